Context: an optimization exercise on an open-source flow, tuned for small area, a short achievable clock period and few clock cycles per item. The choices shown serve that exercise and are no tape-out recipe. At most, simulation tests tie the RTL to the original design; equivalence was not proved. The runs stand in the order in which they began. Some may have run side by side, so a run need not build on the results above it, and the first need not be the original design. The series may have gaps, and a smaller design here may also do less where the tests do not look. The RTL of runs 2, 4, 5, 9 to 12, 15, 18, 21, 27 and 28 was laid out without a check of its function.

<file path="flow/design.v">
package board_pkg;
   localparam logic [2:0] EMPTY  = 3'd0;
   localparam logic [2:0] PAWN   = 3'd1;
   localparam logic [2:0] KNIGHT = 3'd2;
   localparam logic [2:0] BISHOP = 3'd3;
   localparam logic [2:0] ROOK   = 3'd4;
   localparam logic [2:0] QUEEN  = 3'd5;
   localparam logic [2:0] KING   = 3'd6;
   localparam int SQUARE_BITS = 4;
   localparam int NUM_SQUARES = 64;    
   localparam int BOARD_BITS  = SQUARE_BITS * NUM_SQUARES;
endpackage
package score_pkg;
   localparam int ACC_WIDTH = 20;      
   localparam int PHASE_MAX   = 62;   
   localparam int PHASE_WIDTH = 6;    
   localparam int SCALE_SHIFT = 20;
   localparam int SCALE_MUL   = (1 << SCALE_SHIFT) / PHASE_MAX;    
   localparam int BLEND_LATENCY = 5;  
   localparam logic [2:0] IDLE        = 3'd0;   
   localparam logic [2:0] WAIT_ATTACK = 3'd1;   
   localparam logic [2:0] WAIT_EVAL   = 3'd2;   
   localparam logic [2:0] WAIT_DRAIN  = 3'd3;   
   localparam logic [2:0] HOLD        = 3'd4;   
endpackage
`timescale 1ns/1ps
module material_eval
(
   input  logic                                   clk,
   input  logic                                   reset,
   input  logic [board_pkg::BOARD_BITS-1:0]       board,
   input  logic                                   start,
   input  logic                                   clear,
   output logic [2*score_pkg::ACC_WIDTH-1:0]      material,    
   output logic                                   done
);
   localparam int W          = score_pkg::ACC_WIDTH;
   localparam int NSQ        = board_pkg::NUM_SQUARES;
   localparam int GROUPS     = 8;                     
   localparam int GROUP_SIZE = NSQ / GROUPS;
   logic [NSQ*W-1:0]    square_mg, square_eg;         
   logic [GROUPS*W-1:0] group_mg_next, group_eg_next;  
   logic [GROUPS*W-1:0] group_mg, group_eg;           
   logic [W-1:0]        total_mg_next, total_eg_next;  
   logic                start_d;                      
   genvar sq;
   generate
      for (sq = 0; sq < NSQ; sq = sq + 1)
      begin : g_square
         logic [2:0]   kind;
         logic         black;
         logic [W-1:0] mg_val, eg_val;
         assign kind  = board[4*sq +: 3];
         assign black = board[4*sq + 3];
         always_comb
         begin
            case (kind)
               3'd1:    begin mg_val = W'(82);   eg_val = W'(94);  end    
               3'd2:    begin mg_val = W'(337);  eg_val = W'(281); end    
               3'd3:    begin mg_val = W'(365);  eg_val = W'(297); end    
               3'd4:    begin mg_val = W'(477);  eg_val = W'(512); end    
               3'd5:    begin mg_val = W'(1025); eg_val = W'(936); end    
               default: begin mg_val = '0;       eg_val = '0;      end    
            endcase
         end
         assign square_mg[W*sq +: W] = black ? -mg_val : mg_val;
         assign square_eg[W*sq +: W] = black ? -eg_val : eg_val;
      end
   endgenerate
   always_comb
   begin
      for (int g = 0; g < GROUPS; g++)
      begin
         group_mg_next[W*g +: W] = '0;
         group_eg_next[W*g +: W] = '0;
         for (int k = 0; k < GROUP_SIZE; k++)
         begin
            group_mg_next[W*g +: W] = group_mg_next[W*g +: W] + square_mg[W*(g*GROUP_SIZE + k) +: W];
            group_eg_next[W*g +: W] = group_eg_next[W*g +: W] + square_eg[W*(g*GROUP_SIZE + k) +: W];
         end
      end
   end
   always_ff @(posedge clk)
   begin
      group_mg <= group_mg_next;                       
      group_eg <= group_eg_next;
   end
   always_comb
   begin
      total_mg_next = '0;
      total_eg_next = '0;
      for (int g = 0; g < GROUPS; g++)
      begin
         total_mg_next = total_mg_next + group_mg[W*g +: W];
         total_eg_next = total_eg_next + group_eg[W*g +: W];
      end
   end
   always_ff @(posedge clk)
   begin
      material <= {total_mg_next, total_eg_next};      
   end
   always_ff @(posedge clk)
   begin
      if (reset)
      begin
         start_d <= 1'b0;
         done    <= 1'b0;
      end
      else
      begin
         start_d <= start;
         if (clear)
            done <= 1'b0;
         else if (start_d)
            done <= 1'b1;
      end
   end
endmodule
`timescale 1ns/1ps
module phase_count
(
   input  logic                              clk,
   input  logic                              reset,
   input  logic [board_pkg::BOARD_BITS-1:0]  board,
   input  logic                              start,
   input  logic                              clear,
   output logic [score_pkg::PHASE_WIDTH-1:0] phase,
   output logic                              done
);
   localparam int NSQ        = board_pkg::NUM_SQUARES;
   localparam int HALF       = NSQ / 2;
   localparam int HALF_WIDTH = $clog2(HALF + 1);      
   localparam int PW         = score_pkg::PHASE_WIDTH;
   logic [NSQ-1:0]        officer_mask;               
   logic [HALF_WIDTH-1:0] count_lo_next, count_hi_next;
   logic [HALF_WIDTH-1:0] count_lo, count_hi;         
   logic [HALF_WIDTH:0]   count_sum;                  
   logic                  start_d;
   always_comb
   begin
      for (int sq = 0; sq < NSQ; sq++)
         officer_mask[sq] = (board[4*sq +: 3] != board_pkg::EMPTY) &&
                            (board[4*sq +: 3] != board_pkg::PAWN);
   end
   always_comb
   begin
      count_lo_next = '0;
      count_hi_next = '0;
      for (int i = 0; i < HALF; i++)
      begin
         count_lo_next = count_lo_next + HALF_WIDTH'(officer_mask[i]);
         count_hi_next = count_hi_next + HALF_WIDTH'(officer_mask[HALF + i]);
      end
   end
   assign count_sum = count_lo + count_hi;
   always_ff @(posedge clk)
   begin
      count_lo <= count_lo_next;
      count_hi <= count_hi_next;
      if (count_sum > score_pkg::PHASE_MAX)            
         phase <= PW'(score_pkg::PHASE_MAX);
      else
         phase <= count_sum[PW-1:0];
   end
   always_ff @(posedge clk)
   begin
      if (reset)
      begin
         start_d <= 1'b0;
         done    <= 1'b0;
      end
      else
      begin
         start_d <= start;
         if (clear)
            done <= 1'b0;
         else if (start_d)
            done <= 1'b1;
      end
   end
endmodule
`timescale 1ns/1ps
module taper_blend
#(
   parameter int EVAL_WIDTH = 16
)
(
   input  logic                                clk,
   input  logic [2*score_pkg::ACC_WIDTH-1:0]   material,    
   input  logic [score_pkg::PHASE_WIDTH-1:0]   phase,
   output logic signed [EVAL_WIDTH-1:0]        eval
);
   localparam int ACC_WIDTH    = score_pkg::ACC_WIDTH;
   localparam int PHASE_WIDTH  = score_pkg::PHASE_WIDTH;
   localparam int SCALE_SHIFT  = score_pkg::SCALE_SHIFT;
   localparam int SCALE_MUL    = score_pkg::SCALE_MUL;
   localparam int WEIGHT_WIDTH = PHASE_WIDTH + 1;            
   localparam int PROD_WIDTH   = ACC_WIDTH + WEIGHT_WIDTH;   
   localparam int SUM_WIDTH    = PROD_WIDTH + 1;
   localparam int MUL_WIDTH    = $clog2(SCALE_MUL + 1) + 1;  
   localparam int SCALED_WIDTH = SUM_WIDTH + MUL_WIDTH;
   localparam int QUOT_WIDTH   = SCALED_WIDTH - SCALE_SHIFT;
   localparam logic signed [MUL_WIDTH-1:0]    SCALE      = MUL_WIDTH'(SCALE_MUL);
   localparam logic signed [SCALED_WIDTH-1:0] ROUND_BIAS = (SCALED_WIDTH'(1) << SCALE_SHIFT) - 1;
   logic signed [ACC_WIDTH-1:0]    material_mg, material_eg;
   logic signed [WEIGHT_WIDTH-1:0] mg_weight, eg_weight;
   logic signed [PROD_WIDTH-1:0]   mg_term, eg_term;    
   logic signed [SUM_WIDTH-1:0]    blend_sum;           
   logic signed [SCALED_WIDTH-1:0] scaled;              
   logic signed [SCALED_WIDTH-1:0] rounded;
   logic signed [QUOT_WIDTH-1:0]   quotient;            
   assign material_mg = material[2*ACC_WIDTH-1:ACC_WIDTH];
   assign material_eg = material[ACC_WIDTH-1:0];
   always_comb
   begin
      mg_weight = $signed({1'b0, phase});
      eg_weight = WEIGHT_WIDTH'(score_pkg::PHASE_MAX - phase);
   end
   always_comb
   begin
      if (scaled[SCALED_WIDTH-1])
         rounded = scaled + ROUND_BIAS;
      else
         rounded = scaled;
   end
   always_ff @(posedge clk)
   begin
      mg_term   <= material_mg * mg_weight;
      eg_term   <= material_eg * eg_weight;
      blend_sum <= mg_term + eg_term;
      scaled    <= blend_sum * SCALE;                   
      quotient  <= QUOT_WIDTH'(rounded >>> SCALE_SHIFT);
      eval      <= EVAL_WIDTH'(quotient);               
   end
endmodule
`timescale 1ns/1ps
module eval_control
(
   input  logic clk,
   input  logic reset,
   input  logic board_valid,
   input  logic attack_done,
   input  logic clear_eval,
   input  logic material_done,
   input  logic phase_done,
   output logic capture,
   output logic start,
   output logic clear,
   output logic eval_valid
);
   localparam int DRAIN_WIDTH = $clog2(score_pkg::BLEND_LATENCY) + 1;
   logic [2:0]             state;
   logic                   board_valid_r;              
   logic [DRAIN_WIDTH-1:0] drain_cnt;                  
   assign capture = (state == score_pkg::IDLE) && board_valid && !board_valid_r;
   always_ff @(posedge clk)
   begin
      if (reset)
      begin
         state         <= score_pkg::IDLE;
         board_valid_r <= 1'b0;
         drain_cnt     <= '0;
         start         <= 1'b0;
         clear         <= 1'b0;
         eval_valid    <= 1'b0;
      end
      else
      begin
         board_valid_r <= board_valid;
         start         <= 1'b0;                        
         clear         <= 1'b0;
         case (state)
            score_pkg::IDLE:
            begin
               drain_cnt <= '0;
               if (capture)
                  state <= score_pkg::WAIT_ATTACK;
            end
            score_pkg::WAIT_ATTACK:
            begin
               if (attack_done)
               begin
                  start <= 1'b1;                       
                  state <= score_pkg::WAIT_EVAL;
               end
            end
            score_pkg::WAIT_EVAL:
            begin
               if (material_done && phase_done)
                  state <= score_pkg::WAIT_DRAIN;
            end
            score_pkg::WAIT_DRAIN:
            begin
               drain_cnt <= drain_cnt + 1'b1;
               if (drain_cnt == DRAIN_WIDTH'(score_pkg::BLEND_LATENCY - 1))
               begin
                  state      <= score_pkg::HOLD;                  
                  eval_valid <= 1'b1;
               end
            end
            score_pkg::HOLD:
            begin
               if (clear_eval)
               begin
                  state      <= score_pkg::IDLE;
                  eval_valid <= 1'b0;
                  clear      <= 1'b1;                  
               end
            end
            default:
               state <= score_pkg::IDLE;
         endcase
      end
   end
endmodule
`timescale 1ns/1ps
module board_eval
#(
   parameter int EVAL_WIDTH = 16                       
)
(
   input  logic                         clk,
   input  logic                         reset,
   input  logic [255:0]                 board_in,
   input  logic                         board_valid,
   input  logic                         attack_done,
   input  logic                         clear_eval,
   output logic signed [EVAL_WIDTH-1:0] eval,
   output logic                         eval_valid
);
   logic [board_pkg::BOARD_BITS-1:0] board;                    
   logic                   capture;
   logic                   start;
   logic                   clear;
   logic                   material_done;
   logic                   phase_done;
   logic [2*score_pkg::ACC_WIDTH-1:0] material;                 
   logic [score_pkg::PHASE_WIDTH-1:0] phase;
   always_ff @(posedge clk)
   begin
      if (capture)
         board <= board_in;
   end
   eval_control u_eval_control
   (
      .clk           (clk),
      .reset         (reset),
      .board_valid   (board_valid),
      .attack_done   (attack_done),
      .clear_eval    (clear_eval),
      .material_done (material_done),
      .phase_done    (phase_done),
      .capture       (capture),
      .start         (start),
      .clear         (clear),
      .eval_valid    (eval_valid)
   );
   material_eval u_material_eval
   (
      .clk      (clk),
      .reset    (reset),
      .board    (board),
      .start    (start),
      .clear    (clear),
      .material (material),
      .done     (material_done)
   );
   phase_count u_phase_count
   (
      .clk   (clk),
      .reset (reset),
      .board (board),
      .start (start),
      .clear (clear),
      .phase (phase),
      .done  (phase_done)
   );
   taper_blend #(
      .EVAL_WIDTH (EVAL_WIDTH)
   ) u_taper_blend
   (
      .clk      (clk),
      .material (material),
      .phase    (phase),
      .eval     (eval)
   );
endmodule
</file>
<file path="flow/run.sh">
#!/bin/bash
# synth_recipe.tcl (not shown) runs the flow's synth.tcl, then flattens the netlist and writes it again
# the make line also repeats each setting of config.mk as NAME=value (left out here)
make -C /OpenROAD-flow-scripts/flow DESIGN_CONFIG=/design/flow/config.mk WORK_HOME=/design/flow/orfs CLKGATE_MAP_FILE= SYNTH_SCRIPT=/design/flow/synth_recipe.tcl finish
</file>
<file path="flow/config.mk">
export PLATFORM = sky130hd
export DESIGN_NAME = board_eval
export DESIGN_NICKNAME = board_eval
export VERILOG_FILES = /design/flow/design.v
export SDC_FILE = /design/flow/constraint.sdc
export NUM_CORES = 4
export LEC_CHECK = 0
export CAP_MARGIN = 20
export CORE_MARGIN = 2
export CORE_UTILIZATION = 40
export SLEW_MARGIN = 20
</file>
<file path="flow/constraint.sdc">
create_clock -name core_clock -period 7.0 [get_ports {clk}]
set_input_delay 1.4000 -clock core_clock [delete_from_list [all_inputs] [get_ports {clk}]]
set_output_delay 1.4000 -clock core_clock [all_outputs]
set_load 0.01 [all_outputs]
</file>
==> qor.yml, run 1 <==
finish:
  layout-drive-gt1-share: 0.0419
  final_nets: 17800
  final_area_um2: 139000
  syn2layout_area_growth_pct: 9.53
  fill_cells: 31100
  fin_util: 0.441
critical_path:
  cp.arrival_ns: 7.33
  worst_setup_path_end_kind: "flip-flop"
  crit_path_frequent_cell: "fa_1"
  critPathSlowestCell: "fa_1"
  slowest_delay_ns: 0.56
  path_delay_family: "adder cells"
  crit_type: "flip-flop to flip-flop"
  critPathMaxFanout: 9
  required_ns: 7.74
  path_cells: "nand2b_1 > clkinv_1 > a21boi_0 > ha_1 > nor2_1 > a21o_1 > fa_1 > inv_1 > fa_1 > fa_1 > fa_1 > ha_1 > inv_1 > fa_1 > nor2b_1 > o21ai_0 > a21boi_0 > o21ai_0 > a211oi_1 > nor4_2 > o31ai_1 > a21oi_1 > xnor2_1"
  crit_path_start_kind: "flip-flop"
  path_buf_inv: 3
route:
  antenna_left: 0
  wire_per_inst_um: 21.4
  drt_wl_total_um: 400000
  drc: 0
  vias_per_cell: 5.12
  dr.pass1.iters: 7
  drt_iter0_markers: 7949
  vias: 95500
timing:
  timing.fmax_ghz: 0.152
  finalWorstSetupSlack_ns: 0.418
  layout_min_cycle_time_ns: 6.58
  timing.final.crit_share: 0.940
  holdWs_ns: 0.324
  slew_headroom: 0.240
  setup_violations: 0
  slew_viol_final: 0
  tightest_slew_ns: 1.14
  fin_skew_ns: 0.0790
  rsz0062_at_grt: "false"
  finalHoldViolCount: 0
clock_network:
  cts_tree: "done"
  clock_path_buffers: 4
  clk_latency_ns: 0.92
  clockRootBuffer: "clkbuf_16"
  path_clk_slew_ns: 0.06
  cts.sinks: 794
  postCtsHoldBufs: 0
  cts-buffers-inserted: 106
  h-tree-depth: 3
die:
  fp.dieW_um: 567
  initial_core_util: 0.402
  die_h_um: 567
  die_area_um2: 321000
  io_pins: 278
  coreArea_um2: 315000
  rows: 206
synthesis:
  ys.flop_type: "dfxtp_1"
  syn_avg_cell_area_um2: 8.88
  synthCells: 14300
  yosysUniqueCellTypes: 86
  ys_seq_area_frac: 0.146
  postSynth.asyncResetShare: 0
  synthesis.area_um2: 127000
  ys_seq_elements: 794
  synth_edf_count: 256
  synth_nets: 17600
  ys_warn_count: 5
grt:
  grt_pass1_vias: 95900
  grt_usage: 0.249
  grt_max_degree: 98
  antenna_found_initial: 26
  grt_overflow: 0
  grt_pass1_wl_um: 603000
placed_design:
  place_area_um2: 135000
  dpl_worst_slack_ns: 0.307
  portBuffers: 277
  hpwlAfterDp_um: 348000
  gp_congestion: 1.01
status:
  outcome: "timing/DRC/antenna clean"
worst_hold_path:
  holdCritPathClass: "flip-flop to flip-flop"
job:
  cap_violations: 0
Yosys cell counts, drive strengths merged, types with 67 or more instances:
| cell | instances | area share |
|---|---|---|
| dfxtp | 538 | 0.085 |
| nand3 | 128 | 0.0051 |
| o21ai | 510 | 0.020 |
| nand2b | 309 | 0.015 |
| and3 | 87 | 0.0043 |
| nor3 | 159 | 0.0063 |
| nand2 | 940 | 0.028 |
| nor2b | 237 | 0.012 |
| xnor2 | 654 | 0.045 |
| a22oi | 68 | 0.0040 |
| nor2 | 963 | 0.029 |
| a31oi | 88 | 0.0043 |
| inv | 3210 | 0.095 |
| xor2 | 215 | 0.015 |
| a21o | 218 | 0.013 |
| edfxtp | 256 | 0.061 |
| and2 | 212 | 0.010 |
| fa | 2241 | 0.35 |
| a21oi | 867 | 0.034 |
| o21a | 80 | 0.0047 |
| o21bai | 67 | 0.0040 |
| o22ai | 108 | 0.0053 |
| clkbuf | 498 | 0.015 |
| ha | 841 | 0.083 |
timing repair:
action,in CTS,in global routing
gates resized for setup,0,18
endpoints found under the setup margin,0,23
setup buffers,0,3
endpoints found under the hold margin,0,0
routing by layer:
layer / up-vias / share of wire / GRT usage
met5: - / 0.000092 / 0
met4: 6 / 0.044 / 0.0951
met3: 566 / 0.064 / 0.0316
met2: 3138 / 0.46 / 0.405
met1: 47200 / 0.43 / 0.339
li1: 44700 / - / -
final timing paths:
check                                                  startpoint                              endpoint  slack (ns)  cells past startpoint
worst max-delay path                         board[105]$_DFFE_PP_  u_material_eval.group_mg[78]$_DFF_P_        0.42                     23
worst min register to register  u_taper_blend.quotient[7]$_DFF_P_         u_taper_blend.eval[7]$_DFF_P_        0.32                      0
worst min-delay path            u_taper_blend.quotient[7]$_DFF_P_         u_taper_blend.eval[7]$_DFF_P_        0.32                      0
worst max register to register               board[105]$_DFFE_PP_  u_material_eval.group_mg[78]$_DFF_P_        0.42                     23
cell usage in the layout (no fill, tap or decap), drive strengths merged, types with 24 or more instances in the layout:
| cell type | count |
|---|---|
| xnor2 | 654 |
| and2 | 212 |
| a21oi | 867 |
| o32a | 24 |
| and3 | 87 |
| ha | 841 |
| nand3 | 128 |
| or2 | 43 |
| mux2i | 48 |
| fa | 2241 |
| a22oi | 68 |
| nor3b | 27 |
| clkdlybuf4s50 | 277 |
| a21o | 218 |
| clkbuf | 130 |
| a311oi | 24 |
| or3 | 59 |
| nand2b | 309 |
| buf | 324 |
| o21ai | 510 |
| nor3 | 159 |
| a21boi | 53 |
| a211oi | 50 |
| edfxtp | 256 |
| inv | 3227 |
| o211ai | 27 |
| clkinv | 41 |
| o22ai | 108 |
| nand2 | 940 |
| o21a | 80 |
| dfxtp | 538 |
| xor2 | 215 |
| o31ai | 56 |
| o21bai | 67 |
| nor2b | 237 |
| nor2 | 963 |
| a31oi | 88 |
kinds of logic (layout without fill, tap and decap cells):
group	after synthesis	after routing	share of synthesized area
xor gates and xnor gates	869	869	0.0601
and+or+nand+nor	3217	3217	0.119
muxes	68	68	0.00557
adders and majority gates	3091	3091	0.438
DFF	794	794	0.146
buffers and inverters	3777	4012	0.112
other	0	9	0
AOI/OAI and AO/OA	2450	2450	0.120
cell type report:
| class | count | area [um^2] | area share |
|---|---|---|---|
| sequential | 794 | 18500 | 0.133 |
| multi-input combinational | 9695 | 94200 | 0.679 |
| timing repair buffer | 601 | 5260 | 0.0379 |
| clock buffer | 130 | 2930 | 0.0211 |
| clock inverter | 58 | 646 | 0.00465 |
| antenna | 9 | 22.5 | 0.000162 |
| inverter | 3223 | 12100 | 0.0872 |
| tap | 4160 | 5200 | 0.0375 |
sequential cells by signal, indices dropped and copies added (netlist names), 6 cells and up:
signal,count
board,256
u_material_eval.group_eg,160
u_material_eval.group_mg,160
u_material_eval.material,40
u_phase_count.count_hi,6
u_phase_count.count_lo,6
u_phase_count.phase,6
u_taper_blend.blend_sum,28
u_taper_blend.eg_term,27
u_taper_blend.eval,16
u_taper_blend.mg_term,27
u_taper_blend.quotient,16
u_taper_blend.scaled,33
stage by stage:
| step | std cells | TNS (ns) |
|---|---|---|
| 2_1_floorplan | 14300 | -773.97 |
| 3_5_place_dp | 18500 | 0 |
| 4_1_cts | 18700 | 0 |
| 6_report | 18700 | 0 |
| 3_3_place_gp | 18500 | 0 |
| 5_1_grt | 18700 | 0 |
Testbench counts, summed over its fixed seeds: cycles 5,632, boards 512.
Power of run 1 is left out: the tool's default activity adds up to more than one toggle a clock period on the data nets, which glitch-free logic cannot reach.
## Run 2: large edit since run 1, in outline
flow/design.v: 387 -> 5697 lines; modules unchanged: 0
  material_eval: edited, 92 -> 2953 lines, shown in part
  phase_count: edited, 62 -> 375 lines, not shown
  taper_blend: edited, 53 -> 2240 lines, not shown
  eval_control: edited, 79 -> 57 lines
  board_eval: edited, 71 -> 50 lines
  code outside the modules changed too, not shown
==> module material_eval as of run 2, first 120 of 2953 lines <==
module material_eval
(
   input  logic                                 clk,
   input  logic [board_pkg::BOARD_BITS-1:0]     board,
   output logic [score_pkg::CNT_BITS-1:0]       cnt
);
   logic m0;
   logic m1;
   logic m2;
   logic m3;
   logic m4;
   logic m5;
   logic m6;
   logic m7;
   logic m8;
   logic m9;
   logic m10;
   logic m11;
   logic m12;
   logic m13;
   logic m14;
   logic m15;
   logic m16;
   logic m17;
   logic m18;
   logic m19;
   logic m20;
   logic m21;
   logic m22;
   logic m23;
   logic m24;
   logic m25;
   logic m26;
   logic m27;
   logic m28;
   logic m29;
   logic m30;
   logic m31;
   logic m32;
   logic m33;
   logic m34;
   logic m35;
   logic m36;
   logic m37;
   logic m38;
   logic m39;
   logic m40;
   logic m41;
   logic m42;
   logic m43;
   logic m44;
   logic m45;
   logic m46;
   logic m47;
   logic m48;
   logic m49;
   logic m50;
   logic m51;
   logic m52;
   logic m53;
   logic m54;
   logic m55;
   logic m56;
   logic m57;
   logic m58;
   logic m59;
   logic m60;
   logic m61;
   logic m62;
   logic m63;
   logic m64;
   logic m65;
   logic m66;
   logic m67;
   logic m68;
   logic m69;
   logic m70;
   logic m71;
   logic m72;
   logic m73;
   logic m74;
   logic m75;
   logic m76;
   logic m77;
   logic m78;
   logic m79;
   logic m80;
   logic m81;
   logic m82;
   logic m83;
   logic m84;
   logic m85;
   logic m86;
   logic m87;
   logic m88;
   logic m89;
   logic m90;
   logic m91;
   logic m92;
   logic m93;
   logic m94;
   logic m95;
   logic m96;
   logic m97;
   logic m98;
   logic m99;
   logic m100;
   logic m101;
   logic m102;
   logic m103;
   logic m104;
   logic m105;
   logic m106;
   logic m107;
   logic m108;
   logic m109;
   logic m110;
   logic m111;
   logic m112;
   logic m113;
==> module eval_control as of run 2 <==
module eval_control
(
   input  logic clk,
   input  logic reset,
   input  logic board_valid,
   input  logic attack_done,
   input  logic clear_eval,
   output logic load,                                  
   output logic eval_valid
);
   logic busy;
   logic board_valid_r;                                
   logic capture;
   logic capture_d;                                    
   logic loaded;                                       
   logic attack_seen;
   assign capture = !busy && !eval_valid && board_valid && !board_valid_r;
   always_ff @(posedge clk)
   begin
      if (reset)
      begin
         busy          <= 1'b0;
         eval_valid    <= 1'b0;
         board_valid_r <= 1'b0;
         capture_d     <= 1'b0;
         load          <= 1'b0;
         loaded        <= 1'b0;
         attack_seen   <= 1'b0;
      end
      else
      begin
         board_valid_r <= board_valid;
         capture_d     <= capture;
         load          <= capture_d;
         if (capture)
         begin
            busy        <= 1'b1;
            loaded      <= 1'b0;
            attack_seen <= 1'b0;
         end
         else if (busy)
         begin
            if (load)
               loaded <= 1'b1;
            if (attack_done)
               attack_seen <= 1'b1;
            if ((load || loaded) && (attack_done || attack_seen))
            begin
               busy       <= 1'b0;
               eval_valid <= 1'b1;
            end
         end
         else if (eval_valid && clear_eval)
            eval_valid <= 1'b0;
      end
   end
endmodule
==> module board_eval as of run 2 <==
module board_eval
#(
   parameter int EVAL_WIDTH = 16                       
)
(
   input  logic                         clk,
   input  logic                         reset,
   input  logic [255:0]                 board_in,
   input  logic                         board_valid,
   input  logic                         attack_done,
   input  logic                         clear_eval,
   output logic signed [EVAL_WIDTH-1:0] eval,
   output logic                         eval_valid
);
   logic                              load;
   logic [score_pkg::CNT_BITS-1:0]    cnt;
   logic [score_pkg::OFF_BITS-1:0]    officers;
   eval_control u_eval_control
   (
      .clk         (clk),
      .reset       (reset),
      .board_valid (board_valid),
      .attack_done (attack_done),
      .clear_eval  (clear_eval),
      .load        (load),
      .eval_valid  (eval_valid)
   );
   material_eval u_material_eval
   (
      .clk   (clk),
      .board (board_in),
      .cnt   (cnt)
   );
   phase_count u_phase_count
   (
      .clk      (clk),
      .board    (board_in),
      .officers (officers)
   );
   taper_blend #(
      .EVAL_WIDTH (EVAL_WIDTH)
   ) u_taper_blend
   (
      .clk      (clk),
      .load     (load),
      .cnt      (cnt),
      .officers (officers),
      .eval     (eval)
   );
endmodule
==> qor.yml, run 2 <==
critical_path:
  critPathMaxFanout: 14  # +5
  worst_setup_path_end_kind: "flip-flop"
  cp.arrival_ns: 7.01  # -0.32 ns
  crit_type: "flip-flop to flip-flop"
  crit_path_start_kind: "flip-flop"
  required_ns: 7.21  # -0.53 ns
route:
  vias_per_cell: 5.23  # +2.1%
  wire_per_inst_um: 20.6  # -4.1%
  vias: 29000  # -70%
  dr.pass1.iters: 6  # -1
  antenna_left: 0  # unchanged
  drt_wl_total_um: 114000  # -72%
  drc: 0  # unchanged
  drt_iter0_markers: 2261  # -72%
timing:
  layout_min_cycle_time_ns: 6.80  # +0.223 ns
  finalHoldViolCount: 0  # unchanged
  fin_skew_ns: 0.0168  # -0.0622 ns
  slew_viol_final: 0  # unchanged
  finalWorstSetupSlack_ns: 0.196  # -0.223 ns
  slew_headroom: 0.462  # +0.223
  tightest_slew_ns: 0.805  # -0.335 ns
  setup_violations: 0  # unchanged
  timing.final.crit_share: 0.972  # +0.0318
  timing.fmax_ghz: 0.147  # -3.3%
synthesis:
  ys_seq_area_frac: 0.0847  # -0.0610
  synth_nets: 5331  # -70%
  synthCells: 4162  # -71%
  synthTopCellsByArea: "fa_1, inv_1, dfxtp_1"
  synth_top_area_frac: 0.396  # +0.0422
  syn_avg_cell_area_um2: 8.75  # -1.5%
  synthesis.area_um2: 36400  # -71%
  yosys.area_share.adder: 0.461  # +0.0227
  yosysTopAreaCell: "fa_1"
  synthSimpleGateAreaFrac: 0.0959  # -0.0232
  yosys.area_share.xor_xnor: 0.0637  # +0.00366
  yosysMostFrequentCell: "inv_1"
  ys.flop_type: "dfxtp_1"
  synth.mux.area_fraction: 0.0133  # +0.00769
  postSynth.asyncResetShare: 0  # unchanged
  ys_warn_count: 4  # -1
  synth_edf_count: 16  # -94%
  synth_common_cells: "inv_1, fa_1, a21oi_1, nor2_1, nand2_1"
  ys_seq_elements: 146  # -82%
  synth_compound_area_frac: 0.164  # +0.0442
  synth_comb_area_leader: "adder cells"
  yosysUniqueCellTypes: 74  # -14%
finish:
  largest_reg_flops: 42  # -84%
  final_cell_mix: "inv_1, fa_1, clkdlybuf4s50_1, a21oi_1, nor2_1"
  final_nets: 5520  # -69%
  syn2layout_area_growth_pct: 13.9
  final_common_cell: "inv_1"
  fin_util: 0.460  # +0.0197
  regMostFlops: "u_material_eval.cnt"
  layout-drive-gt1-share: 0.0474  # +0.00557
  largestRegisters: "u_material_eval.cnt x42, u_taper_blend.booth x24"
clock_network:
  cts-buffers-inserted: 17  # -84%
  clock_path_buffers: 2  # -2
  h-tree-depth: 4  # +1
  postCtsHoldBufs: 0  # unchanged
  clk_latency_ns: 0.47  # -0.45 ns
  cts.sinks: 146  # -82%
  clockRootBuffer: "clkbuf_16"
  cts_tree: "done"
  path_clk_slew_ns: 0.07  # about the same
status:
  outcome: "timing/DRC/antenna clean"
placed_design:
  portBuffers: 277  # unchanged
  gp_congestion: 0.952  # -5.7%
  dpl_worst_slack_ns: 0.00186  # -0.305 ns
  hpwlAfterDp_um: 102000  # -71%
job:
  cap_violations: 0  # unchanged
die:
  coreArea_um2: 90100  # -71%
  fp.dieW_um: 306  # -46%
  initial_core_util: 0.404  # +0.00174
  rows: 110  # -47%
  die_area_um2: 93500  # -71%
  die_h_um: 306  # -46%
  io_pins: 278  # unchanged
grt:
  grt_overflow: 0  # unchanged
  grt_usage: 0.247  # -0.00243
  grt_pass1_vias: 29600  # -69%
  grt_pass1_wl_um: 174000  # -71%
  antenna_found_initial: 4  # -85%
  grt_max_degree: 23  # -77%
worst_hold_path:
  holdCritPathClass: "flip-flop to flip-flop"
[run 2: what timing repair did]
item | 4_1_cts | 5_1_grt
hold endpoints to repair | 0 | 0
pin swaps | 1 | 19
setup endpoints to repair | 1 | 4
setup buffers | 0 | 6
gates resized for setup | 2 | 51
[run 2: worst paths after layout]
check,start,end,slack (ns),cells past startpoint
worst max-delay path,u_taper_blend.booth[9]$_DFF_P_,u_taper_blend.eval[15]$_DFFE_PP_,0.20,24
worst min-delay path,u_eval_control.capture_d$_SDFF_PP0_,u_eval_control.load$_SDFF_PP0_,0.44,1
worst max register to register,u_taper_blend.booth[9]$_DFF_P_,u_taper_blend.eval[15]$_DFFE_PP_,0.20,24
worst min register to register,u_eval_control.capture_d$_SDFF_PP0_,u_eval_control.load$_SDFF_PP0_,0.44,1
[run 2: cell type report]
cell class | instances | area, um^2
fillers | 8536 | 48700
diodes | 3 | 7.51
clock buffers | 18 | 439
inverters | 946 | 3550
repair buffers | 366 | 3510
well taps | 1176 | 1470
multi-input cells | 2874 | 29200
clock inverters | 14 | 188
flip-flops and latches | 146 | 3090
[run 2: layer usage]
| layer | global-route usage | up-vias | wire length (um) | share of wire |
|---|---|---|---|---|
| met4 | 0.112 | 2 | 5770 | 0.051 |
| met5 | 0 | - | 20 | 0.00018 |
| met1 | 0.305 | 14200 | 46200 | 0.41 |
| li1 | - | 13700 | - | - |
| met3 | 0.0280 | 203 | 5710 | 0.050 |
| met2 | 0.432 | 964 | 56200 | 0.49 |
[run 2: logic make-up after synthesis]
family | Yosys count
xor gates and xnor gates | 265
and+or+nand+nor | 735
AOI/OAI and AO/OA | 918
muxes | 48
adders and majority gates | 908
DFF | 146
buffers and inverters | 1142
[run 2: critical path, stage by stage, from the launching register on]
cell,delay (ns)
dfxtp_2,0.34
buf_12,0.15
a22oi_1,0.20
xor2_1,0.12
fa_1,0.53
inv_1,0.05
fa_1,0.37
fa_1,0.42
fa_2,0.41
fa_2,0.43
fa_1,0.38
ha_1,0.33
buf_4,0.18
and4_4,0.20
and3_1,0.15
a32oi_2,0.27
o211ai_1,0.20
xnor2_1,0.28
nand3_1,0.15
or4_4,0.57
or2_4,0.26
buf_4,0.14
o211ai_1,0.19
a211oi_2,0.06
xnor2_1,0.13
[run 2: stage by stage]
stage                     setup TNS [ns]  instance area, um^2  hold slack (ns)  instances
after floorplan                        0                36400            0.395       4162
after global placement                 0                40600            0.419       5502
after detailed placement               0                40600            0.431       5502
after CTS                              0                41200            0.444       5534
after global routing             -0.0729                41500            0.462       5541
final                                  0                41500            0.439       5543
Power of run 2 is left out for the same reason.
==> run 3, diff against run 2 <==
--- a/flow/design.v
+++ b/flow/design.v
@@ -12,8 +12,8 @@
 endpackage
 package score_pkg;
    localparam int PHASE_MAX = 62;      
-   localparam int CNT_BITS = 42;
-   localparam int OFF_BITS = 7;
+   localparam int CNT_BITS = 66;
+   localparam int OFF_BITS = 11;
 endpackage
 `timescale 1ns/1ps
 module material_eval
@@ -904,9 +904,6 @@
    logic m879;
    logic m880;
    logic m881;
-   logic [6:0] cnt_h1_cs_s;
-   logic [6:0] cnt_h1_cs_c;
-   logic [6:0] cnt_h1;
    logic m882;
    logic m883;
    logic m884;
@@ -1021,9 +1018,6 @@
    logic m993;
    logic m994;
    logic m995;
-   logic [6:0] cnt_h2_cs_s;
-   logic [6:0] cnt_h2_cs_c;
-   logic [6:0] cnt_h2;
    logic m996;
    logic m997;
    logic m998;
@@ -1138,9 +1132,6 @@
    logic m1107;
    logic m1108;
    logic m1109;
-   logic [6:0] cnt_h3_cs_s;
-   logic [6:0] cnt_h3_cs_c;
-   logic [6:0] cnt_h3;
    logic m1110;
    logic m1111;
    logic m1112;
@@ -1255,9 +1246,6 @@
    logic m1221;
    logic m1222;
    logic m1223;
-   logic [6:0] cnt_h4_cs_s;
-   logic [6:0] cnt_h4_cs_c;
-   logic [6:0] cnt_h4;
    logic m1224;
    logic m1225;
    logic m1226;
@@ -1372,9 +1360,6 @@
    logic m1335;
    logic m1336;
    logic m1337;
-   logic [6:0] cnt_h5_cs_s;
-   logic [6:0] cnt_h5_cs_c;
-   logic [6:0] cnt_h5;
    logic m1338;
    logic m1339;
    logic m1340;
@@ -1489,10 +1474,7 @@
    logic m1449;
    logic m1450;
    logic m1451;
-   logic [6:0] cnt_nh6_cs_s;
-   logic [6:0] cnt_nh6_cs_c;
-   logic [6:0] cnt_nh6;
-   logic [41:0] cnt_next;
+   logic [65:0] cnt_next;
    assign m0 = board[0] & ~board[1] & ~board[2];
    assign m1 = ~board[0] & board[1] & ~board[2];
    assign m2 = board[0] & board[1] & ~board[2];
@@ -2375,9 +2357,6 @@
    assign m879 = m871 & m873;
    assign m880 = m875 ^ m877;
    assign m881 = m875 & m877;
-   assign cnt_h1_cs_s = {1'b0, m881, m879, m876, m870, m856, m826};
-   assign cnt_h1_cs_c = {1'b0, 1'b0, m880, m878, m872, m858, m828};
-   assign cnt_h1 = cnt_h1_cs_s + cnt_h1_cs_c;
    assign m882 = m7 ^ m19 ^ m31;
    assign m883 = (m7 & m19) | (m7 & m31) | (m19 & m31);
    assign m884 = m43 ^ m55 ^ m67;
@@ -2492,9 +2471,6 @@
    assign m993 = m985 & m987;
    assign m994 = m989 ^ m991;
    assign m995 = m989 & m991;
-   assign cnt_h2_cs_s = {1'b0, m995, m993, m990, m984, m970, m940};
-   assign cnt_h2_cs_c = {1'b0, 1'b0, m994, m992, m986, m972, m942};
-   assign cnt_h2 = cnt_h2_cs_s + cnt_h2_cs_c;
    assign m996 = m8 ^ m20 ^ m32;
    assign m997 = (m8 & m20) | (m8 & m32) | (m20 & m32);
    assign m998 = m44 ^ m56 ^ m68;
@@ -2609,9 +2585,6 @@
    assign m1107 = m1099 & m1101;
    assign m1108 = m1103 ^ m1105;
    assign m1109 = m1103 & m1105;
-   assign cnt_h3_cs_s = {1'b0, m1109, m1107, m1104, m1098, m1084, m1054};
-   assign cnt_h3_cs_c = {1'b0, 1'b0, m1108, m1106, m1100, m1086, m1056};
-   assign cnt_h3 = cnt_h3_cs_s + cnt_h3_cs_c;
    assign m1110 = m9 ^ m21 ^ m33;
    assign m1111 = (m9 & m21) | (m9 & m33) | (m21 & m33);
    assign m1112 = m45 ^ m57 ^ m69;
@@ -2726,9 +2699,6 @@
    assign m1221 = m1213 & m1215;
    assign m1222 = m1217 ^ m1219;
    assign m1223 = m1217 & m1219;
-   assign cnt_h4_cs_s = {1'b0, m1223, m1221, m1218, m1212, m1198, m1168};
-   assign cnt_h4_cs_c = {1'b0, 1'b0, m1222, m1220, m1214, m1200, m1170};
-   assign cnt_h4 = cnt_h4_cs_s + cnt_h4_cs_c;
    assign m1224 = m10 ^ m22 ^ m34;
    assign m1225 = (m10 & m22) | (m10 & m34) | (m22 & m34);
    assign m1226 = m46 ^ m58 ^ m70;
@@ -2843,9 +2813,6 @@
    assign m1335 = m1327 & m1329;
    assign m1336 = m1331 ^ m1333;
    assign m1337 = m1331 & m1333;
-   assign cnt_h5_cs_s = {1'b0, m1337, m1335, m1332, m1326, m1312, m1282};
-   assign cnt_h5_cs_c = {1'b0, 1'b0, m1336, m1334, m1328, m1314, m1284};
-   assign cnt_h5 = cnt_h5_cs_s + cnt_h5_cs_c;
    assign m1338 = m11 ^ m23 ^ m35;
    assign m1339 = (m11 & m23) | (m11 & m35) | (m23 & m35);
    assign m1340 = m47 ^ m59 ^ m71;
@@ -2960,10 +2927,7 @@
    assign m1449 = m1441 & m1443;
    assign m1450 = m1445 ^ m1447;
    assign m1451 = m1445 & m1447;
-   assign cnt_nh6_cs_s = {1'b0, m1451, m1449, m1446, m1440, m1426, m1396};
-   assign cnt_nh6_cs_c = {1'b0, 1'b0, m1450, m1448, m1442, m1428, m1398};
-   assign cnt_nh6 = cnt_nh6_cs_s + cnt_nh6_cs_c;
-   assign cnt_next = {cnt_nh6[6], cnt_nh6[5], cnt_nh6[4], cnt_nh6[3], cnt_nh6[2], cnt_nh6[1], cnt_nh6[0], cnt_h5[6], cnt_h5[5], cnt_h5[4], cnt_h5[3], cnt_h5[2], cnt_h5[1], cnt_h5[0], cnt_h4[6], cnt_h4[5], cnt_h4[4], cnt_h4[3], cnt_h4[2], cnt_h4[1], cnt_h4[0], cnt_h3[6], cnt_h3[5], cnt_h3[4], cnt_h3[3], cnt_h3[2], cnt_h3[1], cnt_h3[0], cnt_h2[6], cnt_h2[5], cnt_h2[4], cnt_h2[3], cnt_h2[2], cnt_h2[1], cnt_h2[0], cnt_h1[6], cnt_h1[5], cnt_h1[4], cnt_h1[3], cnt_h1[2], cnt_h1[1], cnt_h1[0]};
+   assign cnt_next = {m1451, m1450, m1449, m1448, m1446, m1442, m1440, m1428, m1426, m1398, m1396, m1337, m1336, m1335, m1334, m1332, m1328, m1326, m1314, m1312, m1284, m1282, m1223, m1222, m1221, m1220, m1218, m1214, m1212, m1200, m1198, m1170, m1168, m1109, m1108, m1107, m1106, m1104, m1100, m1098, m1086, m1084, m1056, m1054, m995, m994, m993, m992, m990, m986, m984, m972, m970, m942, m940, m881, m880, m879, m878, m876, m872, m870, m858, m856, m828, m826};
    always_ff @(posedge clk)
    begin
       cnt <= cnt_next;
@@ -3154,10 +3118,7 @@
    logic p175;
    logic p176;
    logic p177;
-   logic [6:0] ocnt_cs_s;
-   logic [6:0] ocnt_cs_c;
-   logic [6:0] ocnt;
-   logic [6:0] officers_next;
+   logic [10:0] officers_next;
    assign p0 = board[2] | board[1];
    assign p1 = board[6] | board[5];
    assign p2 = board[10] | board[9];
@@ -3336,10 +3297,7 @@
    assign p175 = p167 & p169;
    assign p176 = p171 ^ p173;
    assign p177 = p171 & p173;
-   assign ocnt_cs_s = {1'b0, p177, p175, p172, p166, p152, p122};
-   assign ocnt_cs_c = {1'b0, 1'b0, p176, p174, p168, p154, p124};
-   assign ocnt = ocnt_cs_s + ocnt_cs_c;
-   assign officers_next = {ocnt[6], ocnt[5], ocnt[4], ocnt[3], ocnt[2], ocnt[1], ocnt[0]};
+   assign officers_next = {p177, p176, p175, p174, p172, p168, p166, p154, p152, p124, p122};
    always_ff @(posedge clk)
    begin
       officers <= officers_next;
@@ -3360,12 +3318,26 @@
    logic [24:0] booth;                   
    logic [13:0] d_sum;
    logic [17:0] e_s, e_c;
+   logic [6:0] count_h1_cs_s;
+   logic [6:0] count_h1_cs_c;
    logic [6:0] count_h1;
+   logic [6:0] count_h2_cs_s;
+   logic [6:0] count_h2_cs_c;
    logic [6:0] count_h2;
+   logic [6:0] count_h3_cs_s;
+   logic [6:0] count_h3_cs_c;
    logic [6:0] count_h3;
+   logic [6:0] count_h4_cs_s;
+   logic [6:0] count_h4_cs_c;
    logic [6:0] count_h4;
+   logic [6:0] count_h5_cs_s;
+   logic [6:0] count_h5_cs_c;
    logic [6:0] count_h5;
+   logic [6:0] count_nh6_cs_s;
+   logic [6:0] count_nh6_cs_c;
    logic [6:0] count_nh6;
+   logic [6:0] ocount_cs_s;
+   logic [6:0] ocount_cs_c;
    logic [6:0] ocount;
    logic [5:0] phase;
    logic [15:0] pscale;
@@ -4468,13 +4440,27 @@
    logic t1086;
    logic t1087;
    logic [15:0] q;
-   assign count_h1 = {cnt[6], cnt[5], cnt[4], cnt[3], cnt[2], cnt[1], cnt[0]};
-   assign count_h2 = {cnt[13], cnt[12], cnt[11], cnt[10], cnt[9], cnt[8], cnt[7]};
-   assign count_h3 = {cnt[20], cnt[19], cnt[18], cnt[17], cnt[16], cnt[15], cnt[14]};
-   assign count_h4 = {cnt[27], cnt[26], cnt[25], cnt[24], cnt[23], cnt[22], cnt[21]};
-   assign count_h5 = {cnt[34], cnt[33], cnt[32], cnt[31], cnt[30], cnt[29], cnt[28]};
-   assign count_nh6 = {cnt[41], cnt[40], cnt[39], cnt[38], cnt[37], cnt[36], cnt[35]};
-   assign ocount = officers;
+   assign count_h1_cs_s = {1'b0, cnt[10], cnt[8], cnt[6], cnt[4], cnt[2], cnt[0]};
+   assign count_h1_cs_c = {1'b0, 1'b0, cnt[9], cnt[7], cnt[5], cnt[3], cnt[1]};
+   assign count_h1 = count_h1_cs_s + count_h1_cs_c;
+   assign count_h2_cs_s = {1'b0, cnt[21], cnt[19], cnt[17], cnt[15], cnt[13], cnt[11]};
+   assign count_h2_cs_c = {1'b0, 1'b0, cnt[20], cnt[18], cnt[16], cnt[14], cnt[12]};
+   assign count_h2 = count_h2_cs_s + count_h2_cs_c;
+   assign count_h3_cs_s = {1'b0, cnt[32], cnt[30], cnt[28], cnt[26], cnt[24], cnt[22]};
+   assign count_h3_cs_c = {1'b0, 1'b0, cnt[31], cnt[29], cnt[27], cnt[25], cnt[23]};
+   assign count_h3 = count_h3_cs_s + count_h3_cs_c;
+   assign count_h4_cs_s = {1'b0, cnt[43], cnt[41], cnt[39], cnt[37], cnt[35], cnt[33]};
+   assign count_h4_cs_c = {1'b0, 1'b0, cnt[42], cnt[40], cnt[38], cnt[36], cnt[34]};
+   assign count_h4 = count_h4_cs_s + count_h4_cs_c;
+   assign count_h5_cs_s = {1'b0, cnt[54], cnt[52], cnt[50], cnt[48], cnt[46], cnt[44]};
+   assign count_h5_cs_c = {1'b0, 1'b0, cnt[53], cnt[51], cnt[49], cnt[47], cnt[45]};
+   assign count_h5 = count_h5_cs_s + count_h5_cs_c;
+   assign count_nh6_cs_s = {1'b0, cnt[65], cnt[63], cnt[61], cnt[59], cnt[57], cnt[55]};
+   assign count_nh6_cs_c = {1'b0, 1'b0, cnt[64], cnt[62], cnt[60], cnt[58], cnt[56]};
+   assign count_nh6 = count_nh6_cs_s + count_nh6_cs_c;
+   assign ocount_cs_s = {1'b0, officers[10], officers[8], officers[6], officers[4], officers[2], officers[0]};
+   assign ocount_cs_c = {1'b0, 1'b0, officers[9], officers[7], officers[5], officers[3], officers[1]};
+   assign ocount = ocount_cs_s + ocount_cs_c;
    assign phase = (ocount > 7'd62) ? 6'd62 : ocount[5:0];
    assign pscale = {phase, 10'd0} + {5'd0, phase, 5'd0} + {10'd0, phase};
    assign t0 = pscale[0] ^ 1'b0;
==> qor.yml, run 3 <==
route:
  wire_per_inst_um: 19.7  # -4.0%
  vias_per_cell: 5.07  # -3.0%
  antenna_left: 0  # unchanged
  drt_iter0_markers: 2473  # +9.4%
  dr.pass1.iters: 6  # unchanged
  drt_wl_total_um: 115000  # +1.2%
  vias: 29600  # +2.2%
  drc: 0  # unchanged
job:
  cap_violations: 0  # unchanged
timing:
  layout_min_cycle_time_ns: 6.65  # -0.149 ns
  setup_violations: 0  # unchanged
  timing.fmax_ghz: 0.150  # +2.2%
  timing.final.crit_share: 0.951  # -0.0214
  slew_headroom: 0.331  # -0.131
  tightest_slew_ns: 0.997  # +0.191 ns
  finalHoldViolCount: 0  # unchanged
  fin_skew_ns: 0.0110  # -0.00585 ns
  rsz0062_at_grt: "false"
  slew_viol_final: 0  # unchanged
  setup_tns_ns: 0  # unchanged
clock_network:
  postCtsHoldBufs: 0  # unchanged
  cts_tree: "done"
  clock_path_buffers: 2  # unchanged
  cts.sinks: 174  # +19%
  clk_latency_ns: 0.48  # about the same
  clockRootBuffer: "clkbuf_16"
  h-tree-depth: 4  # unchanged
  cts-buffers-inserted: 17  # unchanged
  path_clk_slew_ns: 0.07  # about the same
synthesis:
  yosysUniqueCellTypes: 65  # -12%
  synth_edf_count: 16  # unchanged
  postSynth.asyncResetShare: 0  # unchanged
  synth_nets: 5624  # +5.5%
  synthesis.area_um2: 37600  # +3.3%
  synthCells: 4451  # +6.9%
  ys.flop_type: "dfxtp_1"
  synth_top_area_frac: 0.384  # -0.0127
  synthTopCellsByArea: "fa_1, inv_1, dfxtp_1"
  synth_common_cells: "inv_1, fa_1, a21oi_1, nand2_1, nor2_1"
  ys_seq_elements: 174  # +19%
  ys_seq_area_frac: 0.0968  # +0.0122
  ys_warn_count: 4  # unchanged
  yosysTopAreaCell: "fa_1"
  yosysMostFrequentCell: "inv_1"
  syn_avg_cell_area_um2: 8.45  # -3.4%
finish:
  layout-drive-gt1-share: 0.0393  # -0.00814
  final_nets: 5741  # +4.0%
  largestRegisters: "u_material_eval.cnt x66, u_taper_blend.booth x24"
  largest_reg_flops: 66  # +57%
  final_area_um2: 42300  # +1.9%
  regMostFlops: "u_material_eval.cnt"
  syn2layout_area_growth_pct: 12.4
  final_cell_mix: "inv_1, fa_1, a21oi_1, nand2_1, clkdlybuf4s50_1"
  final_common_cell: "inv_1"
grt:
  grt_max_degree: 23  # unchanged
  grt_usage: 0.240  # -0.00726
  antenna_found_initial: 15  # +11
  grt_pass1_wl_um: 175000  # +0.59%
  grt_overflow: 0  # unchanged
  grt_pass1_vias: 29500  # -0.47%
placed_design:
  portBuffers: 277  # unchanged
  place_area_um2: 41600  # +2.5%
  hpwlAfterDp_um: 103000  # +1.7%
  gp_congestion: 0.998  # +4.8%
critical_path:
  crit_path_start_kind: "flip-flop"
  crit_type: "flip-flop to flip-flop"
  cp.arrival_ns: 6.87  # -0.14 ns
  worst_setup_path_end_kind: "flip-flop"
  critPathMaxFanout: 12  # -2
  required_ns: 7.21  # about the same
die:
  die_area_um2: 96500  # +3.3%
  rows: 112  # +1.8%
  initial_core_util: 0.403  # -0.000898
  die_h_um: 311  # +1.6%
  fp.dieW_um: 311  # +1.6%
  coreArea_um2: 93300  # +3.5%
  io_pins: 278  # unchanged
status:
  outcome: "timing/DRC/antenna clean"
worst_hold_path:
  holdCritPathClass: "flip-flop to flip-flop"
## run 3: changes by cell type in the layout (fill, tap and decap cells not counted), moves of 45 or more
cell / previous run / this run
nand2_1: 210 / 302
o31ai_1: 56 / 1
nand2b_1: 120 / 51
o21ai_0: 203 / 248
a21oi_1: 237 / 319
nor2_1: 211 / 261
## run 3: per-stage QoR
stage	setup slack, ns	utilization	hold slack [ns]	cells
6_report	0.345	0.453	0.442	5841
5_1_grt	0.0274	0.453	0.463	5840
4_1_cts	0.210	0.452	0.448	5833
3_5_place_dp	0.207	0.446	0.432	5801
3_3_place_gp	0.331	0.446	0.418	5801
2_1_floorplan	0.147	-	0.414	4451
## run 3: timing repair
item                                    4_1_cts  5_1_grt
setup buffers                                 0        2
resized for setup                             0        8
endpoints found under the setup margin        0        4
## run 3: cell families after synthesis
group | after synthesis | synth area share
mux | 12 | 0.00349
fa+ha+maj | 912 | 0.447
simple gates | 934 | 0.118
flops | 174 | 0.0968
compound gates | 949 | 0.151
xor+xnor | 279 | 0.0650
buf+inv | 1191 | 0.119
## run 3: cell type report
type                    count  area (um^2)
clock buffers              17          425
fillers                  9169        51100
repair buffers            359         3390
well taps                1254         1570
flip-flops and latches    174         3650
clock inverters            15          214
diodes                      6         15.0
multi-input cells        3086        29500
inverters                 930         3490
## run 3: critical path, stage by stage (launching register included)
cell and delay, ns:
dfxtp_2 0.49, buf_4 0.20, a22oi_1 0.09, xnor2_1 0.17, fa_1 0.56, inv_1 0.06, fa_1 0.50, inv_1 0.05
fa_1 0.39, fa_1 0.46, fa_1 0.54, inv_1 0.05, ha_1 0.38, a21oi_1 0.20, o21ai_1 0.13, a311oi_1 0.22
buf_4 0.18, o21ai_0 0.10, xor2_1 0.26, ha_1 0.22, nand4_1 0.20, nor4_4 0.31, buf_4 0.19, a21oi_1 0.07
a311oi_1 0.24, o211ai_1 0.12
## run 3: worst paths after layout
path	start	end	slack (ns)	cells past startpoint
worst min-delay path	u_eval_control.capture_d$_SDFF_PP0_	u_eval_control.load$_SDFF_PP0_	0.44	1
worst max-delay path	u_taper_blend.d_sum[7]$_DFF_P_	u_taper_blend.eval[14]$_DFFE_PP_	0.35	25
worst min register to register	u_eval_control.capture_d$_SDFF_PP0_	u_eval_control.load$_SDFF_PP0_	0.44	1
worst max register to register	u_taper_blend.d_sum[7]$_DFF_P_	u_taper_blend.eval[14]$_DFFE_PP_	0.35	25
## run 3: routing by layer
metal / wire (um) / GRT usage / vias to the layer above
li1: - / - / 14300
met1: 48200 / 0.305 / 14400
met2: 56500 / 0.413 / 854
met3: 5300 / 0.0284 / 152
met4: 5260 / 0.0993 / 8
met5: 55 / 0 / -
Testbench counts for the RTL of run 3, summed over its fixed seeds: cycles 2,048, boards 512.
Power of run 3 is left out for the same reason.
==> run 4, diff against run 3 <==
==> flow/design.v: back to that of run 2 <==
--- a/flow/config.mk
+++ b/flow/config.mk
@@ -8,4 +8,5 @@
 export CAP_MARGIN = 20
 export CORE_MARGIN = 2
 export CORE_UTILIZATION = 40
+export SETUP_SLACK_MARGIN = 0.6
 export SLEW_MARGIN = 20
==> qor.yml, run 4 <==
clock_network:
  postCtsHoldBufs: 0  # unchanged
  clockRootBuffer: "clkbuf_16"
  clk_latency_ns: 0.46  # -0.02 ns
  cts-buffers-inserted: 17  # unchanged
  h-tree-depth: 4  # unchanged
  clock_path_buffers: 2  # unchanged
  cts_tree: "done"
  cts.sinks: 146  # -16%
  path_clk_slew_ns: 0.07  # about the same
grt:
  grt_overflow: 0  # unchanged
  antenna_found_initial: 7  # -8
  grt_pass1_vias: 29600  # +0.47%
  grt_usage: 0.242  # +0.00197
  grt_max_degree: 20  # -13%
  grt_pass1_wl_um: 171000  # -2.2%
route:
  vias: 29000  # -2.2%
  wire_per_inst_um: 20.0  # +1.5%
  drc: 0  # unchanged
  drt_wl_total_um: 111000  # -3.4%
  dr.pass1.iters: 6  # unchanged
  drt_iter0_markers: 2062  # -17%
  antenna_left: 0  # unchanged
  vias_per_cell: 5.21  # +2.7%
timing:
  timing.final.crit_share: 0.954  # +0.00303
  fin_skew_ns: 0.0116  # +0.000590 ns
  finalHoldViolCount: 0  # unchanged
  tightest_slew_ns: 0.812  # -0.184 ns
  layout_min_cycle_time_ns: 6.68  # +0.0212 ns
  slew_viol_final: 0  # unchanged
  slew_headroom: 0.458  # +0.127
  rsz0062_at_grt: "true"
  timing.fmax_ghz: 0.150  # -0.32%
  setup_violations: 0  # unchanged
  setup_tns_ns: 0  # unchanged
synthesis:
  synth.mux.area_fraction: 0.0133  # +0.00977
  synthCells: 4162  # -6.5%
  syn_avg_cell_area_um2: 8.75  # +3.5%
  yosys.area_share.adder: 0.461  # +0.0134
  yosysMostFrequentCell: "inv_1"
  ys.flop_type: "dfxtp_1"
  yosysTopAreaCell: "fa_1"
  synth_edf_count: 16  # unchanged
  synth_top_area_frac: 0.396  # +0.0127
  synth_compound_area_frac: 0.164  # +0.0132
  yosys.area_share.xor_xnor: 0.0637  # -0.00122
  synth_nets: 5331  # -5.2%
  synth_common_cells: "inv_1, fa_1, a21oi_1, nor2_1, nand2_1"
  postSynth.asyncResetShare: 0  # unchanged
  yosysUniqueCellTypes: 74  # +14%
  synthesis.area_um2: 36400  # -3.2%
  synthTopCellsByArea: "fa_1, inv_1, dfxtp_1"
  synth_comb_area_leader: "adder cells"
  ys_seq_elements: 146  # -16%
  ys_warn_count: 4  # unchanged
  synthSimpleGateAreaFrac: 0.0959  # -0.0220
  ys_seq_area_frac: 0.0847  # -0.0122
die:
  die_h_um: 306  # -1.6%
  fp.dieW_um: 306  # -1.6%
  io_pins: 278  # unchanged
  die_area_um2: 93500  # -3.2%
  rows: 110  # -1.8%
  initial_core_util: 0.404  # +0.000898
  coreArea_um2: 90100  # -3.4%
finish:
  final_cell_mix: "inv_1, fa_1, clkdlybuf4s50_1, a21oi_1, nand2_1"
  largestRegisters: "u_material_eval.cnt x42, u_taper_blend.booth x24"
  largest_reg_flops: 42  # -36%
  final_common_cell: "inv_1"
  syn2layout_area_growth_pct: 14.9
  final_nets: 5541  # -3.5%
  regMostFlops: "u_material_eval.cnt"
  layout-drive-gt1-share: 0.0620  # +0.0227
critical_path:
  worst_setup_path_end_kind: "flip-flop"
  crit_type: "flip-flop to flip-flop"
  critPathSlowestCell: "fa_2"
  r2r-end: "u_taper_blend.eval[15]$_DFFE_PP_"
  reg2reg_from: "u_taper_blend.booth[18]$_DFF_P_"
  slowest_delay_ns: 0.63  # +0.07 ns
  path_buf_inv: 3  # -3
  crit_path_start_kind: "flip-flop"
  cp.arrival_ns: 6.88  # about the same
  r2r_slack_ns: 0.32  # -0.02 ns
  path_delay_family: "adder cells"
  crit_path_frequent_cell: "fa_2"
  critPathMaxFanout: 6  # -6
  required_ns: 7.20  # about the same
  path_cells: "a22oi_2 > xor2_1 > fa_2 > inv_1 > fa_1 > inv_1 > fa_2 > inv_2 > fa_2 > fa_2 > fa_2 > ha_4 > a21o_1 > o21bai_4 > a32oi_2 > o211ai_1 > xnor2_1 > nand3_1 > or4_4 > or2_4 > o41ai_2 > a211oi_2 > xnor2_1"
  ff2ff_path_depth: 23  # -8.0%
status:
  outcome: "timing/DRC/antenna clean"
placed_design:
  hpwlAfterDp_um: 99500  # -3.8%
  gp_congestion: 0.951  # -4.7%
  portBuffers: 277  # unchanged
worst_hold_path:
  hold_depth: 1  # unchanged
  holdCritPathClass: "flip-flop to flip-flop"
  min_to: "u_eval_control.load$_SDFF_PP0_"
  hold_start: "u_eval_control.capture_d$_SDFF_PP0_"
job:
  cap_violations: 0  # unchanged
## run 4: worst max path at each step
stage	start	end	slack, ns	cells past startpoint
floorplan	u_taper_blend.d_sum[3]$_DFF_P_	u_taper_blend.eval[12]$_DFFE_PP_	0.56	23
global placement	u_taper_blend.d_sum[7]$_DFF_P_	u_taper_blend.eval[12]$_DFFE_PP_	0.16	22
detailed placement	u_taper_blend.d_sum[7]$_DFF_P_	u_taper_blend.eval[15]$_DFFE_PP_	0.07	22
CTS	u_taper_blend.d_sum[2]$_DFF_P_	u_taper_blend.eval[15]$_DFFE_PP_	0.41	23
global route	u_taper_blend.d_sum[11]$_DFF_P_	u_taper_blend.eval[12]$_DFFE_PP_	0.1	23
finish	u_taper_blend.booth[18]$_DFF_P_	u_taper_blend.eval[15]$_DFFE_PP_	0.32	23
## run 4: routing by layer
metal | GRT usage | vias up | routed length (um)
met5 | 0 | - | 57
met4 | 0.104 | 8 | 5600
met3 | 0.0277 | 190 | 5720
met2 | 0.420 | 928 | 54400
met1 | 0.303 | 14200 | 45600
li1 | - | 13700 | -
## run 4: what timing repair did
item | CTS | global route
gates resized for setup | 37 | 51
endpoints found under the setup margin | 6 | 11
setup buffers | 22 | 14
pin swaps | 20 | 14
## run 4: cell families (layout without fill, tap and decap cells)
| logic type | after synthesis | after routing |
|---|---|---|
| flip-flops | 146 | 146 |
| other | 0 | 3 |
| buffers and inverters | 1142 | 1365 |
| XOR/XNOR | 265 | 265 |
| multiplexers | 48 | 48 |
| AND/OR/NAND/NOR | 735 | 735 |
| AO/OA/AOI/OAI | 918 | 918 |
| adder cells (fa/ha/maj) | 908 | 908 |
## run 4: layout make-up
class | instances | area [um^2]
sequential | 146 | 3130
clock buffer | 17 | 425
multi-input combinational | 2874 | 29400
antenna | 3 | 7.51
timing repair buffer | 387 | 3660
clock inverter | 15 | 209
inverter | 946 | 3550
tap | 1176 | 1470
fill | 8696 | 48300
## run 4: through the flow
step	instance area (um^2)	hold slack (ns)	util	worst slack, ns	instances
floorplan	36700	0.395	-	0.561	4162
global placement	40600	0.418	0.451	0.158	5493
detailed placement	40600	0.429	0.451	0.0721	5493
CTS	41500	0.441	0.461	0.409	5547
global route	41800	0.471	0.464	0.0952	5563
finish	41900	0.439	0.464	0.324	5564
## run 4: worst reg2reg max path, stage by stage, from the launching register on
cell and delay [ns]:
dfxtp_2 0.36, a22oi_2 0.20, xor2_1 0.25, fa_2 0.23
inv_1 0.05, fa_1 0.52, inv_1 0.06, fa_2 0.63
inv_2 0.05, fa_2 0.33, fa_2 0.36, fa_2 0.60
ha_4 0.22, a21o_1 0.20, o21bai_4 0.19, a32oi_2 0.26
o211ai_1 0.21, xnor2_1 0.30, nand3_1 0.11, or4_4 0.46
or2_4 0.29, o41ai_2 0.31, a211oi_2 0.09, xnor2_1 0.14
Power of run 4 is left out for the same reason.
==> run 5: too many edits to list; what changed since run 4 <==
flow/design.v: 5697 -> 5174 lines; modules unchanged: 2
  material_eval: edited, 2953 -> 2917 lines, not shown
  phase_count: edited, 375 -> 369 lines
  taper_blend: edited, 2240 -> 1759 lines, shown in part
  code outside the modules changed too, not shown
==> module phase_count, changes in run 5 <==
@@ -182,10 +182,7 @@
    logic p175;
    logic p176;
    logic p177;
-   logic [6:0] ocnt_cs_s;
-   logic [6:0] ocnt_cs_c;
-   logic [6:0] ocnt;
-   logic [6:0] officers_next;
+   logic [10:0] officers_next;
    assign p0 = board[2] | board[1];
    assign p1 = board[6] | board[5];
    assign p2 = board[10] | board[9];
@@ -364,10 +361,7 @@
    assign p175 = p167 & p169;
    assign p176 = p171 ^ p173;
    assign p177 = p171 & p173;
-   assign ocnt_cs_s = {1'b0, p177, p175, p172, p166, p152, p122};
-   assign ocnt_cs_c = {1'b0, 1'b0, p176, p174, p168, p154, p124};
-   assign ocnt = ocnt_cs_s + ocnt_cs_c;
-   assign officers_next = {ocnt[6], ocnt[5], ocnt[4], ocnt[3], ocnt[2], ocnt[1], ocnt[0]};
+   assign officers_next = {p177, p176, p175, p174, p172, p168, p166, p154, p152, p124, p122};
    always_ff @(posedge clk)
    begin
       officers <= officers_next;
==> module taper_blend, changes in run 5, first 75 of 2357 lines <==
@@ -9,18 +9,34 @@
    input  logic [score_pkg::OFF_BITS-1:0] officers,
    output logic signed [EVAL_WIDTH-1:0]   eval
 );
-   logic [24:0] booth;                   
-   logic [13:0] d_sum;
-   logic [17:0] e_s, e_c;
+   logic [24:0] dig;                     
+   logic [15:0] p1;
+   logic [17:0] p3;
+   logic [16:0] e_sum;
+   logic [6:0] count_h1_cs_s;
+   logic [6:0] count_h1_cs_c;
    logic [6:0] count_h1;
+   logic [6:0] count_h2_cs_s;
+   logic [6:0] count_h2_cs_c;
    logic [6:0] count_h2;
+   logic [6:0] count_h3_cs_s;
+   logic [6:0] count_h3_cs_c;
    logic [6:0] count_h3;
+   logic [6:0] count_h4_cs_s;
+   logic [6:0] count_h4_cs_c;
    logic [6:0] count_h4;
+   logic [6:0] count_h5_cs_s;
+   logic [6:0] count_h5_cs_c;
    logic [6:0] count_h5;
+   logic [6:0] count_nh6_cs_s;
+   logic [6:0] count_nh6_cs_c;
    logic [6:0] count_nh6;
+   logic [6:0] ocount_cs_s;
+   logic [6:0] ocount_cs_c;
    logic [6:0] ocount;
    logic [5:0] phase;
-   logic [15:0] pscale;
+   logic [15:0] p1_next;
+   logic [17:0] p3_next;
    logic t0;
    logic t1;
    logic t2;
@@ -37,7 +53,6 @@
    logic t13;
    logic t14;
    logic t15;
-   logic [24:0] booth_next;
    logic t16;
    logic t17;
    logic t18;
@@ -222,6 +237,9 @@
    logic t197;
    logic t198;
    logic t199;
+   logic [13:0] d_next_cs_s;
+   logic [13:0] d_next_cs_c;
+   logic [13:0] d_next;
    logic t200;
    logic t201;
    logic t202;
@@ -238,9 +256,6 @@
    logic t213;
    logic t214;
    logic t215;
-   logic [13:0] d_next_cs_s;
-   logic [13:0] d_next_cs_c;
-   logic [13:0] d_next;
    logic t216;
    logic t217;
    logic t218;
@@ -447,6 +462,9 @@
    logic t419;
    logic t420;
    logic t421;
+   logic [16:0] e_next_cs_s;
+   logic [16:0] e_next_cs_c;
+   logic [16:0] e_next;
    logic t422;
--- a/flow/config.mk
+++ b/flow/config.mk
@@ -8,5 +8,4 @@
 export CAP_MARGIN = 20
 export CORE_MARGIN = 2
 export CORE_UTILIZATION = 40
-export SETUP_SLACK_MARGIN = 0.6
 export SLEW_MARGIN = 20
==> qor.yml, run 5 <==
synthesis:
  postSynth.asyncResetShare: 0  # unchanged
  yosysTopAreaCell: "fa_1"
  synth_edf_count: 16  # unchanged
  synthesis.area_um2: 36300  # -0.42%
  yosysMostFrequentCell: "inv_1"
  yosysUniqueCellTypes: 74  # unchanged
  synth_top_area_frac: 0.346  # -0.0502
  ys.flop_type: "dfxtp_1"
  synth_compound_area_frac: 0.177  # +0.0130
  ys_warn_count: 4  # unchanged
  synth_common_cells: "inv_1, fa_1, a21oi_1, nand2_1, nor2_1"
  ys_seq_elements: 173  # +18%
  yosys.area_share.adder: 0.424  # -0.0365
  yosys.area_share.xor_xnor: 0.0686  # +0.00486
  syn_avg_cell_area_um2: 8.44  # -3.5%
  synthCells: 4296  # +3.2%
  synth.mux.area_fraction: 0.00228  # -0.0110
  synth_comb_area_leader: "adder cells"
  ys_seq_area_frac: 0.0999  # +0.0153
  synthTopCellsByArea: "fa_1, inv_1, dfxtp_1"
  synthSimpleGateAreaFrac: 0.115  # +0.0194
  synth_nets: 5410  # +1.5%
critical_path:
  path_delay_family: "compound AO/OA/AOI/OAI gates"
  critPathMaxFanout: 17  # +11
  worst_setup_path_end_kind: "flip-flop"
  slowest_delay_ns: 0.58  # -0.05 ns
  cp.arrival_ns: 6.93  # +0.05 ns
  reg2reg_from: "u_taper_blend.dig[7]$_DFF_P_"
  critPathSlowestCell: "or4b_4"
  ff2ff_path_depth: 21  # -8.7%
  path_cells: "buf_4 > a22o_1 > a221oi_1 > xnor2_1 > fa_1 > fa_1 > fa_1 > fa_1 > ha_1 > a2111o_1 > o21ai_1 > a31oi_4 > a22oi_2 > o21ai_1 > a221oi_2 > nand4b_1 > or4b_4 > and2_4 > a31o_1 > a221oi_2 > xnor2_1"
  crit_path_start_kind: "flip-flop"
  path_buf_inv: 1  # -2
  r2r_slack_ns: 0.29  # -0.04 ns
  crit_type: "flip-flop to flip-flop"
  required_ns: 7.21  # about the same
  crit_path_frequent_cell: "fa_1"
  r2r-end: "u_taper_blend.eval[8]$_DFFE_PP_"
worst_hold_path:
  holdCritPathClass: "flip-flop to flip-flop"
  hold_start: "u_eval_control.capture_d$_SDFF_PP0_"
  hold_depth: 1  # unchanged
  min_to: "u_eval_control.load$_SDFF_PP0_"
timing:
  finalHoldViolCount: 0  # unchanged
  setup_violations: 0  # unchanged
  setup_tns_ns: 0  # unchanged
  slew_headroom: 0.439  # -0.0181
  rsz0062_at_grt: "false"
  holdWs_ns: 0.444  # +0.00498 ns
  timing.fmax_ghz: 0.149  # -0.57%
  fin_skew_ns: 0.0132  # +0.00167 ns
  layout_min_cycle_time_ns: 6.71  # +0.0380 ns
  slew_viol_final: 0  # unchanged
  tightest_slew_ns: 0.835  # +0.0223 ns
  timing.final.crit_share: 0.959  # +0.00543
clock_network:
  postCtsHoldBufs: 0  # unchanged
  post-cts-setup-buffers: 0  # -100%
  clock_path_buffers: 2  # unchanged
  h-tree-depth: 4  # unchanged
  clockRootBuffer: "clkbuf_16"
  post_cts_resized: 0  # -100%
  cts_tree: "done"
  clk_latency_ns: 0.47  # about the same
  cts-buffers-inserted: 17  # unchanged
  path_clk_slew_ns: 0.07  # about the same
  cts.sinks: 173  # +18%
die:
  fp.dieW_um: 305  # -0.21%
  die_h_um: 305  # -0.21%
  initial_core_util: 0.404  # -0.000461
  coreArea_um2: 89900  # -0.31%
  die_area_um2: 93100  # -0.41%
  rows: 110  # unchanged
  io_pins: 278  # unchanged
finish:
  final_cell_mix: "inv_1, fa_1, a21oi_1, clkdlybuf4s50_1, nand2_1"
  largest_reg_flops: 66  # +57%
  regMostFlops: "u_material_eval.cnt"
  largestRegisters: "u_material_eval.cnt x66, u_taper_blend.dig x24, u_taper_blend.p3 x18"
  final_common_cell: "inv_1"
  layout-drive-gt1-share: 0.0387  # -0.0233
  syn2layout_area_growth_pct: 12.1
  final_nets: 5520  # -0.38%
  final_area_um2: 40600  # -2.9%
  fin_util: 0.452  # -0.0121
route:
  vias: 29100  # +0.32%
  wire_per_inst_um: 19.5  # -2.5%
  drt_iter0_markers: 2221  # +7.7%
  drc: 0  # unchanged
  vias_per_cell: 5.19  # -0.36%
  dr.pass1.iters: 11  # +5
  drt_wl_total_um: 109000  # -1.8%
  antenna_left: 0  # unchanged
grt:
  grt_max_degree: 30  # +50%
  grt_pass1_vias: 28800  # -2.9%
  grt_overflow: 0  # unchanged
  antenna_found_initial: 14  # +7
  grt_pass1_wl_um: 167000  # -2.3%
  grt_usage: 0.236  # -0.00578
placed_design:
  portBuffers: 277  # unchanged
  place_area_um2: 40100  # -1.4%
  gp_congestion: 0.963  # +1.4%
  hpwlAfterDp_um: 96700  # -2.8%
job:
  cap_violations: 0  # unchanged
status:
  outcome: "timing/DRC/antenna clean"
-- run 5: cell count changes in the layout (fill, tap and decap cells not counted), moves of 51 or more --
cell,before,now
o31ai_1,56,1
inv_1,943,838
nand2_1,210,261
a22oi_1,112,6
a221oi_1,1,55
nand2b_1,118,46
a21oi_1,235,325
fa_1,712,626
-- run 5: kinds of logic after synthesis --
| group | Yosys count |
|---|---|
| buffers and inverters | 1090 |
| and+or+nand+nor | 875 |
| other | 1 |
| DFF | 173 |
| adders and majority gates | 853 |
| muxes | 7 |
| xor gates and xnor gates | 284 |
| AOI/OAI and AO/OA | 1013 |
-- run 5: cell type report --
| type | instances | area (um^2) |
|---|---|---|
| fill | 8877 | 49200 |
| multi-input combinational | 3033 | 28600 |
| sequential | 173 | 3620 |
| timing repair buffer | 341 | 3250 |
| inverter | 840 | 3150 |
| tap | 1176 | 1470 |
| clock buffer | 19 | 453 |
| clock inverter | 12 | 104 |
| antenna | 8 | 20.0 |
-- run 5: through the flow --
stage                     worst slack [ns]  std cells
after floorplan                      0.302       4296
after global placement               0.257       5563
after detailed placement             0.173       5563
after CTS                            0.162       5594
after global routing               0.00735       5600
final                                0.286       5602
-- run 5: worst max path at each step --
stage	start	endpoint	slack (ns)	depth (start not counted)
6_report	u_taper_blend.dig[7]$_DFF_P_	u_taper_blend.eval[8]$_DFFE_PP_	0.29	21
5_1_grt	u_taper_blend.p3[15]$_DFF_P_	u_taper_blend.eval[8]$_DFFE_PP_	0.007	24
4_1_cts	u_taper_blend.dig[5]$_DFF_P_	u_taper_blend.eval[8]$_DFFE_PP_	0.16	24
3_3_place_gp	u_taper_blend.dig[5]$_DFF_P_	u_taper_blend.eval[8]$_DFFE_PP_	0.26	24
3_5_place_dp	u_taper_blend.dig[5]$_DFF_P_	u_taper_blend.eval[8]$_DFFE_PP_	0.17	24
2_1_floorplan	u_taper_blend.dig[9]$_DFF_P_	u_taper_blend.eval[8]$_DFFE_PP_	0.30	24
-- run 5: worst register-to-register path, stage by stage (launching register included) --
cell and delay, ns:
dfxtp_1 0.34, buf_4 0.21, a22o_1 0.24, a221oi_1 0.42, xnor2_1 0.19, fa_1 0.51
fa_1 0.46, fa_1 0.43, fa_1 0.40, ha_1 0.34, a2111o_1 0.43, o21ai_1 0.16
a31oi_4 0.10, a22oi_2 0.32, o21ai_1 0.13, a221oi_2 0.25, nand4b_1 0.20, or4b_4 0.58
and2_4 0.16, a31o_1 0.25, a221oi_2 0.26, xnor2_1 0.09
-- run 5: layer usage --
layer	GRT usage	part of all wire	up-vias	wire [um]
met1	0.293	0.41	14000	45200
met4	0.0922	0.040	8	4380
met5	0	0.00048	-	53
met3	0.0236	0.043	166	4730
li1	-	-	14100	-
met2	0.420	0.50	824	55100
Power of run 5 is left out for the same reason.
==> run 6, diff against run 5 <==
--- a/flow/design.v
+++ b/flow/design.v
@@ -12,8 +12,8 @@
 endpackage
 package score_pkg;
    localparam int PHASE_MAX = 62;      
-   localparam int CNT_BITS = 66;
-   localparam int OFF_BITS = 11;
+   localparam int CNT_BITS = 42;
+   localparam int OFF_BITS = 7;
 endpackage
 `timescale 1ns/1ps
 module material_eval
@@ -904,6 +904,9 @@
    logic m879;
    logic m880;
    logic m881;
+   logic [6:0] cnt_h1_cs_s;
+   logic [6:0] cnt_h1_cs_c;
+   logic [6:0] cnt_h1;
    logic m882;
    logic m883;
    logic m884;
@@ -1018,6 +1021,9 @@
    logic m993;
    logic m994;
    logic m995;
+   logic [6:0] cnt_h2_cs_s;
+   logic [6:0] cnt_h2_cs_c;
+   logic [6:0] cnt_h2;
    logic m996;
    logic m997;
    logic m998;
@@ -1132,6 +1138,9 @@
    logic m1107;
    logic m1108;
    logic m1109;
+   logic [6:0] cnt_h3_cs_s;
+   logic [6:0] cnt_h3_cs_c;
+   logic [6:0] cnt_h3;
    logic m1110;
    logic m1111;
    logic m1112;
@@ -1246,6 +1255,9 @@
    logic m1221;
    logic m1222;
    logic m1223;
+   logic [6:0] cnt_h4_cs_s;
+   logic [6:0] cnt_h4_cs_c;
+   logic [6:0] cnt_h4;
    logic m1224;
    logic m1225;
    logic m1226;
@@ -1360,6 +1372,9 @@
    logic m1335;
    logic m1336;
    logic m1337;
+   logic [6:0] cnt_h5_cs_s;
+   logic [6:0] cnt_h5_cs_c;
+   logic [6:0] cnt_h5;
    logic m1338;
    logic m1339;
    logic m1340;
@@ -1474,7 +1489,10 @@
    logic m1449;
    logic m1450;
    logic m1451;
-   logic [65:0] cnt_next;
+   logic [6:0] cnt_nh6_cs_s;
+   logic [6:0] cnt_nh6_cs_c;
+   logic [6:0] cnt_nh6;
+   logic [41:0] cnt_next;
    assign m0 = board[0] & ~board[1] & ~board[2];
    assign m1 = ~board[0] & board[1] & ~board[2];
    assign m2 = board[0] & board[1] & ~board[2];
@@ -2357,6 +2375,9 @@
    assign m879 = m871 & m873;
    assign m880 = m875 ^ m877;
    assign m881 = m875 & m877;
+   assign cnt_h1_cs_s = {1'b0, m881, m879, m876, m870, m856, m826};
+   assign cnt_h1_cs_c = {1'b0, 1'b0, m880, m878, m872, m858, m828};
+   assign cnt_h1 = cnt_h1_cs_s + cnt_h1_cs_c;
    assign m882 = m7 ^ m19 ^ m31;
    assign m883 = (m7 & m19) | (m7 & m31) | (m19 & m31);
    assign m884 = m43 ^ m55 ^ m67;
@@ -2471,6 +2492,9 @@
    assign m993 = m985 & m987;
    assign m994 = m989 ^ m991;
    assign m995 = m989 & m991;
+   assign cnt_h2_cs_s = {1'b0, m995, m993, m990, m984, m970, m940};
+   assign cnt_h2_cs_c = {1'b0, 1'b0, m994, m992, m986, m972, m942};
+   assign cnt_h2 = cnt_h2_cs_s + cnt_h2_cs_c;
    assign m996 = m8 ^ m20 ^ m32;
    assign m997 = (m8 & m20) | (m8 & m32) | (m20 & m32);
    assign m998 = m44 ^ m56 ^ m68;
@@ -2585,6 +2609,9 @@
    assign m1107 = m1099 & m1101;
    assign m1108 = m1103 ^ m1105;
    assign m1109 = m1103 & m1105;
+   assign cnt_h3_cs_s = {1'b0, m1109, m1107, m1104, m1098, m1084, m1054};
+   assign cnt_h3_cs_c = {1'b0, 1'b0, m1108, m1106, m1100, m1086, m1056};
+   assign cnt_h3 = cnt_h3_cs_s + cnt_h3_cs_c;
    assign m1110 = m9 ^ m21 ^ m33;
    assign m1111 = (m9 & m21) | (m9 & m33) | (m21 & m33);
    assign m1112 = m45 ^ m57 ^ m69;
@@ -2699,6 +2726,9 @@
    assign m1221 = m1213 & m1215;
    assign m1222 = m1217 ^ m1219;
    assign m1223 = m1217 & m1219;
+   assign cnt_h4_cs_s = {1'b0, m1223, m1221, m1218, m1212, m1198, m1168};
+   assign cnt_h4_cs_c = {1'b0, 1'b0, m1222, m1220, m1214, m1200, m1170};
+   assign cnt_h4 = cnt_h4_cs_s + cnt_h4_cs_c;
    assign m1224 = m10 ^ m22 ^ m34;
    assign m1225 = (m10 & m22) | (m10 & m34) | (m22 & m34);
    assign m1226 = m46 ^ m58 ^ m70;
@@ -2813,6 +2843,9 @@
    assign m1335 = m1327 & m1329;
    assign m1336 = m1331 ^ m1333;
    assign m1337 = m1331 & m1333;
+   assign cnt_h5_cs_s = {1'b0, m1337, m1335, m1332, m1326, m1312, m1282};
+   assign cnt_h5_cs_c = {1'b0, 1'b0, m1336, m1334, m1328, m1314, m1284};
+   assign cnt_h5 = cnt_h5_cs_s + cnt_h5_cs_c;
    assign m1338 = m11 ^ m23 ^ m35;
    assign m1339 = (m11 & m23) | (m11 & m35) | (m23 & m35);
    assign m1340 = m47 ^ m59 ^ m71;
@@ -2927,7 +2960,10 @@
    assign m1449 = m1441 & m1443;
    assign m1450 = m1445 ^ m1447;
    assign m1451 = m1445 & m1447;
-   assign cnt_next = {m1451, m1450, m1449, m1448, m1446, m1442, m1440, m1428, m1426, m1398, m1396, m1337, m1336, m1335, m1334, m1332, m1328, m1326, m1314, m1312, m1284, m1282, m1223, m1222, m1221, m1220, m1218, m1214, m1212, m1200, m1198, m1170, m1168, m1109, m1108, m1107, m1106, m1104, m1100, m1098, m1086, m1084, m1056, m1054, m995, m994, m993, m992, m990, m986, m984, m972, m970, m942, m940, m881, m880, m879, m878, m876, m872, m870, m858, m856, m828, m826};
+   assign cnt_nh6_cs_s = {1'b0, m1451, m1449, m1446, m1440, m1426, m1396};
+   assign cnt_nh6_cs_c = {1'b0, 1'b0, m1450, m1448, m1442, m1428, m1398};
+   assign cnt_nh6 = cnt_nh6_cs_s + cnt_nh6_cs_c;
+   assign cnt_next = {cnt_nh6[6], cnt_nh6[5], cnt_nh6[4], cnt_nh6[3], cnt_nh6[2], cnt_nh6[1], cnt_nh6[0], cnt_h5[6], cnt_h5[5], cnt_h5[4], cnt_h5[3], cnt_h5[2], cnt_h5[1], cnt_h5[0], cnt_h4[6], cnt_h4[5], cnt_h4[4], cnt_h4[3], cnt_h4[2], cnt_h4[1], cnt_h4[0], cnt_h3[6], cnt_h3[5], cnt_h3[4], cnt_h3[3], cnt_h3[2], cnt_h3[1], cnt_h3[0], cnt_h2[6], cnt_h2[5], cnt_h2[4], cnt_h2[3], cnt_h2[2], cnt_h2[1], cnt_h2[0], cnt_h1[6], cnt_h1[5], cnt_h1[4], cnt_h1[3], cnt_h1[2], cnt_h1[1], cnt_h1[0]};
    always_ff @(posedge clk)
    begin
       cnt <= cnt_next;
@@ -3118,7 +3154,10 @@
    logic p175;
    logic p176;
    logic p177;
-   logic [10:0] officers_next;
+   logic [6:0] ocnt_cs_s;
+   logic [6:0] ocnt_cs_c;
+   logic [6:0] ocnt;
+   logic [6:0] officers_next;
    assign p0 = board[2] | board[1];
    assign p1 = board[6] | board[5];
    assign p2 = board[10] | board[9];
@@ -3297,7 +3336,10 @@
    assign p175 = p167 & p169;
    assign p176 = p171 ^ p173;
    assign p177 = p171 & p173;
-   assign officers_next = {p177, p176, p175, p174, p172, p168, p166, p154, p152, p124, p122};
+   assign ocnt_cs_s = {1'b0, p177, p175, p172, p166, p152, p122};
+   assign ocnt_cs_c = {1'b0, 1'b0, p176, p174, p168, p154, p124};
+   assign ocnt = ocnt_cs_s + ocnt_cs_c;
+   assign officers_next = {ocnt[6], ocnt[5], ocnt[4], ocnt[3], ocnt[2], ocnt[1], ocnt[0]};
    always_ff @(posedge clk)
    begin
       officers <= officers_next;
@@ -3319,26 +3361,12 @@
    logic [15:0] p1;
    logic [17:0] p3;
    logic [16:0] e_sum;
-   logic [6:0] count_h1_cs_s;
-   logic [6:0] count_h1_cs_c;
    logic [6:0] count_h1;
-   logic [6:0] count_h2_cs_s;
-   logic [6:0] count_h2_cs_c;
    logic [6:0] count_h2;
-   logic [6:0] count_h3_cs_s;
-   logic [6:0] count_h3_cs_c;
    logic [6:0] count_h3;
-   logic [6:0] count_h4_cs_s;
-   logic [6:0] count_h4_cs_c;
    logic [6:0] count_h4;
-   logic [6:0] count_h5_cs_s;
-   logic [6:0] count_h5_cs_c;
    logic [6:0] count_h5;
-   logic [6:0] count_nh6_cs_s;
-   logic [6:0] count_nh6_cs_c;
    logic [6:0] count_nh6;
-   logic [6:0] ocount_cs_s;
-   logic [6:0] ocount_cs_c;
    logic [6:0] ocount;
    logic [5:0] phase;
    logic [15:0] p1_next;
@@ -4186,27 +4214,13 @@
    logic t827;
    logic t828;
    logic [15:0] q;
-   assign count_h1_cs_s = {1'b0, cnt[10], cnt[8], cnt[6], cnt[4], cnt[2], cnt[0]};
-   assign count_h1_cs_c = {1'b0, 1'b0, cnt[9], cnt[7], cnt[5], cnt[3], cnt[1]};
-   assign count_h1 = count_h1_cs_s + count_h1_cs_c;
-   assign count_h2_cs_s = {1'b0, cnt[21], cnt[19], cnt[17], cnt[15], cnt[13], cnt[11]};
-   assign count_h2_cs_c = {1'b0, 1'b0, cnt[20], cnt[18], cnt[16], cnt[14], cnt[12]};
-   assign count_h2 = count_h2_cs_s + count_h2_cs_c;
-   assign count_h3_cs_s = {1'b0, cnt[32], cnt[30], cnt[28], cnt[26], cnt[24], cnt[22]};
-   assign count_h3_cs_c = {1'b0, 1'b0, cnt[31], cnt[29], cnt[27], cnt[25], cnt[23]};
-   assign count_h3 = count_h3_cs_s + count_h3_cs_c;
-   assign count_h4_cs_s = {1'b0, cnt[43], cnt[41], cnt[39], cnt[37], cnt[35], cnt[33]};
-   assign count_h4_cs_c = {1'b0, 1'b0, cnt[42], cnt[40], cnt[38], cnt[36], cnt[34]};
-   assign count_h4 = count_h4_cs_s + count_h4_cs_c;
-   assign count_h5_cs_s = {1'b0, cnt[54], cnt[52], cnt[50], cnt[48], cnt[46], cnt[44]};
-   assign count_h5_cs_c = {1'b0, 1'b0, cnt[53], cnt[51], cnt[49], cnt[47], cnt[45]};
-   assign count_h5 = count_h5_cs_s + count_h5_cs_c;
-   assign count_nh6_cs_s = {1'b0, cnt[65], cnt[63], cnt[61], cnt[59], cnt[57], cnt[55]};
-   assign count_nh6_cs_c = {1'b0, 1'b0, cnt[64], cnt[62], cnt[60], cnt[58], cnt[56]};
-   assign count_nh6 = count_nh6_cs_s + count_nh6_cs_c;
-   assign ocount_cs_s = {1'b0, officers[10], officers[8], officers[6], officers[4], officers[2], officers[0]};
-   assign ocount_cs_c = {1'b0, 1'b0, officers[9], officers[7], officers[5], officers[3], officers[1]};
-   assign ocount = ocount_cs_s + ocount_cs_c;
+   assign count_h1 = {cnt[6], cnt[5], cnt[4], cnt[3], cnt[2], cnt[1], cnt[0]};
+   assign count_h2 = {cnt[13], cnt[12], cnt[11], cnt[10], cnt[9], cnt[8], cnt[7]};
+   assign count_h3 = {cnt[20], cnt[19], cnt[18], cnt[17], cnt[16], cnt[15], cnt[14]};
+   assign count_h4 = {cnt[27], cnt[26], cnt[25], cnt[24], cnt[23], cnt[22], cnt[21]};
+   assign count_h5 = {cnt[34], cnt[33], cnt[32], cnt[31], cnt[30], cnt[29], cnt[28]};
+   assign count_nh6 = {cnt[41], cnt[40], cnt[39], cnt[38], cnt[37], cnt[36], cnt[35]};
+   assign ocount = officers;
    assign phase = (ocount > 7'd62) ? 6'd62 : ocount[5:0];
    assign p1_next = {phase, 10'd0} + {5'd0, phase, 5'd0} + {10'd0, phase};
    assign p3_next = {1'b0, p1_next, 1'b0} + {2'b0, p1_next};
==> flow/flow/run.sh (new file) <==
#!/bin/bash
# The standard layout, except that the input and output ports are buffered with
# buf_2 cells (buffer_ports otherwise picks a slow delay buffer for every port).
set -euo pipefail
bash standard.sh finish BUFFER_PORTS_ARGS="-buffer_cell sky130_fd_sc_hd__buf_2" > standard_flow.log 2>&1
==> flow/standard.sh (new file) <==
#!/bin/bash
# synth_recipe.tcl (not shown) runs the flow's synth.tcl, then flattens the netlist and writes it again
# the make line also repeats each setting of config.mk as NAME=value (left out here)
make -C /OpenROAD-flow-scripts/flow DESIGN_CONFIG=/design/flow/config.mk WORK_HOME=/design/flow/orfs CLKGATE_MAP_FILE= SYNTH_SCRIPT=/design/flow/synth_recipe.tcl "${@:-finish}"
removed: flow/run.sh
==> qor.yml, run 6 <==
clock_network:
  cts.sinks: 145  # -16%
  path_clk_slew_ns: 0.07  # about the same
  postCtsHoldBufs: 0  # unchanged
  h-tree-depth: 4  # unchanged
  clockRootBuffer: "clkbuf_16"
  cts-buffers-inserted: 17  # unchanged
  clk_latency_ns: 0.48  # about the same
  clock_path_buffers: 2  # unchanged
  cts_tree: "done"
grt:
  antenna_found_initial: 22  # +8
  grt_usage: 0.240  # +0.00395
  grt_pass1_wl_um: 170000  # +1.6%
  grt_pass1_vias: 29200  # +1.5%
  grt_overflow: 0  # unchanged
  grt_max_degree: 20  # -33%
placed_design:
  gp_congestion: 1.01  # +5.2%
  portBuffers: 277  # unchanged
  dp_cells: 5542  # -0.38%
  hpwlAfterDp_um: 98600  # +1.9%
  dpl_worst_slack_ns: 0.286  # +0.113 ns
timing:
  slew_headroom: 0.496  # +0.0561
  tightest_slew_ns: 0.757  # -0.0782 ns
  layout_min_cycle_time_ns: 6.67  # -0.0404 ns
  timing.final.crit_share: 0.953  # -0.00578
  finalWorstSetupSlack_ns: 0.327  # +0.0404 ns
  holdWs_ns: 0.444  # -0.0000620 ns
  fin_skew_ns: 0.0241  # +0.0109 ns
  setup_violations: 0  # unchanged
  finalHoldViolCount: 0  # unchanged
  slew_viol_final: 0  # unchanged
  timing.fmax_ghz: 0.150  # +0.61%
critical_path:
  cp.arrival_ns: 6.88  # -0.05 ns
  worst_setup_path_end_kind: "flip-flop"
  critPathMaxFanout: 7  # -10
  required_ns: 7.21  # about the same
  crit_path_start_kind: "flip-flop"
  r2r_slack_ns: 0.33  # +0.04 ns
  crit_type: "flip-flop to flip-flop"
synthesis:
  postSynth.asyncResetShare: 0  # unchanged
  ys_warn_count: 4  # unchanged
  synth_nets: 5404  # -0.11%
  synth_compound_area_frac: 0.178  # +0.000818
  ys_seq_area_frac: 0.0846  # -0.0153
  synthesis.area_um2: 36200  # -0.17%
  synth_common_cells: "inv_1, fa_1, a21oi_1, nor2_1, clkbuf_1"
  yosysTopAreaCell: "fa_1"
  synthCells: 4288  # -0.19%
  synthTopCellsByArea: "fa_1, inv_1, ha_1"
  ys.flop_type: "dfxtp_1"
  yosysMostFrequentCell: "inv_1"
  ys_seq_elements: 145  # -16%
  yosys.area_share.xor_xnor: 0.0668  # -0.00182
  synth_comb_area_leader: "adder cells"
  synth.mux.area_fraction: 0.00968  # +0.00740
  synthSimpleGateAreaFrac: 0.117  # +0.00151
  syn_avg_cell_area_um2: 8.44  # about the same
  synth_edf_count: 16  # unchanged
  synth_top_area_frac: 0.347  # +0.000586
  yosys.area_share.adder: 0.426  # +0.00169
  yosysUniqueCellTypes: 79  # +6.8%
status:
  outcome: "timing/DRC/antenna clean"
route:
  drt_iter0_markers: 2234  # +0.59%
  wire_per_inst_um: 19.8  # +1.3%
  vias: 29500  # +1.5%
  antenna_left: 0  # unchanged
  drc: 0  # unchanged
  vias_per_cell: 5.28  # +1.7%
  drt_wl_total_um: 111000  # +1.1%
  dr.pass1.iters: 6  # -5
die:
  die_h_um: 305  # about the same
  fp.dieW_um: 305  # about the same
  initial_core_util: 0.403  # -0.000682
  io_pins: 278  # unchanged
  die_area_um2: 92900  # -0.17%
  rows: 110  # unchanged
  coreArea_um2: 89900  # unchanged
finish:
  final_cells: 5592  # -0.18%
  syn2layout_area_growth_pct: 8.08
  layout-drive-gt1-share: 0.0945  # +0.0558
  final_nets: 5504  # -0.29%
  final_common_cell: "inv_1"
  regMostFlops: "u_material_eval.cnt"
  largest_reg_flops: 42  # -36%
  fin_util: 0.435  # -0.0168
  final_cell_mix: "inv_1, fa_1, a21oi_1, nor2_1, buf_2"
  largestRegisters: "u_material_eval.cnt x42, u_taper_blend.dig x24, u_taper_blend.p3 x18"
worst_hold_path:
  holdCritPathClass: "flip-flop to flip-flop"
job:
  cap_violations: 0  # unchanged
run 6: changes by cell type after synthesis, moves of 28 or more:
cell,before,now
a211oi_1,24,57
dfxtp_1,157,129
inv_1,838,890
nand2_1,261,182
nor2_1,258,299
nor3_1,41,99
o21ai_0,230,135
o32a_1,0,35
o32ai_1,11,44
run 6: final cells by class:
cell class,instances,area [um^2]
fill,9061,50700
multi-input combinational,3003,28900
inverter,892,3350
sequential,145,3060
timing repair buffer,329,1780
tap,1176,1470
clock buffer,18,439
clock inverter,14,119
antenna,15,37.5
run 6: final timing paths:
check | startpoint | depth (start not counted) | end
max | u_taper_blend.dig[17]$_DFF_P_ | 23 | u_taper_blend.eval[4]$_DFFE_PP_
min reg2reg | u_eval_control.capture_d$_SDFF_PP0_ | 1 | u_eval_control.load$_SDFF_PP0_
max reg2reg | u_taper_blend.dig[17]$_DFF_P_ | 23 | u_taper_blend.eval[4]$_DFFE_PP_
min | u_eval_control.capture_d$_SDFF_PP0_ | 1 | u_eval_control.load$_SDFF_PP0_
run 6: what timing repair did:
action                                  CTS  global route
endpoints found under the setup margin    0             6
setup buffers                             0             3
gates resized for setup                   0             5
endpoints found under the hold margin     0             0
run 6: routing by layer:
metal	routed length [um]	GRT usage	share of wire
met1	45300	0.300	0.41
met2	53500	0.411	0.48
met3	7390	0.0430	0.067
met4	4340	0.0918	0.039
met5	71	0	0.00064
run 6: logic make-up after synthesis:
family / after synthesis
AOI/OAI and AO/OA: 956
adders and majority gates: 856
and+or+nand+nor: 880
xor gates and xnor gates: 276
DFF: 145
muxes: 34
buffers and inverters: 1140
other: 1
run 6: metrics by stage:
step / TNS, ns / cell area (um^2)
global placement: 0 / 38500
CTS: 0 / 39000
global route: -0.0214 / 39100
floorplan: 0 / 36200
finish: 0 / 39100
detailed placement: 0 / 38500
run 6: critical path, cell delays in order, from the launching register on:
cell and delay (ns):
dfxtp_1 0.38, a22o_1 0.22, a221oi_1 0.35, xnor2_1 0.16, fa_1 0.48, fa_1 0.52
inv_1 0.05, fa_1 0.36, inv_1 0.08, fa_1 0.43, ha_1 0.26, fa_1 0.43
a21o_1 0.24, a221oi_4 0.34, buf_4 0.18, o2111a_1 0.19, o22ai_1 0.07, o211ai_2 0.12
and4_1 0.27, nor4b_4 0.35, nor2_1 0.10, a221o_1 0.38, a32o_1 0.31, xor2_1 0.13
Testbench counts for the RTL of run 6, summed over its fixed seeds: cycles 2,048, boards 512.
Power of run 6 is left out for the same reason.
==> run 7, diff against run 6 <==
==> flow/run.sh (new file) <==
#!/bin/bash
# synth_recipe.tcl (not shown) runs the flow's synth.tcl, then flattens the netlist and writes it again
# the make line also repeats each setting of config.mk as NAME=value (left out here)
make -C /OpenROAD-flow-scripts/flow DESIGN_CONFIG=/design/flow/config.mk WORK_HOME=/design/flow/orfs CLKGATE_MAP_FILE= SYNTH_SCRIPT=/design/flow/synth_recipe.tcl finish
removed: flow/flow/run.sh
removed: flow/standard.sh
==> qor.yml, run 7 <==
status:
  outcome: "timing/DRC/antenna clean"
synthesis:
  synth_comb_area_leader: "adder cells"
  yosys.area_share.xor_xnor: 0.0668  # unchanged
  syn_avg_cell_area_um2: 8.44  # unchanged
  synthCells: 4288  # unchanged
  yosysUniqueCellTypes: 79  # unchanged
  ys_seq_area_frac: 0.0846  # unchanged
  yosysTopAreaCell: "fa_1"
  synthesis.area_um2: 36200  # unchanged
  synthTopCellsByArea: "fa_1, inv_1, ha_1"
  synth_common_cells: "inv_1, fa_1, a21oi_1, nor2_1, clkbuf_1"
  yosysMostFrequentCell: "inv_1"
  ys_warn_count: 4  # unchanged
  yosys.area_share.adder: 0.426  # unchanged
  synth_compound_area_frac: 0.178  # unchanged
  ys.flop_type: "dfxtp_1"
  postSynth.asyncResetShare: 0  # unchanged
  synth_top_area_frac: 0.347  # unchanged
  synthSimpleGateAreaFrac: 0.117  # unchanged
  ys_seq_elements: 145  # unchanged
  synth_edf_count: 16  # unchanged
  synth_nets: 5404  # unchanged
  synth.mux.area_fraction: 0.00968  # unchanged
grt:
  antenna_found_initial: 10  # -55%
  grt_overflow: 0  # unchanged
  grt_pass1_wl_um: 172000  # +1.0%
  grtUsageMet2: 0.406  # -0.00461
  grt_busiest_layer: "met2"
  grt_usage: 0.242  # +0.00235
  use_met1: 0.302  # +0.00190
  grt_pass1_vias: 29300  # +0.27%
  met3_usage: 0.0451  # +0.00202
  grt_max_degree: 20  # unchanged
critical_path:
  path_cells: "a22o_1 > a221oi_1 > xor2_1 > fa_1 > inv_1 > fa_1 > inv_1 > fa_1 > inv_1 > fa_1 > ha_1 > fa_1 > a21o_1 > a221oi_4 > o21ai_1 > a221oi_1 > o21a_1 > xor2_1 > buf_4 > nor4b_4 > xor2_1 > nor3_4 > a22oi_1 > xor2_1"
  required_ns: 7.22  # about the same
  cp.arrival_ns: 6.79  # -0.09 ns
  slowest_delay_ns: 0.54  # +0.02 ns
  critPathSlowestCell: "fa_1"
  crit_type: "flip-flop to flip-flop"
  critPathMaxFanout: 10  # +3
  worst_setup_path_end_kind: "flip-flop"
  crit_path_frequent_cell: "fa_1"
  crit_path_start_kind: "flip-flop"
clock_network:
  clock_path_buffers: 2  # unchanged
  cts.sinks: 145  # unchanged
  path_clk_slew_ns: 0.08  # about the same
  cts-buffers-inserted: 17  # unchanged
  cts_tree: "done"
  clk_latency_ns: 0.49  # about the same
  clockRootBuffer: "clkbuf_16"
  h-tree-depth: 4  # unchanged
  postCtsHoldBufs: 0  # unchanged
  post-cts-setup-buffers: 0  # unchanged
  post_cts_resized: 0  # unchanged
finish:
  final_common_cell: "inv_1"
  final_nets: 5515  # +0.20%
  fill_cells: 8818  # -2.7%
  layout-drive-gt1-share: 0.0329  # -0.0617
  largestRegisters: "u_material_eval.cnt x42, u_taper_blend.dig x24, u_taper_blend.p3 x18"
  regMostFlops: "u_material_eval.cnt"
  largest_reg_flops: 42  # unchanged
  final_cell_mix: "inv_1, fa_1, a21oi_1, nor2_1, clkdlybuf4s50_1"
  syn2layout_area_growth_pct: 12.0
route:
  drt_iter0_markers: 2196  # -1.7%
  vias_per_cell: 5.31  # +0.58%
  drt_wl_total_um: 111000  # +0.41%
  antenna_left: 0  # unchanged
  drc: 0  # unchanged
  dr.pass1.iters: 10  # +4
  vias: 29700  # +0.56%
  wire_per_inst_um: 19.9  # +0.43%
timing:
  timing.fmax_ghz: 0.152  # +1.6%
  fin_skew_ns: 0.0212  # -0.00291 ns
  tightest_slew_ns: 0.757  # +0.000797 ns
  layout_min_cycle_time_ns: 6.57  # -0.106 ns
  slew_headroom: 0.494  # -0.00122
  setup_tns_ns: 0  # unchanged
  rsz0062_at_grt: "false"
  finalHoldViolCount: 0  # unchanged
  setup_violations: 0  # unchanged
  slew_viol_final: 0  # unchanged
  timing.final.crit_share: 0.938  # -0.0151
worst_hold_path:
  holdCritPathClass: "flip-flop to flip-flop"
die:
  rows: 110  # unchanged
  die_h_um: 305  # unchanged
  die_area_um2: 92900  # unchanged
  coreArea_um2: 89900  # unchanged
  fp.dieW_um: 305  # unchanged
  io_pins: 278  # unchanged
  initial_core_util: 0.403  # unchanged
placed_design:
  hpwlAfterDp_um: 98800  # +0.26%
  portBuffers: 277  # unchanged
  gp_congestion: 0.978  # -3.5%
job:
  cap_violations: 0  # unchanged
==> run 7: cell counts after synthesis <==
No cell type changed its count.
==> run 7: per-stage QoR <==
stage	utilization	setup WS [ns]	hold WS [ns]	area [um^2]	std cells
after floorplan	-	0.577	0.414	36200	4288
after global placement	0.445	0.404	0.420	40000	5556
after detailed placement	0.445	0.367	0.436	40000	5556
after CTS	0.451	0.491	0.455	40500	5588
after global routing	0.451	0.0925	0.483	40500	5590
final	0.451	0.433	0.452	40500	5591
==> run 7: worst paths after layout <==
kind	cells after the start	slack, ns	end	from
max reg2reg	24	0.43	u_taper_blend.eval[6]$_DFFE_PP_	u_taper_blend.p1[12]$_DFF_P_
min	1	0.45	u_eval_control.load$_SDFF_PP0_	u_eval_control.capture_d$_SDFF_PP0_
min reg2reg	1	0.45	u_eval_control.load$_SDFF_PP0_	u_eval_control.capture_d$_SDFF_PP0_
max	24	0.43	u_taper_blend.eval[6]$_DFFE_PP_	u_taper_blend.p1[12]$_DFF_P_
==> run 7: worst max-delay path, delay by kind of cell, from the launching register on <==
| kind | cells | cell delay, ns |
|---|---|---|
| fa+ha+maj | 6 | 2.48 |
| compound gates | 8 | 1.86 |
| simple gates | 2 | 0.69 |
| xor+xnor | 4 | 0.59 |
| flops | 1 | 0.38 |
| buf+inv | 4 | 0.32 |
==> run 7: cells by family (layout without fill, tap and decap cells) <==
group | count (synthesis) | after routing
other | 1 | 4
buffers and inverters | 1140 | 1264
AO/OA/AOI/OAI | 956 | 956
AND/OR/NAND/NOR | 880 | 880
multiplexers | 34 | 34
flip-flops | 145 | 145
XOR/XNOR | 276 | 276
adder cells (fa/ha/maj) | 856 | 856
==> run 7: final cells by class <==
cell class                      count  area, um^2  area share
Antenna cell                        3        7.51    0.000185
Clock inverter                     14         119     0.00293
Timing Repair Buffer              340        3250      0.0801
Multi-Input combinational cell   3003       28900       0.712
Inverter                          892        3350      0.0826
Tap cell                         1176        1470      0.0363
Clock buffer                       18         429      0.0106
Sequential cell                   145        3060      0.0756
==> run 7: metal layers <==
layer / wire (um) / up-vias
met5: 80 / -
met4: 5440 / 12
met3: 6860 / 199
met2: 52800 / 964
met1: 45900 / 14300
li1: - / 14200
Power of run 7 is left out for the same reason.
==> run 8, diff against run 7 <==
==> flow/flow/run.sh (new file) <==
#!/bin/bash
# The standard layout with two changes:
#  - after the standard synthesis, fapol.py removes inverters around the full adders
#    by using some adders with all pins inverted (a full adder is self-dual); the
#    registers are not touched;
#  - the input and output ports are buffered with buf_2 cells.
set -euo pipefail
R=orfs/results/sky130hd/board_eval/base
bash standard.sh synth > synth_flow.log 2>&1
cp $R/1_2_yosys.v synth_standard.v
python3 flow/fapol.py synth_standard.v $R/1_2_yosys.v > fapol.log 2>&1
touch $R/1_2_yosys.v
bash standard.sh finish BUFFER_PORTS_ARGS="-buffer_cell sky130_fd_sc_hd__buf_2" > finish_flow.log 2>&1
==> flow/flow/fapol.py (new file) <==
#!/usr/bin/env python3
"""Removes inverters around full-adder cells in a Yosys gate netlist.

A full adder is self-dual: FA(~a, ~b, ~c) = (~sum, ~cout). Synthesis extracts full
adders with arbitrary input and output polarities and fills the gaps with inverters.
This script picks, for every full adder, whether to use it as is or with all of its
pins inverted, so as to need as few inverters as possible, then rewires the netlist:
every inverter is removed and one inverter per net is put back where some load
needs the inverted value. Registers and all other cells are left as they are.

usage: fapol.py in.v out.v
"""
import math
import random
import re
import sys
from collections import defaultdict

OUT_PINS = {'X', 'Y', 'Q', 'Q_N', 'SUM', 'COUT', 'HI', 'LO'}

src = open(sys.argv[1]).read()
m = re.search(r'^module\s.*?;\n', src, re.S | re.M)
head_end = m.end()
body = src[head_end:]
inst_re = re.compile(r'^\s*(sky130_fd_sc_hd__\w+)\s+(\S+)\s*\((.*?)\);\n', re.S | re.M)
pin_re = re.compile(r'\.(\w+)\(([^()]*)\)')

decls = []       # text lines that are not instances (ports, wires)
insts = []       # [type, name, [(pin, net)]]
pos = 0
for mm in inst_re.finditer(body):
    decls.append(body[pos:mm.start()])
    insts.append([mm.group(1), mm.group(2), [(p, n.strip()) for p, n in pin_re.findall(mm.group(3))]])
    pos = mm.end()
tail = body[pos:]
assert 'assign' not in ''.join(decls) + tail, 'assign statements not handled'

outputs = set()
for line in src[:head_end].split('\n') + ''.join(decls).split('\n'):
    mo = re.match(r'\s*output\s+(\[(\d+):(\d+)\]\s+)?(\S+);', line)
    if mo:
        if mo.group(1):
            hi, lo = int(mo.group(2)), int(mo.group(3))
            for i in range(min(hi, lo), max(hi, lo) + 1):
                outputs.add('%s[%d]' % (mo.group(4), i))
        else:
            outputs.add(mo.group(4))


def is_inv(t):
    return re.match(r'sky130_fd_sc_hd__inv_\d+$', t) is not None


def is_fa(t):
    return re.match(r'sky130_fd_sc_hd__fa_\d+$', t) is not None


driver = {}
for idx, (t, name, pins) in enumerate(insts):
    for p, n in pins:
        if p in OUT_PINS:
            driver[n] = idx

# Inverters that may be removed: not driving an output port
removable = set()
for idx, (t, name, pins) in enumerate(insts):
    if is_inv(t):
        y = dict(pins)['Y']
        if y not in outputs:
            removable.add(idx)


def resolve(n):
    """(base net, parity) through removable inverters."""
    par = 0
    seen = 0
    while n in driver and driver[n] in removable:
        n = dict(insts[driver[n]][2])['A']
        par ^= 1
        seen += 1
        assert seen < 100
    return n, par


# Loads: (instance index, pin, base, parity)
loads = []
for idx, (t, name, pins) in enumerate(insts):
    if idx in removable:
        continue
    for p, n in pins:
        if p in OUT_PINS:
            continue
        b, par = resolve(n)
        loads.append((idx, p, b, par))

fa_ids = [i for i, x in enumerate(insts) if is_fa(x[0])]
flip = defaultdict(int)
loads_of_base = defaultdict(list)
for li, (idx, p, b, par) in enumerate(loads):
    loads_of_base[b].append(li)


def drv_flip(b):
    d = driver.get(b)
    return flip[d] if d is not None and is_fa(insts[d][0]) else 0


def need_inv(li):
    idx, p, b, par = loads[li]
    lf = flip[idx] if is_fa(insts[idx][0]) else 0
    return par ^ lf ^ drv_flip(b)


def base_cost(b):
    return 1 if any(need_inv(li) for li in loads_of_base[b]) else 0


def fa_bases(i):
    out = set()
    for p, n in insts[i][2]:
        if p in OUT_PINS:
            out.add(n)
        else:
            out.add(resolve(n)[0])
    return out


bases_of_fa = {i: fa_bases(i) for i in fa_ids}
all_bases = set(loads_of_base)
before = sum(base_cost(b) for b in all_bases)
def local_cost(i):
    return sum(base_cost(b) for b in bases_of_fa[i])


# Greedy single flips, then simulated annealing with a fixed seed
def greedy():
    for sweep in range(50):
        changed = 0
        for i in fa_ids:
            c0 = local_cost(i)
            flip[i] ^= 1
            if local_cost(i) < c0:
                changed += 1
            else:
                flip[i] ^= 1
        if not changed:
            break


greedy()
rng = random.Random(1)
cur = sum(base_cost(b) for b in all_bases)
best = cur
best_flip = dict(flip)
steps = 300000
for step in range(steps):
    temp = 1.5 * (1 - step / steps) + 0.05
    i = rng.choice(fa_ids)
    c0 = local_cost(i)
    flip[i] ^= 1
    d = local_cost(i) - c0
    if d <= 0 or rng.random() < math.exp(-d / temp):
        cur += d
        if cur < best:
            best = cur
            best_flip = dict(flip)
    else:
        flip[i] ^= 1
flip.clear()
flip.update(best_flip)
greedy()
after = sum(base_cost(b) for b in all_bases)
n_removable = len(removable)

# Rewire
inv_net = {}
new_insts = []
k = 0
for b in sorted(all_bases):
    if base_cost(b):
        w = '_fapol_n%d_' % k
        inv_net[b] = w
        new_insts.append(['sky130_fd_sc_hd__inv_1', '_fapol_i%d_' % k, [('A', b), ('Y', w)]])
        k += 1
pin_net = {}
for li, (idx, p, b, par) in enumerate(loads):
    pin_net[(idx, p)] = inv_net[b] if need_inv(li) else b

dead = set(dict(insts[i][2])['Y'] for i in removable)


def drop_dead(text):
    keep = []
    for line in text.split('\n'):
        mo = re.match(r'\s*wire\s+(\S+)\s*;\s*$', line)
        if mo and mo.group(1) in dead:
            continue
        keep.append(line)
    return '\n'.join(keep)


decls = [drop_dead(x) for x in decls]
out = [src[:head_end]]
out.append(''.join(decls[:1]))
for b, w in sorted(inv_net.items(), key=lambda x: x[1]):
    out.append('  wire %s;\n' % w)
out.append(''.join(decls[1:]))


def emit(t, name, pins):
    s = '  %s %s (\n' % (t, name)
    s += ',\n'.join('    .%s(%s%s)' % (p, n, ' ' if n.startswith('\\') else '') for p, n in pins)
    return s + '\n  );\n'


for idx, (t, name, pins) in enumerate(insts):
    if idx in removable:
        continue
    pins = [(p, n if p in OUT_PINS else pin_net[(idx, p)]) for p, n in pins]
    out.append(emit(t, name, pins))
for t, name, pins in new_insts:
    out.append(emit(t, name, pins))
out.append(tail)
open(sys.argv[2], 'w').write(''.join(out))
print('fapol: %d full adders, %d flipped; inverters %d -> %d'
      % (len(fa_ids), sum(flip[i] for i in fa_ids), n_removable, after))
if len(sys.argv) > 3:
    from collections import Counter
    c = Counter()
    for b in inv_net:
        allinv = all(need_inv(li) for li in loads_of_base[b])
        d = driver.get(b)
        dt = insts[d][0].replace('sky130_fd_sc_hd__', '') if d is not None else 'port'
        c[(allinv, dt)] += 1
    for k, v in c.most_common(30):
        print(v, k)
==> flow/standard.sh (new file) <==
#!/bin/bash
# synth_recipe.tcl (not shown) runs the flow's synth.tcl, then flattens the netlist and writes it again
# the make line also repeats each setting of config.mk as NAME=value (left out here)
make -C /OpenROAD-flow-scripts/flow DESIGN_CONFIG=/design/flow/config.mk WORK_HOME=/design/flow/orfs CLKGATE_MAP_FILE= SYNTH_SCRIPT=/design/flow/synth_recipe.tcl "${@:-finish}"
removed: flow/run.sh
==> qor.yml, run 8 <==
placed_design:
  portBuffers: 277  # unchanged
  hpwlAfterDp_um: 95800  # -3.0%
  gp_congestion: 0.987  # +0.93%
clock_network:
  h-tree-depth: 4  # unchanged
  cts.sinks: 145  # unchanged
  postCtsHoldBufs: 0  # unchanged
  post_cts_resized: 0  # unchanged
  post-cts-setup-buffers: 0  # unchanged
  clk_latency_ns: 0.45  # -0.04 ns
  cts-buffers-inserted: 17  # unchanged
  path_clk_slew_ns: 0.06  # -0.02 ns
  clock_path_buffers: 2  # unchanged
  clockRootBuffer: "clkbuf_16"
  cts_tree: "done"
route:
  antenna_left: 0  # unchanged
  wire_per_inst_um: 20.9  # +5.0%
  vias: 28100  # -5.5%
  drt_wl_total_um: 108000  # -3.1%
  dr.pass1.iters: 10  # unchanged
  drt_iter0_markers: 2511  # +14%
  vias_per_cell: 5.44  # +2.4%
  drc: 0  # unchanged
timing:
  setup_violations: 0  # unchanged
  tightest_slew_ns: 0.766  # +0.00834 ns
  fin_skew_ns: 0.0153  # -0.00587 ns
  layout_min_cycle_time_ns: 6.60  # +0.0286 ns
  finalHoldViolCount: 0  # unchanged
  setup_tns_ns: 0  # unchanged
  slew_headroom: 0.489  # -0.00557
  rsz0062_at_grt: "false"
  timing.final.crit_share: 0.942  # +0.00408
  slew_viol_final: 0  # unchanged
  timing.fmax_ghz: 0.152  # -0.43%
synthesis:
  synth_nets: 5002  # -7.4%
  synthesis.area_um2: 34700  # -4.2%
  ys_warn_count: 4  # unchanged
  syn_avg_cell_area_um2: 8.93  # +5.7%
  synthCells: 3886  # -9.4%
finish:
  fill_cells: 8444  # -4.2%
  multi_input_area_um2: 28900  # unchanged
  regArea_um2: 3060  # unchanged
  syn2layout_area_growth_pct: 8.22
  final_common_cell: "fa_1"
  final_cell_mix: "fa_1, inv_1, a21oi_1, nor2_1, buf_2"
  regMostFlops: "u_material_eval.cnt"
  final_nets: 5100  # -7.5%
  largestRegisters: "u_material_eval.cnt x42, u_taper_blend.dig x24, u_taper_blend.p3 x18"
  layout-drive-gt1-share: 0.102  # +0.0690
  largest_reg_flops: 42  # unchanged
grt:
  grt_pass1_wl_um: 164000  # -4.5%
  grtUsageMet2: 0.416  # +0.0100
  use_met1: 0.308  # +0.00618
  grt_usage: 0.242  # about the same
  met3_usage: 0.0351  # -0.00994
  grt_busiest_layer: "met2"
  antenna_found_initial: 13  # +3
  grt_max_degree: 20  # unchanged
  grt_pass1_vias: 27500  # -6.3%
  grt_overflow: 0  # unchanged
critical_path:
  required_ns: 7.19  # -0.03 ns
  cp.arrival_ns: 6.79  # about the same
  reg2reg_from: "u_taper_blend.dig[16]$_DFF_P_"
  crit_path_start_kind: "flip-flop"
  r2r_slack_ns: 0.40  # -0.03 ns
  critPathMaxFanout: 16  # +6
  r2r-end: "u_taper_blend.eval[4]$_DFFE_PP_"
  ff2ff_path_depth: 19  # -21%
  worst_setup_path_end_kind: "flip-flop"
  crit_type: "flip-flop to flip-flop"
die:
  initial_core_util: 0.402  # -0.00103
  fp.dieW_um: 299  # -2.1%
  coreArea_um2: 86300  # -3.9%
  die_h_um: 299  # -2.1%
  rows: 108  # -1.8%
  io_pins: 278  # unchanged
  die_area_um2: 89100  # -4.1%
status:
  outcome: "timing/DRC/antenna clean"
worst_hold_path:
  min_to: "u_eval_control.load$_SDFF_PP0_"
  hold_depth: 1  # unchanged
  hold_start: "u_eval_control.capture_d$_SDFF_PP0_"
  holdCritPathClass: "flip-flop to flip-flop"
job:
  cap_violations: 0  # unchanged
[run 8: how the worst max path moves through the flow]
stage	endpoint	slack, ns	from	cells after the start
6_report	u_taper_blend.eval[4]$_DFFE_PP_	0.40	u_taper_blend.dig[16]$_DFF_P_	19
5_1_grt	u_taper_blend.eval[4]$_DFFE_PP_	0.04	u_taper_blend.p1[11]$_DFF_P_	22
4_1_cts	u_taper_blend.eval[4]$_DFFE_PP_	0.44	u_taper_blend.p3[15]$_DFF_P_	21
3_5_place_dp	u_taper_blend.eval[4]$_DFFE_PP_	0.44	u_taper_blend.dig[2]$_DFF_P_	21
3_3_place_gp	u_taper_blend.eval[4]$_DFFE_PP_	0.51	u_taper_blend.dig[2]$_DFF_P_	21
2_1_floorplan	u_taper_blend.eval[4]$_DFFE_PP_	0.50	u_taper_blend.dig[4]$_DFF_P_	21
[run 8: cell type report]
type | instances | share of cell area
well taps | 1155 | 0.0385
inverters | 490 | 0.0490
multi-input cells | 3003 | 0.768
clock inverters | 14 | 0.00367
flip-flops and latches | 145 | 0.0816
clock buffers | 18 | 0.0114
repair buffers | 327 | 0.0469
diodes | 9 | 0.000600
[run 8: worst max-delay path: stages, from the launching register on]
cell      delay, ns
dfxtp_1        0.49
a221oi_1       0.57
xnor2_1        0.17
fa_1           0.50
fa_1           0.45
fa_1           0.43
fa_1           0.47
ha_1           0.26
fa_1           0.44
a21o_1         0.25
a221oi_4       0.31
o21ai_1        0.13
a221oi_1       0.32
o21a_1         0.19
xor2_1         0.09
nor4b_4        0.36
nor2_1         0.09
a221o_1        0.38
a32o_1         0.31
xor2_1         0.14
[run 8: routing by layer]
layer / up-vias / part of all wire / wire length [um]
li1: 13400 / - / -
met1: 13700 / 0.41 / 44000
met2: 871 / 0.49 / 52700
met3: 145 / 0.059 / 6390
met4: 6 / 0.042 / 4470
met5: - / 0.00032 / 34
[run 8: metrics by stage]
stage | std cells | worst slack (ns) | hold WS, ns | area (um^2) | util
after floorplan | 3886 | 0.501 | 0.414 | 34700 | -
after global placement | 5120 | 0.505 | 0.421 | 37000 | 0.428
after detailed placement | 5120 | 0.441 | 0.428 | 37000 | 0.428
after CTS | 5152 | 0.445 | 0.443 | 37500 | 0.435
after global routing | 5158 | 0.0399 | 0.474 | 37500 | 0.435
final | 5161 | 0.404 | 0.438 | 37500 | 0.435
Power of run 8 is left out for the same reason.
==> run 9, diff against run 8 <==
--- a/flow/design.v
+++ b/flow/design.v
@@ -4207,12 +4207,9 @@
    logic [33:0] y_s;
    logic [33:0] y_c;
    logic t826;
-   logic [16:0] y_lo;
-   logic [17:0] y_hi0;
-   logic [17:0] y_hi1;
-   logic [17:0] y_hi2;
+   logic [33:0] y0;
+   logic [33:0] y1;
    logic t827;
-   logic t828;
    logic [15:0] q;
    assign count_h1 = {cnt[6], cnt[5], cnt[4], cnt[3], cnt[2], cnt[1], cnt[0]};
    assign count_h2 = {cnt[13], cnt[12], cnt[11], cnt[10], cnt[9], cnt[8], cnt[7]};
@@ -5060,13 +5057,10 @@
    assign y_s = {1'b1, ~e_sum[16], t825, t823, t819, t815, t811, t805, t799, t793, t785, t777, t769, t759, t749, t739, t727, t717, t707, t697, t687, t677, t669, t666, t653, t647, t641, t638, t631, t627, t624, t445, ~e_sum[0], t443};
    assign y_c = {1'b0, e_sum[15], ~e_sum[15], t824, t822, t818, t814, t810, t804, t798, t792, t784, t776, t768, t758, t748, t738, t726, t716, t706, t696, t686, t676, t668, t660, t652, t646, t640, t634, t630, t626, t622, ~t445, dig[4]};
    assign t826 = (y_s[0] ^ y_c[0]) | ((y_s[1] ^ y_c[1]) != (y_s[0] | y_c[0])) | ((y_s[2] ^ y_c[2]) != (y_s[1] | y_c[1])) | ((y_s[3] ^ y_c[3]) != (y_s[2] | y_c[2])) | ((y_s[4] ^ y_c[4]) != (y_s[3] | y_c[3])) | ((y_s[5] ^ y_c[5]) != (y_s[4] | y_c[4])) | ((y_s[6] ^ y_c[6]) != (y_s[5] | y_c[5])) | ((y_s[7] ^ y_c[7]) != (y_s[6] | y_c[6])) | ((y_s[8] ^ y_c[8]) != (y_s[7] | y_c[7])) | ((y_s[9] ^ y_c[9]) != (y_s[8] | y_c[8])) | ((y_s[10] ^ y_c[10]) != (y_s[9] | y_c[9])) | ((y_s[11] ^ y_c[11]) != (y_s[10] | y_c[10])) | ((y_s[12] ^ y_c[12]) != (y_s[11] | y_c[11])) | ((y_s[13] ^ y_c[13]) != (y_s[12] | y_c[12])) | ((y_s[14] ^ y_c[14]) != (y_s[13] | y_c[13])) | ((y_s[15] ^ y_c[15]) != (y_s[14] | y_c[14]));
-   assign y_lo = {1'b0, y_s[15:0]} + {1'b0, y_c[15:0]};
-   assign y_hi0 = y_s[33:16] + y_c[33:16];
-   assign y_hi1 = y_s[33:16] + y_c[33:16] + 18'd1;
-   assign y_hi2 = y_s[33:16] + y_c[33:16] + 18'd2;
-   assign t827 = y_lo[16] ? y_hi1[17] : y_hi0[17];
-   assign t828 = t827 & t826;
-   assign q = (y_lo[16] & t828) ? y_hi2[15:0] : (y_lo[16] | t828) ? y_hi1[15:0] : y_hi0[15:0];
+   assign y0 = y_s + y_c;
+   assign y1 = y_s + y_c + 34'h10000;
+   assign t827 = y0[33] & t826;
+   assign q = t827 ? y1[31:16] : y0[31:16];
    always_ff @(posedge clk)
    begin
       dig   <= dig_next;
--- a/flow/config.mk
+++ b/flow/config.mk
@@ -8,4 +8,5 @@
 export CAP_MARGIN = 20
 export CORE_MARGIN = 2
 export CORE_UTILIZATION = 40
+export SETUP_SLACK_MARGIN = 1.0
 export SLEW_MARGIN = 20
==> qor.yml, run 9 <==
grt:
  grt_pass1_wl_um: 163000  # -0.47%
  grt_pass1_vias: 27300  # -0.63%
  grt_max_degree: 20  # unchanged
  grt_overflow: 0  # unchanged
  antenna_found_initial: 33  # +20
  grt_usage: 0.247  # +0.00471
timing:
  slew_viol_final: 0  # unchanged
  rsz0062_at_grt: "true"
  finalHoldViolCount: 0  # unchanged
  holdWs_ns: 0.443  # +0.00533 ns
  setup_violations: 0  # unchanged
  setup_tns_ns: 0  # unchanged
  tightest_slew_ns: 0.765  # -0.000555 ns
  fin_skew_ns: 0.0232  # +0.00790 ns
  timing.final.crit_share: 0.875  # -0.0673
  layout_min_cycle_time_ns: 6.12  # -0.471 ns
  timing.fmax_ghz: 0.163  # +7.7%
  slew_headroom: 0.483  # -0.00541
critical_path:
  path_delay_family: "compound AO/OA/AOI/OAI gates"
  required_ns: 7.19  # about the same
  ff2ff_path_depth: 19  # unchanged
  path_cells: "a22o_1 > a221oi_1 > xnor2_1 > fa_1 > inv_1 > fa_1 > ha_1 > inv_1 > ha_4 > a21o_2 > a211oi_1 > or3_1 > a31o_1 > and3_4 > o31ai_4 > a211oi_2 > or4_4 > a2bb2oi_1 > or4_1"
  critPathMaxFanout: 15  # -1
  path_depth: 19  # unchanged
  cp.arrival_ns: 6.31  # -0.48 ns
  path_buf_inv: 2  # +2
  worst_setup_path_end_kind: "flip-flop"
  critPathSlowestCell: "fa_1"
  crit_path_start_kind: "flip-flop"
  crit_type: "flip-flop to flip-flop"
  r2r_slack_ns: 0.88  # +0.47 ns
  slowest_delay_ns: 0.56  # about the same
clock_network:
  cts.sinks: 145  # unchanged
  cts-buffers-inserted: 17  # unchanged
  clk_latency_ns: 0.46  # about the same
  clockRootBuffer: "clkbuf_16"
  path_clk_slew_ns: 0.06  # about the same
  h-tree-depth: 4  # unchanged
  postCtsHoldBufs: 0  # unchanged
  clock_path_buffers: 2  # unchanged
  cts_tree: "done"
finish:
  final_area_um2: 37600  # +0.21%
  final_common_cell: "fa_1"
  syn2layout_area_growth_pct: 10.2
  fin_util: 0.443  # +0.00847
  largestRegisters: "u_material_eval.cnt x42, u_taper_blend.dig x24, u_taper_blend.p3 x18"
  final_cell_mix: "fa_1, inv_1, buf_2, a21oi_1, nor2_1"
  regMostFlops: "u_material_eval.cnt"
  layout-drive-gt1-share: 0.127  # +0.0251
  final_nets: 5031  # -1.4%
  largest_reg_flops: 42  # unchanged
route:
  wire_per_inst_um: 21.3  # +2.2%
  top_layer: "met5"
  routed-wl-met2_um: 53000  # +0.55%
  antenna_left: 0  # unchanged
  drt_wl_total_um: 108000  # +0.78%
  drc: 0  # unchanged
  vias: 27800  # -1.1%
  wl_met3_um: 6770  # +5.8%
  vias_per_cell: 5.45  # +0.29%
  dr.pass1.iters: 10  # unchanged
  wl_met1_um: 43500  # -1.2%
  drt_iter0_markers: 2477  # -1.4%
die:
  die_area_um2: 87700  # -1.5%
  rows: 107  # -0.93%
  coreArea_um2: 84900  # -1.7%
  fp.dieW_um: 296  # -0.78%
  die_h_um: 296  # -0.78%
  io_pins: 278  # unchanged
  initial_core_util: 0.402  # +0.000542
synthesis:
  ys_warn_count: 4  # unchanged
  syn_avg_cell_area_um2: 9.02  # +0.98%
  synthCells: 3788  # -2.5%
  synthesis.area_um2: 34200  # -1.6%
  synth_nets: 4902  # -2.0%
placed_design:
  portBuffers: 277  # unchanged
  hpwlAfterDp_um: 95200  # -0.62%
  place_area_um2: 36500  # -1.2%
  gp_congestion: 0.988  # +0.17%
worst_hold_path:
  hold_depth: 1  # unchanged
  holdCritPathClass: "flip-flop to flip-flop"
status:
  outcome: "timing/DRC/antenna clean"
job:
  cap_violations: 0  # unchanged
## run 9: layout make-up
| type | instances | area (um^2) |
|---|---|---|
| Multi-Input combinational cell | 2974 | 29100 |
| Clock inverter | 9 | 81.3 |
| Sequential cell | 145 | 3120 |
| Antenna cell | 17 | 42.5 |
| Inverter | 471 | 1770 |
| Fill cell | 8283 | 47300 |
| Clock buffer | 23 | 478 |
| Timing Repair Buffer | 308 | 1630 |
| Tap cell | 1144 | 1430 |
## run 9: timing repair
item	4_1_cts	5_1_grt
pin swaps	14	7
resized for setup	87	18
setup endpoints to repair	8	7
setup buffers	8	1
## run 9: through the flow
step                      setup WS, ns  instances
after floorplan                   1.00       3788
after global placement           0.542       5033
after detailed placement         0.510       5033
after CTS                         1.00       5073
after global routing             0.804       5085
final                            0.875       5091
## run 9: worst paths after layout
path / start / endpoint
min: u_eval_control.capture_d$_SDFF_PP0_ / u_eval_control.load$_SDFF_PP0_
max: u_taper_blend.p3[0]$_DFF_P_ / u_taper_blend.eval[15]$_DFFE_PP_
min reg2reg: u_eval_control.capture_d$_SDFF_PP0_ / u_eval_control.load$_SDFF_PP0_
max reg2reg: u_taper_blend.p3[0]$_DFF_P_ / u_taper_blend.eval[15]$_DFFE_PP_
## run 9: layer usage
metal	track usage	vias to the layer above
met1	0.304	13400
met4	0.100	30
li1	-	13100
met2	0.427	987
met5	0	-
met3	0.0437	246
Power of run 9 is left out for the same reason.
==> run 10, diff against run 9 <==
--- a/flow/config.mk
+++ b/flow/config.mk
@@ -8,5 +8,4 @@
 export CAP_MARGIN = 20
 export CORE_MARGIN = 2
 export CORE_UTILIZATION = 40
-export SETUP_SLACK_MARGIN = 1.0
 export SLEW_MARGIN = 20
==> qor.yml, run 10 <==
clock_network:
  cts.sinks: 145  # unchanged
  h-tree-depth: 4  # unchanged
  clk_latency_ns: 0.45  # about the same
  clockRootBuffer: "clkbuf_16"
  cts_tree: "done"
  cts-buffers-inserted: 17  # unchanged
  path_clk_slew_ns: 0.06  # about the same
  post-cts-setup-buffers: 0  # -8
  clock_path_buffers: 2  # unchanged
timing:
  slew_viol_final: 0  # unchanged
  fin_skew_ns: 0.0175  # -0.00576 ns
  slew_headroom: 0.412  # -0.0713
  timing.fmax_ghz: 0.151  # -7.7%
  timing.final.crit_share: 0.948  # +0.0726
  tightest_slew_ns: 0.871  # +0.106 ns
  rsz0062_at_grt: "false"
  finalHoldViolCount: 0  # unchanged
  setup_tns_ns: 0  # unchanged
  layout_min_cycle_time_ns: 6.63  # +0.508 ns
  setup_violations: 0  # unchanged
die:
  rows: 107  # unchanged
  die_h_um: 296  # unchanged
  coreArea_um2: 84900  # unchanged
  die_area_um2: 87700  # unchanged
  fp.dieW_um: 296  # unchanged
  io_pins: 278  # unchanged
  initial_core_util: 0.402  # unchanged
synthesis:
  ys_warn_count: 4  # unchanged
  synthesis.area_um2: 34200  # unchanged
  synthCells: 3788  # unchanged
  synth_nets: 4902  # unchanged
  syn_avg_cell_area_um2: 9.02  # unchanged
critical_path:
  cp.arrival_ns: 6.81  # +0.50 ns
  cp-startpoint: "u_taper_blend.p1[11]$_DFF_P_"
  required_ns: 7.18  # about the same
  worst_setup_path_end_kind: "flip-flop"
  crit_type: "flip-flop to flip-flop"
  reg2reg_from: "u_taper_blend.p1[11]$_DFF_P_"
  critPathMaxFanout: 16  # +1
  crit_path_start_kind: "flip-flop"
route:
  wire_per_inst_um: 21.2  # -0.32%
  dr.pass1.iters: 6  # -4
  vias: 27600  # -0.53%
  drc: 0  # unchanged
  drt_wl_total_um: 108000  # -0.48%
  antenna_left: 0  # unchanged
  drt_iter0_markers: 2360  # -4.7%
  vias_per_cell: 5.43  # -0.37%
placed_design:
  dp_cells: 5036  # +0.060%
  hpwlAfterDp_um: 95200  # about the same
  gp_congestion: 0.994  # +0.56%
  portBuffers: 277  # unchanged
grt:
  use_met1: 0.314  # +0.0101
  met3_usage: 0.0340  # -0.00967
  grt_busiest_layer: "met2"
  grt_usage: 0.247  # about the same
  grt_overflow: 0  # unchanged
  grtUsageMet2: 0.424  # -0.00308
  grt_pass1_wl_um: 162000  # -0.58%
  grt_max_degree: 20  # unchanged
  antenna_found_initial: 27  # -18%
  grt_pass1_vias: 26900  # -1.6%
status:
  outcome: "timing/DRC/antenna clean"
finish:
  final_nets: 5025  # -0.12%
  layout-drive-gt1-share: 0.102  # -0.0253
  fill_cells: 8337  # +0.65%
  syn2layout_area_growth_pct: 8.62
  final_common_cell: "fa_1"
  regArea_um2: 3060  # -1.8%
  multi_input_area_um2: 28600  # -1.7%
  largest_reg_flops: 42  # unchanged
  largestRegisters: "u_material_eval.cnt x42, u_taper_blend.dig x24, u_taper_blend.p3 x18"
  regMostFlops: "u_material_eval.cnt"
  final_cells: 5083  # -0.16%
  final_cell_mix: "fa_1, inv_1, buf_2, a21oi_1, nor2_1"
job:
  cap_violations: 0  # unchanged
worst_hold_path:
  hold_start: "u_eval_control.capture_d$_SDFF_PP0_"
  holdCritPathClass: "flip-flop to flip-flop"
-- run 10: path summary, 6_finish.rpt --
kind | to | slack (ns) | cells after the start
worst max register to register | u_taper_blend.eval[15]$_DFFE_PP_ | 0.37 | 20
worst min register to register | u_eval_control.load$_SDFF_PP0_ | 0.44 | 1
worst min-delay path | u_eval_control.load$_SDFF_PP0_ | 0.44 | 1
worst max-delay path | u_taper_blend.eval[15]$_DFFE_PP_ | 0.37 | 20
-- run 10: area by class of cell --
| type | count | share of cell area |
|---|---|---|
| diodes | 16 | 0.00108 |
| well taps | 1144 | 0.0386 |
| flip-flops and latches | 145 | 0.0826 |
| repair buffers | 302 | 0.0424 |
| clock buffers | 19 | 0.0122 |
| clock inverters | 12 | 0.00486 |
| inverters | 471 | 0.0477 |
| multi-input cells | 2974 | 0.771 |
-- run 10: critical path, stage by stage (launching register included) --
cell and delay, ns:
dfxtp_1 0.49, buf_4 0.30, a22o_1 0.22, a221oi_1 0.37
xnor2_1 0.20, o21ai_0 0.13, nand2b_1 0.11, fa_1 0.45
fa_1 0.48, ha_1 0.29, ha_1 0.40, a21oi_1 0.24
o21ai_1 0.18, a2111oi_4 0.41, nand4_1 0.19, a31oi_1 0.34
xnor2_1 0.20, nand3_1 0.17, or4_1 0.54, a2bb2oi_1 0.15
or4_1 0.50
-- run 10: repair_timing --
item / CTS / global route
gates resized for setup: 0 / 2
hold endpoints to repair: 0 / 0
hold buffers: 0 / 0
setup endpoints to repair: 0 / 1
-- run 10: metrics by stage --
| stage | setup slack (ns) | instance area, um^2 | hold slack, ns | utilization |
|---|---|---|---|---|
| 2_1_floorplan | 0.621 | 34200 | 0.414 | - |
| 5_1_grt | 0.0120 | 37100 | 0.463 | 0.437 |
| 6_report | 0.367 | 37100 | 0.441 | 0.437 |
| 3_5_place_dp | 0.323 | 36400 | 0.430 | 0.429 |
| 3_3_place_gp | 0.330 | 36400 | 0.417 | 0.429 |
| 4_1_cts | 0.328 | 37000 | 0.445 | 0.436 |
-- run 10: layer usage --
metal  up-vias  share of wire
met5         -        0.00084
met4        14          0.040
met3       187          0.063
met2       984           0.49
met1     13300           0.41
li1      13100              -
Power of run 10 is left out for the same reason.
==> run 11, diff against run 10 <==
--- a/flow/config.mk
+++ b/flow/config.mk
@@ -8,4 +8,5 @@
 export CAP_MARGIN = 20
 export CORE_MARGIN = 2
 export CORE_UTILIZATION = 40
+export SETUP_SLACK_MARGIN = 1.5
 export SLEW_MARGIN = 20
==> qor.yml, run 11 <==
status:
  outcome: "timing/DRC/antenna clean"
route:
  drt_wl_total_um: 110000  # +1.9%
  vias: 28100  # +2.0%
  drt_iter0_markers: 2200  # -6.8%
  wire_per_inst_um: 21.6  # +1.8%
  vias_per_cell: 5.53  # +1.8%
  antenna_left: 0  # unchanged
  dr.pass1.iters: 11  # +5
  drc: 0  # unchanged
die:
  coreArea_um2: 84900  # unchanged
  initial_core_util: 0.402  # unchanged
  io_pins: 278  # unchanged
  die_area_um2: 87700  # unchanged
  die_h_um: 296  # unchanged
  fp.dieW_um: 296  # unchanged
  rows: 107  # unchanged
clock_network:
  cts-buffers-inserted: 17  # unchanged
  h-tree-depth: 4  # unchanged
  clk_latency_ns: 0.46  # about the same
  cts.sinks: 145  # unchanged
  cts_tree: "done"
  clock_path_buffers: 2  # unchanged
  path_clk_slew_ns: 0.06  # about the same
  clockRootBuffer: "clkbuf_16"
timing:
  finalHoldViolCount: 0  # unchanged
  slew_headroom: 0.498  # +0.0861
  rsz0062_at_grt: "true"
  fin_skew_ns: 0.0177  # +0.000228 ns
  tightest_slew_ns: 0.752  # -0.119 ns
  setup_tns_ns: 0  # unchanged
  timing.fmax_ghz: 0.169  # +12%
  slew_viol_final: 0  # unchanged
  holdWs_ns: 0.434  # -0.00707 ns
  setup_violations: 0  # unchanged
  layout_min_cycle_time_ns: 5.92  # -0.708 ns
  timing.final.crit_share: 0.846  # -0.101
critical_path:
  required_ns: 7.20  # +0.02 ns
  crit_path_start_kind: "flip-flop"
  cp-startpoint: "u_taper_blend.p1[11]$_DFF_P_"
  cp.arrival_ns: 6.12  # -0.69 ns
  crit_type: "flip-flop to flip-flop"
  worst_setup_path_end_kind: "flip-flop"
  critPathMaxFanout: 14  # -2
  reg2reg_from: "u_taper_blend.p1[11]$_DFF_P_"
placed_design:
  place_area_um2: 36900  # +1.2%
  gp_congestion: 0.952  # -4.2%
  portBuffers: 277  # unchanged
  hpwlAfterDp_um: 96100  # +0.93%
synthesis:
  synth_nets: 4902  # unchanged
  syn_avg_cell_area_um2: 9.02  # unchanged
  synthesis.area_um2: 34200  # unchanged
  ys_warn_count: 4  # unchanged
  synthCells: 3788  # unchanged
finish:
  fill_cells: 8264  # -0.88%
  layout-drive-gt1-share: 0.188  # +0.0858
  final_nets: 5042  # +0.34%
  largestRegisters: "u_material_eval.cnt x42, u_taper_blend.dig x24, u_taper_blend.p3 x18"
  final_common_cell: "fa_1"
  regMostFlops: "u_material_eval.cnt"
  fin_util: 0.458  # +0.0208
  largest_reg_flops: 42  # unchanged
  syn2layout_area_growth_pct: 13.8
  final_area_um2: 38900  # +4.8%
  final_cell_mix: "fa_1, inv_1, buf_2, a21oi_1, nor2_1"
grt:
  grt_usage: 0.252  # +0.00545
  grt_max_degree: 20  # unchanged
  grt_pass1_vias: 27600  # +2.8%
  grt_overflow: 0  # unchanged
  antenna_found_initial: 9  # -67%
  grt_pass1_wl_um: 166000  # +2.3%
worst_hold_path:
  hold_start: "u_eval_control.capture_d$_SDFF_PP0_"
  holdCritPathClass: "flip-flop to flip-flop"
job:
  cap_violations: 0  # unchanged
## run 11: area by class of cell
| cell class | count | area, um^2 | share of cell area |
|---|---|---|---|
| multi-input cells | 2974 | 30100 | 0.775 |
| flip-flops and latches | 145 | 3170 | 0.0816 |
| inverters | 471 | 1780 | 0.0458 |
| repair buffers | 319 | 1770 | 0.0457 |
| well taps | 1144 | 1430 | 0.0368 |
| clock buffers | 21 | 460 | 0.0118 |
| clock inverters | 11 | 106 | 0.00274 |
| diodes | 4 | 10.0 | 0.000258 |
## run 11: per-stage QoR
step | cells | setup WS (ns)
2_1_floorplan | 3788 | 1.12
3_3_place_gp | 5022 | 0.716
3_5_place_dp | 5022 | 0.640
4_1_cts | 5075 | 1.09
5_1_grt | 5088 | 0.862
6_report | 5089 | 1.08
## run 11: per-layer routing
layer	part of all wire	track usage	up-vias
met4	0.048	0.0992	4
met1	0.42	0.324	13800
met3	0.050	0.0320	212
met2	0.48	0.431	996
li1	-	-	13100
met5	0.00030	0	-
## run 11: repair_timing
| action | 4_1_cts | 5_1_grt |
|---|---|---|
| hold buffers | 0 | 0 |
| endpoints found under the setup margin | 27 | 41 |
| pin swaps | 47 | 75 |
| setup buffers | 21 | 10 |
| resized for setup | 108 | 222 |
## run 11: worst paths after layout
path / endpoint / cells after the start / slack [ns]
setup / recovery: u_taper_blend.eval[15]$_DFFE_PP_ / 18 / 1.08
hold reg to reg: u_eval_control.load$_SDFF_PP0_ / 1 / 0.43
hold / removal: u_eval_control.load$_SDFF_PP0_ / 1 / 0.43
setup reg to reg: u_taper_blend.eval[15]$_DFFE_PP_ / 18 / 1.08
## run 11: critical path, cell delays in order, from the launching register on
cell	delay (ns)
dfxtp_4	0.37
buf_6	0.16
a222oi_1	0.44
xnor2_1	0.15
fa_1	0.45
fa_1	0.43
fa_1	0.49
inv_1	0.05
fa_1	0.50
ha_2	0.34
a2111oi_4	0.33
a32oi_2	0.16
inv_1	0.12
and3_4	0.22
or4_4	0.16
nand3_4	0.14
or4_4	0.59
a2bb2oi_1	0.14
or4_1	0.45
Power of run 11 is left out for the same reason.
==> run 12, diff against run 11 <==
--- a/flow/config.mk
+++ b/flow/config.mk
@@ -8,5 +8,5 @@
 export CAP_MARGIN = 20
 export CORE_MARGIN = 2
 export CORE_UTILIZATION = 40
-export SETUP_SLACK_MARGIN = 1.5
+export SETUP_SLACK_MARGIN = 2.0
 export SLEW_MARGIN = 20
==> qor.yml, run 12 <==
critical_path:
  crit_path_start_kind: "flip-flop"
  cp-startpoint: "u_taper_blend.dig[7]$_DFF_P_"
  path_delay_family: "adder cells"
  reg2reg_from: "u_taper_blend.dig[7]$_DFF_P_"
  path_cells: "a22o_1 > a221oi_1 > xor2_1 > fa_1 > fa_1 > fa_1 > inv_1 > fa_1 > ha_2 > a2111oi_4 > a32oi_2 > buf_4 > buf_4 > nor3_2 > and3b_1 > nand4_1 > buf_4 > a2111oi_0 > or4_1"
  crit_type: "flip-flop to flip-flop"
  ff2ff_path_depth: 19  # +1
  worst_setup_path_end_kind: "flip-flop"
  r2r_slack_ns: 0.99  # -0.08 ns
  r2r-end: "u_taper_blend.eval[15]$_DFFE_PP_"
  cp.arrival_ns: 6.22  # +0.10 ns
  critPathSlowestCell: "or4_1"
  required_ns: 7.21  # about the same
  critPathMaxFanout: 18  # +4
  slowest_delay_ns: 0.50  # -0.09 ns
  crit_path_frequent_cell: "fa_1"
  path_buf_inv: 4  # +1
die:
  coreArea_um2: 84900  # unchanged
  initial_core_util: 0.402  # unchanged
  rows: 107  # unchanged
  io_pins: 278  # unchanged
  die_area_um2: 87700  # unchanged
  die_h_um: 296  # unchanged
  fp.dieW_um: 296  # unchanged
finish:
  final_cell_mix: "fa_1, inv_1, a21oi_1, buf_2, nor2_1"
  syn2layout_area_growth_pct: 24.2
  largestRegisters: "u_material_eval.cnt x42, u_taper_blend.dig x24, u_taper_blend.p3 x18"
  largest_reg_flops: 42  # unchanged
  fin_util: 0.500  # +0.0421
  fill_cells: 7864  # -4.8%
  layout-drive-gt1-share: 0.301  # +0.114
  final_common_cell: "fa_1"
  final_nets: 5137  # +1.9%
  regMostFlops: "u_material_eval.cnt"
timing:
  fin_skew_ns: 0.0145  # -0.00317 ns
  timing.fmax_ghz: 0.166  # -1.4%
  slew_headroom: 0.226  # -0.272
  slew_viol_final: 0  # unchanged
  layout_min_cycle_time_ns: 6.01  # +0.0831 ns
  setup_tns_ns: 0  # unchanged
  finalHoldViolCount: 0  # unchanged
  timing.final.crit_share: 0.858  # +0.0119
  setup_violations: 0  # unchanged
  rsz0062_at_grt: "true"
  tightest_slew_ns: 1.15  # +0.401 ns
route:
  vias: 28800  # +2.2%
  antenna_left: 0  # unchanged
  wire_per_inst_um: 22.0  # +1.9%
  routed-wl-met2_um: 57600  # +8.3%
  wl_met1_um: 43700  # -4.9%
  wl_met3_um: 6940  # +25%
  vias_per_cell: 5.53  # about the same
  drt_iter0_markers: 1956  # -11%
  drc: 0  # unchanged
  dr.pass1.iters: 8  # -3
  top_layer: "met5"
  drt_wl_total_um: 115000  # +4.1%
clock_network:
  path_clk_slew_ns: 0.07  # about the same
  cts-buffers-inserted: 17  # unchanged
  h-tree-depth: 4  # unchanged
  clock_path_buffers: 2  # unchanged
  clk_latency_ns: 0.47  # about the same
  cts.sinks: 145  # unchanged
  cts_tree: "done"
  clockRootBuffer: "clkbuf_16"
grt:
  grt_max_degree: 20  # unchanged
  grt_usage: 0.259  # +0.00723
  grt_overflow: 0  # unchanged
  antenna_found_initial: 36  # +27
  grt_pass1_wl_um: 171000  # +2.7%
  grt_pass1_vias: 29000  # +5.0%
placed_design:
  portBuffers: 277  # unchanged
  hpwlAfterDp_um: 96500  # +0.42%
  gp_congestion: 0.969  # +1.8%
synthesis:
  synth_nets: 4902  # unchanged
  synthCells: 3788  # unchanged
  synthesis.area_um2: 34200  # unchanged
  ys_warn_count: 4  # unchanged
  syn_avg_cell_area_um2: 9.02  # unchanged
worst_hold_path:
  holdCritPathClass: "flip-flop to flip-flop"
  hold_depth: 1  # unchanged
  min_to: "u_eval_control.load$_SDFF_PP0_"
  hold_start: "u_eval_control.capture_d$_SDFF_PP0_"
job:
  cap_violations: 0  # unchanged
status:
  outcome: "timing/DRC/antenna clean"
[run 12: changes by cell type in the layout (fill, tap and decap cells not counted), sizes merged]
cell	delta
buf	+92
diode	+18
clkinv	-3
clkinvlp	+3
inv	+2
bufbuf	+1
[run 12: per-stage QoR]
| stage | hold WS, ns | setup slack, ns | area, um^2 | instances |
|---|---|---|---|---|
| after global routing | 0.467 | 0.790 | 42400 | 5191 |
| after global placement | 0.419 | 0.693 | 37400 | 5021 |
| after CTS | 0.445 | 1.04 | 40800 | 5124 |
| after floorplan | 0.414 | 1.12 | 35800 | 3788 |
| after detailed placement | 0.429 | 0.651 | 37400 | 5021 |
| final | 0.440 | 0.992 | 42400 | 5202 |
[run 12: worst reg2reg max path: stages (launching register included)]
cell and delay (ns):
dfxtp_4 0.42, a22o_1 0.25, a221oi_1 0.28, xor2_1 0.21
fa_1 0.48, fa_1 0.47, fa_1 0.40, inv_1 0.08
fa_1 0.43, ha_2 0.37, a2111oi_4 0.38, a32oi_2 0.17
buf_4 0.16, buf_4 0.13, nor3_2 0.31, and3b_1 0.27
nand4_1 0.25, buf_4 0.16, a2111oi_0 0.05, or4_1 0.50
[run 12: layout make-up]
class / count / area, um^2 / area share
Timing Repair Buffer: 414 / 3160 / 0.0745
Sequential cell: 145 / 3200 / 0.0754
Multi-Input combinational cell: 2974 / 32200 / 0.759
Tap cell: 1144 / 1430 / 0.0337
Inverter: 471 / 1810 / 0.0426
Antenna cell: 22 / 55.1 / 0.00130
Clock buffer: 19 / 454 / 0.0107
Clock inverter: 13 / 125 / 0.00295
[run 12: worst max-delay path by stage]
stage / endpoint / cells after the start
2_1_floorplan: u_taper_blend.eval[15]$_DFFE_PP_ / 22
6_report: u_taper_blend.eval[15]$_DFFE_PP_ / 19
5_1_grt: u_taper_blend.eval[15]$_DFFE_PP_ / 20
4_1_cts: u_taper_blend.eval[15]$_DFFE_PP_ / 20
3_3_place_gp: u_taper_blend.eval[15]$_DFFE_PP_ / 19
3_5_place_dp: u_taper_blend.eval[15]$_DFFE_PP_ / 19
[run 12: routing by layer]
layer | track usage | up-vias
li1 | - | 13400
met1 | 0.306 | 14300
met2 | 0.454 | 861
met3 | 0.0468 | 254
met4 | 0.125 | 30
met5 | 0 | -
[run 12: timing repair]
item | CTS | global route
pin swaps | 177 | 161
resized for setup | 577 | 302
hold buffers | 0 | 0
setup buffers | 70 | 56
cloned | 1 | 0
endpoints found under the setup margin | 63 | 60
Power of run 12 is left out for the same reason.
==> run 13: too many edits to list; what changed since run 12 <==
flow/design.v: 5182 -> 4310 lines; modules unchanged: 3
  material_eval: edited, 2953 -> 2313 lines, shown in part
  taper_blend: edited, 1725 -> 1493 lines, not shown
==> module material_eval, changes in run 13, first 90 of 3030 lines <==
@@ -566,6 +566,9 @@
    logic m559;
    logic m560;
    logic m561;
+   logic [6:0] cnt_h1_cs_s;
+   logic [6:0] cnt_h1_cs_c;
+   logic [6:0] cnt_h1;
    logic m562;
    logic m563;
    logic m564;
@@ -680,6 +683,9 @@
    logic m673;
    logic m674;
    logic m675;
+   logic [6:0] cnt_h2_cs_s;
+   logic [6:0] cnt_h2_cs_c;
+   logic [6:0] cnt_h2;
    logic m676;
    logic m677;
    logic m678;
@@ -794,6 +800,9 @@
    logic m787;
    logic m788;
    logic m789;
+   logic [6:0] cnt_h3_cs_s;
+   logic [6:0] cnt_h3_cs_c;
+   logic [6:0] cnt_h3;
    logic m790;
    logic m791;
    logic m792;
@@ -886,9 +895,6 @@
    logic m879;
    logic m880;
    logic m881;
-   logic [6:0] cnt_h1_cs_s;
-   logic [6:0] cnt_h1_cs_c;
-   logic [6:0] cnt_h1;
    logic m882;
    logic m883;
    logic m884;
@@ -911,6 +917,9 @@
    logic m901;
    logic m902;
    logic m903;
+   logic [6:0] cnt_h4_cs_s;
+   logic [6:0] cnt_h4_cs_c;
+   logic [6:0] cnt_h4;
    logic m904;
    logic m905;
    logic m906;
@@ -1003,9 +1012,6 @@
    logic m993;
    logic m994;
    logic m995;
-   logic [6:0] cnt_h2_cs_s;
-   logic [6:0] cnt_h2_cs_c;
-   logic [6:0] cnt_h2;
    logic m996;
    logic m997;
    logic m998;
@@ -1028,6 +1034,9 @@
    logic m1015;
    logic m1016;
    logic m1017;
+   logic [6:0] cnt_h5_cs_s;
+   logic [6:0] cnt_h5_cs_c;
+   logic [6:0] cnt_h5;
    logic m1018;
    logic m1019;
    logic m1020;
@@ -1120,9 +1129,6 @@
    logic m1107;
    logic m1108;
    logic m1109;
-   logic [6:0] cnt_h3_cs_s;
-   logic [6:0] cnt_h3_cs_c;
-   logic [6:0] cnt_h3;
    logic m1110;
    logic m1111;
    logic m1112;
@@ -1145,1805 +1151,1159 @@
    logic m1129;
    logic m1130;
    logic m1131;
-   logic m1132;
-   logic m1133;
-   logic m1134;
-   logic m1135;
-   logic m1136;
-   logic m1137;
--- a/flow/config.mk
+++ b/flow/config.mk
@@ -8,5 +8,5 @@
 export CAP_MARGIN = 20
 export CORE_MARGIN = 2
 export CORE_UTILIZATION = 40
-export SETUP_SLACK_MARGIN = 2.0
+export SETUP_SLACK_MARGIN = 1.5
 export SLEW_MARGIN = 20
==> qor.yml, run 13 <==
timing:
  tightest_slew_ns: 0.929  # -0.224 ns
  rsz0062_at_grt: "true"
  fin_skew_ns: 0.0118  # -0.00272 ns
  timing.fmax_ghz: 0.175  # +5.3%
  finalHoldViolCount: 0  # unchanged
  slew_headroom: 0.374  # +0.148
  setup_tns_ns: 0  # unchanged
  slew_viol_final: 0  # unchanged
  setup_violations: 0  # unchanged
  timing.final.crit_share: 0.815  # -0.0434
  layout_min_cycle_time_ns: 5.70  # -0.304 ns
finish:
  final_cell_mix: "fa_1, inv_1, nor2_1, a21oi_1, buf_2"
  largest_reg_flops: 42  # unchanged
  final_nets: 5009  # -2.5%
  layout-drive-gt1-share: 0.190  # -0.111
  largestRegisters: "u_material_eval.cnt x42, u_taper_blend.dig x24, u_taper_blend.p3 x18"
  final_common_cell: "fa_1"
  fill_cells: 8033  # +2.1%
  syn2layout_area_growth_pct: 14.0
  regArea_um2: 3140  # -2.0%
  multi_input_area_um2: 29700  # -7.7%
  regMostFlops: "u_material_eval.cnt"
critical_path:
  path_cells: "buf_8 > a22o_1 > a221oi_2 > xnor2_2 > fa_1 > fa_2 > fa_2 > inv_1 > ha_1 > ha_4 > and2_4 > nand3_1 > o2111a_2 > buf_6 > o41ai_4 > xor2_1 > and2_4 > a41oi_2 > a41o_1 > a2111oi_4"
  critPathMaxFanout: 8  # -10
  path_delay_family: "adder cells"
  crit_path_start_kind: "flip-flop"
  cp-startpoint: "u_taper_blend.p1[11]$_DFF_P_"
  reg2reg_from: "u_taper_blend.p1[11]$_DFF_P_"
  crit_end: "u_taper_blend.eval[15]$_DFFE_PP_"
  crit_type: "flip-flop to flip-flop"
  required_ns: 7.28  # +0.07 ns
  ff2ff_path_depth: 20  # +1
  path_buf_inv: 3  # -1
  slowest_delay_ns: 0.60  # +0.10 ns
  cp.arrival_ns: 5.99  # -0.23 ns
  worst_setup_path_end_kind: "flip-flop"
  r2r-end: "u_taper_blend.eval[15]$_DFFE_PP_"
  r2r_slack_ns: 1.30  # +0.30 ns
  path_depth: 20  # +1
  critPathSlowestCell: "fa_1"
grt:
  grt_overflow: 0  # unchanged
  grt_max_degree: 20  # unchanged
  grt_pass1_vias: 27000  # -6.8%
  grt_pass1_wl_um: 159000  # -6.9%
  antenna_found_initial: 21  # -42%
  grt_usage: 0.242  # -0.0169
die:
  die_h_um: 295  # -0.53%
  fp.dieW_um: 295  # -0.53%
  io_pins: 278  # unchanged
  die_area_um2: 86800  # -1.1%
  rows: 106  # -0.93%
  initial_core_util: 0.404  # +0.00133
  coreArea_um2: 83700  # -1.4%
placed_design:
  hpwlAfterDp_um: 91300  # -5.3%
  portBuffers: 277  # unchanged
  gp_congestion: 0.971  # +0.19%
clock_network:
  clockRootBuffer: "clkbuf_16"
  cts_tree: "done"
  clock_path_buffers: 2  # unchanged
  clk_latency_ns: 0.46  # about the same
  cts.sinks: 145  # unchanged
  h-tree-depth: 4  # unchanged
  path_clk_slew_ns: 0.07  # about the same
  cts-buffers-inserted: 17  # unchanged
route:
  drt_wl_total_um: 106000  # -7.2%
  dr.pass1.iters: 8  # unchanged
  wire_per_inst_um: 20.8  # -5.5%
  vias: 27700  # -3.7%
  vias_per_cell: 5.43  # -1.8%
  drc: 0  # unchanged
  drt_iter0_markers: 1871  # -4.3%
  antenna_left: 0  # unchanged
worst_hold_path:
  holdCritPathClass: "flip-flop to flip-flop"
synthesis:
  syn_avg_cell_area_um2: 8.78  # -2.6%
  synthesis.area_um2: 33800  # -1.1%
  synth_nets: 4907  # +0.10%
  synthCells: 3846  # +1.5%
  ys_warn_count: 4  # unchanged
job:
  cap_violations: 0  # unchanged
status:
  outcome: "timing/DRC/antenna clean"
-- run 13: timing repair --
| item | CTS | global route |
|---|---|---|
| pin swaps | 29 | 92 |
| gates cloned | 0 | 0 |
| hold buffers | 0 | 0 |
| setup endpoints to repair | 21 | 34 |
| setup buffers | 24 | 40 |
| gates resized for setup | 120 | 189 |
-- run 13: worst min-delay path by stage --
stage | to | from | depth (start not counted) | slack [ns]
final | u_eval_control.load$_SDFF_PP0_ | u_eval_control.capture_d$_SDFF_PP0_ | 1 | 0.45
after global routing | u_eval_control.load$_SDFF_PP0_ | u_eval_control.capture_d$_SDFF_PP0_ | 1 | 0.46
after CTS | u_eval_control.load$_SDFF_PP0_ | u_eval_control.capture_d$_SDFF_PP0_ | 1 | 0.44
after detailed placement | u_eval_control.load$_SDFF_PP0_ | u_eval_control.capture_d$_SDFF_PP0_ | 1 | 0.42
after global placement | u_eval_control.load$_SDFF_PP0_ | u_eval_control.capture_d$_SDFF_PP0_ | 1 | 0.42
after floorplan | u_eval_control.load$_SDFF_PP0_ | u_eval_control.capture_d$_SDFF_PP0_ | 1 | 0.41
-- run 13: layout make-up --
type,instances,area share
Timing Repair Buffer,357,0.0554
Clock inverter,12,0.00370
Clock buffer,19,0.0118
Tap cell,1134,0.0368
Antenna cell,12,0.000780
Sequential cell,145,0.0814
Inverter,397,0.0389
Multi-Input combinational cell,3030,0.771
-- run 13: metrics by stage --
stage | hold WS, ns | setup slack, ns | utilization | instance area (um^2) | cells
final | 0.445 | 1.30 | 0.460 | 38500 | 5106
after global placement | 0.423 | 0.891 | 0.435 | 36400 | 4999
after detailed placement | 0.420 | 0.775 | 0.435 | 36400 | 4999
after floorplan | 0.414 | 1.47 | - | 34800 | 3846
after global routing | 0.461 | 1.11 | 0.460 | 38500 | 5101
after CTS | 0.443 | 1.36 | 0.450 | 37600 | 5054
-- run 13: per-layer routing --
| metal | GRT usage | part of all wire | vias to the layer above | routed length (um) |
|---|---|---|---|---|
| li1 | - | - | 13200 | - |
| met1 | 0.292 | 0.40 | 13400 | 42400 |
| met2 | 0.427 | 0.49 | 886 | 52400 |
| met3 | 0.0354 | 0.056 | 223 | 5930 |
| met4 | 0.109 | 0.052 | 14 | 5510 |
| met5 | 0 | 0.00076 | - | 81 |
Testbench counts for the RTL of run 13, summed over its fixed seeds: cycles 2,048, boards 512.
Power of run 13 is left out for the same reason.
==> run 14, diff against run 13 <==
--- a/flow/config.mk
+++ b/flow/config.mk
@@ -8,5 +8,5 @@
 export CAP_MARGIN = 20
 export CORE_MARGIN = 2
 export CORE_UTILIZATION = 40
-export SETUP_SLACK_MARGIN = 1.5
+export SETUP_SLACK_MARGIN = 1.0
 export SLEW_MARGIN = 20
==> qor.yml, run 14 <==
clock_network:
  cts.sinks: 145  # unchanged
  h-tree-depth: 4  # unchanged
  clk_latency_ns: 0.45  # about the same
  clock_path_buffers: 2  # unchanged
  path_clk_slew_ns: 0.07  # about the same
  clockRootBuffer: "clkbuf_16"
  postCtsHoldBufs: 0  # unchanged
  cts_tree: "done"
  cts-buffers-inserted: 17  # unchanged
route:
  wire_per_inst_um: 19.7  # -5.1%
  drc: 0  # unchanged
  vias: 27000  # -2.6%
  drt_wl_total_um: 99700  # -6.2%
  antenna_left: 0  # unchanged
  drt_iter0_markers: 1841  # -1.6%
  dr.pass1.iters: 8  # unchanged
  vias_per_cell: 5.34  # -1.5%
timing:
  layout_min_cycle_time_ns: 5.76  # +0.0583 ns
  setup_tns_ns: 0  # unchanged
  slew_viol_final: 0  # unchanged
  setup_violations: 0  # unchanged
  fin_skew_ns: 0.0158  # +0.00398 ns
  finalHoldViolCount: 0  # unchanged
  timing.final.crit_share: 0.823  # +0.00833
  rsz0062_at_grt: "false"
  tightest_slew_ns: 0.813  # -0.115 ns
  slew_headroom: 0.451  # +0.0763
  timing.fmax_ghz: 0.174  # -1.0%
critical_path:
  cp.arrival_ns: 6.01  # +0.02 ns
  required_ns: 7.25  # -0.03 ns
  crit_path_start_kind: "flip-flop"
  critPathSlowestCell: "fa_1"
  slowest_delay_ns: 0.51  # -0.09 ns
  path_buf_inv: 5  # +2
  crit_path_frequent_cell: "fa_1"
  path_cells: "buf_6 > clkinvlp_4 > buf_4 > xnor2_1 > fa_1 > fa_1 > inv_1 > fa_1 > ha_1 > inv_1 > ha_1 > a21oi_1 > o211ai_1 > and3_4 > o21ai_4 > nor3_1 > o31a_2 > nor4_4 > a41oi_1 > a41o_1 > a2111oi_4"
  ff2ff_path_depth: 21  # +5.0%
  worst_setup_path_end_kind: "flip-flop"
  r2r-end: "u_taper_blend.eval[15]$_DFFE_PP_"
  critPathMaxFanout: 12  # +4
  path_delay_family: "adder cells"
  crit_type: "flip-flop to flip-flop"
  reg2reg_from: "u_taper_blend.dig[4]$_DFF_P_"
  r2r_slack_ns: 1.24  # -0.06 ns
finish:
  largestRegisters: "u_material_eval.cnt x42, u_taper_blend.dig x24, u_taper_blend.p3 x18"
  layout-drive-gt1-share: 0.119  # -0.0714
  regMostFlops: "u_material_eval.cnt"
  largest_reg_flops: 42  # unchanged
  final_nets: 4954  # -1.1%
  final_common_cell: "fa_1"
  syn2layout_area_growth_pct: 8.41
  final_cell_mix: "fa_1, inv_1, nor2_1, a21oi_1, buf_2"
placed_design:
  portBuffers: 277  # unchanged
  gp_congestion: 0.950  # -2.2%
  hpwlAfterDp_um: 87200  # -4.5%
synthesis:
  synth_nets: 4907  # unchanged
  synthCells: 3846  # unchanged
  synthesis.area_um2: 33800  # unchanged
  ys_warn_count: 4  # unchanged
  syn_avg_cell_area_um2: 8.78  # unchanged
grt:
  grt_pass1_wl_um: 154000  # -3.4%
  grt_usage: 0.231  # -0.0112
  grt_pass1_vias: 26500  # -1.8%
  antenna_found_initial: 13  # -38%
  grt_overflow: 0  # unchanged
  grt_max_degree: 25  # +25%
status:
  outcome: "timing/DRC/antenna clean"
die:
  die_h_um: 295  # unchanged
  fp.dieW_um: 295  # unchanged
  initial_core_util: 0.404  # unchanged
  die_area_um2: 86800  # unchanged
  io_pins: 278  # unchanged
  rows: 106  # unchanged
  coreArea_um2: 83700  # unchanged
worst_hold_path:
  hold_start: "u_eval_control.capture_d$_SDFF_PP0_"
  hold_depth: 1  # unchanged
  min_to: "u_eval_control.load$_SDFF_PP0_"
  holdCritPathClass: "flip-flop to flip-flop"
job:
  cap_violations: 0  # unchanged
run 14: cell count changes in the layout (fill, tap and decap cells not counted), moves of 20 or more:
cell      previous run  this run
fa_2                70         1
a221oi_2            31        11
nor2_2              22         0
nor2_1             294       321
fa_1               497       566
a221oi_1            26        46
ha_1               190       227
o21ai_1             30         0
o21ai_0            208       243
buf_4               72        24
ha_4                37         1
run 14: metal layers:
| layer | up-vias | global-route usage | wire length (um) |
|---|---|---|---|
| met5 | - | 0 | 34 |
| met4 | 4 | 0.0935 | 4160 |
| met3 | 157 | 0.0250 | 4380 |
| met2 | 770 | 0.423 | 51300 |
| met1 | 13000 | 0.275 | 39900 |
| li1 | 13100 | - | - |
run 14: what timing repair did:
item	4_1_cts	5_1_grt
pin swaps	0	13
endpoints found under the setup margin	8	11
setup buffers	6	10
gates resized for setup	16	71
run 14: how the worst max path moves through the flow:
stage                                      start  slack [ns]                               end  depth (start not counted)
floorplan                           board_in[33]        1.14   u_material_eval.cnt[33]$_DFF_P_                         19
global placement    u_taper_blend.p1[11]$_DFF_P_        0.84  u_taper_blend.eval[15]$_DFFE_PP_                         19
detailed placement  u_taper_blend.p1[11]$_DFF_P_        0.74  u_taper_blend.eval[15]$_DFFE_PP_                         19
CTS                 u_taper_blend.p1[12]$_DFF_P_        1.01  u_taper_blend.eval[15]$_DFFE_PP_                         20
global route        u_taper_blend.dig[4]$_DFF_P_        0.94  u_taper_blend.eval[15]$_DFFE_PP_                         21
finish              u_taper_blend.dig[4]$_DFF_P_        1.24  u_taper_blend.eval[15]$_DFFE_PP_                         21
run 14: final cells by class:
class,instances,area (um^2)
antenna,10,25.0
clock buffer,21,460
clock inverter,11,93.8
fill,8207,47100
inverter,397,1500
multi-input combinational,3030,28400
sequential,145,3130
tap,1134,1420
timing repair buffer,302,1580
run 14: per-stage QoR:
stage	util	setup WS (ns)	std cells	cell area, um^2	hold WS, ns
final	0.438	1.24	5050	36600	0.433
after global routing	0.438	0.945	5050	36600	0.455
after CTS	0.433	1.01	5030	36300	0.441
after detailed placement	0.426	0.739	4992	35600	0.427
after global placement	0.426	0.839	4992	35600	0.417
after floorplan	-	1.14	3846	33800	0.414
Power of run 14 is left out for the same reason.
==> run 15, diff against run 14 <==
--- a/flow/design.v
+++ b/flow/design.v
@@ -3451,9 +3451,12 @@
    logic [33:0] y_s;
    logic [33:0] y_c;
    logic t710;
-   logic [33:0] y0;
-   logic [33:0] y1;
+   logic [16:0] y_lo;
+   logic [17:0] y_hi0;
+   logic [17:0] y_hi1;
+   logic [17:0] y_hi2;
    logic t711;
+   logic t712;
    logic [15:0] q;
    assign count_h1 = {cnt[6], cnt[5], cnt[4], cnt[3], cnt[2], cnt[1], cnt[0]};
    assign count_h2 = {cnt[13], cnt[12], cnt[11], cnt[10], cnt[9], cnt[8], cnt[7]};
@@ -4185,10 +4188,13 @@
    assign y_s = {1'b1, ~e_sum[16], t709, t707, t703, t699, t695, t689, t683, t677, t669, t661, t653, t643, t633, t623, t611, t601, t591, t581, t571, t561, t553, t550, t537, t531, t525, t522, t515, t511, t508, t329, ~e_sum[0], t327};
    assign y_c = {1'b0, e_sum[15], ~e_sum[15], t708, t706, t702, t698, t694, t688, t682, t676, t668, t660, t652, t642, t632, t622, t610, t600, t590, t580, t570, t560, t552, t544, t536, t530, t524, t518, t514, t510, t506, ~t329, dig[4]};
    assign t710 = (y_s[0] ^ y_c[0]) | ((y_s[1] ^ y_c[1]) != (y_s[0] | y_c[0])) | ((y_s[2] ^ y_c[2]) != (y_s[1] | y_c[1])) | ((y_s[3] ^ y_c[3]) != (y_s[2] | y_c[2])) | ((y_s[4] ^ y_c[4]) != (y_s[3] | y_c[3])) | ((y_s[5] ^ y_c[5]) != (y_s[4] | y_c[4])) | ((y_s[6] ^ y_c[6]) != (y_s[5] | y_c[5])) | ((y_s[7] ^ y_c[7]) != (y_s[6] | y_c[6])) | ((y_s[8] ^ y_c[8]) != (y_s[7] | y_c[7])) | ((y_s[9] ^ y_c[9]) != (y_s[8] | y_c[8])) | ((y_s[10] ^ y_c[10]) != (y_s[9] | y_c[9])) | ((y_s[11] ^ y_c[11]) != (y_s[10] | y_c[10])) | ((y_s[12] ^ y_c[12]) != (y_s[11] | y_c[11])) | ((y_s[13] ^ y_c[13]) != (y_s[12] | y_c[12])) | ((y_s[14] ^ y_c[14]) != (y_s[13] | y_c[13])) | ((y_s[15] ^ y_c[15]) != (y_s[14] | y_c[14]));
-   assign y0 = y_s + y_c;
-   assign y1 = y_s + y_c + 34'h10000;
-   assign t711 = y0[33] & t710;
-   assign q = t711 ? y1[31:16] : y0[31:16];
+   assign y_lo = {1'b0, y_s[15:0]} + {1'b0, y_c[15:0]};
+   assign y_hi0 = y_s[33:16] + y_c[33:16];
+   assign y_hi1 = y_s[33:16] + y_c[33:16] + 18'd1;
+   assign y_hi2 = y_s[33:16] + y_c[33:16] + 18'd2;
+   assign t711 = y_lo[16] ? y_hi1[17] : y_hi0[17];
+   assign t712 = t711 & t710;
+   assign q = (y_lo[16] & t712) ? y_hi2[15:0] : (y_lo[16] | t712) ? y_hi1[15:0] : y_hi0[15:0];
    always_ff @(posedge clk)
    begin
       dig   <= dig_next;
==> qor.yml, run 15 <==
route:
  vias_per_cell: 5.40  # +1.1%
  vias: 27000  # +0.18%
  drt_iter0_markers: 2060  # +12%
  dr.pass1.iters: 10  # +2
  drt_wl_total_um: 103000  # +3.7%
  drc: 0  # unchanged
  wire_per_inst_um: 20.6  # +4.6%
  antenna_left: 0  # unchanged
finish:
  final_area_um2: 37100  # +1.3%
  regMostFlops: "u_material_eval.cnt"
  regArea_um2: 3120  # -0.20%
  largestRegisters: "u_material_eval.cnt x42, u_taper_blend.dig x24, u_taper_blend.p3 x18"
  layout-drive-gt1-share: 0.141  # +0.0220
  final_cell_mix: "fa_1, inv_1, buf_2, nor2_1, xnor2_1"
  largest_reg_flops: 42  # unchanged
  final_nets: 4920  # -0.69%
  final_cells: 5006  # -0.87%
  fill_cells: 8135  # -0.88%
  syn2layout_area_growth_pct: 9.72
  multi_input_area_um2: 28300  # -0.59%
  final_common_cell: "fa_1"
  fin_util: 0.443  # +0.00576
placed_design:
  portBuffers: 277  # unchanged
  place_area_um2: 35800  # +0.54%
  hpwlAfterDp_um: 89700  # +2.8%
  dp_cells: 4931  # -1.2%
  gp_congestion: 0.952  # +0.24%
synthesis:
  synth_nets: 4851  # -1.1%
  ys_warn_count: 4  # unchanged
  synthesis.area_um2: 33800  # +0.11%
  syn_avg_cell_area_um2: 8.93  # +1.6%
  synthCells: 3788  # -1.5%
critical_path:
  critPathSlowestCell: "or4_4"
  path_buf_inv: 4  # -1
  crit_path_start_kind: "flip-flop"
  path_cells: "buf_4 > a22o_1 > a221oi_1 > xor2_1 > ha_1 > fa_1 > inv_1 > fa_1 > fa_1 > ha_1 > or4_4 > o21ai_2 > or3_4 > o311ai_4 > or2_1 > nor4_4 > buf_6 > buf_6 > nand4_1 > o311ai_2 > a211o_1 > nand4_1 > xnor2_1"
  critPathMaxFanout: 11  # -1
  path_delay_family: "adder cells"
  slowest_delay_ns: 0.57  # +0.06 ns
  worst_setup_path_end_kind: "flip-flop"
  cp-startpoint: "u_taper_blend.p1[11]$_DFF_P_"
  cp.arrival_ns: 6.44  # +0.43 ns
  reg2reg_from: "u_taper_blend.p1[11]$_DFF_P_"
  required_ns: 7.21  # -0.04 ns
  crit_path_frequent_cell: "fa_1"
  crit_type: "flip-flop to flip-flop"
clock_network:
  h-tree-depth: 4  # unchanged
  cts-buffers-inserted: 17  # unchanged
  clock_path_buffers: 2  # unchanged
  postCtsHoldBufs: 0  # unchanged
  clk_latency_ns: 0.47  # +0.02 ns
  clockRootBuffer: "clkbuf_16"
  path_clk_slew_ns: 0.07  # about the same
  cts_tree: "done"
  cts.sinks: 145  # unchanged
die:
  initial_core_util: 0.404  # +0.000449
  die_h_um: 295  # about the same
  fp.dieW_um: 295  # about the same
  coreArea_um2: 83700  # unchanged
  die_area_um2: 86900  # +0.11%
  rows: 106  # unchanged
  io_pins: 278  # unchanged
timing:
  finalHoldViolCount: 0  # unchanged
  slew_viol_final: 0  # unchanged
  slew_headroom: 0.488  # +0.0374
  rsz0062_at_grt: "true"
  tightest_slew_ns: 0.767  # -0.0465 ns
  setup_tns_ns: 0  # unchanged
  timing.fmax_ghz: 0.161  # -7.5%
  fin_skew_ns: 0.0152  # -0.000602 ns
  timing.final.crit_share: 0.890  # +0.0668
  layout_min_cycle_time_ns: 6.23  # +0.467 ns
  setup_violations: 0  # unchanged
grt:
  grt_usage: 0.239  # +0.00793
  grt_max_degree: 20  # -20%
  grt_pass1_wl_um: 157000  # +2.4%
  grt_overflow: 0  # unchanged
  antenna_found_initial: 6  # -7
  grt_pass1_vias: 26900  # +1.3%
job:
  cap_violations: 0  # unchanged
worst_hold_path:
  holdCritPathClass: "flip-flop to flip-flop"
  hold_start: "u_eval_control.capture_d$_SDFF_PP0_"
status:
  outcome: "timing/DRC/antenna clean"
==> run 15: cell count changes in the layout (fill, tap and decap cells not counted), sizes merged, moves of 48 or more <==
cell   change
nor2      -82
a21oi     -69
nor3b     -66
buf       +48
xor2      +65
inv       +67
==> run 15: area by class of cell <==
type | count | share of cell area
Antenna cell | 2 | 0.000135
Clock inverter | 15 | 0.00529
Timing Repair Buffer | 350 | 0.0529
Multi-Input combinational cell | 2884 | 0.761
Inverter | 459 | 0.0464
Sequential cell | 145 | 0.0842
Tap cell | 1134 | 0.0382
Clock buffer | 17 | 0.0115
==> run 15: what timing repair did <==
action	CTS	global route
resized for setup	61	28
setup buffers	32	9
setup endpoints to repair	16	19
pin swaps	36	26
==> run 15: per-stage QoR <==
stage | hold WS [ns] | setup slack (ns)
after global routing | 0.490 | 0.525
after detailed placement | 0.430 | 0.336
after global placement | 0.418 | 0.395
after CTS | 0.462 | 0.935
final | 0.445 | 0.771
after floorplan | 0.414 | 0.911
==> run 15: routing by layer <==
layer  GRT usage  routed length (um)  vias to the layer above
met3      0.0310                5290                      185
li1            -                   -                    12800
met2       0.417               50600                      845
met4       0.104                5000                        4
met5           0                  27                        -
met1       0.296               42400                    13200
==> run 15: path summary, 6_finish.rpt <==
check | endpoint | slack (ns) | depth (start not counted)
max | u_taper_blend.eval[8]$_DFFE_PP_ | 0.77 | 23
min | u_eval_control.load$_SDFF_PP0_ | 0.45 | 1
max reg2reg | u_taper_blend.eval[8]$_DFFE_PP_ | 0.77 | 23
min reg2reg | u_eval_control.load$_SDFF_PP0_ | 0.45 | 1
Power of run 15 is left out for the same reason.
==> run 16, diff against run 15 <==
--- a/flow/design.v
+++ b/flow/design.v
@@ -3451,12 +3451,9 @@
    logic [33:0] y_s;
    logic [33:0] y_c;
    logic t710;
-   logic [16:0] y_lo;
-   logic [17:0] y_hi0;
-   logic [17:0] y_hi1;
-   logic [17:0] y_hi2;
+   logic [33:0] y0;
+   logic [33:0] y1;
    logic t711;
-   logic t712;
    logic [15:0] q;
    assign count_h1 = {cnt[6], cnt[5], cnt[4], cnt[3], cnt[2], cnt[1], cnt[0]};
    assign count_h2 = {cnt[13], cnt[12], cnt[11], cnt[10], cnt[9], cnt[8], cnt[7]};
@@ -4188,13 +4185,10 @@
    assign y_s = {1'b1, ~e_sum[16], t709, t707, t703, t699, t695, t689, t683, t677, t669, t661, t653, t643, t633, t623, t611, t601, t591, t581, t571, t561, t553, t550, t537, t531, t525, t522, t515, t511, t508, t329, ~e_sum[0], t327};
    assign y_c = {1'b0, e_sum[15], ~e_sum[15], t708, t706, t702, t698, t694, t688, t682, t676, t668, t660, t652, t642, t632, t622, t610, t600, t590, t580, t570, t560, t552, t544, t536, t530, t524, t518, t514, t510, t506, ~t329, dig[4]};
    assign t710 = (y_s[0] ^ y_c[0]) | ((y_s[1] ^ y_c[1]) != (y_s[0] | y_c[0])) | ((y_s[2] ^ y_c[2]) != (y_s[1] | y_c[1])) | ((y_s[3] ^ y_c[3]) != (y_s[2] | y_c[2])) | ((y_s[4] ^ y_c[4]) != (y_s[3] | y_c[3])) | ((y_s[5] ^ y_c[5]) != (y_s[4] | y_c[4])) | ((y_s[6] ^ y_c[6]) != (y_s[5] | y_c[5])) | ((y_s[7] ^ y_c[7]) != (y_s[6] | y_c[6])) | ((y_s[8] ^ y_c[8]) != (y_s[7] | y_c[7])) | ((y_s[9] ^ y_c[9]) != (y_s[8] | y_c[8])) | ((y_s[10] ^ y_c[10]) != (y_s[9] | y_c[9])) | ((y_s[11] ^ y_c[11]) != (y_s[10] | y_c[10])) | ((y_s[12] ^ y_c[12]) != (y_s[11] | y_c[11])) | ((y_s[13] ^ y_c[13]) != (y_s[12] | y_c[12])) | ((y_s[14] ^ y_c[14]) != (y_s[13] | y_c[13])) | ((y_s[15] ^ y_c[15]) != (y_s[14] | y_c[14]));
-   assign y_lo = {1'b0, y_s[15:0]} + {1'b0, y_c[15:0]};
-   assign y_hi0 = y_s[33:16] + y_c[33:16];
-   assign y_hi1 = y_s[33:16] + y_c[33:16] + 18'd1;
-   assign y_hi2 = y_s[33:16] + y_c[33:16] + 18'd2;
-   assign t711 = y_lo[16] ? y_hi1[17] : y_hi0[17];
-   assign t712 = t711 & t710;
-   assign q = (y_lo[16] & t712) ? y_hi2[15:0] : (y_lo[16] | t712) ? y_hi1[15:0] : y_hi0[15:0];
+   assign y0 = y_s + y_c;
+   assign y1 = y_s + y_c + 34'h10000;
+   assign t711 = y0[33] & t710;
+   assign q = t711 ? y1[31:16] : y0[31:16];
    always_ff @(posedge clk)
    begin
       dig   <= dig_next;
==> flow/config.mk (replaced) <==
export PLATFORM = sky130hd
export DESIGN_NAME = board_eval
export DESIGN_NICKNAME = board_eval
export VERILOG_FILES = /design/flow/design.v
export SDC_FILE = /design/flow/constraint.sdc
export NUM_CORES = 4
export LEC_CHECK = 0
export CAP_MARGIN = 0
export CORE_MARGIN = 2
export CORE_UTILIZATION = 55
export SETUP_SLACK_MARGIN = 1.0
export SLEW_MARGIN = 0
==> qor.yml, run 16 <==
clock_network:
  postCtsHoldBufs: 0  # unchanged
  cts_tree: "done"
  clk_latency_ns: 0.45  # -0.02 ns
  clockRootBuffer: "clkbuf_16"
  path_clk_slew_ns: 0.07  # about the same
  h-tree-depth: 4  # unchanged
  clock_path_buffers: 2  # unchanged
  cts.sinks: 145  # unchanged
  cts-buffers-inserted: 17  # unchanged
grt:
  grt_max_degree: 21  # +5.0%
  grt_overflow: 0  # unchanged
  grt_pass1_wl_um: 165000  # +5.2%
  grt_usage: 0.344  # +0.105
  antenna_found_initial: 14  # +8
  grt_pass1_vias: 27800  # +3.4%
worst_hold_path:
  holdCritPathClass: "flip-flop to flip-flop"
  hold_start: "u_eval_control.capture_d$_SDFF_PP0_"
route:
  vias_per_cell: 6.02  # +12%
  drt_iter0_markers: 2643  # +28%
  dr.pass1.iters: 10  # unchanged
  drt_wl_total_um: 108000  # +4.9%
  antenna_left: 0  # unchanged
  drc: 0  # unchanged
  vias: 28400  # +4.9%
  wire_per_inst_um: 23.0  # +11%
critical_path:
  critPathMaxFanout: 12  # +1
  reg2reg_from: "u_taper_blend.dig[3]$_DFF_P_"
  crit_path_start_kind: "flip-flop"
  cp.arrival_ns: 6.20  # -0.24 ns
  required_ns: 7.24  # +0.03 ns
  worst_setup_path_end_kind: "flip-flop"
  cp-startpoint: "u_taper_blend.dig[3]$_DFF_P_"
  crit_type: "flip-flop to flip-flop"
die:
  fp.dieW_um: 252  # -15%
  io_pins: 278  # unchanged
  die_area_um2: 63400  # -27%
  coreArea_um2: 60600  # -28%
  initial_core_util: 0.558  # +0.154
  rows: 90  # -15%
  die_h_um: 252  # -15%
timing:
  tightest_slew_ns: 0.828  # +0.0614 ns
  setup_violations: 0  # unchanged
  finalHoldViolCount: 0  # unchanged
  layout_min_cycle_time_ns: 5.96  # -0.272 ns
  slew_viol_final: 0  # unchanged
  setup_tns_ns: 0  # unchanged
  timing.fmax_ghz: 0.168  # +4.6%
  fin_skew_ns: 0.0177  # +0.00254 ns
  timing.final.crit_share: 0.851  # -0.0389
  slew_headroom: 0.441  # -0.0475
  rsz0062_at_grt: "true"
finish:
  regMostFlops: "u_material_eval.cnt"
  final_cell_mix: "fa_1, inv_1, nor2_1, a21oi_1, buf_2"
  largestRegisters: "u_material_eval.cnt x42, u_taper_blend.dig x24, u_taper_blend.p3 x18"
  syn2layout_area_growth_pct: 7.47
  largest_reg_flops: 42  # unchanged
  final_common_cell: "fa_1"
  final_area_um2: 36300  # -2.2%
  final_nets: 4966  # +0.93%
  layout-drive-gt1-share: 0.121  # -0.0198
status:
  outcome: "timing/DRC/antenna clean"
placed_design:
  hpwlAfterDp_um: 94900  # +5.9%
  place_area_um2: 35300  # -1.4%
  portBuffers: 277  # unchanged
  gp_congestion: 0.978  # +2.7%
synthesis:
  synth_nets: 4907  # +1.2%
  synthesis.area_um2: 33800  # -0.11%
  ys_warn_count: 4  # unchanged
  synthCells: 3846  # +1.5%
  syn_avg_cell_area_um2: 8.78  # -1.6%
job:
  cap_violations: 0  # unchanged
## run 16: layout make-up
cell class	instances	area [um^2]
fill	5322	24300
sequential	145	3120
multi-input combinational	3030	28400
inverter	397	1500
clock buffer	17	425
clock inverter	15	188
tap	782	978
timing repair buffer	314	1680
antenna	9	22.5
## run 16: metal layers
layer  global-route usage  vias up  wire length, um  share of wire
li1                     -    13100                -              -
met1                0.469    14000            46200           0.43
met2                0.569     1071            51400           0.47
met3               0.0488      156             7190          0.066
met4                0.111       12             3510          0.032
met5                    0        -               80        0.00074
## run 16: critical path, stage by stage (launching register included)
cell	delay, ns
dfxtp_4	0.41
buf_4	0.18
a22o_1	0.17
a221oi_1	0.34
xnor2_1	0.17
fa_1	0.53
fa_1	0.42
inv_1	0.08
fa_1	0.41
ha_1	0.31
inv_1	0.05
ha_1	0.37
inv_1	0.09
or2_4	0.28
o211ai_4	0.22
o21ai_4	0.10
o41ai_4	0.39
xor2_1	0.16
and2_2	0.25
and4_2	0.26
a41o_1	0.28
a2111oi_4	0.30
## run 16: metrics by stage
stage	hold slack [ns]	utilization	instances	setup WS, ns
floorplan	0.414	-	3846	1.14
global placement	0.435	0.583	4658	0.757
detailed placement	0.459	0.583	4658	0.696
CTS	0.472	0.594	4690	1.00
global route	0.473	0.599	4707	0.911
finish	0.466	0.599	4709	1.04
## run 16: timing repair
action,4_1_cts,5_1_grt
endpoints found under the setup margin,5,13
setup buffers,0,10
resized for setup,20,60
pin swaps,0,11
## run 16: path summary, 6_finish.rpt
kind         slack (ns)  cells after the start                          endpoint
max                1.04                     21  u_taper_blend.eval[15]$_DFFE_PP_
min                0.47                      1    u_eval_control.load$_SDFF_PP0_
max reg2reg        1.04                     21  u_taper_blend.eval[15]$_DFFE_PP_
min reg2reg        0.47                      1    u_eval_control.load$_SDFF_PP0_
Testbench counts for the RTL of run 16, summed over its fixed seeds: cycles 2,048, boards 512.
Power of run 16 is left out for the same reason.
## Run 17: large edit since run 16, in outline
flow/design.v: 4310 -> 4306 lines; modules unchanged: 3
  material_eval: edited, 2313 -> 2313 lines, not shown
  taper_blend: edited, 1493 -> 1489 lines, shown in part
==> module taper_blend, changes in run 17, first 69 of 1417 lines <==
@@ -141,13 +141,13 @@
    logic t115;
    logic t116;
    logic t117;
-   logic [13:0] d_next_cs_s;
-   logic [13:0] d_next_cs_c;
-   logic [13:0] d_next;
    logic t118;
    logic t119;
    logic t120;
    logic t121;
+   logic [13:0] d_next_cs_s;
+   logic [13:0] d_next_cs_c;
+   logic [13:0] d_next;
    logic t122;
    logic t123;
    logic t124;
@@ -330,11 +330,11 @@
    logic t301;
    logic t302;
    logic t303;
-   logic t304;
-   logic t305;
    logic [16:0] e_next_cs_s;
    logic [16:0] e_next_cs_c;
    logic [16:0] e_next;
+   logic t304;
+   logic t305;
    logic t306;
    logic t307;
    logic t308;
@@ -353,9 +353,9 @@
    logic t321;
    logic t322;
    logic t323;
+   logic [24:0] dig_next;
    logic t324;
    logic t325;
-   logic [24:0] dig_next;
    logic t326;
    logic t327;
    logic t328;
@@ -738,14 +738,12 @@
    logic t705;
    logic t706;
    logic t707;
-   logic t708;
-   logic t709;
    logic [33:0] y_s;
    logic [33:0] y_c;
-   logic t710;
+   logic t708;
    logic [33:0] y0;
    logic [33:0] y1;
-   logic t711;
+   logic t709;
    logic [15:0] q;
    assign count_h1 = {cnt[6], cnt[5], cnt[4], cnt[3], cnt[2], cnt[1], cnt[0]};
    assign count_h2 = {cnt[13], cnt[12], cnt[11], cnt[10], cnt[9], cnt[8], cnt[7]};
@@ -757,730 +755,728 @@
    assign phase = (ocount > 7'd62) ? 6'd62 : ocount[5:0];
    assign p1_next = {phase, 10'd0} + {5'd0, phase, 5'd0} + {10'd0, phase};
    assign p3_next = {1'b0, p1_next, 1'b0} + {2'b0, p1_next};
-   assign t0 = ~count_h1[1] ^ count_h4[1];
-   assign t1 = ~count_h1[1] & count_h4[1];
-   assign t2 = ~count_h1[2] ^ count_h3[0] ^ count_h4[2];
-   assign t3 = (~count_h1[2] & count_h3[0]) | (~count_h1[2] & count_h4[2]) | (count_h3[0] & count_h4[2]);
-   assign t4 = count_h5[0] ^ t1;
-   assign t5 = count_h5[0] & t1;
==> flow/config.mk (replaced) <==
export PLATFORM = sky130hd
export DESIGN_NAME = board_eval
export DESIGN_NICKNAME = board_eval
export VERILOG_FILES = /design/flow/design.v
export SDC_FILE = /design/flow/constraint.sdc
export NUM_CORES = 4
export LEC_CHECK = 0
export CAP_MARGIN = 20
export CORE_MARGIN = 2
export CORE_UTILIZATION = 40
export SETUP_SLACK_MARGIN = 1.0
export SLEW_MARGIN = 20
==> qor.yml, run 17 <==
timing:
  timing.fmax_ghz: 0.171  # +2.1%
  rsz0062_at_grt: "true"
  setup_tns_ns: 0  # unchanged
  fin_skew_ns: 0.0130  # -0.00472 ns
  layout_min_cycle_time_ns: 5.84  # -0.121 ns
  setup_violations: 0  # unchanged
  tightest_slew_ns: 0.758  # -0.0707 ns
  slew_viol_final: 0  # unchanged
  slew_headroom: 0.494  # +0.0536
  finalHoldViolCount: 0  # unchanged
  timing.final.crit_share: 0.834  # -0.0172
finish:
  final_common_cell: "fa_1"
  largestRegisters: "u_material_eval.cnt x42, u_taper_blend.dig x24, u_taper_blend.p3 x18"
  largest_reg_flops: 42  # unchanged
  syn2layout_area_growth_pct: 9.54
  final_nets: 4768  # -4.0%
  multi_input_area_um2: 27200  # -4.2%
  final_cell_mix: "fa_1, inv_1, nor2_1, buf_2, ha_1"
  regMostFlops: "u_material_eval.cnt"
  regArea_um2: 3100  # -0.88%
  layout-drive-gt1-share: 0.129  # +0.00805
  fill_cells: 7854  # +48%
die:
  fp.dieW_um: 288  # +14%
  die_h_um: 288  # +14%
  die_area_um2: 82900  # +31%
  rows: 104  # +16%
  initial_core_util: 0.402  # -0.155
  coreArea_um2: 80200  # +32%
  io_pins: 278  # unchanged
grt:
  grt_max_degree: 31  # +48%
  grt_pass1_wl_um: 148000  # -10%
  grt_overflow: 0  # unchanged
  grt_usage: 0.237  # -0.107
  grt_pass1_vias: 25200  # -9.2%
  antenna_found_initial: 25  # +11
job:
  cap_violations: 0  # unchanged
clock_network:
  clock_path_buffers: 2  # unchanged
  path_clk_slew_ns: 0.07  # about the same
  cts.sinks: 145  # unchanged
  h-tree-depth: 4  # unchanged
  clockRootBuffer: "clkbuf_16"
  cts_tree: "done"
  clk_latency_ns: 0.48  # +0.03 ns
  postCtsHoldBufs: 0  # unchanged
  cts-buffers-inserted: 17  # unchanged
route:
  dr.pass1.iters: 8  # -2
  drt_iter0_markers: 1799  # -32%
  antenna_left: 0  # unchanged
  wire_per_inst_um: 20.3  # -12%
  drt_wl_total_um: 97400  # -10%
  vias: 25500  # -10%
  drc: 0  # unchanged
  vias_per_cell: 5.32  # -12%
critical_path:
  critPathMaxFanout: 30  # +18
  crit_type: "flip-flop to flip-flop"
  cp-startpoint: "u_taper_blend.p1[11]$_DFF_P_"
  reg2reg_from: "u_taper_blend.p1[11]$_DFF_P_"
  path_cells: "buf_6 > a22o_1 > a221oi_1 > xnor2_1 > fa_1 > fa_1 > fa_1 > ha_1 > inv_1 > ha_2 > and4_1 > nand2_2 > and3b_2 > o211a_1 > a2111oi_4 > and2_4 > nand4_1 > buf_4 > nor2_2 > nand4_1 > a21oi_2 > xnor2_1"
  critPathSlowestCell: "fa_1"
  worst_setup_path_end_kind: "flip-flop"
  r2r_slack_ns: 1.16  # +0.12 ns
  crit_path_frequent_cell: "fa_1"
  slowest_delay_ns: 0.57  # +0.04 ns
  crit_path_start_kind: "flip-flop"
  r2r-end: "u_taper_blend.eval[15]$_DFFE_PP_"
  cp.arrival_ns: 6.06  # -0.14 ns
  required_ns: 7.22  # -0.02 ns
  ff2ff_path_depth: 22  # +4.8%
synthesis:
  synthCells: 3565  # -7.3%
  ys_warn_count: 4  # unchanged
  synthesis.area_um2: 32200  # -4.6%
  synth_nets: 4626  # -5.7%
  syn_avg_cell_area_um2: 9.04  # +2.9%
worst_hold_path:
  hold_depth: 1  # unchanged
  holdCritPathClass: "flip-flop to flip-flop"
  min_to: "u_eval_control.load$_SDFF_PP0_"
  hold_start: "u_eval_control.capture_d$_SDFF_PP0_"
status:
  outcome: "timing/DRC/antenna clean"
placed_design:
  portBuffers: 277  # unchanged
  hpwlAfterDp_um: 85800  # -9.6%
  gp_congestion: 0.953  # -2.6%
==> run 17: final cells by class <==
cell class,instances,share of cell area
timing repair buffer,300,0.0443
inverter,395,0.0421
clock buffer,17,0.0120
antenna,8,0.000567
clock inverter,15,0.00574
tap,1060,0.0376
sequential,145,0.0877
multi-input combinational,2848,0.770
==> run 17: worst max path at each step <==
| stage | end | cells after the start | slack, ns |
|---|---|---|---|
| 3_5_place_dp | u_material_eval.cnt[5]$_DFF_P_ | 15 | 0.78 |
| 6_report | u_taper_blend.eval[15]$_DFFE_PP_ | 22 | 1.16 |
| 4_1_cts | u_taper_blend.eval[15]$_DFFE_PP_ | 23 | 1.03 |
| 3_3_place_gp | u_material_eval.cnt[5]$_DFF_P_ | 15 | 0.77 |
| 2_1_floorplan | u_material_eval.cnt[5]$_DFF_P_ | 15 | 1.02 |
| 5_1_grt | u_taper_blend.eval[15]$_DFFE_PP_ | 20 | 0.91 |
==> run 17: through the flow <==
step | cells | area [um^2] | setup WS [ns] | util | hold WS [ns]
floorplan | 3565 | 32200 | 1.02 | - | 0.414
global placement | 4737 | 34400 | 0.769 | 0.429 | 0.424
detailed placement | 4737 | 34400 | 0.782 | 0.429 | 0.440
CTS | 4774 | 35100 | 1.03 | 0.437 | 0.457
global route | 4783 | 35300 | 0.913 | 0.440 | 0.472
finish | 4788 | 35300 | 1.16 | 0.441 | 0.451
==> run 17: timing repair <==
action | 4_1_cts | 5_1_grt
gates resized for setup | 12 | 54
gates cloned | 0 | 0
setup buffers | 5 | 6
endpoints found under the setup margin | 2 | 10
pin swaps | 2 | 15
==> run 17: worst max-delay path: cells and delay by family (launching register included) <==
kind	cells	cell delay, ns
compound gates	5	1.26
xor+xnor	2	0.28
fa+ha+maj	5	2.08
buf+inv	3	0.45
flops	1	0.31
simple gates	7	1.20
==> run 17: per-layer routing <==
metal	up-vias	wire [um]	GRT usage
li1	12200	-	-
met1	12300	39000	0.284
met2	731	48800	0.422
met3	168	5330	0.0425
met4	26	4060	0.0902
met5	-	175	0
Testbench counts for the RTL of run 17, summed over its fixed seeds: cycles 2,048, boards 512.
Power of run 17 is left out for the same reason.
==> run 18, diff against run 17 <==
--- a/flow/design.v
+++ b/flow/design.v
@@ -2717,9 +2717,7 @@
    input  logic [score_pkg::OFF_BITS-1:0] officers,
    output logic signed [EVAL_WIDTH-1:0]   eval
 );
-   logic [24:0] dig;                     
-   logic [15:0] p1;
-   logic [17:0] p3;
+   logic [99:0] pp;                      
    logic [16:0] e_sum;
    logic [6:0] count_h1;
    logic [6:0] count_h2;
@@ -3242,6 +3240,7 @@
    logic t501;
    logic t502;
    logic t503;
+   logic [99:0] pp_next;
    logic t504;
    logic t505;
    logic t506;
@@ -3794,296 +3793,297 @@
    assign t322 = (d_next[12] ^ d_next[11]) & (d_next[13] != d_next[13]);
    assign t323 = (d_next[12] & d_next[11] & d_next[13] & ~d_next[13]) | (~d_next[12] & ~d_next[11] & ~d_next[13] & d_next[13]);
    assign dig_next = {d_next[13], t323, t322, t321, t320, d_next[11], t319, t318, t317, t316, d_next[8], t315, t314, t313, t312, d_next[5], t311, t310, t309, t308, d_next[2], t307, t306, t305, t304};
-   assign t324 = (dig[0] & p1[0]) | (dig[2] & p3[0]);
-   assign t325 = t324 ^ dig[4];
-   assign t326 = (dig[0] & p1[1]) | (dig[1] & p1[0]) | (dig[2] & p3[1]);
-   assign t327 = t326 ^ dig[4];
-   assign t328 = (dig[0] & p1[2]) | (dig[1] & p1[1]) | (dig[2] & p3[2]) | (dig[3] & p1[0]);
-   assign t329 = t328 ^ dig[4];
-   assign t330 = (dig[0] & p1[3]) | (dig[1] & p1[2]) | (dig[2] & p3[3]) | (dig[3] & p1[1]);
-   assign t331 = t330 ^ dig[4];
-   assign t332 = (dig[0] & p1[4]) | (dig[1] & p1[3]) | (dig[2] & p3[4]) | (dig[3] & p1[2]);
-   assign t333 = t332 ^ dig[4];
-   assign t334 = (dig[0] & p1[5]) | (dig[1] & p1[4]) | (dig[2] & p3[5]) | (dig[3] & p1[3]);
-   assign t335 = t334 ^ dig[4];
-   assign t336 = (dig[0] & p1[6]) | (dig[1] & p1[5]) | (dig[2] & p3[6]) | (dig[3] & p1[4]);
-   assign t337 = t336 ^ dig[4];
-   assign t338 = (dig[0] & p1[7]) | (dig[1] & p1[6]) | (dig[2] & p3[7]) | (dig[3] & p1[5]);
-   assign t339 = t338 ^ dig[4];
-   assign t340 = (dig[0] & p1[8]) | (dig[1] & p1[7]) | (dig[2] & p3[8]) | (dig[3] & p1[6]);
-   assign t341 = t340 ^ dig[4];
-   assign t342 = (dig[0] & p1[9]) | (dig[1] & p1[8]) | (dig[2] & p3[9]) | (dig[3] & p1[7]);
-   assign t343 = t342 ^ dig[4];
-   assign t344 = (dig[0] & p1[10]) | (dig[1] & p1[9]) | (dig[2] & p3[10]) | (dig[3] & p1[8]);
-   assign t345 = t344 ^ dig[4];
-   assign t346 = (dig[0] & p1[11]) | (dig[1] & p1[10]) | (dig[2] & p3[11]) | (dig[3] & p1[9]);
-   assign t347 = t346 ^ dig[4];
-   assign t348 = (dig[0] & p1[12]) | (dig[1] & p1[11]) | (dig[2] & p3[12]) | (dig[3] & p1[10]);
-   assign t349 = t348 ^ dig[4];
-   assign t350 = (dig[0] & p1[13]) | (dig[1] & p1[12]) | (dig[2] & p3[13]) | (dig[3] & p1[11]);
-   assign t351 = t350 ^ dig[4];
-   assign t352 = (dig[0] & p1[14]) | (dig[1] & p1[13]) | (dig[2] & p3[14]) | (dig[3] & p1[12]);
-   assign t353 = t352 ^ dig[4];
-   assign t354 = (dig[0] & p1[15]) | (dig[1] & p1[14]) | (dig[2] & p3[15]) | (dig[3] & p1[13]);
-   assign t355 = t354 ^ dig[4];
-   assign t356 = (dig[1] & p1[15]) | (dig[2] & p3[16]) | (dig[3] & p1[14]);
-   assign t357 = t356 ^ dig[4];
-   assign t358 = (dig[2] & p3[17]) | (dig[3] & p1[15]);
-   assign t359 = t358 ^ dig[4];
-   assign t360 = (dig[5] & p1[0]) | (dig[7] & p3[0]);
-   assign t361 = t360 ^ dig[9];
-   assign t362 = (dig[5] & p1[1]) | (dig[6] & p1[0]) | (dig[7] & p3[1]);
-   assign t363 = t362 ^ dig[9];
-   assign t364 = (dig[5] & p1[2]) | (dig[6] & p1[1]) | (dig[7] & p3[2]) | (dig[8] & p1[0]);
-   assign t365 = t364 ^ dig[9];
-   assign t366 = (dig[5] & p1[3]) | (dig[6] & p1[2]) | (dig[7] & p3[3]) | (dig[8] & p1[1]);
-   assign t367 = t366 ^ dig[9];
-   assign t368 = (dig[5] & p1[4]) | (dig[6] & p1[3]) | (dig[7] & p3[4]) | (dig[8] & p1[2]);
-   assign t369 = t368 ^ dig[9];
-   assign t370 = (dig[5] & p1[5]) | (dig[6] & p1[4]) | (dig[7] & p3[5]) | (dig[8] & p1[3]);
-   assign t371 = t370 ^ dig[9];
-   assign t372 = (dig[5] & p1[6]) | (dig[6] & p1[5]) | (dig[7] & p3[6]) | (dig[8] & p1[4]);
-   assign t373 = t372 ^ dig[9];
-   assign t374 = (dig[5] & p1[7]) | (dig[6] & p1[6]) | (dig[7] & p3[7]) | (dig[8] & p1[5]);
-   assign t375 = t374 ^ dig[9];
-   assign t376 = (dig[5] & p1[8]) | (dig[6] & p1[7]) | (dig[7] & p3[8]) | (dig[8] & p1[6]);
-   assign t377 = t376 ^ dig[9];
-   assign t378 = (dig[5] & p1[9]) | (dig[6] & p1[8]) | (dig[7] & p3[9]) | (dig[8] & p1[7]);
-   assign t379 = t378 ^ dig[9];
-   assign t380 = (dig[5] & p1[10]) | (dig[6] & p1[9]) | (dig[7] & p3[10]) | (dig[8] & p1[8]);
-   assign t381 = t380 ^ dig[9];
-   assign t382 = (dig[5] & p1[11]) | (dig[6] & p1[10]) | (dig[7] & p3[11]) | (dig[8] & p1[9]);
-   assign t383 = t382 ^ dig[9];
-   assign t384 = (dig[5] & p1[12]) | (dig[6] & p1[11]) | (dig[7] & p3[12]) | (dig[8] & p1[10]);
-   assign t385 = t384 ^ dig[9];
-   assign t386 = (dig[5] & p1[13]) | (dig[6] & p1[12]) | (dig[7] & p3[13]) | (dig[8] & p1[11]);
-   assign t387 = t386 ^ dig[9];
-   assign t388 = (dig[5] & p1[14]) | (dig[6] & p1[13]) | (dig[7] & p3[14]) | (dig[8] & p1[12]);
-   assign t389 = t388 ^ dig[9];
-   assign t390 = (dig[5] & p1[15]) | (dig[6] & p1[14]) | (dig[7] & p3[15]) | (dig[8] & p1[13]);
-   assign t391 = t390 ^ dig[9];
-   assign t392 = (dig[6] & p1[15]) | (dig[7] & p3[16]) | (dig[8] & p1[14]);
-   assign t393 = t392 ^ dig[9];
-   assign t394 = (dig[7] & p3[17]) | (dig[8] & p1[15]);
-   assign t395 = t394 ^ dig[9];
-   assign t396 = (dig[10] & p1[0]) | (dig[12] & p3[0]);
-   assign t397 = t396 ^ dig[14];
-   assign t398 = (dig[10] & p1[1]) | (dig[11] & p1[0]) | (dig[12] & p3[1]);
-   assign t399 = t398 ^ dig[14];
-   assign t400 = (dig[10] & p1[2]) | (dig[11] & p1[1]) | (dig[12] & p3[2]) | (dig[13] & p1[0]);
-   assign t401 = t400 ^ dig[14];
-   assign t402 = (dig[10] & p1[3]) | (dig[11] & p1[2]) | (dig[12] & p3[3]) | (dig[13] & p1[1]);
-   assign t403 = t402 ^ dig[14];
-   assign t404 = (dig[10] & p1[4]) | (dig[11] & p1[3]) | (dig[12] & p3[4]) | (dig[13] & p1[2]);
-   assign t405 = t404 ^ dig[14];
-   assign t406 = (dig[10] & p1[5]) | (dig[11] & p1[4]) | (dig[12] & p3[5]) | (dig[13] & p1[3]);
-   assign t407 = t406 ^ dig[14];
-   assign t408 = (dig[10] & p1[6]) | (dig[11] & p1[5]) | (dig[12] & p3[6]) | (dig[13] & p1[4]);
-   assign t409 = t408 ^ dig[14];
-   assign t410 = (dig[10] & p1[7]) | (dig[11] & p1[6]) | (dig[12] & p3[7]) | (dig[13] & p1[5]);
-   assign t411 = t410 ^ dig[14];
-   assign t412 = (dig[10] & p1[8]) | (dig[11] & p1[7]) | (dig[12] & p3[8]) | (dig[13] & p1[6]);
-   assign t413 = t412 ^ dig[14];
-   assign t414 = (dig[10] & p1[9]) | (dig[11] & p1[8]) | (dig[12] & p3[9]) | (dig[13] & p1[7]);
-   assign t415 = t414 ^ dig[14];
-   assign t416 = (dig[10] & p1[10]) | (dig[11] & p1[9]) | (dig[12] & p3[10]) | (dig[13] & p1[8]);
-   assign t417 = t416 ^ dig[14];
-   assign t418 = (dig[10] & p1[11]) | (dig[11] & p1[10]) | (dig[12] & p3[11]) | (dig[13] & p1[9]);
-   assign t419 = t418 ^ dig[14];
-   assign t420 = (dig[10] & p1[12]) | (dig[11] & p1[11]) | (dig[12] & p3[12]) | (dig[13] & p1[10]);
-   assign t421 = t420 ^ dig[14];
-   assign t422 = (dig[10] & p1[13]) | (dig[11] & p1[12]) | (dig[12] & p3[13]) | (dig[13] & p1[11]);
-   assign t423 = t422 ^ dig[14];
-   assign t424 = (dig[10] & p1[14]) | (dig[11] & p1[13]) | (dig[12] & p3[14]) | (dig[13] & p1[12]);
-   assign t425 = t424 ^ dig[14];
-   assign t426 = (dig[10] & p1[15]) | (dig[11] & p1[14]) | (dig[12] & p3[15]) | (dig[13] & p1[13]);
-   assign t427 = t426 ^ dig[14];
-   assign t428 = (dig[11] & p1[15]) | (dig[12] & p3[16]) | (dig[13] & p1[14]);
-   assign t429 = t428 ^ dig[14];
-   assign t430 = (dig[12] & p3[17]) | (dig[13] & p1[15]);
-   assign t431 = t430 ^ dig[14];
-   assign t432 = (dig[15] & p1[0]) | (dig[17] & p3[0]);
-   assign t433 = t432 ^ dig[19];
-   assign t434 = (dig[15] & p1[1]) | (dig[16] & p1[0]) | (dig[17] & p3[1]);
-   assign t435 = t434 ^ dig[19];
-   assign t436 = (dig[15] & p1[2]) | (dig[16] & p1[1]) | (dig[17] & p3[2]) | (dig[18] & p1[0]);
-   assign t437 = t436 ^ dig[19];
-   assign t438 = (dig[15] & p1[3]) | (dig[16] & p1[2]) | (dig[17] & p3[3]) | (dig[18] & p1[1]);
-   assign t439 = t438 ^ dig[19];
-   assign t440 = (dig[15] & p1[4]) | (dig[16] & p1[3]) | (dig[17] & p3[4]) | (dig[18] & p1[2]);
-   assign t441 = t440 ^ dig[19];
-   assign t442 = (dig[15] & p1[5]) | (dig[16] & p1[4]) | (dig[17] & p3[5]) | (dig[18] & p1[3]);
-   assign t443 = t442 ^ dig[19];
-   assign t444 = (dig[15] & p1[6]) | (dig[16] & p1[5]) | (dig[17] & p3[6]) | (dig[18] & p1[4]);
-   assign t445 = t444 ^ dig[19];
-   assign t446 = (dig[15] & p1[7]) | (dig[16] & p1[6]) | (dig[17] & p3[7]) | (dig[18] & p1[5]);
-   assign t447 = t446 ^ dig[19];
-   assign t448 = (dig[15] & p1[8]) | (dig[16] & p1[7]) | (dig[17] & p3[8]) | (dig[18] & p1[6]);
-   assign t449 = t448 ^ dig[19];
-   assign t450 = (dig[15] & p1[9]) | (dig[16] & p1[8]) | (dig[17] & p3[9]) | (dig[18] & p1[7]);
-   assign t451 = t450 ^ dig[19];
-   assign t452 = (dig[15] & p1[10]) | (dig[16] & p1[9]) | (dig[17] & p3[10]) | (dig[18] & p1[8]);
-   assign t453 = t452 ^ dig[19];
-   assign t454 = (dig[15] & p1[11]) | (dig[16] & p1[10]) | (dig[17] & p3[11]) | (dig[18] & p1[9]);
-   assign t455 = t454 ^ dig[19];
-   assign t456 = (dig[15] & p1[12]) | (dig[16] & p1[11]) | (dig[17] & p3[12]) | (dig[18] & p1[10]);
-   assign t457 = t456 ^ dig[19];
-   assign t458 = (dig[15] & p1[13]) | (dig[16] & p1[12]) | (dig[17] & p3[13]) | (dig[18] & p1[11]);
-   assign t459 = t458 ^ dig[19];
-   assign t460 = (dig[15] & p1[14]) | (dig[16] & p1[13]) | (dig[17] & p3[14]) | (dig[18] & p1[12]);
-   assign t461 = t460 ^ dig[19];
-   assign t462 = (dig[15] & p1[15]) | (dig[16] & p1[14]) | (dig[17] & p3[15]) | (dig[18] & p1[13]);
-   assign t463 = t462 ^ dig[19];
-   assign t464 = (dig[16] & p1[15]) | (dig[17] & p3[16]) | (dig[18] & p1[14]);
-   assign t465 = t464 ^ dig[19];
-   assign t466 = (dig[17] & p3[17]) | (dig[18] & p1[15]);
-   assign t467 = t466 ^ dig[19];
-   assign t468 = (dig[20] & p1[0]) | (dig[22] & p3[0]);
-   assign t469 = t468 ^ dig[24];
-   assign t470 = (dig[20] & p1[1]) | (dig[21] & p1[0]) | (dig[22] & p3[1]);
-   assign t471 = t470 ^ dig[24];
-   assign t472 = (dig[20] & p1[2]) | (dig[21] & p1[1]) | (dig[22] & p3[2]) | (dig[23] & p1[0]);
-   assign t473 = t472 ^ dig[24];
-   assign t474 = (dig[20] & p1[3]) | (dig[21] & p1[2]) | (dig[22] & p3[3]) | (dig[23] & p1[1]);
-   assign t475 = t474 ^ dig[24];
-   assign t476 = (dig[20] & p1[4]) | (dig[21] & p1[3]) | (dig[22] & p3[4]) | (dig[23] & p1[2]);
-   assign t477 = t476 ^ dig[24];
-   assign t478 = (dig[20] & p1[5]) | (dig[21] & p1[4]) | (dig[22] & p3[5]) | (dig[23] & p1[3]);
-   assign t479 = t478 ^ dig[24];
-   assign t480 = (dig[20] & p1[6]) | (dig[21] & p1[5]) | (dig[22] & p3[6]) | (dig[23] & p1[4]);
-   assign t481 = t480 ^ dig[24];
-   assign t482 = (dig[20] & p1[7]) | (dig[21] & p1[6]) | (dig[22] & p3[7]) | (dig[23] & p1[5]);
-   assign t483 = t482 ^ dig[24];
-   assign t484 = (dig[20] & p1[8]) | (dig[21] & p1[7]) | (dig[22] & p3[8]) | (dig[23] & p1[6]);
-   assign t485 = t484 ^ dig[24];
-   assign t486 = (dig[20] & p1[9]) | (dig[21] & p1[8]) | (dig[22] & p3[9]) | (dig[23] & p1[7]);
-   assign t487 = t486 ^ dig[24];
-   assign t488 = (dig[20] & p1[10]) | (dig[21] & p1[9]) | (dig[22] & p3[10]) | (dig[23] & p1[8]);
-   assign t489 = t488 ^ dig[24];
-   assign t490 = (dig[20] & p1[11]) | (dig[21] & p1[10]) | (dig[22] & p3[11]) | (dig[23] & p1[9]);
-   assign t491 = t490 ^ dig[24];
-   assign t492 = (dig[20] & p1[12]) | (dig[21] & p1[11]) | (dig[22] & p3[12]) | (dig[23] & p1[10]);
-   assign t493 = t492 ^ dig[24];
-   assign t494 = (dig[20] & p1[13]) | (dig[21] & p1[12]) | (dig[22] & p3[13]) | (dig[23] & p1[11]);
-   assign t495 = t494 ^ dig[24];
-   assign t496 = (dig[20] & p1[14]) | (dig[21] & p1[13]) | (dig[22] & p3[14]) | (dig[23] & p1[12]);
-   assign t497 = t496 ^ dig[24];
-   assign t498 = (dig[20] & p1[15]) | (dig[21] & p1[14]) | (dig[22] & p3[15]) | (dig[23] & p1[13]);
-   assign t499 = t498 ^ dig[24];
-   assign t500 = (dig[21] & p1[15]) | (dig[22] & p3[16]) | (dig[23] & p1[14]);
-   assign t501 = t500 ^ dig[24];
-   assign t502 = (dig[22] & p3[17]) | (dig[23] & p1[15]);
-   assign t503 = t502 ^ dig[24];
-   assign t504 = t329 ^ ~e_sum[1];
-   assign t505 = t329 & ~e_sum[1];
-   assign t506 = t331 ^ t361 ^ dig[9];
-   assign t507 = (t331 & t361) | (t331 & dig[9]) | (t361 & dig[9]);
+   assign t324 = (dig_next[0] & p1_next[0]) | (dig_next[2] & p3_next[0]);
+   assign t325 = t324 ^ dig_next[4];
+   assign t326 = (dig_next[0] & p1_next[1]) | (dig_next[1] & p1_next[0]) | (dig_next[2] & p3_next[1]);
+   assign t327 = t326 ^ dig_next[4];
+   assign t328 = (dig_next[0] & p1_next[2]) | (dig_next[1] & p1_next[1]) | (dig_next[2] & p3_next[2]) | (dig_next[3] & p1_next[0]);
+   assign t329 = t328 ^ dig_next[4];
+   assign t330 = (dig_next[0] & p1_next[3]) | (dig_next[1] & p1_next[2]) | (dig_next[2] & p3_next[3]) | (dig_next[3] & p1_next[1]);
+   assign t331 = t330 ^ dig_next[4];
+   assign t332 = (dig_next[0] & p1_next[4]) | (dig_next[1] & p1_next[3]) | (dig_next[2] & p3_next[4]) | (dig_next[3] & p1_next[2]);
+   assign t333 = t332 ^ dig_next[4];
+   assign t334 = (dig_next[0] & p1_next[5]) | (dig_next[1] & p1_next[4]) | (dig_next[2] & p3_next[5]) | (dig_next[3] & p1_next[3]);
+   assign t335 = t334 ^ dig_next[4];
+   assign t336 = (dig_next[0] & p1_next[6]) | (dig_next[1] & p1_next[5]) | (dig_next[2] & p3_next[6]) | (dig_next[3] & p1_next[4]);
+   assign t337 = t336 ^ dig_next[4];
+   assign t338 = (dig_next[0] & p1_next[7]) | (dig_next[1] & p1_next[6]) | (dig_next[2] & p3_next[7]) | (dig_next[3] & p1_next[5]);
+   assign t339 = t338 ^ dig_next[4];
+   assign t340 = (dig_next[0] & p1_next[8]) | (dig_next[1] & p1_next[7]) | (dig_next[2] & p3_next[8]) | (dig_next[3] & p1_next[6]);
+   assign t341 = t340 ^ dig_next[4];
+   assign t342 = (dig_next[0] & p1_next[9]) | (dig_next[1] & p1_next[8]) | (dig_next[2] & p3_next[9]) | (dig_next[3] & p1_next[7]);
+   assign t343 = t342 ^ dig_next[4];
+   assign t344 = (dig_next[0] & p1_next[10]) | (dig_next[1] & p1_next[9]) | (dig_next[2] & p3_next[10]) | (dig_next[3] & p1_next[8]);
+   assign t345 = t344 ^ dig_next[4];
+   assign t346 = (dig_next[0] & p1_next[11]) | (dig_next[1] & p1_next[10]) | (dig_next[2] & p3_next[11]) | (dig_next[3] & p1_next[9]);
+   assign t347 = t346 ^ dig_next[4];
+   assign t348 = (dig_next[0] & p1_next[12]) | (dig_next[1] & p1_next[11]) | (dig_next[2] & p3_next[12]) | (dig_next[3] & p1_next[10]);
+   assign t349 = t348 ^ dig_next[4];
+   assign t350 = (dig_next[0] & p1_next[13]) | (dig_next[1] & p1_next[12]) | (dig_next[2] & p3_next[13]) | (dig_next[3] & p1_next[11]);
+   assign t351 = t350 ^ dig_next[4];
+   assign t352 = (dig_next[0] & p1_next[14]) | (dig_next[1] & p1_next[13]) | (dig_next[2] & p3_next[14]) | (dig_next[3] & p1_next[12]);
+   assign t353 = t352 ^ dig_next[4];
+   assign t354 = (dig_next[0] & p1_next[15]) | (dig_next[1] & p1_next[14]) | (dig_next[2] & p3_next[15]) | (dig_next[3] & p1_next[13]);
+   assign t355 = t354 ^ dig_next[4];
+   assign t356 = (dig_next[1] & p1_next[15]) | (dig_next[2] & p3_next[16]) | (dig_next[3] & p1_next[14]);
+   assign t357 = t356 ^ dig_next[4];
+   assign t358 = (dig_next[2] & p3_next[17]) | (dig_next[3] & p1_next[15]);
+   assign t359 = t358 ^ dig_next[4];
+   assign t360 = (dig_next[5] & p1_next[0]) | (dig_next[7] & p3_next[0]);
+   assign t361 = t360 ^ dig_next[9];
+   assign t362 = (dig_next[5] & p1_next[1]) | (dig_next[6] & p1_next[0]) | (dig_next[7] & p3_next[1]);
+   assign t363 = t362 ^ dig_next[9];
+   assign t364 = (dig_next[5] & p1_next[2]) | (dig_next[6] & p1_next[1]) | (dig_next[7] & p3_next[2]) | (dig_next[8] & p1_next[0]);
+   assign t365 = t364 ^ dig_next[9];
+   assign t366 = (dig_next[5] & p1_next[3]) | (dig_next[6] & p1_next[2]) | (dig_next[7] & p3_next[3]) | (dig_next[8] & p1_next[1]);
+   assign t367 = t366 ^ dig_next[9];
+   assign t368 = (dig_next[5] & p1_next[4]) | (dig_next[6] & p1_next[3]) | (dig_next[7] & p3_next[4]) | (dig_next[8] & p1_next[2]);
+   assign t369 = t368 ^ dig_next[9];
+   assign t370 = (dig_next[5] & p1_next[5]) | (dig_next[6] & p1_next[4]) | (dig_next[7] & p3_next[5]) | (dig_next[8] & p1_next[3]);
+   assign t371 = t370 ^ dig_next[9];
+   assign t372 = (dig_next[5] & p1_next[6]) | (dig_next[6] & p1_next[5]) | (dig_next[7] & p3_next[6]) | (dig_next[8] & p1_next[4]);
+   assign t373 = t372 ^ dig_next[9];
+   assign t374 = (dig_next[5] & p1_next[7]) | (dig_next[6] & p1_next[6]) | (dig_next[7] & p3_next[7]) | (dig_next[8] & p1_next[5]);
+   assign t375 = t374 ^ dig_next[9];
+   assign t376 = (dig_next[5] & p1_next[8]) | (dig_next[6] & p1_next[7]) | (dig_next[7] & p3_next[8]) | (dig_next[8] & p1_next[6]);
+   assign t377 = t376 ^ dig_next[9];
+   assign t378 = (dig_next[5] & p1_next[9]) | (dig_next[6] & p1_next[8]) | (dig_next[7] & p3_next[9]) | (dig_next[8] & p1_next[7]);
+   assign t379 = t378 ^ dig_next[9];
+   assign t380 = (dig_next[5] & p1_next[10]) | (dig_next[6] & p1_next[9]) | (dig_next[7] & p3_next[10]) | (dig_next[8] & p1_next[8]);
+   assign t381 = t380 ^ dig_next[9];
+   assign t382 = (dig_next[5] & p1_next[11]) | (dig_next[6] & p1_next[10]) | (dig_next[7] & p3_next[11]) | (dig_next[8] & p1_next[9]);
+   assign t383 = t382 ^ dig_next[9];
+   assign t384 = (dig_next[5] & p1_next[12]) | (dig_next[6] & p1_next[11]) | (dig_next[7] & p3_next[12]) | (dig_next[8] & p1_next[10]);
+   assign t385 = t384 ^ dig_next[9];
+   assign t386 = (dig_next[5] & p1_next[13]) | (dig_next[6] & p1_next[12]) | (dig_next[7] & p3_next[13]) | (dig_next[8] & p1_next[11]);
+   assign t387 = t386 ^ dig_next[9];
+   assign t388 = (dig_next[5] & p1_next[14]) | (dig_next[6] & p1_next[13]) | (dig_next[7] & p3_next[14]) | (dig_next[8] & p1_next[12]);
+   assign t389 = t388 ^ dig_next[9];
+   assign t390 = (dig_next[5] & p1_next[15]) | (dig_next[6] & p1_next[14]) | (dig_next[7] & p3_next[15]) | (dig_next[8] & p1_next[13]);
+   assign t391 = t390 ^ dig_next[9];
+   assign t392 = (dig_next[6] & p1_next[15]) | (dig_next[7] & p3_next[16]) | (dig_next[8] & p1_next[14]);
+   assign t393 = t392 ^ dig_next[9];
+   assign t394 = (dig_next[7] & p3_next[17]) | (dig_next[8] & p1_next[15]);
+   assign t395 = t394 ^ dig_next[9];
+   assign t396 = (dig_next[10] & p1_next[0]) | (dig_next[12] & p3_next[0]);
+   assign t397 = t396 ^ dig_next[14];
+   assign t398 = (dig_next[10] & p1_next[1]) | (dig_next[11] & p1_next[0]) | (dig_next[12] & p3_next[1]);
+   assign t399 = t398 ^ dig_next[14];
+   assign t400 = (dig_next[10] & p1_next[2]) | (dig_next[11] & p1_next[1]) | (dig_next[12] & p3_next[2]) | (dig_next[13] & p1_next[0]);
+   assign t401 = t400 ^ dig_next[14];
+   assign t402 = (dig_next[10] & p1_next[3]) | (dig_next[11] & p1_next[2]) | (dig_next[12] & p3_next[3]) | (dig_next[13] & p1_next[1]);
+   assign t403 = t402 ^ dig_next[14];
+   assign t404 = (dig_next[10] & p1_next[4]) | (dig_next[11] & p1_next[3]) | (dig_next[12] & p3_next[4]) | (dig_next[13] & p1_next[2]);
+   assign t405 = t404 ^ dig_next[14];
+   assign t406 = (dig_next[10] & p1_next[5]) | (dig_next[11] & p1_next[4]) | (dig_next[12] & p3_next[5]) | (dig_next[13] & p1_next[3]);
+   assign t407 = t406 ^ dig_next[14];
+   assign t408 = (dig_next[10] & p1_next[6]) | (dig_next[11] & p1_next[5]) | (dig_next[12] & p3_next[6]) | (dig_next[13] & p1_next[4]);
+   assign t409 = t408 ^ dig_next[14];
+   assign t410 = (dig_next[10] & p1_next[7]) | (dig_next[11] & p1_next[6]) | (dig_next[12] & p3_next[7]) | (dig_next[13] & p1_next[5]);
+   assign t411 = t410 ^ dig_next[14];
+   assign t412 = (dig_next[10] & p1_next[8]) | (dig_next[11] & p1_next[7]) | (dig_next[12] & p3_next[8]) | (dig_next[13] & p1_next[6]);
+   assign t413 = t412 ^ dig_next[14];
+   assign t414 = (dig_next[10] & p1_next[9]) | (dig_next[11] & p1_next[8]) | (dig_next[12] & p3_next[9]) | (dig_next[13] & p1_next[7]);
+   assign t415 = t414 ^ dig_next[14];
+   assign t416 = (dig_next[10] & p1_next[10]) | (dig_next[11] & p1_next[9]) | (dig_next[12] & p3_next[10]) | (dig_next[13] & p1_next[8]);
+   assign t417 = t416 ^ dig_next[14];
+   assign t418 = (dig_next[10] & p1_next[11]) | (dig_next[11] & p1_next[10]) | (dig_next[12] & p3_next[11]) | (dig_next[13] & p1_next[9]);
+   assign t419 = t418 ^ dig_next[14];
+   assign t420 = (dig_next[10] & p1_next[12]) | (dig_next[11] & p1_next[11]) | (dig_next[12] & p3_next[12]) | (dig_next[13] & p1_next[10]);
+   assign t421 = t420 ^ dig_next[14];
+   assign t422 = (dig_next[10] & p1_next[13]) | (dig_next[11] & p1_next[12]) | (dig_next[12] & p3_next[13]) | (dig_next[13] & p1_next[11]);
+   assign t423 = t422 ^ dig_next[14];
+   assign t424 = (dig_next[10] & p1_next[14]) | (dig_next[11] & p1_next[13]) | (dig_next[12] & p3_next[14]) | (dig_next[13] & p1_next[12]);
+   assign t425 = t424 ^ dig_next[14];
+   assign t426 = (dig_next[10] & p1_next[15]) | (dig_next[11] & p1_next[14]) | (dig_next[12] & p3_next[15]) | (dig_next[13] & p1_next[13]);
+   assign t427 = t426 ^ dig_next[14];
+   assign t428 = (dig_next[11] & p1_next[15]) | (dig_next[12] & p3_next[16]) | (dig_next[13] & p1_next[14]);
+   assign t429 = t428 ^ dig_next[14];
+   assign t430 = (dig_next[12] & p3_next[17]) | (dig_next[13] & p1_next[15]);
+   assign t431 = t430 ^ dig_next[14];
+   assign t432 = (dig_next[15] & p1_next[0]) | (dig_next[17] & p3_next[0]);
+   assign t433 = t432 ^ dig_next[19];
+   assign t434 = (dig_next[15] & p1_next[1]) | (dig_next[16] & p1_next[0]) | (dig_next[17] & p3_next[1]);
+   assign t435 = t434 ^ dig_next[19];
+   assign t436 = (dig_next[15] & p1_next[2]) | (dig_next[16] & p1_next[1]) | (dig_next[17] & p3_next[2]) | (dig_next[18] & p1_next[0]);
+   assign t437 = t436 ^ dig_next[19];
+   assign t438 = (dig_next[15] & p1_next[3]) | (dig_next[16] & p1_next[2]) | (dig_next[17] & p3_next[3]) | (dig_next[18] & p1_next[1]);
+   assign t439 = t438 ^ dig_next[19];
+   assign t440 = (dig_next[15] & p1_next[4]) | (dig_next[16] & p1_next[3]) | (dig_next[17] & p3_next[4]) | (dig_next[18] & p1_next[2]);
+   assign t441 = t440 ^ dig_next[19];
+   assign t442 = (dig_next[15] & p1_next[5]) | (dig_next[16] & p1_next[4]) | (dig_next[17] & p3_next[5]) | (dig_next[18] & p1_next[3]);
+   assign t443 = t442 ^ dig_next[19];
+   assign t444 = (dig_next[15] & p1_next[6]) | (dig_next[16] & p1_next[5]) | (dig_next[17] & p3_next[6]) | (dig_next[18] & p1_next[4]);
+   assign t445 = t444 ^ dig_next[19];
+   assign t446 = (dig_next[15] & p1_next[7]) | (dig_next[16] & p1_next[6]) | (dig_next[17] & p3_next[7]) | (dig_next[18] & p1_next[5]);
+   assign t447 = t446 ^ dig_next[19];
+   assign t448 = (dig_next[15] & p1_next[8]) | (dig_next[16] & p1_next[7]) | (dig_next[17] & p3_next[8]) | (dig_next[18] & p1_next[6]);
+   assign t449 = t448 ^ dig_next[19];
+   assign t450 = (dig_next[15] & p1_next[9]) | (dig_next[16] & p1_next[8]) | (dig_next[17] & p3_next[9]) | (dig_next[18] & p1_next[7]);
+   assign t451 = t450 ^ dig_next[19];
+   assign t452 = (dig_next[15] & p1_next[10]) | (dig_next[16] & p1_next[9]) | (dig_next[17] & p3_next[10]) | (dig_next[18] & p1_next[8]);
+   assign t453 = t452 ^ dig_next[19];
+   assign t454 = (dig_next[15] & p1_next[11]) | (dig_next[16] & p1_next[10]) | (dig_next[17] & p3_next[11]) | (dig_next[18] & p1_next[9]);
+   assign t455 = t454 ^ dig_next[19];
+   assign t456 = (dig_next[15] & p1_next[12]) | (dig_next[16] & p1_next[11]) | (dig_next[17] & p3_next[12]) | (dig_next[18] & p1_next[10]);
+   assign t457 = t456 ^ dig_next[19];
+   assign t458 = (dig_next[15] & p1_next[13]) | (dig_next[16] & p1_next[12]) | (dig_next[17] & p3_next[13]) | (dig_next[18] & p1_next[11]);
+   assign t459 = t458 ^ dig_next[19];
+   assign t460 = (dig_next[15] & p1_next[14]) | (dig_next[16] & p1_next[13]) | (dig_next[17] & p3_next[14]) | (dig_next[18] & p1_next[12]);
+   assign t461 = t460 ^ dig_next[19];
+   assign t462 = (dig_next[15] & p1_next[15]) | (dig_next[16] & p1_next[14]) | (dig_next[17] & p3_next[15]) | (dig_next[18] & p1_next[13]);
+   assign t463 = t462 ^ dig_next[19];
+   assign t464 = (dig_next[16] & p1_next[15]) | (dig_next[17] & p3_next[16]) | (dig_next[18] & p1_next[14]);
+   assign t465 = t464 ^ dig_next[19];
+   assign t466 = (dig_next[17] & p3_next[17]) | (dig_next[18] & p1_next[15]);
+   assign t467 = t466 ^ dig_next[19];
+   assign t468 = (dig_next[20] & p1_next[0]) | (dig_next[22] & p3_next[0]);
+   assign t469 = t468 ^ dig_next[24];
+   assign t470 = (dig_next[20] & p1_next[1]) | (dig_next[21] & p1_next[0]) | (dig_next[22] & p3_next[1]);
+   assign t471 = t470 ^ dig_next[24];
+   assign t472 = (dig_next[20] & p1_next[2]) | (dig_next[21] & p1_next[1]) | (dig_next[22] & p3_next[2]) | (dig_next[23] & p1_next[0]);
+   assign t473 = t472 ^ dig_next[24];
+   assign t474 = (dig_next[20] & p1_next[3]) | (dig_next[21] & p1_next[2]) | (dig_next[22] & p3_next[3]) | (dig_next[23] & p1_next[1]);
+   assign t475 = t474 ^ dig_next[24];
+   assign t476 = (dig_next[20] & p1_next[4]) | (dig_next[21] & p1_next[3]) | (dig_next[22] & p3_next[4]) | (dig_next[23] & p1_next[2]);
+   assign t477 = t476 ^ dig_next[24];
+   assign t478 = (dig_next[20] & p1_next[5]) | (dig_next[21] & p1_next[4]) | (dig_next[22] & p3_next[5]) | (dig_next[23] & p1_next[3]);
+   assign t479 = t478 ^ dig_next[24];
+   assign t480 = (dig_next[20] & p1_next[6]) | (dig_next[21] & p1_next[5]) | (dig_next[22] & p3_next[6]) | (dig_next[23] & p1_next[4]);
+   assign t481 = t480 ^ dig_next[24];
+   assign t482 = (dig_next[20] & p1_next[7]) | (dig_next[21] & p1_next[6]) | (dig_next[22] & p3_next[7]) | (dig_next[23] & p1_next[5]);
+   assign t483 = t482 ^ dig_next[24];
+   assign t484 = (dig_next[20] & p1_next[8]) | (dig_next[21] & p1_next[7]) | (dig_next[22] & p3_next[8]) | (dig_next[23] & p1_next[6]);
+   assign t485 = t484 ^ dig_next[24];
+   assign t486 = (dig_next[20] & p1_next[9]) | (dig_next[21] & p1_next[8]) | (dig_next[22] & p3_next[9]) | (dig_next[23] & p1_next[7]);
+   assign t487 = t486 ^ dig_next[24];
+   assign t488 = (dig_next[20] & p1_next[10]) | (dig_next[21] & p1_next[9]) | (dig_next[22] & p3_next[10]) | (dig_next[23] & p1_next[8]);
+   assign t489 = t488 ^ dig_next[24];
+   assign t490 = (dig_next[20] & p1_next[11]) | (dig_next[21] & p1_next[10]) | (dig_next[22] & p3_next[11]) | (dig_next[23] & p1_next[9]);
+   assign t491 = t490 ^ dig_next[24];
+   assign t492 = (dig_next[20] & p1_next[12]) | (dig_next[21] & p1_next[11]) | (dig_next[22] & p3_next[12]) | (dig_next[23] & p1_next[10]);
+   assign t493 = t492 ^ dig_next[24];
+   assign t494 = (dig_next[20] & p1_next[13]) | (dig_next[21] & p1_next[12]) | (dig_next[22] & p3_next[13]) | (dig_next[23] & p1_next[11]);
+   assign t495 = t494 ^ dig_next[24];
+   assign t496 = (dig_next[20] & p1_next[14]) | (dig_next[21] & p1_next[13]) | (dig_next[22] & p3_next[14]) | (dig_next[23] & p1_next[12]);
+   assign t497 = t496 ^ dig_next[24];
+   assign t498 = (dig_next[20] & p1_next[15]) | (dig_next[21] & p1_next[14]) | (dig_next[22] & p3_next[15]) | (dig_next[23] & p1_next[13]);
+   assign t499 = t498 ^ dig_next[24];
+   assign t500 = (dig_next[21] & p1_next[15]) | (dig_next[22] & p3_next[16]) | (dig_next[23] & p1_next[14]);
+   assign t501 = t500 ^ dig_next[24];
+   assign t502 = (dig_next[22] & p3_next[17]) | (dig_next[23] & p1_next[15]);
+   assign t503 = t502 ^ dig_next[24];
+   assign pp_next = {dig_next[24], dig_next[24], t503, t501, t499, t497, t495, t493, t491, t489, t487, t485, t483, t481, t479, t477, t475, t473, t471, t469, dig_next[19], dig_next[19], t467, t465, t463, t461, t459, t457, t455, t453, t451, t449, t447, t445, t443, t441, t439, t437, t435, t433, dig_next[14], dig_next[14], t431, t429, t427, t425, t423, t421, t419, t417, t415, t413, t411, t409, t407, t405, t403, t401, t399, t397, dig_next[9], dig_next[9], t395, t393, t391, t389, t387, t385, t383, t381, t379, t377, t375, t373, t371, t369, t367, t365, t363, t361, dig_next[4], dig_next[4], t359, t357, t355, t353, t351, t349, t347, t345, t343, t341, t339, t337, t335, t333, t331, t329, t327, t325};
+   assign t504 = pp[2] ^ ~e_sum[1];
+   assign t505 = pp[2] & ~e_sum[1];
+   assign t506 = pp[3] ^ pp[20] ^ pp[39];
+   assign t507 = (pp[3] & pp[20]) | (pp[3] & pp[39]) | (pp[20] & pp[39]);
    assign t508 = ~e_sum[2] ^ t505;
    assign t509 = ~e_sum[2] & t505;
-   assign t510 = t333 ^ t363 ^ ~e_sum[3];
-   assign t511 = (t333 & t363) | (t333 & ~e_sum[3]) | (t363 & ~e_sum[3]);
+   assign t510 = pp[4] ^ pp[21] ^ ~e_sum[3];
+   assign t511 = (pp[4] & pp[21]) | (pp[4] & ~e_sum[3]) | (pp[21] & ~e_sum[3]);
    assign t512 = t507 ^ t510;
    assign t513 = t507 & t510;
-   assign t514 = t335 ^ t365 ^ ~e_sum[4];
-   assign t515 = (t335 & t365) | (t335 & ~e_sum[4]) | (t365 & ~e_sum[4]);
+   assign t514 = pp[5] ^ pp[22] ^ ~e_sum[4];
+   assign t515 = (pp[5] & pp[22]) | (pp[5] & ~e_sum[4]) | (pp[22] & ~e_sum[4]);
    assign t516 = t511 ^ t514;
    assign t517 = t511 & t514;
-   assign t518 = t337 ^ t367 ^ t397;
-   assign t519 = (t337 & t367) | (t337 & t397) | (t367 & t397);
-   assign t520 = dig[14] ^ ~e_sum[5] ^ t515;
-   assign t521 = (dig[14] & ~e_sum[5]) | (dig[14] & t515) | (~e_sum[5] & t515);
+   assign t518 = pp[6] ^ pp[23] ^ pp[40];
+   assign t519 = (pp[6] & pp[23]) | (pp[6] & pp[40]) | (pp[23] & pp[40]);
+   assign t520 = pp[59] ^ ~e_sum[5] ^ t515;
+   assign t521 = (pp[59] & ~e_sum[5]) | (pp[59] & t515) | (~e_sum[5] & t515);
    assign t522 = t518 ^ t517;
    assign t523 = t518 & t517;
-   assign t524 = t339 ^ t369 ^ t399;
-   assign t525 = (t339 & t369) | (t339 & t399) | (t369 & t399);
+   assign t524 = pp[7] ^ pp[24] ^ pp[41];
+   assign t525 = (pp[7] & pp[24]) | (pp[7] & pp[41]) | (pp[24] & pp[41]);
    assign t526 = ~e_sum[6] ^ t519 ^ t524;
    assign t527 = (~e_sum[6] & t519) | (~e_sum[6] & t524) | (t519 & t524);
    assign t528 = t521 ^ t526;
    assign t529 = t521 & t526;
-   assign t530 = t341 ^ t371 ^ t401;
-   assign t531 = (t341 & t371) | (t341 & t401) | (t371 & t401);
+   assign t530 = pp[8] ^ pp[25] ^ pp[42];
+   assign t531 = (pp[8] & pp[25]) | (pp[8] & pp[42]) | (pp[25] & pp[42]);
    assign t532 = ~e_sum[7] ^ t525 ^ t530;
    assign t533 = (~e_sum[7] & t525) | (~e_sum[7] & t530) | (t525 & t530);
    assign t534 = t527 ^ t532;
    assign t535 = t527 & t532;
-   assign t536 = t343 ^ t373 ^ t403;
-   assign t537 = (t343 & t373) | (t343 & t403) | (t373 & t403);
-   assign t538 = t433 ^ dig[19] ^ ~e_sum[8];
-   assign t539 = (t433 & dig[19]) | (t433 & ~e_sum[8]) | (dig[19] & ~e_sum[8]);
+   assign t536 = pp[9] ^ pp[26] ^ pp[43];
+   assign t537 = (pp[9] & pp[26]) | (pp[9] & pp[43]) | (pp[26] & pp[43]);
+   assign t538 = pp[60] ^ pp[79] ^ ~e_sum[8];
+   assign t539 = (pp[60] & pp[79]) | (pp[60] & ~e_sum[8]) | (pp[79] & ~e_sum[8]);
    assign t540 = t531 ^ t536 ^ t538;
    assign t541 = (t531 & t536) | (t531 & t538) | (t536 & t538);
    assign t542 = t533 ^ t540;
    assign t543 = t533 & t540;
-   assign t544 = t345 ^ t375 ^ t405;
-   assign t545 = (t345 & t375) | (t345 & t405) | (t375 & t405);
-   assign t546 = t435 ^ ~e_sum[9] ^ t537;
-   assign t547 = (t435 & ~e_sum[9]) | (t435 & t537) | (~e_sum[9] & t537);
+   assign t544 = pp[10] ^ pp[27] ^ pp[44];
+   assign t545 = (pp[10] & pp[27]) | (pp[10] & pp[44]) | (pp[27] & pp[44]);
+   assign t546 = pp[61] ^ ~e_sum[9] ^ t537;
+   assign t547 = (pp[61] & ~e_sum[9]) | (pp[61] & t537) | (~e_sum[9] & t537);
    assign t548 = t539 ^ t544 ^ t541;
    assign t549 = (t539 & t544) | (t539 & t541) | (t544 & t541);
    assign t550 = t546 ^ t543;
    assign t551 = t546 & t543;
-   assign t552 = t347 ^ t377 ^ t407;
-   assign t553 = (t347 & t377) | (t347 & t407) | (t377 & t407);
-   assign t554 = t437 ^ ~e_sum[10] ^ t545;
-   assign t555 = (t437 & ~e_sum[10]) | (t437 & t545) | (~e_sum[10] & t545);
+   assign t552 = pp[11] ^ pp[28] ^ pp[45];
+   assign t553 = (pp[11] & pp[28]) | (pp[11] & pp[45]) | (pp[28] & pp[45]);
+   assign t554 = pp[62] ^ ~e_sum[10] ^ t545;
+   assign t555 = (pp[62] & ~e_sum[10]) | (pp[62] & t545) | (~e_sum[10] & t545);
    assign t556 = t552 ^ t547 ^ t554;
    assign t557 = (t552 & t547) | (t552 & t554) | (t547 & t554);
    assign t558 = t549 ^ t556;
    assign t559 = t549 & t556;
-   assign t560 = t349 ^ t379 ^ t409;
-   assign t561 = (t349 & t379) | (t349 & t409) | (t379 & t409);
-   assign t562 = t439 ^ t469 ^ dig[24];
-   assign t563 = (t439 & t469) | (t439 & dig[24]) | (t469 & dig[24]);
+   assign t560 = pp[12] ^ pp[29] ^ pp[46];
+   assign t561 = (pp[12] & pp[29]) | (pp[12] & pp[46]) | (pp[29] & pp[46]);
+   assign t562 = pp[63] ^ pp[80] ^ pp[99];
+   assign t563 = (pp[63] & pp[80]) | (pp[63] & pp[99]) | (pp[80] & pp[99]);
    assign t564 = ~e_sum[11] ^ t553 ^ t560;
    assign t565 = (~e_sum[11] & t553) | (~e_sum[11] & t560) | (t553 & t560);
    assign t566 = t562 ^ t555 ^ t564;
    assign t567 = (t562 & t555) | (t562 & t564) | (t555 & t564);
    assign t568 = t557 ^ t566;
    assign t569 = t557 & t566;
-   assign t570 = t351 ^ t381 ^ t411;
-   assign t571 = (t351 & t381) | (t351 & t411) | (t381 & t411);
-   assign t572 = t441 ^ t471 ^ ~e_sum[12];
-   assign t573 = (t441 & t471) | (t441 & ~e_sum[12]) | (t471 & ~e_sum[12]);
+   assign t570 = pp[13] ^ pp[30] ^ pp[47];
+   assign t571 = (pp[13] & pp[30]) | (pp[13] & pp[47]) | (pp[30] & pp[47]);
+   assign t572 = pp[64] ^ pp[81] ^ ~e_sum[12];
+   assign t573 = (pp[64] & pp[81]) | (pp[64] & ~e_sum[12]) | (pp[81] & ~e_sum[12]);
    assign t574 = t561 ^ t563 ^ t570;
    assign t575 = (t561 & t563) | (t561 & t570) | (t563 & t570);
    assign t576 = t572 ^ t565 ^ t574;
    assign t577 = (t572 & t565) | (t572 & t574) | (t565 & t574);
    assign t578 = t567 ^ t576;
    assign t579 = t567 & t576;
-   assign t580 = t353 ^ t383 ^ t413;
-   assign t581 = (t353 & t383) | (t353 & t413) | (t383 & t413);
-   assign t582 = t443 ^ t473 ^ ~e_sum[13];
-   assign t583 = (t443 & t473) | (t443 & ~e_sum[13]) | (t473 & ~e_sum[13]);
+   assign t580 = pp[14] ^ pp[31] ^ pp[48];
+   assign t581 = (pp[14] & pp[31]) | (pp[14] & pp[48]) | (pp[31] & pp[48]);
+   assign t582 = pp[65] ^ pp[82] ^ ~e_sum[13];
+   assign t583 = (pp[65] & pp[82]) | (pp[65] & ~e_sum[13]) | (pp[82] & ~e_sum[13]);
    assign t584 = t571 ^ t573 ^ t580;
    assign t585 = (t571 & t573) | (t571 & t580) | (t573 & t580);
    assign t586 = t582 ^ t575 ^ t584;
    assign t587 = (t582 & t575) | (t582 & t584) | (t575 & t584);
    assign t588 = t577 ^ t586;
    assign t589 = t577 & t586;
-   assign t590 = t355 ^ t385 ^ t415;
-   assign t591 = (t355 & t385) | (t355 & t415) | (t385 & t415);
-   assign t592 = t445 ^ t475 ^ ~e_sum[14];
-   assign t593 = (t445 & t475) | (t445 & ~e_sum[14]) | (t475 & ~e_sum[14]);
+   assign t590 = pp[15] ^ pp[32] ^ pp[49];
+   assign t591 = (pp[15] & pp[32]) | (pp[15] & pp[49]) | (pp[32] & pp[49]);
+   assign t592 = pp[66] ^ pp[83] ^ ~e_sum[14];
+   assign t593 = (pp[66] & pp[83]) | (pp[66] & ~e_sum[14]) | (pp[83] & ~e_sum[14]);
    assign t594 = t581 ^ t583 ^ t590;
    assign t595 = (t581 & t583) | (t581 & t590) | (t583 & t590);
    assign t596 = t592 ^ t585 ^ t594;
    assign t597 = (t592 & t585) | (t592 & t594) | (t585 & t594);
    assign t598 = t587 ^ t596;
    assign t599 = t587 & t596;
-   assign t600 = t357 ^ t387 ^ t417;
-   assign t601 = (t357 & t387) | (t357 & t417) | (t387 & t417);
-   assign t602 = t447 ^ t477 ^ e_sum[0];
-   assign t603 = (t447 & t477) | (t447 & e_sum[0]) | (t477 & e_sum[0]);
+   assign t600 = pp[16] ^ pp[33] ^ pp[50];
+   assign t601 = (pp[16] & pp[33]) | (pp[16] & pp[50]) | (pp[33] & pp[50]);
+   assign t602 = pp[67] ^ pp[84] ^ e_sum[0];
+   assign t603 = (pp[67] & pp[84]) | (pp[67] & e_sum[0]) | (pp[84] & e_sum[0]);
    assign t604 = ~e_sum[15] ^ t591 ^ t593;
    assign t605 = (~e_sum[15] & t591) | (~e_sum[15] & t593) | (t591 & t593);
    assign t606 = t600 ^ t602 ^ t595;
    assign t607 = (t600 & t602) | (t600 & t595) | (t602 & t595);
    assign t608 = t604 ^ t597 ^ t606;
    assign t609 = (t604 & t597) | (t604 & t606) | (t597 & t606);
-   assign t610 = ~(t359 ^ t389);
-   assign t611 = t359 | t389;
-   assign t612 = t419 ^ t449 ^ t479;
-   assign t613 = (t419 & t449) | (t419 & t479) | (t449 & t479);
+   assign t610 = ~(pp[17] ^ pp[34]);
+   assign t611 = pp[17] | pp[34];
+   assign t612 = pp[51] ^ pp[68] ^ pp[85];
+   assign t613 = (pp[51] & pp[68]) | (pp[51] & pp[85]) | (pp[68] & pp[85]);
    assign t614 = e_sum[1] ^ e_sum[16] ^ t601;
    assign t615 = (e_sum[1] & e_sum[16]) | (e_sum[1] & t601) | (e_sum[16] & t601);
    assign t616 = t603 ^ t610 ^ t612;
@@ -4092,94 +4092,94 @@
    assign t619 = (t605 & t614) | (t605 & t616) | (t614 & t616);
    assign t620 = t607 ^ t618;
    assign t621 = t607 & t618;
-   assign t622 = ~dig[4] ^ t391 ^ t421;
-   assign t623 = (~dig[4] & t391) | (~dig[4] & t421) | (t391 & t421);
-   assign t624 = t451 ^ t481 ^ e_sum[2];
-   assign t625 = (t451 & t481) | (t451 & e_sum[2]) | (t481 & e_sum[2]);
+   assign t622 = ~pp[18] ^ pp[35] ^ pp[52];
+   assign t623 = (~pp[18] & pp[35]) | (~pp[18] & pp[52]) | (pp[35] & pp[52]);
+   assign t624 = pp[69] ^ pp[86] ^ e_sum[2];
+   assign t625 = (pp[69] & pp[86]) | (pp[69] & e_sum[2]) | (pp[86] & e_sum[2]);
    assign t626 = t611 ^ t613 ^ t622;
    assign t627 = (t611 & t613) | (t611 & t622) | (t613 & t622);
    assign t628 = t624 ^ t615 ^ t617;
    assign t629 = (t624 & t615) | (t624 & t617) | (t615 & t617);
    assign t630 = t626 ^ t619 ^ t628;
    assign t631 = (t626 & t619) | (t626 & t628) | (t619 & t628);
-   assign t632 = ~(t393 ^ t423);
-   assign t633 = t393 | t423;
-   assign t634 = t453 ^ t483 ^ e_sum[3];
-   assign t635 = (t453 & t483) | (t453 & e_sum[3]) | (t483 & e_sum[3]);
+   assign t632 = ~(pp[36] ^ pp[53]);
+   assign t633 = pp[36] | pp[53];
+   assign t634 = pp[70] ^ pp[87] ^ e_sum[3];
+   assign t635 = (pp[70] & pp[87]) | (pp[70] & e_sum[3]) | (pp[87] & e_sum[3]);
    assign t636 = t623 ^ t625 ^ t632;
    assign t637 = (t623 & t625) | (t623 & t632) | (t625 & t632);
    assign t638 = t634 ^ t627 ^ t636;
    assign t639 = (t634 & t627) | (t634 & t636) | (t627 & t636);
    assign t640 = t629 ^ t638;
    assign t641 = t629 & t638;
-   assign t642 = ~(t395 ^ t425);
-   assign t643 = t395 | t425;
-   assign t644 = t455 ^ t485 ^ e_sum[4];
-   assign t645 = (t455 & t485) | (t455 & e_sum[4]) | (t485 & e_sum[4]);
+   assign t642 = ~(pp[37] ^ pp[54]);
+   assign t643 = pp[37] | pp[54];
+   assign t644 = pp[71] ^ pp[88] ^ e_sum[4];
+   assign t645 = (pp[71] & pp[88]) | (pp[71] & e_sum[4]) | (pp[88] & e_sum[4]);
    assign t646 = t633 ^ t635 ^ t642;
    assign t647 = (t633 & t635) | (t633 & t642) | (t635 & t642);
    assign t648 = t644 ^ t637 ^ t646;
    assign t649 = (t644 & t637) | (t644 & t646) | (t637 & t646);
    assign t650 = t639 ^ t648;
    assign t651 = t639 & t648;
-   assign t652 = ~dig[9] ^ t427 ^ t457;
-   assign t653 = (~dig[9] & t427) | (~dig[9] & t457) | (t427 & t457);
-   assign t654 = t487 ^ e_sum[5] ^ t643;
-   assign t655 = (t487 & e_sum[5]) | (t487 & t643) | (e_sum[5] & t643);
+   assign t652 = ~pp[38] ^ pp[55] ^ pp[72];
+   assign t653 = (~pp[38] & pp[55]) | (~pp[38] & pp[72]) | (pp[55] & pp[72]);
+   assign t654 = pp[89] ^ e_sum[5] ^ t643;
+   assign t655 = (pp[89] & e_sum[5]) | (pp[89] & t643) | (e_sum[5] & t643);
    assign t656 = t645 ^ t652 ^ t647;
    assign t657 = (t645 & t652) | (t645 & t647) | (t652 & t647);
    assign t658 = t654 ^ t649 ^ t656;
    assign t659 = (t654 & t649) | (t654 & t656) | (t649 & t656);
-   assign t660 = ~(t429 ^ t459);
-   assign t661 = t429 | t459;
-   assign t662 = t489 ^ e_sum[6] ^ t653;
-   assign t663 = (t489 & e_sum[6]) | (t489 & t653) | (e_sum[6] & t653);
+   assign t660 = ~(pp[56] ^ pp[73]);
+   assign t661 = pp[56] | pp[73];
+   assign t662 = pp[90] ^ e_sum[6] ^ t653;
+   assign t663 = (pp[90] & e_sum[6]) | (pp[90] & t653) | (e_sum[6] & t653);
    assign t664 = t660 ^ t655 ^ t662;
    assign t665 = (t660 & t655) | (t660 & t662) | (t655 & t662);
    assign t666 = t657 ^ t664;
    assign t667 = t657 & t664;
-   assign t668 = ~(t431 ^ t461);
-   assign t669 = t431 | t461;
-   assign t670 = t491 ^ e_sum[7] ^ t661;
-   assign t671 = (t491 & e_sum[7]) | (t491 & t661) | (e_sum[7] & t661);
+   assign t668 = ~(pp[57] ^ pp[74]);
+   assign t669 = pp[57] | pp[74];
+   assign t670 = pp[91] ^ e_sum[7] ^ t661;
+   assign t671 = (pp[91] & e_sum[7]) | (pp[91] & t661) | (e_sum[7] & t661);
    assign t672 = t668 ^ t663 ^ t670;
    assign t673 = (t668 & t663) | (t668 & t670) | (t663 & t670);
    assign t674 = t665 ^ t672;
    assign t675 = t665 & t672;
-   assign t676 = ~dig[14] ^ t463 ^ t493;
-   assign t677 = (~dig[14] & t463) | (~dig[14] & t493) | (t463 & t493);
+   assign t676 = ~pp[58] ^ pp[75] ^ pp[92];
+   assign t677 = (~pp[58] & pp[75]) | (~pp[58] & pp[92]) | (pp[75] & pp[92]);
    assign t678 = e_sum[8] ^ t669 ^ t676;
    assign t679 = (e_sum[8] & t669) | (e_sum[8] & t676) | (t669 & t676);
    assign t680 = t671 ^ t678 ^ t673;
    assign t681 = (t671 & t678) | (t671 & t673) | (t678 & t673);
-   assign t682 = ~(t465 ^ t495);
-   assign t683 = t465 | t495;
+   assign t682 = ~(pp[76] ^ pp[93]);
+   assign t683 = pp[76] | pp[93];
    assign t684 = e_sum[9] ^ t677 ^ t682;
    assign t685 = (e_sum[9] & t677) | (e_sum[9] & t682) | (t677 & t682);
    assign t686 = t679 ^ t684;
    assign t687 = t679 & t684;
-   assign t688 = ~(t467 ^ t497);
-   assign t689 = t467 | t497;
+   assign t688 = ~(pp[77] ^ pp[94]);
+   assign t689 = pp[77] | pp[94];
    assign t690 = e_sum[10] ^ t683 ^ t688;
    assign t691 = (e_sum[10] & t683) | (e_sum[10] & t688) | (t683 & t688);
    assign t692 = t685 ^ t690;
    assign t693 = t685 & t690;
-   assign t694 = ~dig[19] ^ t499 ^ e_sum[11];
-   assign t695 = (~dig[19] & t499) | (~dig[19] & e_sum[11]) | (t499 & e_sum[11]);
+   assign t694 = ~pp[78] ^ pp[95] ^ e_sum[11];
+   assign t695 = (~pp[78] & pp[95]) | (~pp[78] & e_sum[11]) | (pp[95] & e_sum[11]);
    assign t696 = t689 ^ t694 ^ t691;
    assign t697 = (t689 & t694) | (t689 & t691) | (t694 & t691);
-   assign t698 = ~(t501 ^ e_sum[12]);
-   assign t699 = t501 | e_sum[12];
+   assign t698 = ~(pp[96] ^ e_sum[12]);
+   assign t699 = pp[96] | e_sum[12];
    assign t700 = t695 ^ t698;
    assign t701 = t695 & t698;
-   assign t702 = ~(t503 ^ e_sum[13]);
-   assign t703 = t503 | e_sum[13];
+   assign t702 = ~(pp[97] ^ e_sum[13]);
+   assign t703 = pp[97] | e_sum[13];
    assign t704 = t699 ^ t702;
    assign t705 = t699 & t702;
-   assign t706 = ~dig[24] ^ e_sum[14] ^ t703;
-   assign t707 = (~dig[24] & e_sum[14]) | (~dig[24] & t703) | (e_sum[14] & t703);
-   assign y_s = {1'b1, ~e_sum[16], t707, t705, t701, t697, t693, t687, t681, t675, t667, t659, t651, t641, t631, t621, t609, t599, t589, t579, t569, t559, t551, t548, t535, t529, t523, t520, t513, t509, t506, t327, ~e_sum[0], t325};
-   assign y_c = {1'b0, e_sum[15], ~e_sum[15], t706, t704, t700, t696, t692, t686, t680, t674, t666, t658, t650, t640, t630, t620, t608, t598, t588, t578, t568, t558, t550, t542, t534, t528, t522, t516, t512, t508, t504, ~t327, dig[4]};
+   assign t706 = ~pp[98] ^ e_sum[14] ^ t703;
+   assign t707 = (~pp[98] & e_sum[14]) | (~pp[98] & t703) | (e_sum[14] & t703);
+   assign y_s = {1'b1, ~e_sum[16], t707, t705, t701, t697, t693, t687, t681, t675, t667, t659, t651, t641, t631, t621, t609, t599, t589, t579, t569, t559, t551, t548, t535, t529, t523, t520, t513, t509, t506, pp[1], ~e_sum[0], pp[0]};
+   assign y_c = {1'b0, e_sum[15], ~e_sum[15], t706, t704, t700, t696, t692, t686, t680, t674, t666, t658, t650, t640, t630, t620, t608, t598, t588, t578, t568, t558, t550, t542, t534, t528, t522, t516, t512, t508, t504, ~pp[1], pp[19]};
    assign t708 = (y_s[0] ^ y_c[0]) | ((y_s[1] ^ y_c[1]) != (y_s[0] | y_c[0])) | ((y_s[2] ^ y_c[2]) != (y_s[1] | y_c[1])) | ((y_s[3] ^ y_c[3]) != (y_s[2] | y_c[2])) | ((y_s[4] ^ y_c[4]) != (y_s[3] | y_c[3])) | ((y_s[5] ^ y_c[5]) != (y_s[4] | y_c[4])) | ((y_s[6] ^ y_c[6]) != (y_s[5] | y_c[5])) | ((y_s[7] ^ y_c[7]) != (y_s[6] | y_c[6])) | ((y_s[8] ^ y_c[8]) != (y_s[7] | y_c[7])) | ((y_s[9] ^ y_c[9]) != (y_s[8] | y_c[8])) | ((y_s[10] ^ y_c[10]) != (y_s[9] | y_c[9])) | ((y_s[11] ^ y_c[11]) != (y_s[10] | y_c[10])) | ((y_s[12] ^ y_c[12]) != (y_s[11] | y_c[11])) | ((y_s[13] ^ y_c[13]) != (y_s[12] | y_c[12])) | ((y_s[14] ^ y_c[14]) != (y_s[13] | y_c[13])) | ((y_s[15] ^ y_c[15]) != (y_s[14] | y_c[14]));
    assign y0 = y_s + y_c;
    assign y1 = y_s + y_c + 34'h10000;
@@ -4187,9 +4187,7 @@
    assign q = t709 ? y1[31:16] : y0[31:16];
    always_ff @(posedge clk)
    begin
-      dig   <= dig_next;
-      p1    <= p1_next;
-      p3    <= p3_next;
+      pp    <= pp_next;
       e_sum <= e_next;
       if (load)
          eval <= EVAL_WIDTH'(q);
==> qor.yml, run 18 <==
status:
  outcome: "timing/DRC/antenna clean"
worst_hold_path:
  holdCritPathClass: "flip-flop to flip-flop"
  hold_depth: 1  # unchanged
  hold_start: "u_eval_control.capture_d$_SDFF_PP0_"
  min_to: "u_eval_control.load$_SDFF_PP0_"
synthesis:
  synthesis.area_um2: 35000  # +8.6%
  ys_warn_count: 4  # unchanged
  syn_avg_cell_area_um2: 8.62  # -4.6%
  synth_nets: 5122  # +11%
  synthCells: 4059  # +14%
placed_design:
  gp_congestion: 0.981  # +3.0%
  portBuffers: 277  # unchanged
  place_area_um2: 37400  # +8.9%
  hpwlAfterDp_um: 98400  # +15%
  dpl_worst_slack_ns: 0.798  # +0.0167 ns
finish:
  syn2layout_area_growth_pct: 8.87
  largestRegisters: "u_taper_blend.pp x95, u_material_eval.cnt x42, u_taper_blend.e_sum x17"
  final_nets: 5242  # +9.9%
  final_common_cell: "fa_1"
  final_cell_mix: "fa_1, inv_1, nor2_1, nand2_1, o21ai_0"
  regArea_um2: 3850  # +24%
  fill_cells: 8587  # +9.3%
  largest_reg_flops: 95  # +130%
  fin_util: 0.439  # -0.00133
  layout-drive-gt1-share: 0.115  # -0.0141
  final_area_um2: 38100  # +7.9%
  multi_input_area_um2: 28900  # +6.3%
  regMostFlops: "u_taper_blend.pp"
clock_network:
  cts_tree: "done"
  cts.sinks: 184  # +27%
  clock_path_buffers: 2  # unchanged
  clk_latency_ns: 0.49  # about the same
  cts-buffers-inserted: 17  # unchanged
  path_clk_slew_ns: 0.08  # about the same
  h-tree-depth: 4  # unchanged
  clockRootBuffer: "clkbuf_16"
die:
  io_pins: 278  # unchanged
  die_h_um: 300  # +4.1%
  fp.dieW_um: 300  # +4.1%
  coreArea_um2: 86800  # +8.2%
  die_area_um2: 89900  # +8.4%
  initial_core_util: 0.403  # +0.00127
  rows: 108  # +3.8%
critical_path:
  worst_setup_path_end_kind: "flip-flop"
  r2r-end: "u_taper_blend.pp[73]$_DFF_P_"
  ff2ff_path_depth: 18  # -18%
  cp.arrival_ns: 6.12  # +0.06 ns
  critPathMaxFanout: 10  # -67%
  crit_path_start_kind: "flip-flop"
  reg2reg_from: "u_material_eval.cnt[35]$_DFF_P_"
  crit_type: "flip-flop to flip-flop"
  required_ns: 7.37  # +0.15 ns
  r2r_slack_ns: 1.26  # +0.09 ns
grt:
  grt_pass1_vias: 28500  # +13%
  grt_usage: 0.254  # +0.0168
  grt_overflow: 0  # unchanged
  grt_pass1_wl_um: 172000  # +16%
  antenna_found_initial: 19  # -24%
  grt_max_degree: 55  # +77%
timing:
  setup_tns_ns: 0  # unchanged
  layout_min_cycle_time_ns: 5.74  # -0.0928 ns
  finalWorstSetupSlack_ns: 1.26  # +0.0928 ns
  setup_violations: 0  # unchanged
  timing.final.crit_share: 0.821  # -0.0133
  tightest_slew_ns: 1.07  # +0.313 ns
  finalHoldViolCount: 0  # unchanged
  slew_headroom: 0.266  # -0.229
  fin_skew_ns: 0.0187  # +0.00570 ns
  slew_viol_final: 0  # unchanged
  rsz0062_at_grt: "false"
  timing.fmax_ghz: 0.174  # +1.6%
route:
  dr.pass1.iters: 8  # unchanged
  drt_iter0_markers: 2127  # +18%
  wire_per_inst_um: 21.3  # +4.8%
  drc: 0  # unchanged
  vias: 29400  # +16%
  vias_per_cell: 5.49  # +3.2%
  antenna_left: 0  # unchanged
  drt_wl_total_um: 114000  # +17%
job:
  cap_violations: 0  # unchanged
-- run 18: what timing repair did --
item | CTS | global route
setup buffers | 0 | 2
hold buffers | 0 | 0
gates resized for setup | 0 | 12
setup endpoints to repair | 0 | 30
-- run 18: area by class of cell --
cell class | count | area share
multi-input cells | 3255 | 0.759
flip-flops and latches | 184 | 0.101
repair buffers | 332 | 0.0477
inverters | 389 | 0.0383
well taps | 1155 | 0.0379
clock buffers | 18 | 0.0113
clock inverters | 14 | 0.00424
diodes | 14 | 0.000919
-- run 18: worst max path at each step --
stage / startpoint / end / slack, ns / cells after the start
2_1_floorplan: board_in[31] / u_material_eval.cnt[5]$_DFF_P_ / 1.03 / 15
5_1_grt: u_material_eval.cnt[38]$_DFF_P_ / u_taper_blend.pp[73]$_DFF_P_ / 1.04 / 18
4_1_cts: u_material_eval.cnt[31]$_DFF_P_ / u_taper_blend.pp[61]$_DFF_P_ / 1.03 / 16
3_5_place_dp: board_in[15] / u_material_eval.cnt[6]$_DFF_P_ / 0.80 / 15
6_report: u_material_eval.cnt[35]$_DFF_P_ / u_taper_blend.pp[73]$_DFF_P_ / 1.26 / 18
3_3_place_gp: board_in[19] / u_material_eval.cnt[5]$_DFF_P_ / 0.82 / 15
-- run 18: worst max-delay path: stages (launching register included) --
cell and delay (ns):
dfxtp_1 0.46, inv_1 0.15, fa_1 0.44, fa_1 0.43, fa_1 0.42, fa_1 0.51, fa_1 0.43, ha_1 0.37
and2_1 0.20, a22oi_1 0.20, nand3_1 0.13, and3_1 0.25, nor2_2 0.24, inv_2 0.17, buf_4 0.21, mux2i_1 0.15
a311o_1 0.37, or3_1 0.34, o21ai_0 0.13
-- run 18: routing by layer --
layer  part of all wire  vias to the layer above  track usage
met3              0.061                      186       0.0387
met4              0.048                       14        0.111
li1                   -                    14000            -
met5            0.00075                        -            0
met1               0.40                    14200        0.311
met2               0.49                     1013        0.442
-- run 18: metrics by stage --
stage	cells	hold WS (ns)
after floorplan	4059	0.414
after global placement	5312	0.434
after detailed placement	5312	0.450
after CTS	5344	0.462
after global routing	5351	0.485
final	5361	0.457
Power of run 18 is left out for the same reason.
==> run 19: too many edits to list; what changed since run 18 <==
flow/design.v: 4304 -> 4266 lines; modules unchanged: 3
  material_eval: edited, 2313 -> 2185 lines, shown in part
  taper_blend: edited, 1487 -> 1577 lines, not shown
==> module material_eval, changes in run 19, first 90 of 2403 lines <==
@@ -502,6 +502,9 @@
    logic m495;
    logic m496;
    logic m497;
+   logic [6:0] cnt_h1_cs_s;
+   logic [6:0] cnt_h1_cs_c;
+   logic [6:0] cnt_h1;
    logic m498;
    logic m499;
    logic m500;
@@ -566,9 +569,6 @@
    logic m559;
    logic m560;
    logic m561;
-   logic [6:0] cnt_h1_cs_s;
-   logic [6:0] cnt_h1_cs_c;
-   logic [6:0] cnt_h1;
    logic m562;
    logic m563;
    logic m564;
@@ -619,6 +619,9 @@
    logic m609;
    logic m610;
    logic m611;
+   logic [6:0] cnt_h2_cs_s;
+   logic [6:0] cnt_h2_cs_c;
+   logic [6:0] cnt_h2;
    logic m612;
    logic m613;
    logic m614;
@@ -683,9 +686,6 @@
    logic m673;
    logic m674;
    logic m675;
-   logic [6:0] cnt_h2_cs_s;
-   logic [6:0] cnt_h2_cs_c;
-   logic [6:0] cnt_h2;
    logic m676;
    logic m677;
    logic m678;
@@ -736,6 +736,9 @@
    logic m723;
    logic m724;
    logic m725;
+   logic [6:0] cnt_h3_cs_s;
+   logic [6:0] cnt_h3_cs_c;
+   logic [6:0] cnt_h3;
    logic m726;
    logic m727;
    logic m728;
@@ -800,9 +803,6 @@
    logic m787;
    logic m788;
    logic m789;
-   logic [6:0] cnt_h3_cs_s;
-   logic [6:0] cnt_h3_cs_c;
-   logic [6:0] cnt_h3;
    logic m790;
    logic m791;
    logic m792;
@@ -853,6 +853,9 @@
    logic m837;
    logic m838;
    logic m839;
+   logic [6:0] cnt_h4_cs_s;
+   logic [6:0] cnt_h4_cs_c;
+   logic [6:0] cnt_h4;
    logic m840;
    logic m841;
    logic m842;
@@ -917,9 +920,6 @@
    logic m901;
    logic m902;
    logic m903;
-   logic [6:0] cnt_h4_cs_s;
-   logic [6:0] cnt_h4_cs_c;
-   logic [6:0] cnt_h4;
    logic m904;
    logic m905;
    logic m906;
@@ -970,6 +970,9 @@
    logic m951;
    logic m952;
    logic m953;
+   logic [6:0] cnt_h5_cs_s;
+   logic [6:0] cnt_h5_cs_c;
+   logic [6:0] cnt_h5;
    logic m954;
    logic m955;
    logic m956;
==> qor.yml, run 19 <==
clock_network:
  cts-buffers-inserted: 17  # unchanged
  postCtsHoldBufs: 0  # unchanged
  clock_path_buffers: 2  # unchanged
  clockRootBuffer: "clkbuf_16"
  cts_tree: "done"
  h-tree-depth: 4  # unchanged
  clk_latency_ns: 0.46  # -0.03 ns
  cts.sinks: 145  # -21%
  path_clk_slew_ns: 0.06  # -0.02 ns
grt:
  grt_max_degree: 31  # -44%
  use_met1: 0.271  # -0.0401
  grtUsageMet2: 0.405  # -0.0370
  grt_busiest_layer: "met2"
  antenna_found_initial: 12  # -7
  grt_pass1_wl_um: 132000  # -24%
  grt_overflow: 0  # unchanged
  grt_usage: 0.226  # -0.0275
  grt_pass1_vias: 21900  # -23%
  met3_usage: 0.0268  # -0.0119
timing:
  slew_viol_final: 0  # unchanged
  finalHoldViolCount: 0  # unchanged
  fin_skew_ns: 0.0134  # -0.00534 ns
  timing.final.crit_share: 0.841  # +0.0202
  setup_tns_ns: 0  # unchanged
  tightest_slew_ns: 0.734  # -0.337 ns
  timing.fmax_ghz: 0.170  # -2.4%
  layout_min_cycle_time_ns: 5.88  # +0.141 ns
  slew_headroom: 0.504  # +0.238
  setup_violations: 0  # unchanged
  rsz0062_at_grt: "true"
finish:
  final_nets: 4190  # -20%
  regMostFlops: "u_material_eval.cnt"
  final_cell_mix: "fa_1, xnor2_1, inv_1, buf_2, nor2b_1"
  layout-drive-gt1-share: 0.147  # +0.0319
  regArea_um2: 3130  # -19%
  multi_input_area_um2: 25600  # -11%
  fill_cells: 7071  # -18%
  largest_reg_flops: 42  # -56%
  final_common_cell: "fa_1"
  largestRegisters: "u_material_eval.cnt x42, u_taper_blend.dig x24, u_taper_blend.p3 x18"
  syn2layout_area_growth_pct: 11.6
job:
  cap_violations: 0  # unchanged
route:
  dr.pass1.iters: 6  # -2
  vias: 20800  # -29%
  drt_wl_total_um: 86200  # -25%
  drc: 0  # unchanged
  vias_per_cell: 5.07  # -7.6%
  wire_per_inst_um: 21.0  # -1.3%
  antenna_left: 0  # unchanged
  drt_iter0_markers: 1366  # -36%
die:
  fp.dieW_um: 278  # -7.3%
  die_h_um: 278  # -7.3%
  io_pins: 278  # unchanged
  rows: 100  # -7.4%
  initial_core_util: 0.404  # about the same
  die_area_um2: 77200  # -14%
  coreArea_um2: 74300  # -14%
critical_path:
  cp.arrival_ns: 6.09  # -0.03 ns
  crit_path_start_kind: "flip-flop"
  required_ns: 7.20  # -0.17 ns
  crit_type: "flip-flop to flip-flop"
  r2r_slack_ns: 1.12  # -0.14 ns
  worst_setup_path_end_kind: "flip-flop"
  critPathMaxFanout: 15  # +5
synthesis:
  syn_avg_cell_area_um2: 10.4  # +20%
  synth_nets: 3969  # -23%
  synthesis.area_um2: 30000  # -14%
  ys_warn_count: 4  # unchanged
  synthCells: 2890  # -29%
placed_design:
  hpwlAfterDp_um: 77500  # -21%
  portBuffers: 277  # unchanged
  gp_congestion: 0.964  # -1.7%
worst_hold_path:
  holdCritPathClass: "flip-flop to flip-flop"
status:
  outcome: "timing/DRC/antenna clean"
-- run 19: what timing repair did --
action                                  CTS  global route
hold endpoints to repair                  0             0
cloned                                    0             0
endpoints found under the setup margin    6             7
setup buffers                             5            11
pin swaps                                 3            15
gates resized for setup                  44            77
-- run 19: worst max-delay path: stages (launching register included) --
cell	delay (ns)
dfxtp_4	0.42
a22o_1	0.25
a221oi_1	0.31
xnor2_1	0.15
fa_1	0.47
fa_1	0.44
fa_1	0.39
inv_1	0.08
fa_1	0.45
ha_4	0.29
a21o_1	0.21
a21o_1	0.19
a21oi_2	0.20
o221ai_2	0.13
a22o_1	0.26
or4_4	0.49
nand3_2	0.10
nand4b_2	0.15
or4_4	0.51
nand3_2	0.10
xor2_1	0.06
-- run 19: path summary, 6_finish.rpt --
kind	startpoint	end	cells past startpoint
max	u_taper_blend.p1[7]$_DFF_P_	u_taper_blend.eval[15]$_DFFE_PP_	20
min	u_eval_control.capture_d$_SDFF_PP0_	u_eval_control.load$_SDFF_PP0_	1
max reg2reg	u_taper_blend.p1[7]$_DFF_P_	u_taper_blend.eval[15]$_DFFE_PP_	20
min reg2reg	u_eval_control.capture_d$_SDFF_PP0_	u_eval_control.load$_SDFF_PP0_	1
-- run 19: metrics by stage --
step           cell area (um^2)  hold WS, ns  worst slack (ns)  cells  utilization
2_1_floorplan             30000        0.414              1.02   2890            -
3_3_place_gp              32300        0.424             0.747   4045        0.434
3_5_place_dp              32300        0.430             0.674   4045        0.434
4_1_cts                   33000        0.443              1.00   4082        0.444
5_1_grt                   33500        0.455             0.942   4096        0.450
6_report                  33500        0.442              1.12   4097        0.450
-- run 19: layout make-up --
class,instances,area share
Sequential cell,145,0.0936
Multi-Input combinational cell,2287,0.765
Clock inverter,15,0.00490
Timing Repair Buffer,301,0.0470
Inverter,359,0.0404
Clock buffer,17,0.0127
Antenna cell,4,0.000299
Tap cell,969,0.0362
-- run 19: layer usage --
layer | vias to the layer above | routed length (um)
li1 | 9705 | -
met1 | 10200 | 34200
met2 | 690 | 43300
met3 | 162 | 4080
met4 | 12 | 4480
met5 | - | 53
Testbench counts for the RTL of run 19, summed over its fixed seeds: cycles 2,048, boards 512.
Power of run 19 is left out for the same reason.
==> run 20, diff against run 19 <==
--- a/flow/config.mk
+++ b/flow/config.mk
@@ -8,5 +8,5 @@
 export CAP_MARGIN = 20
 export CORE_MARGIN = 2
 export CORE_UTILIZATION = 40
-export SETUP_SLACK_MARGIN = 1.0
+export SETUP_SLACK_MARGIN = 1.3
 export SLEW_MARGIN = 20
==> qor.yml, run 20 <==
status:
  outcome: "timing/DRC/antenna clean"
route:
  vias: 21000  # +1.3%
  drt_iter0_markers: 1327  # -2.9%
  wire_per_inst_um: 21.2  # +0.79%
  antenna_left: 0  # unchanged
  vias_per_cell: 5.08  # about the same
  drc: 0  # unchanged
  drt_wl_total_um: 87900  # +2.0%
  dr.pass1.iters: 9  # +3
finish:
  syn2layout_area_growth_pct: 14.3
  regArea_um2: 3140  # +0.12%
  largestRegisters: "u_material_eval.cnt x42, u_taper_blend.dig x24, u_taper_blend.p3 x18"
  fin_util: 0.461  # +0.0108
  final_cell_mix: "fa_1, xnor2_1, inv_1, buf_2, nor2b_1"
  fill_cells: 7026  # -0.64%
  multi_input_area_um2: 25900  # +1.3%
  largest_reg_flops: 42  # unchanged
  final_common_cell: "fa_1"
  final_nets: 4238  # +1.1%
  regMostFlops: "u_material_eval.cnt"
  layout-drive-gt1-share: 0.176  # +0.0290
synthesis:
  synthesis.area_um2: 30000  # unchanged
  synth_nets: 3969  # unchanged
  synthCells: 2890  # unchanged
  ys_warn_count: 4  # unchanged
  syn_avg_cell_area_um2: 10.4  # unchanged
clock_network:
  cts.sinks: 145  # unchanged
  clockRootBuffer: "clkbuf_16"
  postCtsHoldBufs: 0  # unchanged
  h-tree-depth: 4  # unchanged
  cts-buffers-inserted: 17  # unchanged
  clock_path_buffers: 2  # unchanged
  cts_tree: "done"
  path_clk_slew_ns: 0.07  # about the same
  clk_latency_ns: 0.45  # about the same
placed_design:
  dpl_worst_slack_ns: 0.761  # +0.0875 ns
  hpwlAfterDp_um: 77600  # +0.13%
  gp_congestion: 0.962  # -0.28%
  portBuffers: 277  # unchanged
timing:
  timing.fmax_ghz: 0.171  # +0.46%
  fin_skew_ns: 0.0179  # +0.00450 ns
  layout_min_cycle_time_ns: 5.86  # -0.0269 ns
  setup_violations: 0  # unchanged
  finalHoldViolCount: 0  # unchanged
  rsz0062_at_grt: "true"
  timing.final.crit_share: 0.837  # -0.00384
  slew_viol_final: 0  # unchanged
  tightest_slew_ns: 0.790  # +0.0567 ns
  finalWorstSetupSlack_ns: 1.14  # +0.0269 ns
  slew_headroom: 0.469  # -0.0347
  setup_tns_ns: 0  # unchanged
critical_path:
  crit_path_frequent_cell: "fa_1"
  crit_type: "flip-flop to flip-flop"
  slowest_delay_ns: 0.58  # +0.07 ns
  path_cells: "buf_16 > a22o_1 > a221oi_2 > xnor2_1 > fa_1 > inv_1 > fa_1 > fa_1 > ha_4 > inv_2 > ha_4 > and4_1 > o2111a_2 > a21o_4 > o21a_1 > o21a_2 > nor4b_4 > nand4b_1 > or4_4 > nand3_2 > xor2_1"
  crit_path_start_kind: "flip-flop"
  worst_setup_path_end_kind: "flip-flop"
  cp.arrival_ns: 6.05  # -0.04 ns
  required_ns: 7.19  # about the same
  critPathMaxFanout: 6  # -9
  critPathSlowestCell: "or4_4"
die:
  die_area_um2: 77200  # unchanged
  die_h_um: 278  # unchanged
  coreArea_um2: 74300  # unchanged
  initial_core_util: 0.404  # unchanged
  fp.dieW_um: 278  # unchanged
  rows: 100  # unchanged
  io_pins: 278  # unchanged
grt:
  grt_usage: 0.232  # +0.00593
  met3_usage: 0.0305  # +0.00371
  grt_pass1_vias: 22900  # +4.3%
  grt_busiest_layer: "met2"
  grt_max_degree: 20  # -35%
  use_met1: 0.275  # +0.00407
  grt_pass1_wl_um: 136000  # +3.2%
  grt_overflow: 0  # unchanged
  grtUsageMet2: 0.422  # +0.0169
  antenna_found_initial: 10  # -2
worst_hold_path:
  holdCritPathClass: "flip-flop to flip-flop"
job:
  cap_violations: 0  # unchanged
==> run 20: routing by layer <==
layer,up-vias,part of all wire
li1,9791,-
met1,10300,0.39
met2,735,0.51
met3,167,0.049
met4,12,0.047
met5,-,0.00096
==> run 20: final cells by class <==
type | instances | area share
clock buffer | 19 | 0.0126
multi-input combinational | 2287 | 0.757
timing repair buffer | 349 | 0.0597
tap | 969 | 0.0354
inverter | 359 | 0.0395
clock inverter | 13 | 0.00438
sequential | 145 | 0.0915
antenna | 4 | 0.000292
==> run 20: final timing paths <==
| path | cells past startpoint | slack (ns) | endpoint | from |
|---|---|---|---|---|
| setup / recovery | 21 | 1.14 | u_taper_blend.eval[15]$_DFFE_PP_ | u_taper_blend.p1[11]$_DFF_P_ |
| hold reg to reg | 2 | 0.46 | u_taper_blend.p3[0]$_DFF_P_ | u_phase_count.officers[0]$_DFF_P_ |
| hold / removal | 2 | 0.46 | u_taper_blend.p3[0]$_DFF_P_ | u_phase_count.officers[0]$_DFF_P_ |
| setup reg to reg | 21 | 1.14 | u_taper_blend.eval[15]$_DFFE_PP_ | u_taper_blend.p1[11]$_DFF_P_ |
==> run 20: per-stage QoR <==
step / hold slack (ns) / std cells / area, um^2
6_report: 0.461 / 4145 / 34300
5_1_grt: 0.481 / 4143 / 34300
4_1_cts: 0.467 / 4129 / 34000
3_5_place_dp: 0.426 / 4048 / 32400
3_3_place_gp: 0.422 / 4048 / 32400
2_1_floorplan: 0.414 / 2890 / 30100
==> run 20: critical path: cells and delay by family (launching register included) <==
family | cells | cell delay [ns]
xor gates and xnor gates | 2 | 0.22
DFF | 1 | 0.41
buffers and inverters | 3 | 0.24
and+or+nand+nor | 5 | 1.35
adders and majority gates | 5 | 2.04
AOI/OAI and AO/OA | 6 | 1.33
==> run 20: repair_timing <==
item,4_1_cts,5_1_grt
setup endpoints to repair,10,17
gates resized for setup,139,42
pin swaps,56,26
cloned,2,1
setup buffers,47,11
Power of run 20 is left out for the same reason.
==> run 21, diff against run 20 <==
--- a/flow/design.v
+++ b/flow/design.v
@@ -2590,6 +2590,7 @@
    output logic signed [EVAL_WIDTH-1:0]   eval
 );
    logic [24:0] dig;                     
+   logic [24:0] digb;                    
    logic [15:0] p1;
    logic [17:0] p3;
    logic [16:0] e_sum;
@@ -3772,24 +3773,24 @@
    assign t383 = t382 ^ dig[4];
    assign t384 = (dig[0] & p1[8]) | (dig[1] & p1[7]) | (dig[2] & p3[8]) | (dig[3] & p1[6]);
    assign t385 = t384 ^ dig[4];
-   assign t386 = (dig[0] & p1[9]) | (dig[1] & p1[8]) | (dig[2] & p3[9]) | (dig[3] & p1[7]);
-   assign t387 = t386 ^ dig[4];
-   assign t388 = (dig[0] & p1[10]) | (dig[1] & p1[9]) | (dig[2] & p3[10]) | (dig[3] & p1[8]);
-   assign t389 = t388 ^ dig[4];
-   assign t390 = (dig[0] & p1[11]) | (dig[1] & p1[10]) | (dig[2] & p3[11]) | (dig[3] & p1[9]);
-   assign t391 = t390 ^ dig[4];
-   assign t392 = (dig[0] & p1[12]) | (dig[1] & p1[11]) | (dig[2] & p3[12]) | (dig[3] & p1[10]);
-   assign t393 = t392 ^ dig[4];
-   assign t394 = (dig[0] & p1[13]) | (dig[1] & p1[12]) | (dig[2] & p3[13]) | (dig[3] & p1[11]);
-   assign t395 = t394 ^ dig[4];
-   assign t396 = (dig[0] & p1[14]) | (dig[1] & p1[13]) | (dig[2] & p3[14]) | (dig[3] & p1[12]);
-   assign t397 = t396 ^ dig[4];
-   assign t398 = (dig[0] & p1[15]) | (dig[1] & p1[14]) | (dig[2] & p3[15]) | (dig[3] & p1[13]);
-   assign t399 = t398 ^ dig[4];
-   assign t400 = (dig[1] & p1[15]) | (dig[2] & p3[16]) | (dig[3] & p1[14]);
-   assign t401 = t400 ^ dig[4];
-   assign t402 = (dig[2] & p3[17]) | (dig[3] & p1[15]);
-   assign t403 = t402 ^ dig[4];
+   assign t386 = (~digb[0] & p1[9]) | (~digb[1] & p1[8]) | (~digb[2] & p3[9]) | (~digb[3] & p1[7]);
+   assign t387 = t386 ^ ~digb[4];
+   assign t388 = (~digb[0] & p1[10]) | (~digb[1] & p1[9]) | (~digb[2] & p3[10]) | (~digb[3] & p1[8]);
+   assign t389 = t388 ^ ~digb[4];
+   assign t390 = (~digb[0] & p1[11]) | (~digb[1] & p1[10]) | (~digb[2] & p3[11]) | (~digb[3] & p1[9]);
+   assign t391 = t390 ^ ~digb[4];
+   assign t392 = (~digb[0] & p1[12]) | (~digb[1] & p1[11]) | (~digb[2] & p3[12]) | (~digb[3] & p1[10]);
+   assign t393 = t392 ^ ~digb[4];
+   assign t394 = (~digb[0] & p1[13]) | (~digb[1] & p1[12]) | (~digb[2] & p3[13]) | (~digb[3] & p1[11]);
+   assign t395 = t394 ^ ~digb[4];
+   assign t396 = (~digb[0] & p1[14]) | (~digb[1] & p1[13]) | (~digb[2] & p3[14]) | (~digb[3] & p1[12]);
+   assign t397 = t396 ^ ~digb[4];
+   assign t398 = (~digb[0] & p1[15]) | (~digb[1] & p1[14]) | (~digb[2] & p3[15]) | (~digb[3] & p1[13]);
+   assign t399 = t398 ^ ~digb[4];
+   assign t400 = (~digb[1] & p1[15]) | (~digb[2] & p3[16]) | (~digb[3] & p1[14]);
+   assign t401 = t400 ^ ~digb[4];
+   assign t402 = (~digb[2] & p3[17]) | (~digb[3] & p1[15]);
+   assign t403 = t402 ^ ~digb[4];
    assign t404 = (dig[5] & p1[0]) | (dig[7] & p3[0]);
    assign t405 = t404 ^ dig[9];
    assign t406 = (dig[5] & p1[1]) | (dig[6] & p1[0]) | (dig[7] & p3[1]);
@@ -3808,24 +3809,24 @@
    assign t419 = t418 ^ dig[9];
    assign t420 = (dig[5] & p1[8]) | (dig[6] & p1[7]) | (dig[7] & p3[8]) | (dig[8] & p1[6]);
    assign t421 = t420 ^ dig[9];
-   assign t422 = (dig[5] & p1[9]) | (dig[6] & p1[8]) | (dig[7] & p3[9]) | (dig[8] & p1[7]);
-   assign t423 = t422 ^ dig[9];
-   assign t424 = (dig[5] & p1[10]) | (dig[6] & p1[9]) | (dig[7] & p3[10]) | (dig[8] & p1[8]);
-   assign t425 = t424 ^ dig[9];
-   assign t426 = (dig[5] & p1[11]) | (dig[6] & p1[10]) | (dig[7] & p3[11]) | (dig[8] & p1[9]);
-   assign t427 = t426 ^ dig[9];
-   assign t428 = (dig[5] & p1[12]) | (dig[6] & p1[11]) | (dig[7] & p3[12]) | (dig[8] & p1[10]);
-   assign t429 = t428 ^ dig[9];
-   assign t430 = (dig[5] & p1[13]) | (dig[6] & p1[12]) | (dig[7] & p3[13]) | (dig[8] & p1[11]);
-   assign t431 = t430 ^ dig[9];
-   assign t432 = (dig[5] & p1[14]) | (dig[6] & p1[13]) | (dig[7] & p3[14]) | (dig[8] & p1[12]);
-   assign t433 = t432 ^ dig[9];
-   assign t434 = (dig[5] & p1[15]) | (dig[6] & p1[14]) | (dig[7] & p3[15]) | (dig[8] & p1[13]);
-   assign t435 = t434 ^ dig[9];
-   assign t436 = (dig[6] & p1[15]) | (dig[7] & p3[16]) | (dig[8] & p1[14]);
-   assign t437 = t436 ^ dig[9];
-   assign t438 = (dig[7] & p3[17]) | (dig[8] & p1[15]);
-   assign t439 = t438 ^ dig[9];
+   assign t422 = (~digb[5] & p1[9]) | (~digb[6] & p1[8]) | (~digb[7] & p3[9]) | (~digb[8] & p1[7]);
+   assign t423 = t422 ^ ~digb[9];
+   assign t424 = (~digb[5] & p1[10]) | (~digb[6] & p1[9]) | (~digb[7] & p3[10]) | (~digb[8] & p1[8]);
+   assign t425 = t424 ^ ~digb[9];
+   assign t426 = (~digb[5] & p1[11]) | (~digb[6] & p1[10]) | (~digb[7] & p3[11]) | (~digb[8] & p1[9]);
+   assign t427 = t426 ^ ~digb[9];
+   assign t428 = (~digb[5] & p1[12]) | (~digb[6] & p1[11]) | (~digb[7] & p3[12]) | (~digb[8] & p1[10]);
+   assign t429 = t428 ^ ~digb[9];
+   assign t430 = (~digb[5] & p1[13]) | (~digb[6] & p1[12]) | (~digb[7] & p3[13]) | (~digb[8] & p1[11]);
+   assign t431 = t430 ^ ~digb[9];
+   assign t432 = (~digb[5] & p1[14]) | (~digb[6] & p1[13]) | (~digb[7] & p3[14]) | (~digb[8] & p1[12]);
+   assign t433 = t432 ^ ~digb[9];
+   assign t434 = (~digb[5] & p1[15]) | (~digb[6] & p1[14]) | (~digb[7] & p3[15]) | (~digb[8] & p1[13]);
+   assign t435 = t434 ^ ~digb[9];
+   assign t436 = (~digb[6] & p1[15]) | (~digb[7] & p3[16]) | (~digb[8] & p1[14]);
+   assign t437 = t436 ^ ~digb[9];
+   assign t438 = (~digb[7] & p3[17]) | (~digb[8] & p1[15]);
+   assign t439 = t438 ^ ~digb[9];
    assign t440 = (dig[10] & p1[0]) | (dig[12] & p3[0]);
    assign t441 = t440 ^ dig[14];
    assign t442 = (dig[10] & p1[1]) | (dig[11] & p1[0]) | (dig[12] & p3[1]);
@@ -3844,24 +3845,24 @@
    assign t455 = t454 ^ dig[14];
    assign t456 = (dig[10] & p1[8]) | (dig[11] & p1[7]) | (dig[12] & p3[8]) | (dig[13] & p1[6]);
    assign t457 = t456 ^ dig[14];
-   assign t458 = (dig[10] & p1[9]) | (dig[11] & p1[8]) | (dig[12] & p3[9]) | (dig[13] & p1[7]);
-   assign t459 = t458 ^ dig[14];
-   assign t460 = (dig[10] & p1[10]) | (dig[11] & p1[9]) | (dig[12] & p3[10]) | (dig[13] & p1[8]);
-   assign t461 = t460 ^ dig[14];
-   assign t462 = (dig[10] & p1[11]) | (dig[11] & p1[10]) | (dig[12] & p3[11]) | (dig[13] & p1[9]);
-   assign t463 = t462 ^ dig[14];
-   assign t464 = (dig[10] & p1[12]) | (dig[11] & p1[11]) | (dig[12] & p3[12]) | (dig[13] & p1[10]);
-   assign t465 = t464 ^ dig[14];
-   assign t466 = (dig[10] & p1[13]) | (dig[11] & p1[12]) | (dig[12] & p3[13]) | (dig[13] & p1[11]);
-   assign t467 = t466 ^ dig[14];
-   assign t468 = (dig[10] & p1[14]) | (dig[11] & p1[13]) | (dig[12] & p3[14]) | (dig[13] & p1[12]);
-   assign t469 = t468 ^ dig[14];
-   assign t470 = (dig[10] & p1[15]) | (dig[11] & p1[14]) | (dig[12] & p3[15]) | (dig[13] & p1[13]);
-   assign t471 = t470 ^ dig[14];
-   assign t472 = (dig[11] & p1[15]) | (dig[12] & p3[16]) | (dig[13] & p1[14]);
-   assign t473 = t472 ^ dig[14];
-   assign t474 = (dig[12] & p3[17]) | (dig[13] & p1[15]);
-   assign t475 = t474 ^ dig[14];
+   assign t458 = (~digb[10] & p1[9]) | (~digb[11] & p1[8]) | (~digb[12] & p3[9]) | (~digb[13] & p1[7]);
+   assign t459 = t458 ^ ~digb[14];
+   assign t460 = (~digb[10] & p1[10]) | (~digb[11] & p1[9]) | (~digb[12] & p3[10]) | (~digb[13] & p1[8]);
+   assign t461 = t460 ^ ~digb[14];
+   assign t462 = (~digb[10] & p1[11]) | (~digb[11] & p1[10]) | (~digb[12] & p3[11]) | (~digb[13] & p1[9]);
+   assign t463 = t462 ^ ~digb[14];
+   assign t464 = (~digb[10] & p1[12]) | (~digb[11] & p1[11]) | (~digb[12] & p3[12]) | (~digb[13] & p1[10]);
+   assign t465 = t464 ^ ~digb[14];
+   assign t466 = (~digb[10] & p1[13]) | (~digb[11] & p1[12]) | (~digb[12] & p3[13]) | (~digb[13] & p1[11]);
+   assign t467 = t466 ^ ~digb[14];
+   assign t468 = (~digb[10] & p1[14]) | (~digb[11] & p1[13]) | (~digb[12] & p3[14]) | (~digb[13] & p1[12]);
+   assign t469 = t468 ^ ~digb[14];
+   assign t470 = (~digb[10] & p1[15]) | (~digb[11] & p1[14]) | (~digb[12] & p3[15]) | (~digb[13] & p1[13]);
+   assign t471 = t470 ^ ~digb[14];
+   assign t472 = (~digb[11] & p1[15]) | (~digb[12] & p3[16]) | (~digb[13] & p1[14]);
+   assign t473 = t472 ^ ~digb[14];
+   assign t474 = (~digb[12] & p3[17]) | (~digb[13] & p1[15]);
+   assign t475 = t474 ^ ~digb[14];
    assign t476 = (dig[15] & p1[0]) | (dig[17] & p3[0]);
    assign t477 = t476 ^ dig[19];
    assign t478 = (dig[15] & p1[1]) | (dig[16] & p1[0]) | (dig[17] & p3[1]);
@@ -3880,24 +3881,24 @@
    assign t491 = t490 ^ dig[19];
    assign t492 = (dig[15] & p1[8]) | (dig[16] & p1[7]) | (dig[17] & p3[8]) | (dig[18] & p1[6]);
    assign t493 = t492 ^ dig[19];
-   assign t494 = (dig[15] & p1[9]) | (dig[16] & p1[8]) | (dig[17] & p3[9]) | (dig[18] & p1[7]);
-   assign t495 = t494 ^ dig[19];
-   assign t496 = (dig[15] & p1[10]) | (dig[16] & p1[9]) | (dig[17] & p3[10]) | (dig[18] & p1[8]);
-   assign t497 = t496 ^ dig[19];
-   assign t498 = (dig[15] & p1[11]) | (dig[16] & p1[10]) | (dig[17] & p3[11]) | (dig[18] & p1[9]);
-   assign t499 = t498 ^ dig[19];
-   assign t500 = (dig[15] & p1[12]) | (dig[16] & p1[11]) | (dig[17] & p3[12]) | (dig[18] & p1[10]);
-   assign t501 = t500 ^ dig[19];
-   assign t502 = (dig[15] & p1[13]) | (dig[16] & p1[12]) | (dig[17] & p3[13]) | (dig[18] & p1[11]);
-   assign t503 = t502 ^ dig[19];
-   assign t504 = (dig[15] & p1[14]) | (dig[16] & p1[13]) | (dig[17] & p3[14]) | (dig[18] & p1[12]);
-   assign t505 = t504 ^ dig[19];
-   assign t506 = (dig[15] & p1[15]) | (dig[16] & p1[14]) | (dig[17] & p3[15]) | (dig[18] & p1[13]);
-   assign t507 = t506 ^ dig[19];
-   assign t508 = (dig[16] & p1[15]) | (dig[17] & p3[16]) | (dig[18] & p1[14]);
-   assign t509 = t508 ^ dig[19];
-   assign t510 = (dig[17] & p3[17]) | (dig[18] & p1[15]);
-   assign t511 = t510 ^ dig[19];
+   assign t494 = (~digb[15] & p1[9]) | (~digb[16] & p1[8]) | (~digb[17] & p3[9]) | (~digb[18] & p1[7]);
+   assign t495 = t494 ^ ~digb[19];
+   assign t496 = (~digb[15] & p1[10]) | (~digb[16] & p1[9]) | (~digb[17] & p3[10]) | (~digb[18] & p1[8]);
+   assign t497 = t496 ^ ~digb[19];
+   assign t498 = (~digb[15] & p1[11]) | (~digb[16] & p1[10]) | (~digb[17] & p3[11]) | (~digb[18] & p1[9]);
+   assign t499 = t498 ^ ~digb[19];
+   assign t500 = (~digb[15] & p1[12]) | (~digb[16] & p1[11]) | (~digb[17] & p3[12]) | (~digb[18] & p1[10]);
+   assign t501 = t500 ^ ~digb[19];
+   assign t502 = (~digb[15] & p1[13]) | (~digb[16] & p1[12]) | (~digb[17] & p3[13]) | (~digb[18] & p1[11]);
+   assign t503 = t502 ^ ~digb[19];
+   assign t504 = (~digb[15] & p1[14]) | (~digb[16] & p1[13]) | (~digb[17] & p3[14]) | (~digb[18] & p1[12]);
+   assign t505 = t504 ^ ~digb[19];
+   assign t506 = (~digb[15] & p1[15]) | (~digb[16] & p1[14]) | (~digb[17] & p3[15]) | (~digb[18] & p1[13]);
+   assign t507 = t506 ^ ~digb[19];
+   assign t508 = (~digb[16] & p1[15]) | (~digb[17] & p3[16]) | (~digb[18] & p1[14]);
+   assign t509 = t508 ^ ~digb[19];
+   assign t510 = (~digb[17] & p3[17]) | (~digb[18] & p1[15]);
+   assign t511 = t510 ^ ~digb[19];
    assign t512 = (dig[20] & p1[0]) | (dig[22] & p3[0]);
    assign t513 = t512 ^ dig[24];
    assign t514 = (dig[20] & p1[1]) | (dig[21] & p1[0]) | (dig[22] & p3[1]);
@@ -3916,24 +3917,24 @@
    assign t527 = t526 ^ dig[24];
    assign t528 = (dig[20] & p1[8]) | (dig[21] & p1[7]) | (dig[22] & p3[8]) | (dig[23] & p1[6]);
    assign t529 = t528 ^ dig[24];
-   assign t530 = (dig[20] & p1[9]) | (dig[21] & p1[8]) | (dig[22] & p3[9]) | (dig[23] & p1[7]);
-   assign t531 = t530 ^ dig[24];
-   assign t532 = (dig[20] & p1[10]) | (dig[21] & p1[9]) | (dig[22] & p3[10]) | (dig[23] & p1[8]);
-   assign t533 = t532 ^ dig[24];
-   assign t534 = (dig[20] & p1[11]) | (dig[21] & p1[10]) | (dig[22] & p3[11]) | (dig[23] & p1[9]);
-   assign t535 = t534 ^ dig[24];
-   assign t536 = (dig[20] & p1[12]) | (dig[21] & p1[11]) | (dig[22] & p3[12]) | (dig[23] & p1[10]);
-   assign t537 = t536 ^ dig[24];
-   assign t538 = (dig[20] & p1[13]) | (dig[21] & p1[12]) | (dig[22] & p3[13]) | (dig[23] & p1[11]);
-   assign t539 = t538 ^ dig[24];
-   assign t540 = (dig[20] & p1[14]) | (dig[21] & p1[13]) | (dig[22] & p3[14]) | (dig[23] & p1[12]);
-   assign t541 = t540 ^ dig[24];
-   assign t542 = (dig[20] & p1[15]) | (dig[21] & p1[14]) | (dig[22] & p3[15]) | (dig[23] & p1[13]);
-   assign t543 = t542 ^ dig[24];
-   assign t544 = (dig[21] & p1[15]) | (dig[22] & p3[16]) | (dig[23] & p1[14]);
-   assign t545 = t544 ^ dig[24];
-   assign t546 = (dig[22] & p3[17]) | (dig[23] & p1[15]);
-   assign t547 = t546 ^ dig[24];
+   assign t530 = (~digb[20] & p1[9]) | (~digb[21] & p1[8]) | (~digb[22] & p3[9]) | (~digb[23] & p1[7]);
+   assign t531 = t530 ^ ~digb[24];
+   assign t532 = (~digb[20] & p1[10]) | (~digb[21] & p1[9]) | (~digb[22] & p3[10]) | (~digb[23] & p1[8]);
+   assign t533 = t532 ^ ~digb[24];
+   assign t534 = (~digb[20] & p1[11]) | (~digb[21] & p1[10]) | (~digb[22] & p3[11]) | (~digb[23] & p1[9]);
+   assign t535 = t534 ^ ~digb[24];
+   assign t536 = (~digb[20] & p1[12]) | (~digb[21] & p1[11]) | (~digb[22] & p3[12]) | (~digb[23] & p1[10]);
+   assign t537 = t536 ^ ~digb[24];
+   assign t538 = (~digb[20] & p1[13]) | (~digb[21] & p1[12]) | (~digb[22] & p3[13]) | (~digb[23] & p1[11]);
+   assign t539 = t538 ^ ~digb[24];
+   assign t540 = (~digb[20] & p1[14]) | (~digb[21] & p1[13]) | (~digb[22] & p3[14]) | (~digb[23] & p1[12]);
+   assign t541 = t540 ^ ~digb[24];
+   assign t542 = (~digb[20] & p1[15]) | (~digb[21] & p1[14]) | (~digb[22] & p3[15]) | (~digb[23] & p1[13]);
+   assign t543 = t542 ^ ~digb[24];
+   assign t544 = (~digb[21] & p1[15]) | (~digb[22] & p3[16]) | (~digb[23] & p1[14]);
+   assign t545 = t544 ^ ~digb[24];
+   assign t546 = (~digb[22] & p3[17]) | (~digb[23] & p1[15]);
+   assign t547 = t546 ^ ~digb[24];
    assign t548 = t373 ^ ~e_sum[1];
    assign t549 = t373 & ~e_sum[1];
    assign t550 = t375 ^ t405 ^ dig[9];
@@ -4052,8 +4053,8 @@
    assign t663 = (t649 & t658) | (t649 & t660) | (t658 & t660);
    assign t664 = t651 ^ t662;
    assign t665 = t651 & t662;
-   assign t666 = ~dig[4] ^ t435 ^ t465;
-   assign t667 = (~dig[4] & t435) | (~dig[4] & t465) | (t435 & t465);
+   assign t666 = digb[4] ^ t435 ^ t465;
+   assign t667 = (digb[4] & t435) | (digb[4] & t465) | (t435 & t465);
    assign t668 = t495 ^ t525 ^ e_sum[2];
    assign t669 = (t495 & t525) | (t495 & e_sum[2]) | (t525 & e_sum[2]);
    assign t670 = t655 ^ t657 ^ t666;
@@ -4082,8 +4083,8 @@
    assign t693 = (t688 & t681) | (t688 & t690) | (t681 & t690);
    assign t694 = t683 ^ t692;
    assign t695 = t683 & t692;
-   assign t696 = ~dig[9] ^ t471 ^ t501;
-   assign t697 = (~dig[9] & t471) | (~dig[9] & t501) | (t471 & t501);
+   assign t696 = digb[9] ^ t471 ^ t501;
+   assign t697 = (digb[9] & t471) | (digb[9] & t501) | (t471 & t501);
    assign t698 = t531 ^ e_sum[5] ^ t687;
    assign t699 = (t531 & e_sum[5]) | (t531 & t687) | (e_sum[5] & t687);
    assign t700 = t689 ^ t696 ^ t691;
@@ -4106,8 +4107,8 @@
    assign t717 = (t712 & t707) | (t712 & t714) | (t707 & t714);
    assign t718 = t709 ^ t716;
    assign t719 = t709 & t716;
-   assign t720 = ~dig[14] ^ t507 ^ t537;
-   assign t721 = (~dig[14] & t507) | (~dig[14] & t537) | (t507 & t537);
+   assign t720 = digb[14] ^ t507 ^ t537;
+   assign t721 = (digb[14] & t507) | (digb[14] & t537) | (t507 & t537);
    assign t722 = e_sum[8] ^ t713 ^ t720;
    assign t723 = (e_sum[8] & t713) | (e_sum[8] & t720) | (t713 & t720);
    assign t724 = t715 ^ t722 ^ t717;
@@ -4124,8 +4125,8 @@
    assign t735 = (e_sum[10] & t727) | (e_sum[10] & t732) | (t727 & t732);
    assign t736 = t729 ^ t734;
    assign t737 = t729 & t734;
-   assign t738 = ~dig[19] ^ t543 ^ e_sum[11];
-   assign t739 = (~dig[19] & t543) | (~dig[19] & e_sum[11]) | (t543 & e_sum[11]);
+   assign t738 = digb[19] ^ t543 ^ e_sum[11];
+   assign t739 = (digb[19] & t543) | (digb[19] & e_sum[11]) | (t543 & e_sum[11]);
    assign t740 = t733 ^ t738 ^ t735;
    assign t741 = (t733 & t738) | (t733 & t735) | (t738 & t735);
    assign t742 = ~(t545 ^ e_sum[12]);
@@ -4136,8 +4137,8 @@
    assign t747 = t547 | e_sum[13];
    assign t748 = t743 ^ t746;
    assign t749 = t743 & t746;
-   assign t750 = ~dig[24] ^ e_sum[14] ^ t747;
-   assign t751 = (~dig[24] & e_sum[14]) | (~dig[24] & t747) | (e_sum[14] & t747);
+   assign t750 = digb[24] ^ e_sum[14] ^ t747;
+   assign t751 = (digb[24] & e_sum[14]) | (digb[24] & t747) | (e_sum[14] & t747);
    assign y_s = {1'b1, ~e_sum[16], t751, t749, t745, t741, t737, t731, t725, t719, t711, t703, t695, t685, t675, t665, t653, t643, t633, t623, t613, t603, t595, t592, t579, t573, t567, t564, t557, t553, t550, t371, ~e_sum[0], t369};
    assign y_c = {1'b0, e_sum[15], ~e_sum[15], t750, t748, t744, t740, t736, t730, t724, t718, t710, t702, t694, t684, t674, t664, t652, t642, t632, t622, t612, t602, t594, t586, t578, t572, t566, t560, t556, t552, t548, ~t371, dig[4]};
    assign t752 = (y_s[0] ^ y_c[0]) | ((y_s[1] ^ y_c[1]) != (y_s[0] | y_c[0])) | ((y_s[2] ^ y_c[2]) != (y_s[1] | y_c[1])) | ((y_s[3] ^ y_c[3]) != (y_s[2] | y_c[2])) | ((y_s[4] ^ y_c[4]) != (y_s[3] | y_c[3])) | ((y_s[5] ^ y_c[5]) != (y_s[4] | y_c[4])) | ((y_s[6] ^ y_c[6]) != (y_s[5] | y_c[5])) | ((y_s[7] ^ y_c[7]) != (y_s[6] | y_c[6])) | ((y_s[8] ^ y_c[8]) != (y_s[7] | y_c[7])) | ((y_s[9] ^ y_c[9]) != (y_s[8] | y_c[8])) | ((y_s[10] ^ y_c[10]) != (y_s[9] | y_c[9])) | ((y_s[11] ^ y_c[11]) != (y_s[10] | y_c[10])) | ((y_s[12] ^ y_c[12]) != (y_s[11] | y_c[11])) | ((y_s[13] ^ y_c[13]) != (y_s[12] | y_c[12])) | ((y_s[14] ^ y_c[14]) != (y_s[13] | y_c[13])) | ((y_s[15] ^ y_c[15]) != (y_s[14] | y_c[14]));
@@ -4148,6 +4149,7 @@
    always_ff @(posedge clk)
    begin
       dig   <= dig_next;
+      digb  <= ~dig_next;
       p1    <= p1_next;
       p3    <= p3_next;
       e_sum <= e_next;
--- a/flow/config.mk
+++ b/flow/config.mk
@@ -8,5 +8,5 @@
 export CAP_MARGIN = 20
 export CORE_MARGIN = 2
 export CORE_UTILIZATION = 40
-export SETUP_SLACK_MARGIN = 1.3
+export SETUP_SLACK_MARGIN = 1.0
 export SLEW_MARGIN = 20
==> qor.yml, run 21 <==
route:
  drc: 0  # unchanged
  vias: 21600  # +2.5%
  antenna_left: 0  # unchanged
  vias_per_cell: 5.03  # -0.91%
  drt_wl_total_um: 92000  # +4.7%
  wire_per_inst_um: 21.5  # +1.2%
  dr.pass1.iters: 9  # unchanged
  drt_iter0_markers: 1260  # -5.0%
timing:
  setup_tns_ns: 0  # unchanged
  finalHoldViolCount: 0  # unchanged
  slew_headroom: 0.415  # -0.0541
  fin_skew_ns: 0.0148  # -0.00303 ns
  rsz0062_at_grt: "true"
  slew_viol_final: 0  # unchanged
  setup_violations: 0  # unchanged
  timing.fmax_ghz: 0.169  # -0.81%
  timing.final.crit_share: 0.844  # +0.00680
  tightest_slew_ns: 0.866  # +0.0759 ns
  layout_min_cycle_time_ns: 5.91  # +0.0476 ns
critical_path:
  worst_setup_path_end_kind: "flip-flop"
  crit_type: "flip-flop to flip-flop"
  path_cells: "clkinvlp_4 > buf_4 > a221oi_4 > xnor2_1 > fa_1 > fa_1 > fa_1 > inv_1 > ha_1 > inv_1 > ha_4 > a211oi_4 > o21ai_2 > a211oi_2 > o21ai_1 > xnor2_1 > nand2_2 > or3_4 > o31a_1 > or3_4 > xor2_1"
  critPathMaxFanout: 7  # +1
  r2r_slack_ns: 1.09  # -0.05 ns
  critPathSlowestCell: "fa_1"
  crit_path_start_kind: "flip-flop"
  cp.arrival_ns: 6.11  # +0.06 ns
  required_ns: 7.21  # +0.02 ns
  slowest_delay_ns: 0.49  # -0.09 ns
  crit_path_frequent_cell: "fa_1"
grt:
  grt_max_degree: 20  # unchanged
  grt_usage: 0.234  # +0.00163
  grt_pass1_wl_um: 138000  # +1.3%
  grt_overflow: 0  # unchanged
  antenna_found_initial: 8  # -2
  grt_pass1_vias: 23000  # +0.55%
finish:
  largest_reg_flops: 42  # unchanged
  fill_cells: 7443  # +5.9%
  largestRegisters: "u_material_eval.cnt x42, u_taper_blend.dig x24, u_taper_blend.digb x24"
  final_common_cell: "fa_1"
  multi_input_area_um2: 26200  # +0.88%
  regArea_um2: 3600  # +15%
  final_cell_mix: "fa_1, xnor2_1, inv_1, buf_2, nor2b_1"
  syn2layout_area_growth_pct: 12.1
  final_nets: 4308  # +1.7%
  layout-drive-gt1-share: 0.154  # -0.0223
  regMostFlops: "u_material_eval.cnt"
clock_network:
  cts-buffers-inserted: 17  # unchanged
  path_clk_slew_ns: 0.07  # about the same
  cts.sinks: 169  # +17%
  h-tree-depth: 4  # unchanged
  clock_path_buffers: 2  # unchanged
  clk_latency_ns: 0.46  # about the same
  clockRootBuffer: "clkbuf_16"
  cts_tree: "done"
  postCtsHoldBufs: 0  # unchanged
placed_design:
  hpwlAfterDp_um: 82400  # +6.2%
  portBuffers: 277  # unchanged
  gp_congestion: 0.972  # +1.0%
synthesis:
  synth_nets: 4095  # +3.2%
  synthesis.area_um2: 31000  # +3.3%
  synthCells: 3016  # +4.4%
  syn_avg_cell_area_um2: 10.3  # -1.0%
  ys_warn_count: 4  # unchanged
die:
  die_area_um2: 79700  # +3.3%
  coreArea_um2: 77100  # +3.7%
  initial_core_util: 0.402  # -0.00158
  rows: 102  # +2.0%
  die_h_um: 282  # +1.6%
  io_pins: 278  # unchanged
  fp.dieW_um: 282  # +1.6%
status:
  outcome: "timing/DRC/antenna clean"
worst_hold_path:
  holdCritPathClass: "flip-flop to flip-flop"
job:
  cap_violations: 0  # unchanged
-- run 21: cell type report --
type / instances / area share
multi-input cells: 2349 / 0.753
repair buffers: 310 / 0.0474
clock buffers: 18 / 0.0124
well taps: 1040 / 0.0374
flip-flops and latches: 169 / 0.104
diodes: 5 / 0.000360
clock inverters: 13 / 0.00454
inverters: 382 / 0.0414
-- run 21: timing repair --
item                                    4_1_cts  5_1_grt
pin swaps                                     5       55
resized for setup                            42      114
endpoints found under the setup margin        9        7
setup buffers                                 2       28
-- run 21: worst max-delay path: cells and delay by family (launching register included) --
| kind | cells | cell delay (ns) |
|---|---|---|
| adder cells (fa/ha/maj) | 5 | 2.05 |
| flip-flops | 1 | 0.34 |
| AND/OR/NAND/NOR | 3 | 0.89 |
| XOR/XNOR | 3 | 0.59 |
| AO/OA/AOI/OAI | 6 | 1.32 |
| buffers and inverters | 4 | 0.45 |
-- run 21: final timing paths --
path	start	to	cells after the start
worst max register to register	u_taper_blend.digb[1]$_DFF_P_	u_taper_blend.eval[11]$_DFFE_PP_	21
worst min-delay path	u_eval_control.capture_d$_SDFF_PP0_	u_eval_control.load$_SDFF_PP0_	1
worst min register to register	u_eval_control.capture_d$_SDFF_PP0_	u_eval_control.load$_SDFF_PP0_	1
worst max-delay path	u_taper_blend.digb[1]$_DFF_P_	u_taper_blend.eval[11]$_DFFE_PP_	21
-- run 21: per-stage QoR --
| stage | hold WS, ns | util | std cells | setup WS (ns) | area (um^2) |
|---|---|---|---|---|---|
| 4_1_cts | 0.450 | 0.441 | 4253 | 1.00 | 34000 |
| 5_1_grt | 0.460 | 0.451 | 4283 | 0.901 | 34700 |
| 3_5_place_dp | 0.422 | 0.431 | 4220 | 0.592 | 33200 |
| 2_1_floorplan | 0.414 | - | 3016 | 1.13 | 31000 |
| 6_report | 0.448 | 0.451 | 4286 | 1.09 | 34700 |
| 3_3_place_gp | 0.423 | 0.431 | 4220 | 0.695 | 33200 |
-- run 21: layer usage --
layer / vias up / part of all wire / global-route usage
li1: 10100 / - / -
met1: 10700 / 0.40 / 0.276
met2: 648 / 0.51 / 0.427
met3: 149 / 0.041 / 0.0258
met4: 6 / 0.050 / 0.104
met5: - / 0.00038 / 0
Power of run 21 is left out for the same reason.
==> run 22, diff against run 21 <==
==> flow/design.v: back to that of run 19 <==
==> flow/flow/run.sh (replaced) <==
#!/bin/bash
# The standard layout with two changes:
#  - after the standard synthesis, fapol.py removes inverters around the full adders
#    by using some adders with all pins inverted (a full adder is self-dual); the
#    registers are not touched;
#  - the input and output ports are buffered with buf_1 cells.
set -euo pipefail
R=orfs/results/sky130hd/board_eval/base
bash standard.sh synth > synth_flow.log 2>&1
cp $R/1_2_yosys.v synth_standard.v
python3 flow/fapol.py synth_standard.v $R/1_2_yosys.v > fapol.log 2>&1
touch $R/1_2_yosys.v
bash standard.sh finish BUFFER_PORTS_ARGS="-buffer_cell sky130_fd_sc_hd__buf_1" > finish_flow.log 2>&1
--- a/flow/config.mk
+++ b/flow/config.mk
@@ -8,5 +8,5 @@
 export CAP_MARGIN = 20
 export CORE_MARGIN = 2
 export CORE_UTILIZATION = 40
-export SETUP_SLACK_MARGIN = 1.0
+export SETUP_SLACK_MARGIN = 0.8
 export SLEW_MARGIN = 20
==> qor.yml, run 22 <==
status:
  outcome: "timing/DRC/antenna clean"
timing:
  setup_violations: 0  # unchanged
  slew_viol_final: 0  # unchanged
  setup_tns_ns: 0  # unchanged
  tightest_slew_ns: 0.796  # -0.0699 ns
  finalHoldViolCount: 0  # unchanged
  holdWs_ns: 0.434  # -0.0137 ns
  layout_min_cycle_time_ns: 5.97  # +0.0672 ns
  slew_headroom: 0.465  # +0.0501
  fin_skew_ns: 0.0152  # +0.000324 ns
  timing.final.crit_share: 0.853  # +0.00960
  timing.fmax_ghz: 0.167  # -1.1%
  rsz0062_at_grt: "false"
grt:
  grt_pass1_vias: 22300  # -3.0%
  met3_usage: 0.0303  # +0.00455
  use_met1: 0.273  # -0.00283
  grt_overflow: 0  # unchanged
  antenna_found_initial: 2  # -6
  grtUsageMet2: 0.408  # -0.0189
  grt_pass1_wl_um: 132000  # -3.7%
  grt_busiest_layer: "met2"
  grt_max_degree: 31  # +55%
  grt_usage: 0.228  # -0.00631
synthesis:
  synth_nets: 3969  # -3.1%
  synthesis.area_um2: 30000  # -3.2%
  syn_avg_cell_area_um2: 10.4  # +1.0%
  synthCells: 2890  # -4.2%
  ys_warn_count: 4  # unchanged
die:
  io_pins: 278  # unchanged
  die_area_um2: 77200  # -3.2%
  die_h_um: 278  # -1.6%
  fp.dieW_um: 278  # -1.6%
  coreArea_um2: 74300  # -3.6%
  rows: 100  # -2.0%
  initial_core_util: 0.404  # +0.00158
finish:
  largestRegisters: "u_material_eval.cnt x42, u_taper_blend.dig x24, u_taper_blend.p3 x18"
  largest_reg_flops: 42  # unchanged
  final_cell_mix: "fa_1, xnor2_1, inv_1, buf_1, nor2b_1"
  layout-drive-gt1-share: 0.0453  # -0.108
  final_nets: 4183  # -2.9%
  regMostFlops: "u_material_eval.cnt"
  syn2layout_area_growth_pct: 9.28
  final_common_cell: "fa_1"
clock_network:
  h-tree-depth: 4  # unchanged
  cts.sinks: 145  # -14%
  postCtsHoldBufs: 0  # unchanged
  clockRootBuffer: "clkbuf_16"
  cts-buffers-inserted: 17  # unchanged
  clk_latency_ns: 0.45  # about the same
  path_clk_slew_ns: 0.07  # about the same
  clock_path_buffers: 2  # unchanged
  cts_tree: "done"
placed_design:
  portBuffers: 277  # unchanged
  gp_congestion: 0.980  # +0.84%
  hpwlAfterDp_um: 77400  # -6.1%
critical_path:
  required_ns: 7.19  # -0.02 ns
  worst_setup_path_end_kind: "flip-flop"
  crit_type: "flip-flop to flip-flop"
  cp.arrival_ns: 6.17  # +0.06 ns
  crit_path_start_kind: "flip-flop"
  critPathMaxFanout: 30  # +23
route:
  drc: 0  # unchanged
  drt_iter0_markers: 1378  # +9.4%
  vias_per_cell: 5.05  # +0.32%
  antenna_left: 0  # unchanged
  wire_per_inst_um: 20.9  # -2.5%
  dr.pass1.iters: 11  # +2
  vias: 20600  # -4.4%
  drt_wl_total_um: 85500  # -7.0%
worst_hold_path:
  holdCritPathClass: "flip-flop to flip-flop"
job:
  cap_violations: 0  # unchanged
## run 22: cell count changes in the layout (fill, tap and decap cells not counted), moves of 14 or more
cell / change
o22ai_1: -31
dfxtp_1: -24
a22o_1: +29
xnor2_1: +32
inv_1: -21
xor2_1: -27
buf_1: +277
a221oi_1: +15
buf_4: -14
buf_2: -277
## run 22: worst max-delay path, cell delays in order, from the launching register on
cell and delay [ns]:
dfxtp_1 0.31, buf_6 0.18, a22o_1 0.22, a221oi_1 0.44, xnor2_1 0.16, ha_1 0.32, xor2_1 0.17, fa_1 0.51
fa_1 0.42, ha_1 0.31, inv_1 0.05, ha_1 0.32, o21ai_0 0.29, o21bai_2 0.11, a21o_1 0.23, o211a_4 0.26
or4_4 0.51, nand3_2 0.10, nand4b_2 0.13, or4_1 0.47, nand3_1 0.10, xor2_1 0.06
## run 22: path summary, 6_finish.rpt
check	start	end	slack (ns)	cells after the start
worst min-delay path	u_eval_control.capture_d$_SDFF_PP0_	u_eval_control.load$_SDFF_PP0_	0.43	1
worst max register to register	u_taper_blend.p1[11]$_DFF_P_	u_taper_blend.eval[15]$_DFFE_PP_	1.03	21
worst min register to register	u_eval_control.capture_d$_SDFF_PP0_	u_eval_control.load$_SDFF_PP0_	0.43	1
worst max-delay path	u_taper_blend.p1[11]$_DFF_P_	u_taper_blend.eval[15]$_DFFE_PP_	1.03	21
## run 22: stage by stage
| step | cells | cell area, um^2 | setup WS [ns] | util |
|---|---|---|---|---|
| 2_1_floorplan | 2890 | 30000 | 0.966 | - |
| 3_3_place_gp | 4045 | 31900 | 0.727 | 0.430 |
| 3_5_place_dp | 4045 | 31900 | 0.672 | 0.430 |
| 4_1_cts | 4076 | 32500 | 0.801 | 0.437 |
| 5_1_grt | 4085 | 32800 | 0.750 | 0.441 |
| 6_report | 4086 | 32800 | 1.03 | 0.441 |
## run 22: per-layer routing
layer | wire, um | vias up | part of all wire
met4 | 4120 | 2 | 0.048
met2 | 43200 | 675 | 0.50
met1 | 34100 | 10100 | 0.40
met3 | 4080 | 147 | 0.048
li1 | - | 9670 | -
met5 | 12 | - | 0.00014
## run 22: final cells by class
| type | count | area [um^2] |
|---|---|---|
| Multi-Input combinational cell | 2287 | 25400 |
| Inverter | 359 | 1350 |
| Antenna cell | 1 | 2.50 |
| Fill cell | 7310 | 41500 |
| Clock buffer | 17 | 425 |
| Clock inverter | 14 | 123 |
| Sequential cell | 145 | 3110 |
| Tap cell | 969 | 1210 |
| Timing Repair Buffer | 294 | 1170 |
## run 22: what timing repair did
item / 4_1_cts / 5_1_grt
endpoints found under the hold margin: 0 / 0
pin swaps: 0 / 10
gates resized for setup: 10 / 61
endpoints found under the setup margin: 1 / 8
setup buffers: 0 / 9
Testbench counts for the RTL of run 22, summed over its fixed seeds: cycles 2,048, boards 512.
Power of run 22 is left out for the same reason.
==> run 23, diff against run 22 <==
--- a/flow/config.mk
+++ b/flow/config.mk
@@ -8,5 +8,5 @@
 export CAP_MARGIN = 20
 export CORE_MARGIN = 2
 export CORE_UTILIZATION = 40
-export SETUP_SLACK_MARGIN = 0.8
+export SETUP_SLACK_MARGIN = 1.15
 export SLEW_MARGIN = 20
==> qor.yml, run 23 <==
route:
  dr.pass1.iters: 8  # -3
  drt_wl_total_um: 86800  # +1.5%
  wire_per_inst_um: 21.1  # +0.88%
  vias_per_cell: 5.06  # +0.28%
  vias: 20800  # +0.92%
  drt_iter0_markers: 1412  # +2.5%
  antenna_left: 0  # unchanged
  drc: 0  # unchanged
finish:
  syn2layout_area_growth_pct: 11.5
  fill_cells: 7197  # -1.5%
  multi_input_area_um2: 25700  # +1.4%
  final_nets: 4205  # +0.53%
  layout-drive-gt1-share: 0.0685  # +0.0232
  largestRegisters: "u_material_eval.cnt x42, u_taper_blend.dig x24, u_taper_blend.p3 x18"
  final_common_cell: "fa_1"
  regMostFlops: "u_material_eval.cnt"
  final_cell_mix: "fa_1, xnor2_1, inv_1, buf_1, nor2b_1"
  regArea_um2: 3130  # +0.77%
  largest_reg_flops: 42  # unchanged
status:
  outcome: "timing/DRC/antenna clean"
critical_path:
  path_buf_inv: 3  # +1
  ff2ff_path_depth: 21  # unchanged
  crit_end: "u_taper_blend.eval[15]$_DFFE_PP_"
  path_delay_family: "adder cells"
  required_ns: 7.29  # +0.10 ns
  critPathMaxFanout: 12  # -60%
  path_cells: "buf_12 > clkbuf_16 > a22o_1 > a221oi_1 > xnor2_1 > fa_1 > fa_2 > fa_1 > ha_4 > inv_1 > ha_4 > and4_1 > o2111a_2 > a21oi_4 > nor4b_2 > a311oi_2 > and4bb_2 > nand4b_1 > or4_4 > nand3_2 > xor2_1"
  r2r_slack_ns: 1.11  # +0.08 ns
  worst_setup_path_end_kind: "flip-flop"
  cp.arrival_ns: 6.18  # about the same
  critPathSlowestCell: "fa_2"
  path_depth: 21  # unchanged
  reg2reg_from: "u_taper_blend.p1[11]$_DFF_P_"
  cp-startpoint: "u_taper_blend.p1[11]$_DFF_P_"
  slowest_delay_ns: 0.57  # +0.06 ns
  r2r-end: "u_taper_blend.eval[15]$_DFFE_PP_"
  crit_path_start_kind: "flip-flop"
  crit_type: "flip-flop to flip-flop"
synthesis:
  synth_nets: 3969  # unchanged
  synthesis.area_um2: 30000  # unchanged
  synthCells: 2890  # unchanged
  ys_warn_count: 4  # unchanged
  syn_avg_cell_area_um2: 10.4  # unchanged
clock_network:
  clk_latency_ns: 0.45  # about the same
  postCtsHoldBufs: 0  # unchanged
  path_clk_slew_ns: 0.07  # about the same
  cts.sinks: 145  # unchanged
  clockRootBuffer: "clkbuf_16"
  clock_path_buffers: 2  # unchanged
  h-tree-depth: 4  # unchanged
  cts-buffers-inserted: 17  # unchanged
  cts_tree: "done"
job:
  cap_violations: 0  # unchanged
die:
  fp.dieW_um: 278  # unchanged
  die_h_um: 278  # unchanged
  coreArea_um2: 74300  # unchanged
  io_pins: 278  # unchanged
  rows: 100  # unchanged
  die_area_um2: 77200  # unchanged
  initial_core_util: 0.404  # unchanged
placed_design:
  gp_congestion: 0.976  # -0.34%
  portBuffers: 277  # unchanged
  hpwlAfterDp_um: 77700  # +0.40%
timing:
  tightest_slew_ns: 0.742  # -0.0542 ns
  slew_viol_final: 0  # unchanged
  timing.fmax_ghz: 0.170  # +1.3%
  slew_headroom: 0.505  # +0.0392
  setup_tns_ns: 0  # unchanged
  rsz0062_at_grt: "true"
  setup_violations: 0  # unchanged
  fin_skew_ns: 0.0110  # -0.00416 ns
  finalHoldViolCount: 0  # unchanged
  timing.final.crit_share: 0.842  # -0.0112
  layout_min_cycle_time_ns: 5.89  # -0.0782 ns
worst_hold_path:
  holdCritPathClass: "flip-flop to flip-flop"
grt:
  antenna_found_initial: 4  # +2
  grt_usage: 0.229  # +0.00149
  grt_pass1_vias: 22700  # +1.5%
  grt_overflow: 0  # unchanged
  grt_pass1_wl_um: 134000  # +1.3%
  grt_max_degree: 26  # -16%
-- run 23: what timing repair did --
item / 4_1_cts / 5_1_grt
gates resized for setup: 88 / 54
setup buffers: 11 / 14
pin swaps: 17 / 28
cloned: 0 / 1
setup endpoints to repair: 9 / 9
endpoints found under the hold margin: 0 / 0
-- run 23: layout make-up --
type,instances,area share
flip-flops and latches,145,0.0936
inverters,359,0.0404
repair buffers,316,0.0417
well taps,969,0.0362
diodes,4,0.000299
multi-input cells,2287,0.769
clock buffers,17,0.0127
clock inverters,15,0.00583
-- run 23: worst min-delay path by stage --
stage                                             start                             end  slack (ns)  cells after the start
finish              u_eval_control.capture_d$_SDFF_PP0_  u_eval_control.load$_SDFF_PP0_        0.45                      1
global route        u_eval_control.capture_d$_SDFF_PP0_  u_eval_control.load$_SDFF_PP0_        0.47                      1
CTS                 u_eval_control.capture_d$_SDFF_PP0_  u_eval_control.load$_SDFF_PP0_        0.46                      1
detailed placement  u_eval_control.capture_d$_SDFF_PP0_  u_eval_control.load$_SDFF_PP0_        0.44                      1
global placement    u_eval_control.capture_d$_SDFF_PP0_  u_eval_control.load$_SDFF_PP0_        0.42                      1
floorplan           u_eval_control.capture_d$_SDFF_PP0_  u_eval_control.load$_SDFF_PP0_        0.41                      1
-- run 23: through the flow --
step | hold WS, ns | instance area, um^2 | std cells | worst slack [ns] | util
floorplan | 0.414 | 30000 | 2890 | 1.16 | -
global placement | 0.422 | 32000 | 4050 | 0.774 | 0.430
detailed placement | 0.439 | 32000 | 4050 | 0.611 | 0.430
CTS | 0.455 | 33000 | 4093 | 1.15 | 0.444
global route | 0.472 | 33400 | 4109 | 0.886 | 0.450
finish | 0.449 | 33500 | 4112 | 1.11 | 0.450
-- run 23: metal layers --
metal / track usage / up-vias / wire [um]
li1: - / 9729 / -
met1: 0.272 / 10200 / 34400
met2: 0.416 / 691 / 44300
met3: 0.0281 / 171 / 3830
met4: 0.0967 / 2 / 4210
met5: 0 / - / 20
Power of run 23 is left out for the same reason.
==> run 24, diff against run 23 <==
--- a/flow/config.mk
+++ b/flow/config.mk
@@ -8,5 +8,5 @@
 export CAP_MARGIN = 20
 export CORE_MARGIN = 2
 export CORE_UTILIZATION = 40
-export SETUP_SLACK_MARGIN = 1.15
+export SETUP_SLACK_MARGIN = 1.0
 export SLEW_MARGIN = 20
==> qor.yml, run 24 <==
die:
  io_pins: 278  # unchanged
  fp.dieW_um: 278  # unchanged
  die_h_um: 278  # unchanged
  coreArea_um2: 74300  # unchanged
  initial_core_util: 0.404  # unchanged
  rows: 100  # unchanged
  die_area_um2: 77200  # unchanged
critical_path:
  cp-startpoint: "u_taper_blend.dig[14]$_DFF_P_"
  path_cells: "clkinvlp_4 > xnor2_1 > fa_1 > inv_1 > fa_1 > ha_1 > inv_1 > ha_1 > a21oi_2 > nand2_1 > or4b_4 > a21o_4 > o211a_4 > or4_4 > nand3_2 > nand4b_2 > or4_1 > nand3_1 > xor2_1"
  critPathMaxFanout: 15  # +3
  crit_type: "flip-flop to flip-flop"
  required_ns: 7.19  # -0.10 ns
  r2r-end: "u_taper_blend.eval[15]$_DFFE_PP_"
  crit_path_start_kind: "flip-flop"
  cp.arrival_ns: 6.02  # -0.16 ns
  critPathSlowestCell: "or4b_4"
  slowest_delay_ns: 0.53  # -0.04 ns
  crit_end: "u_taper_blend.eval[15]$_DFFE_PP_"
  reg2reg_from: "u_taper_blend.dig[14]$_DFF_P_"
  ff2ff_path_depth: 19  # -9.5%
  worst_setup_path_end_kind: "flip-flop"
  r2r_slack_ns: 1.18  # +0.07 ns
finish:
  final_cell_mix: "fa_1, xnor2_1, inv_1, buf_1, nor2b_1"
  layout-drive-gt1-share: 0.0617  # -0.00683
  final_common_cell: "fa_1"
  regMostFlops: "u_material_eval.cnt"
  final_nets: 4196  # -0.21%
  largestRegisters: "u_material_eval.cnt x42, u_taper_blend.dig x24, u_taper_blend.p3 x18"
  largest_reg_flops: 42  # unchanged
  fill_cells: 7109  # -1.2%
  syn2layout_area_growth_pct: 10.6
  n_antenna_cell: 0  # -4
clock_network:
  clk_latency_ns: 0.45  # about the same
  postCtsHoldBufs: 0  # unchanged
  cts-buffers-inserted: 17  # unchanged
  h-tree-depth: 4  # unchanged
  path_clk_slew_ns: 0.07  # about the same
  cts_tree: "done"
  clock_path_buffers: 2  # unchanged
  clockRootBuffer: "clkbuf_16"
  cts.sinks: 145  # unchanged
timing:
  setup_tns_ns: 0  # unchanged
  tightest_slew_ns: 0.738  # -0.00373 ns
  rsz0062_at_grt: "false"
  slew_headroom: 0.507  # +0.00249
  setup_violations: 0  # unchanged
  finalHoldViolCount: 0  # unchanged
  slew_viol_final: 0  # unchanged
  fin_skew_ns: 0.0171  # +0.00612 ns
  layout_min_cycle_time_ns: 5.82  # -0.0701 ns
  timing.final.crit_share: 0.832  # -0.0100
  timing.fmax_ghz: 0.172  # +1.2%
route:
  drc: 0  # unchanged
  vias: 20900  # +0.44%
  wire_per_inst_um: 21.3  # +0.74%
  drt_iter0_markers: 1392  # -1.4%
  drt_wl_total_um: 87200  # +0.42%
  antenna_left: 0  # unchanged
  dr.pass1.iters: 10  # +2
  vias_per_cell: 5.10  # +0.76%
grt:
  grt_usage: 0.229  # about the same
  grt_pass1_wl_um: 133000  # -0.78%
  grt_pass1_vias: 22100  # -2.5%
  grt_overflow: 0  # unchanged
  grt_max_degree: 31  # +19%
  antenna_found_initial: 1  # -3
synthesis:
  synth_nets: 3969  # unchanged
  syn_avg_cell_area_um2: 10.4  # unchanged
  synthCells: 2890  # unchanged
  synthesis.area_um2: 30000  # unchanged
  ys_warn_count: 4  # unchanged
placed_design:
  gp_congestion: 0.966  # -1.1%
  portBuffers: 277  # unchanged
  hpwlAfterDp_um: 77900  # +0.25%
worst_hold_path:
  holdCritPathClass: "flip-flop to flip-flop"
job:
  cap_violations: 0  # unchanged
status:
  outcome: "timing/DRC/antenna clean"
## run 24: area by class of cell
type / instances / area (um^2) / share of cell area
multi-input cells: 2287 / 25600 / 0.772
flip-flops and latches: 145 / 3130 / 0.0945
inverters: 359 / 1350 / 0.0407
repair buffers: 307 / 1270 / 0.0384
well taps: 969 / 1210 / 0.0365
clock buffers: 21 / 480 / 0.0145
clock inverters: 11 / 118 / 0.00355
## run 24: stage by stage
stage	std cells	utilization	hold WS, ns	setup WS [ns]	area, um^2
final	4099	0.446	0.443	1.18	33200
after CTS	4081	0.439	0.441	1.00	32600
after global routing	4099	0.446	0.448	0.960	33200
after global placement	4047	0.430	0.422	0.707	31900
after detailed placement	4047	0.430	0.426	0.636	31900
after floorplan	2890	-	0.414	1.02	30000
## run 24: worst min-delay path by stage
stage / cells after the start / startpoint / end / slack, ns
after global routing: 1 / u_eval_control.capture_d$_SDFF_PP0_ / u_eval_control.load$_SDFF_PP0_ / 0.45
after detailed placement: 1 / u_eval_control.capture_d$_SDFF_PP0_ / u_eval_control.load$_SDFF_PP0_ / 0.43
after CTS: 1 / u_eval_control.capture_d$_SDFF_PP0_ / u_eval_control.load$_SDFF_PP0_ / 0.44
final: 1 / u_eval_control.capture_d$_SDFF_PP0_ / u_eval_control.load$_SDFF_PP0_ / 0.44
after floorplan: 1 / u_eval_control.capture_d$_SDFF_PP0_ / u_eval_control.load$_SDFF_PP0_ / 0.41
after global placement: 1 / u_eval_control.capture_d$_SDFF_PP0_ / u_eval_control.load$_SDFF_PP0_ / 0.42
## run 24: critical path: cells and delay by family (launching register included)
kind                     cells  cell delay, ns
AND/OR/NAND/NOR              7            1.93
adder cells (fa/ha/maj)      4            1.59
AO/OA/AOI/OAI                3            0.70
XOR/XNOR                     2            0.52
buffers and inverters        3            0.47
flip-flops                   1            0.37
## run 24: metal layers
layer / wire (um) / GRT usage
met4: 3830 / 0.0879
met3: 3970 / 0.0281
met2: 44800 / 0.415
met5: 11 / 0
met1: 34500 / 0.276
## run 24: repair_timing
item | in CTS | in global routing
setup buffers | 2 | 18
pin swaps | 4 | 26
setup endpoints to repair | 7 | 10
gates resized for setup | 32 | 91
Power of run 24 is left out for the same reason.
==> run 25, diff against run 24 <==
--- a/flow/config.mk
+++ b/flow/config.mk
@@ -5,6 +5,7 @@
 export SDC_FILE = /design/flow/constraint.sdc
 export NUM_CORES = 4
 export LEC_CHECK = 0
+export ABC_AREA = 1
 export CAP_MARGIN = 20
 export CORE_MARGIN = 2
 export CORE_UTILIZATION = 40
==> qor.yml, run 25 <==
status:
  outcome: "timing/DRC/antenna clean"
placed_design:
  hpwlAfterDp_um: 87300  # +12%
  portBuffers: 277  # unchanged
  gp_congestion: 0.974  # +0.82%
die:
  fp.dieW_um: 284  # +2.3%
  die_h_um: 284  # +2.3%
  coreArea_um2: 77600  # +4.4%
  io_pins: 278  # unchanged
  die_area_um2: 80700  # +4.6%
  rows: 102  # +2.0%
  initial_core_util: 0.404  # +0.000842
timing:
  tightest_slew_ns: 0.858  # +0.120 ns
  finalHoldViolCount: 0  # unchanged
  setup_violations: 0  # unchanged
  timing.final.crit_share: 0.817  # -0.0146
  slew_viol_final: 0  # unchanged
  slew_headroom: 0.427  # -0.0800
  rsz0062_at_grt: "true"
  setup_tns_ns: 0  # unchanged
  fin_skew_ns: 0.0238  # +0.00668 ns
  timing.fmax_ghz: 0.175  # +1.8%
  layout_min_cycle_time_ns: 5.72  # -0.102 ns
finish:
  largestRegisters: "u_material_eval.cnt x42, u_taper_blend.dig x24, u_taper_blend.p3 x18"
  final_cell_mix: "inv_1, nand2_1, fa_1, xor2_1, buf_1"
  largest_reg_flops: 42  # unchanged
  syn2layout_area_growth_pct: 9.17
  layout-drive-gt1-share: 0.0361  # -0.0256
  regMostFlops: "u_material_eval.cnt"
  final_nets: 4891  # +17%
  final_common_cell: "inv_1"
grt:
  grtUsageMet2: 0.429  # +0.0138
  met3_usage: 0.0295  # +0.00132
  antenna_found_initial: 4  # +3
  grt_busiest_layer: "met2"
  grt_pass1_vias: 25000  # +13%
  grt_pass1_wl_um: 148000  # +11%
  use_met1: 0.302  # +0.0261
  grt_overflow: 0  # unchanged
  grt_max_degree: 21  # -32%
  grt_usage: 0.242  # +0.0129
route:
  drt_iter0_markers: 1878  # +35%
  dr.pass1.iters: 7  # -3
  vias_per_cell: 4.97  # -2.5%
  vias: 24200  # +16%
  antenna_left: 0  # unchanged
  wire_per_inst_um: 19.8  # -7.1%
  drc: 0  # unchanged
  drt_wl_total_um: 96200  # +10%
critical_path:
  cp-startpoint: "board_in[39]"
  r2r_slack_ns: 1.30  # +0.12 ns
  crit_path_start_kind: "primary input"
  path_delay_family: "adder cells"
  required_ns: 7.36  # +0.17 ns
  critPathSlowestCell: "fa_1"
  ff2ff_path_depth: 25  # +6
  path_cells: "buf_1 > clkinv_1 > xor2_1 > inv_1 > fa_1 > fa_1 > fa_1 > fa_1 > fa_1 > fa_1 > inv_1 > ha_1 > nand2_1 > nor2_1 > a211oi_2 > nor2_1 > o21ai_0 > nand2_1 > xor2_1"
  crit_type: "primary input to flip-flop"
  path_depth: 19  # unchanged
  crit_path_frequent_cell: "fa_1"
  cp.arrival_ns: 6.08  # +0.06 ns
  path_buf_inv: 4  # +1
  r2r-end: "u_taper_blend.eval[11]$_DFFE_PP_"
  crit_end: "u_material_eval.cnt[33]$_DFF_P_"
  reg2reg_from: "u_taper_blend.dig[1]$_DFF_P_"
  critPathMaxFanout: 5  # -10
  slowest_delay_ns: 0.57  # +0.04 ns
  worst_setup_path_end_kind: "flip-flop"
synthesis:
  synthCells: 3583  # +24%
  syn_avg_cell_area_um2: 8.76  # -16%
  synth_nets: 4662  # +17%
  synthesis.area_um2: 31400  # +4.6%
  ys_warn_count: 4  # unchanged
clock_network:
  cts-buffers-inserted: 17  # unchanged
  clock_path_buffers: 2  # unchanged
  clk_latency_ns: 0.47  # +0.02 ns
  clockRootBuffer: "clkbuf_16"
  path_clk_slew_ns: 0.07  # about the same
  h-tree-depth: 4  # unchanged
  cts_tree: "done"
  cts.sinks: 145  # unchanged
  postCtsHoldBufs: 0  # unchanged
job:
  cap_violations: 0  # unchanged
worst_hold_path:
  holdCritPathClass: "flip-flop to flip-flop"
## run 25: tightest hold or removal path, delay by kind of cell, from the launching register on
family / cells / cell delay [ns]
simple gates: 1 / 0.03
flops: 1 / 0.30
buf+inv: 1 / 0.04
## run 25: final cells by class
cell class / instances / area (um^2)
flip-flops and latches: 145 / 3060
well taps: 1040 / 1300
fillers: 7696 / 43300
multi-input cells: 2689 / 25500
clock buffers: 17 / 425
inverters: 662 / 2530
diodes: 2 / 5.00
clock inverters: 15 / 185
repair inverters: 1 / 5.00
repair buffers: 296 / 1190
## run 25: repair_timing
action	in CTS	in global routing
setup endpoints to repair	0	18
hold endpoints to repair	0	0
gates resized for setup	0	36
setup buffers	0	9
## run 25: metrics by stage
stage	instances	utilization	hold slack [ns]	setup slack (ns)	area (um^2)
after floorplan	3583	-	0.388	1.04	31400
after global placement	4823	0.431	0.402	0.770	33500
after detailed placement	4823	0.431	0.404	0.718	33500
after CTS	4855	0.439	0.414	1.14	34100
after global routing	4865	0.441	0.431	0.959	34300
final	4867	0.442	0.410	1.28	34300
## run 25: routing by layer
metal,wire [um],part of all wire
met1,39300,0.41
met3,5060,0.053
met2,48000,0.50
met5,30,0.00031
met4,3810,0.040
## run 25: worst min-delay path by stage
stage	start	depth (start not counted)	end	slack, ns
6_report	u_eval_control.capture_d$_SDFF_PP0_	2	u_eval_control.load$_SDFF_PP0_	0.41
5_1_grt	u_eval_control.capture_d$_SDFF_PP0_	2	u_eval_control.load$_SDFF_PP0_	0.43
4_1_cts	u_eval_control.capture_d$_SDFF_PP0_	2	u_eval_control.load$_SDFF_PP0_	0.41
3_5_place_dp	u_eval_control.capture_d$_SDFF_PP0_	2	u_eval_control.load$_SDFF_PP0_	0.40
3_3_place_gp	u_eval_control.capture_d$_SDFF_PP0_	2	u_eval_control.load$_SDFF_PP0_	0.40
2_1_floorplan	u_eval_control.capture_d$_SDFF_PP0_	2	u_eval_control.load$_SDFF_PP0_	0.39
Power of run 25 is left out for the same reason.
==> run 26, diff against run 25 <==
--- a/flow/flow/fapol.py
+++ b/flow/flow/fapol.py
@@ -6,7 +6,9 @@
 This script picks, for every full adder, whether to use it as is or with all of its
 pins inverted, so as to need as few inverters as possible, then rewires the netlist:
 every inverter is removed and one inverter per net is put back where some load
-needs the inverted value. Registers and all other cells are left as they are.
+needs the inverted value. An inverted input of a two-input XOR needs no inverter:
+the XOR becomes an XNOR (and back). Registers and all other cells are left as
+they are.
 
 usage: fapol.py in.v out.v
 """
@@ -55,6 +57,16 @@
     return re.match(r'sky130_fd_sc_hd__fa_\d+$', t) is not None
 
 
+def is_xor(t):
+    return re.match(r'sky130_fd_sc_hd__x(n)?or2_\d+$', t) is not None
+
+
+XOR_SWAP = {}
+for _d in (1, 2, 4):
+    XOR_SWAP['sky130_fd_sc_hd__xor2_%d' % _d] = 'sky130_fd_sc_hd__xnor2_%d' % _d
+    XOR_SWAP['sky130_fd_sc_hd__xnor2_%d' % _d] = 'sky130_fd_sc_hd__xor2_%d' % _d
+
+
 driver = {}
 for idx, (t, name, pins) in enumerate(insts):
     for p, n in pins:
@@ -105,10 +117,17 @@
     return flip[d] if d is not None and is_fa(insts[d][0]) else 0
 
 
-def need_inv(li):
+def raw_inv(li):
     idx, p, b, par = loads[li]
     lf = flip[idx] if is_fa(insts[idx][0]) else 0
     return par ^ lf ^ drv_flip(b)
+
+
+def need_inv(li):
+    # An inverted input of a two-input XOR is absorbed by swapping XOR and XNOR
+    if is_xor(insts[loads[li][0]][0]):
+        return 0
+    return raw_inv(li)
 
 
 def base_cost(b):
@@ -213,17 +232,27 @@
     return s + '\n  );\n'
 
 
+toggles = defaultdict(int)
+for li, (idx, p, b, par) in enumerate(loads):
+    if is_xor(insts[idx][0]):
+        toggles[idx] ^= raw_inv(li)
+n_swapped = 0
 for idx, (t, name, pins) in enumerate(insts):
     if idx in removable:
         continue
     pins = [(p, n if p in OUT_PINS else pin_net[(idx, p)]) for p, n in pins]
+    if toggles[idx]:
+        to = 'Y' if 'xnor2' in XOR_SWAP[t] else 'X'
+        t = XOR_SWAP[t]
+        pins = [(to if p in ('X', 'Y') else p, n) for p, n in pins]
+        n_swapped += 1
     out.append(emit(t, name, pins))
 for t, name, pins in new_insts:
     out.append(emit(t, name, pins))
 out.append(tail)
 open(sys.argv[2], 'w').write(''.join(out))
-print('fapol: %d full adders, %d flipped; inverters %d -> %d'
-      % (len(fa_ids), sum(flip[i] for i in fa_ids), n_removable, after))
+print('fapol: %d full adders, %d flipped; inverters %d -> %d; %d XOR/XNOR swapped'
+      % (len(fa_ids), sum(flip[i] for i in fa_ids), n_removable, after, n_swapped))
 if len(sys.argv) > 3:
     from collections import Counter
     c = Counter()
--- a/flow/config.mk
+++ b/flow/config.mk
@@ -5,7 +5,6 @@
 export SDC_FILE = /design/flow/constraint.sdc
 export NUM_CORES = 4
 export LEC_CHECK = 0
-export ABC_AREA = 1
 export CAP_MARGIN = 20
 export CORE_MARGIN = 2
 export CORE_UTILIZATION = 40
==> qor.yml, run 26 <==
job:
  cap_violations: 0  # unchanged
finish:
  syn2layout_area_growth_pct: 11.0
  final_cell_mix: "fa_1, xnor2_1, inv_1, buf_1, nor2b_1"
  final_nets: 4162  # -15%
  fill_cells: 7050  # -8.4%
  layout-drive-gt1-share: 0.0659  # +0.0298
  regMostFlops: "u_material_eval.cnt"
  largest_reg_flops: 42  # unchanged
  largestRegisters: "u_material_eval.cnt x42, u_taper_blend.dig x24, u_taper_blend.p3 x18"
  final_common_cell: "fa_1"
critical_path:
  cp.arrival_ns: 6.03  # -0.05 ns
  path_buf_inv: 2  # -2
  path_cells: "buf_4 > a221oi_1 > xnor2_1 > ha_1 > xor2_2 > fa_1 > fa_1 > ha_1 > inv_1 > ha_1 > and4_1 > o2111a_2 > a21o_4 > o21a_1 > o211ai_1 > nor4b_4 > nand4b_1 > or4_1 > nand3_1 > xor2_1"
  reg2reg_from: "u_taper_blend.dig[6]$_DFF_P_"
  critPathSlowestCell: "fa_1"
  worst_setup_path_end_kind: "flip-flop"
  r2r_slack_ns: 1.15  # -0.15 ns
  r2r-end: "u_taper_blend.eval[15]$_DFFE_PP_"
  crit_path_frequent_cell: "ha_1"
  cp-startpoint: "u_taper_blend.dig[6]$_DFF_P_"
  required_ns: 7.18  # -0.18 ns
  ff2ff_path_depth: 20  # -20%
  crit_path_start_kind: "flip-flop"
  critPathMaxFanout: 9  # +4
  slowest_delay_ns: 0.51  # -0.06 ns
  crit_type: "flip-flop to flip-flop"
  path_delay_family: "adder cells"
die:
  initial_core_util: 0.402  # -0.00203
  io_pins: 278  # unchanged
  rows: 100  # -2.0%
  coreArea_um2: 74200  # -4.4%
  fp.dieW_um: 277  # -2.4%
  die_area_um2: 76800  # -4.8%
  die_h_um: 277  # -2.4%
synthesis:
  synthesis.area_um2: 29900  # -4.9%
  syn_avg_cell_area_um2: 10.5  # +19%
  synth_nets: 3932  # -16%
  synthCells: 2853  # -20%
  ys_warn_count: 4  # unchanged
route:
  drt_iter0_markers: 1515  # -19%
  drt_wl_total_um: 87100  # -9.5%
  wire_per_inst_um: 21.4  # +8.4%
  antenna_left: 0  # unchanged
  drc: 0  # unchanged
  vias: 20700  # -14%
  vias_per_cell: 5.09  # +2.4%
  dr.pass1.iters: 8  # +1
timing:
  fin_skew_ns: 0.0126  # -0.0112 ns
  finalHoldViolCount: 0  # unchanged
  rsz0062_at_grt: "false"
  slew_viol_final: 0  # unchanged
  setup_tns_ns: 0  # unchanged
  timing.final.crit_share: 0.835  # +0.0176
  setup_violations: 0  # unchanged
  slew_headroom: 0.466  # +0.0393
  tightest_slew_ns: 0.795  # -0.0635 ns
  layout_min_cycle_time_ns: 5.85  # +0.123 ns
  timing.fmax_ghz: 0.171  # -2.1%
grt:
  grt_pass1_vias: 22300  # -11%
  grt_overflow: 0  # unchanged
  antenna_found_initial: 3  # -1
  grt_usage: 0.229  # -0.0128
  grt_pass1_wl_um: 132000  # -11%
  grt_max_degree: 31  # +48%
worst_hold_path:
  hold_depth: 1  # -1
  holdCritPathClass: "flip-flop to flip-flop"
  hold_start: "u_eval_control.capture_d$_SDFF_PP0_"
  min_to: "u_eval_control.load$_SDFF_PP0_"
clock_network:
  clk_latency_ns: 0.44  # -0.03 ns
  cts_tree: "done"
  clock_path_buffers: 2  # unchanged
  cts.sinks: 145  # unchanged
  clockRootBuffer: "clkbuf_16"
  postCtsHoldBufs: 0  # unchanged
  h-tree-depth: 4  # unchanged
  path_clk_slew_ns: 0.06  # about the same
  cts-buffers-inserted: 17  # unchanged
placed_design:
  gp_congestion: 0.955  # -1.9%
  portBuffers: 277  # unchanged
  hpwlAfterDp_um: 78100  # -11%
status:
  outcome: "timing/DRC/antenna clean"
## run 26: worst max path at each step
stage	endpoint	slack, ns	depth (start not counted)
2_1_floorplan	u_taper_blend.eval[15]$_DFFE_PP_	1.02	21
3_3_place_gp	u_taper_blend.eval[15]$_DFFE_PP_	0.72	21
3_5_place_dp	u_taper_blend.eval[15]$_DFFE_PP_	0.66	21
4_1_cts	u_taper_blend.eval[15]$_DFFE_PP_	1.01	19
5_1_grt	u_taper_blend.eval[15]$_DFFE_PP_	0.96	21
6_report	u_taper_blend.eval[15]$_DFFE_PP_	1.15	20
## run 26: cell type report
cell class,count,area (um^2),share of cell area
sequential,145,3140,0.0946
antenna,2,5.00,0.000151
tap,969,1210,0.0366
timing repair buffer,310,1300,0.0392
multi-input combinational,2287,25700,0.775
clock buffer,20,467,0.0141
inverter,322,1210,0.0366
clock inverter,11,118,0.00355
## run 26: per-stage QoR
stage	hold slack (ns)	cells	area [um^2]	setup slack, ns	util
after detailed placement	0.432	4014	31800	0.658	0.429
after global placement	0.419	4014	31800	0.720	0.429
after floorplan	0.414	2853	29900	1.02	-
final	0.439	4066	33100	1.15	0.447
after global routing	0.477	4064	33100	0.960	0.447
after CTS	0.450	4049	32500	1.01	0.439
## run 26: timing repair
action | 4_1_cts | 5_1_grt
gates cloned | 0 | 0
endpoints found under the setup margin | 6 | 8
setup buffers | 4 | 15
pin swaps | 7 | 37
resized for setup | 34 | 105
## run 26: worst reg2reg max path, stage by stage (launching register included)
cell and delay (ns):
dfxtp_4 0.40, buf_4 0.19, a221oi_1 0.34, xnor2_1 0.26, ha_1 0.33, xor2_2 0.19
fa_1 0.51, fa_1 0.41, ha_1 0.31, inv_1 0.05, ha_1 0.32, and4_1 0.20
o2111a_2 0.16, a21o_4 0.24, o21a_1 0.20, o211ai_1 0.29, nor4b_4 0.28, nand4b_1 0.20
or4_1 0.51, nand3_1 0.11, xor2_1 0.07
## run 26: routing by layer
layer	wire [um]	vias to the layer above	global-route usage	part of all wire
met5	14	-	0	0.00016
met4	4130	2	0.0946	0.047
met3	3550	154	0.0235	0.041
met2	44800	654	0.420	0.51
met1	34600	10300	0.273	0.40
li1	-	9637	-	-
Power of run 26 is left out for the same reason.
==> run 27: too many edits to list; what changed since run 26 <==
flow/design.v: 4266 -> 4282 lines; modules unchanged: 3
  material_eval: edited, 2185 -> 2185 lines, not shown
  taper_blend: edited, 1577 -> 1593 lines, shown in part
==> module taper_blend, changes in run 27, first 77 of 1574 lines <==
@@ -179,15 +179,15 @@
    logic t153;
    logic t154;
    logic t155;
-   logic [13:0] d_next_cs_s;
-   logic [13:0] d_next_cs_c;
-   logic [13:0] d_next;
    logic t156;
    logic t157;
    logic t158;
    logic t159;
    logic t160;
    logic t161;
+   logic [13:0] d_next_cs_s;
+   logic [13:0] d_next_cs_c;
+   logic [13:0] d_next;
    logic t162;
    logic t163;
    logic t164;
@@ -374,9 +374,6 @@
    logic t345;
    logic t346;
    logic t347;
-   logic [16:0] e_next_cs_s;
-   logic [16:0] e_next_cs_c;
-   logic [16:0] e_next;
    logic t348;
    logic t349;
    logic t350;
@@ -397,7 +394,9 @@
    logic t365;
    logic t366;
    logic t367;
-   logic [24:0] dig_next;
+   logic [16:0] e_next_cs_s;
+   logic [16:0] e_next_cs_c;
+   logic [16:0] e_next;
    logic t368;
    logic t369;
    logic t370;
@@ -418,6 +417,7 @@
    logic t385;
    logic t386;
    logic t387;
+   logic [24:0] dig_next;
    logic t388;
    logic t389;
    logic t390;
@@ -782,12 +782,20 @@
    logic t749;
    logic t750;
    logic t751;
+   logic t752;
+   logic t753;
+   logic t754;
+   logic t755;
+   logic t756;
+   logic t757;
+   logic t758;
+   logic t759;
    logic [33:0] y_s;
    logic [33:0] y_c;
-   logic t752;
+   logic t760;
    logic [33:0] y0;
    logic [33:0] y1;
-   logic t753;
+   logic t761;
    logic [15:0] q;
    assign count_h1 = {cnt[6], cnt[5], cnt[4], cnt[3], cnt[2], cnt[1], cnt[0]};
    assign count_h2 = {cnt[13], cnt[12], cnt[11], cnt[10], cnt[9], cnt[8], cnt[7]};
@@ -799,772 +807,780 @@
    assign phase = (ocount > 7'd62) ? 6'd62 : ocount[5:0];
    assign p1_next = {phase, 10'd0} + {5'd0, phase, 5'd0} + {10'd0, phase};
    assign p3_next = {1'b0, p1_next, 1'b0} + {2'b0, p1_next};
-   assign t0 = ~(count_h1[0] ^ count_h2[0]);
-   assign t1 = count_h1[0] | count_h2[0];
--- a/flow/flow/fapol.py
+++ b/flow/flow/fapol.py
@@ -7,8 +7,9 @@
 pins inverted, so as to need as few inverters as possible, then rewires the netlist:
 every inverter is removed and one inverter per net is put back where some load
 needs the inverted value. An inverted input of a two-input XOR needs no inverter:
-the XOR becomes an XNOR (and back). Registers and all other cells are left as
-they are.
+the XOR becomes an XNOR (and back). A half adder whose sum or carry every load
+wants inverted becomes an XNOR or NAND and the gate for its other output.
+Registers and all other cells are left as they are.
 
 usage: fapol.py in.v out.v
 """
@@ -191,12 +192,35 @@
 after = sum(base_cost(b) for b in all_bases)
 n_removable = len(removable)
 
+def is_ha(t):
+    return re.match(r'sky130_fd_sc_hd__ha_\d+$', t) is not None
+
+
+# A half adder whose sum (or carry) is wanted inverted by every load is split into
+# an XNOR (or NAND) and the other half, which takes no more area than the half adder
+ha_inv = defaultdict(set)
+for b in all_bases:
+    d = driver.get(b)
+    if d is None or not is_ha(insts[d][0]) or not loads_of_base[b]:
+        continue
+    if all(need_inv(li) for li in loads_of_base[b]):
+        pin = [p for p, n in insts[d][2] if n == b][0]
+        ha_inv[d].add(pin)
+        for li in loads_of_base[b]:
+            idx, p, bb, par = loads[li]
+            loads[li] = (idx, p, bb, par ^ 1)
+
+
+def base_cost2(b):
+    return 1 if any(need_inv(li) for li in loads_of_base[b]) else 0
+
+
 # Rewire
 inv_net = {}
 new_insts = []
 k = 0
 for b in sorted(all_bases):
-    if base_cost(b):
+    if base_cost2(b):
         w = '_fapol_n%d_' % k
         inv_net[b] = w
         new_insts.append(['sky130_fd_sc_hd__inv_1', '_fapol_i%d_' % k, [('A', b), ('Y', w)]])
@@ -246,13 +270,26 @@
         t = XOR_SWAP[t]
         pins = [(to if p in ('X', 'Y') else p, n) for p, n in pins]
         n_swapped += 1
+    if idx in ha_inv:
+        pd = dict(pins)
+        a, bb = pd['A'], pd['B']
+        if 'SUM' in ha_inv[idx]:
+            out.append(emit('sky130_fd_sc_hd__xnor2_1', name, [('A', a), ('B', bb), ('Y', pd['SUM'])]))
+        else:
+            out.append(emit('sky130_fd_sc_hd__xor2_1', name, [('A', a), ('B', bb), ('X', pd['SUM'])]))
+        cname = name + '_c' if not name.startswith('\\') else name + '_c'
+        if 'COUT' in ha_inv[idx]:
+            out.append(emit('sky130_fd_sc_hd__nand2_1', cname, [('A', a), ('B', bb), ('Y', pd['COUT'])]))
+        else:
+            out.append(emit('sky130_fd_sc_hd__and2_1', cname, [('A', a), ('B', bb), ('X', pd['COUT'])]))
+        continue
     out.append(emit(t, name, pins))
 for t, name, pins in new_insts:
     out.append(emit(t, name, pins))
 out.append(tail)
 open(sys.argv[2], 'w').write(''.join(out))
-print('fapol: %d full adders, %d flipped; inverters %d -> %d; %d XOR/XNOR swapped'
-      % (len(fa_ids), sum(flip[i] for i in fa_ids), n_removable, after, n_swapped))
+print('fapol: %d full adders, %d flipped; inverters %d -> %d; %d XOR/XNOR swapped; %d half adders split'
+      % (len(fa_ids), sum(flip[i] for i in fa_ids), n_removable, len(inv_net), n_swapped, len(ha_inv)))
 if len(sys.argv) > 3:
     from collections import Counter
     c = Counter()
==> qor.yml, run 27 <==
job:
  cap_violations: 0  # unchanged
timing:
  slew_viol_final: 0  # unchanged
  setup_violations: 0  # unchanged
  finalWorstSetupSlack_ns: 1.03  # -0.126 ns
  fin_skew_ns: 0.0201  # +0.00753 ns
  finalHoldViolCount: 0  # unchanged
  layout_min_cycle_time_ns: 5.97  # +0.126 ns
  tightest_slew_ns: 0.960  # +0.165 ns
  timing.final.crit_share: 0.853  # +0.0180
  rsz0062_at_grt: "true"
  holdWs_ns: 0.440  # +0.000156 ns
  timing.fmax_ghz: 0.167  # -2.1%
  setup_tns_ns: 0  # unchanged
  slew_headroom: 0.359  # -0.107
die:
  die_area_um2: 76800  # about the same
  rows: 100  # unchanged
  initial_core_util: 0.402  # about the same
  io_pins: 278  # unchanged
  die_h_um: 277  # about the same
  coreArea_um2: 74200  # unchanged
  fp.dieW_um: 277  # about the same
synthesis:
  synth_nets: 3925  # -0.18%
  synthCells: 2873  # +0.70%
  ys_warn_count: 4  # unchanged
  synthesis.area_um2: 29900  # about the same
  syn_avg_cell_area_um2: 10.4  # -0.69%
clock_network:
  cts-buffers-inserted: 17  # unchanged
  clk_latency_ns: 0.45  # about the same
  clockRootBuffer: "clkbuf_16"
  h-tree-depth: 4  # unchanged
  path_clk_slew_ns: 0.06  # about the same
  cts.sinks: 145  # unchanged
  cts_tree: "done"
  clock_path_buffers: 2  # unchanged
finish:
  syn2layout_area_growth_pct: 10.9
  largest_reg_flops: 42  # unchanged
  regMostFlops: "u_material_eval.cnt"
  largestRegisters: "u_material_eval.cnt x42, u_taper_blend.dig x24, u_taper_blend.p3 x18"
  final_nets: 4150  # -0.29%
  final_cell_mix: "fa_1, xnor2_1, buf_1, inv_1, nor2b_1"
  final_common_cell: "fa_1"
  layout-drive-gt1-share: 0.0627  # -0.00323
  fin_util: 0.446  # -0.000624
grt:
  grt_pass1_wl_um: 135000  # +2.0%
  grt_pass1_vias: 22300  # -0.013%
  antenna_found_initial: 16  # +13
  grt_max_degree: 20  # -35%
  grt_usage: 0.234  # +0.00462
  grt_overflow: 0  # unchanged
critical_path:
  worst_setup_path_end_kind: "flip-flop"
  crit_path_start_kind: "flip-flop"
  reg2reg_from: "u_taper_blend.dig[5]$_DFF_P_"
  crit_type: "flip-flop to flip-flop"
  critPathSlowestCell: "fa_1"
  ff2ff_path_depth: 20  # unchanged
  required_ns: 7.18  # about the same
  path_cells: "buf_4 > a22o_1 > a221oi_2 > xnor2_1 > ha_1 > fa_1 > fa_1 > fa_1 > ha_2 > nand2_1 > o211ai_1 > a221o_1 > a211o_1 > a211o_1 > a31oi_4 > nand3_4 > nor3_4 > o2111ai_1 > a221o_1 > xor2_1"
  crit_path_frequent_cell: "fa_1"
  crit_end: "u_taper_blend.eval[15]$_DFFE_PP_"
  cp.arrival_ns: 6.16  # +0.13 ns
  r2r-end: "u_taper_blend.eval[15]$_DFFE_PP_"
  cp-startpoint: "u_taper_blend.dig[5]$_DFF_P_"
  critPathMaxFanout: 12  # +3
  slowest_delay_ns: 0.53  # +0.02 ns
  r2r_slack_ns: 1.03  # -0.13 ns
route:
  antenna_left: 0  # unchanged
  drt_wl_total_um: 88200  # +1.3%
  drc: 0  # unchanged
  vias: 20900  # +0.80%
  vias_per_cell: 5.10  # +0.21%
  wire_per_inst_um: 21.6  # +0.69%
  dr.pass1.iters: 12  # +4
  drt_iter0_markers: 1740  # +15%
worst_hold_path:
  hold_start: "u_eval_control.capture_d$_SDFF_PP0_"
  hold_depth: 1  # unchanged
  holdCritPathClass: "flip-flop to flip-flop"
status:
  outcome: "timing/DRC/antenna clean"
placed_design:
  gp_congestion: 0.953  # -0.27%
  dpl_worst_slack_ns: 0.524  # -0.134 ns
  portBuffers: 277  # unchanged
  hpwlAfterDp_um: 79200  # +1.4%
==> run 27: what timing repair did <==
action	CTS	global route
pin swaps	12	33
hold buffers	0	0
gates resized for setup	51	50
setup buffers	10	27
setup endpoints to repair	8	8
==> run 27: metal layers <==
metal | global-route usage | up-vias | share of wire
li1 | - | 9695 | -
met1 | 0.296 | 10300 | 0.41
met2 | 0.411 | 744 | 0.50
met3 | 0.0306 | 150 | 0.056
met4 | 0.0785 | 10 | 0.038
met5 | 0 | - | 0.00080
==> run 27: layout make-up <==
class                      instances  area (um^2)
antenna                           10         25.0
clock buffer                      20          478
clock inverter                    12          133
fill                            7133        41100
inverter                         258          968
multi-input combinational       2346        25700
sequential                       145         3130
tap                              969         1210
timing repair buffer             330         1450
==> run 27: per-stage QoR <==
| stage | cells | area, um^2 |
|---|---|---|
| 4_1_cts | 4053 | 32600 |
| 6_report | 4090 | 33100 |
| 3_3_place_gp | 4011 | 31800 |
| 2_1_floorplan | 2873 | 29900 |
| 5_1_grt | 4083 | 33100 |
| 3_5_place_dp | 4011 | 31800 |
==> run 27: worst max-delay path: cells and delay by family (launching register included) <==
| family | cells | cell delay [ns] |
|---|---|---|
| flip-flops | 1 | 0.41 |
| buffers and inverters | 1 | 0.19 |
| adder cells (fa/ha/maj) | 5 | 2.02 |
| AO/OA/AOI/OAI | 9 | 2.31 |
| XOR/XNOR | 2 | 0.31 |
| AND/OR/NAND/NOR | 3 | 0.48 |
==> run 27: worst min path at each step <==
stage | to | slack [ns]
after floorplan | u_eval_control.load$_SDFF_PP0_ | 0.41
after CTS | u_eval_control.load$_SDFF_PP0_ | 0.45
after detailed placement | u_eval_control.load$_SDFF_PP0_ | 0.43
final | u_eval_control.load$_SDFF_PP0_ | 0.44
after global placement | u_eval_control.load$_SDFF_PP0_ | 0.42
after global routing | u_eval_control.load$_SDFF_PP0_ | 0.45
Power of run 27 is left out for the same reason.
==> run 28, diff against run 27 <==
--- a/flow/design.v
+++ b/flow/design.v
@@ -3370,12 +3370,24 @@
    logic t757;
    logic t758;
    logic t759;
+   logic t760;
+   logic t761;
+   logic t762;
+   logic t763;
+   logic t764;
+   logic t765;
+   logic t766;
+   logic t767;
+   logic t768;
+   logic t769;
+   logic t770;
+   logic t771;
    logic [33:0] y_s;
    logic [33:0] y_c;
-   logic t760;
+   logic t772;
    logic [33:0] y0;
    logic [33:0] y1;
-   logic t761;
+   logic t773;
    logic [15:0] q;
    assign count_h1 = {cnt[6], cnt[5], cnt[4], cnt[3], cnt[2], cnt[1], cnt[0]};
    assign count_h2 = {cnt[13], cnt[12], cnt[11], cnt[10], cnt[9], cnt[8], cnt[7]};
@@ -3962,205 +3974,217 @@
    assign t565 = t564 ^ dig[24];
    assign t566 = (dig[22] & p3[17]) | (dig[23] & p1[15]);
    assign t567 = t566 ^ dig[24];
-   assign t568 = t413 ^ t443;
-   assign t569 = t413 & t443;
-   assign t570 = t415 ^ t445;
-   assign t571 = t415 & t445;
-   assign t572 = t417 ^ t447;
-   assign t573 = t417 & t447;
-   assign t574 = t419 ^ t449;
-   assign t575 = t419 & t449;
-   assign t576 = t421 ^ t451 ^ t481;
-   assign t577 = (t421 & t451) | (t421 & t481) | (t451 & t481);
-   assign t578 = ~(t423 ^ t453);
-   assign t579 = t423 | t453;
-   assign t580 = t483 ^ t513;
-   assign t581 = t483 & t513;
-   assign t582 = ~dig[4] ^ t455 ^ t485;
-   assign t583 = (~dig[4] & t455) | (~dig[4] & t485) | (t455 & t485);
-   assign t584 = t401 ^ t431;
-   assign t585 = t401 & t431;
-   assign t586 = t403 ^ t433;
-   assign t587 = t403 & t433;
-   assign t588 = t405 ^ t435;
-   assign t589 = t405 & t435;
-   assign t590 = t407 ^ t437 ^ t467;
-   assign t591 = (t407 & t437) | (t407 & t467) | (t437 & t467);
-   assign t592 = t497 ^ dig[19];
-   assign t593 = t497 & dig[19];
-   assign t594 = t409 ^ t439 ^ t469;
-   assign t595 = (t409 & t439) | (t409 & t469) | (t439 & t469);
-   assign t596 = t499 ^ ~e_sum[9];
-   assign t597 = t499 & ~e_sum[9];
-   assign t598 = t411 ^ t441 ^ t471;
-   assign t599 = (t411 & t441) | (t411 & t471) | (t441 & t471);
-   assign t600 = t501 ^ ~e_sum[10];
-   assign t601 = t501 & ~e_sum[10];
-   assign t602 = t473 ^ t503 ^ t533;
-   assign t603 = (t473 & t503) | (t473 & t533) | (t503 & t533);
-   assign t604 = dig[24] ^ ~e_sum[11] ^ t568;
-   assign t605 = (dig[24] & ~e_sum[11]) | (dig[24] & t568) | (~e_sum[11] & t568);
-   assign t606 = t475 ^ t505 ^ t535;
-   assign t607 = (t475 & t505) | (t475 & t535) | (t505 & t535);
-   assign t608 = ~e_sum[12] ^ t569 ^ t570;
-   assign t609 = (~e_sum[12] & t569) | (~e_sum[12] & t570) | (t569 & t570);
-   assign t610 = t477 ^ t507 ^ t537;
-   assign t611 = (t477 & t507) | (t477 & t537) | (t507 & t537);
-   assign t612 = ~e_sum[13] ^ t571 ^ t572;
-   assign t613 = (~e_sum[13] & t571) | (~e_sum[13] & t572) | (t571 & t572);
-   assign t614 = t479 ^ t509 ^ t539;
-   assign t615 = (t479 & t509) | (t479 & t539) | (t509 & t539);
-   assign t616 = ~e_sum[14] ^ t573 ^ t574;
-   assign t617 = (~e_sum[14] & t573) | (~e_sum[14] & t574) | (t573 & t574);
-   assign t618 = t511 ^ t541 ^ e_sum[0];
-   assign t619 = (t511 & t541) | (t511 & e_sum[0]) | (t541 & e_sum[0]);
-   assign t620 = ~e_sum[15] ^ t575 ^ t576;
-   assign t621 = (~e_sum[15] & t575) | (~e_sum[15] & t576) | (t575 & t576);
-   assign t622 = t543 ^ e_sum[1] ^ e_sum[16];
-   assign t623 = (t543 & e_sum[1]) | (t543 & e_sum[16]) | (e_sum[1] & e_sum[16]);
-   assign t624 = t577 ^ t578 ^ t580;
-   assign t625 = (t577 & t578) | (t577 & t580) | (t578 & t580);
-   assign t626 = t515 ^ t545 ^ e_sum[2];
-   assign t627 = (t515 & t545) | (t515 & e_sum[2]) | (t545 & e_sum[2]);
-   assign t628 = t579 ^ t581 ^ t582;
-   assign t629 = (t579 & t581) | (t579 & t582) | (t581 & t582);
-   assign t630 = t487 ^ t517 ^ t547;
-   assign t631 = (t487 & t517) | (t487 & t547) | (t517 & t547);
-   assign t632 = e_sum[3] ^ t583 ^ ~t457;
-   assign t633 = (e_sum[3] & t583) | (e_sum[3] & ~t457) | (t583 & ~t457);
-   assign t634 = t489 ^ t519 ^ t549;
-   assign t635 = (t489 & t519) | (t489 & t549) | (t519 & t549);
-   assign t636 = e_sum[4] ^ t457 ^ ~t459;
-   assign t637 = (e_sum[4] & t457) | (e_sum[4] & ~t459) | (t457 & ~t459);
-   assign t638 = ~dig[9] ^ t491 ^ t521;
-   assign t639 = (~dig[9] & t491) | (~dig[9] & t521) | (t491 & t521);
-   assign t640 = t551 ^ e_sum[5] ^ t459;
-   assign t641 = (t551 & e_sum[5]) | (t551 & t459) | (e_sum[5] & t459);
-   assign t642 = ~(t493 ^ t523);
-   assign t643 = t493 | t523;
-   assign t644 = t553 ^ e_sum[6];
-   assign t645 = t553 & e_sum[6];
-   assign t646 = ~(t495 ^ t525);
-   assign t647 = t495 | t525;
-   assign t648 = t555 ^ e_sum[7];
-   assign t649 = t555 & e_sum[7];
-   assign t650 = ~dig[14] ^ t527 ^ t557;
-   assign t651 = (~dig[14] & t527) | (~dig[14] & t557) | (t527 & t557);
-   assign t652 = t395 ^ t425;
-   assign t653 = t395 & t425;
-   assign t654 = t397 ^ t427;
-   assign t655 = t397 & t427;
-   assign t656 = t399 ^ t429;
-   assign t657 = t399 & t429;
-   assign t658 = t461 ^ dig[14] ^ ~e_sum[5];
-   assign t659 = (t461 & dig[14]) | (t461 & ~e_sum[5]) | (dig[14] & ~e_sum[5]);
-   assign t660 = t463 ^ ~e_sum[6] ^ t585;
-   assign t661 = (t463 & ~e_sum[6]) | (t463 & t585) | (~e_sum[6] & t585);
-   assign t662 = t465 ^ ~e_sum[7] ^ t587;
-   assign t663 = (t465 & ~e_sum[7]) | (t465 & t587) | (~e_sum[7] & t587);
-   assign t664 = ~e_sum[8] ^ t589 ^ t590;
-   assign t665 = (~e_sum[8] & t589) | (~e_sum[8] & t590) | (t589 & t590);
-   assign t666 = t591 ^ t593 ^ t594;
-   assign t667 = (t591 & t593) | (t591 & t594) | (t593 & t594);
-   assign t668 = t595 ^ t597 ^ t598;
-   assign t669 = (t595 & t597) | (t595 & t598) | (t597 & t598);
-   assign t670 = t599 ^ t601 ^ t602;
-   assign t671 = (t599 & t601) | (t599 & t602) | (t601 & t602);
-   assign t672 = t603 ^ t605 ^ t606;
-   assign t673 = (t603 & t605) | (t603 & t606) | (t605 & t606);
-   assign t674 = t607 ^ t609 ^ t610;
-   assign t675 = (t607 & t609) | (t607 & t610) | (t609 & t610);
-   assign t676 = t611 ^ t613 ^ t614;
-   assign t677 = (t611 & t613) | (t611 & t614) | (t613 & t614);
-   assign t678 = t615 ^ t617 ^ t618;
-   assign t679 = (t615 & t617) | (t615 & t618) | (t617 & t618);
-   assign t680 = t619 ^ t621 ^ t622;
-   assign t681 = (t619 & t621) | (t619 & t622) | (t621 & t622);
-   assign t682 = t623 ^ t625 ^ t626;
-   assign t683 = (t623 & t625) | (t623 & t626) | (t625 & t626);
-   assign t684 = t627 ^ t629 ^ t630;
-   assign t685 = (t627 & t629) | (t627 & t630) | (t629 & t630);
-   assign t686 = t631 ^ t633 ^ t634;
-   assign t687 = (t631 & t633) | (t631 & t634) | (t633 & t634);
-   assign t688 = t635 ^ t637 ^ t638;
-   assign t689 = (t635 & t637) | (t635 & t638) | (t637 & t638);
-   assign t690 = t639 ^ t641 ^ t642;
-   assign t691 = (t639 & t641) | (t639 & t642) | (t641 & t642);
-   assign t692 = t643 ^ t645 ^ t646;
-   assign t693 = (t643 & t645) | (t643 & t646) | (t645 & t646);
-   assign t694 = e_sum[8] ^ t647 ^ t649;
-   assign t695 = (e_sum[8] & t647) | (e_sum[8] & t649) | (t647 & t649);
-   assign t696 = t559 ^ e_sum[9] ^ t651;
-   assign t697 = (t559 & e_sum[9]) | (t559 & t651) | (e_sum[9] & t651);
-   assign t698 = t561 ^ e_sum[10] ^ t529;
-   assign t699 = (t561 & e_sum[10]) | (t561 & t529) | (e_sum[10] & t529);
-   assign t700 = ~dig[19] ^ t563 ^ e_sum[11];
-   assign t701 = (~dig[19] & t563) | (~dig[19] & e_sum[11]) | (t563 & e_sum[11]);
-   assign t702 = t393 ^ ~e_sum[1];
-   assign t703 = t393 & ~e_sum[1];
-   assign t704 = dig[9] ^ ~e_sum[2] ^ t652;
-   assign t705 = (dig[9] & ~e_sum[2]) | (dig[9] & t652) | (~e_sum[2] & t652);
-   assign t706 = ~e_sum[3] ^ t653 ^ t654;
-   assign t707 = (~e_sum[3] & t653) | (~e_sum[3] & t654) | (t653 & t654);
-   assign t708 = ~e_sum[4] ^ t655 ^ t656;
-   assign t709 = (~e_sum[4] & t655) | (~e_sum[4] & t656) | (t655 & t656);
-   assign t710 = t584 ^ t657 ^ t658;
-   assign t711 = (t584 & t657) | (t584 & t658) | (t657 & t658);
-   assign t712 = t586 ^ t659 ^ t660;
-   assign t713 = (t586 & t659) | (t586 & t660) | (t659 & t660);
-   assign t714 = t588 ^ t661 ^ t662;
-   assign t715 = (t588 & t661) | (t588 & t662) | (t661 & t662);
-   assign t716 = t592 ^ t663 ^ t664;
-   assign t717 = (t592 & t663) | (t592 & t664) | (t663 & t664);
-   assign t718 = t596 ^ t665 ^ t666;
-   assign t719 = (t596 & t665) | (t596 & t666) | (t665 & t666);
-   assign t720 = t600 ^ t667 ^ t668;
-   assign t721 = (t600 & t667) | (t600 & t668) | (t667 & t668);
-   assign t722 = t604 ^ t669 ^ t670;
-   assign t723 = (t604 & t669) | (t604 & t670) | (t669 & t670);
-   assign t724 = t608 ^ t671 ^ t672;
-   assign t725 = (t608 & t671) | (t608 & t672) | (t671 & t672);
-   assign t726 = t612 ^ t673 ^ t674;
-   assign t727 = (t612 & t673) | (t612 & t674) | (t673 & t674);
-   assign t728 = t616 ^ t675 ^ t676;
-   assign t729 = (t616 & t675) | (t616 & t676) | (t675 & t676);
-   assign t730 = t620 ^ t677 ^ t678;
-   assign t731 = (t620 & t677) | (t620 & t678) | (t677 & t678);
-   assign t732 = t624 ^ t679 ^ t680;
-   assign t733 = (t624 & t679) | (t624 & t680) | (t679 & t680);
-   assign t734 = t628 ^ t681 ^ t682;
-   assign t735 = (t628 & t681) | (t628 & t682) | (t681 & t682);
-   assign t736 = t632 ^ t683 ^ t684;
-   assign t737 = (t632 & t683) | (t632 & t684) | (t683 & t684);
-   assign t738 = t636 ^ t685 ^ t686;
-   assign t739 = (t636 & t685) | (t636 & t686) | (t685 & t686);
-   assign t740 = t640 ^ t687 ^ t688;
-   assign t741 = (t640 & t687) | (t640 & t688) | (t687 & t688);
-   assign t742 = t644 ^ t689 ^ t690;
-   assign t743 = (t644 & t689) | (t644 & t690) | (t689 & t690);
-   assign t744 = t648 ^ t691 ^ t692;
-   assign t745 = (t648 & t691) | (t648 & t692) | (t691 & t692);
-   assign t746 = t650 ^ t693 ^ t694;
-   assign t747 = (t650 & t693) | (t650 & t694) | (t693 & t694);
-   assign t748 = ~t529 ^ t695 ^ t696;
-   assign t749 = (~t529 & t695) | (~t529 & t696) | (t695 & t696);
-   assign t750 = ~t531 ^ t697 ^ t698;
-   assign t751 = (~t531 & t697) | (~t531 & t698) | (t697 & t698);
-   assign t752 = t531 ^ t699 ^ t700;
-   assign t753 = (t531 & t699) | (t531 & t700) | (t699 & t700);
-   assign t754 = e_sum[12] ^ t701 ^ ~t565;
-   assign t755 = (e_sum[12] & t701) | (e_sum[12] & ~t565) | (t701 & ~t565);
-   assign t756 = e_sum[13] ^ t565 ^ ~t567;
-   assign t757 = (e_sum[13] & t565) | (e_sum[13] & ~t567) | (t565 & ~t567);
-   assign t758 = ~dig[24] ^ e_sum[14] ^ t567;
-   assign t759 = (~dig[24] & e_sum[14]) | (~dig[24] & t567) | (e_sum[14] & t567);
-   assign y_s = {1'b1, e_sum[15], t759, t757, t755, t753, t751, t749, t747, t745, t743, t741, t739, t737, t735, t733, t731, t729, t727, t725, t723, t721, t719, t717, t715, t713, t711, t709, t707, t705, t703, t391, ~t391, t389};
-   assign y_c = {1'b0, ~e_sum[16], ~e_sum[15], t758, t756, t754, t752, t750, t748, t746, t744, t742, t740, t738, t736, t734, t732, t730, t728, t726, t724, t722, t720, t718, t716, t714, t712, t710, t708, t706, t704, t702, ~e_sum[0], dig[4]};
-   assign t760 = (y_s[0] ^ y_c[0]) | ((y_s[1] ^ y_c[1]) != (y_s[0] | y_c[0])) | ((y_s[2] ^ y_c[2]) != (y_s[1] | y_c[1])) | ((y_s[3] ^ y_c[3]) != (y_s[2] | y_c[2])) | ((y_s[4] ^ y_c[4]) != (y_s[3] | y_c[3])) | ((y_s[5] ^ y_c[5]) != (y_s[4] | y_c[4])) | ((y_s[6] ^ y_c[6]) != (y_s[5] | y_c[5])) | ((y_s[7] ^ y_c[7]) != (y_s[6] | y_c[6])) | ((y_s[8] ^ y_c[8]) != (y_s[7] | y_c[7])) | ((y_s[9] ^ y_c[9]) != (y_s[8] | y_c[8])) | ((y_s[10] ^ y_c[10]) != (y_s[9] | y_c[9])) | ((y_s[11] ^ y_c[11]) != (y_s[10] | y_c[10])) | ((y_s[12] ^ y_c[12]) != (y_s[11] | y_c[11])) | ((y_s[13] ^ y_c[13]) != (y_s[12] | y_c[12])) | ((y_s[14] ^ y_c[14]) != (y_s[13] | y_c[13])) | ((y_s[15] ^ y_c[15]) != (y_s[14] | y_c[14]));
+   assign t568 = t393 ^ ~e_sum[1];
+   assign t569 = t393 & ~e_sum[1];
+   assign t570 = t395 ^ t425 ^ dig[9];
+   assign t571 = (t395 & t425) | (t395 & dig[9]) | (t425 & dig[9]);
+   assign t572 = ~e_sum[2] ^ t569;
+   assign t573 = ~e_sum[2] & t569;
+   assign t574 = t397 ^ t427 ^ ~e_sum[3];
+   assign t575 = (t397 & t427) | (t397 & ~e_sum[3]) | (t427 & ~e_sum[3]);
+   assign t576 = t571 ^ t574;
+   assign t577 = t571 & t574;
+   assign t578 = t399 ^ t429 ^ ~e_sum[4];
+   assign t579 = (t399 & t429) | (t399 & ~e_sum[4]) | (t429 & ~e_sum[4]);
+   assign t580 = t575 ^ t578;
+   assign t581 = t575 & t578;
+   assign t582 = t401 ^ t431 ^ t461;
+   assign t583 = (t401 & t431) | (t401 & t461) | (t431 & t461);
+   assign t584 = dig[14] ^ ~e_sum[5] ^ t579;
+   assign t585 = (dig[14] & ~e_sum[5]) | (dig[14] & t579) | (~e_sum[5] & t579);
+   assign t586 = t582 ^ t581;
+   assign t587 = t582 & t581;
+   assign t588 = t403 ^ t433 ^ t463;
+   assign t589 = (t403 & t433) | (t403 & t463) | (t433 & t463);
+   assign t590 = ~e_sum[6] ^ t583 ^ t588;
+   assign t591 = (~e_sum[6] & t583) | (~e_sum[6] & t588) | (t583 & t588);
+   assign t592 = t585 ^ t590;
+   assign t593 = t585 & t590;
+   assign t594 = t405 ^ t435 ^ t465;
+   assign t595 = (t405 & t435) | (t405 & t465) | (t435 & t465);
+   assign t596 = ~e_sum[7] ^ t589 ^ t594;
+   assign t597 = (~e_sum[7] & t589) | (~e_sum[7] & t594) | (t589 & t594);
+   assign t598 = t591 ^ t596;
+   assign t599 = t591 & t596;
+   assign t600 = t407 ^ t437 ^ t467;
+   assign t601 = (t407 & t437) | (t407 & t467) | (t437 & t467);
+   assign t602 = t497 ^ dig[19] ^ ~e_sum[8];
+   assign t603 = (t497 & dig[19]) | (t497 & ~e_sum[8]) | (dig[19] & ~e_sum[8]);
+   assign t604 = t595 ^ t600 ^ t602;
+   assign t605 = (t595 & t600) | (t595 & t602) | (t600 & t602);
+   assign t606 = t597 ^ t604;
+   assign t607 = t597 & t604;
+   assign t608 = t409 ^ t439 ^ t469;
+   assign t609 = (t409 & t439) | (t409 & t469) | (t439 & t469);
+   assign t610 = t499 ^ ~e_sum[9] ^ t601;
+   assign t611 = (t499 & ~e_sum[9]) | (t499 & t601) | (~e_sum[9] & t601);
+   assign t612 = t603 ^ t608 ^ t605;
+   assign t613 = (t603 & t608) | (t603 & t605) | (t608 & t605);
+   assign t614 = t610 ^ t607;
+   assign t615 = t610 & t607;
+   assign t616 = t411 ^ t441 ^ t471;
+   assign t617 = (t411 & t441) | (t411 & t471) | (t441 & t471);
+   assign t618 = t501 ^ ~e_sum[10] ^ t609;
+   assign t619 = (t501 & ~e_sum[10]) | (t501 & t609) | (~e_sum[10] & t609);
+   assign t620 = t616 ^ t611 ^ t618;
+   assign t621 = (t616 & t611) | (t616 & t618) | (t611 & t618);
+   assign t622 = t613 ^ t620;
+   assign t623 = t613 & t620;
+   assign t624 = t413 ^ t443 ^ t473;
+   assign t625 = (t413 & t443) | (t413 & t473) | (t443 & t473);
+   assign t626 = t503 ^ t533 ^ dig[24];
+   assign t627 = (t503 & t533) | (t503 & dig[24]) | (t533 & dig[24]);
+   assign t628 = ~e_sum[11] ^ t617 ^ t624;
+   assign t629 = (~e_sum[11] & t617) | (~e_sum[11] & t624) | (t617 & t624);
+   assign t630 = t626 ^ t619 ^ t628;
+   assign t631 = (t626 & t619) | (t626 & t628) | (t619 & t628);
+   assign t632 = t621 ^ t630;
+   assign t633 = t621 & t630;
+   assign t634 = t415 ^ t445 ^ t475;
+   assign t635 = (t415 & t445) | (t415 & t475) | (t445 & t475);
+   assign t636 = t505 ^ t535 ^ ~e_sum[12];
+   assign t637 = (t505 & t535) | (t505 & ~e_sum[12]) | (t535 & ~e_sum[12]);
+   assign t638 = t625 ^ t627 ^ t634;
+   assign t639 = (t625 & t627) | (t625 & t634) | (t627 & t634);
+   assign t640 = t636 ^ t629 ^ t638;
+   assign t641 = (t636 & t629) | (t636 & t638) | (t629 & t638);
+   assign t642 = t631 ^ t640;
+   assign t643 = t631 & t640;
+   assign t644 = t417 ^ t447 ^ t477;
+   assign t645 = (t417 & t447) | (t417 & t477) | (t447 & t477);
+   assign t646 = t507 ^ t537 ^ ~e_sum[13];
+   assign t647 = (t507 & t537) | (t507 & ~e_sum[13]) | (t537 & ~e_sum[13]);
+   assign t648 = t635 ^ t637 ^ t644;
+   assign t649 = (t635 & t637) | (t635 & t644) | (t637 & t644);
+   assign t650 = t646 ^ t639 ^ t648;
+   assign t651 = (t646 & t639) | (t646 & t648) | (t639 & t648);
+   assign t652 = t641 ^ t650;
+   assign t653 = t641 & t650;
+   assign t654 = t419 ^ t449 ^ t479;
+   assign t655 = (t419 & t449) | (t419 & t479) | (t449 & t479);
+   assign t656 = t509 ^ t539 ^ ~e_sum[14];
+   assign t657 = (t509 & t539) | (t509 & ~e_sum[14]) | (t539 & ~e_sum[14]);
+   assign t658 = t645 ^ t647 ^ t654;
+   assign t659 = (t645 & t647) | (t645 & t654) | (t647 & t654);
+   assign t660 = t656 ^ t649 ^ t658;
+   assign t661 = (t656 & t649) | (t656 & t658) | (t649 & t658);
+   assign t662 = t651 ^ t660;
+   assign t663 = t651 & t660;
+   assign t664 = t421 ^ t451 ^ t481;
+   assign t665 = (t421 & t451) | (t421 & t481) | (t451 & t481);
+   assign t666 = t511 ^ t541 ^ e_sum[0];
+   assign t667 = (t511 & t541) | (t511 & e_sum[0]) | (t541 & e_sum[0]);
+   assign t668 = ~e_sum[15] ^ t655 ^ t657;
+   assign t669 = (~e_sum[15] & t655) | (~e_sum[15] & t657) | (t655 & t657);
+   assign t670 = t664 ^ t666 ^ t659;
+   assign t671 = (t664 & t666) | (t664 & t659) | (t666 & t659);
+   assign t672 = t668 ^ t661 ^ t670;
+   assign t673 = (t668 & t661) | (t668 & t670) | (t661 & t670);
+   assign t674 = ~(t423 ^ t453);
+   assign t675 = t423 | t453;
+   assign t676 = t483 ^ t513 ^ t543;
+   assign t677 = (t483 & t513) | (t483 & t543) | (t513 & t543);
+   assign t678 = e_sum[1] ^ e_sum[16] ^ t665;
+   assign t679 = (e_sum[1] & e_sum[16]) | (e_sum[1] & t665) | (e_sum[16] & t665);
+   assign t680 = t667 ^ t674 ^ t676;
+   assign t681 = (t667 & t674) | (t667 & t676) | (t674 & t676);
+   assign t682 = t669 ^ t678 ^ t680;
+   assign t683 = (t669 & t678) | (t669 & t680) | (t678 & t680);
+   assign t684 = t671 ^ t682;
+   assign t685 = t671 & t682;
+   assign t686 = ~dig[4] ^ t455 ^ t485;
+   assign t687 = (~dig[4] & t455) | (~dig[4] & t485) | (t455 & t485);
+   assign t688 = t515 ^ t545 ^ e_sum[2];
+   assign t689 = (t515 & t545) | (t515 & e_sum[2]) | (t545 & e_sum[2]);
+   assign t690 = t675 ^ t677 ^ t686;
+   assign t691 = (t675 & t677) | (t675 & t686) | (t677 & t686);
+   assign t692 = t688 ^ t679 ^ t681;
+   assign t693 = (t688 & t679) | (t688 & t681) | (t679 & t681);
+   assign t694 = t690 ^ t683 ^ t692;
+   assign t695 = (t690 & t683) | (t690 & t692) | (t683 & t692);
+   assign t696 = ~(t457 ^ t487);
+   assign t697 = t457 | t487;
+   assign t698 = t517 ^ t547 ^ e_sum[3];
+   assign t699 = (t517 & t547) | (t517 & e_sum[3]) | (t547 & e_sum[3]);
+   assign t700 = t687 ^ t689 ^ t696;
+   assign t701 = (t687 & t689) | (t687 & t696) | (t689 & t696);
+   assign t702 = t698 ^ t691 ^ t700;
+   assign t703 = (t698 & t691) | (t698 & t700) | (t691 & t700);
+   assign t704 = t693 ^ t702;
+   assign t705 = t693 & t702;
+   assign t706 = ~(t459 ^ t489);
+   assign t707 = t459 | t489;
+   assign t708 = t519 ^ t549 ^ e_sum[4];
+   assign t709 = (t519 & t549) | (t519 & e_sum[4]) | (t549 & e_sum[4]);
+   assign t710 = t697 ^ t699 ^ t706;
+   assign t711 = (t697 & t699) | (t697 & t706) | (t699 & t706);
+   assign t712 = t708 ^ t701 ^ t710;
+   assign t713 = (t708 & t701) | (t708 & t710) | (t701 & t710);
+   assign t714 = t703 ^ t712;
+   assign t715 = t703 & t712;
+   assign t716 = ~dig[9] ^ t491 ^ t521;
+   assign t717 = (~dig[9] & t491) | (~dig[9] & t521) | (t491 & t521);
+   assign t718 = t551 ^ e_sum[5] ^ t707;
+   assign t719 = (t551 & e_sum[5]) | (t551 & t707) | (e_sum[5] & t707);
+   assign t720 = t709 ^ t716 ^ t711;
+   assign t721 = (t709 & t716) | (t709 & t711) | (t716 & t711);
+   assign t722 = t718 ^ t713 ^ t720;
+   assign t723 = (t718 & t713) | (t718 & t720) | (t713 & t720);
+   assign t724 = ~(t493 ^ t523);
+   assign t725 = t493 | t523;
+   assign t726 = t553 ^ e_sum[6] ^ t717;
+   assign t727 = (t553 & e_sum[6]) | (t553 & t717) | (e_sum[6] & t717);
+   assign t728 = t724 ^ t719 ^ t726;
+   assign t729 = (t724 & t719) | (t724 & t726) | (t719 & t726);
+   assign t730 = t721 ^ t728;
+   assign t731 = t721 & t728;
+   assign t732 = ~(t495 ^ t525);
+   assign t733 = t495 | t525;
+   assign t734 = t555 ^ e_sum[7] ^ t725;
+   assign t735 = (t555 & e_sum[7]) | (t555 & t725) | (e_sum[7] & t725);
+   assign t736 = t732 ^ t727 ^ t734;
+   assign t737 = (t732 & t727) | (t732 & t734) | (t727 & t734);
+   assign t738 = t729 ^ t736;
+   assign t739 = t729 & t736;
+   assign t740 = ~dig[14] ^ t527 ^ t557;
+   assign t741 = (~dig[14] & t527) | (~dig[14] & t557) | (t527 & t557);
+   assign t742 = e_sum[8] ^ t733 ^ t740;
+   assign t743 = (e_sum[8] & t733) | (e_sum[8] & t740) | (t733 & t740);
+   assign t744 = t735 ^ t742 ^ t737;
+   assign t745 = (t735 & t742) | (t735 & t737) | (t742 & t737);
+   assign t746 = ~(t529 ^ t559);
+   assign t747 = t529 | t559;
+   assign t748 = e_sum[9] ^ t741 ^ t746;
+   assign t749 = (e_sum[9] & t741) | (e_sum[9] & t746) | (t741 & t746);
+   assign t750 = t743 ^ t748;
+   assign t751 = t743 & t748;
+   assign t752 = ~(t531 ^ t561);
+   assign t753 = t531 | t561;
+   assign t754 = e_sum[10] ^ t747 ^ t752;
+   assign t755 = (e_sum[10] & t747) | (e_sum[10] & t752) | (t747 & t752);
+   assign t756 = t749 ^ t754;
+   assign t757 = t749 & t754;
+   assign t758 = ~dig[19] ^ t563 ^ e_sum[11];
+   assign t759 = (~dig[19] & t563) | (~dig[19] & e_sum[11]) | (t563 & e_sum[11]);
+   assign t760 = t753 ^ t758 ^ t755;
+   assign t761 = (t753 & t758) | (t753 & t755) | (t758 & t755);
+   assign t762 = ~(t565 ^ e_sum[12]);
+   assign t763 = t565 | e_sum[12];
+   assign t764 = t759 ^ t762;
+   assign t765 = t759 & t762;
+   assign t766 = ~(t567 ^ e_sum[13]);
+   assign t767 = t567 | e_sum[13];
+   assign t768 = t763 ^ t766;
+   assign t769 = t763 & t766;
+   assign t770 = ~dig[24] ^ e_sum[14] ^ t767;
+   assign t771 = (~dig[24] & e_sum[14]) | (~dig[24] & t767) | (e_sum[14] & t767);
+   assign y_s = {1'b1, ~e_sum[16], t771, t769, t765, t761, t757, t751, t745, t739, t731, t723, t715, t705, t695, t685, t673, t663, t653, t643, t633, t623, t615, t612, t599, t593, t587, t584, t577, t573, t570, t391, ~e_sum[0], t389};
+   assign y_c = {1'b0, e_sum[15], ~e_sum[15], t770, t768, t764, t760, t756, t750, t744, t738, t730, t722, t714, t704, t694, t684, t672, t662, t652, t642, t632, t622, t614, t606, t598, t592, t586, t580, t576, t572, t568, ~t391, dig[4]};
+   assign t772 = (y_s[0] ^ y_c[0]) | ((y_s[1] ^ y_c[1]) != (y_s[0] | y_c[0])) | ((y_s[2] ^ y_c[2]) != (y_s[1] | y_c[1])) | ((y_s[3] ^ y_c[3]) != (y_s[2] | y_c[2])) | ((y_s[4] ^ y_c[4]) != (y_s[3] | y_c[3])) | ((y_s[5] ^ y_c[5]) != (y_s[4] | y_c[4])) | ((y_s[6] ^ y_c[6]) != (y_s[5] | y_c[5])) | ((y_s[7] ^ y_c[7]) != (y_s[6] | y_c[6])) | ((y_s[8] ^ y_c[8]) != (y_s[7] | y_c[7])) | ((y_s[9] ^ y_c[9]) != (y_s[8] | y_c[8])) | ((y_s[10] ^ y_c[10]) != (y_s[9] | y_c[9])) | ((y_s[11] ^ y_c[11]) != (y_s[10] | y_c[10])) | ((y_s[12] ^ y_c[12]) != (y_s[11] | y_c[11])) | ((y_s[13] ^ y_c[13]) != (y_s[12] | y_c[12])) | ((y_s[14] ^ y_c[14]) != (y_s[13] | y_c[13])) | ((y_s[15] ^ y_c[15]) != (y_s[14] | y_c[14]));
    assign y0 = y_s + y_c;
    assign y1 = y_s + y_c + 34'h10000;
-   assign t761 = y0[33] & t760;
-   assign q = t761 ? y1[31:16] : y0[31:16];
+   assign t773 = y0[33] & t772;
+   assign q = t773 ? y1[31:16] : y0[31:16];
    always_ff @(posedge clk)
    begin
       dig   <= dig_next;
==> qor.yml, run 28 <==
status:
  outcome: "timing/DRC/antenna clean"
critical_path:
  ff2ff_path_depth: 20  # unchanged
  worst_setup_path_end_kind: "flip-flop"
  path_cells: "a222oi_1 > xnor2_1 > fa_2 > fa_2 > fa_1 > fa_1 > ha_4 > buf_4 > nand2_1 > nor2_1 > a32oi_2 > buf_4 > a311oi_2 > a311oi_2 > a2111o_1 > nor4_4 > nand3_2 > mux2_4 > nor4_4 > xnor2_1"
  critPathMaxFanout: 15  # +3
  cp.arrival_ns: 6.37  # +0.21 ns
  required_ns: 7.20  # +0.02 ns
  r2r_slack_ns: 0.83  # -0.20 ns
  crit_type: "flip-flop to flip-flop"
  reg2reg_from: "u_taper_blend.p3[0]$_DFF_P_"
  r2r-end: "u_taper_blend.eval[11]$_DFFE_PP_"
  critPathSlowestCell: "a222oi_1"
  slowest_delay_ns: 0.60  # +0.07 ns
  crit_path_start_kind: "flip-flop"
clock_network:
  clock_path_buffers: 2  # unchanged
  clk_latency_ns: 0.46  # about the same
  h-tree-depth: 4  # unchanged
  path_clk_slew_ns: 0.06  # about the same
  clockRootBuffer: "clkbuf_16"
  cts-buffers-inserted: 17  # unchanged
  cts.sinks: 145  # unchanged
  cts_tree: "done"
die:
  fp.dieW_um: 278  # +0.24%
  initial_core_util: 0.404  # +0.00128
  coreArea_um2: 74300  # +0.17%
  die_area_um2: 77200  # +0.48%
  io_pins: 278  # unchanged
  die_h_um: 278  # +0.24%
  rows: 100  # unchanged
timing:
  fin_skew_ns: 0.0127  # -0.00736 ns
  timing.final.crit_share: 0.882  # +0.0287
  layout_min_cycle_time_ns: 6.17  # +0.201 ns
  tightest_slew_ns: 0.761  # -0.199 ns
  setup_violations: 0  # unchanged
  setup_tns_ns: 0  # unchanged
  rsz0062_at_grt: "true"
  finalHoldViolCount: 0  # unchanged
  slew_headroom: 0.492  # +0.133
  timing.fmax_ghz: 0.162  # -3.3%
  holdWs_ns: 0.438  # -0.00125 ns
  slew_viol_final: 0  # unchanged
route:
  drt_iter0_markers: 1547  # -11%
  drt_wl_total_um: 89000  # +0.88%
  drc: 0  # unchanged
  vias_per_cell: 5.13  # +0.65%
  antenna_left: 0  # unchanged
  wire_per_inst_um: 21.5  # about the same
  vias: 21200  # +1.6%
  dr.pass1.iters: 17  # +5
grt:
  grt_pass1_wl_um: 136000  # +1.0%
  antenna_found_initial: 1  # -15
  grt_max_degree: 20  # unchanged
  grt_overflow: 0  # unchanged
  use_met1: 0.281  # -0.0153
  grt_busiest_layer: "met2"
  grt_pass1_vias: 22800  # +2.3%
  grtUsageMet2: 0.426  # +0.0154
  grt_usage: 0.236  # +0.00198
  met3_usage: 0.0275  # -0.00308
finish:
  final_cell_mix: "fa_1, xnor2_1, inv_1, buf_1, nor2b_1"
  multi_input_area_um2: 26000  # +1.2%
  final_common_cell: "fa_1"
  regMostFlops: "u_material_eval.cnt"
  syn2layout_area_growth_pct: 12.3
  final_area_um2: 33700  # +1.8%
  fin_util: 0.453  # +0.00714
  largest_reg_flops: 42  # unchanged
  fill_cells: 7121  # -0.17%
  regArea_um2: 3180  # +1.4%
  layout-drive-gt1-share: 0.0867  # +0.0240
  largestRegisters: "u_material_eval.cnt x42, u_taper_blend.dig x24, u_taper_blend.p3 x18"
  n_antenna_cell: 0  # -10
  final_nets: 4210  # +1.4%
synthesis:
  synthCells: 2888  # +0.52%
  synth_nets: 3950  # +0.64%
  ys_warn_count: 4  # unchanged
  synthesis.area_um2: 30000  # +0.49%
  syn_avg_cell_area_um2: 10.4  # about the same
worst_hold_path:
  holdCritPathClass: "flip-flop to flip-flop"
  hold_depth: 1  # unchanged
  hold_start: "u_eval_control.capture_d$_SDFF_PP0_"
  min_to: "u_eval_control.load$_SDFF_PP0_"
placed_design:
  place_area_um2: 31900  # +0.35%
  portBuffers: 277  # unchanged
  hpwlAfterDp_um: 78600  # -0.76%
  gp_congestion: 0.992  # +4.1%
job:
  cap_violations: 0  # unchanged
==> run 28: layout make-up <==
class | instances | share of cell area
multi-input combinational | 2342 | 0.772
sequential | 145 | 0.0943
timing repair buffer | 351 | 0.0480
tap | 969 | 0.0360
inverter | 291 | 0.0325
clock buffer | 22 | 0.0144
clock inverter | 10 | 0.00290
==> run 28: what timing repair did <==
action	CTS	global route
resized for setup	139	36
hold endpoints to repair	0	0
pin swaps	42	30
hold buffers	0	0
setup endpoints to repair	8	6
setup buffers	57	10
==> run 28: through the flow <==
step	worst slack [ns]	cells
2_1_floorplan	1.00	2888
3_3_place_gp	0.433	4031
3_5_place_dp	0.407	4031
4_1_cts	0.991	4120
5_1_grt	0.613	4130
6_report	0.827	4130
==> run 28: critical path, delay by kind of cell, from the launching register on <==
family / cells / cell delay, ns
compound gates: 5 / 1.52
flops: 1 / 0.43
xor+xnor: 2 / 0.29
buf+inv: 2 / 0.30
mux: 1 / 0.36
simple gates: 5 / 0.96
fa+ha+maj: 5 / 2.04
==> run 28: layer usage <==
| layer | vias up | wire (um) |
|---|---|---|
| met5 | - | 11 |
| met4 | 2 | 4670 |
| met3 | 202 | 4110 |
| met2 | 784 | 45600 |
| met1 | 10400 | 34600 |
| li1 | 9815 | - |
==> run 28: worst max-delay path by stage <==
stage                                      start                          endpoint  depth (start not counted)
finish               u_taper_blend.p3[0]$_DFF_P_  u_taper_blend.eval[11]$_DFFE_PP_                         20
global route        u_taper_blend.p1[11]$_DFF_P_  u_taper_blend.eval[11]$_DFFE_PP_                         23
CTS                  u_taper_blend.p1[7]$_DFF_P_  u_taper_blend.eval[11]$_DFFE_PP_                         20
detailed placement  u_taper_blend.p1[11]$_DFF_P_  u_taper_blend.eval[11]$_DFFE_PP_                         20
global placement    u_taper_blend.p1[11]$_DFF_P_  u_taper_blend.eval[14]$_DFFE_PP_                         20
floorplan           u_taper_blend.p1[11]$_DFF_P_  u_taper_blend.eval[14]$_DFFE_PP_                         23
Power of run 28 is left out for the same reason.
==> run 29, diff against run 28 <==
==> flow/design.v: back to that of run 19 <==
==> qor.yml, run 29 <==
status:
  outcome: "timing/DRC/antenna clean"
timing:
  slew_headroom: 0.458  # -0.0343
  rsz0062_at_grt: "false"
  tightest_slew_ns: 0.807  # +0.0466 ns
  timing.final.crit_share: 0.834  # -0.0480
  slew_viol_final: 0  # unchanged
  setup_tns_ns: 0  # unchanged
  fin_skew_ns: 0.0174  # +0.00471 ns
  holdWs_ns: 0.441  # +0.00232 ns
  finalWorstSetupSlack_ns: 1.16  # +0.336 ns
  layout_min_cycle_time_ns: 5.84  # -0.336 ns
  finalHoldViolCount: 0  # unchanged
  setup_violations: 0  # unchanged
  timing.fmax_ghz: 0.171  # +5.8%
grt:
  grt_usage: 0.225  # -0.0108
  grt_max_degree: 23  # +15%
  grt_overflow: 0  # unchanged
  grt_pass1_vias: 21900  # -3.7%
  antenna_found_initial: 2  # +1
  grt_pass1_wl_um: 130000  # -4.3%
die:
  initial_core_util: 0.405  # +0.00180
  fp.dieW_um: 277  # -0.44%
  die_h_um: 277  # -0.44%
  io_pins: 278  # unchanged
  die_area_um2: 76500  # -0.88%
  coreArea_um2: 73300  # -1.3%
  rows: 99  # -1.0%
critical_path:
  crit_type: "flip-flop to flip-flop"
  path_cells: "clkbuf_4 > a22o_1 > a221oi_2 > xor2_1 > fa_2 > fa_1 > inv_1 > fa_1 > ha_4 > inv_2 > ha_4 > a21o_1 > a211oi_2 > o21bai_2 > a21o_4 > o211a_4 > or4_4 > nand3_2 > nand4b_2 > or4_1 > nand3_1 > xor2_1"
  crit_path_start_kind: "flip-flop"
  cp.arrival_ns: 6.04  # -0.33 ns
  slowest_delay_ns: 0.51  # -0.09 ns
  path_buf_inv: 3  # +1
  critPathSlowestCell: "fa_1"
  required_ns: 7.20  # about the same
  path_delay_family: "adder cells"
  worst_setup_path_end_kind: "flip-flop"
  critPathMaxFanout: 7  # -8
synthesis:
  synth_nets: 3897  # -1.3%
  ys_warn_count: 4  # unchanged
  synthCells: 2839  # -1.7%
  synthesis.area_um2: 29700  # -0.89%
  syn_avg_cell_area_um2: 10.5  # +0.82%
placed_design:
  dpl_worst_slack_ns: 0.486  # +0.0783 ns
  portBuffers: 277  # unchanged
  hpwlAfterDp_um: 76300  # -2.9%
  place_area_um2: 31700  # -0.65%
  gp_congestion: 0.966  # -2.6%
clock_network:
  postCtsHoldBufs: 0  # unchanged
  clock_path_buffers: 2  # unchanged
  path_clk_slew_ns: 0.07  # about the same
  clockRootBuffer: "clkbuf_16"
  h-tree-depth: 4  # unchanged
  cts-buffers-inserted: 17  # unchanged
  clk_latency_ns: 0.46  # about the same
  cts_tree: "done"
  cts.sinks: 145  # unchanged
worst_hold_path:
  holdCritPathClass: "flip-flop to flip-flop"
route:
  vias_per_cell: 5.11  # -0.54%
  drc: 0  # unchanged
  dr.pass1.iters: 7  # -10
  drt_wl_total_um: 85700  # -3.7%
  drt_iter0_markers: 1312  # -15%
  antenna_left: 0  # unchanged
  wire_per_inst_um: 21.2  # -1.7%
  vias: 20700  # -2.6%
finish:
  largestRegisters: "u_material_eval.cnt x42, u_taper_blend.dig x24, u_taper_blend.p3 x18"
  final_nets: 4132  # -1.9%
  syn2layout_area_growth_pct: 11.2
  largest_reg_flops: 42  # unchanged
  final_common_cell: "fa_1"
  layout-drive-gt1-share: 0.0690  # -0.0177
  n_antenna_cell: 0  # unchanged
  final_area_um2: 33100  # -1.8%
  final_cell_mix: "fa_1, xnor2_1, inv_1, buf_1, nor2b_1"
  regMostFlops: "u_material_eval.cnt"
job:
  cap_violations: 0  # unchanged
[run 29: through the flow]
stage / util / cells
global placement: 0.432 / 3985
floorplan: - / 2839
CTS: 0.442 / 4019
global route: 0.451 / 4046
detailed placement: 0.432 / 3985
finish: 0.451 / 4046
[run 29: cell type report]
class / count / area (um^2)
multi-input cells: 2308 / 25700
repair buffers: 315 / 1330
clock buffers: 20 / 478
flip-flops and latches: 145 / 3150
inverters: 287 / 1080
well taps: 959 / 1200
clock inverters: 12 / 158
fillers: 7028 / 40300
[run 29: path summary, 6_finish.rpt]
path	from	to	slack [ns]	depth (start not counted)
worst max-delay path	u_taper_blend.p1[11]$_DFF_P_	u_taper_blend.eval[15]$_DFFE_PP_	1.16	22
worst max register to register	u_taper_blend.p1[11]$_DFF_P_	u_taper_blend.eval[15]$_DFFE_PP_	1.16	22
worst min register to register	u_eval_control.capture_d$_SDFF_PP0_	u_eval_control.load$_SDFF_PP0_	0.44	1
worst min-delay path	u_eval_control.capture_d$_SDFF_PP0_	u_eval_control.load$_SDFF_PP0_	0.44	1
[run 29: worst register-to-register path, delay by kind of cell, from the launching register on]
kind	cells	cell delay, ns
adder cells (fa/ha/maj)	5	1.93
AO/OA/AOI/OAI	7	1.47
AND/OR/NAND/NOR	5	1.34
flip-flops	1	0.39
buffers and inverters	3	0.29
XOR/XNOR	2	0.19
[run 29: timing repair]
action | CTS | global route
endpoints found under the setup margin | 8 | 11
gates resized for setup | 39 | 101
pin swaps | 2 | 26
setup buffers | 2 | 27
cloned | 0 | 0
[run 29: per-layer routing]
metal	global-route usage	part of all wire	vias up
li1	-	-	9595
met1	0.273	0.40	10200
met2	0.407	0.51	701
met3	0.0230	0.045	146
met4	0.0920	0.046	4
met5	0	0.00035	-
Testbench counts for the RTL of run 29, summed over its fixed seeds: cycles 2,048, boards 512.
Power of run 29 is left out for the same reason.
==> run 30, diff against run 29 <==
--- a/flow/design.v
+++ b/flow/design.v
@@ -3364,10 +3364,8 @@
    logic t751;
    logic [33:0] y_s;
    logic [33:0] y_c;
-   logic t752;
    logic [33:0] y0;
    logic [33:0] y1;
-   logic t753;
    logic [15:0] q;
    assign count_h1 = {cnt[6], cnt[5], cnt[4], cnt[3], cnt[2], cnt[1], cnt[0]};
    assign count_h2 = {cnt[13], cnt[12], cnt[11], cnt[10], cnt[9], cnt[8], cnt[7]};
@@ -4140,11 +4138,9 @@
    assign t751 = (~dig[24] & e_sum[14]) | (~dig[24] & t747) | (e_sum[14] & t747);
    assign y_s = {1'b1, ~e_sum[16], t751, t749, t745, t741, t737, t731, t725, t719, t711, t703, t695, t685, t675, t665, t653, t643, t633, t623, t613, t603, t595, t592, t579, t573, t567, t564, t557, t553, t550, t371, ~e_sum[0], t369};
    assign y_c = {1'b0, e_sum[15], ~e_sum[15], t750, t748, t744, t740, t736, t730, t724, t718, t710, t702, t694, t684, t674, t664, t652, t642, t632, t622, t612, t602, t594, t586, t578, t572, t566, t560, t556, t552, t548, ~t371, dig[4]};
-   assign t752 = (y_s[0] ^ y_c[0]) | ((y_s[1] ^ y_c[1]) != (y_s[0] | y_c[0])) | ((y_s[2] ^ y_c[2]) != (y_s[1] | y_c[1])) | ((y_s[3] ^ y_c[3]) != (y_s[2] | y_c[2])) | ((y_s[4] ^ y_c[4]) != (y_s[3] | y_c[3])) | ((y_s[5] ^ y_c[5]) != (y_s[4] | y_c[4])) | ((y_s[6] ^ y_c[6]) != (y_s[5] | y_c[5])) | ((y_s[7] ^ y_c[7]) != (y_s[6] | y_c[6])) | ((y_s[8] ^ y_c[8]) != (y_s[7] | y_c[7])) | ((y_s[9] ^ y_c[9]) != (y_s[8] | y_c[8])) | ((y_s[10] ^ y_c[10]) != (y_s[9] | y_c[9])) | ((y_s[11] ^ y_c[11]) != (y_s[10] | y_c[10])) | ((y_s[12] ^ y_c[12]) != (y_s[11] | y_c[11])) | ((y_s[13] ^ y_c[13]) != (y_s[12] | y_c[12])) | ((y_s[14] ^ y_c[14]) != (y_s[13] | y_c[13])) | ((y_s[15] ^ y_c[15]) != (y_s[14] | y_c[14]));
    assign y0 = y_s + y_c;
-   assign y1 = y_s + y_c + 34'h10000;
-   assign t753 = y0[33] & t752;
-   assign q = t753 ? y1[31:16] : y0[31:16];
+   assign y1 = y_s + y_c + 34'hFFFF;
+   assign q = y0[33] ? y1[31:16] : y0[31:16];
    always_ff @(posedge clk)
    begin
       dig   <= dig_next;
==> qor.yml, run 30 <==
route:
  drt_iter0_markers: 1409  # +7.4%
  dr.pass1.iters: 8  # +1
  vias: 21200  # +2.4%
  drt_wl_total_um: 87500  # +2.1%
  vias_per_cell: 5.17  # +1.2%
  wire_per_inst_um: 21.4  # +0.94%
  drc: 0  # unchanged
  antenna_left: 0  # unchanged
clock_network:
  clock_path_buffers: 2  # unchanged
  clockRootBuffer: "clkbuf_16"
  cts.sinks: 145  # unchanged
  path_clk_slew_ns: 0.07  # about the same
  cts_tree: "done"
  cts-buffers-inserted: 17  # unchanged
  h-tree-depth: 4  # unchanged
  postCtsHoldBufs: 0  # unchanged
  clk_latency_ns: 0.45  # about the same
grt:
  grt_busiest_layer: "met2"
  antenna_found_initial: 6  # +4
  grt_overflow: 0  # unchanged
  grt_usage: 0.229  # +0.00430
  grtUsageMet2: 0.413  # +0.00623
  met3_usage: 0.0242  # +0.00115
  grt_max_degree: 20  # -13%
  grt_pass1_vias: 22500  # +2.5%
  grt_pass1_wl_um: 134000  # +2.6%
  use_met1: 0.278  # +0.00497
placed_design:
  gp_congestion: 1.02  # +5.9%
  hpwlAfterDp_um: 78100  # +2.3%
  portBuffers: 277  # unchanged
timing:
  rsz0062_at_grt: "true"
  fin_skew_ns: 0.0138  # -0.00363 ns
  finalHoldViolCount: 0  # unchanged
  timing.fmax_ghz: 0.173  # +1.2%
  layout_min_cycle_time_ns: 5.77  # -0.0679 ns
  tightest_slew_ns: 0.726  # -0.0810 ns
  slew_viol_final: 0  # unchanged
  slew_headroom: 0.515  # +0.0572
  timing.final.crit_share: 0.824  # -0.00970
  setup_tns_ns: 0  # unchanged
  setup_violations: 0  # unchanged
critical_path:
  crit_path_start_kind: "flip-flop"
  cp.arrival_ns: 6.07  # +0.03 ns
  required_ns: 7.30  # +0.10 ns
  worst_setup_path_end_kind: "flip-flop"
  crit_type: "flip-flop to flip-flop"
  r2r_slack_ns: 1.23  # +0.07 ns
  critPathMaxFanout: 9  # +2
synthesis:
  synth_nets: 3956  # +1.5%
  ys_warn_count: 4  # unchanged
  synthCells: 2914  # +2.6%
  syn_avg_cell_area_um2: 10.4  # -1.1%
  synthesis.area_um2: 30200  # +1.5%
finish:
  final_common_cell: "fa_1"
  regMostFlops: "u_material_eval.cnt"
  final_nets: 4148  # +0.39%
  largest_reg_flops: 42  # unchanged
  syn2layout_area_growth_pct: 9.51
  layout-drive-gt1-share: 0.0548  # -0.0142
  largestRegisters: "u_material_eval.cnt x42, u_taper_blend.dig x24, u_taper_blend.p3 x18"
  final_cell_mix: "fa_1, xnor2_1, buf_1, inv_1, nor2b_1"
job:
  cap_violations: 0  # unchanged
status:
  outcome: "timing/DRC/antenna clean"
die:
  die_h_um: 279  # +0.72%
  fp.dieW_um: 279  # +0.72%
  coreArea_um2: 74600  # +1.7%
  io_pins: 278  # unchanged
  die_area_um2: 77600  # +1.5%
  rows: 100  # +1.0%
  initial_core_util: 0.405  # -0.000877
worst_hold_path:
  holdCritPathClass: "flip-flop to flip-flop"
==> run 30: layer usage <==
layer | part of all wire | vias to the layer above
met5 | 0.00050 | -
met4 | 0.046 | 6
met3 | 0.042 | 139
met2 | 0.51 | 686
met1 | 0.40 | 10400
li1 | - | 9882
==> run 30: final cells by class <==
| cell class | instances | area [um^2] |
|---|---|---|
| diodes | 4 | 10.0 |
| clock buffers | 17 | 425 |
| clock inverters | 15 | 180 |
| fillers | 7159 | 41500 |
| inverters | 263 | 987 |
| multi-input cells | 2380 | 25900 |
| flip-flops and latches | 145 | 3110 |
| well taps | 969 | 1210 |
| repair buffers | 299 | 1210 |
==> run 30: path summary, 6_finish.rpt <==
path,end,start,depth (start not counted)
worst max-delay path,u_taper_blend.eval[13]$_DFFE_PP_,u_taper_blend.p1[2]$_DFF_P_,20
worst max register to register,u_taper_blend.eval[13]$_DFFE_PP_,u_taper_blend.p1[2]$_DFF_P_,20
worst min-delay path,u_eval_control.load$_SDFF_PP0_,u_eval_control.capture_d$_SDFF_PP0_,1
worst min register to register,u_eval_control.load$_SDFF_PP0_,u_eval_control.capture_d$_SDFF_PP0_,1
==> run 30: worst max-delay path: stages, from the launching register on <==
cell and delay [ns]:
dfxtp_1 0.40, buf_4 0.21, a22o_1 0.22, a221oi_1 0.26
xor2_1 0.13, fa_1 0.45, fa_1 0.52, inv_1 0.05
fa_1 0.43, ha_1 0.29, ha_2 0.38, a211oi_2 0.28
o221ai_2 0.18, o31ai_4 0.30, o221ai_4 0.20, o211a_1 0.28
nor2_1 0.12, xnor2_1 0.18, nand2_2 0.14, or4_1 0.48
a21oi_1 0.13
==> run 30: repair_timing <==
action / in CTS / in global routing
resized for setup: 23 / 71
setup buffers: 0 / 9
pin swaps: 2 / 19
gates cloned: 0 / 0
setup endpoints to repair: 9 / 15
==> run 30: per-stage QoR <==
stage                     area (um^2)  hold WS (ns)  worst slack [ns]  instances  utilization
after global placement          32000         0.419             0.857       4047        0.429
after global routing            33000         0.457             0.931       4088        0.443
after detailed placement        32000         0.427             0.822       4047        0.429
final                           33000         0.440              1.23       4092        0.443
after floorplan                 30200         0.414              1.16       2914            -
after CTS                       32700         0.445              1.01       4079        0.438
Testbench counts for the RTL of run 30, summed over its fixed seeds: cycles 2,048, boards 512.
Power of run 30 is left out for the same reason.
==> run 31, diff against run 30 <==
--- a/flow/config.mk
+++ b/flow/config.mk
@@ -8,5 +8,5 @@
 export CAP_MARGIN = 20
 export CORE_MARGIN = 2
 export CORE_UTILIZATION = 40
-export SETUP_SLACK_MARGIN = 1.0
+export SETUP_SLACK_MARGIN = 1.1
 export SLEW_MARGIN = 20
==> qor.yml, run 31 <==
finish:
  final_nets: 4154  # +0.14%
  regMostFlops: "u_material_eval.cnt"
  fill_cells: 7146  # -0.18%
  largest_reg_flops: 42  # unchanged
  layout-drive-gt1-share: 0.0605  # +0.00565
  final_common_cell: "fa_1"
  final_cell_mix: "fa_1, xnor2_1, buf_1, inv_1, nor2b_1"
  syn2layout_area_growth_pct: 9.94
  largestRegisters: "u_material_eval.cnt x42, u_taper_blend.dig x24, u_taper_blend.p3 x18"
critical_path:
  ff2ff_path_depth: 21  # +5.0%
  cp.arrival_ns: 6.06  # about the same
  worst_setup_path_end_kind: "flip-flop"
  crit_path_frequent_cell: "fa_1"
  slowest_delay_ns: 0.48  # -0.04 ns
  cp-startpoint: "u_taper_blend.p1[11]$_DFF_P_"
  path_cells: "buf_4 > buf_4 > a22o_1 > a221oi_2 > xnor2_1 > fa_1 > fa_1 > fa_1 > inv_1 > fa_1 > ha_4 > a21o_1 > nor3_2 > a22oi_2 > a211o_1 > a31o_1 > a221o_1 > and4bb_1 > nand2_2 > or4_1 > a21oi_1"
  critPathMaxFanout: 7  # -2
  reg2reg_from: "u_taper_blend.p1[11]$_DFF_P_"
  crit_path_start_kind: "flip-flop"
  crit_type: "flip-flop to flip-flop"
  r2r_slack_ns: 1.25  # +0.02 ns
  r2r-end: "u_taper_blend.eval[13]$_DFFE_PP_"
  required_ns: 7.30  # about the same
  critPathSlowestCell: "fa_1"
grt:
  grt_overflow: 0  # unchanged
  grt_pass1_wl_um: 134000  # about the same
  grt_max_degree: 20  # unchanged
  grt_pass1_vias: 22400  # -0.085%
  grt_usage: 0.229  # about the same
  antenna_found_initial: 6  # unchanged
timing:
  setup_tns_ns: 0  # unchanged
  timing.fmax_ghz: 0.174  # +0.30%
  slew_headroom: 0.515  # about the same
  fin_skew_ns: 0.0138  # -0.0000481 ns
  finalHoldViolCount: 0  # unchanged
  rsz0062_at_grt: "true"
  layout_min_cycle_time_ns: 5.75  # -0.0172 ns
  setup_violations: 0  # unchanged
  slew_viol_final: 0  # unchanged
  timing.final.crit_share: 0.822  # -0.00246
  tightest_slew_ns: 0.727  # +0.000357 ns
placed_design:
  portBuffers: 277  # unchanged
  hpwlAfterDp_um: 78100  # unchanged
  gp_congestion: 1.02  # unchanged
status:
  outcome: "timing/DRC/antenna clean"
clock_network:
  postCtsHoldBufs: 0  # unchanged
  cts.sinks: 145  # unchanged
  cts-buffers-inserted: 17  # unchanged
  clockRootBuffer: "clkbuf_16"
  clock_path_buffers: 2  # unchanged
  clk_latency_ns: 0.46  # about the same
  cts_tree: "done"
  h-tree-depth: 4  # unchanged
  path_clk_slew_ns: 0.07  # about the same
worst_hold_path:
  holdCritPathClass: "flip-flop to flip-flop"
  min_to: "u_eval_control.load$_SDFF_PP0_"
  hold_start: "u_eval_control.capture_d$_SDFF_PP0_"
  hold_depth: 1  # unchanged
die:
  die_area_um2: 77600  # unchanged
  initial_core_util: 0.405  # unchanged
  fp.dieW_um: 279  # unchanged
  rows: 100  # unchanged
  io_pins: 278  # unchanged
  die_h_um: 279  # unchanged
  coreArea_um2: 74600  # unchanged
route:
  vias_per_cell: 5.16  # -0.15%
  drc: 0  # unchanged
  drt_iter0_markers: 1583  # +12%
  vias: 21200  # unchanged
  drt_wl_total_um: 87800  # +0.40%
  wire_per_inst_um: 21.4  # +0.25%
  antenna_left: 0  # unchanged
  dr.pass1.iters: 9  # +1
synthesis:
  synthCells: 2914  # unchanged
  synth_nets: 3956  # unchanged
  ys_warn_count: 4  # unchanged
  syn_avg_cell_area_um2: 10.4  # unchanged
  synthesis.area_um2: 30200  # unchanged
job:
  cap_violations: 0  # unchanged
run 31: changes by cell type in the layout (fill, tap and decap cells not counted), moves of 2 or more:
cell | previous run | this run
ha_1 | 174 | 172
dfxtp_2 | 24 | 26
buf_4 | 21 | 25
o21ai_2 | 2 | 4
run 31: per-stage QoR:
stage / utilization / instance area, um^2 / hold slack [ns] / std cells / setup slack, ns
final: 0.445 / 33200 / 0.440 / 4098 / 1.25
after global routing: 0.445 / 33200 / 0.457 / 4094 / 1.01
after CTS: 0.439 / 32700 / 0.445 / 4080 / 1.10
after detailed placement: 0.429 / 32000 / 0.427 / 4047 / 0.822
after global placement: 0.429 / 32000 / 0.419 / 4047 / 0.857
after floorplan: - / 30200 / 0.414 / 2914 / 1.16
run 31: how the worst max path moves through the flow:
stage	to	slack (ns)
floorplan	u_taper_blend.eval[13]$_DFFE_PP_	1.16
global placement	u_taper_blend.eval[13]$_DFFE_PP_	0.86
detailed placement	u_taper_blend.eval[13]$_DFFE_PP_	0.82
CTS	u_taper_blend.eval[13]$_DFFE_PP_	1.10
global route	u_taper_blend.eval[13]$_DFFE_PP_	1.01
finish	u_taper_blend.eval[13]$_DFFE_PP_	1.25
run 31: routing by layer:
layer,track usage,vias up,share of wire
met5,0,-,0.00050
met4,0.0975,6,0.047
met3,0.0245,150,0.042
met2,0.413,668,0.51
met1,0.277,10400,0.40
li1,-,9896,-
run 31: what timing repair did:
action                                  in CTS  in global routing
endpoints found under the setup margin      12                 14
pin swaps                                    6                 24
gates resized for setup                     45                 67
gates cloned                                 0                  1
setup buffers                                1                 13
endpoints found under the hold margin        0                  0
run 31: final cells by class:
type | instances | area (um^2) | area share
Multi-Input combinational cell | 2380 | 26000 | 0.783
Sequential cell | 145 | 3110 | 0.0937
Timing Repair Buffer | 305 | 1280 | 0.0385
Tap cell | 969 | 1210 | 0.0365
Inverter | 263 | 987 | 0.0298
Clock buffer | 17 | 425 | 0.0128
Clock inverter | 15 | 180 | 0.00543
Antenna cell | 4 | 10.0 | 0.000302
run 31: critical path: cells and delay by family (launching register included):
kind	cells	cell delay [ns]
AO/OA/AOI/OAI	8	1.68
adder cells (fa/ha/maj)	5	2.08
XOR/XNOR	1	0.13
flip-flops	1	0.37
buffers and inverters	3	0.37
AND/OR/NAND/NOR	4	0.99
Power of run 31 is left out for the same reason.
==> run 32, diff against run 31 <==
--- a/flow/config.mk
+++ b/flow/config.mk
@@ -7,6 +7,6 @@
 export LEC_CHECK = 0
 export CAP_MARGIN = 20
 export CORE_MARGIN = 2
-export CORE_UTILIZATION = 40
-export SETUP_SLACK_MARGIN = 1.1
+export CORE_UTILIZATION = 30
+export SETUP_SLACK_MARGIN = 1.0
 export SLEW_MARGIN = 20
==> qor.yml, run 32 <==
clock_network:
  h-tree-depth: 4  # unchanged
  postCtsHoldBufs: 0  # unchanged
  cts_tree: "done"
  clk_latency_ns: 0.45  # about the same
  clock_path_buffers: 2  # unchanged
  cts.sinks: 145  # unchanged
  clockRootBuffer: "clkbuf_16"
  path_clk_slew_ns: 0.07  # about the same
  cts-buffers-inserted: 17  # unchanged
finish:
  final_area_um2: 33400  # +0.80%
  fill_cells: 10300  # +43%
  layout-drive-gt1-share: 0.0562  # -0.00430
  largest_reg_flops: 42  # unchanged
  final_nets: 4144  # -0.24%
  final_cell_mix: "fa_1, xnor2_1, buf_1, inv_1, nor2b_1"
  syn2layout_area_growth_pct: 10.8
  final_common_cell: "fa_1"
  largestRegisters: "u_material_eval.cnt x42, u_taper_blend.dig x24, u_taper_blend.p3 x18"
  regMostFlops: "u_material_eval.cnt"
timing:
  slew_viol_final: 0  # unchanged
  setup_tns_ns: 0  # unchanged
  slew_headroom: 0.521  # +0.00612
  layout_min_cycle_time_ns: 5.79  # +0.0343 ns
  fin_skew_ns: 0.0122  # -0.00159 ns
  rsz0062_at_grt: "false"
  finalHoldViolCount: 0  # unchanged
  timing.final.crit_share: 0.827  # +0.00491
  tightest_slew_ns: 0.709  # -0.0175 ns
  finalWorstSetupSlack_ns: 1.21  # -0.0343 ns
  timing.fmax_ghz: 0.173  # -0.59%
  setup_violations: 0  # unchanged
placed_design:
  dpl_worst_slack_ns: 0.838  # +0.0162 ns
  place_area_um2: 32400  # +1.3%
  hpwlAfterDp_um: 83500  # +7.0%
  portBuffers: 277  # unchanged
  gp_congestion: 0.954  # -6.7%
grt:
  antenna_found_initial: 13  # +7
  grt_usage: 0.184  # -0.0456
  grt_pass1_wl_um: 142000  # +6.2%
  grt_max_degree: 20  # unchanged
  grt_pass1_vias: 22700  # +1.3%
  grt_overflow: 0  # unchanged
die:
  initial_core_util: 0.302  # -0.102
  die_h_um: 321  # +15%
  io_pins: 278  # unchanged
  fp.dieW_um: 321  # +15%
  rows: 116  # +16%
  die_area_um2: 103000  # +33%
  coreArea_um2: 99900  # +34%
synthesis:
  synthesis.area_um2: 30200  # unchanged
  synth_nets: 3956  # unchanged
  syn_avg_cell_area_um2: 10.4  # unchanged
  synthCells: 2914  # unchanged
  ys_warn_count: 4  # unchanged
critical_path:
  critPathMaxFanout: 15  # +8
  worst_setup_path_end_kind: "flip-flop"
  cp.arrival_ns: 6.07  # about the same
  required_ns: 7.29  # about the same
  crit_type: "flip-flop to flip-flop"
  crit_path_start_kind: "flip-flop"
route:
  dr.pass1.iters: 9  # unchanged
  drt_wl_total_um: 93100  # +6.0%
  drt_iter0_markers: 1363  # -14%
  drc: 0  # unchanged
  vias_per_cell: 4.81  # -6.7%
  antenna_left: 0  # unchanged
  wire_per_inst_um: 21.1  # -1.7%
  vias: 21300  # +0.53%
status:
  outcome: "timing/DRC/antenna clean"
worst_hold_path:
  holdCritPathClass: "flip-flop to flip-flop"
job:
  cap_violations: 0  # unchanged
run 32: layer usage:
layer,up-vias,part of all wire,track usage
li1,9877,-,-
met1,10600,0.41,0.231
met2,691,0.49,0.321
met3,139,0.054,0.0227
met4,6,0.043,0.0677
met5,-,0.00029,0
run 32: critical path, cell delays in order (launching register included):
cell and delay (ns):
dfxtp_2 0.43, a22o_1 0.23, a221oi_1 0.31, xor2_1 0.26, fa_1 0.46, inv_1 0.10
fa_1 0.43, fa_1 0.40, fa_1 0.52, ha_2 0.32, and3_4 0.21, and2_1 0.22
a2111oi_2 0.34, o21a_1 0.23, o21a_1 0.15, o211ai_1 0.09, and3b_2 0.29, nand2_4 0.08
or4_1 0.40, a21oi_1 0.16
run 32: cell type report:
| type | count | area, um^2 | share of cell area |
|---|---|---|---|
| multi-input combinational | 2380 | 25900 | 0.774 |
| sequential | 145 | 3120 | 0.0932 |
| tap | 1298 | 1620 | 0.0486 |
| timing repair buffer | 295 | 1180 | 0.0352 |
| inverter | 263 | 987 | 0.0295 |
| clock buffer | 17 | 425 | 0.0127 |
| clock inverter | 15 | 198 | 0.00591 |
| antenna | 4 | 10.0 | 0.000299 |
run 32: worst paths after layout:
path / start / endpoint / slack (ns) / cells after the start
worst min-delay path: u_eval_control.capture_d$_SDFF_PP0_ / u_eval_control.load$_SDFF_PP0_ / 0.45 / 1
worst max register to register: u_taper_blend.p1[12]$_DFF_P_ / u_taper_blend.eval[13]$_DFFE_PP_ / 1.21 / 19
worst max-delay path: u_taper_blend.p1[12]$_DFF_P_ / u_taper_blend.eval[13]$_DFFE_PP_ / 1.21 / 19
worst min register to register: u_eval_control.capture_d$_SDFF_PP0_ / u_eval_control.load$_SDFF_PP0_ / 0.45 / 1
run 32: timing repair:
item / CTS / global route
gates resized for setup: 19 / 83
endpoints found under the setup margin: 8 / 16
setup buffers: 0 / 3
pin swaps: 1 / 14
run 32: per-stage QoR:
stage          instances  utilization  hold WS, ns
2_1_floorplan       2914            -        0.414
3_3_place_gp        4378        0.325        0.430
3_5_place_dp        4378        0.325        0.437
4_1_cts             4410        0.332        0.457
5_1_grt             4413        0.335        0.488
6_report            4417        0.335        0.448
Power of run 32 is left out for the same reason.
==> run 33, diff against run 32 <==
--- a/flow/config.mk
+++ b/flow/config.mk
@@ -7,6 +7,6 @@
 export LEC_CHECK = 0
 export CAP_MARGIN = 20
 export CORE_MARGIN = 2
-export CORE_UTILIZATION = 30
+export CORE_UTILIZATION = 55
 export SETUP_SLACK_MARGIN = 1.0
 export SLEW_MARGIN = 20
==> qor.yml, run 33 <==
route:
  drt_iter0_markers: 1381  # +1.3%
  wire_per_inst_um: 23.8  # +13%
  drc: 0  # unchanged
  drt_wl_total_um: 90800  # -2.5%
  vias: 21900  # +2.8%
  vias_per_cell: 5.73  # +19%
  dr.pass1.iters: 7  # -2
  antenna_left: 0  # unchanged
critical_path:
  path_cells: "a221oi_1 > xor2_1 > fa_1 > inv_1 > fa_1 > fa_1 > fa_1 > ha_2 > a21oi_1 > o21bai_1 > o31ai_1 > a21oi_1 > o211ai_1 > nor3_1 > nor3b_1 > nand4_1 > nor2_1 > xnor2_1"
  critPathMaxFanout: 15  # unchanged
  r2r_slack_ns: 1.16  # -0.06 ns
  crit_type: "flip-flop to flip-flop"
  crit_path_start_kind: "flip-flop"
  r2r-end: "u_taper_blend.eval[8]$_DFFE_PP_"
  crit_path_frequent_cell: "fa_1"
  ff2ff_path_depth: 18  # -1
  slowest_delay_ns: 0.73  # +0.21 ns
  required_ns: 7.18  # -0.11 ns
  cp.arrival_ns: 6.03  # -0.04 ns
  reg2reg_from: "u_taper_blend.p1[15]$_DFF_P_"
  critPathSlowestCell: "dfxtp_1"
  worst_setup_path_end_kind: "flip-flop"
timing:
  slew_headroom: 0.460  # -0.0608
  slew_viol_final: 0  # unchanged
  setup_tns_ns: 0  # unchanged
  fin_skew_ns: 0.0121  # -0.0000322 ns
  timing.fmax_ghz: 0.171  # -0.99%
  layout_min_cycle_time_ns: 5.84  # +0.0577 ns
  setup_violations: 0  # unchanged
  tightest_slew_ns: 0.809  # +0.0993 ns
  timing.final.crit_share: 0.835  # +0.00824
  rsz0062_at_grt: "true"
  finalHoldViolCount: 0  # unchanged
die:
  io_pins: 278  # unchanged
  rows: 85  # -27%
  fp.dieW_um: 238  # -26%
  die_h_um: 238  # -26%
  die_area_um2: 56700  # -45%
  coreArea_um2: 54000  # -46%
  initial_core_util: 0.558  # +0.256
grt:
  grt_pass1_vias: 23600  # +3.8%
  antenna_found_initial: 13  # unchanged
  grt_max_degree: 20  # unchanged
  grt_usage: 0.330  # +0.146
  grt_overflow: 0  # unchanged
  grt_pass1_wl_um: 140000  # -1.6%
worst_hold_path:
  holdCritPathClass: "flip-flop to flip-flop"
  min_to: "u_eval_control.load$_SDFF_PP0_"
  hold_start: "u_eval_control.capture_d$_SDFF_PP0_"
  hold_depth: 1  # unchanged
clock_network:
  cts.sinks: 145  # unchanged
  clock_path_buffers: 2  # unchanged
  clockRootBuffer: "clkbuf_16"
  cts-buffers-inserted: 17  # unchanged
  cts_tree: "done"
  h-tree-depth: 4  # unchanged
  path_clk_slew_ns: 0.07  # about the same
  clk_latency_ns: 0.44  # about the same
synthesis:
  synthCells: 2914  # unchanged
  syn_avg_cell_area_um2: 10.4  # unchanged
  synthesis.area_um2: 30200  # unchanged
  ys_warn_count: 4  # unchanged
  synth_nets: 3956  # unchanged
finish:
  regMostFlops: "u_material_eval.cnt"
  final_cell_mix: "fa_1, xnor2_1, buf_1, inv_1, nor2b_1"
  final_nets: 4144  # unchanged
  layout-drive-gt1-share: 0.0575  # +0.00132
  syn2layout_area_growth_pct: 8.48
  final_common_cell: "fa_1"
  largestRegisters: "u_material_eval.cnt x42, u_taper_blend.dig x24, u_taper_blend.p3 x18"
  largest_reg_flops: 42  # unchanged
placed_design:
  hpwlAfterDp_um: 81000  # -3.0%
  portBuffers: 277  # unchanged
  gp_congestion: 0.985  # +3.3%
status:
  outcome: "timing/DRC/antenna clean"
job:
  cap_violations: 0  # unchanged
[run 33: layer usage]
metal | part of all wire | vias up | GRT usage
li1 | - | 9863 | -
met1 | 0.39 | 11000 | 0.397
met2 | 0.52 | 784 | 0.601
met3 | 0.048 | 186 | 0.0403
met4 | 0.045 | 12 | 0.129
met5 | 0.00086 | - | 0
[run 33: worst max path at each step]
stage,startpoint,end
floorplan,u_taper_blend.dig[19]$_DFF_P_,u_taper_blend.eval[13]$_DFFE_PP_
global placement,u_taper_blend.p1[11]$_DFF_P_,u_taper_blend.eval[15]$_DFFE_PP_
detailed placement,u_taper_blend.p1[11]$_DFF_P_,u_taper_blend.eval[15]$_DFFE_PP_
CTS,u_taper_blend.dig[14]$_DFF_P_,u_taper_blend.eval[13]$_DFFE_PP_
global route,u_taper_blend.p1[15]$_DFF_P_,u_taper_blend.eval[8]$_DFFE_PP_
finish,u_taper_blend.p1[15]$_DFF_P_,u_taper_blend.eval[8]$_DFFE_PP_
[run 33: layout make-up]
class	instances	area, um^2
Clock inverter	9	130
Inverter	263	991
Multi-Input combinational cell	2380	26000
Timing Repair Buffer	295	1190
Tap cell	696	871
Clock buffer	21	470
Fill cell	4606	21300
Antenna cell	8	20.0
Sequential cell	145	3110
[run 33: critical path, delay by kind of cell, from the launching register on]
family | cells | cell delay (ns)
AOI/OAI and AO/OA | 6 | 1.06
xor gates and xnor gates | 2 | 0.28
adders and majority gates | 5 | 2.31
buffers and inverters | 1 | 0.06
DFF | 1 | 0.73
and+or+nand+nor | 4 | 1.17
[run 33: what timing repair did]
action	CTS	global route
setup buffers	1	7
resized for setup	38	71
hold buffers	0	0
pin swaps	2	16
setup endpoints to repair	12	13
[run 33: per-stage QoR]
stage          hold slack, ns  worst slack (ns)  instance area [um^2]  cells  utilization
3_5_place_dp            0.452             0.565                 31600   3771        0.585
5_1_grt                 0.468             0.919                 32700   3813        0.606
6_report                0.448              1.16                 32700   3817        0.606
2_1_floorplan           0.414              1.16                 30200   2914            -
4_1_cts                 0.457              1.00                 32300   3802        0.599
3_3_place_gp            0.419             0.636                 31600   3771        0.585
Power of run 33 is left out for the same reason.

static timing again, ports no longer ideal:
In the flow no input, the clock included, has a driving cell. The finished layouts below were timed again as built, in two steps.
Step 1: set_driving_cell puts a clkbuf_16 on clk and a buf_2 on each other input, an assumption about the parent block.
Step 2 also shifts input and output timing later by t, the mid clock arrival at the registers, as if the neighbouring blocks saw the same clock.
Slacks: no drivers / after step 1 / after step 2; pairs: no drivers / after step 1.
run | t, ns | setup slack, ns | pins driven straight from the clock port
run 1 | 0.982 | 0.418 / 0.418 / 0.418 | 1
run 2 | 0.516 | 0.196 / 0.196 / 0.196 | 1
run 3 | 0.535 | 0.345 / 0.345 / 0.345 | 1
run 4 | 0.507 | 0.324 / 0.324 / 0.324 | 1
run 5 | 0.523 | 0.286 / 0.286 / 0.286 | 1
run 6 | 0.525 | 0.327 / 0.327 / 0.327 | 1
run 7 | 0.545 | 0.433 / 0.433 / 0.349 | 1
run 8 | 0.506 | 0.404 / 0.404 / 0.404 | 1
run 9 | 0.502 | 0.875 / 0.875 / 0.727 | 1
run 10 | 0.499 | 0.367 / 0.367 / 0.367 | 1
run 11 | 0.514 | 1.076 / 1.076 / 1.067 | 1
run 12 | 0.522 | 0.992 / 0.992 / 0.992 | 1
run 13 | 0.521 | 1.296 / 1.296 / 1.076 | 1
run 14 | 0.502 | 1.238 / 1.238 / 0.788 | 1
run 15 | 0.523 | 0.771 / 0.771 / 0.702 | 1
run 16 | 0.503 | 1.043 / 1.043 / 0.725 | 1
run 17 | 0.534 | 1.163 / 1.163 / 0.761 | 1
run 18 | 0.546 | 1.256 / 1.256 / 0.762 | 1
run 19 | 0.512 | 1.115 / 1.115 / 0.940 | 1
run 20 | 0.502 | 1.142 / 1.142 / 0.970 | 1
run 21 | 0.512 | 1.094 / 1.094 / 0.839 | 1
run 22 | 0.502 | 1.027 / 1.027 / 0.876 | 1
run 23 | 0.504 | 1.105 / 1.105 / 0.924 | 1
run 24 | 0.498 | 1.175 / 1.175 / 0.885 | 1
run 25 | 0.516 | 1.278 / 1.300 / 0.794 | 1
run 26 | 0.489 | 1.154 / 1.154 / 0.875 | 1
run 27 | 0.498 | 1.028 / 1.028 / 0.892 | 1
run 28 | 0.508 | 0.827 / 0.827 / 0.827 | 1
run 29 | 0.502 | 1.163 / 1.163 / 0.888 | 1
run 30 | 0.503 | 1.231 / 1.231 / 0.844 | 1
run 31 | 0.506 | 1.249 / 1.249 / 0.850 | 1
run 32 | 0.498 | 1.214 / 1.214 / 0.893 | 1
run 33 | 0.485 | 1.156 / 1.156 / 0.852 | 1
After both steps every run listed still meets setup and hold. The setup slack of run 18, which loses most, moves by 0.000 ns with the drivers and by -0.494 ns with both steps.
